This design comes from an exercise in tuning for small area, a short achievable clock period and few clock cycles per item on the open sky130 flow, not from production work. Where RTL was checked, it was by simulation tests only, not by an equivalence proof against the original. The runs stand in the order in which they began. Some may have run side by side, so a run need not build on the results above it, and the first need not be the original design. Not every run is shown, and edits may drop behaviour that the tests do not exercise. The RTL of runs 2 to 10, 12, 15, 17 and 20 was laid out without a check of its function. Power and IR drop assume default switching activity.

===== flow/config.mk =====
export PLATFORM = sky130hd
export DESIGN_NAME = csr_index_generator
export DESIGN_NICKNAME = csr_index_generator
export VERILOG_FILES = /design/flow/design.v
export SDC_FILE = /design/flow/constraint.sdc
export NUM_CORES = 4
export LEC_CHECK = 0
export CAP_MARGIN = 20
export CORE_MARGIN = 2
export CORE_UTILIZATION = 40
export SLEW_MARGIN = 20

===== flow/constraint.sdc =====
create_clock -name core_clock -period 7.0 [get_ports {ap_clk}]
set_input_delay 1.4000 -clock core_clock [delete_from_list [all_inputs] [get_ports {ap_clk}]]
set_output_delay 1.4000 -clock core_clock [all_outputs]
set_load 0.01 [all_outputs]

===== flow/design.v =====
package csr_index_pkg;
    parameter int INDEX_WIDTH   = 32;
    parameter int ADDRESS_WIDTH = 32;
    parameter int SHIFT_WIDTH   = 5;
    typedef logic [INDEX_WIDTH-1:0]   index_t;
    typedef logic [ADDRESS_WIDTH-1:0] address_t;
    typedef logic [SHIFT_WIDTH-1:0]   shift_t;
    typedef enum logic [3:0] {
        RESET       = 4'd0,
        IDLE        = 4'd1,
        SETUP       = 4'd2,
        START       = 4'd3,
        BUSY        = 4'd4,
        BUSY_TRANS  = 4'd5,
        PAUSE_TRANS = 4'd6,
        PAUSE       = 4'd7,
        DONE        = 4'd8
    } sequencer_state_t;
endpackage
`timescale 1ns/1ns
module csr_index_sequencer
(
    input  logic   ap_clk,
    input  logic   areset_generator,
    input  logic   config_valid,
    input  csr_index_pkg::index_t config_index_start,
    input  csr_index_pkg::index_t config_index_end,
    input  csr_index_pkg::index_t config_stride,
    input  logic   prog_full,
    output logic   config_accept,
    output logic   idle,
    output logic   done,
    output logic   gen_valid,
    output csr_index_pkg::index_t gen_index
);
    csr_index_pkg::sequencer_state_t state;
    csr_index_pkg::sequencer_state_t next_state;
    csr_index_pkg::index_t start_reg;
    csr_index_pkg::index_t end_reg;
    csr_index_pkg::index_t stride_reg;
    logic [csr_index_pkg::INDEX_WIDTH:0] count;
    logic                 end_hit;
    assign config_accept = config_valid && (state == csr_index_pkg::IDLE);
    always_ff @(posedge ap_clk) begin
        if (config_accept) begin
            start_reg  <= config_index_start;
            end_reg    <= config_index_end;
            stride_reg <= config_stride;
        end
    end
    always_ff @(posedge ap_clk) begin
        if (areset_generator) begin
            state <= csr_index_pkg::RESET;
        end else begin
            state <= next_state;
        end
    end
    always_comb begin
        next_state = state;
        case (state)
            csr_index_pkg::RESET: begin
                next_state = csr_index_pkg::IDLE;
            end
            csr_index_pkg::IDLE: begin
                if (config_accept) begin
                    next_state = csr_index_pkg::SETUP;
                end
            end
            csr_index_pkg::SETUP: begin
                next_state = csr_index_pkg::START;
            end
            csr_index_pkg::START: begin
                next_state = csr_index_pkg::BUSY;
            end
            csr_index_pkg::BUSY: begin
                if (end_hit) begin
                    next_state = csr_index_pkg::DONE;
                end else if (prog_full) begin
                    next_state = csr_index_pkg::PAUSE_TRANS;
                end
            end
            csr_index_pkg::PAUSE_TRANS: begin
                next_state = csr_index_pkg::PAUSE;
            end
            csr_index_pkg::PAUSE: begin
                if (!prog_full) begin
                    next_state = csr_index_pkg::BUSY_TRANS;
                end
            end
            csr_index_pkg::BUSY_TRANS: begin
                next_state = csr_index_pkg::BUSY;
            end
            csr_index_pkg::DONE: begin
                next_state = csr_index_pkg::IDLE;
            end
            default: begin
                next_state = csr_index_pkg::RESET;
            end
        endcase
    end
    assign end_hit = count >= {1'b0, end_reg};
    always_ff @(posedge ap_clk) begin
        if (state == csr_index_pkg::SETUP) begin
            count <= {1'b0, start_reg};
        end else if (gen_valid) begin
            count <= count + {1'b0, stride_reg};
        end
    end
    assign gen_valid = (state == csr_index_pkg::BUSY) && !end_hit;
    assign gen_index = count[csr_index_pkg::INDEX_WIDTH-1:0];
    assign idle = (state == csr_index_pkg::IDLE);
    assign done = (state == csr_index_pkg::DONE);
endmodule
`timescale 1ns/1ns
module csr_address_map
(
    input  logic     ap_clk,
    input  logic     areset_generator,
    input  logic     config_accept,
    input  csr_index_pkg::address_t config_base_address,
    input  csr_index_pkg::shift_t   config_shift_amount,
    input  logic     config_shift_left,
    input  logic     gen_valid,
    input  csr_index_pkg::index_t   gen_index,
    output logic     push,
    output csr_index_pkg::index_t   push_index,
    output csr_index_pkg::address_t push_address
);
    csr_index_pkg::address_t base_address;
    csr_index_pkg::shift_t   shift_amount;
    logic     shift_left;
    csr_index_pkg::address_t index_wide;
    csr_index_pkg::address_t offset;
    always_ff @(posedge ap_clk) begin
        if (config_accept) begin
            base_address <= config_base_address;
            shift_amount <= config_shift_amount;
            shift_left   <= config_shift_left;
        end
    end
    always_comb begin
        index_wide = csr_index_pkg::address_t'(gen_index);
        if (shift_left) begin
            offset = index_wide << shift_amount;
        end else begin
            offset = index_wide >> shift_amount;
        end
    end
    always_ff @(posedge ap_clk) begin
        if (areset_generator) begin
            push <= 1'b0;
        end else begin
            push <= gen_valid;
        end
    end
    always_ff @(posedge ap_clk) begin
        push_index   <= gen_index;
        push_address <= base_address + offset;
    end
endmodule
`timescale 1ns/1ns
module request_fifo
#(
    parameter int FIFO_DEPTH  = 16,
    parameter int PROG_THRESH = 8
) (
    input  logic     ap_clk,
    input  logic     areset_generator,
    input  logic     push,
    input  csr_index_pkg::index_t   push_index,
    input  csr_index_pkg::address_t push_address,
    input  logic     pop_ready,
    output logic     request_valid,
    output csr_index_pkg::index_t   request_index,
    output csr_index_pkg::address_t request_address,
    output logic     prog_full
);
    localparam int PTR_WIDTH = $clog2(FIFO_DEPTH);
    csr_index_pkg::index_t   index_mem   [FIFO_DEPTH];
    csr_index_pkg::address_t address_mem [FIFO_DEPTH];
    logic [PTR_WIDTH-1:0] wr_ptr;
    logic [PTR_WIDTH-1:0] rd_ptr;
    logic [PTR_WIDTH:0]   count;
    logic full;
    logic wr_en;
    logic rd_en;
    assign full  = count == (PTR_WIDTH+1)'(FIFO_DEPTH);
    assign wr_en = push && !full;
    assign rd_en = request_valid && pop_ready;
    always_ff @(posedge ap_clk) begin
        if (wr_en) begin
            index_mem[wr_ptr]   <= push_index;
            address_mem[wr_ptr] <= push_address;
        end
    end
    always_ff @(posedge ap_clk) begin
        if (areset_generator) begin
            wr_ptr <= '0;
            rd_ptr <= '0;
        end else begin
            if (wr_en) begin
                if (wr_ptr == PTR_WIDTH'(FIFO_DEPTH - 1)) begin
                    wr_ptr <= '0;
                end else begin
                    wr_ptr <= wr_ptr + 1'b1;
                end
            end
            if (rd_en) begin
                if (rd_ptr == PTR_WIDTH'(FIFO_DEPTH - 1)) begin
                    rd_ptr <= '0;
                end else begin
                    rd_ptr <= rd_ptr + 1'b1;
                end
            end
        end
    end
    always_ff @(posedge ap_clk) begin
        if (areset_generator) begin
            count <= '0;
        end else if (wr_en && !rd_en) begin
            count <= count + 1'b1;
        end else if (rd_en && !wr_en) begin
            count <= count - 1'b1;
        end
    end
    assign request_valid   = count != '0;
    assign request_index   = index_mem[rd_ptr];
    assign request_address = address_mem[rd_ptr];
    assign prog_full       = count >= (PTR_WIDTH+1)'(PROG_THRESH);
endmodule
`timescale 1ns/1ns
module csr_index_generator
#(
    parameter int FIFO_DEPTH  = 16,
    parameter int PROG_THRESH = 8
) (
    input  logic     ap_clk,
    input  logic     areset_generator,
    input  logic     config_valid,
    input  csr_index_pkg::index_t   config_index_start,
    input  csr_index_pkg::index_t   config_index_end,
    input  csr_index_pkg::index_t   config_stride,
    input  csr_index_pkg::address_t config_base_address,
    input  csr_index_pkg::shift_t   config_shift_amount,
    input  logic     config_shift_left,
    input  logic     request_ready,
    output logic     idle,
    output logic     done,
    output logic     request_valid,
    output csr_index_pkg::index_t   request_index,
    output csr_index_pkg::address_t request_address
);
    logic     config_accept;
    logic     gen_valid;
    csr_index_pkg::index_t   gen_index;
    logic     push;
    csr_index_pkg::index_t   push_index;
    csr_index_pkg::address_t push_address;
    logic     prog_full;
    csr_index_sequencer i_csr_index_sequencer (
        .ap_clk             (ap_clk),
        .areset_generator   (areset_generator),
        .config_valid       (config_valid),
        .config_index_start (config_index_start),
        .config_index_end   (config_index_end),
        .config_stride      (config_stride),
        .prog_full          (prog_full),
        .config_accept      (config_accept),
        .idle               (idle),
        .done               (done),
        .gen_valid          (gen_valid),
        .gen_index          (gen_index)
    );
    csr_address_map i_csr_address_map (
        .ap_clk              (ap_clk),
        .areset_generator    (areset_generator),
        .config_accept       (config_accept),
        .config_base_address (config_base_address),
        .config_shift_amount (config_shift_amount),
        .config_shift_left   (config_shift_left),
        .gen_valid           (gen_valid),
        .gen_index           (gen_index),
        .push                (push),
        .push_index          (push_index),
        .push_address        (push_address)
    );
    request_fifo #(
        .FIFO_DEPTH  (FIFO_DEPTH),
        .PROG_THRESH (PROG_THRESH)
    ) i_request_fifo (
        .ap_clk           (ap_clk),
        .areset_generator (areset_generator),
        .push             (push),
        .push_index       (push_index),
        .push_address     (push_address),
        .pop_ready        (request_ready),
        .request_valid    (request_valid),
        .request_index    (request_index),
        .request_address  (request_address),
        .prog_full        (prog_full)
    );
endmodule

===== flow/run.sh =====
#!/bin/bash
# synth_recipe.tcl (not shown) runs the flow's synth.tcl, then flattens the netlist and writes it again
# the make line also repeats each setting of config.mk as NAME=value (left out here)
make -C /OpenROAD-flow-scripts/flow DESIGN_CONFIG=/design/flow/config.mk WORK_HOME=/design/flow/orfs CLKGATE_MAP_FILE= SYNTH_SCRIPT=/design/flow/synth_recipe.tcl finish

==> impl_results.md, run 1 <==
* Status: timing/DRC/antenna clean
* Max clock buf depth at 3
* Die height at about 370 um
* Drt first pass iters at 5
* Fin cells at 4,969
* FMAX at 184 MHz
* Pre-CTS WS at between 1.5 and 2 ns
* Initial Util at between 40% and 50%
* Die area at 135,000 um^2
* Worst-margin pin slew at 1.04 ns
* Hold/Removal Path Class: reg -> reg
* Inst Count DP at 4,730
* Layout Skew at 0.0430 ns
* Top-area cell type share of the netlist area at 67.5%
* Syn nets at about 3.1k
* RSZ-0062 raised after global routing: no
* Fin Setup TNS at 0 ns
* Layout area overhead at 16.6%
* Detailed Route Iter0 Violations at 2,899
* I/O pin total at 205
* Critical Path Source Type: register
* # DRC at 0
* Worst-path clk slew at 0.06 ns
* Root Buffer: clkbuf_16
* Die width at about 370 um
* Share of cells above drive strength 1 at between 10% and 20%
* Gpl congestion at 0.931
* Hold Worst Slack at just over 0.5 ns
* # port buffers at 204
* Post-CTS Setup Inserts at 0
* Yosys top cell by area: edfxtp_1
* Clock latency (worst-skew pair) at 0.77 ns
* Post-CTS Resized at 0
* Min cycle time layout at between 5 and 6 ns
* Residual overflow from global routing at 0
* Crit Path Class: reg -> reg
* Max Cap Viol at 0
* Critical path's slowest cell: edfxtp_1
* Largest net degree at the start of global routing at 98
* Drt wl/cell at 27.7 um
* Post-DR vias/cell at 5.70
* CTS buffer count at 133
* CP cell instances: buf_4 -> mux4_2 -> nor2_1 -> or3_1 -> o21ai_0 -> a211oi_1 -> a21oi_1 -> ha_1 -> a21o_1 -> a21o_1 -> a2111oi_0 -> o21ai_0 -> a21o_1 -> a21oi_1 -> a21oi_1 -> a221o_1 -> nor4_1
* Most frequent cells after synthesis: edfxtp_1, mux4_2, nor2_1
* CTS H-tree lvls at 4
* Peak supply drop at roughly 0.00023 V
* Synth warnings at 3
* Mapped Cells at 2,847
* Post-Synthesis Cell Area at around 53,000 um^2
* Row cnt at roughly 130
* CTS tree: done
* Yosys reg bits at 1,277
* CP max FO at 19
* PD cells at 316 nW/um^2
* CTS sink cnt at 1,277
* Slew Viols, Final at 0
* Ant diodes at 0
* Vias in the first global route at approximately 30k
* Crit path arrival time at between 6 and 7 ns
* Buf/Inv on CP at 1
* Synth Flop Type: edfxtp_1
* Biggest regs: i_request_fifo.address_mem: 512 flops, i_request_fifo.index_mem: 512 flops, i_csr_index_sequencer.count: 33 flops
* Via Count at 28.3k
* Core Box Area at 131,000 um^2
* Worst path max stage delay at 1.03 ns
* Post-route ant nets at 0
* Post-synth ARST share at 0%
* Final Hold Vio Count at 0
* Tcrit/Tclk final at 77.7%
* Number of flops mapped to enable cells by yosys at 1,190
* Final WL at 138,000 um
* HPWL after detailed placement at 81,800 um
* Top post-synthesis cells by area: edfxtp_1, mux4_2, dfxtp_1, ha_1, mux2i_1
* Count leader, synth: edfxtp_1
* Max_slew headroom at between 30% and 40%
* Tot GR Track Use at 20.5%
* Data required, critical path at 7.63 ns
* Area of the multi-input gates at 14,800 um^2
* Initial antenna violation count at 8
* Endpoints failing setup at 0
* Sequential cell area at 37,500 um^2
* Syn_area_per_cell at 18.6 um^2
* Sequential-to-total area share from yosys stat at 70.8%
* Layout Nets at 3,355
* Global-route wire length before repair at between 200,000 and 250,000 um
* Delay-heaviest family, CP: compound AO/OA/AOI/OAI gates
* Filler cells at 11.0k
* Pleak at 20.0 nW
* Yosys cell types at 65
* Setup ws final at 1.56 ns
* Post-CTS Hold Buffers at 0
* Worst Setup End Kind: register
==> path summary, 6_finish.rpt <==
path	startpoint	slack, ns	cells after the start	endpoint
worst max-delay path	i_csr_address_map.shift_amount[0]	1.56	17	i_csr_address_map.push_address[31]
worst min-delay path	i_csr_index_sequencer.start_reg[12]	0.52	2	i_csr_index_sequencer.count[12]
worst max register to register	i_csr_address_map.shift_amount[0]	1.56	17	i_csr_address_map.push_address[31]
worst min register to register	i_csr_index_sequencer.start_reg[12]	0.52	2	i_csr_index_sequencer.count[12]
==> layer usage <==
metal,wire length (um),GRT usage [%]
met2,66300,32.7
met5,53,0
met1,58800,28.5
met3,8380,3.73
met4,4350,6.92
==> power by group <==
| part | total (W) | switching [W] | internal, W |
|---|---|---|---|
| Combinational | 0.00322 | 0.00148 | 0.00174 |
| Sequential | 0.00927 | 0.000478 | 0.00879 |
| Clock | 0.00705 | 0.00290 | 0.00415 |
| Total | 0.0195 | 0.00486 | 0.0147 |
==> cells by family (layout without fill, tap and decap cells) <==
kind of cell | count (synthesis) | after routing | share of synthesized area (%)
muxes | 417 | 417 | 16.2
DFF | 1277 | 1277 | 70.8
xor gates and xnor gates | 62 | 62 | 1.03
and+or+nand+nor | 386 | 386 | 3.40
AOI/OAI and AO/OA | 398 | 398 | 4.62
adders and majority gates | 107 | 107 | 2.57
buffers and inverters | 200 | 567 | 1.44
==> metrics by stage <==
| step | power (W) | utilization (%) | instance area, um^2 |
|---|---|---|---|
| after floorplan | 0.0115 | - | 52900 |
| after global placement | 0.0126 | 43.6 | 57400 |
| after detailed placement | 0.0127 | 43.6 | 57400 |
| after CTS | 0.0198 | 47.0 | 61700 |
| after global routing | 0.0203 | 47.0 | 61700 |
| final | 0.0195 | 47.0 | 61700 |
==> layout make-up <==
| type | instances | area share, % |
|---|---|---|
| clock buffer | 178 | 5.95 |
| clock inverter | 61 | 1.12 |
| inverter | 65 | 0.395 |
| multi-input combinational | 1370 | 24.0 |
| sequential | 1277 | 60.7 |
| tap | 1755 | 3.56 |
| timing repair buffer | 263 | 4.23 |
==> worst min-delay path, stage by stage (launching register included) <==
cell      delay [ns]
edfxtp_1        0.32
nand2_1         0.04
o21ai_0         0.06
==> cells in the final DEF (no fill, tap or decap), types with 62 or more instances in the layout <==
| cell | n |
|---|---|
| mux4_2 | 346 |
| mux2i_1 | 65 |
| nor2_1 | 143 |
| edfxtp_1 | 1190 |
| ha_1 | 104 |
| dfxtp_1 | 83 |
| clkdlybuf4s50_1 | 204 |
| a21oi_1 | 99 |
| o21ai_0 | 130 |
| inv_1 | 62 |
| nand2_1 | 79 |
| clkbuf_16 | 138 |
Testbench counts, summed over its fixed seeds: cycles 39,024, items 23,020.
==> run 2: changes to the inputs <==
==> flow/design.v (replaced) <==
package csr_index_pkg;
    parameter int INDEX_WIDTH   = 32;
    parameter int ADDRESS_WIDTH = 32;
    parameter int SHIFT_WIDTH   = 5;
    typedef logic [INDEX_WIDTH-1:0]   index_t;
    typedef logic [ADDRESS_WIDTH-1:0] address_t;
    typedef logic [SHIFT_WIDTH-1:0]   shift_t;
endpackage
`timescale 1ns/1ns
module csr_index_sequencer
(
    input  logic   ap_clk,
    input  logic   areset_generator,
    input  logic   config_valid,
    input  csr_index_pkg::index_t config_index_start,
    input  csr_index_pkg::index_t config_index_end,
    input  csr_index_pkg::index_t config_stride,
    input  logic   issue_ready,
    output logic   config_accept,
    output logic   idle,
    output logic   done,
    output logic   gen_valid,
    output csr_index_pkg::index_t gen_index
);
    logic                                active;
    logic                                more;
    csr_index_pkg::index_t               count;
    csr_index_pkg::index_t               end_reg;
    csr_index_pkg::index_t               stride_reg;
    logic [csr_index_pkg::INDEX_WIDTH:0] next_count;
    logic                                next_more;
    assign next_count = {1'b0, count} + {1'b0, stride_reg};
    assign next_more  = next_count < {1'b0, end_reg};
    assign gen_valid     = active && more;
    assign gen_index     = count;
    assign idle          = !gen_valid;
    assign done          = active && !more;
    assign config_accept = config_valid && idle;
    always_ff @(posedge ap_clk) begin
        if (areset_generator) begin
            active <= 1'b0;
        end else if (config_accept) begin
            active <= 1'b1;
        end else if (!more) begin
            active <= 1'b0;
        end
    end
    always_ff @(posedge ap_clk) begin
        if (config_accept) begin
            count      <= config_index_start;
            end_reg    <= config_index_end;
            stride_reg <= config_stride;
            more       <= config_index_start < config_index_end;
        end else if (gen_valid && issue_ready) begin
            count      <= next_count[csr_index_pkg::INDEX_WIDTH-1:0];
            more       <= next_more;
        end
    end
endmodule
`timescale 1ns/1ns
module csr_address_map
(
    input  logic     ap_clk,
    input  logic     config_accept,
    input  csr_index_pkg::address_t config_base_address,
    input  csr_index_pkg::shift_t   config_shift_amount,
    input  logic     config_shift_left,
    input  csr_index_pkg::index_t   gen_index,
    output csr_index_pkg::address_t gen_address
);
    csr_index_pkg::address_t base_address;
    csr_index_pkg::shift_t   shift_amount;
    logic                    shift_left;
    csr_index_pkg::address_t offset;
    always_ff @(posedge ap_clk) begin
        if (config_accept) begin
            base_address <= config_base_address;
            shift_amount <= config_shift_amount;
            shift_left   <= config_shift_left;
        end
    end
    always_comb begin
        if (shift_left) begin
            offset = gen_index << shift_amount;
        end else begin
            offset = gen_index >> shift_amount;
        end
    end
    assign gen_address = base_address + offset;
endmodule
`timescale 1ns/1ns
module request_fifo
(
    input  logic     ap_clk,
    input  logic     areset_generator,
    input  logic     push,
    input  csr_index_pkg::index_t   push_index,
    input  csr_index_pkg::address_t push_address,
    input  logic     pop_ready,
    output logic     push_ready,
    output logic     request_valid,
    output csr_index_pkg::index_t   request_index,
    output csr_index_pkg::address_t request_address
);
    assign push_ready = !request_valid || pop_ready;
    always_ff @(posedge ap_clk) begin
        if (areset_generator) begin
            request_valid <= 1'b0;
        end else if (push_ready) begin
            request_valid <= push;
        end
    end
    always_ff @(posedge ap_clk) begin
        if (push && push_ready) begin
            request_index   <= push_index;
            request_address <= push_address;
        end
    end
endmodule
`timescale 1ns/1ns
module csr_index_generator
(
    input  logic     ap_clk,
    input  logic     areset_generator,
    input  logic     config_valid,
    input  csr_index_pkg::index_t   config_index_start,
    input  csr_index_pkg::index_t   config_index_end,
    input  csr_index_pkg::index_t   config_stride,
    input  csr_index_pkg::address_t config_base_address,
    input  csr_index_pkg::shift_t   config_shift_amount,
    input  logic     config_shift_left,
    input  logic     request_ready,
    output logic     idle,
    output logic     done,
    output logic     request_valid,
    output csr_index_pkg::index_t   request_index,
    output csr_index_pkg::address_t request_address
);
    logic                    config_accept;
    logic                    gen_valid;
    logic                    gen_ready;
    csr_index_pkg::index_t   gen_index;
    csr_index_pkg::address_t gen_address;
    csr_index_sequencer i_csr_index_sequencer (
        .ap_clk             (ap_clk),
        .areset_generator   (areset_generator),
        .config_valid       (config_valid),
        .config_index_start (config_index_start),
        .config_index_end   (config_index_end),
        .config_stride      (config_stride),
        .issue_ready        (gen_ready),
        .config_accept      (config_accept),
        .idle               (idle),
        .done               (done),
        .gen_valid          (gen_valid),
        .gen_index          (gen_index)
    );
    csr_address_map i_csr_address_map (
        .ap_clk              (ap_clk),
        .config_accept       (config_accept),
        .config_base_address (config_base_address),
        .config_shift_amount (config_shift_amount),
        .config_shift_left   (config_shift_left),
        .gen_index           (gen_index),
        .gen_address         (gen_address)
    );
    request_fifo i_request_fifo (
        .ap_clk           (ap_clk),
        .areset_generator (areset_generator),
        .push             (gen_valid),
        .push_index       (gen_index),
        .push_address     (gen_address),
        .pop_ready        (request_ready),
        .push_ready       (gen_ready),
        .request_valid    (request_valid),
        .request_index    (request_index),
        .request_address  (request_address)
    );
endmodule
--- a/flow/config.mk
+++ b/flow/config.mk
@@ -8,4 +8,5 @@
 export CAP_MARGIN = 20
 export CORE_MARGIN = 2
 export CORE_UTILIZATION = 40
+export SETUP_SLACK_MARGIN = 3.5
 export SLEW_MARGIN = 20
==> run 2 against run 1 <==
Against the previous run:
- sequential power down about 80%
- combinational power up 22%
- non-clock buffer count up 52
- first-iteration DRC count down 75%
- highest routed layer is now met4
==> impl_results.md, run 2 <==
* CTS sink cnt at 201 (was 1,277)
* Drt wl/cell at 19.9 um (was 27.7 um)
* CTS tree: done (unchanged)
* Count leader, synth: edfxtp_1 (unchanged)
* Inst Count DP at 2,011 (was 4,730)
* Layout area overhead at 35.7% (was 16.6%)
* Mapped Cells at 1,394 (was 2,847)
* Worst-path clk slew at 0.06 ns (about the same)
* CTS buffer count at 24 (was 133)
* Top post-synthesis cells by area: edfxtp_1, ha_1, mux2i_1, a21oi_1, nand2_1 (was edfxtp_1, mux4_2, dfxtp_1, ha_1, mux2i_1)
* FMAX at 225 MHz (was 184 MHz)
* Residual overflow from global routing at 0 (unchanged)
* Yosys top cell by area: edfxtp_1 (unchanged)
* Final Hold Vio Count at 0 (unchanged)
* Most common cell after layout, fill and taps aside: clkdlybuf4s50_1 (was edfxtp_1)
* Crit path arrival time at 4.73 ns (was 6.07 ns)
* Top-area cell type share of the netlist area at 42.1% (was 67.5%)
* Tot GR Track Use at 22.7% (was 20.5%)
* Max_slew headroom at 40.8% (was 30.9%)
* Critical Path Source Type: register (unchanged)
* Worst Setup End Kind: register (unchanged)
* Number of flops mapped to enable cells by yosys at 199 (was 1,190)
* PD cells at 363 nW/um^2 (was 316 nW/um^2)
* Via Count at 11.8k (was 28.3k)
* Worst-margin pin slew at 0.887 ns (was 1.04 ns)
* Post-CTS Hold Buffers at 0 (unchanged)
* Sequential-to-total area share from yosys stat at 42.3% (was 70.8%)
* Synth Flop Type: edfxtp_1 (unchanged)
* Pleak at 7.87 nW (was 20.0 nW)
* Largest net degree at the start of global routing at 77 (was 98)
* Crit Path Class: reg -> reg (unchanged)
* Peak supply drop at 0.000208 V (was 0.000231 V)
* # DRC at 0 (unchanged)
* Clock latency (worst-skew pair) at 0.56 ns (was 0.77 ns)
* Tcrit/Tclk final at 63.5% (was 77.7%)
* Min cycle time layout at 4.45 ns (was 5.44 ns)
* CP max FO at 8 (was 19)
* Max clock buf depth at 3 (unchanged)
* Post-DR vias/cell at 5.49 (was 5.70)
* Gpl congestion at 0.949 (was 0.931)
* Data required, critical path at 7.29 ns (was 7.63 ns)
* RSZ-0062 raised after global routing: yes (was no)
* Post-synth ARST share at 0% (unchanged)
* Fin Setup TNS at 0 ns (unchanged)
* Status: timing/DRC/antenna clean (unchanged)
* Yosys reg bits at 201 (was 1,277)
* Hold/Removal Path Class: reg -> reg (unchanged)
* Vias in the first global route at 11.6k (was 29.3k)
* I/O pin total at 205 (unchanged)
* Endpoints failing setup at 0 (unchanged)
* CTS H-tree lvls at 1 (was 4)
* Fin cells at 2,153 (was 4,969)
* Max Cap Viol at 0 (unchanged)
* Global-route wire length before repair at 64,900 um (was 202,000 um)
* Initial Util at 40.2% (was 40.3%)
* Synth warnings at 3 (unchanged)
* Detailed Route Iter0 Violations at 724 (was 2,899)
* Drt first pass iters at 6 (was 5)
* Core Box Area at 35,300 um^2 (was 131,000 um^2)
* Die width at 192 um (was 368 um)
* HPWL after detailed placement at 30,400 um (was 81,800 um)
* Post-route ant nets at 0 (unchanged)
* Layout Nets at 1,939 (was 3,355)
* Most frequent cells in the layout: clkdlybuf4s50_1, edfxtp_1, nand2_1, ha_1, buf_4 (was edfxtp_1, mux4_2, clkdlybuf4s50_1, nor2_1, clkbuf_16)
* Most frequent cells after synthesis: edfxtp_1, nand2_1, ha_1 (was edfxtp_1, mux4_2, nor2_1)
* Row cnt at 69 (was 133)
* Syn nets at 1,659 (was 3,092)
* Die area at 37,000 um^2 (was 135,000 um^2)
* # port buffers at 204 (unchanged)
* Die height at 192 um (was 368 um)
* Initial antenna violation count at 0 (was 8)
* Share of cells above drive strength 1 at 22.2% (was 19.8%)
* Root Buffer: clkbuf_16 (unchanged)
* Yosys cell types at 63 (was 65)
* Final WL at 42,900 um (was 138,000 um)
* Slew Viols, Final at 0 (unchanged)
* Layout Skew at 0.0245 ns (was 0.0430 ns)
* Syn_area_per_cell at 10.2 um^2 (was 18.6 um^2)
* Ant diodes at 0 (unchanged)
* Post-Synthesis Cell Area at 14,200 um^2 (was 52,900 um^2)
-- run 2: path summary, 6_finish.rpt --
kind	from	end	slack, ns	cells after the start
worst max-delay path	i_csr_address_map.shift_amount[1]	i_request_fifo.request_address[28]	2.55	20
worst min-delay path	i_csr_index_sequencer.count[14]	i_request_fifo.request_index[14]	0.50	0
worst max register to register	i_csr_address_map.shift_amount[1]	i_request_fifo.request_address[28]	2.55	20
worst min register to register	i_csr_index_sequencer.count[14]	i_request_fifo.request_index[14]	0.50	0
-- run 2: layout make-up --
| cell class | count | area (um^2) |
|---|---|---|
| well taps | 461 | 577 |
| multi-input cells | 1041 | 8480 |
| fillers | 3077 | 16000 |
| repair inverters | 1 | 7.51 |
| repair buffers | 315 | 3120 |
| inverters | 90 | 350 |
| clock buffers | 32 | 631 |
| clock inverters | 12 | 91.3 |
| flip-flops and latches | 201 | 6020 |
-- run 2: cells by family (layout without fill, tap and decap cells) --
kind of cell / count (synthesis) / count (layout) / share of synthesized area, %
AOI/OAI and AO/OA: 392 / 392 / 17.4
buffers and inverters: 152 / 450 / 4.15
DFF: 201 / 201 / 42.3
adders and majority gates: 127 / 127 / 11.3
muxes: 117 / 117 / 10.1
and+or+nand+nor: 350 / 350 / 11.3
xor gates and xnor gates: 55 / 55 / 3.39
-- run 2: critical path, stage by stage, from the launching register on --
cell      delay (ns)
edfxtp_1        0.47
buf_6           0.17
buf_16          0.13
mux4_2          0.52
mux4_2          0.51
nand2_2         0.10
a21oi_2         0.05
a21o_1          0.19
ha_2            0.18
inv_2           0.05
fa_2            0.20
nor2b_2         0.05
o31a_1          0.27
a32oi_2         0.19
a21o_1          0.18
a31o_4          0.17
nand3b_1        0.12
buf_4           0.18
a21bo_2         0.19
a21oi_2         0.15
xnor2_1         0.08
-- run 2: what timing repair did --
action	in CTS	in global routing
setup buffers	51	39
pin swaps	31	55
hold endpoints to repair	0	0
endpoints found under the setup margin	67	30
gates cloned	7	1
gates resized for setup	94	125
-- run 2: where the power goes --
| part | switching (W) | internal [W] |
|---|---|---|
| sequential | 0.000216 | 0.00168 |
| combinational | 0.00210 | 0.00183 |
| clock | 0.000519 | 0.000640 |
-- run 2: stage by stage --
| step | power, W | utilization, % | hold slack (ns) | instance area [um^2] | setup WS (ns) |
|---|---|---|---|---|---|
| after global placement | 0.00513 | 47.6 | 0.481 | 16800 | 1.95 |
| after global routing | 0.00745 | 54.6 | 0.515 | 19300 | 2.41 |
| after CTS | 0.00662 | 52.2 | 0.511 | 18400 | 2.58 |
| after detailed placement | 0.00516 | 47.6 | 0.498 | 16800 | 1.87 |
| after floorplan | 0.00416 | - | 0.465 | 14400 | 2.96 |
| final | 0.00699 | 54.6 | 0.497 | 19300 | 2.55 |
-- run 2: layer usage --
| layer | part of all wire (%) | track usage (%) | up-vias |
|---|---|---|---|
| met5 | 0 | 0 | - |
| met4 | 4.2 | 9.16 | 0 |
| met3 | 5.4 | 3.26 | 105 |
| met2 | 47 | 36.9 | 416 |
| met1 | 43 | 30.4 | 5565 |
| li1 | - | - | 5724 |
==> run 3: changes to the inputs <==
--- a/flow/config.mk
+++ b/flow/config.mk
@@ -8,5 +8,4 @@
 export CAP_MARGIN = 20
 export CORE_MARGIN = 2
 export CORE_UTILIZATION = 40
-export SETUP_SLACK_MARGIN = 3.5
 export SLEW_MARGIN = 20
==> run 3 against run 2 <==
Against the previous run:
- synthesized cell count unchanged
- sequential share of layout area is 3.2 points higher
- largest cell class unchanged
- global-route usage shrank 1.6 points
- register-to-register slack lost 0.82 ns
- non-clock buffer count decreased by 98
- count of clock-buffer cells in the layout shrank 3
- clock skew decreased by 0.0036 ns
- die area unchanged
- via count fell by 5.1%
- clock power increased by 9%
- worst setup slack worse by 0.82 ns
- final cell count fell by 4.6%
- still clean
==> impl_results.md, run 3 <==
* Post-DR vias/cell at 5.45 (was 5.49)
* Synth Flop Type: edfxtp_1 (unchanged)
* Pre-CTS WS at 1.78 ns (was 1.87 ns)
* Worst-path clk slew at 0.05 ns (was 0.06 ns)
* Yosys top cell by area: edfxtp_1 (unchanged)
* Status: timing/DRC/antenna clean (unchanged)
* Via Count at 11.2k (was 11.8k)
* Die height at 192 um (unchanged)
* RSZ-0062 raised after global routing: no (was yes)
* Slew Viols, Final at 0 (unchanged)
* PD cells at 364 nW/um^2 (was 363 nW/um^2)
* Setup ws final at 1.73 ns (was 2.55 ns)
* Initial antenna violation count at 0 (unchanged)
* Critical Path Source Type: register (unchanged)
* CTS sink cnt at 201 (unchanged)
* Crit Path Class: reg -> reg (unchanged)
* Yosys cell types at 63 (unchanged)
* Die width at 192 um (unchanged)
* # port buffers at 204 (unchanged)
* Residual overflow from global routing at 0 (unchanged)
* Worst-margin pin slew at 0.939 ns (was 0.887 ns)
* Fin Setup TNS at 0 ns (unchanged)
* Top-area cell type share of the netlist area at 42.1% (unchanged)
* Endpoints failing setup at 0 (unchanged)
* Layout Nets at 1,841 (was 1,939)
* Critical path's slowest cell: o21ai_0 (was mux4_2)
* Die area at 37,000 um^2 (unchanged)
* Syn nets at 1,659 (unchanged)
* Peak supply drop at 0.000286 V (was 0.000208 V)
* Post-CTS Resized at 0 (was 94)
* Number of flops mapped to enable cells by yosys at 199 (unchanged)
* Gpl congestion at 0.953 (was 0.949)
* Yosys reg bits at 201 (unchanged)
* Max clock buf depth at 3 (unchanged)
* FMAX at 190 MHz (was 225 MHz)
* I/O pin total at 205 (unchanged)
* Most common cell after layout, fill and taps aside: clkdlybuf4s50_1 (unchanged)
* Tcrit/Tclk final at 75.3% (was 63.5%)
* Final Power at 0.00636 W (was 0.00699 W)
* Max Cap Viol at 0 (unchanged)
* Vias in the first global route at 11.0k (was 11.6k)
* Max_slew headroom at 36.9% (was 40.8%)
* Ant diodes at 0 (unchanged)
* Post-CTS Setup Inserts at 0 (was 51)
* Clock latency (worst-skew pair) at 0.55 ns (was 0.56 ns)
* Share of cells above drive strength 1 at 7.59% (was 22.2%)
* Post-route ant nets at 0 (unchanged)
* Synth warnings at 3 (unchanged)
* Pleak at 7.20 nW (was 7.87 nW)
* Most frequent cells after synthesis: edfxtp_1, nand2_1, ha_1 (unchanged)
* Tot GR Track Use at 21.1% (was 22.7%)
* Filler cells at 3,270 (was 3,077)
* Top post-synthesis cells by area: edfxtp_1, ha_1, mux2i_1, a21oi_1, nand2_1 (unchanged)
* Drt first pass iters at 7 (was 6)
* Row cnt at 69 (unchanged)
* Mapped Cells at 1,394 (unchanged)
* Global-route wire length before repair at 60,600 um (was 64,900 um)
* Min cycle time layout at 5.27 ns (was 4.45 ns)
* Root Buffer: clkbuf_16 (unchanged)
* Syn_area_per_cell at 10.2 um^2 (unchanged)
* Most frequent cells in the layout: clkdlybuf4s50_1, edfxtp_1, nand2_1, ha_1, a21oi_1 (was clkdlybuf4s50_1, edfxtp_1, nand2_1, ha_1, buf_4)
* CTS tree: done (unchanged)
* Core Box Area at 35,300 um^2 (unchanged)
* Post-Synthesis Cell Area at 14,200 um^2 (unchanged)
* Sequential-to-total area share from yosys stat at 42.3% (unchanged)
* Count leader, synth: edfxtp_1 (unchanged)
* Drt wl/cell at 18.9 um (was 19.9 um)
* # DRC at 0 (unchanged)
* CTS H-tree lvls at 1 (unchanged)
* HPWL after detailed placement at 29,700 um (was 30,400 um)
* Largest net degree at the start of global routing at 77 (unchanged)
* CP cell instances: buf_4 -> buf_4 -> mux4_2 -> o21ai_0 -> mux2_2 -> nor2_1 -> nor3_1 -> a21oi_1 -> ha_1 -> and3_1 -> and2_1 -> a221o_1 -> nand2_1 -> a31o_2 -> nand3b_1 -> a311o_1 -> a21oi_1 -> xnor2_1 (was buf_6 -> buf_16 -> mux4_2 -> mux4_2 -> nand2_2 -> a21oi_2 -> a21o_1 -> ha_2 -> inv_2 -> fa_2 -> nor2b_2 -> o31a_1 -> a32oi_2 -> a21o_1 -> a31o_4 -> nand3b_1 -> buf_4 -> a21bo_2 -> a21oi_2 -> xnor2_1)
* Post-CTS Hold Buffers at 0 (unchanged)
* Initial Util at 40.2% (unchanged)
* Detailed Route Iter0 Violations at 674 (was 724)
* Worst path max stage delay at 0.51 ns (was 0.52 ns)
* Worst Setup End Kind: register (unchanged)
* CTS buffer count at 25 (was 24)
* Data required, critical path at 7.29 ns (about the same)
* Layout area overhead at 23.1% (was 35.7%)
* Layout Skew at 0.0209 ns (was 0.0245 ns)
* Hold/Removal Path Class: reg -> reg (unchanged)
* CP max FO at 43 (was 8)
* Final WL at 38,900 um (was 42,900 um)
* Crit path arrival time at 5.56 ns (was 4.73 ns)
* Post-synth ARST share at 0% (unchanged)
* Final Hold Vio Count at 0 (unchanged)
-- run 3: cell counts after synthesis --
Identical to the previous run, type by type.
-- run 3: cells by family (layout without fill, tap and decap cells) --
logic type	after synthesis	count (layout)	share of synthesized area, %
AOI/OAI and AO/OA	392	392	17.4
and+or+nand+nor	350	350	11.3
DFF	201	201	42.3
buffers and inverters	152	352	4.15
adders and majority gates	127	127	11.3
muxes	117	117	10.1
xor gates and xnor gates	55	55	3.39
-- run 3: metal layers --
layer	vias to the layer above	global-route usage (%)	routed length, um
met4	0	5.81	1090
met2	332	35.1	18300
met3	57	3.11	1940
met1	5281	28.7	17600
li1	5539	-	-
met5	-	0	0
-- run 3: through the flow --
step / utilization, % / hold WS [ns] / area, um^2 / cells
6_report: 49.5 / 0.507 / 17500 / 2055
3_5_place_dp: 47.2 / 0.500 / 16700 / 2010
5_1_grt: 49.5 / 0.531 / 17500 / 2055
3_3_place_gp: 47.2 / 0.485 / 16700 / 2010
2_1_floorplan: - / 0.465 / 14200 / 1394
4_1_cts: 49.5 / 0.511 / 17500 / 2055
-- run 3: final timing paths --
check | startpoint | to | slack (ns) | cells past startpoint
worst max-delay path | i_csr_address_map.shift_amount[1] | i_request_fifo.request_address[30] | 1.73 | 18
worst min-delay path | i_request_fifo.request_valid | i_request_fifo.request_valid | 0.51 | 2
worst max register to register | i_csr_address_map.shift_amount[1] | i_request_fifo.request_address[30] | 1.73 | 18
worst min register to register | i_request_fifo.request_valid | i_request_fifo.request_valid | 0.51 | 2
-- run 3: final cells by class --
type | count | area (um^2) | area share (%)
Sequential cell | 201 | 6020 | 34.4
Multi-Input combinational cell | 1041 | 7610 | 43.5
Tap cell | 461 | 577 | 3.30
Inverter | 90 | 340 | 1.95
Clock inverter | 16 | 168 | 0.959
Timing Repair Buffer | 217 | 2140 | 12.2
Clock buffer | 29 | 641 | 3.66
-- run 3: critical path, delay by kind of cell (launching register included) --
| kind | cells | cell delay [ns] |
|---|---|---|
| compound gates | 6 | 1.70 |
| buf+inv | 2 | 0.89 |
| simple gates | 6 | 0.86 |
| mux | 2 | 0.66 |
| flops | 1 | 0.42 |
| fa+ha+maj | 1 | 0.38 |
| xor+xnor | 1 | 0.08 |
-- run 3: report_power, final --
group          total (W)  switching [W]  internal, W  leakage, nW
Clock            0.00127       0.000505     0.000766        0.392
Combinational    0.00317        0.00177      0.00140         4.89
Sequential       0.00192       0.000237      0.00168         1.92
==> run 4: changes to the inputs <==
==> flow/design.v (replaced) <==
package csr_index_pkg;
    parameter int INDEX_WIDTH   = 32;
    parameter int ADDRESS_WIDTH = 32;
    parameter int SHIFT_WIDTH   = 5;
    typedef logic [INDEX_WIDTH-1:0]   index_t;
    typedef logic [ADDRESS_WIDTH-1:0] address_t;
    typedef logic [SHIFT_WIDTH-1:0]   shift_t;
endpackage
`timescale 1ns/1ns
module csr_index_sequencer
(
    input  logic   ap_clk,
    input  logic   areset_generator,
    input  logic   config_valid,
    input  csr_index_pkg::index_t   config_index_start,
    input  csr_index_pkg::index_t   config_index_end,
    input  csr_index_pkg::index_t   config_stride,
    input  csr_index_pkg::address_t config_base_address,
    input  csr_index_pkg::shift_t   config_shift_amount,
    input  logic   config_shift_left,
    input  logic   stall,
    output logic   idle,
    output logic   done,
    output logic   gen_valid,
    output csr_index_pkg::index_t   gen_index,
    output csr_index_pkg::address_t base_address,
    output csr_index_pkg::shift_t   shift_amount,
    output logic   shift_left
);
    logic                  valid;
    logic                  done_reg;
    csr_index_pkg::index_t count;
    csr_index_pkg::index_t end_reg;
    csr_index_pkg::index_t stride_reg;
    logic                  accept;
    logic                  advance;
    logic                  start_more;
    logic                  step_more;
    assign accept  = config_valid && !valid;
    assign advance = valid && !stall;
    assign start_more = config_index_start < config_index_end;
    assign step_more  = ({1'b0, count} + {1'b0, stride_reg}) < {1'b0, end_reg};
    always_ff @(posedge ap_clk) begin
        if (areset_generator) begin
            valid    <= 1'b0;
            done_reg <= 1'b0;
        end else begin
            done_reg <= (accept && !start_more) || (advance && !step_more);
            if (accept) begin
                valid <= start_more;
            end else if (advance) begin
                valid <= step_more;
            end
        end
    end
    always_ff @(posedge ap_clk) begin
        if (accept) begin
            count <= config_index_start;
        end else if (advance) begin
            count <= count + stride_reg;
        end
    end
    always_ff @(posedge ap_clk) begin
        if (accept) begin
            end_reg      <= config_index_end;
            stride_reg   <= config_stride;
            base_address <= config_base_address;
            shift_amount <= config_shift_amount;
            shift_left   <= config_shift_left;
        end
    end
    assign idle      = !valid;
    assign done      = done_reg;
    assign gen_valid = valid;
    assign gen_index = count;
endmodule
`timescale 1ns/1ns
module csr_address_map
(
    input  logic     ap_clk,
    input  logic     stage_enable,
    input  csr_index_pkg::address_t base_address,
    input  csr_index_pkg::shift_t   shift_amount,
    input  logic     shift_left,
    input  csr_index_pkg::index_t   gen_index,
    output csr_index_pkg::index_t   map_index,
    output csr_index_pkg::address_t map_address
);
    csr_index_pkg::address_t offset;
    csr_index_pkg::address_t offset_reg;
    csr_index_pkg::address_t base_reg;
    always_comb begin
        if (shift_left) begin
            offset = gen_index << shift_amount;
        end else begin
            offset = gen_index >> shift_amount;
        end
    end
    always_ff @(posedge ap_clk) begin
        if (stage_enable) begin
            map_index  <= gen_index;
            offset_reg <= offset;
            base_reg   <= base_address;
        end
    end
    assign map_address = base_reg + offset_reg;
endmodule
`timescale 1ns/1ns
module request_fifo
(
    input  logic     ap_clk,
    input  logic     stage_enable,
    input  csr_index_pkg::index_t   push_index,
    input  csr_index_pkg::address_t push_address,
    output csr_index_pkg::index_t   request_index,
    output csr_index_pkg::address_t request_address
);
    always_ff @(posedge ap_clk) begin
        if (stage_enable) begin
            request_index   <= push_index;
            request_address <= push_address;
        end
    end
endmodule
`timescale 1ns/1ns
module csr_index_generator
(
    input  logic     ap_clk,
    input  logic     areset_generator,
    input  logic     config_valid,
    input  csr_index_pkg::index_t   config_index_start,
    input  csr_index_pkg::index_t   config_index_end,
    input  csr_index_pkg::index_t   config_stride,
    input  csr_index_pkg::address_t config_base_address,
    input  csr_index_pkg::shift_t   config_shift_amount,
    input  logic     config_shift_left,
    input  logic     request_ready,
    output logic     idle,
    output logic     done,
    output logic     request_valid,
    output csr_index_pkg::index_t   request_index,
    output csr_index_pkg::address_t request_address
);
    logic                    stall;
    logic                    gen_valid;
    csr_index_pkg::index_t   gen_index;
    csr_index_pkg::address_t base_address;
    csr_index_pkg::shift_t   shift_amount;
    logic                    shift_left;
    logic                    map_valid;
    csr_index_pkg::index_t   map_index;
    csr_index_pkg::address_t map_address;
    assign stall = request_valid && !request_ready;
    csr_index_sequencer i_csr_index_sequencer (
        .ap_clk              (ap_clk),
        .areset_generator    (areset_generator),
        .config_valid        (config_valid),
        .config_index_start  (config_index_start),
        .config_index_end    (config_index_end),
        .config_stride       (config_stride),
        .config_base_address (config_base_address),
        .config_shift_amount (config_shift_amount),
        .config_shift_left   (config_shift_left),
        .stall               (stall),
        .idle                (idle),
        .done                (done),
        .gen_valid           (gen_valid),
        .gen_index           (gen_index),
        .base_address        (base_address),
        .shift_amount        (shift_amount),
        .shift_left          (shift_left)
    );
    always_ff @(posedge ap_clk) begin
        if (areset_generator) begin
            map_valid     <= 1'b0;
            request_valid <= 1'b0;
        end else if (!stall) begin
            map_valid     <= gen_valid;
            request_valid <= map_valid;
        end
    end
    csr_address_map i_csr_address_map (
        .ap_clk       (ap_clk),
        .stage_enable (!stall),
        .base_address (base_address),
        .shift_amount (shift_amount),
        .shift_left   (shift_left),
        .gen_index    (gen_index),
        .map_index    (map_index),
        .map_address  (map_address)
    );
    request_fifo i_request_fifo (
        .ap_clk          (ap_clk),
        .stage_enable    (!stall),
        .push_index      (map_index),
        .push_address    (map_address),
        .request_index   (request_index),
        .request_address (request_address)
    );
endmodule
--- a/flow/config.mk
+++ b/flow/config.mk
@@ -8,4 +8,5 @@
 export CAP_MARGIN = 20
 export CORE_MARGIN = 2
 export CORE_UTILIZATION = 40
+export SETUP_SLACK_MARGIN = 4.0
 export SLEW_MARGIN = 20
==> run 4 against run 3 <==
Against the previous run:
- maximum frequency is 32% higher
- clock skew is 0.0052 ns lower
- worst setup slack better by 1.3 ns
- combinational power is 38% higher
- still clean
- sequential power is 56% higher
- die area is 21% higher
- global-route usage is 1.7 points lower
- final cell count is 13% higher
- sequential share of layout area is 6.5 points higher
- count of clock-buffer cells in the layout is 14 higher
- critical path type unchanged
- clock power is 37% higher
- first-iteration DRC count is 22% higher
==> impl_results.md, run 4 <==
* Max clock buf depth at 3 (unchanged)
* R2r worst-path depth at 19 (was 18)
* Ant diodes at 0 (unchanged)
* Detailed Route Iter0 Violations at 820 (was 674)
* Mapped Cells at 1,456 (was 1,394)
* Row cnt at 76 (was 69)
* Tcrit/Tclk final at 57.2% (was 75.3%)
* CTS H-tree lvls at 2 (was 1)
* FMAX at 250 MHz (was 190 MHz)
* Global-route wire length before repair at 67,000 um (was 60,600 um)
* Peak supply drop at 0.000160 V (was 0.000286 V)
* Yosys reg bits at 298 (was 201)
* Initial antenna violation count at 0 (unchanged)
* Post-synthesis compound-gate area fraction at 13.1% (was 17.4%)
* Drt first pass iters at 7 (unchanged)
* Top-area cell type share of the netlist area at 51.1% (was 42.1%)
* Sequential fraction of design power at 33.0% (was 30.2%)
* Count leader, synth: edfxtp_1 (unchanged)
* Post-DR vias/cell at 5.33 (was 5.45)
* FF-to-FF Start: i_csr_index_sequencer.count[0] (was i_csr_address_map.shift_amount[1])
* Yosys top cell by area: edfxtp_1 (unchanged)
* Die height at 212 um (was 192 um)
* Root Buffer: clkbuf_16 (unchanged)
* Status: timing/DRC/antenna clean (unchanged)
* Largest family of logic cells by synthesized area: compound AO/OA/AOI/OAI gates (unchanged)
* CTS tree: done (unchanged)
* Slew Viols, Final at 0 (unchanged)
* Simple-Gate Fraction of Synth Area at 8.56% (was 11.3%)
* Clock power frac at 19.1% (was 20.0%)
* Worst Setup End Kind: register (unchanged)
* CTS buffer count at 36 (was 25)
* CP cell instances: ha_4 -> fa_2 -> a21o_1 -> a21oi_2 -> o211ai_1 -> nand2_2 -> o31a_1 -> nor2_1 -> xor2_1 -> ha_1 -> buf_6 -> nand2_1 -> o21ai_1 -> a21o_1 -> a211oi_2 -> nor2_1 -> o31ai_1 -> a31oi_1 -> o31a_1 (was buf_4 -> buf_4 -> mux4_2 -> o21ai_0 -> mux2_2 -> nor2_1 -> nor3_1 -> a21oi_1 -> ha_1 -> and3_1 -> and2_1 -> a221o_1 -> nand2_1 -> a31o_2 -> nand3b_1 -> a311o_1 -> a21oi_1 -> xnor2_1)
* Inst Count DP at 2,205 (was 2,010)
* PD cells at 418 nW/um^2 (was 364 nW/um^2)
* Layout area overhead at 26.2% (was 23.1%)
* Max Cap Viol at 0 (unchanged)
* # port buffers at 204 (unchanged)
* Switching Fraction at 36.6% (was 39.4%)
* Number of flops mapped to enable cells by yosys at 294 (was 199)
* R2r setup slk at 3.00 ns (was 1.73 ns)
* Layout Nets at 1,970 (was 1,841)
* Endpoints failing setup at 0 (unchanged)
* Core Box Area at 42,900 um^2 (was 35,300 um^2)
* FF-to-FF End: i_csr_index_sequencer.done_reg (was i_request_fifo.request_address[30])
* RSZ-0062 raised after global routing: yes (was no)
* Syn_area_per_cell at 11.9 um^2 (was 10.2 um^2)
* Xor-xnor portion of the synthesized cell area at 2.43% (was 3.39%)
* Drt wl/cell at 18.9 um (about the same)
* Critical path's slowest cell: edfxtp_1 (was o21ai_0)
* Gpl congestion at 0.901 (was 0.953)
* Crit path arrival time at 4.43 ns (was 5.56 ns)
* Sequential-to-total area share from yosys stat at 51.6% (was 42.3%)
* Min cycle time layout at 4.00 ns (was 5.27 ns)
* Die area at 44,800 um^2 (was 37,000 um^2)
* Tot GR Track Use at 19.4% (was 21.1%)
* Setup crit end: i_csr_index_sequencer.done_reg (was i_request_fifo.request_address[30])
* Layout Skew at 0.0156 ns (was 0.0209 ns)
* I/O pin total at 205 (unchanged)
* Critical Path Source Type: register (unchanged)
* Switch Pwr at 0.00333 W (was 0.00251 W)
* Syn nets at 1,721 (was 1,659)
* Worst-margin pin slew at 0.951 ns (was 0.939 ns)
* Filler cells at 3,776 (was 3,270)
* Worst path max stage delay at 0.44 ns (was 0.51 ns)
* Pleak at 8.81 nW (was 7.20 nW)
* Max_slew headroom at 36.6% (was 36.9%)
* Post-route ant nets at 0 (unchanged)
* Synth Flop Type: edfxtp_1 (unchanged)
* Worst-path clk slew at 0.05 ns (about the same)
* Largest net degree at the start of global routing at 86 (was 77)
* Vias in the first global route at 12.4k (was 11.0k)
* Die width at 212 um (was 192 um)
* Fin Setup TNS at 0 ns (unchanged)
* Final Hold Vio Count at 0 (unchanged)
* Data required, critical path at 7.42 ns (was 7.29 ns)
* Gate power share at 47.9% (was 49.8%)
* Share of cells above drive strength 1 at 12.7% (was 7.59%)
* CP max FO at 4 (was 43)
* Most frequent cells in the layout: edfxtp_1, clkdlybuf4s50_1, mux2i_1, ha_1, nand2_1 (was clkdlybuf4s50_1, edfxtp_1, nand2_1, ha_1, a21oi_1)
* Residual overflow from global routing at 0 (unchanged)
* Post-Synthesis Cell Area at 17,300 um^2 (was 14,200 um^2)
* Most frequent cells after synthesis: edfxtp_1, mux2i_1, ha_1 (was edfxtp_1, nand2_1, ha_1)
* Worst Min Path Start: i_csr_index_sequencer.base_address[26] (was i_request_fifo.request_valid)
* Mux cell area share after synthesis at 11.8% (was 10.1%)
* Initial Util at 40.3% (was 40.2%)
* Clock latency (worst-skew pair) at 0.54 ns (was 0.55 ns)
* Worst Setup SP: i_csr_index_sequencer.count[0] (was i_csr_address_map.shift_amount[1])
* HPWL after detailed placement at 31,700 um (was 29,700 um)
* Fin cells at 2,313 (was 2,055)
* Hold/Removal Path Class: reg -> reg (unchanged)
* # DRC at 0 (unchanged)
* Post-synth ARST share at 0% (unchanged)
* Synth warnings at 4 (was 3)
* Crit Path Class: reg -> reg (unchanged)
* Final WL at 43,600 um (was 38,900 um)
* Via Count at 12.3k (was 11.2k)
* Int Pwr at 0.00577 W (was 0.00385 W)
* Top post-synthesis cells by area: edfxtp_1, ha_1, mux2i_1, mux4_2, a21oi_1 (was edfxtp_1, ha_1, mux2i_1, a21oi_1, nand2_1)
* Yosys cell types at 73 (was 63)
* CTS sink cnt at 298 (was 201)
* Synthesized-area fraction occupied by adder cells at 9.29% (was 11.3%)
* Most common cell after layout, fill and taps aside: edfxtp_1 (was clkdlybuf4s50_1)
## run 4: cell types whose count changed in the layout (fill, tap and decap cells not counted), moves of 11 or more
cell	before	now
edfxtp_1	199	294
mux2i_1	64	126
buf_4	13	50
a21o_1	61	36
a21oi_1	109	85
nand2_1	130	112
mux2_2	35	18
nor2_1	95	78
nor2b_1	21	6
o21ai_0	91	78
clkbuf_16	25	37
ha_1	125	113
a31oi_1	18	7
## run 4: timing repair
action | CTS | global route
setup buffers | 22 | 24
cloned | 1 | 0
gates resized for setup | 26 | 43
endpoints found under the setup margin | 219 | 115
pin swaps | 23 | 38
hold buffers | 0 | 0
## run 4: cell families after synthesis
logic type,Yosys count
AO/OA/AOI/OAI,355
AND/OR/NAND/NOR,314
flip-flops,298
multiplexers,170
buffers and inverters,145
adder cells (fa/ha/maj),127
XOR/XNOR,47
## run 4: worst max-delay path, delay by kind of cell (launching register included)
kind / cells / cell delay (ns)
compound gates: 10 / 1.89
xor+xnor: 1 / 0.16
fa+ha+maj: 3 / 0.92
buf+inv: 1 / 0.14
flops: 1 / 0.44
simple gates: 4 / 0.36
## run 4: worst min path at each step
stage	to	slack, ns	cells after the start
2_1_floorplan	i_csr_address_map.base_reg[0]	0.40	0
4_1_cts	i_csr_address_map.base_reg[26]	0.42	0
3_3_place_gp	i_csr_address_map.base_reg[0]	0.40	0
5_1_grt	i_request_fifo.request_index[25]	0.42	0
3_5_place_dp	i_csr_address_map.base_reg[14]	0.40	0
6_report	i_csr_address_map.base_reg[26]	0.42	0
## run 4: cell type report
class	count	area [um^2]	share of cell area [%]
Clock buffer	43	948	4.35
Clock inverter	18	136	0.626
Inverter	94	360	1.65
Multi-Input combinational cell	1014	8180	37.5
Sequential cell	298	8910	40.9
Tap cell	585	732	3.36
Timing Repair Buffer	261	2520	11.6
## run 4: power groups by stage
| stage | combinational, W | sequential [W] | clock, W |
|---|---|---|---|
| 5_1_grt | 0.00480 | 0.00306 | 0.00186 |
| 3_5_place_dp | 0.00386 | 0.00308 | 0 |
| 6_report | 0.00436 | 0.00300 | 0.00174 |
| 2_1_floorplan | 0.00255 | 0.00302 | 0 |
| 4_1_cts | 0.00406 | 0.00304 | 0.00179 |
| 3_3_place_gp | 0.00382 | 0.00307 | 0 |
## run 4: stage by stage
stage               cell area (um^2)  total power, W  utilization [%]  hold slack [ns]  worst slack, ns
global placement               20000         0.00689             46.7            0.402             2.83
floorplan                      17400         0.00557                -            0.400             3.31
detailed placement             20000         0.00694             46.7            0.405             2.77
global route                   21800         0.00971             50.8            0.423             2.78
CTS                            21400         0.00888             49.9            0.418             3.05
finish                         21800         0.00910             50.8            0.416             3.00
## run 4: metal layers
metal | part of all wire [%] | up-vias | global-route usage, %
met2 | 48 | 330 | 32.6
met1 | 44 | 5885 | 25.4
li1 | - | 6023 | -
met4 | 2.9 | 0 | 7.26
met3 | 4.7 | 81 | 2.91
met5 | 0 | - | 0
==> run 5: changes to the inputs <==
--- a/flow/design.v
+++ b/flow/design.v
@@ -39,7 +39,17 @@
     assign accept  = config_valid && !valid;
     assign advance = valid && !stall;
     assign start_more = config_index_start < config_index_end;
-    assign step_more  = ({1'b0, count} + {1'b0, stride_reg}) < {1'b0, end_reg};
+    logic [csr_index_pkg::INDEX_WIDTH:0]   csa_a, csa_b, csa_c, csa_sum, csa_carry;
+    logic [csr_index_pkg::INDEX_WIDTH+1:0] csa_total;
+    always_comb begin
+        csa_a     = {1'b0, count};
+        csa_b     = {1'b0, stride_reg};
+        csa_c     = ~{1'b0, end_reg};
+        csa_sum   = csa_a ^ csa_b ^ csa_c;
+        csa_carry = (csa_a & csa_b) | (csa_a & csa_c) | (csa_b & csa_c);
+        csa_total = {1'b0, csa_sum} + {csa_carry, 1'b1};
+    end
+    assign step_more = !csa_total[csr_index_pkg::INDEX_WIDTH+1];
     always_ff @(posedge ap_clk) begin
         if (areset_generator) begin
             valid    <= 1'b0;
@@ -89,12 +99,26 @@
     csr_index_pkg::address_t offset;
     csr_index_pkg::address_t offset_reg;
     csr_index_pkg::address_t base_reg;
+    csr_index_pkg::shift_t   rotate_amount;
+    csr_index_pkg::address_t rotated;
+    csr_index_pkg::address_t keep;
     always_comb begin
-        if (shift_left) begin
-            offset = gen_index << shift_amount;
-        end else begin
-            offset = gen_index >> shift_amount;
-        end
+        rotate_amount = shift_left ? shift_amount : -shift_amount;
+        rotated = gen_index;
+        for (int k = 0; k < csr_index_pkg::SHIFT_WIDTH; k++) begin
+            if (rotate_amount[k]) begin
+                rotated = (rotated << (1 << k)) |
+                          (rotated >> (csr_index_pkg::ADDRESS_WIDTH - (1 << k)));
+            end
+        end
+        for (int i = 0; i < csr_index_pkg::ADDRESS_WIDTH; i++) begin
+            if (shift_left) begin
+                keep[i] = i >= shift_amount;
+            end else begin
+                keep[i] = i < csr_index_pkg::ADDRESS_WIDTH - shift_amount;
+            end
+        end
+        offset = rotated & keep;
     end
     always_ff @(posedge ap_clk) begin
         if (stage_enable) begin
==> run 5 against run 4 <==
Against the previous run:
- worst hold slack hardly changed
- critical path type unchanged
- clock skew is 0.0065 ns higher
- worst setup slack better by 0.99 ns
- total power is 13% lower
- global-route usage is 2.3 points higher
- clock power hardly changed
- sequential share of layout area is 2.6 points lower
- synthesized cell count is 5.1% higher
- largest cell class unchanged
- count of clock-buffer cells in the layout is 1 higher
==> impl_results.md, run 5 <==
* Worst-margin pin slew at 0.957 ns (was 0.951 ns)
* Post-synthesis compound-gate area fraction at 12.6% (was 13.1%)
* Die width at 213 um (was 212 um)
* Top post-synthesis cells by area: edfxtp_1, ha_1, mux2i_1, fa_1, a21oi_1 (was edfxtp_1, ha_1, mux2i_1, mux4_2, a21oi_1)
* Post-Synthesis Cell Area at 17,500 um^2 (was 17,300 um^2)
* Pleak at 9.68 nW (was 8.81 nW)
* Synth Flop Type: edfxtp_1 (unchanged)
* Share of cells above drive strength 1 at 19.3% (was 12.7%)
* Worst-path clk slew at 0.06 ns (was 0.05 ns)
* Endpoints failing setup at 0 (unchanged)
* Final WL at 50,600 um (was 43,600 um)
* Tcrit/Tclk final at 43.0% (was 57.2%)
* Post-route ant nets at 0 (unchanged)
* Crit Path Class: reg -> reg (unchanged)
* Critical Path Source Type: register (unchanged)
* Max_slew headroom at 36.0% (was 36.6%)
* Post-DR vias/cell at 5.39 (was 5.33)
* Syn_area_per_cell at 11.5 um^2 (was 11.9 um^2)
* Post-CTS Hold Buffers at 0 (unchanged)
* Layout Nets at 2,134 (was 1,970)
* Drt wl/cell at 20.7 um (was 18.9 um)
* Sequential-to-total area share from yosys stat at 50.8% (was 51.6%)
* Via Count at 13.1k (was 12.3k)
* Drt first pass iters at 6 (was 7)
* FMAX at 332 MHz (was 250 MHz)
* Initial Util at 40.6% (was 40.3%)
* Min cycle time layout at 3.01 ns (was 4.00 ns)
* Fin cells at 2,440 (was 2,313)
* PD cells at 340 nW/um^2 (was 418 nW/um^2)
* Final Util at 53.9% (was 50.8%)
* Row cnt at 76 (unchanged)
* # DRC at 0 (unchanged)
* Post-synth ARST share at 0% (unchanged)
* Peak supply drop at 0.000205 V (was 0.000160 V)
* Count leader, synth: edfxtp_1 (unchanged)
* Fin Setup TNS at 0 ns (unchanged)
* Yosys cell types at 73 (unchanged)
* Gpl congestion at 0.916 (was 0.901)
* Top-area cell type share of the netlist area at 50.3% (was 51.1%)
* Synth warnings at 4 (unchanged)
* Worst Setup End Kind: register (unchanged)
* Initial antenna violation count at 0 (unchanged)
* Most common cell after layout, fill and taps aside: edfxtp_1 (unchanged)
* Die area at 45,500 um^2 (was 44,800 um^2)
* Number of flops mapped to enable cells by yosys at 294 (unchanged)
* Largest family of logic cells by synthesized area: adder cells (was compound AO/OA/AOI/OAI gates)
* Layout area overhead at 32.6% (was 26.2%)
* Area of the multi-input gates at 8880 um^2 (was 8180 um^2)
* Final Hold Vio Count at 0 (unchanged)
* Data required, critical path at 7.28 ns (was 7.42 ns)
* Design Area, Final at 23,300 um^2 (was 21,800 um^2)
* Most frequent cells after synthesis: edfxtp_1, inv_1, nor2_1 (was edfxtp_1, mux2i_1, ha_1)
* Yosys top cell by area: edfxtp_1 (unchanged)
* Die height at 213 um (was 212 um)
* Placed Area at 20,200 um^2 (was 20,000 um^2)
* CP max FO at 5 (was 4)
* Inst Count DP at 2,280 (was 2,205)
* Largest net degree at the start of global routing at 76 (was 86)
* Sequential cell area at 8910 um^2 (about the same)
* Layout Skew at 0.0222 ns (was 0.0156 ns)
* Yosys reg bits at 298 (unchanged)
* CTS sink cnt at 298 (unchanged)
* Most frequent cells in the layout: edfxtp_1, clkdlybuf4s50_1, inv_1, nor2_1, ha_1 (was edfxtp_1, clkdlybuf4s50_1, mux2i_1, ha_1, nand2_1)
* Max clock buf depth at 3 (unchanged)
* Clock latency (worst-skew pair) at 0.56 ns (was 0.54 ns)
* Simple-Gate Fraction of Synth Area at 9.22% (was 8.56%)
* Tot GR Track Use at 21.7% (was 19.4%)
* Synthesized-area fraction occupied by adder cells at 13.2% (was 9.29%)
* Status: timing/DRC/antenna clean (unchanged)
* Vias in the first global route at 13.0k (was 12.4k)
* Crit path arrival time at 3.30 ns (was 4.43 ns)
* Detailed Route Iter0 Violations at 1,146 (was 820)
* RSZ-0062 raised after global routing: yes (unchanged)
* Setup ws final at 3.99 ns (was 3.00 ns)
* Residual overflow from global routing at 0 (unchanged)
* CTS H-tree lvls at 2 (unchanged)
* Mux cell area share after synthesis at 6.93% (was 11.8%)
* Slew Viols, Final at 0 (unchanged)
* Xor-xnor portion of the synthesized cell area at 2.90% (was 2.43%)
* Global-route wire length before repair at 74,500 um (was 67,000 um)
* Root Buffer: clkbuf_16 (unchanged)
* Max Cap Viol at 0 (unchanged)
* I/O pin total at 205 (unchanged)
* Core Box Area at 43,200 um^2 (was 42,900 um^2)
* Hold/Removal Path Class: reg -> reg (unchanged)
* Filler cells at 3,805 (was 3,776)
* Syn nets at 1,832 (was 1,721)
* CTS tree: done (unchanged)
* Ant diodes at 0 (unchanged)
* CTS buffer count at 36 (unchanged)
* Mapped Cells at 1,530 (was 1,456)
* Pre-CTS WS at 2.92 ns (was 2.77 ns)
* # port buffers at 204 (unchanged)
* HPWL after detailed placement at 35,600 um (was 31,700 um)
==> run 5: cell count changes after synthesis, moves of 14 or more <==
cell / previous run / this run
mux4_2: 24 / 0
a21oi_1: 93 / 116
fa_1: 2 / 34
o21ai_0: 82 / 52
a2111oi_0: 1 / 15
nand2_1: 114 / 87
nor2_1: 79 / 136
mux2_2: 19 / 1
inv_1: 93 / 146
nand2b_1: 33 / 14
a21o_1: 36 / 51
==> run 5: report_power, final <==
| part | total [W] | leakage (nW) | switching (W) | internal [W] |
|---|---|---|---|---|
| sequential | 0.00271 | 3.05 | 0.000215 | 0.00250 |
| combinational | 0.00344 | 6.10 | 0.00185 | 0.00158 |
| clock | 0.00177 | 0.530 | 0.000736 | 0.00103 |
| total | 0.00791 | 9.68 | 0.00280 | 0.00511 |
==> run 5: cell families (layout without fill, tap and decap cells) <==
family                     after synthesis  in the layout
AOI/OAI and AO/OA                      341            342
DFF                                    298            298
xor gates and xnor gates                58             58
buffers and inverters                  199            523
adders and majority gates              164            164
muxes                                  120            120
and+or+nand+nor                        350            350
==> run 5: worst max-delay path: stages (launching register included) <==
cell,delay [ns]
edfxtp_1,0.48
ha_4,0.29
a21oi_4,0.21
nand3_2,0.12
o31ai_4,0.27
o221ai_2,0.17
a221o_2,0.44
o21ai_4,0.19
nand2b_1,0.10
a21o_1,0.18
a211o_1,0.30
==> run 5: what timing repair did <==
action,in CTS,in global routing
endpoints found under the setup margin,207,51
resized for setup,126,151
cloned,5,5
setup buffers,37,52
pin swaps,28,54
==> run 5: path summary, 6_finish.rpt <==
kind                                        start                                 end  slack [ns]  depth (start not counted)
setup / recovery  i_csr_address_map.offset_reg[7]  i_request_fifo.request_address[31]        3.99                         10
hold / removal    i_csr_address_map.map_index[27]    i_request_fifo.request_index[27]        0.42                          0
setup reg to reg  i_csr_address_map.offset_reg[7]  i_request_fifo.request_address[31]        3.99                         10
hold reg to reg   i_csr_address_map.map_index[27]    i_request_fifo.request_index[27]        0.42                          0
==> run 5: stage by stage <==
step	power, W	hold WS, ns
2_1_floorplan	0.00452	0.400
3_3_place_gp	0.00556	0.401
3_5_place_dp	0.00560	0.405
4_1_cts	0.00761	0.416
5_1_grt	0.00837	0.424
6_report	0.00791	0.416
==> run 5: layout make-up <==
cell class / instances / share of cell area, %
well taps: 585 / 3.15
inverters: 148 / 2.53
clock buffers: 44 / 4.09
repair buffers: 313 / 13.2
multi-input cells: 1034 / 38.2
repair inverters: 1 / 0.0215
flip-flops and latches: 298 / 38.3
clock inverters: 17 / 0.533
==> run 5: layer usage <==
metal | part of all wire, % | global-route usage [%] | wire (um) | up-vias
met5 | 0 | 0 | 0 | -
met4 | 4.1 | 7.97 | 2060 | 0
met3 | 4.4 | 2.90 | 2210 | 116
met2 | 49 | 37.5 | 24900 | 406
met1 | 42 | 27.9 | 21300 | 6405
li1 | - | - | - | 6217
==> run 6: changes to the inputs <==
==> flow/flow/run.sh (new file) <==
#!/bin/bash
# Standard layout, with plain buffers (instead of delay cells) on the ports
set -euo pipefail
bash standard.sh "BUFFER_PORTS_ARGS=-buffer_cell sky130_fd_sc_hd__buf_2" finish > standard.log 2>&1
==> flow/standard.sh (new file) <==
#!/bin/bash
# synth_recipe.tcl (not shown) runs the flow's synth.tcl, then flattens the netlist and writes it again
# the make line also repeats each setting of config.mk as NAME=value (left out here)
make -C /OpenROAD-flow-scripts/flow DESIGN_CONFIG=/design/flow/config.mk WORK_HOME=/design/flow/orfs CLKGATE_MAP_FILE= SYNTH_SCRIPT=/design/flow/synth_recipe.tcl "${@:-finish}"
removed: flow/run.sh
==> run 6 against run 5 <==
Against the previous run:
- still clean
- clock power grew about 10%
- area after synthesis unchanged
- design area down 5.0%
- total power down 0.68%
- first-iteration DRC count down 5.3%
- sequential power hardly changed
- worst hold slack lost 0.0032 ns
- die area did not move
- register-to-register slack got worse by 0.02 ns
- sequential share of layout area up 2.0 points
- synthesized cell count did not move
- combinational power is 7.0% lower
- largest cell class unchanged
- largest power group unchanged
- highest routed layer unchanged
==> impl_results.md, run 6 <==
* Most frequent cells in the layout: edfxtp_1, buf_2, inv_1, nor2_1, ha_1 (was edfxtp_1, clkdlybuf4s50_1, inv_1, nor2_1, ha_1)
* CP cell instances: buf_12 -> inv_16 -> ha_4 -> mux2i_4 -> buf_12 -> buf_12 -> clkbuf_16 -> mux2i_2 -> mux2i_1 -> buf_4 -> mux2i_2 -> mux2i_1 -> mux2i_1 -> a221oi_2 (was ha_4 -> a21oi_4 -> nand3_2 -> o31ai_4 -> o221ai_2 -> a221o_2 -> o21ai_4 -> nand2b_1 -> a21o_1 -> a211o_1)
* Vias in the first global route at 12.9k (was 13.0k)
* Max clock buf depth at 3 (unchanged)
* Top post-synthesis cells by area: edfxtp_1, ha_1, mux2i_1, fa_1, a21oi_1 (unchanged)
* Yosys cell types at 73 (unchanged)
* Most common cell after layout, fill and taps aside: edfxtp_1 (unchanged)
* Min cycle time layout at 3.03 ns (was 3.01 ns)
* Status: timing/DRC/antenna clean (unchanged)
* CTS H-tree lvls at 2 (unchanged)
* Initial antenna violation count at 0 (unchanged)
* Tcrit/Tclk final at 43.3% (was 43.0%)
* Drt first pass iters at 5 (was 6)
* FF-to-FF End: i_csr_address_map.offset_reg[1] (was i_request_fifo.request_address[31])
* Post-DR vias/cell at 5.33 (was 5.39)
* Setup ws final at 3.97 ns (was 3.99 ns)
* Tot GR Track Use at 21.4% (was 21.7%)
* Mapped Cells at 1,530 (unchanged)
* Post-Synthesis Cell Area at 17,500 um^2 (unchanged)
* Final WL at 49,500 um (was 50,600 um)
* Pre-CTS WS at 3.06 ns (was 2.92 ns)
* Ant diodes at 0 (unchanged)
* Hold EP: i_csr_address_map.base_reg[1] (was i_request_fifo.request_index[27])
* FMAX at 330 MHz (was 332 MHz)
* Via Count at 13.0k (was 13.1k)
* Count leader, synth: edfxtp_1 (unchanged)
* Worst-path clk slew at 0.06 ns (about the same)
* Clock latency (worst-skew pair) at 0.55 ns (was 0.56 ns)
* Worst Min Path Start: i_csr_index_sequencer.base_address[1] (was i_csr_address_map.map_index[27])
* Final Hold Vio Count at 0 (unchanged)
* Critical Path Source Type: register (unchanged)
* Die area at 45,500 um^2 (unchanged)
* Gpl congestion at 0.913 (was 0.916)
* Crit path arrival time at 3.29 ns (was 3.30 ns)
* Fin Setup TNS at 0 ns (unchanged)
* Worst Setup End Kind: register (unchanged)
* Post-synth ARST share at 0% (unchanged)
* Yosys top cell by area: edfxtp_1 (unchanged)
* Yosys reg bits at 298 (unchanged)
* Post-route ant nets at 0 (unchanged)
* RSZ-0062 raised after global routing: yes (unchanged)
* Residual overflow from global routing at 0 (unchanged)
* Hold Path Depth at 0 (unchanged)
* FF-to-FF Start: i_csr_index_sequencer.shift_amount[0] (was i_csr_address_map.offset_reg[7])
* CTS buffer count at 36 (unchanged)
* Pleak at 9.59 nW (was 9.68 nW)
* Max_slew headroom at 42.9% (was 36.0%)
* Filler cells at 3,847 (was 3,805)
* R2r worst-path depth at 14 (was 10)
* Crit Path Class: reg -> reg (unchanged)
* Number of flops mapped to enable cells by yosys at 294 (unchanged)
* Global-route wire length before repair at 73,700 um (was 74,500 um)
* Final Power at 0.00786 W (was 0.00791 W)
* Initial Util at 40.6% (unchanged)
* Syn nets at 1,832 (unchanged)
* Top-area cell type share of the netlist area at 50.3% (unchanged)
* CP max FO at 11 (was 5)
* Syn_area_per_cell at 11.5 um^2 (unchanged)
* Drt wl/cell at 20.3 um (was 20.7 um)
* Critical path's slowest cell: edfxtp_1 (unchanged)
* Worst-margin pin slew at 0.854 ns (was 0.957 ns)
* Sequential-to-total area share from yosys stat at 50.8% (unchanged)
* HPWL after detailed placement at 35,000 um (was 35,600 um)
* Design Area, Final at 22,100 um^2 (was 23,300 um^2)
* Hold/Removal Path Class: reg -> reg (unchanged)
* CTS sink cnt at 298 (unchanged)
* Root Buffer: clkbuf_16 (unchanged)
* Post-CTS Hold Buffers at 0 (unchanged)
* # port buffers at 204 (unchanged)
* Placed Area at 19,200 um^2 (was 20,200 um^2)
* Largest net degree at the start of global routing at 79 (was 76)
* Peak supply drop at 0.000196 V (was 0.000205 V)
* Slew Viols, Final at 0 (unchanged)
* Die width at 213 um (unchanged)
* Detailed Route Iter0 Violations at 1,085 (was 1,146)
* Delay-heaviest family, CP: multiplexers (was compound AO/OA/AOI/OAI gates)
* Synth warnings at 4 (unchanged)
* Synth Flop Type: edfxtp_1 (unchanged)
* PD cells at 356 nW/um^2 (was 340 nW/um^2)
* Most frequent cells after synthesis: edfxtp_1, inv_1, nor2_1 (unchanged)
* Endpoints failing setup at 0 (unchanged)
* CTS tree: done (unchanged)
* Core Box Area at 43,200 um^2 (unchanged)
* R2r setup slk at 3.97 ns (was 3.99 ns)
* Row cnt at 76 (unchanged)
* Worst path max stage delay at 0.43 ns (was 0.48 ns)
* Layout area overhead at 26.0% (was 32.6%)
* # DRC at 0 (unchanged)
* Data required, critical path at 7.26 ns (was 7.28 ns)
* Buf/Inv on CP at 6 (was 0)
* Layout Nets at 2,127 (was 2,134)
* Die height at 213 um (unchanged)
* Share of cells above drive strength 1 at 28.2% (was 19.3%)
* I/O pin total at 205 (unchanged)
* Hold Worst Slack at 0.413 ns (was 0.416 ns)
* Layout Skew at 0.0258 ns (was 0.0222 ns)
* Max Cap Viol at 0 (unchanged)
[run 6: timing repair]
item                                   in CTS  in global routing
setup buffers                              43                 43
endpoints found under the hold margin       0                  0
pin swaps                                  27                 43
setup endpoints to repair                 136                 54
cloned                                      4                  4
resized for setup                          62                128
[run 6: routing by layer]
metal | vias up | global-route usage, % | routed length [um]
met5 | - | 0 | 0
met4 | 0 | 8.02 | 1610
li1 | 6200 | - | -
met2 | 374 | 36.3 | 24000
met3 | 93 | 3.02 | 2210
met1 | 6322 | 28.0 | 21600
[run 6: kinds of logic after synthesis]
family,after synthesis,synth area share (%)
simple gates,350,9.22
xor+xnor,58,2.90
fa+ha+maj,164,13.2
buf+inv,199,4.40
mux,120,6.93
compound gates,341,12.6
flops,298,50.8
[run 6: worst max-delay path by stage]
stage	slack [ns]	to	depth (start not counted)	from
3_5_place_dp	3.06	i_csr_index_sequencer.valid	7	config_valid
6_report	3.97	i_csr_address_map.offset_reg[1]	14	i_csr_index_sequencer.shift_amount[0]
2_1_floorplan	2.16	i_csr_index_sequencer.count[0]	4	request_ready
3_3_place_gp	3.09	i_csr_address_map.offset_reg[22]	10	i_csr_index_sequencer.shift_amount[0]
5_1_grt	3.88	i_csr_address_map.offset_reg[13]	14	i_csr_index_sequencer.shift_amount[0]
4_1_cts	3.98	i_csr_index_sequencer.count[24]	11	i_csr_index_sequencer.count[10]
[run 6: stage by stage]
step | util, % | std cells
floorplan | - | 1530
detailed placement | 44.5 | 2278
global placement | 44.5 | 2278
finish | 51.2 | 2435
global route | 51.2 | 2435
CTS | 49.0 | 2388
[run 6: power breakdown]
group | internal [W] | total [W] | leakage (nW) | switching, W
Sequential | 0.00250 | 0.00271 | 3.05 | 0.000218
Combinational | 0.00138 | 0.00320 | 5.95 | 0.00182
Clock | 0.00120 | 0.00195 | 0.588 | 0.000749
Total | 0.00507 | 0.00786 | 9.59 | 0.00278
[run 6: layout make-up]
cell class | count | area, um^2 | area share [%]
Timing Repair Buffer | 307 | 2040 | 9.23
Clock inverter | 21 | 264 | 1.19
Tap cell | 585 | 732 | 3.31
Timing Repair inverter | 1 | 7.51 | 0.0340
Inverter | 148 | 583 | 2.64
Clock buffer | 42 | 955 | 4.32
Multi-Input combinational cell | 1033 | 8610 | 39.0
Sequential cell | 298 | 8910 | 40.3
==> run 7: changes to the inputs <==
--- a/flow/config.mk
+++ b/flow/config.mk
@@ -8,5 +8,5 @@
 export CAP_MARGIN = 20
 export CORE_MARGIN = 2
 export CORE_UTILIZATION = 40
-export SETUP_SLACK_MARGIN = 4.0
+export SETUP_SLACK_MARGIN = 4.3
 export SLEW_MARGIN = 20
==> run 7 against run 6 <==
Against the previous run:
- sequential cell count unchanged
- register-to-register slack about the same
- highest routed layer unchanged
- core utilization up 4.7 points
- total power up 8.0%
- count of clock-buffer cells in the layout up 4
- clock power down 9.7%
- worst hold slack worse by 0.011 ns
- maximum frequency up 0.39%
- via count up 4.6%
- sequential share of layout area down 3.4 points
- largest power group unchanged
- die area unchanged
==> impl_results.md, run 7 <==
* Yosys top cell by area: edfxtp_1 (unchanged)
* Tot GR Track Use at 22.6% (was 21.4%)
* Mapped Cells at 1,530 (unchanged)
* Crit Path Class: reg -> reg (unchanged)
* Tcrit/Tclk final at 43.1% (was 43.3%)
* Post-synth ARST share at 0% (unchanged)
* Clock latency (worst-skew pair) at 0.55 ns (about the same)
* Yosys cell types at 73 (unchanged)
* Max clock buf depth at 3 (unchanged)
* Switching Fraction at 36.6% (was 35.4%)
* Core Box Area at 43,200 um^2 (unchanged)
* Endpoints failing setup at 0 (unchanged)
* Post-DR vias/cell at 5.40 (was 5.33)
* Global-route wire length before repair at 77,500 um (was 73,700 um)
* Root Buffer: clkbuf_16 (unchanged)
* Critical path's slowest cell: edfxtp_1 (unchanged)
* CTS H-tree lvls at 2 (unchanged)
* Max_slew headroom at 35.7% (was 42.9%)
* Post-route ant nets at 0 (unchanged)
* Switch Pwr at 0.00311 W (was 0.00278 W)
* Synth warnings at 4 (unchanged)
* Die area at 45,500 um^2 (unchanged)
* Hold/Removal Path Class: reg -> reg (unchanged)
* Filler cells at 3,690 (was 3,847)
* Initial Util at 40.6% (unchanged)
* Sequential-to-total area share from yosys stat at 50.8% (unchanged)
* Most frequent cells after synthesis: edfxtp_1, inv_1, nor2_1 (unchanged)
* Drt wl/cell at 20.9 um (was 20.3 um)
* Fin cells at 2,519 (was 2,435)
* Row cnt at 76 (unchanged)
* Critical Path Source Type: register (unchanged)
* Int Pwr at 0.00538 W (was 0.00507 W)
* Top-area cell type share of the netlist area at 50.3% (unchanged)
* Share of cells above drive strength 1 at 37.8% (was 28.2%)
* Pleak at 10.1 nW (was 9.59 nW)
* Slew Viols, Final at 0 (unchanged)
* Worst Setup End Kind: register (unchanged)
* Area of the multi-input gates at 9890 um^2 (was 8610 um^2)
* Peak supply drop at 0.000181 V (was 0.000196 V)
* Final Hold Vio Count at 0 (unchanged)
* RSZ-0062 raised after global routing: yes (unchanged)
* Syn nets at 1,832 (unchanged)
* Final WL at 52,800 um (was 49,500 um)
* Layout Skew at 0.0340 ns (was 0.0258 ns)
* Worst-path clk slew at 0.06 ns (about the same)
* CTS buffer count at 36 (unchanged)
* Data required, critical path at 7.30 ns (was 7.26 ns)
* Most frequent cells in the layout: edfxtp_1, buf_2, buf_4, inv_1, ha_1 (was edfxtp_1, buf_2, inv_1, nor2_1, ha_1)
* Most common cell after layout, fill and taps aside: edfxtp_1 (unchanged)
* Crit path arrival time at 3.32 ns (was 3.29 ns)
* Status: timing/DRC/antenna clean (unchanged)
* HPWL after detailed placement at 35,200 um (was 35,000 um)
* Top post-synthesis cells by area: edfxtp_1, ha_1, mux2i_1, fa_1, a21oi_1 (unchanged)
* Yosys reg bits at 298 (unchanged)
* I/O pin total at 205 (unchanged)
* Design Area, Final at 24,100 um^2 (was 22,100 um^2)
* Layout area overhead at 37.6% (was 26.0%)
* Post-CTS Hold Buffers at 0 (unchanged)
* Min cycle time layout at 3.02 ns (was 3.03 ns)
* Post-Synthesis Cell Area at 17,500 um^2 (unchanged)
* Ant diodes at 0 (unchanged)
* CTS tree: done (unchanged)
* Count leader, synth: edfxtp_1 (unchanged)
* Number of flops mapped to enable cells by yosys at 294 (unchanged)
* Inst Count DP at 2,278 (unchanged)
* CTS sink cnt at 298 (unchanged)
* Largest net degree at the start of global routing at 80 (was 79)
* Fin Setup TNS at 0 ns (unchanged)
* Worst-margin pin slew at 0.964 ns (was 0.854 ns)
* Die height at 213 um (unchanged)
* # port buffers at 204 (unchanged)
* Vias in the first global route at 13.6k (was 12.9k)
* Gpl congestion at 0.871 (was 0.913)
* Drt first pass iters at 7 (was 5)
* Residual overflow from global routing at 0 (unchanged)
* # DRC at 0 (unchanged)
* Via Count at 13.6k (was 13.0k)
* Initial antenna violation count at 0 (unchanged)
* Die width at 213 um (unchanged)
* Sequential cell area at 8910 um^2 (unchanged)
* Sequential fraction of design power at 32.0% (was 34.5%)
* Clock power frac at 20.8% (was 24.8%)
* Max Cap Viol at 0 (unchanged)
* Layout Nets at 2,212 (was 2,127)
* CP cell instances: buf_12 -> inv_12 -> ha_4 -> mux2i_4 -> buf_6 -> buf_12 -> buf_16 -> mux2i_4 -> mux2i_2 -> mux2i_2 -> mux2i_1 -> nor2_1 -> a2111oi_2 (was buf_12 -> inv_16 -> ha_4 -> mux2i_4 -> buf_12 -> buf_12 -> clkbuf_16 -> mux2i_2 -> mux2i_1 -> buf_4 -> mux2i_2 -> mux2i_1 -> mux2i_1 -> a221oi_2)
* FMAX at 331 MHz (was 330 MHz)
* CP max FO at 7 (was 11)
* Final Power at 0.00849 W (was 0.00786 W)
* PD cells at 352 nW/um^2 (was 356 nW/um^2)
* Synth Flop Type: edfxtp_1 (unchanged)
* Worst path max stage delay at 0.43 ns (about the same)
* Placed Area at 19,300 um^2 (was 19,200 um^2)
* Detailed Route Iter0 Violations at 1,087 (was 1,085)
* Gate power share at 47.2% (was 40.7%)
* Syn_area_per_cell at 11.5 um^2 (unchanged)
run 7: final cells by class:
type | count | share of cell area (%)
clock buffers | 46 | 3.98
clock inverters | 16 | 0.524
inverters | 148 | 2.45
multi-input cells | 1035 | 41.0
flip-flops and latches | 298 | 36.9
well taps | 585 | 3.03
repair buffers | 391 | 12.1
run 7: power by group through the flow:
stage | registers (W) | clock network, W | logic [W]
floorplan | 0.00275 | 0 | 0.00180
finish | 0.00272 | 0.00176 | 0.00401
CTS | 0.00273 | 0.00181 | 0.00335
detailed placement | 0.00282 | 0 | 0.00262
global route | 0.00276 | 0.00188 | 0.00432
global placement | 0.00282 | 0 | 0.00257
run 7: final timing paths:
path / from / end / slack [ns] / depth (start not counted)
setup / recovery: i_csr_index_sequencer.shift_amount[0] / i_csr_address_map.offset_reg[30] / 3.98 / 13
setup reg to reg: i_csr_index_sequencer.shift_amount[0] / i_csr_address_map.offset_reg[30] / 3.98 / 13
hold / removal: i_csr_address_map.map_index[15] / i_request_fifo.request_index[15] / 0.40 / 0
hold reg to reg: i_csr_address_map.map_index[15] / i_request_fifo.request_index[15] / 0.40 / 0
run 7: critical path: cells and delay by family (launching register included):
family / cells / cell delay [ns]
multiplexers: 5 / 1.00
buffers and inverters: 5 / 0.63
flip-flops: 1 / 0.43
AO/OA/AOI/OAI: 1 / 0.42
adder cells (fa/ha/maj): 1 / 0.19
AND/OR/NAND/NOR: 1 / 0.12
run 7: metrics by stage:
step | setup slack [ns] | util [%] | hold WS [ns]
3_5_place_dp | 2.74 | 44.7 | 0.405
4_1_cts | 3.86 | 52.0 | 0.407
5_1_grt | 3.94 | 55.9 | 0.414
3_3_place_gp | 2.77 | 44.7 | 0.402
2_1_floorplan | 2.16 | - | 0.400
6_report | 3.98 | 55.9 | 0.401
run 7: cells by family after synthesis:
logic type	share of synthesized area [%]
simple gates	9.22
compound gates	12.6
flops	50.8
buf+inv	4.40
fa+ha+maj	13.2
mux	6.93
xor+xnor	2.90
run 7: layer usage:
metal,track usage [%],routed length [um],up-vias
li1,-,-,6369
met2,39.5,26700,440
met5,0,0,-
met4,7.69,1810,0
met3,3.59,2680,125
met1,28.5,21600,6657
run 7: timing repair:
| action | CTS | global route |
|---|---|---|
| pin swaps | 61 | 92 |
| cloned | 10 | 4 |
| setup buffers | 96 | 68 |
| resized for setup | 240 | 205 |
| endpoints found under the hold margin | 0 | 0 |
| endpoints found under the setup margin | 113 | 67 |
==> run 8: changes to the inputs <==
--- a/flow/config.mk
+++ b/flow/config.mk
@@ -8,5 +8,5 @@
 export CAP_MARGIN = 20
 export CORE_MARGIN = 2
 export CORE_UTILIZATION = 40
-export SETUP_SLACK_MARGIN = 4.3
+export SETUP_SLACK_MARGIN = 3.6
 export SLEW_MARGIN = 20
==> run 8 against run 7 <==
Against the previous run:
- maximum frequency fell by 8.2%
- clock skew fell by 0.017 ns
- largest power group is now registers
- non-clock buffer count fell by 162
- area after synthesis did not move
- via count fell by 7.9%
- sequential share of layout area rose by 6.2 points
- first-iteration DRC count rose by 1.9%
- largest cell class is now sequential cells
- die area did not move
- still clean
- design area fell by 14%
- worst setup slack got worse by 0.27 ns
- critical path depth fell by 3
==> impl_results.md, run 8 <==
* Status: timing/DRC/antenna clean (unchanged)
* Yosys top cell by area: edfxtp_1 (unchanged)
* Worst Setup End Kind: register (unchanged)
* FMAX at 304 MHz (was 331 MHz)
* RSZ-0062 raised after global routing: no (was yes)
* Number of flops mapped to enable cells by yosys at 294 (unchanged)
* Design Area, Final at 20,600 um^2 (was 24,100 um^2)
* Global-route wire length before repair at 71,000 um (was 77,500 um)
* Max_slew headroom at 36.8% (was 35.7%)
* Worst-path clk slew at 0.06 ns (about the same)
* Drt first pass iters at 5 (was 7)
* Post-synth ARST share at 0% (unchanged)
* Top-area cell type share of the netlist area at 50.3% (unchanged)
* Synth Flop Type: edfxtp_1 (unchanged)
* Die area at 45,500 um^2 (unchanged)
* Core Box Area at 43,200 um^2 (unchanged)
* CTS sink cnt at 298 (unchanged)
* Max Cap Viol at 0 (unchanged)
* Hold Worst Slack at 0.417 ns (was 0.401 ns)
* Mux cell area share after synthesis at 6.93% (unchanged)
* Die width at 213 um (unchanged)
* Critical Path Source Type: register (unchanged)
* Hold/Removal Path Class: reg -> reg (unchanged)
* Row cnt at 76 (unchanged)
* Via Count at 12.5k (was 13.6k)
* Layout Skew at 0.0167 ns (was 0.0340 ns)
* Top post-synthesis cells by area: edfxtp_1, ha_1, mux2i_1, fa_1, a21oi_1 (unchanged)
* Post-route ant nets at 0 (unchanged)
* Root Buffer: clkbuf_16 (unchanged)
* Layout area overhead at 17.7% (was 37.6%)
* # port buffers at 204 (unchanged)
* Ant diodes at 0 (unchanged)
* Most frequent cells in the layout: edfxtp_1, buf_2, inv_1, nor2_1, ha_1 (was edfxtp_1, buf_2, buf_4, inv_1, ha_1)
* Synthesized-area fraction occupied by adder cells at 13.2% (unchanged)
* Share of cells above drive strength 1 at 18.4% (was 37.8%)
* Yosys reg bits at 298 (unchanged)
* Initial Util at 40.6% (unchanged)
* Syn_area_per_cell at 11.5 um^2 (unchanged)
* Final Hold Vio Count at 0 (unchanged)
* Final WL at 46,800 um (was 52,800 um)
* Gpl congestion at 0.960 (was 0.871)
* Simple-Gate Fraction of Synth Area at 9.22% (unchanged)
* # DRC at 0 (unchanged)
* CTS buffer count at 36 (unchanged)
* Initial antenna violation count at 0 (unchanged)
* Peak supply drop at 0.000192 V (was 0.000181 V)
* Sequential-to-total area share from yosys stat at 50.8% (unchanged)
* Endpoints failing setup at 0 (unchanged)
* Synth warnings at 4 (unchanged)
* Tcrit/Tclk final at 47.0% (was 43.1%)
* Tot GR Track Use at 20.6% (was 22.6%)
* Data required, critical path at 7.27 ns (was 7.30 ns)
* Crit Path Class: reg -> reg (unchanged)
* Post-Synthesis Cell Area at 17,500 um^2 (unchanged)
* Vias in the first global route at 12.6k (was 13.6k)
* Detailed Route Iter0 Violations at 1,108 (was 1,087)
* Fin Setup TNS at 0 ns (unchanged)
* PD cells at 354 nW/um^2 (was 352 nW/um^2)
* Yosys cell types at 73 (unchanged)
* Crit path arrival time at 3.56 ns (was 3.32 ns)
* Die height at 213 um (unchanged)
* Xor-xnor portion of the synthesized cell area at 2.90% (unchanged)
* Most common cell after layout, fill and taps aside: edfxtp_1 (unchanged)
* CTS tree: done (unchanged)
* Max clock buf depth at 3 (unchanged)
* I/O pin total at 205 (unchanged)
* Syn nets at 1,832 (unchanged)
* Most frequent cells after synthesis: edfxtp_1, inv_1, nor2_1 (unchanged)
* Final Power at 0.00732 W (was 0.00849 W)
* Worst-margin pin slew at 0.947 ns (was 0.964 ns)
* Post-CTS Hold Buffers at 0 (unchanged)
* Placed Area at 19,200 um^2 (was 19,300 um^2)
* Min cycle time layout at 3.29 ns (was 3.02 ns)
* Largest family of logic cells by synthesized area: adder cells (unchanged)
* Layout Nets at 2,048 (was 2,212)
* Pleak at 9.09 nW (was 10.1 nW)
* Mapped Cells at 1,530 (unchanged)
* Post-synthesis compound-gate area fraction at 12.6% (unchanged)
* Residual overflow from global routing at 0 (unchanged)
* Largest net degree at the start of global routing at 74 (was 80)
* CTS H-tree lvls at 2 (unchanged)
* Slew Viols, Final at 0 (unchanged)
* Count leader, synth: edfxtp_1 (unchanged)
* Drt wl/cell at 19.9 um (was 20.9 um)
* HPWL after detailed placement at 35,200 um (about the same)
* CP max FO at 5 (was 7)
* Clock latency (worst-skew pair) at 0.55 ns (about the same)
* Post-DR vias/cell at 5.31 (was 5.40)
[run 8: cell types whose count changed in the layout (fill, tap and decap cells not counted), sizes merged]
cell	previous run	this run
clkinv	14	11
inv	147	148
buf	386	229
a21o	54	53
bufinv	2	4
a21oi	118	117
bufbuf	1	0
clkinvlp	1	4
clkbuf	50	46
[run 8: timing repair]
item | in CTS | in global routing
pin swaps | 1 | 3
gates cloned | 0 | 0
endpoints found under the setup margin | 38 | 33
resized for setup | 19 | 25
setup buffers | 3 | 11
[run 8: worst paths after layout]
| check | from | end | slack [ns] | cells past startpoint |
|---|---|---|---|---|
| max | i_csr_index_sequencer.count[6] | i_csr_index_sequencer.count[29] | 3.71 | 10 |
| min | i_csr_index_sequencer.base_address[12] | i_csr_address_map.base_reg[12] | 0.42 | 0 |
| max reg2reg | i_csr_index_sequencer.count[6] | i_csr_index_sequencer.count[29] | 3.71 | 10 |
| min reg2reg | i_csr_index_sequencer.base_address[12] | i_csr_address_map.base_reg[12] | 0.42 | 0 |
[run 8: stage by stage]
stage               std cells  setup WS, ns  utilization [%]
CTS                      2347          3.61             47.4
detailed placement       2279          2.80             44.5
global route             2358          3.57             47.8
floorplan                1530          2.16                -
global placement         2279          2.77             44.5
finish                   2358          3.71             47.8
[run 8: cells by family (layout without fill, tap and decap cells)]
group,Yosys count,after routing
multiplexers,120,120
flip-flops,298,298
AND/OR/NAND/NOR,350,350
adder cells (fa/ha/maj),164,164
buffers and inverters,199,442
XOR/XNOR,58,58
AO/OA/AOI/OAI,341,341
[run 8: final cells by class]
cell class / count / area [um^2]
fillers: 4018 / 22500
multi-input cells: 1033 / 8020
inverters: 148 / 567
flip-flops and latches: 298 / 8910
repair buffers: 229 / 1250
clock buffers: 46 / 960
clock inverters: 19 / 205
well taps: 585 / 732
[run 8: power by group]
group / leakage, nW / internal [W] / switching (W) / total, W
Sequential: 3.05 / 0.00250 / 0.000252 / 0.00275
Combinational: 5.48 / 0.00110 / 0.00161 / 0.00271
Clock: 0.562 / 0.00112 / 0.000740 / 0.00186
Total: 9.09 / 0.00472 / 0.00260 / 0.00732
[run 8: layer usage]
layer / global-route usage [%] / share of wire [%]
met2: 35.6 / 49
met3: 3.34 / 5.3
met1: 26.1 / 43
met5: 0 / 0
met4: 7.26 / 3.1
[run 8: critical path: stages, from the launching register on]
cell and delay [ns]:
edfxtp_1 0.50, ha_1 0.39, a21o_1 0.21, or3_1 0.37
o211ai_1 0.30, a41oi_2 0.24, a21oi_2 0.27, o21ai_1 0.14
a211oi_1 0.28, xor2_1 0.21, a21oi_1 0.09
==> run 9: changes to the inputs <==
--- a/flow/design.v
+++ b/flow/design.v
@@ -38,18 +38,43 @@
     logic                  step_more;
     assign accept  = config_valid && !valid;
     assign advance = valid && !stall;
-    assign start_more = config_index_start < config_index_end;
+    csr_index_pkg::index_t unused_start_total;
+    logic                  start_borrow;
+    csr_prefix_adder #(.WIDTH(csr_index_pkg::INDEX_WIDTH)) i_start_compare (
+        .a         (config_index_start),
+        .b         (~config_index_end),
+        .carry_in  (1'b1),
+        .sum       (unused_start_total),
+        .carry_out (start_borrow)
+    );
+    assign start_more = !start_borrow;
     logic [csr_index_pkg::INDEX_WIDTH:0]   csa_a, csa_b, csa_c, csa_sum, csa_carry;
-    logic [csr_index_pkg::INDEX_WIDTH+1:0] csa_total;
+    logic [csr_index_pkg::INDEX_WIDTH:0]   unused_csa_total;
+    logic                                  step_borrow;
     always_comb begin
         csa_a     = {1'b0, count};
         csa_b     = {1'b0, stride_reg};
         csa_c     = ~{1'b0, end_reg};
         csa_sum   = csa_a ^ csa_b ^ csa_c;
         csa_carry = (csa_a & csa_b) | (csa_a & csa_c) | (csa_b & csa_c);
-        csa_total = {1'b0, csa_sum} + {csa_carry, 1'b1};
-    end
-    assign step_more = !csa_total[csr_index_pkg::INDEX_WIDTH+1];
+    end
+    csr_prefix_adder #(.WIDTH(csr_index_pkg::INDEX_WIDTH+1)) i_step_compare (
+        .a         (csa_sum),
+        .b         ({csa_carry[csr_index_pkg::INDEX_WIDTH-1:0], 1'b0}),
+        .carry_in  (1'b1),
+        .sum       (unused_csa_total),
+        .carry_out (step_borrow)
+    );
+    assign step_more = !step_borrow;
+    csr_index_pkg::index_t step_index;
+    logic                  unused_carry;
+    csr_prefix_adder #(.WIDTH(csr_index_pkg::INDEX_WIDTH)) i_count_adder (
+        .a         (count),
+        .b         (stride_reg),
+        .carry_in  (1'b0),
+        .sum       (step_index),
+        .carry_out (unused_carry)
+    );
     always_ff @(posedge ap_clk) begin
         if (areset_generator) begin
             valid    <= 1'b0;
@@ -67,7 +92,7 @@
         if (accept) begin
             count <= config_index_start;
         end else if (advance) begin
-            count <= count + stride_reg;
+            count <= step_index;
         end
     end
     always_ff @(posedge ap_clk) begin
@@ -127,7 +152,53 @@
             base_reg   <= base_address;
         end
     end
-    assign map_address = base_reg + offset_reg;
+    logic unused_carry;
+    csr_prefix_adder #(.WIDTH(csr_index_pkg::ADDRESS_WIDTH)) i_address_adder (
+        .a         (base_reg),
+        .b         (offset_reg),
+        .carry_in  (1'b0),
+        .sum       (map_address),
+        .carry_out (unused_carry)
+    );
+endmodule
+module csr_prefix_adder
+#(
+    parameter int WIDTH = 32
+) (
+    input  logic [WIDTH-1:0] a,
+    input  logic [WIDTH-1:0] b,
+    input  logic             carry_in,
+    output logic [WIDTH-1:0] sum,
+    output logic             carry_out
+);
+    localparam int LEVELS = $clog2(WIDTH);
+    logic [WIDTH-1:0] p;
+    logic [WIDTH-1:0] g [LEVELS+1];
+    logic [WIDTH-1:0] t [LEVELS+1];
+    logic [WIDTH:0]   carry;
+    always_comb begin
+        p    = a ^ b;
+        g[0] = a & b;
+        t[0] = p;
+        g[0][0] = (a[0] & b[0]) | (p[0] & carry_in);
+        for (int l = 0; l < LEVELS; l++) begin
+            for (int i = 0; i < WIDTH; i++) begin
+                if (((i >> l) & 1) == 1) begin
+                    g[l+1][i] = g[l][i] | (t[l][i] & g[l][((i >> l) << l) - 1]);
+                    t[l+1][i] = t[l][i] & t[l][((i >> l) << l) - 1];
+                end else begin
+                    g[l+1][i] = g[l][i];
+                    t[l+1][i] = t[l][i];
+                end
+            end
+        end
+        carry[0] = carry_in;
+        for (int i = 0; i < WIDTH; i++) begin
+            carry[i+1] = g[LEVELS][i];
+        end
+        sum       = p ^ carry[WIDTH-1:0];
+        carry_out = carry[WIDTH];
+    end
 endmodule
 `timescale 1ns/1ns
 module request_fifo
--- a/flow/config.mk
+++ b/flow/config.mk
@@ -8,5 +8,5 @@
 export CAP_MARGIN = 20
 export CORE_MARGIN = 2
 export CORE_UTILIZATION = 40
-export SETUP_SLACK_MARGIN = 3.6
+export SETUP_SLACK_MARGIN = 4.0
 export SLEW_MARGIN = 20
==> run 9 against run 8 <==
Against the previous run:
- worst hold slack got worse by 0.0062 ns
- worst setup slack got worse by 0.020 ns
- design area increased by 4.2%
- critical path depth increased by 2
- count of clock-buffer cells in the layout decreased by 3
- clock power increased by 3%
- largest cell class unchanged
==> impl_results.md, run 9 <==
* Core Box Area at 41,000 um^2 (was 43,200 um^2)
* Count leader, synth: edfxtp_1 (unchanged)
* Sequential fraction of design power at 36.1% (was 37.6%)
* Yosys cell types at 61 (was 73)
* Status: timing/DRC/antenna clean (unchanged)
* CTS sink cnt at 298 (unchanged)
* Via Count at 11.6k (was 12.5k)
* Most common cell after layout, fill and taps aside: edfxtp_1 (unchanged)
* Yosys top cell by area: edfxtp_1 (unchanged)
* Min cycle time layout at 3.31 ns (was 3.29 ns)
* Layout Skew at 0.0250 ns (was 0.0167 ns)
* CTS buffer count at 34 (was 36)
* Switching Fraction at 34.1% (was 35.5%)
* Mapped Cells at 1,375 (was 1,530)
* PD cells at 354 nW/um^2 (about the same)
* Most frequent cells in the layout: edfxtp_1, buf_2, inv_1, ha_1, nor2_1 (was edfxtp_1, buf_2, inv_1, nor2_1, ha_1)
* HPWL after detailed placement at 31,500 um (was 35,200 um)
* Share of cells above drive strength 1 at 32.2% (was 18.4%)
* Top post-synthesis cells by area: edfxtp_1, ha_1, mux2i_1, fa_1, inv_1 (was edfxtp_1, ha_1, mux2i_1, fa_1, a21oi_1)
* Synth Flop Type: edfxtp_1 (unchanged)
* Slew Viols, Final at 0 (unchanged)
* Post-DR vias/cell at 5.22 (was 5.31)
* # port buffers at 204 (unchanged)
* Worst Setup SP: i_csr_index_sequencer.count[0] (was i_csr_index_sequencer.count[6])
* Pleak at 9.17 nW (was 9.09 nW)
* FF-to-FF Start: i_csr_index_sequencer.count[0] (was i_csr_index_sequencer.count[6])
* CP max FO at 3 (was 5)
* Row cnt at 74 (was 76)
* CTS H-tree lvls at 2 (unchanged)
* Peak supply drop at 0.000185 V (was 0.000192 V)
* Post-route ant nets at 0 (unchanged)
* Ant diodes at 0 (unchanged)
* Gate power share at 38.9% (was 37.0%)
* Synth warnings at 10 (was 4)
* Largest net degree at the start of global routing at 71 (was 74)
* Final Hold Vio Count at 0 (unchanged)
* Setup ws final at 3.69 ns (was 3.71 ns)
* Post-synth ARST share at 0% (unchanged)
* I/O pin total at 205 (unchanged)
* Yosys reg bits at 298 (unchanged)
* Top-area cell type share of the netlist area at 53.0% (was 50.3%)
* Worst Min Path Start: i_csr_address_map.map_index[14] (was i_csr_index_sequencer.base_address[12])
* Initial antenna violation count at 0 (unchanged)
* Residual overflow from global routing at 0 (unchanged)
* Most frequent cells after synthesis: edfxtp_1, inv_1, ha_1 (was edfxtp_1, inv_1, nor2_1)
* Syn_area_per_cell at 12.1 um^2 (was 11.5 um^2)
* Hold/Removal Path Class: reg -> reg (unchanged)
* Detailed Route Iter0 Violations at 781 (was 1,108)
* Clock latency (worst-skew pair) at 0.55 ns (about the same)
* Switch Pwr at 0.00260 W (about the same)
* RSZ-0062 raised after global routing: yes (was no)
* Vias in the first global route at 11.8k (was 12.6k)
* Sequential cell area at 8910 um^2 (unchanged)
* Drt wl/cell at 20.2 um (was 19.9 um)
* Global-route wire length before repair at 66,800 um (was 71,000 um)
* Pre-CTS WS at 2.65 ns (was 2.80 ns)
* Final WL at 44,900 um (was 46,800 um)
* Number of flops mapped to enable cells by yosys at 294 (unchanged)
* Worst-margin pin slew at 0.830 ns (was 0.947 ns)
* Area of the multi-input gates at 8220 um^2 (was 8020 um^2)
* FMAX at 302 MHz (was 304 MHz)
* Post-CTS Hold Buffers at 0 (unchanged)
* Drt first pass iters at 5 (unchanged)
* Final Power at 0.00762 W (was 0.00732 W)
* Post-Synthesis Cell Area at 16,700 um^2 (was 17,500 um^2)
* Worst-path clk slew at 0.07 ns (was 0.06 ns)
* Endpoints failing setup at 0 (unchanged)
* Filler cells at 3,562 (was 4,018)
* Crit path arrival time at 3.60 ns (was 3.56 ns)
* Root Buffer: clkbuf_16 (unchanged)
* Layout Nets at 1,980 (was 2,048)
* Die width at 208 um (was 213 um)
* Initial Util at 40.6% (about the same)
* Max Cap Viol at 0 (unchanged)
* Fin Setup TNS at 0 ns (unchanged)
* Syn nets at 1,684 (was 1,832)
* Crit Path Class: reg -> reg (unchanged)
* Clock power frac at 25.0% (was 25.4%)
* Tcrit/Tclk final at 47.3% (was 47.0%)
* Int Pwr at 0.00502 W (was 0.00472 W)
* Gpl congestion at 0.924 (was 0.960)
* Max_slew headroom at 44.7% (was 36.8%)
* Die area at 43,300 um^2 (was 45,500 um^2)
* CTS tree: done (unchanged)
* Die height at 208 um (was 213 um)
* Sequential-to-total area share from yosys stat at 53.4% (was 50.8%)
* Layout area overhead at 29.1% (was 17.7%)
* Critical Path Source Type: register (unchanged)
* Worst Setup End Kind: register (unchanged)
* Tot GR Track Use at 19.9% (was 20.6%)
* Max clock buf depth at 3 (unchanged)
* # DRC at 0 (unchanged)
* Data required, critical path at 7.30 ns (was 7.27 ns)
[run 9: cell count changes after synthesis, moves of 6 or more]
cell	delta
fa_1	+8
a21oi_1	-10
and3_1	-7
nand4_1	-6
clkbuf_1	-10
inv_1	+6
nand2b_1	-8
xor2_1	-8
nor2_1	-20
o21bai_1	-7
a31oi_1	-6
a21o_1	-9
nand2_1	-18
a211oi_1	-9
[run 9: layout make-up]
cell class	instances	share of cell area [%]
sequential	298	41.4
multi-input combinational	884	38.2
timing repair buffer	299	9.05
clock buffer	43	4.41
tap	532	3.09
inverter	154	2.74
clock inverter	18	1.12
[run 9: power by group through the flow]
stage / logic (W) / clock network [W] / registers, W
floorplan: 0.00151 / 0 / 0.00275
global placement: 0.00221 / 0 / 0.00280
detailed placement: 0.00225 / 0 / 0.00280
CTS: 0.00245 / 0.00195 / 0.00276
global route: 0.00325 / 0.00202 / 0.00279
finish: 0.00297 / 0.00191 / 0.00275
[run 9: final timing paths]
kind / endpoint / slack, ns / cells past startpoint
worst max-delay path: i_csr_index_sequencer.count[30] / 3.69 / 12
worst max register to register: i_csr_index_sequencer.count[30] / 3.69 / 12
worst min-delay path: i_request_fifo.request_index[14] / 0.41 / 0
worst min register to register: i_request_fifo.request_index[14] / 0.41 / 0
[run 9: cell families after synthesis]
logic type / after synthesis / share of synthesized area [%]
DFF: 298 / 53.4
AOI/OAI and AO/OA: 272 / 10.2
adders and majority gates: 171 / 14.7
and+or+nand+nor: 267 / 7.07
buffers and inverters: 195 / 4.51
muxes: 120 / 7.28
xor gates and xnor gates: 52 / 2.73
[run 9: what timing repair did]
item | in CTS | in global routing
endpoints found under the setup margin | 109 | 51
pin swaps | 19 | 28
cloned | 2 | 8
gates resized for setup | 65 | 211
setup buffers | 26 | 48
[run 9: routing by layer]
metal,up-vias,part of all wire [%],GRT usage (%)
li1,5592,-,-
met5,-,0,0
met3,92,5.0,3.37
met2,329,49,34.0
met1,5616,43,25.8
met4,0,3.2,6.72
[run 9: critical path, stage by stage, from the launching register on]
cell       delay (ns)
edfxtp_1         0.41
ha_2             0.21
fa_2             0.37
a211oi_4         0.24
o211ai_1         0.17
a211o_1          0.37
and2_4           0.20
inv_4            0.06
o31ai_4          0.06
a221o_1          0.38
a21o_1           0.22
a2111oi_2        0.30
nor3_1           0.07
[run 9: per-stage QoR]
stage	hold slack, ns	utilization (%)	instance area [um^2]	std cells
2_1_floorplan	0.400	-	16700	1375
3_3_place_gp	0.402	44.7	18300	2083
3_5_place_dp	0.405	44.7	18300	2083
4_1_cts	0.413	48.9	20000	2172
5_1_grt	0.423	52.5	21500	2228
6_report	0.411	52.5	21500	2228
==> run 10: changes to the inputs <==
==> flow/design.v: back to that of run 5 <==
--- a/flow/config.mk
+++ b/flow/config.mk
@@ -7,6 +7,6 @@
 export LEC_CHECK = 0
 export CAP_MARGIN = 20
 export CORE_MARGIN = 2
-export CORE_UTILIZATION = 40
+export CORE_UTILIZATION = 65
 export SETUP_SLACK_MARGIN = 4.0
 export SLEW_MARGIN = 20
==> run 10 against run 9 <==
Against the previous run:
- largest power group unchanged
- global-route usage increased by 11 points
- critical path type unchanged
- combinational power increased by 2%
- largest cell class unchanged
- first-iteration DRC count increased by 77%
- highest routed layer unchanged
==> impl_results.md, run 10 <==
* Die width at 168 um (was 208 um)
* Syn_area_per_cell at 11.5 um^2 (was 12.1 um^2)
* Sequential-to-total area share from yosys stat at 50.8% (was 53.4%)
* Max clock buf depth at 3 (unchanged)
* Count leader, synth: edfxtp_1 (unchanged)
* Syn nets at 1,832 (was 1,684)
* Worst Setup SP: i_csr_address_map.offset_reg[7] (was i_csr_index_sequencer.count[0])
* Fin cells at 2,157 (was 2,228)
* RSZ-0062 raised after global routing: yes (unchanged)
* FMAX at 326 MHz (was 302 MHz)
* Synth Flop Type: edfxtp_1 (unchanged)
* Mapped Cells at 1,530 (was 1,375)
* Tot GR Track Use at 31.1% (was 19.9%)
* Most common cell after layout, fill and taps aside: edfxtp_1 (unchanged)
* Most frequent cells in the layout: edfxtp_1, buf_2, inv_1, nor2_1, ha_1 (was edfxtp_1, buf_2, inv_1, ha_1, nor2_1)
* Most frequent cells after synthesis: edfxtp_1, inv_1, nor2_1 (was edfxtp_1, inv_1, ha_1)
* Yosys cell types at 73 (was 61)
* # port buffers at 204 (unchanged)
* I/O pin total at 205 (unchanged)
* Drt wl/cell at 20.9 um (was 20.2 um)
* Number of flops mapped to enable cells by yosys at 294 (unchanged)
* Sequential cell area at 8910 um^2 (unchanged)
* Post-synth ARST share at 0% (unchanged)
* Min cycle time layout at 3.06 ns (was 3.31 ns)
* Initial antenna violation count at 0 (unchanged)
* Yosys reg bits at 298 (unchanged)
* Layout Skew at 0.0124 ns (was 0.0250 ns)
* Top-area cell type share of the netlist area at 50.3% (was 53.0%)
* Layout Nets at 2,093 (was 1,980)
* Peak supply drop at 0.000270 V (was 0.000185 V)
* Largest net degree at the start of global routing at 69 (was 71)
* Critical path's slowest cell: edfxtp_1 (unchanged)
* FF-to-FF Start: i_csr_address_map.offset_reg[7] (was i_csr_index_sequencer.count[0])
* Die height at 168 um (was 208 um)
* Final WL at 45,200 um (was 44,900 um)
* Worst path max stage delay at 0.49 ns (was 0.41 ns)
* CTS sink cnt at 298 (unchanged)
* Core Box Area at 26,700 um^2 (was 41,000 um^2)
* Max_slew headroom at 39.5% (was 44.7%)
* Die area at 28,300 um^2 (was 43,300 um^2)
* Area of the multi-input gates at 8490 um^2 (was 8220 um^2)
* Crit path arrival time at 3.32 ns (was 3.60 ns)
* Residual overflow from global routing at 0 (unchanged)
* Global-route wire length before repair at 68,400 um (was 66,800 um)
* Hold Worst Slack at 0.411 ns (about the same)
* Max Cap Viol at 0 (unchanged)
* # DRC at 0 (unchanged)
* Vias in the first global route at 13.0k (was 11.8k)
* Filler cells at 1,723 (was 3,562)
* Fin Setup TNS at 0 ns (unchanged)
* Pleak at 9.30 nW (was 9.17 nW)
* Data required, critical path at 7.26 ns (was 7.30 ns)
* Tcrit/Tclk final at 43.8% (was 47.3%)
* Critical Path Source Type: register (unchanged)
* Worst-path clk slew at 0.06 ns (was 0.07 ns)
* Row cnt at 60 (was 74)
* Worst-margin pin slew at 0.903 ns (was 0.830 ns)
* Top post-synthesis cells by area: edfxtp_1, ha_1, mux2i_1, fa_1, a21oi_1 (was edfxtp_1, ha_1, mux2i_1, fa_1, inv_1)
* CTS H-tree lvls at 2 (unchanged)
* Root Buffer: clkbuf_16 (unchanged)
* Post-DR vias/cell at 6.16 (was 5.22)
* Post-Synthesis Cell Area at 17,500 um^2 (was 16,700 um^2)
* Status: timing/DRC/antenna clean (unchanged)
* Clock latency (worst-skew pair) at 0.51 ns (was 0.55 ns)
* Layout area overhead at 20.5% (was 29.1%)
* Share of cells above drive strength 1 at 24.5% (was 32.2%)
* Worst Min Path Start: i_csr_address_map.map_index[27] (was i_csr_address_map.map_index[14])
* Post-route ant nets at 0 (unchanged)
* CP max FO at 4 (was 3)
* Hold/Removal Path Class: reg -> reg (unchanged)
* Gpl congestion at 0.941 (was 0.924)
* Inst Count DP at 2,035 (was 2,083)
* Final Hold Vio Count at 0 (unchanged)
* CTS tree: done (unchanged)
* Ant diodes at 0 (unchanged)
* Initial Util at 65.6% (was 40.6%)
* Detailed Route Iter0 Violations at 1,380 (was 781)
* Crit Path Class: reg -> reg (unchanged)
* Endpoints failing setup at 0 (unchanged)
* PD cells at 353 nW/um^2 (was 354 nW/um^2)
* Slew Viols, Final at 0 (unchanged)
* Yosys top cell by area: edfxtp_1 (unchanged)
* Synth warnings at 4 (was 10)
* CP cell instances: ha_4 -> a21oi_4 -> nand3_2 -> o31ai_4 -> o221ai_2 -> a221o_2 -> o21ai_2 -> nand2b_1 -> a21o_1 -> a211o_1 (was ha_2 -> fa_2 -> a211oi_4 -> o211ai_1 -> a211o_1 -> and2_4 -> inv_4 -> o31ai_4 -> a221o_1 -> a21o_1 -> a2111oi_2 -> nor3_1)
* HPWL after detailed placement at 31,400 um (was 31,500 um)
* Drt first pass iters at 7 (was 5)
* CTS buffer count at 34 (unchanged)
* Worst Setup End Kind: register (unchanged)
* Via Count at 13.3k (was 11.6k)
[run 10: changes by cell type in the layout (fill, tap and decap cells not counted), sizes merged, moves of 7 or more]
cell / previous run / this run
o21bai: 5 / 12
buf: 294 / 270
and3: 4 / 11
a21oi: 107 / 117
a21o: 42 / 54
nor2: 116 / 136
fa: 42 / 34
nand2b: 6 / 14
o21ai: 49 / 59
xor2: 17 / 25
a211oi: 7 / 16
nand2: 69 / 87
[run 10: through the flow]
step                setup WS, ns  instance area [um^2]  total power [W]  utilization, %
floorplan                   2.16                 17600          0.00452               -
global placement            2.95                 18900          0.00526            70.7
detailed placement          2.86                 18900          0.00534            70.7
CTS                         3.93                 20400          0.00719            76.4
global route                3.83                 21100          0.00785            79.1
finish                      3.94                 21100          0.00746            79.1
[run 10: worst paths after layout]
kind	endpoint	slack [ns]	cells after the start
worst max-delay path	i_request_fifo.request_address[31]	3.94	10
worst min-delay path	i_request_fifo.request_index[27]	0.41	0
worst max register to register	i_request_fifo.request_address[31]	3.94	10
worst min register to register	i_request_fifo.request_index[27]	0.41	0
[run 10: worst max-delay path, delay by kind of cell, from the launching register on]
family / cells / cell delay, ns
AOI/OAI and AO/OA: 7 / 1.77
adders and majority gates: 1 / 0.32
DFF: 1 / 0.49
and+or+nand+nor: 2 / 0.21
[run 10: report_power, final]
group          internal (W)  leakage (nW)  switching, W
Sequential          0.00250          3.05      0.000226
Combinational       0.00129          5.74       0.00175
Clock              0.000995         0.514      0.000702
[run 10: repair_timing]
item,CTS,global route
hold buffers,0,0
pin swaps,12,30
gates resized for setup,59,88
endpoints found under the hold margin,0,0
gates cloned,4,4
endpoints found under the setup margin,144,51
setup buffers,22,31
[run 10: area by class of cell]
| type | instances | share of cell area (%) |
|---|---|---|
| flip-flops and latches | 298 | 42.1 |
| multi-input cells | 1035 | 40.2 |
| repair buffers | 273 | 7.94 |
| clock buffers | 43 | 4.29 |
| inverters | 148 | 2.71 |
| well taps | 341 | 2.02 |
| clock inverters | 18 | 0.710 |
| repair inverters | 1 | 0.0237 |
[run 10: logic make-up (layout without fill, tap and decap cells)]
kind of cell	count (synthesis)	in the layout	synth area share, %
AND/OR/NAND/NOR	350	350	9.22
adder cells (fa/ha/maj)	164	164	13.2
AO/OA/AOI/OAI	341	342	12.6
buffers and inverters	199	483	4.40
multiplexers	120	121	6.93
flip-flops	298	298	50.8
XOR/XNOR	58	58	2.90
[run 10: routing by layer]
| layer | track usage (%) | up-vias | part of all wire [%] |
|---|---|---|---|
| met2 | 53.9 | 625 | 50 |
| met1 | 39.0 | 6362 | 40 |
| met4 | 12.8 | 0 | 4.2 |
| li1 | - | 6140 | - |
| met5 | 0 | - | 0 |
| met3 | 5.03 | 154 | 6.5 |
==> run 11: changes to the inputs <==
--- a/flow/design.v
+++ b/flow/design.v
@@ -18,13 +18,13 @@
     input  csr_index_pkg::address_t config_base_address,
     input  csr_index_pkg::shift_t   config_shift_amount,
     input  logic   config_shift_left,
-    input  logic   stall,
+    input  logic   stage_ready,
     output logic   idle,
     output logic   done,
     output logic   gen_valid,
     output csr_index_pkg::index_t   gen_index,
     output csr_index_pkg::address_t base_address,
-    output csr_index_pkg::shift_t   shift_amount,
+    output csr_index_pkg::shift_t   rotate_amount,
     output logic   shift_left
 );
     logic                  valid;
@@ -37,19 +37,44 @@
     logic                  start_more;
     logic                  step_more;
     assign accept  = config_valid && !valid;
-    assign advance = valid && !stall;
-    assign start_more = config_index_start < config_index_end;
+    assign advance = valid && stage_ready;
+    csr_index_pkg::index_t unused_start_total;
+    logic                  start_borrow;
+    csr_prefix_adder #(.WIDTH(csr_index_pkg::INDEX_WIDTH)) i_start_compare (
+        .a         (config_index_start),
+        .b         (~config_index_end),
+        .carry_in  (1'b1),
+        .sum       (unused_start_total),
+        .carry_out (start_borrow)
+    );
+    assign start_more = !start_borrow;
     logic [csr_index_pkg::INDEX_WIDTH:0]   csa_a, csa_b, csa_c, csa_sum, csa_carry;
-    logic [csr_index_pkg::INDEX_WIDTH+1:0] csa_total;
+    logic [csr_index_pkg::INDEX_WIDTH:0]   unused_csa_total;
+    logic                                  step_borrow;
     always_comb begin
         csa_a     = {1'b0, count};
         csa_b     = {1'b0, stride_reg};
         csa_c     = ~{1'b0, end_reg};
         csa_sum   = csa_a ^ csa_b ^ csa_c;
         csa_carry = (csa_a & csa_b) | (csa_a & csa_c) | (csa_b & csa_c);
-        csa_total = {1'b0, csa_sum} + {csa_carry, 1'b1};
-    end
-    assign step_more = !csa_total[csr_index_pkg::INDEX_WIDTH+1];
+    end
+    csr_prefix_adder #(.WIDTH(csr_index_pkg::INDEX_WIDTH+1)) i_step_compare (
+        .a         (csa_sum),
+        .b         ({csa_carry[csr_index_pkg::INDEX_WIDTH-1:0], 1'b0}),
+        .carry_in  (1'b1),
+        .sum       (unused_csa_total),
+        .carry_out (step_borrow)
+    );
+    assign step_more = !step_borrow;
+    csr_index_pkg::index_t step_index;
+    logic                  unused_carry;
+    csr_prefix_adder #(.WIDTH(csr_index_pkg::INDEX_WIDTH)) i_count_adder (
+        .a         (count),
+        .b         (stride_reg),
+        .carry_in  (1'b0),
+        .sum       (step_index),
+        .carry_out (unused_carry)
+    );
     always_ff @(posedge ap_clk) begin
         if (areset_generator) begin
             valid    <= 1'b0;
@@ -67,7 +92,7 @@
         if (accept) begin
             count <= config_index_start;
         end else if (advance) begin
-            count <= count + stride_reg;
+            count <= step_index;
         end
     end
     always_ff @(posedge ap_clk) begin
@@ -75,7 +100,8 @@
             end_reg      <= config_index_end;
             stride_reg   <= config_stride;
             base_address <= config_base_address;
-            shift_amount <= config_shift_amount;
+            rotate_amount <= config_shift_left ? config_shift_amount
+                                                : -config_shift_amount;
             shift_left   <= config_shift_left;
         end
     end
@@ -90,7 +116,7 @@
     input  logic     ap_clk,
     input  logic     stage_enable,
     input  csr_index_pkg::address_t base_address,
-    input  csr_index_pkg::shift_t   shift_amount,
+    input  csr_index_pkg::shift_t   rotate_amount,
     input  logic     shift_left,
     input  csr_index_pkg::index_t   gen_index,
     output csr_index_pkg::index_t   map_index,
@@ -99,11 +125,9 @@
     csr_index_pkg::address_t offset;
     csr_index_pkg::address_t offset_reg;
     csr_index_pkg::address_t base_reg;
-    csr_index_pkg::shift_t   rotate_amount;
     csr_index_pkg::address_t rotated;
     csr_index_pkg::address_t keep;
     always_comb begin
-        rotate_amount = shift_left ? shift_amount : -shift_amount;
         rotated = gen_index;
         for (int k = 0; k < csr_index_pkg::SHIFT_WIDTH; k++) begin
             if (rotate_amount[k]) begin
@@ -113,9 +137,9 @@
         end
         for (int i = 0; i < csr_index_pkg::ADDRESS_WIDTH; i++) begin
             if (shift_left) begin
-                keep[i] = i >= shift_amount;
+                keep[i] = i >= rotate_amount;
             end else begin
-                keep[i] = i < csr_index_pkg::ADDRESS_WIDTH - shift_amount;
+                keep[i] = (rotate_amount == '0) || (i < rotate_amount);
             end
         end
         offset = rotated & keep;
@@ -127,7 +151,53 @@
             base_reg   <= base_address;
         end
     end
-    assign map_address = base_reg + offset_reg;
+    logic unused_carry;
+    csr_prefix_adder #(.WIDTH(csr_index_pkg::ADDRESS_WIDTH)) i_address_adder (
+        .a         (base_reg),
+        .b         (offset_reg),
+        .carry_in  (1'b0),
+        .sum       (map_address),
+        .carry_out (unused_carry)
+    );
+endmodule
+module csr_prefix_adder
+#(
+    parameter int WIDTH = 32
+) (
+    input  logic [WIDTH-1:0] a,
+    input  logic [WIDTH-1:0] b,
+    input  logic             carry_in,
+    output logic [WIDTH-1:0] sum,
+    output logic             carry_out
+);
+    localparam int LEVELS = $clog2(WIDTH);
+    logic [WIDTH-1:0] p;
+    logic [WIDTH-1:0] g [LEVELS+1];
+    logic [WIDTH-1:0] t [LEVELS+1];
+    logic [WIDTH:0]   carry;
+    always_comb begin
+        p    = a ^ b;
+        g[0] = a & b;
+        t[0] = p;
+        g[0][0] = (a[0] & b[0]) | (p[0] & carry_in);
+        for (int l = 0; l < LEVELS; l++) begin
+            for (int i = 0; i < WIDTH; i++) begin
+                if (((i >> l) & 1) == 1) begin
+                    g[l+1][i] = g[l][i] | (t[l][i] & g[l][((i >> l) << l) - 1]);
+                    t[l+1][i] = t[l][i] & t[l][((i >> l) << l) - 1];
+                end else begin
+                    g[l+1][i] = g[l][i];
+                    t[l+1][i] = t[l][i];
+                end
+            end
+        end
+        carry[0] = carry_in;
+        for (int i = 0; i < WIDTH; i++) begin
+            carry[i+1] = g[LEVELS][i];
+        end
+        sum       = p ^ carry[WIDTH-1:0];
+        carry_out = carry[WIDTH];
+    end
 endmodule
 `timescale 1ns/1ns
 module request_fifo
@@ -165,16 +235,18 @@
     output csr_index_pkg::index_t   request_index,
     output csr_index_pkg::address_t request_address
 );
-    logic                    stall;
+    logic                    stage1_ready;
+    logic                    stage2_ready;
     logic                    gen_valid;
     csr_index_pkg::index_t   gen_index;
     csr_index_pkg::address_t base_address;
-    csr_index_pkg::shift_t   shift_amount;
+    csr_index_pkg::shift_t   rotate_amount;
     logic                    shift_left;
     logic                    map_valid;
     csr_index_pkg::index_t   map_index;
     csr_index_pkg::address_t map_address;
-    assign stall = request_valid && !request_ready;
+    assign stage2_ready = !request_valid || request_ready;
+    assign stage1_ready = !map_valid || stage2_ready;
     csr_index_sequencer i_csr_index_sequencer (
         .ap_clk              (ap_clk),
         .areset_generator    (areset_generator),
@@ -185,29 +257,33 @@
         .config_base_address (config_base_address),
         .config_shift_amount (config_shift_amount),
         .config_shift_left   (config_shift_left),
-        .stall               (stall),
+        .stage_ready         (stage1_ready),
         .idle                (idle),
         .done                (done),
         .gen_valid           (gen_valid),
         .gen_index           (gen_index),
         .base_address        (base_address),
-        .shift_amount        (shift_amount),
+        .rotate_amount       (rotate_amount),
         .shift_left          (shift_left)
     );
     always_ff @(posedge ap_clk) begin
         if (areset_generator) begin
             map_valid     <= 1'b0;
             request_valid <= 1'b0;
-        end else if (!stall) begin
-            map_valid     <= gen_valid;
-            request_valid <= map_valid;
+        end else begin
+            if (stage1_ready) begin
+                map_valid     <= gen_valid;
+            end
+            if (stage2_ready) begin
+                request_valid <= map_valid;
+            end
         end
     end
     csr_address_map i_csr_address_map (
         .ap_clk       (ap_clk),
-        .stage_enable (!stall),
+        .stage_enable (stage1_ready),
         .base_address (base_address),
-        .shift_amount (shift_amount),
+        .rotate_amount (rotate_amount),
         .shift_left   (shift_left),
         .gen_index    (gen_index),
         .map_index    (map_index),
@@ -215,7 +291,7 @@
     );
     request_fifo i_request_fifo (
         .ap_clk          (ap_clk),
-        .stage_enable    (!stall),
+        .stage_enable    (stage2_ready),
         .push_index      (map_index),
         .push_address    (map_address),
         .request_index   (request_index),
--- a/flow/config.mk
+++ b/flow/config.mk
@@ -7,6 +7,6 @@
 export LEC_CHECK = 0
 export CAP_MARGIN = 20
 export CORE_MARGIN = 2
-export CORE_UTILIZATION = 65
+export CORE_UTILIZATION = 40
 export SETUP_SLACK_MARGIN = 4.0
 export SLEW_MARGIN = 20
==> run 11 against run 10 <==
Against the previous run:
- still clean on timing, DRC and antenna
- worst hold slack hardly changed
- core utilization is 31 points lower
- critical path depth unchanged
- area after synthesis decreased by 5.0%
- critical endpoint is now i_csr_index_sequencer.valid
- largest cell class unchanged
==> impl_results.md, run 11 <==
* Min cycle time layout at 2.97 ns (was 3.06 ns)
* Hold/Removal Path Class: reg -> reg (unchanged)
* Ant diodes at 0 (unchanged)
* Syn_area_per_cell at 12.3 um^2 (was 11.5 um^2)
* Via Count at 11.1k (was 13.3k)
* Mapped Cells at 1,356 (was 1,530)
* # DRC at 0 (unchanged)
* Data required, critical path at 7.43 ns (was 7.26 ns)
* Layout Nets at 1,888 (was 2,093)
* # port buffers at 204 (unchanged)
* Post-synthesis compound-gate area fraction at 10.7% (was 12.6%)
* Final Hold Vio Count at 0 (unchanged)
* Row cnt at 74 (was 60)
* Xor-xnor portion of the synthesized cell area at 2.47% (was 2.90%)
* Final Util at 47.9% (was 79.1%)
* Tot GR Track Use at 18.3% (was 31.1%)
* Synth Flop Type: edfxtp_1 (unchanged)
* Residual overflow from global routing at 0 (unchanged)
* Worst Min Path Start: i_csr_index_sequencer.base_address[26] (was i_csr_address_map.map_index[27])
* Number of flops mapped to enable cells by yosys at 294 (unchanged)
* Yosys reg bits at 298 (unchanged)
* Die area at 43,300 um^2 (was 28,300 um^2)
* CTS buffer count at 35 (was 34)
* Detailed Route Iter0 Violations at 583 (was 1,380)
* Die width at 208 um (was 168 um)
* Top post-synthesis cells by area: edfxtp_1, ha_1, fa_1, mux4_2, inv_1 (was edfxtp_1, ha_1, mux2i_1, fa_1, a21oi_1)
* Peak supply drop at 0.000171 V (was 0.000270 V)
* Mux cell area share after synthesis at 5.85% (was 6.93%)
* Die height at 208 um (was 168 um)
* Max Cap Viol at 0 (unchanged)
* Root Buffer: clkbuf_16 (unchanged)
* Most frequent cells after synthesis: edfxtp_1, inv_1, nand2_1 (was edfxtp_1, inv_1, nor2_1)
* Post-CTS Hold Buffers at 0 (unchanged)
* FMAX at 337 MHz (was 326 MHz)
* Count leader, synth: edfxtp_1 (unchanged)
* CTS sink cnt at 298 (unchanged)
* Layout area overhead at 17.9% (was 20.5%)
* Post-DR vias/cell at 5.18 (was 6.16)
* Crit path arrival time at 3.40 ns (was 3.32 ns)
* Largest family of logic cells by synthesized area: adder cells (unchanged)
* Yosys top cell by area: edfxtp_1 (unchanged)
* Crit Path Class: in -> reg (was reg -> reg)
* Worst-margin pin slew at 0.883 ns (was 0.903 ns)
* Synth warnings at 10 (was 4)
* I/O pin total at 205 (unchanged)
* Top-area cell type share of the netlist area at 53.0% (was 50.3%)
* Max clock buf depth at 3 (unchanged)
* Gpl congestion at 0.853 (was 0.941)
* Worst Setup End Kind: register (unchanged)
* Most common cell after layout, fill and taps aside: edfxtp_1 (unchanged)
* HPWL after detailed placement at 28,900 um (was 31,400 um)
* Fin Setup TNS at 0 ns (unchanged)
* Share of cells above drive strength 1 at 22.2% (was 24.5%)
* FF-to-FF Start: i_csr_index_sequencer.count[13] (was i_csr_address_map.offset_reg[7])
* Largest net degree at the start of global routing at 100 (was 69)
* Initial Util at 40.6% (was 65.6%)
* Endpoints failing setup at 0 (unchanged)
* Clock latency (worst-skew pair) at 0.54 ns (was 0.51 ns)
* Drt first pass iters at 5 (was 7)
* Global-route wire length before repair at 61,500 um (was 68,400 um)
* Critical Path Source Type: input port (was register)
* Slew Viols, Final at 0 (unchanged)
* Status: timing/DRC/antenna clean (unchanged)
* Synthesized-area fraction occupied by adder cells at 14.4% (was 13.2%)
* CP max FO at 2 (was 4)
* Final WL at 39,200 um (was 45,200 um)
* Final Power at 0.00689 W (was 0.00746 W)
* RSZ-0062 raised after global routing: yes (unchanged)
* Most frequent cells in the layout: edfxtp_1, buf_2, inv_1, nand2_1, ha_1 (was edfxtp_1, buf_2, inv_1, nor2_1, ha_1)
* Layout Skew at 0.0220 ns (was 0.0124 ns)
* CTS H-tree lvls at 2 (unchanged)
* Drt wl/cell at 18.3 um (was 20.9 um)
* CTS tree: done (unchanged)
* Simple-Gate Fraction of Synth Area at 8.48% (was 9.22%)
* Core Box Area at 41,000 um^2 (was 26,700 um^2)
* Tcrit/Tclk final at 42.4% (was 43.8%)
* Sequential-to-total area share from yosys stat at 53.4% (was 50.8%)
* Max_slew headroom at 41.1% (was 39.5%)
* Initial antenna violation count at 0 (unchanged)
* Syn nets at 1,660 (was 1,832)
* PD cells at 350 nW/um^2 (was 353 nW/um^2)
* Post-Synthesis Cell Area at 16,700 um^2 (was 17,500 um^2)
* Vias in the first global route at 11.3k (was 13.0k)
* Yosys cell types at 72 (was 73)
* Post-route ant nets at 0 (unchanged)
* Worst Setup SP: config_index_end[31] (was i_csr_address_map.offset_reg[7])
* Pleak at 8.52 nW (was 9.30 nW)
* Post-synth ARST share at 0% (unchanged)
* Worst-path clk slew at 0.06 ns (about the same)
==> run 11: changes by cell type after synthesis, sizes merged, moves of 13 or more <==
cell and change:
mux2i -97, a21o -22, a21oi -40, nand2 +66
a2111oi -13, nor2 -58, mux4 +32
==> run 11: metrics by stage <==
| stage | area [um^2] | cells | hold slack, ns | worst slack [ns] |
|---|---|---|---|---|
| floorplan | 16700 | 1356 | 0.400 | 4.02 |
| global placement | 18300 | 2058 | 0.401 | 3.53 |
| detailed placement | 18300 | 2058 | 0.405 | 3.52 |
| CTS | 19500 | 2127 | 0.413 | 4.01 |
| global route | 19700 | 2141 | 0.419 | 3.96 |
| finish | 19700 | 2141 | 0.411 | 4.03 |
==> run 11: worst max-delay path: stages <==
cell and delay, ns:
buf_2 0.11, inv_1 0.05, ha_1 0.33, nand4_1 0.22, or3_4 0.46, or3_1 0.34
nor2_1 0.11, a31oi_1 0.13, a31oi_1 0.18, nor3_1 0.07
==> run 11: final timing paths <==
kind / to / depth (start not counted) / slack (ns)
worst max-delay path: i_csr_index_sequencer.valid / 10 / 4.03
worst min-delay path: i_csr_address_map.base_reg[26] / 0 / 0.41
worst max register to register: i_csr_index_sequencer.done_reg / 12 / 4.10
worst min register to register: i_csr_address_map.base_reg[26] / 0 / 0.41
==> run 11: routing by layer <==
metal,vias to the layer above,wire (um),GRT usage [%]
li1,5404,-,-
met1,5333,17400,24.1
met2,288,18700,30.5
met3,68,1920,3.44
met4,0,1190,6.08
met5,-,0,0
==> run 11: cells by family after synthesis <==
family	Yosys count
adders and majority gates	166
buffers and inverters	198
AOI/OAI and AO/OA	272
DFF	298
muxes	57
and+or+nand+nor	318
xor gates and xnor gates	47
==> run 11: what timing repair did <==
action / CTS / global route
setup buffers: 7 / 14
resized for setup: 3 / 9
endpoints found under the setup margin: 18 / 9
pin swaps: 1 / 3
==> run 11: area by class of cell <==
cell class | instances | area [um^2]
multi-input combinational | 860 | 7050
sequential | 298 | 8910
clock inverter | 20 | 231
fill | 3646 | 21400
timing repair buffer | 235 | 1270
clock buffer | 42 | 945
inverter | 154 | 587
tap | 532 | 666
==> run 11: power by group <==
| group | internal [W] | total [W] | switching, W |
|---|---|---|---|
| Combinational | 0.000991 | 0.00229 | 0.00130 |
| Clock | 0.00115 | 0.00186 | 0.000717 |
| Sequential | 0.00250 | 0.00274 | 0.000231 |
Testbench counts for the RTL of run 11, summed over its fixed seeds: cycles 27,423, items 23,020.
==> run 12: changes to the inputs <==
--- a/flow/design.v
+++ b/flow/design.v
@@ -67,14 +67,7 @@
     );
     assign step_more = !step_borrow;
     csr_index_pkg::index_t step_index;
-    logic                  unused_carry;
-    csr_prefix_adder #(.WIDTH(csr_index_pkg::INDEX_WIDTH)) i_count_adder (
-        .a         (count),
-        .b         (stride_reg),
-        .carry_in  (1'b0),
-        .sum       (step_index),
-        .carry_out (unused_carry)
-    );
+    assign step_index = count + stride_reg;
     always_ff @(posedge ap_clk) begin
         if (areset_generator) begin
             valid    <= 1'b0;
@@ -151,14 +144,7 @@
             base_reg   <= base_address;
         end
     end
-    logic unused_carry;
-    csr_prefix_adder #(.WIDTH(csr_index_pkg::ADDRESS_WIDTH)) i_address_adder (
-        .a         (base_reg),
-        .b         (offset_reg),
-        .carry_in  (1'b0),
-        .sum       (map_address),
-        .carry_out (unused_carry)
-    );
+    assign map_address = base_reg + offset_reg;
 endmodule
 module csr_prefix_adder
 #(
--- a/flow/config.mk
+++ b/flow/config.mk
@@ -7,6 +7,6 @@
 export LEC_CHECK = 0
 export CAP_MARGIN = 20
 export CORE_MARGIN = 2
-export CORE_UTILIZATION = 40
+export CORE_UTILIZATION = 65
 export SETUP_SLACK_MARGIN = 4.0
 export SLEW_MARGIN = 20
==> run 12 against run 11 <==
Against the previous run:
- maximum frequency fell by 2.2%
- synthesized cell count up 5.8%
- worst hold slack worse by 0.0060 ns
- register-to-register slack got worse by 0.14 ns
- worst setup slack worse by 0.066 ns
- critical path type is now reg -> reg
- critical endpoint is now i_csr_index_sequencer.count[25]
==> impl_results.md, run 12 <==
* Crit Path Class: reg -> reg (was in -> reg)
* Critical Path Source Type: register (was input port)
* RSZ-0062 raised after global routing: yes (unchanged)
* CP max FO at 3 (was 2)
* Top post-synthesis cells by area: edfxtp_1, ha_1, mux4_2, fa_1, inv_1 (was edfxtp_1, ha_1, fa_1, mux4_2, inv_1)
* Min cycle time layout at 3.04 ns (was 2.97 ns)
* Post-route ant nets at 0 (unchanged)
* Sequential fraction of design power at 36.0% (was 39.7%)
* Detailed Route Iter0 Violations at 1,437 (was 583)
* Most frequent cells in the layout: edfxtp_1, buf_2, inv_1, a21oi_1, ha_1 (was edfxtp_1, buf_2, inv_1, nand2_1, ha_1)
* Design Area, Final at 20,400 um^2 (was 19,700 um^2)
* Layout Skew at 0.0148 ns (was 0.0220 ns)
* Most common cell after layout, fill and taps aside: edfxtp_1 (unchanged)
* Hold Worst Slack at 0.405 ns (was 0.411 ns)
* Clock power frac at 19.4% (was 27.1%)
* Yosys cell types at 74 (was 72)
* Via Count at 12.3k (was 11.1k)
* Endpoints failing setup at 0 (unchanged)
* Inst Count DP at 1,936 (was 2,058)
* Fin Setup TNS at 0 ns (unchanged)
* Residual overflow from global routing at 0 (unchanged)
* Filler cells at 1,641 (was 3,646)
* Max Cap Viol at 0 (unchanged)
* Most frequent cells after synthesis: edfxtp_1, inv_1, ha_1 (was edfxtp_1, inv_1, nand2_1)
* Clock latency (worst-skew pair) at 0.57 ns (was 0.54 ns)
* CP cell instances: buf_6 -> ha_4 -> a211oi_4 -> nor4_4 -> or4_4 -> a21o_1 -> a41oi_4 -> a21oi_4 -> a41oi_2 -> xor2_1 -> a21oi_2 (was buf_2 -> inv_1 -> ha_1 -> nand4_1 -> or3_4 -> or3_1 -> nor2_1 -> a31oi_1 -> a31oi_1 -> nor3_1)
* Critical path's slowest cell: or4_4 (was or3_4)
* Yosys reg bits at 298 (unchanged)
* Int Pwr at 0.00514 W (was 0.00464 W)
* Final Hold Vio Count at 0 (unchanged)
* Drt wl/cell at 20.0 um (was 18.3 um)
* HPWL after detailed placement at 29,000 um (was 28,900 um)
* Share of cells above drive strength 1 at 25.5% (was 22.2%)
* Root Buffer: clkbuf_16 (unchanged)
* Synth warnings at 10 (unchanged)
* Worst-path clk slew at 0.06 ns (about the same)
* Worst-margin pin slew at 1.01 ns (was 0.883 ns)
* Row cnt at 59 (was 74)
* Gate power share at 44.6% (was 33.2%)
* Worst Setup End Kind: register (unchanged)
* Largest net degree at the start of global routing at 99 (was 100)
* Hold/Removal Path Class: reg -> reg (unchanged)
* Die height at 167 um (was 208 um)
* Delay-heaviest family, CP: compound AO/OA/AOI/OAI gates (was simple AND/OR/NAND/NOR gates)
* Number of flops mapped to enable cells by yosys at 294 (unchanged)
* # port buffers at 204 (unchanged)
* Status: timing/DRC/antenna clean (unchanged)
* Global-route wire length before repair at 64,400 um (was 61,500 um)
* Max_slew headroom at 32.6% (was 41.1%)
* CTS buffer count at 31 (was 35)
* Tot GR Track Use at 29.0% (was 18.3%)
* Mapped Cells at 1,435 (was 1,356)
* Buf/Inv on CP at 1 (was 2)
* Syn_area_per_cell at 12.1 um^2 (was 12.3 um^2)
* Core Box Area at 26,100 um^2 (was 41,000 um^2)
* Die width at 167 um (was 208 um)
* Ant diodes at 0 (unchanged)
* Synth Flop Type: edfxtp_1 (unchanged)
* # DRC at 0 (unchanged)
* Post-synth ARST share at 0% (unchanged)
* Max clock buf depth at 3 (unchanged)
* Layout area overhead at 18.2% (was 17.9%)
* Slew Viols, Final at 0 (unchanged)
* Sequential-to-total area share from yosys stat at 51.5% (was 53.4%)
* Drt first pass iters at 5 (unchanged)
* Die area at 27,900 um^2 (was 43,300 um^2)
* Final WL at 40,800 um (was 39,200 um)
* Post-Synthesis Cell Area at 17,300 um^2 (was 16,700 um^2)
* CTS H-tree lvls at 1 (was 2)
* Pleak at 8.69 nW (was 8.52 nW)
* CTS tree: done (unchanged)
* Yosys top cell by area: edfxtp_1 (unchanged)
* Data required, critical path at 7.29 ns (was 7.43 ns)
* Count leader, synth: edfxtp_1 (unchanged)
* CTS sink cnt at 298 (unchanged)
* Placed Area at 18,800 um^2 (was 18,300 um^2)
* Final Power at 0.00814 W (was 0.00689 W)
* Area of the multi-input gates at 8090 um^2 (was 7050 um^2)
* Worst path max stage delay at 0.52 ns (was 0.46 ns)
* Switch Pwr at 0.00300 W (was 0.00224 W)
* Syn nets at 1,733 (was 1,660)
* Sequential cell area at 8910 um^2 (unchanged)
* Peak supply drop at 0.000309 V (was 0.000171 V)
* Initial Util at 66.4% (was 40.6%)
* I/O pin total at 205 (unchanged)
* Tcrit/Tclk final at 43.4% (was 42.4%)
* FMAX at 329 MHz (was 337 MHz)
* Switching Fraction at 36.9% (was 32.6%)
* PD cells at 398 nW/um^2 (was 350 nW/um^2)
* Fin cells at 2,036 (was 2,141)
* Top-area cell type share of the netlist area at 51.0% (was 53.0%)
* Initial antenna violation count at 0 (unchanged)
* Layout Nets at 1,975 (was 1,888)
* Gpl congestion at 0.923 (was 0.853)
* Post-DR vias/cell at 6.06 (was 5.18)
* Vias in the first global route at 12.4k (was 11.3k)
* Crit path arrival time at 3.33 ns (was 3.40 ns)
run 12: cell types whose count changed after synthesis, moves of 7 or more:
| cell | before | now |
|---|---|---|
| nor2b_1 | 4 | 12 |
| o22ai_1 | 13 | 6 |
| o32ai_1 | 8 | 16 |
| xnor2_1 | 25 | 42 |
| o21bai_1 | 2 | 11 |
| nor3_1 | 21 | 14 |
| fa_1 | 42 | 34 |
| o21ai_0 | 59 | 83 |
| a21oi_1 | 74 | 116 |
| clkbuf_1 | 24 | 34 |
| mux2_2 | 3 | 19 |
| a21o_1 | 31 | 51 |
| nand2_1 | 153 | 85 |
run 12: timing repair:
action | 4_1_cts | 5_1_grt
setup buffers | 31 | 12
hold buffers | 0 | 0
endpoints found under the hold margin | 0 | 0
setup endpoints to repair | 24 | 16
gates resized for setup | 36 | 25
cloned | 0 | 0
pin swaps | 39 | 23
run 12: path summary, 6_finish.rpt:
| check | to | cells past startpoint | startpoint | slack [ns] |
|---|---|---|---|---|
| max | i_csr_index_sequencer.count[25] | 11 | i_csr_index_sequencer.count[1] | 3.96 |
| max reg2reg | i_csr_index_sequencer.count[25] | 11 | i_csr_index_sequencer.count[1] | 3.96 |
| min reg2reg | i_request_fifo.request_index[8] | 0 | i_csr_address_map.map_index[8] | 0.41 |
| min | i_request_fifo.request_index[8] | 0 | i_csr_address_map.map_index[8] | 0.41 |
run 12: per-stage QoR:
stage               utilization, %  setup slack, ns
floorplan                        -             3.99
global placement              72.3             3.39
detailed placement            72.3             3.25
CTS                           77.6             3.91
global route                  78.5             3.87
finish                        78.5             3.96
run 12: metal layers:
metal  wire length (um)  track usage [%]
met5                  0                0
met4               1710             11.0
met3               2620             4.70
met2              20200             49.3
met1              16200             38.0
run 12: layout make-up:
class / count / area share (%)
multi-input combinational: 931 / 39.5
clock buffer: 41 / 3.98
inverter: 158 / 3.11
timing repair buffer: 257 / 7.01
sequential: 298 / 43.6
clock inverter: 16 / 0.746
tap: 335 / 2.05
run 12: kinds of logic (layout without fill, tap and decap cells):
group	after synthesis	count (layout)	synth area share, %
buffers and inverters	206	472	4.54
flip-flops	298	298	51.5
AO/OA/AOI/OAI	385	385	14.5
multiplexers	71	71	6.56
XOR/XNOR	61	61	3.09
AND/OR/NAND/NOR	254	254	6.77
adder cells (fa/ha/maj)	160	160	13.0
run 12: power groups by stage:
stage | Combinational [W] | Clock (W) | Sequential, W
6_report | 0.00363 | 0.00158 | 0.00293
5_1_grt | 0.00397 | 0.00167 | 0.00298
4_1_cts | 0.00344 | 0.00159 | 0.00295
3_5_place_dp | 0.00314 | 0 | 0.00304
3_3_place_gp | 0.00304 | 0 | 0.00302
2_1_floorplan | 0.00220 | 0 | 0.00298
==> run 13: changes to the inputs <==
--- a/flow/design.v
+++ b/flow/design.v
@@ -67,7 +67,14 @@
     );
     assign step_more = !step_borrow;
     csr_index_pkg::index_t step_index;
-    assign step_index = count + stride_reg;
+    logic                  unused_carry;
+    csr_prefix_adder #(.WIDTH(csr_index_pkg::INDEX_WIDTH)) i_count_adder (
+        .a         (count),
+        .b         (stride_reg),
+        .carry_in  (1'b0),
+        .sum       (step_index),
+        .carry_out (unused_carry)
+    );
     always_ff @(posedge ap_clk) begin
         if (areset_generator) begin
             valid    <= 1'b0;
@@ -144,7 +151,14 @@
             base_reg   <= base_address;
         end
     end
-    assign map_address = base_reg + offset_reg;
+    logic unused_carry;
+    csr_prefix_adder #(.WIDTH(csr_index_pkg::ADDRESS_WIDTH)) i_address_adder (
+        .a         (base_reg),
+        .b         (offset_reg),
+        .carry_in  (1'b0),
+        .sum       (map_address),
+        .carry_out (unused_carry)
+    );
 endmodule
 module csr_prefix_adder
 #(
==> run 13 against run 12 <==
Against the previous run:
- sequential cell count did not move
- global-route usage fell by 1.7 points
- via count fell by 9.0%
==> impl_results.md, run 13 <==
* Status: timing/DRC/antenna clean (unchanged)
* R2r setup slk at 4.10 ns (was 3.96 ns)
* Layout area overhead at 15.0% (was 18.2%)
* Global-route wire length before repair at 57,000 um (was 64,400 um)
* Final Power at 0.00660 W (was 0.00814 W)
* Critical Path Source Type: register (unchanged)
* Top-area cell type share of the netlist area at 53.0% (was 51.0%)
* # port buffers at 204 (unchanged)
* Endpoints failing setup at 0 (unchanged)
* Tot GR Track Use at 27.4% (was 29.0%)
* Worst Min Path Start: i_csr_address_map.map_index[30] (was i_csr_address_map.map_index[8])
* Yosys top cell by area: edfxtp_1 (unchanged)
* I/O pin total at 205 (unchanged)
* Most frequent cells in the layout: edfxtp_1, buf_2, inv_1, nand2_1, ha_1 (was edfxtp_1, buf_2, inv_1, a21oi_1, ha_1)
* Crit path arrival time at 3.28 ns (was 3.33 ns)
* Post-CTS Hold Buffers at 0 (unchanged)
* Pleak at 8.41 nW (was 8.69 nW)
* Hold/Removal Path Class: reg -> reg (unchanged)
* Setup ws final at 4.10 ns (was 3.96 ns)
* Crit Path Class: reg -> reg (unchanged)
* R2r worst-path depth at 9 (was 11)
* Worst-margin pin slew at 0.829 ns (was 1.01 ns)
* CTS tree: done (unchanged)
* Residual overflow from global routing at 0 (unchanged)
* Filler cells at 1,661 (was 1,641)
* Max_slew headroom at 44.7% (was 32.6%)
* Mapped Cells at 1,356 (was 1,435)
* Layout Skew at 0.0200 ns (was 0.0148 ns)
* HPWL after detailed placement at 26,600 um (was 29,000 um)
* Most frequent cells after synthesis: edfxtp_1, inv_1, nand2_1 (was edfxtp_1, inv_1, ha_1)
* CP max FO at 7 (was 3)
* Tcrit/Tclk final at 41.4% (was 43.4%)
* CTS H-tree lvls at 1 (unchanged)
* Yosys cell types at 72 (was 74)
* Sequential cell area at 8910 um^2 (unchanged)
* Yosys reg bits at 298 (unchanged)
* Worst path max stage delay at 0.56 ns (was 0.52 ns)
* Vias in the first global route at 10.9k (was 12.4k)
* Initial antenna violation count at 0 (unchanged)
* Data required, critical path at 7.38 ns (was 7.29 ns)
* Critical path's slowest cell: edfxtp_1 (was or4_4)
* Initial Util at 66.2% (was 66.4%)
* Design Area, Final at 19,200 um^2 (was 20,400 um^2)
* Syn_area_per_cell at 12.3 um^2 (was 12.1 um^2)
* FF-to-FF End: i_csr_index_sequencer.count[31] (was i_csr_index_sequencer.count[25])
* CTS sink cnt at 298 (unchanged)
* Worst-path clk slew at 0.07 ns (was 0.06 ns)
* Top post-synthesis cells by area: edfxtp_1, ha_1, fa_1, mux4_2, inv_1 (was edfxtp_1, ha_1, mux4_2, fa_1, inv_1)
* Pre-CTS WS at 3.58 ns (was 3.25 ns)
* Count leader, synth: edfxtp_1 (unchanged)
* Sequential-to-total area share from yosys stat at 53.4% (was 51.5%)
* Area of the multi-input gates at 7060 um^2 (was 8090 um^2)
* Post-Synthesis Cell Area at 16,700 um^2 (was 17,300 um^2)
* Detailed Route Iter0 Violations at 981 (was 1,437)
* Post-DR vias/cell at 5.81 (was 6.06)
* CP cell instances: ha_1 -> a21o_1 -> a21o_1 -> a21o_1 -> a21o_1 -> a21oi_1 -> a31oi_2 -> o21a_1 -> o31ai_2 (was buf_6 -> ha_4 -> a211oi_4 -> nor4_4 -> or4_4 -> a21o_1 -> a41oi_4 -> a21oi_4 -> a41oi_2 -> xor2_1 -> a21oi_2)
* Die area at 26,900 um^2 (was 27,900 um^2)
* Fin Setup TNS at 0 ns (unchanged)
* Die height at 164 um (was 167 um)
* Drt wl/cell at 18.9 um (was 20.0 um)
* RSZ-0062 raised after global routing: no (was yes)
* Max clock buf depth at 3 (unchanged)
* Max Cap Viol at 0 (unchanged)
* Post-synth ARST share at 0% (unchanged)
* Hold EP: i_request_fifo.request_index[30] (was i_request_fifo.request_index[8])
* Core Box Area at 25,200 um^2 (was 26,100 um^2)
* Synth warnings at 10 (unchanged)
* Hold Path Depth at 0 (unchanged)
* Die width at 164 um (was 167 um)
* Drt first pass iters at 5 (unchanged)
* Most used cell, CP: a21o_1
* PD cells at 344 nW/um^2 (was 398 nW/um^2)
* CTS buffer count at 31 (unchanged)
* Via Count at 11.2k (was 12.3k)
* # DRC at 0 (unchanged)
* Final Hold Vio Count at 0 (unchanged)
* Peak supply drop at 0.000261 V (was 0.000309 V)
* FF-to-FF Start: i_csr_index_sequencer.count[25] (was i_csr_index_sequencer.count[1])
* Syn nets at 1,660 (was 1,733)
* Layout Nets at 1,881 (was 1,975)
* Slew Viols, Final at 0 (unchanged)
* Ant diodes at 0 (unchanged)
* Placed Area at 18,000 um^2 (was 18,800 um^2)
* Number of flops mapped to enable cells by yosys at 294 (unchanged)
* FMAX at 345 MHz (was 329 MHz)
* Row cnt at 58 (was 59)
* Final WL at 36,500 um (was 40,800 um)
* Largest net degree at the start of global routing at 100 (was 99)
* Share of cells above drive strength 1 at 21.7% (was 25.5%)
* Gpl congestion at 0.874 (was 0.923)
* Min cycle time layout at 2.90 ns (was 3.04 ns)
* Worst Setup End Kind: register (unchanged)
* Root Buffer: clkbuf_16 (unchanged)
* Synth Flop Type: edfxtp_1 (unchanged)
* Post-route ant nets at 0 (unchanged)
* Most common cell after layout, fill and taps aside: edfxtp_1 (unchanged)
* Clock latency (worst-skew pair) at 0.56 ns (was 0.57 ns)
==> run 13: cell count changes in the layout (fill, tap and decap cells not counted), moves of 9 or more <==
| cell | previous run | this run |
|---|---|---|
| nand2_1 | 83 | 151 |
| a21oi_1 | 110 | 74 |
| buf_4 | 50 | 27 |
| o21ai_0 | 80 | 58 |
| a21o_1 | 51 | 31 |
| ha_1 | 106 | 124 |
| xnor2_1 | 42 | 25 |
| ha_4 | 16 | 0 |
| mux2_2 | 19 | 3 |
| inv_1 | 141 | 151 |
| fa_1 | 32 | 41 |
| o21bai_1 | 11 | 2 |
==> run 13: report_power, final <==
group          internal, W  switching (W)
combinational     0.000990        0.00130
clock             0.000897       0.000672
sequential         0.00250       0.000232
total              0.00439        0.00221
==> run 13: cell type report <==
| type | instances | area share, % |
|---|---|---|
| Clock buffer | 38 | 4.24 |
| Clock inverter | 20 | 0.816 |
| Inverter | 154 | 3.05 |
| Multi-Input combinational cell | 860 | 36.8 |
| Sequential cell | 298 | 46.5 |
| Tap cell | 330 | 2.15 |
| Timing Repair Buffer | 232 | 6.44 |
==> run 13: cells by family after synthesis <==
logic type      Yosys count  share of synthesized area [%]
flops                   298                           53.4
simple gates            318                           8.48
compound gates          272                           10.7
xor+xnor                 47                           2.47
buf+inv                 198                           4.69
mux                      57                           5.85
fa+ha+maj               166                           14.4
==> run 13: through the flow <==
stage | hold slack, ns | utilization, % | instances
3_3_place_gp | 0.401 | 71.6 | 1857
2_1_floorplan | 0.400 | - | 1356
5_1_grt | 0.412 | 76.1 | 1932
6_report | 0.401 | 76.1 | 1932
3_5_place_dp | 0.405 | 71.6 | 1857
4_1_cts | 0.409 | 75.7 | 1923
==> run 13: worst max path at each step <==
stage	end	depth (start not counted)	start
after floorplan	i_csr_index_sequencer.valid	9	config_index_end[30]
after global placement	i_csr_index_sequencer.count[27]	6	config_valid
after detailed placement	i_csr_index_sequencer.count[30]	6	config_valid
after CTS	i_csr_index_sequencer.count[31]	10	i_csr_index_sequencer.count[0]
after global routing	i_csr_index_sequencer.done_reg	12	i_csr_index_sequencer.count[11]
final	i_csr_index_sequencer.count[31]	9	i_csr_index_sequencer.count[25]
==> run 13: routing by layer <==
layer / wire length [um] / vias to the layer above / share of wire (%) / track usage, %
met2: 18400 / 414 / 50 / 47.5
li1: - / 5380 / - / -
met1: 14900 / 5358 / 41 / 36.6
met3: 2250 / 67 / 6.1 / 3.21
met4: 1050 / 0 / 2.9 / 7.93
met5: 0 / - / 0 / 0
==> run 13: critical path: cells and delay by family, from the launching register on <==
family | cells | cell delay, ns
adder cells (fa/ha/maj) | 1 | 0.46
flip-flops | 1 | 0.56
AO/OA/AOI/OAI | 8 | 1.71
==> run 13: what timing repair did <==
action,in CTS,in global routing
pin swaps,2,6
resized for setup,4,9
setup endpoints to repair,19,16
gates cloned,0,0
setup buffers,8,9
Testbench counts for the RTL of run 13, summed over its fixed seeds: cycles 27,423, items 23,020.
==> run 14: changes to the inputs <==
==> flow/flow/run.sh (replaced) <==
#!/bin/bash
# Standard layout, with plain buffers (instead of delay cells) on the ports
set -euo pipefail
bash standard.sh "BUFFER_PORTS_ARGS=-buffer_cell sky130_fd_sc_hd__buf_1" finish > standard.log 2>&1
==> run 14 against run 13 <==
Against the previous run:
- sequential share of layout area grew 0.32 points
- critical endpoint is now i_csr_index_sequencer.done_reg
- die area unchanged
- critical path type unchanged
- via count is 0.44% higher
- combinational power down 2%
- largest power group unchanged
- sequential power is essentially flat
- maximum frequency down 0.33%
==> impl_results.md, run 14 <==
* Layout area overhead at 14.2% (was 15.0%)
* # port buffers at 204 (unchanged)
* Critical path's slowest cell: fa_1 (was edfxtp_1)
* Initial antenna violation count at 0 (unchanged)
* Max Cap Viol at 0 (unchanged)
* Sequential-to-total area share from yosys stat at 53.4% (unchanged)
* Post-Synthesis Cell Area at 16,700 um^2 (unchanged)
* CTS buffer count at 31 (unchanged)
* Tot GR Track Use at 27.0% (was 27.4%)
* Count leader, synth: edfxtp_1 (unchanged)
* CTS H-tree lvls at 1 (unchanged)
* Hold/Removal Path Class: reg -> reg (unchanged)
* Via Count at 11.3k (was 11.2k)
* Gpl congestion at 0.925 (was 0.874)
* Die area at 26,900 um^2 (unchanged)
* # DRC at 0 (unchanged)
* Ant diodes at 0 (unchanged)
* Synth warnings at 10 (unchanged)
* Most frequent cells after synthesis: edfxtp_1, inv_1, nand2_1 (unchanged)
* Core Box Area at 25,200 um^2 (unchanged)
* Status: timing/DRC/antenna clean (unchanged)
* Yosys cell types at 72 (unchanged)
* Top-area cell type share of the netlist area at 53.0% (unchanged)
* Largest net degree at the start of global routing at 100 (unchanged)
* Die width at 164 um (unchanged)
* Number of flops mapped to enable cells by yosys at 294 (unchanged)
* Worst path max stage delay at 0.53 ns (was 0.56 ns)
* CTS tree: done (unchanged)
* Post-synth ARST share at 0% (unchanged)
* Endpoints failing setup at 0 (unchanged)
* Residual overflow from global routing at 0 (unchanged)
* Die height at 164 um (unchanged)
* Worst Min Path Start: i_csr_index_sequencer.base_address[19] (was i_csr_address_map.map_index[30])
* Global-route wire length before repair at 56,300 um (was 57,000 um)
* Share of cells above drive strength 1 at 9.46% (was 21.7%)
* Root Buffer: clkbuf_16 (unchanged)
* Critical Path Source Type: register (unchanged)
* Crit path arrival time at 3.33 ns (was 3.28 ns)
* FMAX at 344 MHz (was 345 MHz)
* Most common cell after layout, fill and taps aside: edfxtp_1 (unchanged)
* CP max FO at 2 (was 7)
* R2r setup slk at 4.09 ns (was 4.10 ns)
* Min cycle time layout at 2.91 ns (was 2.90 ns)
* PD cells at 351 nW/um^2 (was 344 nW/um^2)
* CP cell instances: inv_1 -> fa_1 -> inv_1 -> ha_1 -> a21oi_1 -> nor3_1 -> a2111oi_1 -> o211ai_1 -> a211oi_2 -> o21ai_1 -> nor2_1 -> a21oi_1 (was ha_1 -> a21o_1 -> a21o_1 -> a21o_1 -> a21o_1 -> a21oi_1 -> a31oi_2 -> o21a_1 -> o31ai_2)
* Syn nets at 1,660 (unchanged)
* Max_slew headroom at 43.3% (was 44.7%)
* RSZ-0062 raised after global routing: yes (was no)
* Hold EP: i_csr_address_map.base_reg[19] (was i_request_fifo.request_index[30])
* Yosys top cell by area: edfxtp_1 (unchanged)
* Post-route ant nets at 0 (unchanged)
* Top post-synthesis cells by area: edfxtp_1, ha_1, fa_1, mux4_2, inv_1 (unchanged)
* Mapped Cells at 1,356 (unchanged)
* Vias in the first global route at 11.0k (was 10.9k)
* Tcrit/Tclk final at 41.6% (was 41.4%)
* Post-DR vias/cell at 5.82 (was 5.81)
* Data required, critical path at 7.42 ns (was 7.38 ns)
* Detailed Route Iter0 Violations at 879 (was 981)
* Pleak at 7.91 nW (was 8.41 nW)
* R2r worst-path depth at 12 (was 9)
* Delay-heaviest family, CP: compound AO/OA/AOI/OAI gates (unchanged)
* Peak supply drop at 0.000247 V (was 0.000261 V)
* Buf/Inv on CP at 2 (was 0)
* Worst Setup End Kind: register (unchanged)
* FF-to-FF Start: i_csr_index_sequencer.count[7] (was i_csr_index_sequencer.count[25])
* Post-CTS Hold Buffers at 0 (unchanged)
* Slew Viols, Final at 0 (unchanged)
* Syn_area_per_cell at 12.3 um^2 (unchanged)
* Layout Skew at 0.0165 ns (was 0.0200 ns)
* Row cnt at 58 (unchanged)
* Final Hold Vio Count at 0 (unchanged)
* Fin Setup TNS at 0 ns (unchanged)
* Final WL at 36,100 um (was 36,500 um)
* CTS sink cnt at 298 (unchanged)
* FF-to-FF End: i_csr_index_sequencer.done_reg (was i_csr_index_sequencer.count[31])
* Clock latency (worst-skew pair) at 0.55 ns (was 0.56 ns)
* Inst Count DP at 1,857 (unchanged)
* Drt first pass iters at 7 (was 5)
* Yosys reg bits at 298 (unchanged)
* Fin cells at 1,937 (was 1,932)
* Synth Flop Type: edfxtp_1 (unchanged)
* HPWL after detailed placement at 26,100 um (was 26,600 um)
* Worst-margin pin slew at 0.850 ns (was 0.829 ns)
* Drt wl/cell at 18.7 um (was 18.9 um)
* Most frequent cells in the layout: edfxtp_1, buf_1, inv_1, nand2_1, ha_1 (was edfxtp_1, buf_2, inv_1, nand2_1, ha_1)
* I/O pin total at 205 (unchanged)
* Hold Path Depth at 0 (unchanged)
* Max clock buf depth at 3 (unchanged)
* Layout Nets at 1,887 (was 1,881)
* Worst-path clk slew at 0.06 ns (was 0.07 ns)
* Initial Util at 66.2% (unchanged)
* Crit Path Class: reg -> reg (unchanged)
run 14: cell counts after synthesis:
No cell type changed its count.
run 14: metrics by stage:
stage,power (W),cell area (um^2),setup WS [ns],hold WS [ns],util [%]
floorplan,0.00425,16700,4.02,0.400,-
global placement,0.00483,17800,3.33,0.401,70.5
detailed placement,0.00492,17800,3.21,0.405,70.5
CTS,0.00665,18900,3.89,0.416,74.9
global route,0.00708,19000,3.87,0.420,75.6
finish,0.00668,19000,4.09,0.407,75.6
run 14: report_power, final:
part	total, W	switching, W	internal, W	leakage, nW
clock network	0.00170	0.000669	0.00103	0.515
logic	0.00225	0.00130	0.000948	4.34
registers	0.00274	0.000232	0.00250	3.06
total	0.00668	0.00220	0.00448	7.91
run 14: worst max path at each step:
stage / start / endpoint / cells past startpoint
floorplan: config_index_end[30] / i_csr_index_sequencer.valid / 9
global placement: config_valid / i_csr_index_sequencer.count[23] / 8
detailed placement: config_valid / i_csr_index_sequencer.count[23] / 8
CTS: i_csr_index_sequencer.count[9] / i_csr_index_sequencer.done_reg / 12
global route: i_csr_index_sequencer.count[15] / i_csr_index_sequencer.done_reg / 12
finish: i_csr_index_sequencer.count[7] / i_csr_index_sequencer.done_reg / 12
run 14: final cells by class:
cell class | instances | area, um^2
multi-input combinational | 860 | 7050
clock buffer | 35 | 791
clock inverter | 22 | 263
inverter | 154 | 587
tap | 330 | 413
timing repair buffer | 238 | 1030
fill | 1682 | 6140
sequential | 298 | 8910
run 14: what timing repair did:
action                                  4_1_cts  5_1_grt
resized for setup                             4       11
pin swaps                                     1        6
endpoints found under the setup margin       16       10
setup buffers                                 5       18
run 14: logic make-up after synthesis:
group	after synthesis	share of synthesized area, %
adders and majority gates	166	14.4
xor gates and xnor gates	47	2.47
AOI/OAI and AO/OA	272	10.7
muxes	57	5.85
and+or+nand+nor	318	8.48
DFF	298	53.4
buffers and inverters	198	4.69
run 14: layer usage:
metal  global-route usage, %  vias to the layer above  wire (um)
met5                       0                        -          0
met4                    7.26                        0        917
met3                    3.48                       58       2360
met2                    46.4                      402      18000
met1                    36.6                     5412      14900
li1                        -                     5396          -
==> run 15: changes to the inputs <==
--- a/flow/design.v
+++ b/flow/design.v
@@ -38,18 +38,15 @@
     logic                  step_more;
     assign accept  = config_valid && !valid;
     assign advance = valid && stage_ready;
-    csr_index_pkg::index_t unused_start_total;
     logic                  start_borrow;
-    csr_prefix_adder #(.WIDTH(csr_index_pkg::INDEX_WIDTH)) i_start_compare (
+    csr_carry_out #(.WIDTH(csr_index_pkg::INDEX_WIDTH)) i_start_compare (
         .a         (config_index_start),
         .b         (~config_index_end),
         .carry_in  (1'b1),
-        .sum       (unused_start_total),
         .carry_out (start_borrow)
     );
     assign start_more = !start_borrow;
     logic [csr_index_pkg::INDEX_WIDTH:0]   csa_a, csa_b, csa_c, csa_sum, csa_carry;
-    logic [csr_index_pkg::INDEX_WIDTH:0]   unused_csa_total;
     logic                                  step_borrow;
     always_comb begin
         csa_a     = {1'b0, count};
@@ -58,11 +55,10 @@
         csa_sum   = csa_a ^ csa_b ^ csa_c;
         csa_carry = (csa_a & csa_b) | (csa_a & csa_c) | (csa_b & csa_c);
     end
-    csr_prefix_adder #(.WIDTH(csr_index_pkg::INDEX_WIDTH+1)) i_step_compare (
+    csr_carry_out #(.WIDTH(csr_index_pkg::INDEX_WIDTH+1)) i_step_compare (
         .a         (csa_sum),
         .b         ({csa_carry[csr_index_pkg::INDEX_WIDTH-1:0], 1'b0}),
         .carry_in  (1'b1),
-        .sum       (unused_csa_total),
         .carry_out (step_borrow)
     );
     assign step_more = !step_borrow;
@@ -199,6 +195,36 @@
         carry_out = carry[WIDTH];
     end
 endmodule
+module csr_carry_out
+#(
+    parameter int WIDTH = 32
+) (
+    input  logic [WIDTH-1:0] a,
+    input  logic [WIDTH-1:0] b,
+    input  logic             carry_in,
+    output logic             carry_out
+);
+    localparam int LEVELS = $clog2(WIDTH);
+    logic [WIDTH-1:0] g [LEVELS+1];
+    logic [WIDTH-1:0] t [LEVELS+1];
+    always_comb begin
+        g[0] = a & b;
+        t[0] = a | b;
+        g[0][0] = (a[0] & b[0]) | ((a[0] | b[0]) & carry_in);
+        for (int l = 0; l < LEVELS; l++) begin
+            for (int i = 0; i < WIDTH; i++) begin
+                if (((i >> l) & 1) == 1) begin
+                    g[l+1][i] = g[l][i] | (t[l][i] & g[l][((i >> l) << l) - 1]);
+                    t[l+1][i] = t[l][i] & t[l][((i >> l) << l) - 1];
+                end else begin
+                    g[l+1][i] = g[l][i];
+                    t[l+1][i] = t[l][i];
+                end
+            end
+        end
+        carry_out = g[LEVELS][WIDTH-1];
+    end
+endmodule
 `timescale 1ns/1ns
 module request_fifo
 (
==> flow/flow/run.sh (replaced) <==
#!/bin/bash
# Standard layout, with plain buffers (instead of delay cells) on the ports
set -euo pipefail
bash standard.sh "BUFFER_PORTS_ARGS=-buffer_cell sky130_fd_sc_hd__buf_2" finish > standard.log 2>&1
==> run 15 against run 14 <==
Against the previous run:
- still clean on timing, DRC and antenna
- global-route usage rose by 1.1 points
- non-clock buffer count is 9 higher
- critical endpoint is now i_csr_index_sequencer.valid
- via count rose by 0.17%
- final cell count is 2.3% lower
- register-to-register slack got worse by 0.31 ns
- maximum frequency down 9.6%
- synthesized cell count is 3.5% lower
- area after synthesis fell by 3.9%
- count of clock-buffer cells in the layout is 2 higher
- highest routed layer unchanged
- clock skew up 0.011 ns
- clock power is 4% lower
- core utilization grew 2.7 points
==> impl_results.md, run 15 <==
* Status: timing/DRC/antenna clean (unchanged)
* Die height at 161 um (was 164 um)
* Sequential fraction of design power at 41.3% (was 40.9%)
* Most frequent cells after synthesis: edfxtp_1, nand2_1, nor2_1 (was edfxtp_1, inv_1, nand2_1)
* Endpoints failing setup at 0 (unchanged)
* Max_slew headroom at 29.7% (was 43.3%)
* Post-route ant nets at 0 (unchanged)
* Worst Setup End Kind: register (unchanged)
* CTS tree: done (unchanged)
* Data required, critical path at 7.47 ns (was 7.42 ns)
* Final Util at 78.4% (was 75.6%)
* CTS H-tree lvls at 1 (unchanged)
* Max clock buf depth at 3 (unchanged)
* Post-Synthesis Cell Area at 16,000 um^2 (was 16,700 um^2)
* Yosys reg bits at 298 (unchanged)
* Yosys cell types at 72 (unchanged)
* Crit Path Class: reg -> reg (unchanged)
* Die area at 25,900 um^2 (was 26,900 um^2)
* Design Area, Final at 19,000 um^2 (about the same)
* Peak supply drop at 0.000258 V (was 0.000247 V)
* Final Power at 0.00648 W (was 0.00668 W)
* Via Count at 11.3k (about the same)
* Tcrit/Tclk final at 46.0% (was 41.6%)
* Gate power share at 33.3% (was 33.7%)
* CTS sink cnt at 298 (unchanged)
* I/O pin total at 205 (unchanged)
* Worst-margin pin slew at 1.05 ns (was 0.850 ns)
* Fin Setup TNS at 0 ns (unchanged)
* Post-synth ARST share at 0% (unchanged)
* Most used cell, CP: maj3_2
* Layout area overhead at 18.6% (was 14.2%)
* Switching Fraction at 32.6% (was 33.0%)
* Clock power frac at 25.3% (was 25.4%)
* Syn nets at 1,550 (was 1,660)
* Top post-synthesis cells by area: edfxtp_1, fa_1, ha_1, mux4_2, nand2_1 (was edfxtp_1, ha_1, fa_1, mux4_2, inv_1)
* Initial antenna violation count at 0 (unchanged)
* PD cells at 341 nW/um^2 (was 351 nW/um^2)
* Setup ws final at 3.78 ns (was 4.09 ns)
* Gpl congestion at 0.899 (was 0.925)
* Most common cell after layout, fill and taps aside: edfxtp_1 (unchanged)
* Worst-path clk slew at 0.06 ns (about the same)
* Clock latency (worst-skew pair) at 0.56 ns (was 0.55 ns)
* Int Pwr at 0.00436 W (was 0.00448 W)
* Drt wl/cell at 19.5 um (was 18.7 um)
* # DRC at 0 (unchanged)
* CP cell instances: inv_2 -> fa_1 -> nor2b_4 -> o41ai_2 -> maj3_2 -> maj3_2 -> maj3_2 -> maj3_2 -> a221o_1 -> a22o_4 -> a211oi_2 (was inv_1 -> fa_1 -> inv_1 -> ha_1 -> a21oi_1 -> nor3_1 -> a2111oi_1 -> o211ai_1 -> a211oi_2 -> o21ai_1 -> nor2_1 -> a21oi_1)
* Count leader, synth: edfxtp_1 (unchanged)
* Most frequent cells in the layout: edfxtp_1, buf_2, nand2_1, nor2_1, inv_1 (was edfxtp_1, buf_1, inv_1, nand2_1, ha_1)
* Number of flops mapped to enable cells by yosys at 294 (unchanged)
* Critical path's slowest cell: fa_1 (unchanged)
* Drt first pass iters at 5 (was 7)
* Row cnt at 57 (was 58)
* CP max FO at 2 (unchanged)
* Post-DR vias/cell at 5.96 (was 5.82)
* Detailed Route Iter0 Violations at 945 (was 879)
* RSZ-0062 raised after global routing: yes (unchanged)
* Residual overflow from global routing at 0 (unchanged)
* CTS buffer count at 31 (unchanged)
* Critical Path Source Type: register (unchanged)
* HPWL after detailed placement at 25,700 um (was 26,100 um)
* Initial Util at 66.1% (was 66.2%)
* Layout Skew at 0.0275 ns (was 0.0165 ns)
* Layout Nets at 1,786 (was 1,887)
* Synth warnings at 13 (was 10)
* Pre-CTS WS at 3.03 ns (was 3.21 ns)
* Max Cap Viol at 0 (unchanged)
* # port buffers at 204 (unchanged)
* Crit path arrival time at 3.69 ns (was 3.33 ns)
* Pleak at 7.85 nW (was 7.91 nW)
* Final WL at 36,800 um (was 36,100 um)
* Tot GR Track Use at 28.2% (was 27.0%)
* Placed Area at 17,400 um^2 (was 17,800 um^2)
* Min cycle time layout at 3.22 ns (was 2.91 ns)
* Mapped Cells at 1,308 (was 1,356)
* Slew Viols, Final at 0 (unchanged)
* Largest net degree at the start of global routing at 99 (was 100)
* Switch Pwr at 0.00211 W (was 0.00220 W)
* Share of cells above drive strength 1 at 25.4% (was 9.46%)
* Post-CTS Hold Buffers at 0 (unchanged)
* Core Box Area at 24,200 um^2 (was 25,200 um^2)
* Top-area cell type share of the netlist area at 55.1% (was 53.0%)
* Worst path max stage delay at 0.57 ns (was 0.53 ns)
* FMAX at 311 MHz (was 344 MHz)
* Ant diodes at 0 (unchanged)
* Sequential-to-total area share from yosys stat at 55.6% (was 53.4%)
* Yosys top cell by area: edfxtp_1 (unchanged)
* Die width at 161 um (was 164 um)
* Global-route wire length before repair at 57,000 um (was 56,300 um)
* Synth Flop Type: edfxtp_1 (unchanged)
* Syn_area_per_cell at 12.3 um^2 (about the same)
* Final Hold Vio Count at 0 (unchanged)
* Hold/Removal Path Class: reg -> reg (unchanged)
* Root Buffer: clkbuf_16 (unchanged)
* Vias in the first global route at 11.1k (was 11.0k)
[run 15: changes by cell type in the layout (fill, tap and decap cells not counted), moves of 14 or more]
cell      change
buf_1       -204
buf_2       +204
ha_1         -64
inv_1        -61
maj3_1       +16
nand2b_1     +14
nor2_1       +23
[run 15: routing by layer]
metal	up-vias	track usage, %	wire length, um	share of wire (%)
li1	5312	-	-	-
met1	5416	36.8	14600	40
met2	472	48.5	18500	50
met3	87	3.85	2420	6.6
met4	0	11.0	1350	3.7
met5	-	0	0	0
[run 15: logic make-up (layout without fill, tap and decap cells)]
family,Yosys count,count (layout),share of synthesized area (%)
flops,298,298,55.6
fa+ha+maj,124,124,11.4
mux,49,49,5.57
buf+inv,140,401,3.30
simple gates,349,349,9.49
xor+xnor,51,51,2.79
compound gates,297,297,11.9
[run 15: cell type report]
| type | count | area [um^2] |
|---|---|---|
| clock inverters | 21 | 221 |
| multi-input cells | 870 | 6940 |
| repair buffers | 247 | 1360 |
| fillers | 1489 | 5250 |
| well taps | 324 | 405 |
| flip-flops and latches | 298 | 8910 |
| clock buffers | 37 | 798 |
| inverters | 96 | 372 |
[run 15: final timing paths]
path                                                from                              to  slack, ns  cells after the start
hold reg to reg   i_csr_index_sequencer.base_address[20]  i_csr_address_map.base_reg[20]       0.41                      0
setup / recovery     i_csr_index_sequencer.stride_reg[1]     i_csr_index_sequencer.valid       3.78                     11
setup reg to reg     i_csr_index_sequencer.stride_reg[1]     i_csr_index_sequencer.valid       3.78                     11
hold / removal    i_csr_index_sequencer.base_address[20]  i_csr_address_map.base_reg[20]       0.41                      0
[run 15: power groups by stage]
stage	Clock, W	Sequential (W)	Combinational [W]
after floorplan	0	0.00273	0.00127
after global placement	0	0.00273	0.00183
after detailed placement	0	0.00274	0.00189
after CTS	0.00165	0.00269	0.00203
after global routing	0.00172	0.00272	0.00237
final	0.00164	0.00268	0.00216
[run 15: worst max-delay path: cells and delay by family, from the launching register on]
family / cells / cell delay [ns]
AND/OR/NAND/NOR: 1 / 0.15
flip-flops: 1 / 0.37
AO/OA/AOI/OAI: 4 / 0.80
buffers and inverters: 1 / 0.06
adder cells (fa/ha/maj): 5 / 1.75
[run 15: repair_timing]
item,CTS,global route
pin swaps,23,39
setup buffers,17,18
gates resized for setup,34,40
setup endpoints to repair,83,27
[run 15: metrics by stage]
stage | hold slack, ns | instances
floorplan | 0.400 | 1308
global placement | 0.401 | 1800
detailed placement | 0.405 | 1800
CTS | 0.414 | 1875
global route | 0.419 | 1893
finish | 0.414 | 1893
==> run 16: changes to the inputs <==
==> flow/design.v: back to that of run 11 <==
--- a/flow/config.mk
+++ b/flow/config.mk
@@ -8,5 +8,6 @@
 export CAP_MARGIN = 20
 export CORE_MARGIN = 2
 export CORE_UTILIZATION = 65
+export CTS_BUF_LIST = sky130_fd_sc_hd__clkbuf_4
 export SETUP_SLACK_MARGIN = 4.0
 export SLEW_MARGIN = 20
==> run 16 against run 15 <==
Against the previous run:
- worst hold slack got worse by 0.016 ns
- largest cell class unchanged
- sequential cell count unchanged
- still clean
- first-iteration DRC count decreased by 4.8%
- critical path type unchanged
- global-route usage decreased by 0.21 points
- non-clock buffer count decreased by 15
- design area increased by 0.97%
- final cell count increased by 5.5%
- die area increased by 3.9%
==> impl_results.md, run 16 <==
* Post-route ant nets at 0 (unchanged)
* Mapped Cells at 1,356 (was 1,308)
* Hold Path Depth at 0 (unchanged)
* Yosys cell types at 72 (unchanged)
* CTS tree: done (unchanged)
* Clock latency (worst-skew pair) at 0.70 ns (was 0.56 ns)
* Status: timing/DRC/antenna clean (unchanged)
* Yosys top cell by area: edfxtp_1 (unchanged)
* Tot GR Track Use at 28.0% (was 28.2%)
* Die width at 164 um (was 161 um)
* Layout Skew at 0.0473 ns (was 0.0275 ns)
* Worst-margin pin slew at 0.838 ns (was 1.05 ns)
* I/O pin total at 205 (unchanged)
* Post-CTS Hold Buffers at 0 (unchanged)
* Final Hold Vio Count at 0 (unchanged)
* Min cycle time layout at 2.94 ns (was 3.22 ns)
* GR Util met1 at 35.8% (was 36.8%)
* GR Layer Usage met2 at 47.2% (was 48.5%)
* Hold/Removal Path Class: reg -> reg (unchanged)
* FF-to-FF Start: i_csr_index_sequencer.count[25] (was i_csr_index_sequencer.stride_reg[1])
* Syn nets at 1,660 (was 1,550)
* Worst Setup End Kind: register (unchanged)
* Peak supply drop at 0.000175 V (was 0.000258 V)
* FMAX at 341 MHz (was 311 MHz)
* Gpl congestion at 0.874 (was 0.899)
* PD cells at 342 nW/um^2 (was 341 nW/um^2)
* Drt wl/cell at 18.4 um (was 19.5 um)
* Drt first pass iters at 6 (was 5)
* Vias in the first global route at 11.4k (was 11.1k)
* Share of cells above drive strength 1 at 25.2% (was 25.4%)
* Die area at 26,900 um^2 (was 25,900 um^2)
* Row cnt at 58 (was 57)
* Top-area cell type share of the netlist area at 53.0% (was 55.1%)
* R2r setup slk at 4.06 ns (was 3.78 ns)
* Residual overflow from global routing at 0 (unchanged)
* Post-synth ARST share at 0% (unchanged)
* Worst Setup SP: i_csr_index_sequencer.count[25] (was i_csr_index_sequencer.stride_reg[1])
* Sequential-to-total area share from yosys stat at 53.4% (was 55.6%)
* R2r worst-path depth at 9 (was 11)
* CTS buffer count at 77 (was 31)
* Data required, critical path at 7.51 ns (was 7.47 ns)
* CTS sink cnt at 298 (unchanged)
* Most frequent cells after synthesis: edfxtp_1, inv_1, nand2_1 (was edfxtp_1, nand2_1, nor2_1)
* Slew Viols, Final at 0 (unchanged)
* Sequential cell area at 8910 um^2 (unchanged)
* Layout Nets at 1,927 (was 1,786)
* HPWL after detailed placement at 26,600 um (was 25,700 um)
* Number of flops mapped to enable cells by yosys at 294 (unchanged)
* Post-Synthesis Cell Area at 16,700 um^2 (was 16,000 um^2)
* Setup crit end: i_csr_index_sequencer.count[31] (was i_csr_index_sequencer.valid)
* Most frequent cells in the layout: edfxtp_1, buf_2, inv_1, nand2_1, ha_1 (was edfxtp_1, buf_2, nand2_1, nor2_1, inv_1)
* Design Area, Final at 19,200 um^2 (was 19,000 um^2)
* Synth Flop Type: edfxtp_1 (unchanged)
* Max_slew headroom at 44.2% (was 29.7%)
* Largest net degree at the start of global routing at 100 (was 99)
* Critical Path Source Type: register (unchanged)
* Top post-synthesis cells by area: edfxtp_1, ha_1, fa_1, mux4_2, inv_1 (was edfxtp_1, fa_1, ha_1, mux4_2, nand2_1)
* Root Buffer: clkbuf_4 (was clkbuf_16)
* Global-route wire length before repair at 57,600 um (was 57,000 um)
* Initial Util at 66.2% (was 66.1%)
* Core Box Area at 25,200 um^2 (was 24,200 um^2)
* # port buffers at 204 (unchanged)
* Layout area overhead at 15.1% (was 18.6%)
* CTS H-tree lvls at 3 (was 1)
* # DRC at 0 (unchanged)
* Inst Count DP at 1,857 (was 1,800)
* CP max FO at 7 (was 2)
* Syn_area_per_cell at 12.3 um^2 (about the same)
* Detailed Route Iter0 Violations at 900 (was 945)
* Crit Path Class: reg -> reg (unchanged)
* Most common cell after layout, fill and taps aside: edfxtp_1 (unchanged)
* Via Count at 11.5k (was 11.3k)
* Max Cap Viol at 0 (unchanged)
* Synth warnings at 10 (was 13)
* Initial antenna violation count at 1 (was 0)
* Crit path arrival time at 3.44 ns (was 3.69 ns)
* Worst-path clk slew at 0.07 ns (was 0.06 ns)
* Placed Area at 18,000 um^2 (was 17,400 um^2)
* Endpoints failing setup at 0 (unchanged)
* Max clock buf depth at 3 (unchanged)
* Area of the multi-input gates at 7060 um^2 (was 6940 um^2)
* Filler cells at 1,664 (was 1,489)
* Pleak at 8.51 nW (was 7.85 nW)
* Fin cells at 1,997 (was 1,893)
* Die height at 164 um (was 161 um)
* GRT busiest layer: met2 (unchanged)
* Fin Setup TNS at 0 ns (unchanged)
* Post-DR vias/cell at 5.78 (was 5.96)
* Yosys reg bits at 298 (unchanged)
* Count leader, synth: edfxtp_1 (unchanged)
* Final WL at 36,800 um (about the same)
* Grt met3 use at 5.30% (was 3.85%)
* Tcrit/Tclk final at 42.0% (was 46.0%)
* FF-to-FF End: i_csr_index_sequencer.count[31] (was i_csr_index_sequencer.valid)
* RSZ-0062 raised after global routing: yes (unchanged)
run 16: changes by cell type after synthesis, sizes merged, moves of 6 or more:
cell    change
o21ai      -16
ha         +62
clkbuf      -8
inv        +59
a21o       +13
nor2       -22
o32ai       -7
maj3       -20
nand2b     -15
buf         +7
nor2b       -9
nand4      +11
mux2i       +6
o221ai      -6
run 16: through the flow:
| step | setup WS [ns] | total power (W) | hold slack, ns | utilization [%] |
|---|---|---|---|---|
| floorplan | 4.02 | 0.00425 | 0.400 | - |
| global placement | 3.63 | 0.00487 | 0.401 | 71.6 |
| detailed placement | 3.58 | 0.00496 | 0.405 | 71.6 |
| CTS | 4.00 | 0.00655 | 0.391 | 75.8 |
| global route | 3.98 | 0.00699 | 0.404 | 76.2 |
| finish | 4.06 | 0.00656 | 0.398 | 76.2 |
run 16: routing by layer:
layer  wire (um)  vias up
li1            -     5509
met1       14900     5489
met2       18300      462
met3        2300       84
met4        1270        0
met5           0        -
run 16: area by class of cell:
class                      instances  share of cell area [%]
sequential                       298                    46.4
inverter                         154                    3.05
clock inverter                    13                   0.867
antenna                            1                  0.0130
timing repair buffer             232                    6.42
tap                              330                    2.15
clock buffer                     109                    4.27
multi-input combinational        860                    36.8
run 16: how the worst min path moves through the flow:
stage / from / endpoint
3_5_place_dp: i_csr_index_sequencer.base_address[18] / i_csr_address_map.base_reg[18]
6_report: i_csr_index_sequencer.base_address[23] / i_csr_address_map.base_reg[23]
2_1_floorplan: i_csr_index_sequencer.base_address[0] / i_csr_address_map.base_reg[0]
3_3_place_gp: i_csr_index_sequencer.base_address[1] / i_csr_address_map.base_reg[1]
5_1_grt: i_csr_index_sequencer.base_address[15] / i_csr_address_map.base_reg[15]
4_1_cts: i_csr_index_sequencer.base_address[23] / i_csr_address_map.base_reg[23]
run 16: what timing repair did:
| action | CTS | global route |
|---|---|---|
| gates cloned | 0 | 0 |
| endpoints found under the setup margin | 19 | 16 |
| gates resized for setup | 4 | 6 |
| setup buffers | 8 | 9 |
| pin swaps | 3 | 3 |
run 16: kinds of logic after synthesis:
| logic type | Yosys count | share of synthesized area (%) |
|---|---|---|
| XOR/XNOR | 47 | 2.47 |
| adder cells (fa/ha/maj) | 166 | 14.4 |
| multiplexers | 57 | 5.85 |
| flip-flops | 298 | 53.4 |
| AO/OA/AOI/OAI | 272 | 10.7 |
| buffers and inverters | 198 | 4.69 |
| AND/OR/NAND/NOR | 318 | 8.48 |
run 16: critical path: stages, from the launching register on:
cell	delay [ns]
edfxtp_1	0.56
ha_1	0.46
a21o_1	0.25
a21o_1	0.21
a21o_1	0.18
a21o_1	0.18
a21oi_1	0.31
a31oi_2	0.19
o21a_1	0.21
o31ai_2	0.19
run 16: power by group:
group / switching, W / internal [W] / total [W]
registers: 0.000235 / 0.00250 / 0.00274
logic: 0.00129 / 0.000986 / 0.00228
clock network: 0.000681 / 0.000857 / 0.00154
Testbench counts for the RTL of run 16, summed over its fixed seeds: cycles 27,423, items 23,020.
==> run 17: changes to the inputs <==
--- a/flow/design.v
+++ b/flow/design.v
@@ -38,18 +38,15 @@
     logic                  step_more;
     assign accept  = config_valid && !valid;
     assign advance = valid && stage_ready;
-    csr_index_pkg::index_t unused_start_total;
     logic                  start_borrow;
-    csr_prefix_adder #(.WIDTH(csr_index_pkg::INDEX_WIDTH)) i_start_compare (
+    csr_carry_out #(.WIDTH(csr_index_pkg::INDEX_WIDTH)) i_start_compare (
         .a         (config_index_start),
         .b         (~config_index_end),
         .carry_in  (1'b1),
-        .sum       (unused_start_total),
         .carry_out (start_borrow)
     );
     assign start_more = !start_borrow;
     logic [csr_index_pkg::INDEX_WIDTH:0]   csa_a, csa_b, csa_c, csa_sum, csa_carry;
-    logic [csr_index_pkg::INDEX_WIDTH:0]   unused_csa_total;
     logic                                  step_borrow;
     always_comb begin
         csa_a     = {1'b0, count};
@@ -58,6 +55,7 @@
         csa_sum   = csa_a ^ csa_b ^ csa_c;
         csa_carry = (csa_a & csa_b) | (csa_a & csa_c) | (csa_b & csa_c);
     end
+    logic [csr_index_pkg::INDEX_WIDTH:0]   unused_csa_total;
     csr_prefix_adder #(.WIDTH(csr_index_pkg::INDEX_WIDTH+1)) i_step_compare (
         .a         (csa_sum),
         .b         ({csa_carry[csr_index_pkg::INDEX_WIDTH-1:0], 1'b0}),
@@ -89,14 +87,14 @@
         end
     end
     always_ff @(posedge ap_clk) begin
-        if (accept) begin
+        if (!valid) begin
             count <= config_index_start;
         end else if (advance) begin
             count <= step_index;
         end
     end
     always_ff @(posedge ap_clk) begin
-        if (accept) begin
+        if (!valid) begin
             end_reg      <= config_index_end;
             stride_reg   <= config_stride;
             base_address <= config_base_address;
@@ -199,6 +197,36 @@
         carry_out = carry[WIDTH];
     end
 endmodule
+module csr_carry_out
+#(
+    parameter int WIDTH = 32
+) (
+    input  logic [WIDTH-1:0] a,
+    input  logic [WIDTH-1:0] b,
+    input  logic             carry_in,
+    output logic             carry_out
+);
+    localparam int LEVELS = $clog2(WIDTH);
+    logic [WIDTH-1:0] g [LEVELS+1];
+    logic [WIDTH-1:0] t [LEVELS+1];
+    always_comb begin
+        g[0] = a & b;
+        t[0] = a | b;
+        g[0][0] = (a[0] & b[0]) | ((a[0] | b[0]) & carry_in);
+        for (int l = 0; l < LEVELS; l++) begin
+            for (int i = 0; i < WIDTH; i++) begin
+                if (((i >> l) & 1) == 1) begin
+                    g[l+1][i] = g[l][i] | (t[l][i] & g[l][((i >> l) << l) - 1]);
+                    t[l+1][i] = t[l][i] & t[l][((i >> l) << l) - 1];
+                end else begin
+                    g[l+1][i] = g[l][i];
+                    t[l+1][i] = t[l][i];
+                end
+            end
+        end
+        carry_out = g[LEVELS][WIDTH-1];
+    end
+endmodule
 `timescale 1ns/1ns
 module request_fifo
 (
--- a/flow/config.mk
+++ b/flow/config.mk
@@ -8,6 +8,6 @@
 export CAP_MARGIN = 20
 export CORE_MARGIN = 2
 export CORE_UTILIZATION = 65
-export CTS_BUF_LIST = sky130_fd_sc_hd__clkbuf_4
+export CTS_BUF_LIST = sky130_fd_sc_hd__clkbuf_8
 export SETUP_SLACK_MARGIN = 4.0
 export SLEW_MARGIN = 20
==> run 17 against run 16 <==
Against the previous run:
- combinational power down 6%
- non-clock buffer count is 3 higher
- sequential share of layout area increased by 0.18 points
==> impl_results.md, run 17 <==
* Core Box Area at 25,000 um^2 (was 25,200 um^2)
* Endpoints failing setup at 0 (unchanged)
* Synth Flop Type: edfxtp_1 (unchanged)
* HPWL after detailed placement at 26,100 um (was 26,600 um)
* CTS H-tree lvls at 2 (was 3)
* Share of cells above drive strength 1 at 25.8% (was 25.2%)
* Post-Synthesis Cell Area at 16,500 um^2 (was 16,700 um^2)
* Initial Util at 65.8% (was 66.2%)
* Most common cell after layout, fill and taps aside: edfxtp_1 (unchanged)
* Max_slew headroom at 40.9% (was 44.2%)
* Residual overflow from global routing at 0 (unchanged)
* Syn nets at 1,571 (was 1,660)
* Fin cells at 1,905 (was 1,997)
* Die width at 163 um (was 164 um)
* Critical Path Source Type: register (unchanged)
* Via Count at 11.1k (was 11.5k)
* Yosys reg bits at 298 (unchanged)
* Peak supply drop at 0.000223 V (was 0.000175 V)
* Final Hold Vio Count at 0 (unchanged)
* PD cells at 322 nW/um^2 (was 342 nW/um^2)
* Crit Path Class: reg -> reg (unchanged)
* CTS sink cnt at 298 (unchanged)
* Final WL at 36,700 um (was 36,800 um)
* Global-route wire length before repair at 56,000 um (was 57,600 um)
* Ant diodes at 0 (was 1)
* CP max FO at 4 (was 7)
* Hold/Removal Path Class: reg -> reg (unchanged)
* Vias in the first global route at 10.9k (was 11.4k)
* Worst-path clk slew at 0.06 ns (was 0.07 ns)
* Status: timing/DRC/antenna clean (unchanged)
* Most frequent cells after synthesis: edfxtp_1, inv_1, ha_1 (was edfxtp_1, inv_1, nand2_1)
* Die height at 163 um (was 164 um)
* Area of the multi-input gates at 7060 um^2 (about the same)
* # port buffers at 204 (unchanged)
* FMAX at 317 MHz (was 341 MHz)
* Data required, critical path at 7.31 ns (was 7.51 ns)
* Slew Viols, Final at 0 (unchanged)
* Drt wl/cell at 19.3 um (was 18.4 um)
* Filler cells at 1,651 (was 1,664)
* Crit path arrival time at 3.47 ns (was 3.44 ns)
* Yosys top cell by area: edfxtp_1 (unchanged)
* Inst Count DP at 1,799 (was 1,857)
* Tot GR Track Use at 27.4% (was 28.0%)
* Hold Worst Slack at 0.415 ns (was 0.398 ns)
* Drt first pass iters at 6 (unchanged)
* Syn_area_per_cell at 12.7 um^2 (was 12.3 um^2)
* Sequential cell area at 8910 um^2 (about the same)
* Fin Setup TNS at 0 ns (unchanged)
* Sequential-to-total area share from yosys stat at 54.1% (was 53.4%)
* Post-synth ARST share at 0% (unchanged)
* Post-CTS Hold Buffers at 0 (unchanged)
* Gpl congestion at 0.949 (was 0.874)
* Max clock buf depth at 3 (unchanged)
* Worst Setup End Kind: register (unchanged)
* Number of flops mapped to enable cells by yosys at 294 (unchanged)
* Initial antenna violation count at 0 (was 1)
* Min cycle time layout at 3.15 ns (was 2.94 ns)
* Setup ws final at 3.85 ns (was 4.06 ns)
* # DRC at 0 (unchanged)
* Tcrit/Tclk final at 45.0% (was 42.0%)
* CTS buffer count at 49 (was 77)
* Detailed Route Iter0 Violations at 979 (was 900)
* Layout area overhead at 16.0% (was 15.1%)
* Top post-synthesis cells by area: edfxtp_1, ha_1, fa_1, mux4_2, inv_1 (unchanged)
* RSZ-0062 raised after global routing: yes (unchanged)
* Clock latency (worst-skew pair) at 0.57 ns (was 0.70 ns)
* CTS tree: done (unchanged)
* Count leader, synth: edfxtp_1 (unchanged)
* Top-area cell type share of the netlist area at 53.6% (was 53.0%)
* Most frequent cells in the layout: edfxtp_1, buf_2, inv_1, ha_1, nand2_1 (was edfxtp_1, buf_2, inv_1, nand2_1, ha_1)
* Root Buffer: clkbuf_8 (was clkbuf_4)
* Max Cap Viol at 0 (unchanged)
* Mapped Cells at 1,298 (was 1,356)
* Layout Nets at 1,813 (was 1,927)
* Pre-CTS WS at 3.58 ns (about the same)
* Worst-margin pin slew at 0.886 ns (was 0.838 ns)
* Layout Skew at 0.0224 ns (was 0.0473 ns)
* Die area at 26,600 um^2 (was 26,900 um^2)
* R2r setup slk at 3.85 ns (was 4.06 ns)
* Pleak at 8.26 nW (was 8.51 nW)
* I/O pin total at 205 (unchanged)
* Row cnt at 58 (unchanged)
* Synth warnings at 13 (was 10)
* Yosys cell types at 68 (was 72)
* Post-route ant nets at 0 (unchanged)
* Largest net degree at the start of global routing at 65 (was 100)
* Post-DR vias/cell at 5.85 (was 5.78)
## run 17: stage by stage
stage / total power, W / util (%) / cell area, um^2
finish: 0.00616 / 76.3 / 19100
global route: 0.00651 / 76.3 / 19100
CTS: 0.00611 / 75.4 / 18900
detailed placement: 0.00465 / 71.4 / 17900
global placement: 0.00458 / 71.4 / 17900
floorplan: 0.00402 / - / 16500
## run 17: worst max-delay path, cell delays in order (launching register included)
cell,delay [ns]
edfxtp_1,0.41
ha_2,0.20
fa_2,0.38
a211oi_4,0.32
o211ai_2,0.16
a221oi_4,0.45
nor3_4,0.06
o21a_1,0.23
or4_1,0.48
a31o_1,0.23
## run 17: power breakdown
group	leakage [nW]	total [W]	internal (W)	switching (W)
clock network	0.524	0.00141	0.000746	0.000659
registers	3.16	0.00261	0.00243	0.000183
logic	4.57	0.00215	0.000933	0.00121
## run 17: path summary, 6_finish.rpt
kind,end,cells after the start,start
worst max-delay path,i_csr_index_sequencer.count[29],9,i_csr_index_sequencer.stride_reg[0]
worst max register to register,i_csr_index_sequencer.count[29],9,i_csr_index_sequencer.stride_reg[0]
worst min register to register,i_request_fifo.request_index[14],0,i_csr_address_map.map_index[14]
worst min-delay path,i_request_fifo.request_index[14],0,i_csr_address_map.map_index[14]
## run 17: timing repair
action	4_1_cts	5_1_grt
endpoints found under the setup margin	18	29
setup buffers	7	13
hold endpoints to repair	0	0
pin swaps	13	18
resized for setup	13	31
cloned	0	0
## run 17: per-layer routing
layer | vias to the layer above | global-route usage, % | share of wire (%)
met5 | - | 0 | 0
met3 | 96 | 4.37 | 5.8
li1 | 5279 | - | -
met4 | 0 | 9.73 | 3.6
met1 | 5361 | 34.3 | 40
met2 | 412 | 48.5 | 51
## run 17: area by class of cell
| cell class | instances | share of cell area (%) |
|---|---|---|
| clock inverters | 35 | 1.05 |
| repair buffers | 235 | 6.56 |
| clock buffers | 51 | 3.67 |
| well taps | 330 | 2.16 |
| multi-input cells | 807 | 36.9 |
| flip-flops and latches | 298 | 46.6 |
| inverters | 149 | 2.99 |
## run 17: kinds of logic (layout without fill, tap and decap cells)
family                   after synthesis  in the layout  synth area share (%)
XOR/XNOR                              50             50                  2.66
flip-flops                           298            298                  54.1
AO/OA/AOI/OAI                        265            265                  10.6
buffers and inverters                193            470                  4.46
adder cells (fa/ha/maj)              141            141                  12.5
multiplexers                          91             91                  8.18
AND/OR/NAND/NOR                      260            260                  7.56
==> run 18: changes to the inputs <==
==> flow/design.v: back to that of run 11 <==
==> run 18 against run 17 <==
Against the previous run:
- final cell count grew 3.1%
- design area is 0.34% lower
- routed wire length hardly changed
- largest power group unchanged
- highest routed layer unchanged
==> impl_results.md, run 18 <==
* Slew Viols, Final at 0 (unchanged)
* Tcrit/Tclk final at 41.3% (was 45.0%)
* Die area at 26,900 um^2 (was 26,600 um^2)
* Detailed Route Iter0 Violations at 802 (was 979)
* Root Buffer: clkbuf_8 (unchanged)
* Met3 Wirelength at 2270 um (was 2120 um)
* Post-CTS Hold Buffers at 0 (unchanged)
* Wire length on met2 at 17,900 um (was 18,500 um)
* Area of the multi-input gates at 7050 um^2 (was 7060 um^2)
* Clock latency (worst-skew pair) at 0.58 ns (was 0.57 ns)
* Count leader, synth: edfxtp_1 (unchanged)
* Die height at 164 um (was 163 um)
* RSZ-0062 raised after global routing: no (was yes)
* CTS buffer count at 49 (unchanged)
* Crit Path Class: reg -> reg (unchanged)
* Syn nets at 1,660 (was 1,571)
* Ant diodes at 0 (unchanged)
* Worst Setup End Kind: register (unchanged)
* Yosys top cell by area: edfxtp_1 (unchanged)
* Hold/Removal Path Class: reg -> reg (unchanged)
* Data required, critical path at 7.41 ns (was 7.31 ns)
* Post-route ant nets at 0 (unchanged)
* Max clock buf depth at 3 (unchanged)
* Share of cells above drive strength 1 at 21.9% (was 25.8%)
* Syn_area_per_cell at 12.3 um^2 (was 12.7 um^2)
* R2r setup slk at 4.11 ns (was 3.85 ns)
* Post-synth ARST share at 0% (unchanged)
* Most common cell after layout, fill and taps aside: edfxtp_1 (unchanged)
* CP max FO at 7 (was 4)
* Tot GR Track Use at 27.6% (was 27.4%)
* Pleak at 8.44 nW (was 8.26 nW)
* Initial antenna violation count at 0 (unchanged)
* Setup ws final at 4.11 ns (was 3.85 ns)
* Min cycle time layout at 2.89 ns (was 3.15 ns)
* Global-route wire length before repair at 57,200 um (was 56,000 um)
* PD cells at 334 nW/um^2 (was 322 nW/um^2)
* Metal-1 WL at 14,900 um (was 14,700 um)
* Crit path arrival time at 3.30 ns (was 3.47 ns)
* Initial Util at 66.2% (was 65.8%)
* Vias in the first global route at 11.2k (was 10.9k)
* Design Area, Final at 19,000 um^2 (was 19,100 um^2)
* CTS H-tree lvls at 2 (unchanged)
* Layout Nets at 1,900 (was 1,813)
* Peak supply drop at 0.000198 V (was 0.000223 V)
* # port buffers at 204 (unchanged)
* Placed Area at 18,000 um^2 (was 17,900 um^2)
* Worst-path clk slew at 0.06 ns (about the same)
* HPWL after detailed placement at 26,600 um (was 26,100 um)
* Drt first pass iters at 5 (was 6)
* Most frequent cells in the layout: edfxtp_1, buf_2, inv_1, nand2_1, ha_1 (was edfxtp_1, buf_2, inv_1, ha_1, nand2_1)
* Core Box Area at 25,200 um^2 (was 25,000 um^2)
* Max Cap Viol at 0 (unchanged)
* Yosys cell types at 72 (was 68)
* Pre-CTS WS at 3.58 ns (about the same)
* Filler cells at 1,671 (was 1,651)
* Number of flops mapped to enable cells by yosys at 294 (unchanged)
* Synth Flop Type: edfxtp_1 (unchanged)
* Endpoints failing setup at 0 (unchanged)
* Drt wl/cell at 18.6 um (was 19.3 um)
* I/O pin total at 205 (unchanged)
* Critical Path Source Type: register (unchanged)
* Largest net degree at the start of global routing at 100 (was 65)
* Gpl congestion at 0.874 (was 0.949)
* Final Hold Vio Count at 0 (unchanged)
* Top post-synthesis cells by area: edfxtp_1, ha_1, fa_1, mux4_2, inv_1 (unchanged)
* Status: timing/DRC/antenna clean (unchanged)
* CTS tree: done (unchanged)
* CTS sink cnt at 298 (unchanged)
* Worst-margin pin slew at 0.831 ns (was 0.886 ns)
* Residual overflow from global routing at 0 (unchanged)
* Die width at 164 um (was 163 um)
* Layout Skew at 0.0348 ns (was 0.0224 ns)
* Hold Worst Slack at 0.409 ns (was 0.415 ns)
* FMAX at 346 MHz (was 317 MHz)
* Final WL at 36,600 um (was 36,700 um)
* Most frequent cells after synthesis: edfxtp_1, inv_1, nand2_1 (was edfxtp_1, inv_1, ha_1)
* Row cnt at 58 (unchanged)
* Yosys reg bits at 298 (unchanged)
* Via Count at 11.4k (was 11.1k)
* Post-DR vias/cell at 5.79 (was 5.85)
* Top-area cell type share of the netlist area at 53.0% (was 53.6%)
* # DRC at 0 (unchanged)
* Fin Setup TNS at 0 ns (unchanged)
* Post-Synthesis Cell Area at 16,700 um^2 (was 16,500 um^2)
* Sequential cell area at 8910 um^2 (about the same)
* Max_slew headroom at 44.6% (was 40.9%)
* Sequential-to-total area share from yosys stat at 53.4% (was 54.1%)
* Mapped Cells at 1,356 (was 1,298)
* Max Used Layer: met4 (unchanged)
* Synth warnings at 10 (was 13)
* Layout area overhead at 14.3% (was 16.0%)
==> run 18: path summary, 6_finish.rpt <==
check / from / endpoint / depth (start not counted)
hold reg to reg: i_csr_index_sequencer.base_address[18] / i_csr_address_map.base_reg[18] / 0
hold / removal: i_csr_index_sequencer.base_address[18] / i_csr_address_map.base_reg[18] / 0
setup / recovery: i_csr_index_sequencer.count[25] / i_csr_index_sequencer.count[31] / 9
setup reg to reg: i_csr_index_sequencer.count[25] / i_csr_index_sequencer.count[31] / 9
==> run 18: area by class of cell <==
type	count	area share [%]
Sequential cell	298	46.8
Multi-Input combinational cell	860	37.0
Timing Repair Buffer	233	6.50
Clock buffer	49	3.54
Inverter	154	3.07
Tap cell	330	2.17
Clock inverter	41	0.939
==> run 18: report_power, final <==
group / internal, W / switching, W / total, W / leakage [nW]
Sequential: 0.00250 / 0.000232 / 0.00274 / 3.06
Clock: 0.000657 / 0.000685 / 0.00134 / 0.511
Combinational: 0.000986 / 0.00130 / 0.00228 / 4.88
Total: 0.00415 / 0.00221 / 0.00636 / 8.44
==> run 18: stage by stage <==
step,total power [W],cells,utilization (%)
floorplan,0.00425,1356,-
CTS,0.00634,1955,75.2
global route,0.00678,1965,75.6
detailed placement,0.00496,1857,71.6
global placement,0.00487,1857,71.6
finish,0.00636,1965,75.6
==> run 18: routing by layer <==
| layer | vias to the layer above | global-route usage [%] |
|---|---|---|
| met5 | - | 0 |
| met4 | 0 | 12.2 |
| met3 | 96 | 4.42 |
| li1 | 5429 | - |
| met2 | 408 | 45.4 |
| met1 | 5450 | 36.4 |
==> run 18: cell families (layout without fill, tap and decap cells) <==
| kind of cell | Yosys count | count (layout) | share of synthesized area, % |
|---|---|---|---|
| AOI/OAI and AO/OA | 272 | 272 | 10.7 |
| xor gates and xnor gates | 47 | 47 | 2.47 |
| adders and majority gates | 166 | 166 | 14.4 |
| buffers and inverters | 198 | 477 | 4.69 |
| DFF | 298 | 298 | 53.4 |
| muxes | 57 | 57 | 5.85 |
| and+or+nand+nor | 318 | 318 | 8.48 |
==> run 18: critical path: stages, from the launching register on <==
cell      delay, ns
edfxtp_1       0.55
ha_1           0.46
a21o_1         0.25
a21o_1         0.21
a21o_1         0.18
a21o_1         0.18
a21oi_1        0.27
a31oi_1        0.20
o21a_1         0.23
o31ai_2        0.19
==> run 18: what timing repair did <==
item | 4_1_cts | 5_1_grt
hold endpoints to repair | 0 | 0
pin swaps | 1 | 6
setup buffers | 8 | 10
gates resized for setup | 2 | 8
gates cloned | 0 | 0
endpoints found under the setup margin | 19 | 13
Testbench counts for the RTL of run 18, summed over its fixed seeds: cycles 27,423, items 23,020.
==> run 19: changes to the inputs <==
--- a/flow/config.mk
+++ b/flow/config.mk
@@ -7,7 +7,7 @@
 export LEC_CHECK = 0
 export CAP_MARGIN = 20
 export CORE_MARGIN = 2
-export CORE_UTILIZATION = 65
+export CORE_UTILIZATION = 75
 export CTS_BUF_LIST = sky130_fd_sc_hd__clkbuf_8
 export SETUP_SLACK_MARGIN = 4.0
 export SLEW_MARGIN = 20
==> run 19 against run 18 <==
Against the previous run:
- largest power group unchanged
- clock power increased by 4%
- sequential share of layout area is 0.061 points lower
- critical path type unchanged
- critical path depth up 3
- worst hold slack improved by 0.0013 ns
==> impl_results.md, run 19 <==
* FF-to-FF End: i_csr_index_sequencer.done_reg (was i_csr_index_sequencer.count[31])
* FF-to-FF Start: i_csr_index_sequencer.count[3] (was i_csr_index_sequencer.count[25])
* Pleak at 8.44 nW (about the same)
* Die area at 23,400 um^2 (was 26,900 um^2)
* Most frequent cells in the layout: edfxtp_1, buf_2, inv_1, nand2_1, ha_1 (unchanged)
* Inst Count DP at 1,807 (was 1,857)
* Die height at 153 um (was 164 um)
* Peak supply drop at 0.000215 V (was 0.000198 V)
* Top-area cell type share of the netlist area at 53.0% (unchanged)
* Post-Synthesis Cell Area at 16,700 um^2 (unchanged)
* Syn_area_per_cell at 12.3 um^2 (unchanged)
* Worst path max stage delay at 0.55 ns (about the same)
* Row cnt at 54 (was 58)
* RSZ-0062 raised after global routing: yes (was no)
* Drt first pass iters at 9 (was 5)
* Switching Fraction at 35.8% (was 34.8%)
* Share of cells above drive strength 1 at 22.8% (was 21.9%)
* Filler cells at 1,006 (was 1,671)
* Synth warnings at 10 (unchanged)
* Layout Skew at 0.0312 ns (was 0.0348 ns)
* Hold Path Depth at 0 (unchanged)
* CTS H-tree lvls at 2 (unchanged)
* R2r worst-path depth at 12 (was 9)
* CTS tree: done (unchanged)
* # DRC at 0 (unchanged)
* Max_slew headroom at 41.6% (was 44.6%)
* Sequential cell area at 8910 um^2 (unchanged)
* Clock power frac at 21.1% (about the same)
* # port buffers at 204 (unchanged)
* Tot GR Track Use at 34.8% (was 27.6%)
* I/O pin total at 205 (unchanged)
* Most frequent cells after synthesis: edfxtp_1, inv_1, nand2_1 (unchanged)
* Initial antenna violation count at 0 (unchanged)
* Crit path arrival time at 3.39 ns (was 3.30 ns)
* Worst-margin pin slew at 0.876 ns (was 0.831 ns)
* Root Buffer: clkbuf_8 (unchanged)
* R2r setup slk at 4.06 ns (was 4.11 ns)
* Int Pwr at 0.00424 W (was 0.00415 W)
* FMAX at 340 MHz (was 346 MHz)
* Ant diodes at 0 (unchanged)
* Count leader, synth: edfxtp_1 (unchanged)
* Number of flops mapped to enable cells by yosys at 294 (unchanged)
* Final Hold Vio Count at 0 (unchanged)
* Slew Viols, Final at 0 (unchanged)
* Design Area, Final at 19,100 um^2 (was 19,000 um^2)
* Gate power share at 37.3% (was 35.9%)
* Worst Setup End Kind: register (unchanged)
* Data required, critical path at 7.45 ns (was 7.41 ns)
* Hold EP: i_csr_address_map.base_reg[13] (was i_csr_address_map.base_reg[18])
* Max clock buf depth at 3 (unchanged)
* Yosys reg bits at 298 (unchanged)
* CTS buffer count at 47 (was 49)
* CTS sink cnt at 298 (unchanged)
* Mapped Cells at 1,356 (unchanged)
* Post-route ant nets at 0 (unchanged)
* Initial Util at 76.4% (was 66.2%)
* Final Util at 87.4% (was 75.6%)
* Crit Path Class: reg -> reg (unchanged)
* Status: timing/DRC/antenna clean (unchanged)
* Fin cells at 1,910 (was 1,965)
* Die width at 153 um (was 164 um)
* Hold Worst Slack at 0.410 ns (was 0.409 ns)
* CP cell instances: inv_1 -> fa_1 -> inv_1 -> ha_1 -> o21ai_0 -> a21oi_1 -> o41ai_1 -> o211ai_1 -> a211oi_2 -> o21ai_1 -> nor2_1 -> a21oi_1 (was ha_1 -> a21o_1 -> a21o_1 -> a21o_1 -> a21o_1 -> a21oi_1 -> a31oi_1 -> o21a_1 -> o31ai_2)
* PD cells at 346 nW/um^2 (was 334 nW/um^2)
* Yosys cell types at 72 (unchanged)
* Most common cell after layout, fill and taps aside: edfxtp_1 (unchanged)
* Worst Min Path Start: i_csr_index_sequencer.base_address[13] (was i_csr_index_sequencer.base_address[18])
* CP max FO at 4 (was 7)
* Endpoints failing setup at 0 (unchanged)
* Sequential-to-total area share from yosys stat at 53.4% (unchanged)
* Delay-heaviest family, CP: compound AO/OA/AOI/OAI gates (unchanged)
* Critical Path Source Type: register (unchanged)
* Drt wl/cell at 21.5 um (was 18.6 um)
* Gpl congestion at 0.904 (was 0.874)
* Syn nets at 1,660 (unchanged)
* Layout Nets at 1,902 (was 1,900)
* Fin Setup TNS at 0 ns (unchanged)
* Layout area overhead at 14.4% (was 14.3%)
* Clock latency (worst-skew pair) at 0.58 ns (about the same)
* Synth Flop Type: edfxtp_1 (unchanged)
* Switch Pwr at 0.00236 W (was 0.00221 W)
* Global-route wire length before repair at 63,800 um (was 57,200 um)
* Via Count at 12.2k (was 11.4k)
* Area of the multi-input gates at 7100 um^2 (was 7050 um^2)
* Buf/Inv on CP at 2 (was 0)
* Placed Area at 18,000 um^2 (about the same)
* Tcrit/Tclk final at 42.0% (was 41.3%)
* Min cycle time layout at 2.94 ns (was 2.89 ns)
* HPWL after detailed placement at 27,500 um (was 26,600 um)
* Vias in the first global route at 12.4k (was 11.2k)
* Hold/Removal Path Class: reg -> reg (unchanged)
* Sequential fraction of design power at 41.6% (was 43.0%)
* Post-DR vias/cell at 6.36 (was 5.79)
* Largest net degree at the start of global routing at 100 (unchanged)
* Final WL at 41,000 um (was 36,600 um)
* Detailed Route Iter0 Violations at 1,320 (was 802)
* Post-synth ARST share at 0% (unchanged)
* Critical path's slowest cell: fa_1 (was edfxtp_1)
* Top post-synthesis cells by area: edfxtp_1, ha_1, fa_1, mux4_2, inv_1 (unchanged)
* Max Cap Viol at 0 (unchanged)
* Core Box Area at 21,800 um^2 (was 25,200 um^2)
* Worst-path clk slew at 0.06 ns (about the same)
* Yosys top cell by area: edfxtp_1 (unchanged)
* Residual overflow from global routing at 0 (unchanged)
==> run 19: cell counts after synthesis <==
No cell type changed its count.
==> run 19: cell families (layout without fill, tap and decap cells) <==
group	after synthesis	in the layout	synth area share, %
XOR/XNOR	47	47	2.47
buffers and inverters	198	472	4.69
flip-flops	298	298	53.4
AND/OR/NAND/NOR	318	318	8.48
multiplexers	57	57	5.85
AO/OA/AOI/OAI	272	272	10.7
adder cells (fa/ha/maj)	166	166	14.4
==> run 19: power groups by stage <==
stage | clock network (W) | logic (W) | registers (W)
after floorplan | 0 | 0.00146 | 0.00279
after global placement | 0 | 0.00206 | 0.00279
after detailed placement | 0 | 0.00219 | 0.00282
after CTS | 0.00139 | 0.00235 | 0.00274
after global routing | 0.00147 | 0.00267 | 0.00278
final | 0.00139 | 0.00246 | 0.00275
==> run 19: cell type report <==
cell class              count  area share [%]
clock inverters            30           0.820
repair buffers            237            6.65
multi-input cells         860            37.2
inverters                 154            3.06
well taps                 280            1.84
flip-flops and latches    298            46.7
clock buffers              51            3.68
==> run 19: repair_timing <==
item | in CTS | in global routing
setup buffers | 16 | 6
pin swaps | 3 | 6
hold buffers | 0 | 0
resized for setup | 6 | 14
setup endpoints to repair | 23 | 19
==> run 19: worst register-to-register path, cell delays in order, from the launching register on <==
cell	delay, ns
edfxtp_1	0.43
inv_1	0.09
fa_1	0.55
inv_1	0.06
ha_1	0.32
o21ai_0	0.12
a21oi_1	0.10
o41ai_1	0.30
o211ai_1	0.26
a211oi_2	0.27
o21ai_1	0.15
nor2_1	0.12
a21oi_1	0.07
==> run 19: worst max path at each step <==
stage / start / to / slack (ns) / cells past startpoint
4_1_cts: i_csr_index_sequencer.count[0] / i_csr_index_sequencer.count[22] / 4.01 / 10
5_1_grt: i_csr_index_sequencer.count[15] / i_csr_index_sequencer.done_reg / 3.83 / 12
6_report: i_csr_index_sequencer.count[3] / i_csr_index_sequencer.done_reg / 4.06 / 12
3_3_place_gp: config_valid / i_csr_index_sequencer.count[27] / 3.69 / 6
2_1_floorplan: config_index_end[30] / i_csr_index_sequencer.valid / 4.02 / 9
3_5_place_dp: config_valid / i_csr_index_sequencer.count[27] / 3.63 / 6
==> run 19: stage by stage <==
step                setup WS, ns  total power (W)
floorplan                   4.02          0.00425
global placement            3.69          0.00485
detailed placement          3.63          0.00500
CTS                         4.01          0.00648
global route                3.83          0.00692
finish                      4.06          0.00660
==> run 19: routing by layer <==
| metal | vias up | track usage, % | wire length [um] |
|---|---|---|---|
| li1 | 5429 | - | - |
| met1 | 5774 | 43.7 | 14700 |
| met2 | 794 | 60.4 | 20900 |
| met3 | 156 | 5.76 | 3540 |
| met4 | 0 | 14.8 | 1900 |
| met5 | - | 0 | 0 |
==> run 20: changes to the inputs <==
--- a/flow/design.v
+++ b/flow/design.v
@@ -89,14 +89,14 @@
         end
     end
     always_ff @(posedge ap_clk) begin
-        if (accept) begin
+        if (!valid) begin
             count <= config_index_start;
         end else if (advance) begin
             count <= step_index;
         end
     end
     always_ff @(posedge ap_clk) begin
-        if (accept) begin
+        if (!valid) begin
             end_reg      <= config_index_end;
             stride_reg   <= config_stride;
             base_address <= config_base_address;
--- a/flow/config.mk
+++ b/flow/config.mk
@@ -7,7 +7,7 @@
 export LEC_CHECK = 0
 export CAP_MARGIN = 20
 export CORE_MARGIN = 2
-export CORE_UTILIZATION = 75
+export CORE_UTILIZATION = 65
 export CTS_BUF_LIST = sky130_fd_sc_hd__clkbuf_8
 export SETUP_SLACK_MARGIN = 4.0
 export SLEW_MARGIN = 20
==> run 20 against run 19 <==
Against the previous run:
- core utilization down 10 points
- synthesized cell count shrank 2.0%
- sequential power barely moved
- critical path type unchanged
- worst hold slack is essentially flat
- largest power group unchanged
- final cell count is 1.4% higher
- first-iteration DRC count down 45%
- critical endpoint is now i_csr_index_sequencer.count[27]
- still clean
- register-to-register slack worse by 0.11 ns
- sequential cell count unchanged
- area after synthesis grew 1.3%
==> impl_results.md, run 20 <==
* Status: timing/DRC/antenna clean (unchanged)
* Count leader, synth: edfxtp_1 (unchanged)
* Synthesized-area fraction occupied by adder cells at 14.2% (was 14.4%)
* Top post-synthesis cells by area: edfxtp_1, ha_1, fa_1, mux4_2, inv_1 (unchanged)
* Critical Path Source Type: register (unchanged)
* Fin Setup TNS at 0 ns (unchanged)
* FMAX at 328 MHz (was 340 MHz)
* Clock latency (worst-skew pair) at 0.59 ns (was 0.58 ns)
* HPWL after detailed placement at 26,200 um (was 27,500 um)
* Post-Synthesis Cell Area at 16,900 um^2 (was 16,700 um^2)
* Slew Viols, Final at 0 (unchanged)
* RSZ-0062 raised after global routing: yes (unchanged)
* Ant diodes at 0 (unchanged)
* Max_slew headroom at 39.8% (was 41.6%)
* Worst-margin pin slew at 0.903 ns (was 0.876 ns)
* Detailed Route Iter0 Violations at 727 (was 1,320)
* Hold Path Depth at 0 (unchanged)
* Final Hold Vio Count at 0 (unchanged)
* Most frequent cells after synthesis: edfxtp_1, inv_1, ha_1 (was edfxtp_1, inv_1, nand2_1)
* Syn nets at 1,633 (was 1,660)
* PD cells at 339 nW/um^2 (was 346 nW/um^2)
* # port buffers at 204 (unchanged)
* I/O pin total at 205 (unchanged)
* Pleak at 8.60 nW (was 8.44 nW)
* Root Buffer: clkbuf_8 (unchanged)
* Global-route wire length before repair at 56,400 um (was 63,800 um)
* CTS buffer count at 48 (was 47)
* Residual overflow from global routing at 0 (unchanged)
* Post-route ant nets at 0 (unchanged)
* Xor-xnor portion of the synthesized cell area at 2.75% (was 2.47%)
* Data required, critical path at 7.31 ns (was 7.45 ns)
* Max clock buf depth at 3 (unchanged)
* Share of cells above drive strength 1 at 26.9% (was 22.8%)
* Initial Util at 66.6% (was 76.4%)
* R2r worst-path depth at 11 (was 12)
* Via Count at 11.2k (was 12.2k)
* Tot GR Track Use at 27.2% (was 34.8%)
* Layout Nets at 1,874 (was 1,902)
* Endpoints failing setup at 0 (unchanged)
* Design Area, Final at 19,600 um^2 (was 19,100 um^2)
* Crit path arrival time at 3.36 ns (was 3.39 ns)
* CTS tree: done (unchanged)
* Max Cap Viol at 0 (unchanged)
* Simple-Gate Fraction of Synth Area at 6.38% (was 8.48%)
* Yosys top cell by area: edfxtp_1 (unchanged)
* Post-DR vias/cell at 5.80 (was 6.36)
* Row cnt at 58 (was 54)
* Placed Area at 18,300 um^2 (was 18,000 um^2)
* Vias in the first global route at 11.1k (was 12.4k)
* Inst Count DP at 1,825 (was 1,807)
* Largest family of logic cells by synthesized area: adder cells (unchanged)
* Hold Worst Slack at 0.410 ns (about the same)
* Mapped Cells at 1,329 (was 1,356)
* Min cycle time layout at 3.05 ns (was 2.94 ns)
* CP max FO at 3 (was 4)
* Post-synthesis compound-gate area fraction at 10.4% (was 10.7%)
* Final WL at 36,900 um (was 41,000 um)
* Yosys cell types at 67 (was 72)
* Number of flops mapped to enable cells by yosys at 294 (unchanged)
* Worst Setup End Kind: register (unchanged)
* Mux cell area share after synthesis at 8.89% (was 5.85%)
* Hold/Removal Path Class: reg -> reg (unchanged)
* Top-area cell type share of the netlist area at 52.3% (was 53.0%)
* Initial antenna violation count at 1 (was 0)
* Synth Flop Type: edfxtp_1 (unchanged)
* Most frequent cells in the layout: edfxtp_1, buf_2, inv_1, ha_1, a21oi_1 (was edfxtp_1, buf_2, inv_1, nand2_1, ha_1)
* Synth warnings at 10 (unchanged)
* CTS sink cnt at 298 (unchanged)
* Drt first pass iters at 5 (was 9)
* Syn_area_per_cell at 12.7 um^2 (was 12.3 um^2)
* Worst-path clk slew at 0.06 ns (about the same)
* Yosys reg bits at 298 (unchanged)
* CTS H-tree lvls at 2 (unchanged)
* Fin cells at 1,937 (was 1,910)
* Layout Skew at 0.0315 ns (was 0.0312 ns)
* Post-synth ARST share at 0% (unchanged)
* Die area at 27,300 um^2 (was 23,400 um^2)
* # DRC at 0 (unchanged)
* Core Box Area at 25,300 um^2 (was 21,800 um^2)
* Layout area overhead at 16.1% (was 14.4%)
* Largest net degree at the start of global routing at 68 (was 100)
* Tcrit/Tclk final at 43.6% (was 42.0%)
* Peak supply drop at 0.000229 V (was 0.000215 V)
* Die height at 165 um (was 153 um)
* Gpl congestion at 0.875 (was 0.904)
* Die width at 165 um (was 153 um)
* Sequential-to-total area share from yosys stat at 52.8% (was 53.4%)
* Drt wl/cell at 19.1 um (was 21.5 um)
* Most common cell after layout, fill and taps aside: edfxtp_1 (unchanged)
* Crit Path Class: reg -> reg (unchanged)
## run 20: changes by cell type after synthesis, moves of 11 or more
cell,before,now
nand2_1,153,67
nor2_1,78,62
nor2b_1,4,20
nor3_1,21,9
a21oi_1,74,85
mux2_2,3,47
## run 20: worst paths after layout
path	startpoint	endpoint	slack (ns)
max reg2reg	i_csr_index_sequencer.count[0]	i_csr_index_sequencer.count[27]	3.95
min reg2reg	i_csr_address_map.map_index[0]	i_request_fifo.request_index[0]	0.41
min	i_csr_address_map.map_index[0]	i_request_fifo.request_index[0]	0.41
max	i_csr_index_sequencer.count[0]	i_csr_index_sequencer.count[27]	3.95
## run 20: critical path: stages (launching register included)
cell      delay, ns
edfxtp_1       0.41
ha_2           0.22
fa_2           0.37
a21o_1         0.19
and3_4         0.20
o31ai_4        0.29
a211oi_4       0.13
o21a_1         0.22
a21bo_1        0.22
a21oi_2        0.15
xnor2_1        0.09
mux2_2         0.27
## run 20: cell type report
type	instances	area [um^2]
tap	330	413
sequential	298	8910
timing repair buffer	240	1300
multi-input combinational	827	7480
fill	1634	5730
clock buffer	48	661
clock inverter	39	228
inverter	155	611
## run 20: timing repair
action	in CTS	in global routing
endpoints found under the setup margin	27	23
hold buffers	0	0
pin swaps	9	17
resized for setup	21	32
setup buffers	13	12
## run 20: cells by family after synthesis
| family | Yosys count |
|---|---|
| AOI/OAI and AO/OA | 280 |
| xor gates and xnor gates | 53 |
| adders and majority gates | 166 |
| DFF | 298 |
| muxes | 104 |
| and+or+nand+nor | 224 |
| buffers and inverters | 204 |
## run 20: per-layer routing
layer | routed length [um] | track usage (%)
met4 | 1710 | 12.5
met5 | 0 | 0
met1 | 15000 | 35.3
met2 | 18200 | 45.7
met3 | 2030 | 4.00
## run 20: metrics by stage
stage	util [%]	power (W)	setup slack (ns)
floorplan	-	0.00437	4.00
global placement	72.1	0.00498	3.21
detailed placement	72.1	0.00508	3.19
CTS	76.3	0.00654	3.97
global route	77.4	0.00705	3.84
finish	77.4	0.00664	3.95
## run 20: power by group
group	internal (W)	total, W	switching (W)
registers	0.00250	0.00273	0.000227
logic	0.00115	0.00252	0.00137
clock network	0.000718	0.00139	0.000674
total	0.00436	0.00664	0.00227
==> run 21: changes to the inputs <==
--- a/flow/design.v
+++ b/flow/design.v
@@ -89,14 +89,14 @@
         end
     end
     always_ff @(posedge ap_clk) begin
-        if (!valid) begin
+        if (accept) begin
             count <= config_index_start;
         end else if (advance) begin
             count <= step_index;
         end
     end
     always_ff @(posedge ap_clk) begin
-        if (!valid) begin
+        if (accept) begin
             end_reg      <= config_index_end;
             stride_reg   <= config_stride;
             base_address <= config_base_address;
--- a/flow/config.mk
+++ b/flow/config.mk
@@ -9,5 +9,7 @@
 export CORE_MARGIN = 2
 export CORE_UTILIZATION = 65
 export CTS_BUF_LIST = sky130_fd_sc_hd__clkbuf_8
+export CTS_CLUSTER_DIAMETER = 60
+export CTS_CLUSTER_SIZE = 16
 export SETUP_SLACK_MARGIN = 4.0
 export SLEW_MARGIN = 20
==> run 21 against run 20 <==
Against the previous run:
- core utilization fell by 2.8 points
- count of clock-buffer cells in the layout fell by 23
- sequential power is essentially flat
- still clean on timing, DRC and antenna
- area after synthesis decreased by 1.2%
- sequential share of layout area grew 2.0 points
- worst hold slack gained 0.0080 ns
- via count rose by 0.38%
- maximum frequency grew 4.2%
- highest routed layer unchanged
- first-iteration DRC count up 33%
- global-route usage down 0.064 points
- total power shrank 9.1%
- sequential cell count did not move
==> impl_results.md, run 21 <==
* Layout Nets at 1,885 (was 1,874)
* Slew Viols, Final at 0 (unchanged)
* Drt first pass iters at 5 (unchanged)
* Worst-margin pin slew at 0.842 ns (was 0.903 ns)
* RSZ-0062 raised after global routing: yes (unchanged)
* Yosys cell types at 72 (was 67)
* Min cycle time layout at 2.93 ns (was 3.05 ns)
* HPWL after detailed placement at 26,600 um (was 26,200 um)
* Clock latency (worst-skew pair) at 0.58 ns (was 0.59 ns)
* Fin Setup TNS at 0 ns (unchanged)
* Post-route ant nets at 0 (unchanged)
* CTS sink cnt at 298 (unchanged)
* PD cells at 321 nW/um^2 (was 339 nW/um^2)
* Die height at 164 um (was 165 um)
* Data required, critical path at 7.45 ns (was 7.31 ns)
* Final Hold Vio Count at 0 (unchanged)
* Crit path arrival time at 3.37 ns (was 3.36 ns)
* GRT busiest layer: met2 (unchanged)
* Hold/Removal Path Class: reg -> reg (unchanged)
* I/O pin total at 205 (unchanged)
* Vias in the first global route at 10.9k (was 11.1k)
* Row cnt at 58 (unchanged)
* Most frequent cells after synthesis: edfxtp_1, inv_1, nand2_1 (was edfxtp_1, inv_1, ha_1)
* Count leader, synth: edfxtp_1 (unchanged)
* FF-to-FF Start: i_csr_index_sequencer.count[14] (was i_csr_index_sequencer.count[0])
* Pleak at 8.23 nW (was 8.60 nW)
* Post-synth ARST share at 0% (unchanged)
* Mapped Cells at 1,356 (was 1,329)
* Critical Path Source Type: register (unchanged)
* Synth warnings at 10 (unchanged)
* Root Buffer: clkbuf_8 (unchanged)
* Share of cells above drive strength 1 at 22.1% (was 26.9%)
* Synth Flop Type: edfxtp_1 (unchanged)
* Worst Setup End Kind: register (unchanged)
* Yosys reg bits at 298 (unchanged)
* Sequential-to-total area share from yosys stat at 53.4% (was 52.8%)
* CP cell instances: fa_1 -> ha_1 -> nand4_1 -> nor3_1 -> a2111oi_1 -> o211ai_1 -> a211oi_2 -> o21ai_2 -> nor2_1 -> a21oi_1 (was ha_2 -> fa_2 -> a21o_1 -> and3_4 -> o31ai_4 -> a211oi_4 -> o21a_1 -> a21bo_1 -> a21oi_2 -> xnor2_1 -> mux2_2)
* Residual overflow from global routing at 0 (unchanged)
* Max_slew headroom at 43.8% (was 39.8%)
* Global-route wire length before repair at 56,700 um (was 56,400 um)
* GR Layer Usage met2 at 46.2% (was 45.7%)
* Peak supply drop at 0.000199 V (was 0.000229 V)
* Layout area overhead at 12.7% (was 16.1%)
* FF-to-FF End: i_csr_index_sequencer.done_reg (was i_csr_index_sequencer.count[27])
* Syn nets at 1,660 (was 1,633)
* Most common cell after layout, fill and taps aside: edfxtp_1 (unchanged)
* CP max FO at 5 (was 3)
* Largest net degree at the start of global routing at 100 (was 68)
* Tcrit/Tclk final at 41.8% (was 43.6%)
* Setup crit end: i_csr_index_sequencer.done_reg (was i_csr_index_sequencer.count[27])
* Syn_area_per_cell at 12.3 um^2 (was 12.7 um^2)
* Tot GR Track Use at 27.1% (was 27.2%)
* Crit Path Class: reg -> reg (unchanged)
* CTS H-tree lvls at 1 (was 2)
* Grt met3 use at 2.80% (was 4.00%)
* Die area at 26,900 um^2 (was 27,300 um^2)
* Initial antenna violation count at 0 (was 1)
* # DRC at 0 (unchanged)
* Final Util at 74.6% (was 77.4%)
* Final WL at 36,300 um (was 36,900 um)
* Post-DR vias/cell at 5.86 (was 5.80)
* Core Box Area at 25,200 um^2 (was 25,300 um^2)
* Yosys top cell by area: edfxtp_1 (unchanged)
* Gpl congestion at 0.874 (was 0.875)
* Initial Util at 66.2% (was 66.6%)
* Layout Skew at 0.0224 ns (was 0.0315 ns)
* CTS tree: done (unchanged)
* Detailed Route Iter0 Violations at 966 (was 727)
* Status: timing/DRC/antenna clean (unchanged)
* Top-area cell type share of the netlist area at 53.0% (was 52.3%)
* Endpoints failing setup at 0 (unchanged)
* Worst-path clk slew at 0.10 ns (was 0.06 ns)
* Ant diodes at 0 (unchanged)
* Drt wl/cell at 18.9 um (was 19.1 um)
* Via Count at 11.3k (was 11.2k)
* Worst path max stage delay at 0.51 ns (was 0.41 ns)
* R2r setup slk at 4.07 ns (was 3.95 ns)
* CTS buffer count at 25 (was 48)
* Max clock buf depth at 3 (unchanged)
* Post-CTS Hold Buffers at 0 (unchanged)
* # port buffers at 204 (unchanged)
* Die width at 164 um (was 165 um)
* Most frequent cells in the layout: edfxtp_1, buf_2, inv_1, nand2_1, ha_1 (was edfxtp_1, buf_2, inv_1, ha_1, a21oi_1)
* R2r worst-path depth at 10 (was 11)
* Top post-synthesis cells by area: edfxtp_1, ha_1, fa_1, mux4_2, inv_1 (unchanged)
* Max Cap Viol at 0 (unchanged)
* GR Util met1 at 36.9% (was 35.3%)
* Critical path's slowest cell: fa_1 (was edfxtp_1)
* Worst Setup SP: i_csr_index_sequencer.count[14] (was i_csr_index_sequencer.count[0])
* Number of flops mapped to enable cells by yosys at 294 (unchanged)
* Post-Synthesis Cell Area at 16,700 um^2 (was 16,900 um^2)
* FMAX at 342 MHz (was 328 MHz)
[run 21: cell types whose count changed in the layout (fill, tap and decap cells not counted), sizes merged, moves of 8 or more]
| cell | delta |
|---|---|
| nand2 | +86 |
| clkbuf | -23 |
| nor3 | +12 |
| nor2b | -16 |
| clkinv | -14 |
| a21oi | -10 |
| or2 | -8 |
| mux2 | -44 |
| inv | -10 |
| nor2 | +16 |
| o21ai | -10 |
[run 21: how the worst min path moves through the flow]
stage	start	to	cells after the start
2_1_floorplan	i_csr_index_sequencer.base_address[0]	i_csr_address_map.base_reg[0]	0
3_3_place_gp	i_csr_index_sequencer.base_address[1]	i_csr_address_map.base_reg[1]	0
3_5_place_dp	i_csr_index_sequencer.base_address[18]	i_csr_address_map.base_reg[18]	0
4_1_cts	i_csr_address_map.map_index[30]	i_request_fifo.request_index[30]	0
5_1_grt	i_csr_index_sequencer.base_address[7]	i_csr_address_map.base_reg[7]	0
6_report	i_csr_index_sequencer.base_address[7]	i_csr_address_map.base_reg[7]	0
[run 21: final cells by class]
| class | count | area (um^2) |
|---|---|---|
| timing repair buffer | 242 | 1310 |
| multi-input combinational | 860 | 7110 |
| inverter | 154 | 584 |
| tap | 330 | 413 |
| clock buffer | 25 | 344 |
| sequential | 298 | 8910 |
| fill | 1693 | 6390 |
| clock inverter | 16 | 119 |
[run 21: metal layers]
metal  vias to the layer above  wire [um]
li1                       5380          -
met1                      5432      15000
met2                       397      18100
met3                        67       2010
met4                         0       1190
met5                         -          0
[run 21: power breakdown]
group | total, W | leakage, nW | switching (W) | internal, W
clock network | 0.000966 | 0.256 | 0.000584 | 0.000382
registers | 0.00272 | 3.06 | 0.000225 | 0.00250
logic | 0.00234 | 4.92 | 0.00132 | 0.00102
[run 21: per-stage QoR]
step	hold slack [ns]	setup WS [ns]	cells	power, W	area [um^2]
6_report	0.418	4.07	1925	0.00603	18800
4_1_cts	0.419	4.02	1908	0.00595	18600
2_1_floorplan	0.400	4.02	1356	0.00425	16700
5_1_grt	0.430	3.92	1925	0.00643	18800
3_5_place_dp	0.405	3.58	1857	0.00496	18000
3_3_place_gp	0.401	3.63	1857	0.00487	18000
[run 21: cells by family (layout without fill, tap and decap cells)]
kind of cell	after synthesis	in the layout	synth area share, %
simple gates	318	318	8.48
mux	57	57	5.85
fa+ha+maj	166	166	14.4
buf+inv	198	437	4.69
flops	298	298	53.4
xor+xnor	47	47	2.47
compound gates	272	272	10.7
[run 21: what timing repair did]
action | in CTS | in global routing
resized for setup | 5 | 16
endpoints found under the setup margin | 19 | 10
pin swaps | 3 | 13
setup buffers | 10 | 17
hold endpoints to repair | 0 | 0
[run 21: worst max-delay path, delay by kind of cell (launching register included)]
| family | cells | cell delay (ns) |
|---|---|---|
| adders and majority gates | 2 | 0.85 |
| DFF | 1 | 0.49 |
| AOI/OAI and AO/OA | 5 | 1.16 |
| and+or+nand+nor | 3 | 0.31 |
Testbench counts for the RTL of run 21, summed over its fixed seeds: cycles 27,423, items 23,020.
==> run 22: changes to the inputs <==
--- a/flow/config.mk
+++ b/flow/config.mk
@@ -5,11 +5,10 @@
 export SDC_FILE = /design/flow/constraint.sdc
 export NUM_CORES = 4
 export LEC_CHECK = 0
+export ABC_CLOCK_PERIOD_IN_PS = 3000
 export CAP_MARGIN = 20
 export CORE_MARGIN = 2
 export CORE_UTILIZATION = 65
 export CTS_BUF_LIST = sky130_fd_sc_hd__clkbuf_8
-export CTS_CLUSTER_DIAMETER = 60
-export CTS_CLUSTER_SIZE = 16
 export SETUP_SLACK_MARGIN = 4.0
 export SLEW_MARGIN = 20
==> run 22 against run 21 <==
Against the previous run:
- critical path depth decreased by 1
- synthesized cell count unchanged
- sequential power about the same
- via count increased by 0.95%
- maximum frequency increased by 1.2%
- core utilization increased by 1.0 points
- design area increased by 1.4%
- global-route usage increased by 0.41 points
- total power increased by 5.4%
- clock power increased by 39%
- worst hold slack got worse by 0.0091 ns
- non-clock buffer count decreased by 9
- largest cell class unchanged
==> impl_results.md, run 22 <==
* Status: timing/DRC/antenna clean (unchanged)
* CP cell instances: ha_1 -> a21o_1 -> a21o_1 -> a21o_1 -> a21o_1 -> a21oi_1 -> a31oi_1 -> o21a_1 -> o31ai_2 (was fa_1 -> ha_1 -> nand4_1 -> nor3_1 -> a2111oi_1 -> o211ai_1 -> a211oi_2 -> o21ai_2 -> nor2_1 -> a21oi_1)
* Filler cells at 1,671 (was 1,693)
* Post-DR vias/cell at 5.79 (was 5.86)
* Largest net degree at the start of global routing at 100 (unchanged)
* Syn nets at 1,660 (unchanged)
* Row cnt at 58 (unchanged)
* CP max FO at 7 (was 5)
* Mapped Cells at 1,356 (unchanged)
* Most frequent cells after synthesis: edfxtp_1, inv_1, nand2_1 (unchanged)
* R2r worst-path depth at 9 (was 10)
* FMAX at 346 MHz (was 342 MHz)
* Final Hold Vio Count at 0 (unchanged)
* Number of flops mapped to enable cells by yosys at 294 (unchanged)
* Syn_area_per_cell at 12.3 um^2 (unchanged)
* Crit path arrival time at 3.30 ns (was 3.37 ns)
* Fin cells at 1,965 (was 1,925)
* Initial antenna violation count at 0 (unchanged)
* Peak supply drop at 0.000198 V (was 0.000199 V)
* # port buffers at 204 (unchanged)
* Synth warnings at 10 (unchanged)
* Post-synthesis compound-gate area fraction at 10.7% (unchanged)
* I/O pin total at 205 (unchanged)
* Sequential fraction of design power at 43.0% (was 45.1%)
* Hold EP: i_csr_address_map.base_reg[18] (was i_csr_address_map.base_reg[7])
* Synth Flop Type: edfxtp_1 (unchanged)
* Count leader, synth: edfxtp_1 (unchanged)
* Post-Synthesis Cell Area at 16,700 um^2 (unchanged)
* Post-synth ARST share at 0% (unchanged)
* Layout area overhead at 14.3% (was 12.7%)
* Most frequent cells in the layout: edfxtp_1, buf_2, inv_1, nand2_1, ha_1 (unchanged)
* Worst path max stage delay at 0.55 ns (was 0.51 ns)
* Vias in the first global route at 11.2k (was 10.9k)
* HPWL after detailed placement at 26,600 um (unchanged)
* Layout Skew at 0.0348 ns (was 0.0224 ns)
* CTS H-tree lvls at 2 (was 1)
* Min cycle time layout at 2.89 ns (was 2.93 ns)
* Critical path's slowest cell: edfxtp_1 (was fa_1)
* Global-route wire length before repair at 57,200 um (was 56,700 um)
* Most common cell after layout, fill and taps aside: edfxtp_1 (unchanged)
* Simple-Gate Fraction of Synth Area at 8.48% (unchanged)
* Wire length on met2 at 17,900 um (was 18,100 um)
* Root Buffer: clkbuf_8 (unchanged)
* Drt first pass iters at 5 (unchanged)
* FF-to-FF End: i_csr_index_sequencer.count[31] (was i_csr_index_sequencer.done_reg)
* Pleak at 8.44 nW (was 8.23 nW)
* Gpl congestion at 0.874 (unchanged)
* Area of the multi-input gates at 7050 um^2 (was 7110 um^2)
* Yosys top cell by area: edfxtp_1 (unchanged)
* Data required, critical path at 7.41 ns (was 7.45 ns)
* Worst-margin pin slew at 0.831 ns (was 0.842 ns)
* Met3 Wirelength at 2270 um (was 2010 um)
* Worst-path clk slew at 0.06 ns (was 0.10 ns)
* PD cells at 334 nW/um^2 (was 321 nW/um^2)
* Drt wl/cell at 18.6 um (was 18.9 um)
* Max clock buf depth at 3 (unchanged)
* Die area at 26,900 um^2 (unchanged)
* CTS tree: done (unchanged)
* Mux cell area share after synthesis at 5.85% (unchanged)
* Sequential-to-total area share from yosys stat at 53.4% (unchanged)
* Hold Path Depth at 0 (unchanged)
* Sequential cell area at 8910 um^2 (unchanged)
* Int Pwr at 0.00415 W (was 0.00390 W)
* Top post-synthesis cells by area: edfxtp_1, ha_1, fa_1, mux4_2, inv_1 (unchanged)
* Metal-1 WL at 14,900 um (was 15,000 um)
* CTS buffer count at 49 (was 25)
* Detailed Route Iter0 Violations at 802 (was 966)
* Largest family of logic cells by synthesized area: adder cells (unchanged)
* Max Used Layer: met4 (unchanged)
* # DRC at 0 (unchanged)
* Hold/Removal Path Class: reg -> reg (unchanged)
* Ant diodes at 0 (unchanged)
* Clock latency (worst-skew pair) at 0.58 ns (about the same)
* Inst Count DP at 1,857 (unchanged)
* Critical Path Source Type: register (unchanged)
* Most used cell, CP: a21o_1
* Final WL at 36,600 um (was 36,300 um)
* Core Box Area at 25,200 um^2 (unchanged)
* Crit Path Class: reg -> reg (unchanged)
* Die width at 164 um (unchanged)
* Gate power share at 35.9% (was 38.8%)
* Top-area cell type share of the netlist area at 53.0% (unchanged)
* Fin Setup TNS at 0 ns (unchanged)
* Share of cells above drive strength 1 at 21.9% (was 22.1%)
* FF-to-FF Start: i_csr_index_sequencer.count[25] (was i_csr_index_sequencer.count[14])
* Max Cap Viol at 0 (unchanged)
* Clock power frac at 21.1% (was 16.0%)
* Worst Min Path Start: i_csr_index_sequencer.base_address[18] (was i_csr_index_sequencer.base_address[7])
* Initial Util at 66.2% (unchanged)
* RSZ-0062 raised after global routing: no (was yes)
* Xor-xnor portion of the synthesized cell area at 2.47% (unchanged)
* Switching Fraction at 34.8% (was 35.4%)
* Max_slew headroom at 44.6% (was 43.8%)
* Residual overflow from global routing at 0 (unchanged)
* Post-CTS Hold Buffers at 0 (unchanged)
* Yosys cell types at 72 (unchanged)
* Pre-CTS WS at 3.58 ns (unchanged)
* Worst Setup End Kind: register (unchanged)
* Die height at 164 um (unchanged)
* Setup ws final at 4.11 ns (was 4.07 ns)
* Tcrit/Tclk final at 41.3% (was 41.8%)
* CTS sink cnt at 298 (unchanged)
* Layout Nets at 1,900 (was 1,885)
* R2r setup slk at 4.11 ns (was 4.07 ns)
* Tot GR Track Use at 27.6% (was 27.1%)
* Yosys reg bits at 298 (unchanged)
* Via Count at 11.4k (was 11.3k)
* Switch Pwr at 0.00221 W (was 0.00213 W)
* Synthesized-area fraction occupied by adder cells at 14.4% (unchanged)
* Post-route ant nets at 0 (unchanged)
* Slew Viols, Final at 0 (unchanged)
* Endpoints failing setup at 0 (unchanged)
[run 22: power by group through the flow]
stage          Sequential (W)  Combinational (W)  Clock (W)
6_report              0.00274            0.00228    0.00134
2_1_floorplan         0.00279            0.00146          0
5_1_grt               0.00278            0.00255    0.00145
3_3_place_gp          0.00280            0.00207          0
4_1_cts               0.00276            0.00221    0.00137
3_5_place_dp          0.00281            0.00215          0
[run 22: worst max-delay path, delay by kind of cell (launching register included)]
| kind | cells | cell delay, ns |
|---|---|---|
| AOI/OAI and AO/OA | 8 | 1.71 |
| adders and majority gates | 1 | 0.46 |
| DFF | 1 | 0.55 |
[run 22: worst max path at each step]
stage                                            to                       startpoint  slack [ns]
CTS                 i_csr_index_sequencer.count[31]   i_csr_index_sequencer.count[0]        3.99
floorplan               i_csr_index_sequencer.valid             config_index_end[30]        4.02
global route        i_csr_index_sequencer.count[31]   i_csr_index_sequencer.count[9]        3.97
global placement    i_csr_index_sequencer.count[27]                     config_valid        3.63
detailed placement  i_csr_index_sequencer.count[30]                     config_valid        3.58
finish              i_csr_index_sequencer.count[31]  i_csr_index_sequencer.count[25]        4.11
[run 22: cell families (layout without fill, tap and decap cells)]
family / count (synthesis) / in the layout
adder cells (fa/ha/maj): 166 / 166
XOR/XNOR: 47 / 47
AO/OA/AOI/OAI: 272 / 272
multiplexers: 57 / 57
flip-flops: 298 / 298
buffers and inverters: 198 / 477
AND/OR/NAND/NOR: 318 / 318
[run 22: final cells by class]
| cell class | instances | share of cell area, % |
|---|---|---|
| flip-flops and latches | 298 | 46.8 |
| clock buffers | 49 | 3.54 |
| clock inverters | 41 | 0.939 |
| repair buffers | 233 | 6.50 |
| well taps | 330 | 2.17 |
| inverters | 154 | 3.07 |
| multi-input cells | 860 | 37.0 |
[run 22: stage by stage]
stage / hold WS, ns / instance area (um^2) / util, % / total power (W)
after CTS: 0.410 / 18900 / 75.2 / 0.00634
after detailed placement: 0.405 / 18000 / 71.6 / 0.00496
final: 0.409 / 19000 / 75.6 / 0.00636
after global placement: 0.401 / 18000 / 71.6 / 0.00487
after floorplan: 0.400 / 16700 / - / 0.00425
after global routing: 0.413 / 19000 / 75.6 / 0.00678
[run 22: per-layer routing]
metal	GRT usage, %	up-vias
met2	45.4	408
met1	36.4	5450
met4	12.2	0
met3	4.42	96
met5	0	-
li1	-	5429
[run 22: repair_timing]
item,CTS,global route
gates resized for setup,2,8
setup buffers,8,10
pin swaps,1,6
hold endpoints to repair,0,0
setup endpoints to repair,19,13
==> run 23: changes to the inputs <==
--- a/flow/config.mk
+++ b/flow/config.mk
@@ -5,10 +5,9 @@
 export SDC_FILE = /design/flow/constraint.sdc
 export NUM_CORES = 4
 export LEC_CHECK = 0
-export ABC_CLOCK_PERIOD_IN_PS = 3000
 export CAP_MARGIN = 20
 export CORE_MARGIN = 2
 export CORE_UTILIZATION = 65
 export CTS_BUF_LIST = sky130_fd_sc_hd__clkbuf_8
-export SETUP_SLACK_MARGIN = 4.0
+export SETUP_SLACK_MARGIN = 4.15
 export SLEW_MARGIN = 20
==> run 23 against run 22 <==
Against the previous run:
- largest cell class unchanged
- total power increased by 1.6%
- sequential cell count did not move
- register-to-register slack gained 0.05 ns
- area after synthesis is the same
- largest power group unchanged
- first-iteration DRC count rose by 27%
- worst setup slack better by 0.029 ns
- global-route usage increased by 0.65 points
- sequential power about the same
- routed wire length rose by 3.7%
- final cell count grew 0.20%
==> impl_results.md, run 23 <==
* Hold Worst Slack at 0.411 ns (was 0.409 ns)
* Final WL at 38,000 um (was 36,600 um)
* Initial antenna violation count at 0 (unchanged)
* Worst-path clk slew at 0.06 ns (about the same)
* Core Box Area at 25,200 um^2 (unchanged)
* Int Pwr at 0.00420 W (was 0.00415 W)
* CTS buffer count at 47 (was 49)
* Die area at 26,900 um^2 (unchanged)
* Sequential-to-total area share from yosys stat at 53.4% (unchanged)
* RSZ-0062 raised after global routing: yes (was no)
* Clock power frac at 20.0% (was 21.1%)
* Share of cells above drive strength 1 at 25.3% (was 21.9%)
* Yosys reg bits at 298 (unchanged)
* Syn nets at 1,660 (unchanged)
* Residual overflow from global routing at 0 (unchanged)
* Initial Util at 66.2% (unchanged)
* Endpoints failing setup at 0 (unchanged)
* Layout Nets at 1,911 (was 1,900)
* Ant diodes at 0 (unchanged)
* Critical Path Source Type: input port (was register)
* Most frequent cells after synthesis: edfxtp_1, inv_1, nand2_1 (unchanged)
* Switch Pwr at 0.00226 W (was 0.00221 W)
* Worst Setup End Kind: register (unchanged)
* Global-route wire length before repair at 58,300 um (was 57,200 um)
* Tcrit/Tclk final at 40.9% (was 41.3%)
* Worst path max stage delay at 0.42 ns (was 0.55 ns)
* Max Cap Viol at 0 (unchanged)
* WP depth at 10 (was 9)
* Most used cell, CP: or3_4 (was a21o_1)
* Sequential fraction of design power at 42.0% (was 43.0%)
* Most common cell after layout, fill and taps aside: edfxtp_1 (unchanged)
* Top-area cell type share of the netlist area at 53.0% (unchanged)
* Die height at 164 um (unchanged)
* Critical path's slowest cell: or3_4 (was edfxtp_1)
* CTS sink cnt at 298 (unchanged)
* Simple-Gate Fraction of Synth Area at 8.48% (unchanged)
* Detailed Route Iter0 Violations at 1,018 (was 802)
* Buf/Inv on CP at 2 (was 0)
* Final Hold Vio Count at 0 (unchanged)
* Pleak at 8.47 nW (was 8.44 nW)
* Peak supply drop at 0.000183 V (was 0.000198 V)
* Gate power share at 38.0% (was 35.9%)
* Crit path arrival time at 3.30 ns (about the same)
* Tot GR Track Use at 28.2% (was 27.6%)
* Count leader, synth: edfxtp_1 (unchanged)
* CP max FO at 2 (was 7)
* Most frequent cells in the layout: edfxtp_1, buf_2, inv_1, nand2_1, ha_1 (unchanged)
* Top post-synthesis cells by area: edfxtp_1, ha_1, fa_1, mux4_2, inv_1 (unchanged)
* Post-DR vias/cell at 5.89 (was 5.79)
* Syn_area_per_cell at 12.3 um^2 (unchanged)
* HPWL after detailed placement at 27,000 um (was 26,600 um)
* I/O pin total at 205 (unchanged)
* R2r worst-path depth at 10 (was 9)
* Gpl congestion at 0.915 (was 0.874)
* CTS tree: done (unchanged)
* Post-route ant nets at 0 (unchanged)
* CP cell instances: buf_2 -> inv_2 -> ha_4 -> nand4_1 -> or3_4 -> or3_4 -> nor2_4 -> a31oi_4 -> a31oi_1 -> nor3_1 (was ha_1 -> a21o_1 -> a21o_1 -> a21o_1 -> a21o_1 -> a21oi_1 -> a31oi_1 -> o21a_1 -> o31ai_2)
* Worst-margin pin slew at 0.881 ns (was 0.831 ns)
* Synthesized-area fraction occupied by adder cells at 14.4% (unchanged)
* Status: timing/DRC/antenna clean (unchanged)
* Largest net degree at the start of global routing at 100 (unchanged)
* Max_slew headroom at 41.3% (was 44.6%)
* Post-synth ARST share at 0% (unchanged)
* Layout area overhead at 16.9% (was 14.3%)
* Xor-xnor portion of the synthesized cell area at 2.47% (unchanged)
* FMAX at 350 MHz (was 346 MHz)
* CTS H-tree lvls at 2 (unchanged)
* Min cycle time layout at 2.86 ns (was 2.89 ns)
* Mapped Cells at 1,356 (unchanged)
* Max clock buf depth at 3 (unchanged)
* Synth Flop Type: edfxtp_1 (unchanged)
* Drt first pass iters at 5 (unchanged)
* Via Count at 11.6k (was 11.4k)
* # DRC at 0 (unchanged)
* Mux cell area share after synthesis at 5.85% (unchanged)
* Post-synthesis compound-gate area fraction at 10.7% (unchanged)
* Synth warnings at 10 (unchanged)
* Number of flops mapped to enable cells by yosys at 294 (unchanged)
* PD cells at 332 nW/um^2 (was 334 nW/um^2)
* Root Buffer: clkbuf_8 (unchanged)
* Data required, critical path at 7.44 ns (was 7.41 ns)
* Yosys cell types at 72 (unchanged)
* Yosys top cell by area: edfxtp_1 (unchanged)
* Delay-heaviest family, CP: simple AND/OR/NAND/NOR gates (was compound AO/OA/AOI/OAI gates)
* Drt wl/cell at 19.3 um (was 18.6 um)
* Fin Setup TNS at 0 ns (unchanged)
* Crit Path Class: in -> reg (was reg -> reg)
* Vias in the first global route at 11.5k (was 11.2k)
* Die width at 164 um (unchanged)
* Switching Fraction at 35.0% (was 34.8%)
* Hold Path Depth at 0 (unchanged)
* Row cnt at 58 (unchanged)
* Hold/Removal Path Class: reg -> reg (unchanged)
* # port buffers at 204 (unchanged)
* Largest family of logic cells by synthesized area: adder cells (unchanged)
* Slew Viols, Final at 0 (unchanged)
* Post-Synthesis Cell Area at 16,700 um^2 (unchanged)
* Post-CTS Hold Buffers at 0 (unchanged)
* Layout Skew at 0.0368 ns (was 0.0348 ns)
* Clock latency (worst-skew pair) at 0.58 ns (about the same)
==> run 23: stage by stage <==
stage                     total power, W  utilization, %  setup slack, ns  area, um^2  cells
after floorplan                  0.00426               -             4.05       16900   1356
after global placement           0.00489            72.1             3.37       18200   1857
after detailed placement         0.00499            72.1             3.31       18200   1857
after CTS                        0.00639            76.3             4.15       19200   1962
after global routing             0.00687            77.4             4.05       19500   1969
final                            0.00646            77.4             4.14       19500   1969
==> run 23: area by class of cell <==
cell class / count / area [um^2]
clock buffers: 48 / 661
inverters: 154 / 619
clock inverters: 33 / 135
repair buffers: 246 / 1370
fillers: 1634 / 5700
flip-flops and latches: 298 / 8910
multi-input cells: 860 / 7380
well taps: 330 / 413
==> run 23: final timing paths <==
check,slack [ns],start,end
setup / recovery,4.14,config_index_end[31],i_csr_index_sequencer.valid
setup reg to reg,4.16,i_csr_index_sequencer.stride_reg[0],i_csr_index_sequencer.count[22]
hold / removal,0.41,i_csr_address_map.map_index[23],i_request_fifo.request_index[23]
hold reg to reg,0.41,i_csr_address_map.map_index[23],i_request_fifo.request_index[23]
==> run 23: timing repair <==
| item | 4_1_cts | 5_1_grt |
|---|---|---|
| setup endpoints to repair | 28 | 15 |
| pin swaps | 12 | 28 |
| setup buffers | 24 | 7 |
| resized for setup | 18 | 44 |
==> run 23: cell families (layout without fill, tap and decap cells) <==
logic type / Yosys count / count (layout)
simple gates: 318 / 318
flops: 298 / 298
compound gates: 272 / 272
buf+inv: 198 / 481
fa+ha+maj: 166 / 166
mux: 57 / 57
xor+xnor: 47 / 47
==> run 23: power groups by stage <==
stage	Sequential, W	Clock (W)	Combinational, W
after global placement	0.00280	0	0.00209
after CTS	0.00272	0.00131	0.00235
after floorplan	0.00279	0	0.00147
after detailed placement	0.00282	0	0.00217
final	0.00272	0.00129	0.00245
after global routing	0.00276	0.00138	0.00272
==> run 23: per-layer routing <==
layer  GRT usage, %  wire length (um)  vias to the layer above
met1           35.6             15000                     5620
met3           4.17              2310                       93
met5              0                 0                        -
li1               -                 -                     5452
met2           49.4             19400                      423
met4           10.6              1250                        0
==> run 24: changes to the inputs <==
--- a/flow/config.mk
+++ b/flow/config.mk
@@ -9,5 +9,5 @@
 export CORE_MARGIN = 2
 export CORE_UTILIZATION = 65
 export CTS_BUF_LIST = sky130_fd_sc_hd__clkbuf_8
-export SETUP_SLACK_MARGIN = 4.15
+export SETUP_SLACK_MARGIN = 3.8
 export SLEW_MARGIN = 20
==> run 24 against run 23 <==
Against the previous run:
- still clean
- non-clock buffer count fell by 22
- sequential cell count stayed put
- critical path depth increased by 2
- critical path type is now reg -> reg
- critical endpoint is now i_csr_index_sequencer.done_reg
- largest power group unchanged
==> impl_results.md, run 24 <==
* Sequential fraction of design power at 42.9% (was 42.0%)
* Post-Synthesis Cell Area at 16,700 um^2 (unchanged)
* CTS H-tree lvls at 2 (unchanged)
* Largest net degree at the start of global routing at 100 (unchanged)
* Worst Setup End Kind: register (unchanged)
* Hold/Removal Path Class: reg -> reg (unchanged)
* Mux cell area share after synthesis at 5.85% (unchanged)
* Row cnt at 58 (unchanged)
* Gate power share at 34.1% (was 38.0%)
* Peak supply drop at 0.000224 V (was 0.000183 V)
* Drt wl/cell at 18.5 um (was 19.3 um)
* Top-area cell type share of the netlist area at 53.0% (unchanged)
* Layout area overhead at 14.1% (was 16.9%)
* Max_slew headroom at 38.7% (was 41.3%)
* Initial Util at 66.2% (unchanged)
* Yosys top cell by area: edfxtp_1 (unchanged)
* Crit Path Class: reg -> reg (was in -> reg)
* Via Count at 11.3k (was 11.6k)
* Worst-path clk slew at 0.06 ns (about the same)
* Pleak at 8.43 nW (was 8.47 nW)
* CTS buffer count at 48 (was 47)
* Most used cell, CP: inv_1 (was or3_4)
* Filler cells at 1,679 (was 1,634)
* Worst-margin pin slew at 0.919 ns (was 0.881 ns)
* Worst path max stage delay at 0.54 ns (was 0.42 ns)
* I/O pin total at 205 (unchanged)
* Final Hold Vio Count at 0 (unchanged)
* Int Pwr at 0.00426 W (was 0.00420 W)
* Post-DR vias/cell at 5.76 (was 5.89)
* Clock power frac at 23.0% (was 20.0%)
* Post-synthesis compound-gate area fraction at 10.7% (unchanged)
* Syn nets at 1,660 (unchanged)
* Global-route wire length before repair at 56,100 um (was 58,300 um)
* Post-route ant nets at 0 (unchanged)
* Die width at 164 um (unchanged)
* Fin Setup TNS at 0 ns (unchanged)
* Min cycle time layout at 3.05 ns (was 2.86 ns)
* CTS tree: done (unchanged)
* Die height at 164 um (unchanged)
* Layout Skew at 0.0176 ns (was 0.0368 ns)
* Critical path's slowest cell: fa_1 (was or3_4)
* Synth warnings at 10 (unchanged)
* Most frequent cells after synthesis: edfxtp_1, inv_1, nand2_1 (unchanged)
* Ant diodes at 0 (unchanged)
* Yosys reg bits at 298 (unchanged)
* Share of cells above drive strength 1 at 21.7% (was 25.3%)
* Post-CTS Hold Buffers at 0 (unchanged)
* Status: timing/DRC/antenna clean (unchanged)
* Gpl congestion at 0.908 (was 0.915)
* Final Power at 0.00645 W (was 0.00646 W)
* Buf/Inv on CP at 2 (unchanged)
* Xor-xnor portion of the synthesized cell area at 2.47% (unchanged)
* Largest family of logic cells by synthesized area: adder cells (unchanged)
* Switching Fraction at 34.0% (was 35.0%)
* Syn_area_per_cell at 12.3 um^2 (unchanged)
* Setup ws final at 3.95 ns (was 4.14 ns)
* Hold Worst Slack at 0.402 ns (was 0.411 ns)
* Crit path arrival time at 3.53 ns (was 3.30 ns)
* RSZ-0062 raised after global routing: no (was yes)
* Clock latency (worst-skew pair) at 0.56 ns (was 0.58 ns)
* Count leader, synth: edfxtp_1 (unchanged)
* Sequential-to-total area share from yosys stat at 53.4% (unchanged)
* Max clock buf depth at 3 (unchanged)
* Post-synth ARST share at 0% (unchanged)
* Final WL at 36,200 um (was 38,000 um)
* Vias in the first global route at 11.0k (was 11.5k)
* Initial antenna violation count at 0 (unchanged)
* PD cells at 339 nW/um^2 (was 332 nW/um^2)
* Residual overflow from global routing at 0 (unchanged)
* Mapped Cells at 1,356 (unchanged)
* Top post-synthesis cells by area: edfxtp_1, ha_1, fa_1, mux4_2, inv_1 (unchanged)
* Synthesized-area fraction occupied by adder cells at 14.4% (unchanged)
* Core Box Area at 25,200 um^2 (unchanged)
* # DRC at 0 (unchanged)
* Synth Flop Type: edfxtp_1 (unchanged)
* Root Buffer: clkbuf_8 (unchanged)
* Detailed Route Iter0 Violations at 898 (was 1,018)
* CP cell instances: inv_1 -> fa_1 -> inv_1 -> ha_1 -> nand4_1 -> a2111oi_0 -> o41ai_1 -> o211ai_1 -> a211oi_1 -> o21ai_1 -> nor2_1 -> a21oi_1 (was buf_2 -> inv_2 -> ha_4 -> nand4_1 -> or3_4 -> or3_4 -> nor2_4 -> a31oi_4 -> a31oi_1 -> nor3_1)
* Yosys cell types at 72 (unchanged)
* Layout Nets at 1,890 (was 1,911)
* Slew Viols, Final at 0 (unchanged)
* Most common cell after layout, fill and taps aside: edfxtp_1 (unchanged)
* Drt first pass iters at 8 (was 5)
* Max Cap Viol at 0 (unchanged)
* Switch Pwr at 0.00219 W (was 0.00226 W)
* CP max FO at 7 (was 2)
* Pre-CTS WS at 3.21 ns (was 3.31 ns)
* Die area at 26,900 um^2 (unchanged)
* Simple-Gate Fraction of Synth Area at 8.48% (unchanged)
* Endpoints failing setup at 0 (unchanged)
* Critical Path Source Type: register (was input port)
* # port buffers at 204 (unchanged)
* Number of flops mapped to enable cells by yosys at 294 (unchanged)
* Delay-heaviest family, CP: compound AO/OA/AOI/OAI gates (was simple AND/OR/NAND/NOR gates)
* FMAX at 328 MHz (was 350 MHz)
* Most frequent cells in the layout: edfxtp_1, buf_2, inv_1, nand2_1, ha_1 (unchanged)
* Tot GR Track Use at 27.1% (was 28.2%)
* Data required, critical path at 7.49 ns (was 7.44 ns)
* HPWL after detailed placement at 26,600 um (was 27,000 um)
* CTS sink cnt at 298 (unchanged)
* Tcrit/Tclk final at 43.5% (was 40.9%)
[run 24: cell counts after synthesis]
Identical to the previous run, type by type.
[run 24: kinds of logic (layout without fill, tap and decap cells)]
| kind of cell | Yosys count | after routing |
|---|---|---|
| AOI/OAI and AO/OA | 272 | 272 |
| xor gates and xnor gates | 47 | 47 |
| adders and majority gates | 166 | 166 |
| buffers and inverters | 198 | 467 |
| DFF | 298 | 298 |
| muxes | 57 | 57 |
| and+or+nand+nor | 318 | 318 |
[run 24: layout make-up]
cell class | count | area, um^2 | share of cell area [%]
clock inverter | 41 | 287 | 1.51
clock buffer | 48 | 661 | 3.47
tap | 330 | 413 | 2.17
timing repair buffer | 224 | 1170 | 6.15
inverter | 154 | 581 | 3.05
multi-input combinational | 860 | 7010 | 36.8
sequential | 298 | 8910 | 46.8
[run 24: final timing paths]
check / start / endpoint / slack, ns / depth (start not counted)
worst max-delay path: i_csr_index_sequencer.count[9] / i_csr_index_sequencer.done_reg / 3.95 / 12
worst min-delay path: i_csr_address_map.map_index[24] / i_request_fifo.request_index[24] / 0.40 / 0
worst max register to register: i_csr_index_sequencer.count[9] / i_csr_index_sequencer.done_reg / 3.95 / 12
worst min register to register: i_csr_address_map.map_index[24] / i_request_fifo.request_index[24] / 0.40 / 0
[run 24: per-layer routing]
layer	wire length [um]	track usage [%]	share of wire, %
met1	14800	35.9	41
met2	18000	45.8	50
met3	2350	3.74	6.5
met4	1070	9.85	3.0
met5	0	0	0
[run 24: per-stage QoR]
| step | area (um^2) | cells | utilization (%) |
|---|---|---|---|
| final | 19000 | 1955 | 75.6 |
| after global routing | 19000 | 1955 | 75.6 |
| after CTS | 19000 | 1946 | 75.3 |
| after detailed placement | 18000 | 1857 | 71.5 |
| after global placement | 18000 | 1857 | 71.5 |
| after floorplan | 16700 | 1356 | - |
[run 24: what timing repair did]
action	4_1_cts	5_1_grt
endpoints found under the setup margin	0	51
gates resized for setup	0	3
setup buffers	0	9
[run 24: power groups by stage]
stage	Sequential, W	Combinational [W]	Clock (W)
after CTS	0.00279	0.00216	0.00150
after detailed placement	0.00282	0.00215	0
final	0.00277	0.00220	0.00148
after global routing	0.00282	0.00247	0.00158
after floorplan	0.00279	0.00146	0
after global placement	0.00281	0.00206	0
==> run 25: changes to the inputs <==
--- a/flow/config.mk
+++ b/flow/config.mk
@@ -9,5 +9,7 @@
 export CORE_MARGIN = 2
 export CORE_UTILIZATION = 65
 export CTS_BUF_LIST = sky130_fd_sc_hd__clkbuf_8
-export SETUP_SLACK_MARGIN = 3.8
+export CTS_CLUSTER_DIAMETER = 60
+export CTS_CLUSTER_SIZE = 20
+export SETUP_SLACK_MARGIN = 4.0
 export SLEW_MARGIN = 20
==> run 25 against run 24 <==
Against the previous run:
- still clean on timing, DRC and antenna
- register-to-register slack gained 0.12 ns
- synthesized cell count did not move
- count of clock-buffer cells in the layout decreased by 25
- final cell count down 2.1%
- global-route usage down 0.097 points
- combinational power grew 4%
- area after synthesis is the same
- core utilization shrank 1.3 points
- non-clock buffer count grew 8
- critical path type unchanged
- critical endpoint is now i_csr_index_sequencer.count[31]
- largest power group unchanged
==> impl_results.md, run 25 <==
* Worst-margin pin slew at 0.848 ns (was 0.919 ns)
* Tcrit/Tclk final at 41.8% (was 43.5%)
* Hold/Removal Path Class: reg -> reg (unchanged)
* Gpl congestion at 0.874 (was 0.908)
* Synth warnings at 10 (unchanged)
* Largest net degree at the start of global routing at 100 (unchanged)
* Via Count at 11.2k (was 11.3k)
* Post-Synthesis Cell Area at 16,700 um^2 (unchanged)
* Number of flops mapped to enable cells by yosys at 294 (unchanged)
* Top post-synthesis cells by area: edfxtp_1, ha_1, fa_1, mux4_2, inv_1 (unchanged)
* Initial Util at 66.2% (unchanged)
* CTS buffer count at 23 (was 48)
* Final Hold Vio Count at 0 (unchanged)
* Peak supply drop at 0.000207 V (was 0.000224 V)
* Die height at 164 um (unchanged)
* Min cycle time layout at 2.92 ns (was 3.05 ns)
* Root Buffer: clkbuf_8 (unchanged)
* I/O pin total at 205 (unchanged)
* PD cells at 322 nW/um^2 (was 339 nW/um^2)
* Max_slew headroom at 43.5% (was 38.7%)
* FMAX at 342 MHz (was 328 MHz)
* Most frequent cells in the layout: edfxtp_1, buf_2, inv_1, nand2_1, ha_1 (unchanged)
* Share of cells above drive strength 1 at 21.4% (was 21.7%)
* Ant diodes at 0 (unchanged)
* Status: timing/DRC/antenna clean (unchanged)
* Worst-path clk slew at 0.11 ns (was 0.06 ns)
* Final WL at 35,900 um (was 36,200 um)
* # DRC at 0 (unchanged)
* Die width at 164 um (unchanged)
* Layout Skew at 0.0378 ns (was 0.0176 ns)
* Top-area cell type share of the netlist area at 53.0% (unchanged)
* Most frequent cells after synthesis: edfxtp_1, inv_1, nand2_1 (unchanged)
* CTS tree: done (unchanged)
* Syn nets at 1,660 (unchanged)
* Sequential-to-total area share from yosys stat at 53.4% (unchanged)
* Yosys top cell by area: edfxtp_1 (unchanged)
* Detailed Route Iter0 Violations at 879 (was 898)
* Crit path arrival time at 3.31 ns (was 3.53 ns)
* Inst Count DP at 1,857 (unchanged)
* Max Cap Viol at 0 (unchanged)
* Fin cells at 1,914 (was 1,955)
* Endpoints failing setup at 0 (unchanged)
* Layout area overhead at 12.2% (was 14.1%)
* Clock latency (worst-skew pair) at 0.59 ns (was 0.56 ns)
* Hold Worst Slack at 0.411 ns (was 0.402 ns)
* CP max FO at 7 (unchanged)
* Drt first pass iters at 8 (unchanged)
* Global-route wire length before repair at 56,300 um (was 56,100 um)
* CTS sink cnt at 298 (unchanged)
* Worst Setup End Kind: register (unchanged)
* Syn_area_per_cell at 12.3 um^2 (unchanged)
* Synth Flop Type: edfxtp_1 (unchanged)
* Data required, critical path at 7.39 ns (was 7.49 ns)
* Vias in the first global route at 10.9k (was 11.0k)
* Area of the multi-input gates at 7060 um^2 (was 7010 um^2)
* Drt wl/cell at 18.8 um (was 18.5 um)
* Die area at 26,900 um^2 (unchanged)
* Layout Nets at 1,873 (was 1,890)
* Residual overflow from global routing at 0 (unchanged)
* Crit Path Class: reg -> reg (unchanged)
* RSZ-0062 raised after global routing: yes (was no)
* Row cnt at 58 (unchanged)
* Fin Setup TNS at 0 ns (unchanged)
* Post-route ant nets at 0 (unchanged)
* HPWL after detailed placement at 26,600 um (about the same)
* Initial antenna violation count at 0 (unchanged)
* Max clock buf depth at 3 (unchanged)
* Sequential cell area at 8910 um^2 (unchanged)
* CTS H-tree lvls at 1 (was 2)
* Slew Viols, Final at 0 (unchanged)
* Post-synth ARST share at 0% (unchanged)
* Yosys cell types at 72 (unchanged)
* Critical Path Source Type: register (unchanged)
* Count leader, synth: edfxtp_1 (unchanged)
* Tot GR Track Use at 27.0% (was 27.1%)
* Filler cells at 1,717 (was 1,679)
* Post-DR vias/cell at 5.85 (was 5.76)
* Yosys reg bits at 298 (unchanged)
* Mapped Cells at 1,356 (unchanged)
* Core Box Area at 25,200 um^2 (unchanged)
* # port buffers at 204 (unchanged)
* Most common cell after layout, fill and taps aside: edfxtp_1 (unchanged)
* Pleak at 8.19 nW (was 8.43 nW)
## run 25: report_power, final
| group | switching, W | leakage (nW) | internal (W) |
|---|---|---|---|
| Sequential | 0.000232 | 3.06 | 0.00250 |
| Clock | 0.000604 | 0.257 | 0.000411 |
| Combinational | 0.00129 | 4.88 | 0.000988 |
| Total | 0.00213 | 8.19 | 0.00390 |
## run 25: per-stage QoR
stage                     total power (W)  setup slack, ns  instance area, um^2  util, %
after floorplan                   0.00425             4.02                16700        -
after global placement            0.00487             3.63                18000     71.6
after detailed placement          0.00496             3.58                18000     71.6
after CTS                         0.00601             4.00                18600     73.9
after global routing              0.00643             4.01                18700     74.3
final                             0.00603             4.08                18700     74.3
## run 25: path summary, 6_finish.rpt
path                                                      start                          endpoint  slack [ns]  depth (start not counted)
worst max-delay path            i_csr_index_sequencer.count[25]   i_csr_index_sequencer.count[31]        4.08                          9
worst max register to register  i_csr_index_sequencer.count[25]   i_csr_index_sequencer.count[31]        4.08                          9
worst min register to register  i_csr_address_map.map_index[30]  i_request_fifo.request_index[30]        0.41                          0
worst min-delay path            i_csr_address_map.map_index[30]  i_request_fifo.request_index[30]        0.41                          0
## run 25: metal layers
| layer | GRT usage [%] | vias up | routed length [um] |
|---|---|---|---|
| met5 | 0 | - | 0 |
| met3 | 3.13 | 69 | 2110 |
| met1 | 36.2 | 5383 | 14800 |
| met4 | 8.41 | 0 | 1090 |
| met2 | 46.3 | 397 | 18000 |
| li1 | - | 5357 | - |
## run 25: kinds of logic (layout without fill, tap and decap cells)
family | after synthesis | in the layout | synth area share [%]
adders and majority gates | 166 | 166 | 14.4
muxes | 57 | 57 | 5.85
AOI/OAI and AO/OA | 272 | 272 | 10.7
DFF | 298 | 298 | 53.4
xor gates and xnor gates | 47 | 47 | 2.47
buffers and inverters | 198 | 426 | 4.69
and+or+nand+nor | 318 | 318 | 8.48
## run 25: layout make-up
type,instances,area share [%]
Multi-Input combinational cell,860,37.8
Clock inverter,17,1.01
Inverter,154,3.12
Timing Repair Buffer,232,6.60
Clock buffer,23,1.69
Sequential cell,298,47.6
Tap cell,330,2.21
## run 25: timing repair
action	4_1_cts	5_1_grt
setup endpoints to repair	19	10
hold buffers	0	0
setup buffers	10	7
pin swaps	4	3
resized for setup	5	8
## run 25: critical path, cell delays in order (launching register included)
cell	delay, ns
edfxtp_1	0.58
ha_1	0.47
a21o_1	0.25
a21o_1	0.22
a21o_1	0.19
a21o_1	0.18
a21oi_1	0.29
a31oi_2	0.18
o21a_1	0.21
o31ai_2	0.19
==> run 26: changes to the inputs <==
--- a/flow/config.mk
+++ b/flow/config.mk
@@ -8,8 +8,8 @@
 export CAP_MARGIN = 20
 export CORE_MARGIN = 2
 export CORE_UTILIZATION = 65
-export CTS_BUF_LIST = sky130_fd_sc_hd__clkbuf_8
-export CTS_CLUSTER_DIAMETER = 60
-export CTS_CLUSTER_SIZE = 20
+export CTS_BUF_LIST = sky130_fd_sc_hd__clkbuf_16
+export CTS_CLUSTER_DIAMETER = 80
+export CTS_CLUSTER_SIZE = 30
 export SETUP_SLACK_MARGIN = 4.0
 export SLEW_MARGIN = 20
==> run 26 against run 25 <==
Against the previous run:
- sequential cell count stayed put
- maximum frequency rose by 2.1%
- critical path depth stayed put
- largest cell class unchanged
==> impl_results.md, run 26 <==
* Fin Setup TNS at 0 ns (unchanged)
* HPWL after detailed placement at 26,600 um (unchanged)
* Endpoints failing setup at 0 (unchanged)
* Max_slew headroom at 44.0% (was 43.5%)
* Pleak at 8.17 nW (was 8.19 nW)
* Vias in the first global route at 10.8k (was 10.9k)
* Filler cells at 1,676 (was 1,717)
* Sequential cell area at 8910 um^2 (unchanged)
* # DRC at 0 (unchanged)
* Post-DR vias/cell at 5.87 (was 5.85)
* Share of cells above drive strength 1 at 21.3% (was 21.4%)
* Switch Pwr at 0.00210 W (was 0.00213 W)
* Worst Setup End Kind: register (unchanged)
* Final Util at 74.4% (was 74.3%)
* Initial Util at 66.2% (unchanged)
* Max clock buf depth at 3 (unchanged)
* Status: timing/DRC/antenna clean (unchanged)
* # port buffers at 204 (unchanged)
* Drt first pass iters at 5 (was 8)
* Sequential fraction of design power at 45.2% (was 45.3%)
* Min cycle time layout at 2.86 ns (was 2.92 ns)
* Core Box Area at 25,200 um^2 (unchanged)
* Drt wl/cell at 18.8 um (about the same)
* Tot GR Track Use at 26.9% (was 27.0%)
* Area of the multi-input gates at 7100 um^2 (was 7060 um^2)
* Hold Worst Slack at 0.410 ns (was 0.411 ns)
* Data required, critical path at 7.27 ns (was 7.39 ns)
* PD cells at 321 nW/um^2 (was 322 nW/um^2)
* Mapped Cells at 1,356 (unchanged)
* Die width at 164 um (unchanged)
* Crit path arrival time at 3.13 ns (was 3.31 ns)
* Post-synth ARST share at 0% (unchanged)
* Sequential-to-total area share from yosys stat at 53.4% (unchanged)
* Peak supply drop at 0.000297 V (was 0.000207 V)
* Top-area cell type share of the netlist area at 53.0% (unchanged)
* Clock power frac at 16.4% (was 16.8%)
* Crit Path Class: reg -> reg (unchanged)
* Gpl congestion at 0.874 (unchanged)
* Via Count at 11.2k (about the same)
* CTS sink cnt at 298 (unchanged)
* Layout area overhead at 12.4% (was 12.2%)
* Most common cell after layout, fill and taps aside: edfxtp_1 (unchanged)
* Most frequent cells in the layout: edfxtp_1, buf_2, nand2_1, inv_1, ha_1 (was edfxtp_1, buf_2, inv_1, nand2_1, ha_1)
* Max Cap Viol at 0 (unchanged)
* CP max FO at 7 (unchanged)
* CTS tree: done (unchanged)
* RSZ-0062 raised after global routing: yes (unchanged)
* Final Hold Vio Count at 0 (unchanged)
* Gate power share at 38.4% (was 37.9%)
* Worst-margin pin slew at 0.841 ns (was 0.848 ns)
* Post-CTS Hold Buffers at 0 (unchanged)
* Global-route wire length before repair at 56,200 um (was 56,300 um)
* Synth warnings at 10 (unchanged)
* Final WL at 35,800 um (was 35,900 um)
* Hold/Removal Path Class: reg -> reg (unchanged)
* Detailed Route Iter0 Violations at 950 (was 879)
* Post-Synthesis Cell Area at 16,700 um^2 (unchanged)
* Tcrit/Tclk final at 40.9% (was 41.8%)
* Worst-path clk slew at 0.11 ns (about the same)
* Syn nets at 1,660 (unchanged)
* Die area at 26,900 um^2 (unchanged)
* Setup ws final at 4.14 ns (was 4.08 ns)
* CTS buffer count at 15 (was 23)
* Pre-CTS WS at 3.58 ns (unchanged)
* Critical Path Source Type: register (unchanged)
* Initial antenna violation count at 0 (unchanged)
* Row cnt at 58 (unchanged)
* Count leader, synth: edfxtp_1 (unchanged)
* Root Buffer: clkbuf_16 (was clkbuf_8)
* Slew Viols, Final at 0 (unchanged)
* Top post-synthesis cells by area: edfxtp_1, ha_1, fa_1, mux4_2, inv_1 (unchanged)
* Syn_area_per_cell at 12.3 um^2 (unchanged)
* Die height at 164 um (unchanged)
* Yosys top cell by area: edfxtp_1 (unchanged)
* Layout Nets at 1,870 (was 1,873)
* Yosys cell types at 72 (unchanged)
* CTS H-tree lvls at 1 (unchanged)
* Most frequent cells after synthesis: edfxtp_1, inv_1, nand2_1 (unchanged)
* Clock latency (worst-skew pair) at 0.52 ns (was 0.59 ns)
* I/O pin total at 205 (unchanged)
* Layout Skew at 0.0298 ns (was 0.0378 ns)
* Int Pwr at 0.00392 W (was 0.00390 W)
* Ant diodes at 0 (unchanged)
* Yosys reg bits at 298 (unchanged)
* Switching Fraction at 34.9% (was 35.3%)
* Largest net degree at the start of global routing at 100 (unchanged)
* Number of flops mapped to enable cells by yosys at 294 (unchanged)
* Synth Flop Type: edfxtp_1 (unchanged)
* Post-route ant nets at 0 (unchanged)
* Residual overflow from global routing at 0 (unchanged)
* FMAX at 349 MHz (was 342 MHz)
[run 26: changes by cell type in the layout (fill, tap and decap cells not counted), moves of 2 or more]
cell / delta
clkbuf_16: +15
ha_1: -3
inv_2: +2
clkinv_4: -4
ha_4: +3
bufinv_16: -2
buf_4: +4
inv_1: -4
clkbuf_8: -23
inv_8: -2
[run 26: power groups by stage]
stage	Combinational, W	Sequential [W]	Clock (W)
after floorplan	0.00146	0.00279	0
after global placement	0.00207	0.00280	0
after detailed placement	0.00215	0.00281	0
after CTS	0.00221	0.00275	0.00100
after global routing	0.00259	0.00277	0.00106
final	0.00231	0.00272	0.000985
[run 26: final cells by class]
cell class              instances  share of cell area [%]
clock buffers                  15                    2.00
clock inverters                 7                   0.407
inverters                     154                    3.12
multi-input cells             860                    37.9
flip-flops and latches        298                    47.6
well taps                     330                    2.20
repair buffers                237                    6.81
[run 26: path summary, 6_finish.rpt]
path / from / end / slack [ns] / depth (start not counted)
max: i_csr_index_sequencer.count[25] / i_csr_index_sequencer.count[31] / 4.14 / 9
min: i_csr_address_map.map_index[19] / i_request_fifo.request_index[19] / 0.41 / 0
max reg2reg: i_csr_index_sequencer.count[25] / i_csr_index_sequencer.count[31] / 4.14 / 9
min reg2reg: i_csr_address_map.map_index[19] / i_request_fifo.request_index[19] / 0.41 / 0
[run 26: kinds of logic after synthesis]
group / synth area share (%)
compound gates: 10.7
xor+xnor: 2.47
fa+ha+maj: 14.4
buf+inv: 4.69
flops: 53.4
mux: 5.85
simple gates: 8.48
[run 26: metal layers]
| layer | track usage (%) | part of all wire, % | wire length (um) |
|---|---|---|---|
| met1 | 36.4 | 41 | 14700 |
| met2 | 46.8 | 51 | 18200 |
| met3 | 2.80 | 6.1 | 2200 |
| met4 | 7.02 | 2.2 | 784 |
| met5 | 0 | 0 | 0 |
[run 26: repair_timing]
item / CTS / global route
endpoints found under the setup margin: 19 / 20
pin swaps: 1 / 15
setup buffers: 8 / 14
resized for setup: 2 / 18
[run 26: per-stage QoR]
step	cells	power, W	instance area, um^2
after floorplan	1356	0.00425	16700
after global placement	1857	0.00487	18000
after detailed placement	1857	0.00496	18000
after CTS	1887	0.00596	18500
after global routing	1901	0.00642	18700
final	1901	0.00602	18700
[run 26: worst max-delay path, stage by stage, from the launching register on]
cell and delay [ns]:
edfxtp_1 0.57, ha_1 0.46, a21o_1 0.25, a21o_1 0.22
a21o_1 0.18, a21o_1 0.18, a21oi_1 0.26, a31oi_1 0.19
nor3_1 0.23, o31ai_2 0.10
==> run 27: changes to the inputs <==
--- a/flow/config.mk
+++ b/flow/config.mk
@@ -7,7 +7,7 @@
 export LEC_CHECK = 0
 export CAP_MARGIN = 20
 export CORE_MARGIN = 2
-export CORE_UTILIZATION = 65
+export CORE_UTILIZATION = 70
 export CTS_BUF_LIST = sky130_fd_sc_hd__clkbuf_16
 export CTS_CLUSTER_DIAMETER = 80
 export CTS_CLUSTER_SIZE = 30
==> run 27 against run 26 <==
Against the previous run:
- routed wire length increased by 2.0%
- total power shrank 0.94%
- combinational power fell by 2%
- final cell count fell by 1.3%
- largest power group unchanged
- non-clock buffer count shrank 11
- synthesized cell count did not move
- design area is 1.0% lower
- area after synthesis did not move
- sequential cell count unchanged
- maximum frequency down 3.2%
- critical path depth did not move
- sequential power is essentially flat
==> impl_results.md, run 27 <==
* Worst Setup SP: i_csr_index_sequencer.stride_reg[0] (was i_csr_index_sequencer.count[25])
* Share of cells above drive strength 1 at 20.2% (was 21.3%)
* Max clock buf depth at 3 (unchanged)
* CTS tree: done (unchanged)
* Syn nets at 1,660 (unchanged)
* Yosys top cell by area: edfxtp_1 (unchanged)
* Worst-path clk slew at 0.11 ns (about the same)
* Mux cell area share after synthesis at 5.85% (unchanged)
* CTS buffer count at 14 (was 15)
* Most frequent cells in the layout: edfxtp_1, buf_2, inv_1, nand2_1, ha_1 (was edfxtp_1, buf_2, nand2_1, inv_1, ha_1)
* Critical Path Source Type: register (unchanged)
* Max Cap Viol at 0 (unchanged)
* Most used cell, CP: fa_1 (was a21o_1)
* Pleak at 8.10 nW (was 8.17 nW)
* R2r setup slk at 4.04 ns (was 4.14 ns)
* Top post-synthesis cells by area: edfxtp_1, ha_1, fa_1, mux4_2, inv_1 (unchanged)
* Global-route wire length before repair at 56,100 um (was 56,200 um)
* # DRC at 0 (unchanged)
* FMAX at 338 MHz (was 349 MHz)
* Post-synthesis compound-gate area fraction at 10.7% (unchanged)
* Crit Path Class: reg -> reg (unchanged)
* Xor-xnor portion of the synthesized cell area at 2.47% (unchanged)
* Syn_area_per_cell at 12.3 um^2 (unchanged)
* # port buffers at 204 (unchanged)
* CTS H-tree lvls at 1 (unchanged)
* Final WL at 36,500 um (was 35,800 um)
* Sequential-to-total area share from yosys stat at 53.4% (unchanged)
* Status: timing/DRC/antenna clean (unchanged)
* Mapped Cells at 1,356 (unchanged)
* I/O pin total at 205 (unchanged)
* Layout Skew at 0.0185 ns (was 0.0298 ns)
* Setup ws final at 4.04 ns (was 4.14 ns)
* Root Buffer: clkbuf_16 (unchanged)
* Vias in the first global route at 11.0k (was 10.8k)
* Simple-Gate Fraction of Synth Area at 8.48% (unchanged)
* Synth warnings at 10 (unchanged)
* Die width at 158 um (was 164 um)
* CTS sink cnt at 298 (unchanged)
* Worst path max stage delay at 0.49 ns (was 0.57 ns)
* Inst Count DP at 1,846 (was 1,857)
* Pre-CTS WS at 3.36 ns (was 3.58 ns)
* Area of the multi-input gates at 7050 um^2 (was 7100 um^2)
* Synth Flop Type: edfxtp_1 (unchanged)
* Slew Viols, Final at 0 (unchanged)
* Fin cells at 1,877 (was 1,901)
* Post-synth ARST share at 0% (unchanged)
* Layout area overhead at 11.3% (was 12.4%)
* Final Power at 0.00596 W (was 0.00602 W)
* Critical path's slowest cell: fa_1 (was edfxtp_1)
* FF-to-FF End: i_csr_index_sequencer.count[9] (was i_csr_index_sequencer.count[31])
* Min cycle time layout at 2.96 ns (was 2.86 ns)
* Most frequent cells after synthesis: edfxtp_1, inv_1, nand2_1 (unchanged)
* Detailed Route Iter0 Violations at 930 (was 950)
* Final Hold Vio Count at 0 (unchanged)
* Synthesized-area fraction occupied by adder cells at 14.4% (unchanged)
* Worst Min Path Start: i_csr_index_sequencer.base_address[22] (was i_csr_address_map.map_index[19])
* Largest family of logic cells by synthesized area: adder cells (unchanged)
* Count leader, synth: edfxtp_1 (unchanged)
* Top-area cell type share of the netlist area at 53.0% (unchanged)
* Yosys reg bits at 298 (unchanged)
* Ant diodes at 0 (unchanged)
* Crit path arrival time at 3.19 ns (was 3.13 ns)
* Row cnt at 56 (was 58)
* Layout Nets at 1,858 (was 1,870)
* Post-CTS Hold Buffers at 0 (unchanged)
* Gpl congestion at 0.906 (was 0.874)
* Hold/Removal Path Class: reg -> reg (unchanged)
* HPWL after detailed placement at 26,600 um (about the same)
* Endpoints failing setup at 0 (unchanged)
* Most common cell after layout, fill and taps aside: edfxtp_1 (unchanged)
* Initial antenna violation count at 0 (unchanged)
* Number of flops mapped to enable cells by yosys at 294 (unchanged)
* Residual overflow from global routing at 0 (unchanged)
* PD cells at 322 nW/um^2 (was 321 nW/um^2)
* Tot GR Track Use at 29.4% (was 26.9%)
* Largest net degree at the start of global routing at 100 (unchanged)
* FF-to-FF Start: i_csr_index_sequencer.stride_reg[0] (was i_csr_index_sequencer.count[25])
* Sequential cell area at 8910 um^2 (unchanged)
* Filler cells at 1,472 (was 1,676)
* Fin Setup TNS at 0 ns (unchanged)
* Worst-margin pin slew at 0.870 ns (was 0.841 ns)
* RSZ-0062 raised after global routing: yes (unchanged)
* Final Util at 79.3% (was 74.4%)
* Via Count at 11.3k (was 11.2k)
* Setup crit end: i_csr_index_sequencer.count[9] (was i_csr_index_sequencer.count[31])
* Peak supply drop at 0.000304 V (was 0.000297 V)
* CP max FO at 3 (was 7)
* Die height at 158 um (was 164 um)
* Die area at 25,100 um^2 (was 26,900 um^2)
* Post-Synthesis Cell Area at 16,700 um^2 (unchanged)
* Yosys cell types at 72 (unchanged)
* Max_slew headroom at 42.0% (was 44.0%)
* Initial Util at 71.2% (was 66.2%)
* Post-DR vias/cell at 6.00 (was 5.87)
* Post-route ant nets at 0 (unchanged)
* CP cell instances: ha_1 -> fa_1 -> a211oi_2 -> o21ai_1 -> a21oi_2 -> o21bai_1 -> fa_1 -> xnor2_1 -> o21ai_0 (was ha_1 -> a21o_1 -> a21o_1 -> a21o_1 -> a21o_1 -> a21oi_1 -> a31oi_1 -> nor3_1 -> o31ai_2)
* Drt first pass iters at 6 (was 5)
* Worst Setup End Kind: register (unchanged)
* Data required, critical path at 7.23 ns (was 7.27 ns)
* Drt wl/cell at 19.5 um (was 18.8 um)
* Tcrit/Tclk final at 42.2% (was 40.9%)
* Clock latency (worst-skew pair) at 0.51 ns (was 0.52 ns)
* Core Box Area at 23,400 um^2 (was 25,200 um^2)
* R2r worst-path depth at 9 (unchanged)
-- run 27: cell count changes in the layout (fill, tap and decap cells not counted), moves of 2 or more --
| cell | delta |
|---|---|
| buf_4 | -10 |
| clkinvlp_4 | -2 |
| o21ai_1 | +2 |
| ha_4 | -3 |
| inv_1 | +2 |
| clkinv_1 | +2 |
| ha_1 | +3 |
| inv_2 | -2 |
-- run 27: worst min-delay path by stage --
stage | to | cells past startpoint
after floorplan | i_csr_address_map.base_reg[0] | 0
after global placement | i_csr_address_map.base_reg[1] | 0
after detailed placement | i_csr_address_map.base_reg[0] | 0
after CTS | i_csr_address_map.base_reg[22] | 0
after global routing | i_request_fifo.request_index[19] | 0
final | i_csr_address_map.base_reg[22] | 0
-- run 27: cell type report --
class | count | share of cell area, %
flip-flops and latches | 298 | 48.0
repair buffers | 226 | 6.42
clock buffers | 15 | 2.02
clock inverters | 5 | 0.209
multi-input cells | 860 | 38.0
well taps | 319 | 2.15
inverters | 154 | 3.16
-- run 27: where the power goes --
group | total [W] | internal (W) | switching, W
Combinational | 0.00227 | 0.000973 | 0.00130
Sequential | 0.00275 | 0.00250 | 0.000254
Clock | 0.000941 | 0.000400 | 0.000541
Total | 0.00596 | 0.00387 | 0.00209
-- run 27: worst max-delay path: cells and delay by family (launching register included) --
family          cells  cell delay (ns)
compound gates      5             0.91
xor+xnor            1             0.21
fa+ha+maj           3             1.13
flops               1             0.43
-- run 27: what timing repair did --
action	in CTS	in global routing
gates resized for setup	5	9
setup buffers	5	6
setup endpoints to repair	23	9
-- run 27: through the flow --
| stage | hold slack, ns | area (um^2) |
|---|---|---|
| floorplan | 0.400 | 16700 |
| global placement | 0.400 | 18000 |
| detailed placement | 0.405 | 18000 |
| CTS | 0.427 | 18500 |
| global route | 0.432 | 18500 |
| finish | 0.421 | 18500 |
-- run 27: routing by layer --
metal	GRT usage (%)	up-vias	wire length, um	part of all wire, %
met5	0	-	0	0
met4	14.6	0	1930	5.3
met3	3.89	108	2390	6.5
met2	48.6	478	17700	48
met1	38.9	5355	14600	40
li1	-	5315	-	-
-- run 27: logic make-up (layout without fill, tap and decap cells) --
logic type      after synthesis  in the layout
xor+xnor                     47             47
mux                          57             57
buf+inv                     198            400
flops                       298            298
simple gates                318            318
fa+ha+maj                   166            166
compound gates              272            272

-- afterwards: timing with drivers on the ports --
The results above use ideal ports. As a check the final layouts listed here were re-extracted and re-timed, cells and wires unchanged. Step 1 (the two cells are an assumption about what drives the block):
set clk [get_ports {ap_clk}]
set_driving_cell -lib_cell sky130_fd_sc_hd__clkbuf_16 $clk
set_driving_cell -lib_cell sky130_fd_sc_hd__buf_2 [delete_from_list [all_inputs] $clk]
Step 2, shift: input delay + t, output delay - t, t = (earliest + latest rising clock arrival at the registers) / 2. This alone moves slack from input paths to output paths. Slacks: ideal ports / drivers / drivers and shift; pairs: ideal ports / drivers.
| run | shift t [ns] | setup WS [ns] | worst setup path after step 2 | clock arrival spread, ns | worst slew at a driven data input, ns |
|---|---|---|---|---|---|
| run 1 | 0.820 | 1.560 / 1.560 / 1.560 | register to register | 0.044 / 0.044 | 0.18 |
| run 2 | 0.599 | 2.552 / 2.552 / 2.552 | register to register | 0.024 / 0.024 | 0.05 |
| run 3 | 0.595 | 1.731 / 1.731 / 1.731 | register to register | 0.021 / 0.021 | 0.05 |
| run 4 | 0.593 | 2.995 / 2.995 / 2.995 | register to register | 0.016 / 0.016 | 0.06 |
| run 5 | 0.599 | 3.988 / 3.988 / 3.434 | input to register | 0.023 / 0.023 | 0.06 |
| run 6 | 0.597 | 3.970 / 3.970 / 3.584 | input to register | 0.026 / 0.026 | 0.05 |
| run 7 | 0.593 | 3.982 / 3.982 / 3.589 | input to register | 0.034 / 0.035 | 0.05 |
| run 8 | 0.593 | 3.712 / 3.712 / 3.335 | input to register | 0.021 / 0.021 | 0.06 |
| run 9 | 0.591 | 3.692 / 3.692 / 3.601 | input to register | 0.025 / 0.026 | 0.05 |
| run 10 | 0.558 | 3.937 / 3.937 / 3.520 | input to register | 0.013 / 0.013 | 0.04 |
| run 11 | 0.578 | 4.030 / 4.057 / 3.479 | input to register | 0.022 / 0.022 | 0.06 |
| run 12 | 0.615 | 3.963 / 3.963 / 3.380 | input to register | 0.018 / 0.017 | 0.05 |
| run 13 | 0.607 | 4.100 / 4.100 / 3.579 | input to register | 0.024 / 0.024 | 0.05 |
| run 14 | 0.594 | 4.090 / 4.090 / 3.579 | input to register | 0.018 / 0.018 | 0.05 |
| run 15 | 0.599 | 3.783 / 3.783 / 3.518 | input to register | 0.029 / 0.028 | 0.05 |
| run 16 | 0.722 | 4.063 / 4.063 / 3.556 | input to register | 0.047 / 0.047 | 0.05 |
| run 17 | 0.603 | 3.847 / 3.847 / 3.608 | input to register | 0.023 / 0.023 | 0.06 |
| run 18 | 0.612 | 4.110 / 4.110 / 3.583 | input to register | 0.035 / 0.034 | 0.05 |
| run 19 | 0.605 | 4.059 / 4.059 / 3.597 | input to register | 0.031 / 0.031 | 0.05 |
| run 20 | 0.623 | 3.951 / 3.951 / 3.477 | input to register | 0.031 / 0.032 | 0.06 |
| run 21 | 0.613 | 4.075 / 4.075 / 3.583 | input to register | 0.024 / 0.023 | 0.05 |
| run 22 | 0.612 | 4.110 / 4.110 / 3.583 | input to register | 0.035 / 0.034 | 0.05 |
| run 23 | 0.603 | 4.139 / 4.161 / 3.558 | input to register | 0.038 / 0.038 | 0.05 |
| run 24 | 0.602 | 3.954 / 3.954 / 3.465 | input to register | 0.020 / 0.020 | 0.05 |
| run 25 | 0.619 | 4.077 / 4.077 / 3.591 | input to register | 0.038 / 0.038 | 0.05 |
| run 26 | 0.551 | 4.138 / 4.138 / 3.625 | input to register | 0.031 / 0.031 | 0.05 |
| run 27 | 0.552 | 4.045 / 4.045 / 3.570 | input to register | 0.019 / 0.019 | 0.04 |
After both steps every run listed still meets setup and hold. The setup slack of run 12, which loses most, moves by 0.000 ns with the drivers and by -0.583 ns with both steps.
